This design comes from an exercise in tuning for small area on the open sky130 flow, not from production work.
The RTL was checked by simulation tests, not by an equivalence proof against the original design.
Runs are listed by start time; runs that overlapped did not see each other's results, and the first one shown may already differ from the original design.
Not every run is shown, and edits may drop behaviour that the tests do not exercise.
Power is estimated from default activity; no workload was simulated.

--- design.v ---
package dataAcqPkg;
  typedef logic [127:0] sensorReadings_t;   
endpackage
`timescale 1ns/100ps
module dataAcqCore (
  input  logic         Clk,
  input  logic         En,
  input  logic [31:0]  cpuCommand,
  input  logic         statusClear,
  input  logic [127:0] sensorReadings,
  output logic [31:0]  resultForCpu,
  output logic [2:0]   statusBits
);
  logic sB, sX, sY;
  logic stIdle, stRun, stDone, stLoad;
  assign stIdle = !sB && !sX && !sY;
  assign stRun  = sB && !sX;
  assign stDone = sB && sX;
  assign stLoad = !sB && sX;
  logic errSticky, doneLatched;
  assign statusBits = {sB, errSticky, doneLatched};
  logic [2:0]  typ;
  logic [1:0]  mode;
  logic        w1Req, w2Req;
  logic        eBad, eTo;
  logic [11:0] toLim;    
  logic [11:0] cnt;      
  logic [6:0]  ev;       
  logic [11:0] prev;     
  logic [2:0] cTyp;
  assign cTyp = cpuCommand[29:27];
  logic cEdge, cSilc;
  assign cEdge = (cTyp == 3'd1) || (cTyp == 3'd4);
  assign cSilc = (cTyp == 3'd5);
  logic [3:0] cNcc;
  logic [5:0] cNs;
  assign cNcc = cpuCommand[23:20];
  assign cNs  = cpuCommand[23:18];
  logic cNccNz;
  assign cNccNz = |cNcc;
  logic isEdge, isSilc, isUns;
  assign isEdge = (typ == 3'd1) || (typ == 3'd4);
  assign isSilc = (typ == 3'd5);
  assign isUns  = (typ == 3'd0) || (typ == 3'd3);
  logic [11:0] smp;
  always_comb begin
    case (typ)
      3'd1:    smp = {11'd0, sensorReadings[16]};
      3'd4:    smp = {11'd0, sensorReadings[64]};
      3'd2:    smp = sensorReadings[32 +: 12];
      3'd5:    smp = sensorReadings[80 +: 12];
      3'd6:    smp = sensorReadings[96 +: 12];
      default: smp = sensorReadings[112 +: 12];
    endcase
  end
  logic evNow, hitLim, reached, dc;
  assign evNow   = isEdge ? (!prev[0] && smp[0]) : (smp < prev);
  assign hitLim  = (cnt == toLim);
  assign reached = isSilc && (&(ev[5:0] + {5'd0, evNow}));
  assign dc      = hitLim || reached;
  always_ff @(posedge Clk) begin
    if (stIdle) begin
      typ   <= cTyp;
      mode  <= cpuCommand[31:30];
      w1Req <= (cpuCommand[3:0] == 4'b0010) || (cpuCommand[3:0] == 4'b0101);
      w2Req <= (cpuCommand[3:0] == 4'b0100) || (cpuCommand[3:0] == 4'b0101);
      eBad  <= (cEdge && !cNccNz) || (cSilc && (cNs == 6'd0));
      eTo   <= 1'b0;
      toLim <= cSilc ? cpuCommand[15:4] : cEdge ? {4'd0, cNcc, 4'd0} : 12'd0;
      cnt   <= {11'd0, cEdge && cNccNz};
      ev    <= cSilc ? {1'b0, ~cNs} : 7'd0;
      prev  <= {11'd0, cEdge};
    end else begin
      cnt <= cnt + {11'd0, stRun && !dc};
      ev  <= ev + {6'd0, stRun && evNow};
      if (stRun) begin
        prev <= smp;
        if (isSilc && hitLim && !reached) eTo <= 1'b1;
      end
    end
  end
  logic [6:0]  r1T1, r1T4, r2T1, r2T4;
  logic [11:0] r1T2, r1T5, r1T6, r1T7, r2T2, r2T5, r2T6, r2T7;
  logic [7:0]  v1, v2;   
  logic [11:0] raw;
  assign raw = isEdge ? {5'd0, ev} : isSilc ? cnt : prev;
  logic        sensOk;
  logic [2:0]  rawErr;
  assign sensOk = !isUns && !eBad && !eTo;
  assign rawErr = isUns ? 3'b111 : eBad ? 3'b100 : 3'b101;
  logic        wr1, wr2;
  logic [11:0] refSel;
  logic [12:0] diff;
  logic [12:0] outVal;
  logic [2:0]  outErr;
  logic [1:0]  outTag;
  always_comb begin
    wr1    = 1'b0;
    wr2    = 1'b0;
    case ({mode[1], typ})
      4'b0001: refSel = {5'd0, r1T1};
      4'b0100: refSel = {5'd0, r1T4};
      4'b0010: refSel = r1T2;
      4'b0101: refSel = r1T5;
      4'b0110: refSel = r1T6;
      4'b0111: refSel = r1T7;
      4'b1001: refSel = {5'd0, r2T1};
      4'b1100: refSel = {5'd0, r2T4};
      4'b1010: refSel = r2T2;
      4'b1101: refSel = r2T5;
      4'b1110: refSel = r2T6;
      default: refSel = r2T7;
    endcase
    diff   = {1'b0, raw} - {1'b0, refSel};
    outVal = '0;
    outTag = 2'b11;
    outErr = rawErr;
    if (sensOk) begin
      case (mode)
        2'b00: begin
          wr1    = !v1[typ] || w1Req;
          wr2    = w2Req;
          outVal = {1'b0, raw};
          outTag = 2'b00;
          outErr = (wr1 || wr2) ? 3'b110 : 3'b001;
        end
        2'b01:
          if (v1[typ]) begin
            outVal = diff;
            outTag = 2'b01;
            outErr = 3'b001;
          end else outErr = 3'b010;
        2'b10:
          if (v2[typ]) begin
            outVal = diff;
            outTag = 2'b10;
            outErr = 3'b001;
          end else outErr = 3'b011;
        default: outErr = 3'b111;
      endcase
    end
  end
  logic ld1, ld2;
  assign ld1 = stLoad && wr1;
  assign ld2 = stLoad && wr2;
  always_ff @(posedge Clk) begin
    if (ld1 && typ == 3'd1) r1T1 <= raw[6:0];
    if (ld1 && typ == 3'd4) r1T4 <= raw[6:0];
    if (ld1 && typ == 3'd2) r1T2 <= raw;
    if (ld1 && typ == 3'd5) r1T5 <= raw;
    if (ld1 && typ == 3'd6) r1T6 <= raw;
    if (ld1 && typ == 3'd7) r1T7 <= raw;
    if (ld2 && typ == 3'd1) r2T1 <= raw[6:0];
    if (ld2 && typ == 3'd4) r2T4 <= raw[6:0];
    if (ld2 && typ == 3'd2) r2T2 <= raw;
    if (ld2 && typ == 3'd5) r2T5 <= raw;
    if (ld2 && typ == 3'd6) r2T6 <= raw;
    if (ld2 && typ == 3'd7) r2T7 <= raw;
  end
  logic [12:0] rVal;
  logic [2:0]  rErr;
  logic [1:0]  rTag;
  assign resultForCpu = {{4{rVal[12]}}, rVal[11:0], rErr, rTag[1] & rTag[0], rTag, 10'd0};
  always_ff @(posedge Clk or negedge En) begin
    if (!En) begin
      sB          <= 1'b0;
      sX          <= 1'b0;
      sY          <= 1'b0;
      errSticky   <= 1'b0;
      doneLatched <= 1'b0;
      v1          <= '0;
      v2          <= '0;
      rVal        <= '0;
      rErr        <= '0;
      rTag        <= '0;
    end else begin
      sB <= (stIdle && (cpuCommand != 32'd0)) || stRun;
      sX <= sB && (sX || dc);
      sY <= (stLoad || sY) && !statusClear;
      if (statusClear) begin
        errSticky   <= 1'b0;
        doneLatched <= 1'b0;
      end else if (stLoad) begin
        doneLatched <= 1'b1;
        if (outErr != 3'b001 && outErr != 3'b110) errSticky <= 1'b1;
      end
      if (stLoad) begin
        for (int i = 0; i < 8; i++) begin
          if (i != 0 && i != 3 && typ == 3'(i)) begin
            if (wr1) v1[i] <= 1'b1;
            if (wr2) v2[i] <= 1'b1;
          end
        end
        rVal <= outVal;
        rErr <= outErr;
        rTag <= outTag;
      end
    end
  end
endmodule
--- constraint.sdc ---
create_clock -name core_clock -period 10.0 [get_ports {Clk}]
set_input_delay 2.0000 -clock core_clock [delete_from_list [all_inputs] [get_ports {Clk}]]
set_output_delay 2.0000 -clock core_clock [all_outputs]
set_load 0.01 [all_outputs]
--- run.sh ---
#!/bin/bash
# synth_recipe.tcl (not shown) runs the flow's synth.tcl, then flattens the netlist and writes it again
# the make line also repeats each setting of config.mk as NAME=value (left out here)
make -C /OpenROAD-flow-scripts/flow DESIGN_CONFIG=/design/flow/config.mk WORK_HOME=/design/flow/orfs CLKGATE_MAP_FILE= SYNTH_SCRIPT=/design/flow/synth_recipe.tcl finish
--- config.mk ---
export PLATFORM = sky130hd
export DESIGN_NAME = dataAcqCore
export DESIGN_NICKNAME = dataAcqCore
export VERILOG_FILES = /design/flow/design.v
export SDC_FILE = /design/flow/constraint.sdc
export NUM_CORES = 4
export LEC_CHECK = 0
export CAP_MARGIN = 20
export CORE_MARGIN = 2
export CORE_UTILIZATION = 40
export SLEW_MARGIN = 20
==> results of run 1 <==
-- cells in the mapped netlist, types with 9 or more instances --
cell type	number
a211oi_1	17
a21o_1	11
a21oi_1	58
a221oi_1	10
a22oi_1	36
and2_1	16
buf_2	22
buf_4	18
clkbuf_1	24
dfrtp_1	35
dfxtp_1	31
edfxtp_1	145
ha_1	29
inv_1	20
mux2_2	9
mux2i_1	19
nand2_1	72
nand2b_1	11
nand3_1	14
nand4_1	9
nor2_1	75
nor2b_1	14
nor3_1	16
o21a_1	10
o21ai_0	53
o22a_1	11
or2_2	9
xnor2_1	27
-- stage by stage --
step | instance area, um2 | hold WS, ps | util (%) | std cells
floorplan | 10490 | 432.9 | - | 945
global placement | 11830 | 447.2 | 45.79 | 1347
detailed placement | 11830 | 451.3 | 45.79 | 1347
CTS | 12520 | 467.5 | 48.46 | 1385
global route | 12520 | 479.9 | 48.46 | 1385
finish | 12520 | 466.1 | 48.46 | 1385
-- power groups by stage --
stage	Combinational, mW	Sequential (mW)	Clock, mW
after floorplan	0.496	1.12	0
after global placement	0.719	1.15	0
after detailed placement	0.727	1.15	0
after CTS	0.732	1.13	0.813
after global routing	0.811	1.14	0.846
final	0.732	1.13	0.802
-- per-layer routing --
metal | track usage, % | part of all wire, % | vias to the layer above
li1 | - | - | 3664
met1 | 28.56 | 46 | 3739
met2 | 33.23 | 47 | 276
met3 | 2.820 | 5.7 | 34
met4 | 4.650 | 1.8 | 0
met5 | 0 | 0 | -
-- registers in the layout, summed over array words and instances (netlist names), 12 cells and up --
signal and cells:
cnt 12, r1T6 12, r2T5 12, r1T5 12, r2T7 12, r2T2 12
toLim 12, prev 12, r1T2 12, rVal 13, r2T6 12, r1T7 12
-- cell type report --
cell class | count | share of cell area (%)
Clock buffer | 24 | 4.367
Clock inverter | 14 | 1.159
Inverter | 20 | 0.5995
Multi-Input combinational cell | 641 | 33.27
Sequential cell | 211 | 46.72
Tap cell | 335 | 3.347
Timing Repair Buffer | 140 | 10.53
-- cell families (layout without fill, tap and decap cells) --
family	count (synthesis)	after routing	share of synthesized area (%)
buffers and inverters	93	198	4.618
adders and majority gates	30	30	3.661
xor gates and xnor gates	34	34	2.847
muxes	29	29	2.931
and+or+nand+nor	270	270	12.57
DFF	211	211	55.94
other	1	10	0.03586
AOI/OAI and AO/OA	268	268	17.39
-- layout by cell type, fill, tap and decap left out, types with 19 or more instances in the layout --
cell type and count:
dfxtp_1 31, nand2_1 72, dfrtp_1 35, clkdlybuf4s50_1 108, buf_4 31, inv_1 20, xnor2_1 27, nor2_1 74
edfxtp_1 145, a22oi_1 36, ha_1 29, o21ai_0 53, clkbuf_16 21, a21oi_1 58, mux2i_1 19
-- worst max-delay path, cell delays in order --
cell             delay [ps]
clkdlybuf4s50_1         400
a211oi_1                230
a21oi_1                  80
o22a_1                  260
ha_1                    300
a21o_1                  160
a21o_1                  170
a211o_1                 280
a311oi_1                320
a21o_1                  190
ha_1                    190
ha_1                    190
xor2_1                   70
nand4_1                  90
nor3_1                   60
a21oi_1                 240
nor2b_1                 160
ha_1                    200
ha_1                    190
nand3_1                 200
nor4_1                  350
xnor2_1                 160
nor2_1                   50
-- worst max path at each step --
stage,depth (start not counted),from,end,slack [ps]
2_1_floorplan,22,sensorReadings[41],cnt[10]$_SDFF_PP0_,4320
3_3_place_gp,23,sensorReadings[41],cnt[10]$_SDFF_PP0_,3410
3_5_place_dp,23,sensorReadings[41],cnt[10]$_SDFF_PP0_,3340
4_1_cts,23,sensorReadings[41],cnt[10]$_SDFF_PP0_,3850
5_1_grt,23,sensorReadings[41],cnt[10]$_SDFF_PP0_,3410
6_report,23,sensorReadings[41],cnt[10]$_SDFF_PP0_,3800
==> results by group, run 1 <==
STA
  – Worst Skew: 15.81 ps
  – Slew margin rel.: 21.86%
  – Final period utilization: 62.00%
  – RSZ-0062 raised after global routing: false
  – Final hold vios: 0
  – Final setup vio count: 0
  – Fmax: 0.1613 GHz
  – Final Slew Violations: 0
  – Final WS setup: 3800 ps
  – Worst-margin pin slew: 1143 ps
  – Setup TNS: 0 ps
  – Minimum clock period: 6200 ps

Clock tree
  – Root buf cell: clkbuf_16
  – CTS buffer count: 21
  – Post-CTS setup buffer count: 0
  – CTS clock-pin slew for the worst setup and hold paths: 60 ps
  – Clock sink count: 211
  – # hold bufs at CTS: 0
  – H-tree lvl count: 1
  – Post_cts resized: 0
  – CTS tree: done
  – Skew-Pair Late Insertion Delay: 510 ps
  – CTS Buffer Depth: 3

Min path
  – Hold path start: v1[4]$_DFFE_PN0P_
  – Worst hold path stage count: 1
  – Worst Hold Path EP: v1[4]$_DFFE_PN0P_
  – Worst hold path class: reg -> reg

Power
  – Sw power: 827.3 uW
  – Tot Pwr: 2.665 mW
  – Int Power: 1.837 mW
  – Pwr/cell area: 212.8 nW/um2
  – Clock share of power: 30.1%
  – Peak supply drop: 0.1121 mV
  – Combinational group share of total power: 27.5%
  – Switching share of power: 31.05%
  – Sequential power share: 42.4%
  – Leak: 4.636 nW

Final layout
  – Multi-input gate area: 4167 um2
  – Share of cells above drive strength 1: 8.667%
  – Final nets: 1,228
  – Fillers: 2,370
  – Area grow syn2layout: 19.73%
  – Total area of sequential cells: 5851 um2
  – ANT cells: 0

Drt
  – Pre-Repair DR Iteration Count: 5
  – DR WL/cell: 20.28 um
  – Total wire length: 28,090 um
  – Vias per Instance: 5.569
  – Routed vias: 7,713
  – Drt first-iter violations: 513
  – Post-route ant nets: 0
  – Residual DRC: 0

Logic synthesis
  – Synth area leader: edfxtp_1
  – Synth area leaders: edfxtp_1, dfrtp_1, dfxtp_1
  – Synth cell types: 70
  – Avg Inst Size Synth: 11.17 um2
  – Share of the synthesized area in the top cell type: 41.63%
  – Post-synth EDFFs: 145
  – Mapped cell area: 10,460 um2
  – Seq cells post-synth: 211
  – Post-synth ARST share: 16.59%
  – Syn Inst Count: 936
  – Yosys warns: 1
  – Sequential-to-total area share from yosys stat: 55.94%
  – Main synth FF type: edfxtp_1

Critical path
  – Worst setup EP type: flip-flop
  – WP data required: 10,380 ps
  – Reg2Reg Setup Slack: 3980 ps
  – Crit Path Max Fanout: 6
  – CP Class: in -> reg
  – Startpoint types: input pin
  – RR Startpoint: typ[1]$_DFFE_PP_
  – Reg2reg end: cnt[10]$_SDFF_PP0_
  – Critical Path AT: 6570 ps
  – Worst r2r path cells: 24

Die
  – DIE WIDTH: 165.7 um
  – Site row count: 59
  – Core area: 25,840 um2
  – Die area: 27,460 um2
  – Io pins: 198
  – Starting density of the core: 40.48%
  – Die height: 165.7 um

Run status
  – Outcome: no timing/DRC/antenna violations

Global route
  – Largest net degree at the start of global routing: 62
  – Global-route wire length before repair: 43,730 um
  – Vias in the first global route: 7,580
  – Initial antenna violation count: 0
  – Total GRT Usage: 20.22%
  – Gr ovfl total: 0

Placed design
  – Detailed placement HPWL: 19,220 um
  – GP Congestion: 0.8345
  – PortBufs: 109
  – Pre-CTS WS: 3343 ps

Run
  – Max_cap viols: 0
==> run 2, diff against run 1 <==
--- a/config.mk
+++ b/config.mk
@@ -5,7 +5,8 @@
 export SDC_FILE = /design/flow/constraint.sdc
 export NUM_CORES = 4
 export LEC_CHECK = 0
+export ABC_AREA = 1
 export CAP_MARGIN = 20
 export CORE_MARGIN = 2
-export CORE_UTILIZATION = 40
+export CORE_UTILIZATION = 65
 export SLEW_MARGIN = 20
==> run 2 against run 1 <==
Effect of this change:
- power grew 13%
- highest routed layer unchanged
- synthesized cell count grew 7.4%
- routed wire length is 13% lower
==> results by group, run 2 <==
Clock tree
  – CTS tree: done (unchanged)
  – H-tree lvl count: 1 (unchanged)
  – Root buf cell: clkbuf_16 (unchanged)
  – Skew-Pair Late Insertion Delay: 520 ps (was 510 ps)
  – # hold bufs at CTS: 0 (unchanged)
  – Post_cts resized: 0 (unchanged)
  – Post-CTS setup buffer count: 0 (unchanged)
  – CTS Buffer Depth: 3 (unchanged)
  – Clock sink count: 211 (unchanged)
  – CTS clock-pin slew for the worst setup and hold paths: 60 ps (about the same)
  – CTS buffer count: 22 (was 21)

Critical path
  – Reg2Reg Setup Slack: 4350 ps (was 3980 ps)
  – Crit Path Max Fanout: 3 (was 6)
  – CP Class: in -> reg (unchanged)
  – Startpoint types: input pin (unchanged)
  – Reg2reg end: cnt[10]$_SDFF_PP0_ (unchanged)
  – CP max-delay cell: clkdlybuf4s50_1 (unchanged)
  – WP data required: 10,390 ps (was 10,380 ps)
  – Worst setup EP type: flip-flop (unchanged)
  – Worst r2r path cells: 29 (was 24)
  – RR Startpoint: typ[2]$_DFFE_PP_ (was typ[1]$_DFFE_PP_)
  – Critical Path AT: 6330 ps (was 6570 ps)
  – Critical Path Max Stage Delay: 460 ps (was 400 ps)

STA
  – Minimum clock period: 5940 ps (was 6200 ps)
  – Final period utilization: 59.40% (was 62.00%)
  – Worst-margin pin slew: 1075 ps (was 1143 ps)
  – Slew margin rel.: 28.06% (was 21.86%)
  – Final hold vios: 0 (unchanged)
  – RSZ-0062 raised after global routing: false (unchanged)
  – Worst Skew: 25.37 ps (was 15.81 ps)
  – Setup TNS: 0 ps (unchanged)
  – Fmax: 0.1684 GHz (was 0.1613 GHz)
  – Final Slew Violations: 0 (unchanged)
  – Final setup vio count: 0 (unchanged)

Power
  – Peak supply drop: 0.1787 mV (was 0.1121 mV)
  – Sequential power share: 38.8% (was 42.4%)
  – Sw power: 1.059 mW (was 827.3 uW)
  – Tot Pwr: 2.999 mW (was 2.665 mW)
  – Combinational group share of total power: 34.0% (was 27.5%)
  – Pwr/cell area: 248.8 nW/um2 (was 212.8 nW/um2)
  – Switching share of power: 35.31% (was 31.05%)
  – Leak: 4.861 nW (was 4.636 nW)
  – Int Power: 1.940 mW (was 1.837 mW)
  – Clock share of power: 27.2% (was 30.1%)

Logic synthesis
  – Post-synth EDFFs: 145 (unchanged)
  – Synth cell types: 50 (was 70)
  – Post-synth ARST share: 16.59% (unchanged)
  – Synth area leader: edfxtp_1 (unchanged)
  – Mapped cell area: 10,100 um2 (was 10,460 um2)
  – Synth area leaders: edfxtp_1, dfrtp_1, nand2_1 (was edfxtp_1, dfrtp_1, dfxtp_1)
  – Share of the synthesized area in the top cell type: 43.11% (was 41.63%)
  – Seq cells post-synth: 211 (unchanged)
  – Syn Inst Count: 1,005 (was 936)
  – Synth top cells by count: nand2_1, edfxtp_1, nor2_1 (was edfxtp_1, nor2_1, nand2_1)
  – Main synth FF type: edfxtp_1 (unchanged)
  – Avg Inst Size Synth: 10.05 um2 (was 11.17 um2)
  – Most frequent cell after synthesis: nand2_1 (was edfxtp_1)
  – Sequential-to-total area share from yosys stat: 57.93% (was 55.94%)
  – Yosys warns: 1 (unchanged)

Min path
  – Hold path start: v1[1]$_DFFE_PN0P_ (was v1[4]$_DFFE_PN0P_)
  – Worst hold path class: reg -> reg (unchanged)
  – Worst hold path stage count: 2 (was 1)
  – Worst Hold Path EP: v1[1]$_DFFE_PN0P_ (was v1[4]$_DFFE_PN0P_)

Drt
  – DR WL/cell: 18.51 um (was 20.28 um)
  – Total wire length: 24,520 um (was 28,090 um)
  – Routed vias: 7,836 (was 7,713)
  – Residual DRC: 0 (unchanged)
  – Vias per Instance: 5.914 (was 5.569)
  – Post-route ant nets: 0 (unchanged)
  – Pre-Repair DR Iteration Count: 5 (unchanged)
  – Drt first-iter violations: 598 (was 513)

Placed design
  – PortBufs: 109 (unchanged)
  – GP Congestion: 0.8979 (was 0.8345)
  – Detailed placement HPWL: 16,890 um (was 19,220 um)

Die
  – DIE WIDTH: 128.7 um (was 165.7 um)
  – Die area: 16,550 um2 (was 27,460 um2)
  – Core area: 15,200 um2 (was 25,840 um2)
  – Io pins: 198 (unchanged)
  – Site row count: 45 (was 59)
  – Die height: 128.7 um (was 165.7 um)
  – Starting density of the core: 66.44% (was 40.48%)

Final layout
  – Top reg by flops: rVal (unchanged)
  – ANT cells: 0 (unchanged)
  – Most common cell after layout, fill and taps aside: nand2_1 (was edfxtp_1)
  – Most frequent cells in the layout: nand2_1, edfxtp_1, clkdlybuf4s50_1 (was edfxtp_1, clkdlybuf4s50_1, nor2_1)
  – Flip-flop count of the largest register after layout: 13 (unchanged)
  – Final nets: 1,315 (was 1,228)
  – Share of cells above drive strength 1: 7.212% (was 8.667%)
  – Area grow syn2layout: 19.33% (was 19.73%)

Global route
  – Initial antenna violation count: 0 (unchanged)
  – Total GRT Usage: 30.21% (was 20.22%)
  – Largest net degree at the start of global routing: 36 (was 62)
  – Vias in the first global route: 7,605 (was 7,580)
  – Gr ovfl total: 0 (unchanged)
  – Global-route wire length before repair: 38,700 um (was 43,730 um)

Run status
  – Outcome: no timing/DRC/antenna violations (unchanged)

Run
  – Max_cap viols: 0 (unchanged)
-- run 2: stage by stage --
| step | util [%] | std cells | setup slack, ps | hold slack [ps] | cell area, um2 |
|---|---|---|---|---|---|
| 4_1_cts | 79.18 | 1324 | 4093 | 461.7 | 12040 |
| 3_3_place_gp | 74.46 | 1285 | 3667 | 443.6 | 11320 |
| 3_5_place_dp | 74.46 | 1285 | 3602 | 448.7 | 11320 |
| 2_1_floorplan | - | 1014 | 4685 | 424.4 | 10130 |
| 5_1_grt | 79.28 | 1325 | 3541 | 478.4 | 12050 |
| 6_report | 79.28 | 1325 | 4060 | 459.5 | 12050 |
-- run 2: cell families after synthesis --
group,Yosys count,synth area share (%)
AND/OR/NAND/NOR,389,16.82
flip-flops,211,57.93
AO/OA/AOI/OAI,203,12.69
buffers and inverters,148,6.739
adder cells (fa/ha/maj),30,3.791
XOR/XNOR,23,1.995
other,1,0.03713
-- run 2: power groups by stage --
stage	Clock, mW	Sequential, mW	Combinational (mW)
after global routing	0.853	1.17	1.13
final	0.816	1.16	1.02
after global placement	0	1.18	0.956
after floorplan	0	1.15	0.700
after detailed placement	0	1.18	0.984
after CTS	0.819	1.16	1.00
-- run 2: critical path, delay by kind of cell --
kind	cells	cell delay, ps
buffers and inverters	3	630
adders and majority gates	5	1080
and+or+nand+nor	15	1810
AOI/OAI and AO/OA	5	830
-- run 2: layer usage --
layer	vias to the layer above	global-route usage, %	wire, um
li1	3739	-	-
met1	3749	37.24	9512
met2	284	54.75	12720
met3	64	4.324	1476
met4	0	10.36	813
met5	-	0	0
-- run 2: layout make-up --
class | count | area (um2)
Sequential cell | 211 | 5851
Multi-Input combinational cell | 655 | 3615
Fill cell | 1039 | 3151
Timing Repair Buffer | 130 | 1244
Clock buffer | 28 | 604.3
Inverter | 102 | 390.4
Tap cell | 188 | 235.2
Clock inverter | 11 | 112.6
-- run 2: worst max-delay path by stage --
stage                             start                 end  slack [ps]  cells after the start
floorplan            sensorReadings[43]  cnt[10]$_SDFF_PP0_        4680                     27
global placement    sensorReadings[107]  cnt[10]$_SDFF_PP0_        3670                     28
detailed placement  sensorReadings[107]  cnt[10]$_SDFF_PP0_        3600                     28
CTS                 sensorReadings[107]  cnt[10]$_SDFF_PP0_        4090                     28
global route        sensorReadings[107]  cnt[11]$_SDFF_PP0_        3540                     27
finish              sensorReadings[107]  cnt[10]$_SDFF_PP0_        4060                     28
==> run 3, diff against run 2 <==
==> design.v (replaced) <==
package dataAcqPkg;
  typedef logic [127:0] sensorReadings_t;   
endpackage
`timescale 1ns/100ps
module dataAcqCore (
  input  logic         Clk,
  input  logic         En,
  input  logic [31:0]  cpuCommand,
  input  logic         statusClear,
  input  logic [127:0] sensorReadings,
  output logic [31:0]  resultForCpu,
  output logic [2:0]   statusBits
);
  logic sB, sX, sY;
  logic stIdle, stRun, stRun1, stLoad;
  assign stIdle = !sB && !sX && !sY;
  assign stRun  = sB && !sX;
  assign stRun1 = sB && sY;
  assign stLoad = !sB && sX;
  logic errSticky, doneLatched;
  assign statusBits = {sB, errSticky, doneLatched};
  logic [2:0] cTyp;
  logic [1:0] cMode;
  logic [3:0] cNcc, cCfg;
  logic [5:0] cNs;
  logic       cEdge, cSilc, cUns, cNccNz;
  assign cTyp   = cpuCommand[29:27];
  assign cMode  = cpuCommand[31:30];
  assign cNcc   = cpuCommand[23:20];
  assign cNs    = cpuCommand[23:18];
  assign cCfg   = cpuCommand[3:0];
  assign cEdge  = (cTyp == 3'd1) || (cTyp == 3'd4);
  assign cSilc  = (cTyp == 3'd5);
  assign cUns   = (cTyp == 3'd0) || (cTyp == 3'd3);
  assign cNccNz = |cNcc;
  logic [6:0]  r1T1, r1T4, r2T1, r2T4;
  logic [11:0] r1T2, r1T5, r1T6, r1T7, r2T2, r2T5, r2T6, r2T7;
  logic [7:0]  v1, v2;   
  logic [2:0]  typ;
  logic [1:0]  mode;
  logic        k1, k2;     
  logic [1:0]  sErr;       
  logic [11:0] lim;        
  logic [12:0] acc;        
  logic [5:0]  slp;        
  logic [11:0] prev;       
  logic isEdge, isSilc, isAna;
  assign isEdge = (typ == 3'd1) || (typ == 3'd4);
  assign isSilc = (typ == 3'd5);
  assign isAna  = (typ == 3'd2) || (typ == 3'd6) || (typ == 3'd7);
  logic [11:0] smp;
  always_comb begin
    case (typ)
      3'd1:    smp = {11'd0, sensorReadings[16]};
      3'd4:    smp = {11'd0, sensorReadings[64]};
      3'd2:    smp = sensorReadings[32 +: 12];
      3'd5:    smp = sensorReadings[80 +: 12];
      3'd6:    smp = sensorReadings[96 +: 12];
      default: smp = sensorReadings[112 +: 12];
    endcase
  end
  logic [11:0] cRef;
  always_comb begin
    case ({cMode[1], cTyp})
      4'b0001: cRef = {5'd0, r1T1};
      4'b0100: cRef = {5'd0, r1T4};
      4'b0010: cRef = r1T2;
      4'b0101: cRef = r1T5;
      4'b0110: cRef = r1T6;
      4'b0111: cRef = r1T7;
      4'b1001: cRef = {5'd0, r2T1};
      4'b1100: cRef = {5'd0, r2T4};
      4'b1010: cRef = r2T2;
      4'b1101: cRef = r2T5;
      4'b1110: cRef = r2T6;
      default: cRef = r2T7;
    endcase
  end
  logic cV1, cV2;
  assign cV1 = v1[cTyp];
  assign cV2 = v2[cTyp];
  logic rise, fall, evt, reached, limHit, dc;
  assign rise    = !prev[0] && smp[0];
  assign fall    = smp < prev;
  assign evt     = !stRun1 && fall;
  logic [5:0] slpNext;
  assign slpNext = slp + {5'd0, evt};
  assign reached = isSilc && (&slpNext);
  assign limHit  = (lim == 12'd0);
  assign dc      = limHit || reached;
  logic        accInc;
  logic [12:0] accAdd;
  assign accInc = stRun && (stRun1 || isSilc || (isEdge && rise));
  assign accAdd = (isAna && stRun1) ? {1'b0, smp} : 13'd0;
  always_ff @(posedge Clk) begin
    prev <= smp;
    if (stIdle) begin
      typ  <= cTyp;
      mode <= cMode;
      k1   <= (cMode == 2'b00) ? (!cV1 || cCfg == 4'b0010 || cCfg == 4'b0101) :
              (cMode == 2'b01) ? cV1 : cV2;
      k2   <= (cCfg == 4'b0100) || (cCfg == 4'b0101);
      sErr <= cUns ? 2'b11 : ((cEdge && !cNccNz) || (cSilc && cNs == 6'd0)) ? 2'b01 : 2'b00;
      lim  <= cSilc ? cpuCommand[15:4] :
              (cEdge && cNccNz) ? {4'd0, cNcc - 4'd1, 4'hF} : 12'd0;
      acc  <= (cMode == 2'b00) ? 13'h1FFF : ~{1'b0, cRef};
      slp  <= ~cNs;
    end else begin
      lim <= lim - 12'd1;
      acc <= acc + accAdd + {12'd0, accInc};
      if (stRun) begin
        slp <= slpNext;
        if (isSilc && limHit && !reached) sErr <= 2'b10;
      end
    end
  end
  logic        sensOk, wr1, wr2, okOut;
  logic [2:0]  outErr;
  logic [1:0]  outTag;
  assign sensOk = (sErr == 2'b00);
  always_comb begin
    wr1    = 1'b0;
    wr2    = 1'b0;
    okOut  = 1'b0;
    outTag = 2'b11;
    case (sErr)
      2'b01:   outErr = 3'b100;
      2'b10:   outErr = 3'b101;
      default: outErr = 3'b111;
    endcase
    if (sensOk) begin
      case (mode)
        2'b00: begin
          wr1    = k1;
          wr2    = k2;
          okOut  = 1'b1;
          outTag = 2'b00;
          outErr = (k1 || k2) ? 3'b110 : 3'b001;
        end
        2'b01: begin
          okOut  = k1;
          outTag = k1 ? 2'b01 : 2'b11;
          outErr = k1 ? 3'b001 : 3'b010;
        end
        2'b10: begin
          okOut  = k1;
          outTag = k1 ? 2'b10 : 2'b11;
          outErr = k1 ? 3'b001 : 3'b011;
        end
        default: outErr = 3'b111;
      endcase
    end
  end
  logic ld1, ld2;
  assign ld1 = stLoad && wr1;
  assign ld2 = stLoad && wr2;
  always_ff @(posedge Clk) begin
    if (ld1 && typ == 3'd1) r1T1 <= acc[6:0];
    if (ld1 && typ == 3'd4) r1T4 <= acc[6:0];
    if (ld1 && typ == 3'd2) r1T2 <= acc[11:0];
    if (ld1 && typ == 3'd5) r1T5 <= acc[11:0];
    if (ld1 && typ == 3'd6) r1T6 <= acc[11:0];
    if (ld1 && typ == 3'd7) r1T7 <= acc[11:0];
    if (ld2 && typ == 3'd1) r2T1 <= acc[6:0];
    if (ld2 && typ == 3'd4) r2T4 <= acc[6:0];
    if (ld2 && typ == 3'd2) r2T2 <= acc[11:0];
    if (ld2 && typ == 3'd5) r2T5 <= acc[11:0];
    if (ld2 && typ == 3'd6) r2T6 <= acc[11:0];
    if (ld2 && typ == 3'd7) r2T7 <= acc[11:0];
  end
  logic [12:0] rVal;
  logic [2:0]  rErr;
  logic [1:0]  rTag;
  assign resultForCpu = {{4{rVal[12]}}, rVal[11:0], rErr, rTag[1] & rTag[0], rTag, 10'd0};
  always_ff @(posedge Clk or negedge En) begin
    if (!En) begin
      sB          <= 1'b0;
      sX          <= 1'b0;
      sY          <= 1'b0;
      errSticky   <= 1'b0;
      doneLatched <= 1'b0;
      v1          <= '0;
      v2          <= '0;
      rVal        <= '0;
      rErr        <= '0;
      rTag        <= '0;
    end else begin
      sB <= (stIdle && (cpuCommand != 32'd0)) || stRun;
      sX <= sB && (sX || dc);
      sY <= (stIdle && (cpuCommand != 32'd0)) || (!sB && (sX || sY) && !statusClear);
      if (statusClear) begin
        errSticky   <= 1'b0;
        doneLatched <= 1'b0;
      end else if (stLoad) begin
        doneLatched <= 1'b1;
        if (outErr != 3'b001 && outErr != 3'b110) errSticky <= 1'b1;
      end
      if (stLoad) begin
        for (int i = 0; i < 8; i++) begin
          if (i != 0 && i != 3 && typ == 3'(i)) begin
            if (wr1) v1[i] <= 1'b1;
            if (wr2) v2[i] <= 1'b1;
          end
        end
        rVal <= okOut ? acc : 13'd0;
        rErr <= outErr;
        rTag <= outTag;
      end
    end
  end
endmodule
--- a/config.mk
+++ b/config.mk
@@ -9,4 +9,6 @@
 export CAP_MARGIN = 20
 export CORE_MARGIN = 2
 export CORE_UTILIZATION = 65
+export CTS_BUF_LIST = sky130_fd_sc_hd__clkbuf_2 sky130_fd_sc_hd__clkbuf_4
+export CTS_CLUSTER_SIZE = 12
 export SLEW_MARGIN = 20
==> run 3 against run 2 <==
Effect of this change:
- sequential cell count is the same
- count of clock-buffer cells in the layout is 48 higher
- final area fell by 2.3%
- sequential power grew 13%
- final cell count grew 4.1%
- core utilization fell by 1.3 points
- critical path type unchanged
- critical endpoint is now sErr[0]$_SDFFCE_PN0P_
- highest routed layer unchanged
==> results by group, run 3 <==
Critical path
  – WP data required: 10,350 ps (was 10,390 ps)
  – Crit Path Max Fanout: 3 (unchanged)
  – Startpoint types: input pin (unchanged)
  – Crit-path most repeated cell: a21oi_1
  – CP max-delay cell: clkdlybuf4s50_1 (unchanged)
  – Critical Path Max Stage Delay: 400 ps (was 460 ps)
  – Worst setup EP type: flip-flop (unchanged)
  – Critical Path AT: 5070 ps (was 6330 ps)
  – Crit-path cells: clkdlybuf4s50_1, a22oi_1, nand2_1, a21oi_1, a21oi_1, ha_1, nand2_1, inv_1, nand3_1, nor3_1, a21oi_1, ha_1, ha_1, inv_1, nor4_1, nand4_1, a21oi_1, a21oi_1
  – CP Class: in -> reg (unchanged)

Drt
  – Total wire length: 22,890 um (was 24,520 um)
  – DR WL/cell: 16.60 um (was 18.51 um)
  – Residual DRC: 0 (unchanged)
  – Post-route ant nets: 0 (unchanged)
  – Routed vias: 7,771 (was 7,836)
  – Drt first-iter violations: 593 (was 598)
  – Pre-Repair DR Iteration Count: 5 (unchanged)
  – Vias per Instance: 5.635 (was 5.914)

Clock tree
  – Clock sink count: 211 (unchanged)
  – Post-CTS setup buffer count: 0 (unchanged)
  – CTS clock-pin slew for the worst setup and hold paths: 70 ps (was 60 ps)
  – Post_cts resized: 0 (unchanged)
  – H-tree lvl count: 2 (was 1)
  – Root buf cell: clkbuf_4 (was clkbuf_16)
  – CTS Buffer Depth: 3 (unchanged)
  – # hold bufs at CTS: 0 (unchanged)
  – CTS buffer count: 50 (was 22)
  – Skew-Pair Late Insertion Delay: 660 ps (was 520 ps)
  – CTS tree: done (unchanged)

Global route
  – Most used routing layer: met2 (unchanged)
  – Total GRT Usage: 28.82% (was 30.21%)
  – Gr ovfl total: 0 (unchanged)
  – Met3 usage: 5.634% (was 4.324%)
  – Global-route wire length before repair: 36,540 um (was 38,700 um)
  – Initial antenna violation count: 1 (was 0)
  – Met1 Use GR: 37.43% (was 37.24%)
  – Vias in the first global route: 7,615 (was 7,605)
  – Global Route met2 Usage: 47.85% (was 54.75%)
  – Largest net degree at the start of global routing: 36 (unchanged)

STA
  – Slew margin rel.: 26.42% (was 28.06%)
  – RSZ-0062 raised after global routing: false (unchanged)
  – Worst Skew: 42.99 ps (was 25.37 ps)
  – Final period utilization: 47.20% (was 59.40%)
  – Fmax: 0.2119 GHz (was 0.1684 GHz)
  – Final setup vio count: 0 (unchanged)
  – WHS: 460.2 ps (was 459.5 ps)
  – Final Slew Violations: 0 (unchanged)
  – Minimum clock period: 4720 ps (was 5940 ps)
  – Final hold vios: 0 (unchanged)
  – Setup TNS: 0 ps (unchanged)
  – Final WS setup: 5280 ps (was 4060 ps)
  – Worst-margin pin slew: 1100 ps (was 1075 ps)

Run status
  – Outcome: no timing/DRC/antenna violations (unchanged)

Die
  – Die height: 127.7 um (was 128.7 um)
  – DIE WIDTH: 127.7 um (was 128.7 um)
  – Io pins: 198 (unchanged)
  – Site row count: 45 (unchanged)
  – Core area: 15,090 um2 (was 15,200 um2)
  – Starting density of the core: 65.89% (was 66.44%)
  – Die area: 16,300 um2 (was 16,550 um2)

Logic synthesis
  – Yosys warns: 1 (unchanged)
  – Mapped cell area: 9942 um2 (was 10,100 um2)
  – Seq cells post-synth: 211 (unchanged)
  – Synth top cells by count: nand2_1, edfxtp_1, inv_1 (was nand2_1, edfxtp_1, nor2_1)
  – Syn Inst Count: 1,013 (was 1,005)
  – Share of the synthesized area in the top cell type: 41.98% (was 43.11%)
  – Synth area leader: edfxtp_1 (unchanged)
  – Synth cell types: 49 (was 50)
  – Post-synth ARST share: 16.59% (unchanged)
  – Post-synth EDFFs: 139 (was 145)
  – Main synth FF type: edfxtp_1 (unchanged)
  – Sequential-to-total area share from yosys stat: 58.24% (was 57.93%)
  – Synth area leaders: edfxtp_1, nand2_1, dfrtp_1 (was edfxtp_1, dfrtp_1, nand2_1)
  – Most frequent cell after synthesis: nand2_1 (unchanged)
  – Avg Inst Size Synth: 9.814 um2 (was 10.05 um2)

Placed design
  – Placed instance count: 1,285 (unchanged)
  – PortBufs: 109 (unchanged)
  – Pre-CTS WS: 4638 ps (was 3602 ps)
  – GP Congestion: 0.9110 (was 0.8979)
  – Detailed placement HPWL: 16,120 um (was 16,890 um)

Final layout
  – Regs by FF count: acc (13), rVal (13)
  – Share of cells above drive strength 1: 11.18% (was 7.212%)
  – Most frequent cells in the layout: nand2_1, edfxtp_1, clkdlybuf4s50_1 (unchanged)
  – Final nets: 1,348 (was 1,315)
  – Fillers: 1,046 (was 1,039)
  – Most common cell after layout, fill and taps aside: nand2_1 (unchanged)
  – Area grow syn2layout: 18.41% (was 19.33%)
  – Non-Filler Instances: 1,379 (was 1,325)

Run
  – Max_cap viols: 0 (unchanged)

Min path
  – Worst hold path class: reg -> reg (unchanged)

Power
  – Leak: 4.822 nW (was 4.861 nW)
  – Peak supply drop: 0.1273 mV (was 0.1787 mV)
  – Pwr/cell area: 236.9 nW/um2 (was 248.8 nW/um2)
[run 3: cell types whose count changed after synthesis, moves of 8 or more]
cell | before | now
nand2_1 | 191 | 260
a21oi_1 | 52 | 61
a211oi_1 | 1 | 11
a22o_1 | 22 | 5
nand3_1 | 30 | 38
xor2_1 | 19 | 6
nor2_1 | 99 | 69
a41oi_1 | 10 | 0
buf_2 | 16 | 8
a221oi_1 | 27 | 0
or2_1 | 9 | 1
[run 3: cell families (layout without fill, tap and decap cells)]
logic type / count (synthesis) / in the layout / share of synthesized area [%]
XOR/XNOR: 14 / 14 / 1.233
flip-flops: 211 / 211 / 58.24
adder cells (fa/ha/maj): 35 / 35 / 4.556
AO/OA/AOI/OAI: 183 / 183 / 11.30
buffers and inverters: 141 / 309 / 6.418
other: 1 / 11 / 0.03772
AND/OR/NAND/NOR: 428 / 428 / 18.21
[run 3: stage by stage]
| step | instance area [um2] | util (%) | total power [mW] |
|---|---|---|---|
| 2_1_floorplan | 9976 | - | 1.802 |
| 3_3_place_gp | 11090 | 73.49 | 2.065 |
| 3_5_place_dp | 11090 | 73.49 | 2.094 |
| 4_1_cts | 11760 | 77.90 | 2.795 |
| 5_1_grt | 11770 | 78.02 | 2.958 |
| 6_report | 11770 | 78.02 | 2.789 |
[run 3: layer usage]
metal	up-vias	wire [um]
li1	3741	-
met1	3596	9402
met2	375	10760
met3	59	2045
met4	0	677
met5	-	0
[run 3: worst max-delay path: cells and delay by family]
family,cells,cell delay [ps]
and+or+nand+nor,6,930
adders and majority gates,3,780
buffers and inverters,3,520
AOI/OAI and AO/OA,6,840
[run 3: cell type report]
type	instances	area, um2	area share (%)
multi-input cells	670	3555	30.19
diodes	1	2.502	0.02126
clock inverters	16	95.09	0.8077
inverters	101	380.4	3.231
flip-flops and latches	211	5791	49.19
repair buffers	116	1144	9.714
clock buffers	76	570.5	4.846
well taps	188	235.2	1.998
[run 3: power breakdown]
part / leakage [nW] / internal, mW / total (mW) / switching [mW]
clock: 0.387 / 0.374 / 0.709 / 0.335
combinational: 2.41 / 0.332 / 0.766 / 0.434
sequential: 2.03 / 1.15 / 1.31 / 0.168
[run 3: path summary, 6_finish.rpt]
path / startpoint / end / slack, ps / cells after the start
max: sensorReadings[43] / sErr[0]$_SDFFCE_PN0P_ / 5280 / 18
min: v2[2]$_DFFE_PN0P_ / v2[2]$_DFFE_PN0P_ / 460 / 2
max reg2reg: typ[1]$_DFFE_PP_ / sErr[0]$_SDFFCE_PN0P_ / 5880 / 21
min reg2reg: v2[2]$_DFFE_PN0P_ / v2[2]$_DFFE_PN0P_ / 460 / 2
max in group asynchronous: En / rErr[2]$_DFFE_PN0P_ / 7880 / 2
min in group asynchronous: En / sX$_DFF_PN0_ / 1770 / 2
==> run 4, diff against run 3 <==
--- a/config.mk
+++ b/config.mk
@@ -9,6 +9,5 @@
 export CAP_MARGIN = 20
 export CORE_MARGIN = 2
 export CORE_UTILIZATION = 65
-export CTS_BUF_LIST = sky130_fd_sc_hd__clkbuf_2 sky130_fd_sc_hd__clkbuf_4
-export CTS_CLUSTER_SIZE = 12
+export CTS_BUF_LIST = sky130_fd_sc_hd__clkbuf_4
 export SLEW_MARGIN = 20
==> run 4 against run 3 <==
Effect of this change:
- highest routed layer unchanged
- still clean on timing, DRC and antenna
- largest cell class unchanged
- synthesized cell count is the same
- power is the same
- critical path depth is the same
==> results by group, run 4 <==
STA
  – Fmax: 0.2119 GHz (unchanged)
  – Slew margin rel.: 26.42% (unchanged)
  – Minimum clock period: 4720 ps (unchanged)
  – Worst Skew: 42.99 ps (unchanged)
  – RSZ-0062 raised after global routing: false (unchanged)
  – Final hold vios: 0 (unchanged)
  – Final period utilization: 47.20% (unchanged)
  – Final Slew Violations: 0 (unchanged)
  – WHS: 460.2 ps (unchanged)
  – Worst-margin pin slew: 1100 ps (unchanged)
  – Final setup vio count: 0 (unchanged)
  – Setup TNS: 0 ps (unchanged)

Global route
  – Initial antenna violation count: 1 (unchanged)
  – Total GRT Usage: 28.82% (unchanged)
  – Global-route wire length before repair: 36,540 um (unchanged)
  – Gr ovfl total: 0 (unchanged)
  – Vias in the first global route: 7,615 (unchanged)
  – Largest net degree at the start of global routing: 36 (unchanged)

Final layout
  – Area grow syn2layout: 18.41% (unchanged)
  – Final nets: 1,348 (unchanged)
  – Most common cell after layout, fill and taps aside: nand2_1 (unchanged)
  – Most frequent cells in the layout: nand2_1, edfxtp_1, clkdlybuf4s50_1 (unchanged)
  – Regs by FF count: acc (13), rVal (13) (unchanged)
  – Share of cells above drive strength 1: 11.18% (unchanged)

Logic synthesis
  – Share of the synthesized area in the top cell type: 41.98% (unchanged)
  – Most frequent cell after synthesis: nand2_1 (unchanged)
  – Synth area leader: edfxtp_1 (unchanged)
  – Synth cell types: 49 (unchanged)
  – Post-synth ARST share: 16.59% (unchanged)
  – Main synth FF type: edfxtp_1 (unchanged)
  – Avg Inst Size Synth: 9.814 um2 (unchanged)
  – Synth top cells by count: nand2_1, edfxtp_1, inv_1 (unchanged)
  – Post-synth EDFFs: 139 (unchanged)
  – Syn Inst Count: 1,013 (unchanged)
  – Yosys warns: 1 (unchanged)
  – Seq cells post-synth: 211 (unchanged)
  – Mapped cell area: 9942 um2 (unchanged)
  – Sequential-to-total area share from yosys stat: 58.24% (unchanged)
  – Synth area leaders: edfxtp_1, nand2_1, dfrtp_1 (unchanged)

Clock tree
  – CTS tree: done (unchanged)
  – Post-CTS setup buffer count: 0 (unchanged)
  – Post_cts resized: 0 (unchanged)
  – CTS clock-pin slew for the worst setup and hold paths: 70 ps (about the same)
  – # hold bufs at CTS: 0 (unchanged)
  – H-tree lvl count: 2 (unchanged)
  – CTS Buffer Depth: 3 (unchanged)
  – Clock sink count: 211 (unchanged)
  – Root buf cell: clkbuf_4 (unchanged)
  – Skew-Pair Late Insertion Delay: 660 ps (about the same)
  – CTS buffer count: 50 (unchanged)

Drt
  – Post-route ant nets: 0 (unchanged)
  – Vias per Instance: 5.635 (unchanged)
  – DR WL/cell: 16.60 um (unchanged)
  – Drt first-iter violations: 593 (unchanged)
  – Routed vias: 7,771 (unchanged)
  – Pre-Repair DR Iteration Count: 5 (unchanged)
  – Residual DRC: 0 (unchanged)
  – Total wire length: 22,890 um (unchanged)

Power
  – Peak supply drop: 0.1273 mV (unchanged)
  – Tot Pwr: 2.789 mW (unchanged)
  – Pwr/cell area: 236.9 nW/um2 (unchanged)
  – Leak: 4.822 nW (unchanged)

Min path
  – Worst hold path class: reg -> reg (unchanged)
  – Worst hold path stage count: 2 (unchanged)

Critical path
  – Startpoint types: input pin (unchanged)
  – Worst setup EP type: flip-flop (unchanged)
  – Critical Path AT: 5070 ps (about the same)
  – CP top delay family: simple AND/OR/NAND/NOR gates (unchanged)
  – Crit-path cells: clkdlybuf4s50_1, a22oi_1, nand2_1, a21oi_1, a21oi_1, ha_1, nand2_1, inv_1, nand3_1, nor3_1, a21oi_1, ha_1, ha_1, inv_1, nor4_1, nand4_1, a21oi_1, a21oi_1 (unchanged)
  – CP Class: in -> reg (unchanged)
  – WP data required: 10,350 ps (about the same)
  – Worst path depth: 18 (unchanged)
  – Crit Path Max Fanout: 3 (unchanged)
  – WP buf/inv: 3 (unchanged)
  – Crit-path most repeated cell: a21oi_1 (unchanged)
  – Critical Path Max Stage Delay: 400 ps (about the same)
  – CP max-delay cell: clkdlybuf4s50_1 (unchanged)
  – Worst r2r path cells: 21 (unchanged)

Die
  – Core area: 15,090 um2 (unchanged)
  – Die area: 16,300 um2 (unchanged)
  – Die height: 127.7 um (unchanged)
  – Site row count: 45 (unchanged)
  – Io pins: 198 (unchanged)
  – DIE WIDTH: 127.7 um (unchanged)
  – Starting density of the core: 65.89% (unchanged)

Placed design
  – Detailed placement HPWL: 16,120 um (unchanged)
  – PortBufs: 109 (unchanged)
  – GP Congestion: 0.9110 (unchanged)

Run
  – Max_cap viols: 0 (unchanged)

Run status
  – Outcome: no timing/DRC/antenna violations (unchanged)
-- run 4: worst paths after layout --
check	start	to	slack, ps
setup reg to reg	typ[1]$_DFFE_PP_	sErr[0]$_SDFFCE_PN0P_	5880
hold reg to reg	v2[2]$_DFFE_PN0P_	v2[2]$_DFFE_PN0P_	460
min in group asynchronous	En	sX$_DFF_PN0_	1770
setup / recovery	sensorReadings[43]	sErr[0]$_SDFFCE_PN0P_	5280
max in group asynchronous	En	rErr[2]$_DFFE_PN0P_	7880
hold / removal	v2[2]$_DFFE_PN0P_	v2[2]$_DFFE_PN0P_	460
-- run 4: final cells by class --
class                   instances  area [um2]
clock buffers                  76       570.5
repair buffers                116        1144
inverters                     101       380.4
flip-flops and latches        211        5791
fillers                      1046        3317
clock inverters                16       95.09
diodes                          1       2.502
multi-input cells             670        3555
well taps                     188       235.2
-- run 4: cell families after synthesis --
kind of cell,count (synthesis),share of synthesized area (%)
buf+inv,141,6.418
flops,211,58.24
fa+ha+maj,35,4.556
compound gates,183,11.30
other cells,1,0.03772
simple gates,428,18.21
xor+xnor,14,1.233
-- run 4: metrics by stage --
step                      cell area, um2  util (%)  setup WS [ps]  instances
after CTS                          11760     77.90           5306       1377
after global placement             11090     73.49           4651       1285
after detailed placement           11090     73.49           4638       1285
after floorplan                     9976         -           5607       1022
after global routing               11770     78.02           5071       1379
final                              11770     78.02           5280       1379
-- run 4: worst min-delay path: stages, from the launching register on --
cell and delay, ps:
dfrtp_1 320, inv_1 40, o21ai_0 60
-- run 4: metal layers --
layer | track usage [%] | vias up | part of all wire, %
li1 | - | 3741 | -
met3 | 5.634 | 59 | 8.9
met2 | 47.85 | 375 | 47
met4 | 12.22 | 0 | 3.0
met1 | 37.43 | 3596 | 41
met5 | 0 | - | 0
-- run 4: where the power goes --
part / leakage, nW / switching (mW) / total, mW / internal [mW]
registers: 2.03 / 0.168 / 1.31 / 1.15
clock network: 0.387 / 0.335 / 0.709 / 0.374
logic: 2.41 / 0.434 / 0.766 / 0.332
==> run 5, diff against run 4 <==
==> flow/run.sh (new file) <==
#!/bin/bash
# Standard ORFS flow with two changes:
#  - synthesis maps logic with an area-oriented ABC script (flow/abc_area.script);
#    registers are untouched (same dfflibmap step as the standard synthesis)
#  - every input and output port still gets a buffer, but a buf_1 one
set -euo pipefail
rm -rf myscripts
cp -r "$FLOW_HOME/scripts" myscripts
cp flow/abc_area.script myscripts/abc_area.script
export SCRIPTS_DIR="$PWD/myscripts"
export BUFFER_PORTS_ARGS="-buffer_cell sky130_fd_sc_hd__buf_1"
bash standard.sh SCRIPTS_DIR="$PWD/myscripts" finish > standard.log 2>&1
==> flow/abc_area.script (new file) <==
strash
&get -n
&st
&dc2
&dch -f
&nf -a -R 1000
&put
topo
==> standard.sh (new file) <==
#!/bin/bash
# synth_recipe.tcl (not shown) runs the flow's synth.tcl, then flattens the netlist and writes it again
# the make line also repeats each setting of config.mk as NAME=value (left out here)
make -C /OpenROAD-flow-scripts/flow DESIGN_CONFIG=/design/flow/config.mk WORK_HOME=/design/flow/orfs CLKGATE_MAP_FILE= SYNTH_SCRIPT=/design/flow/synth_recipe.tcl "${@:-finish}"
removed: run.sh
==> run 5 against run 4 <==
Effect of this change:
- critical path depth is 3 lower
- worst hold slack better by 26 ps
- maximum frequency is 7.4% lower
- die area is 7.0% lower
- routed wire length is 0.93% lower
- global-route usage is 2.2 points higher
- register-to-register slack worse by 860 ps
==> results by group, run 5 <==
Final layout
  – Post-layout util: 75.81% (was 78.02%)
  – Most common cell after layout, fill and taps aside: edfxtp_1 (was nand2_1)
  – Total area of sequential cells: 5791 um2 (unchanged)
  – Area grow syn2layout: 14.13% (was 18.41%)
  – Share of cells above drive strength 1: 10.19% (was 11.18%)
  – ANT cells: 0 (was 1)
  – Fillers: 929 (was 1,046)
  – Regs by FF count: acc (13), rVal (13) (unchanged)
  – Final nets: 1,129 (was 1,348)
  – Multi-input gate area: 3256 um2 (was 3555 um2)
  – Most frequent cells in the layout: edfxtp_1, buf_1, nand2_1 (was nand2_1, edfxtp_1, clkdlybuf4s50_1)

STA
  – Worst-margin pin slew: 1101 ps (was 1100 ps)
  – Slew margin rel.: 26.05% (was 26.42%)
  – Setup TNS: 0 ps (unchanged)
  – Final setup vio count: 0 (unchanged)
  – RSZ-0062 raised after global routing: false (unchanged)
  – Final hold vios: 0 (unchanged)
  – Worst Skew: 26.48 ps (was 42.99 ps)
  – Minimum clock period: 5098 ps (was 4720 ps)
  – Final period utilization: 50.98% (was 47.20%)
  – Final Slew Violations: 0 (unchanged)
  – Fmax: 0.1962 GHz (was 0.2119 GHz)

Critical path
  – Critical Path AT: 5490 ps (was 5070 ps)
  – Critical Path Max Stage Delay: 550 ps (was 400 ps)
  – Crit Path Max Fanout: 2 (was 3)
  – RR Startpoint: typ[1]$_DFFE_PP_ (unchanged)
  – Startpoint types: input pin (unchanged)
  – Crit-path cells: buf_1, a222oi_1, nand2_1, ha_1, and3_1, a221oi_1, a21oi_1, a2111oi_0, ha_1, ha_1, xor2_1, nand4_1, nor3_1, o41ai_1, and2_0 (was clkdlybuf4s50_1, a22oi_1, nand2_1, a21oi_1, a21oi_1, ha_1, nand2_1, inv_1, nand3_1, nor3_1, a21oi_1, ha_1, ha_1, inv_1, nor4_1, nand4_1, a21oi_1, a21oi_1)
  – CP Class: in -> reg (unchanged)
  – Crit-path most repeated cell: ha_1 (was a21oi_1)
  – WP buf/inv: 1 (was 3)
  – Worst setup EP type: flip-flop (unchanged)
  – CP max-delay cell: a2111oi_0 (was clkdlybuf4s50_1)
  – WP data required: 10,390 ps (was 10,350 ps)
  – CP top delay family: compound AO/OA/AOI/OAI gates (was simple AND/OR/NAND/NOR gates)
  – CP startpoint: sensorReadings[101] (was sensorReadings[43])

Placed design
  – PortBufs: 109 (unchanged)
  – GP Congestion: 0.9236 (was 0.9110)
  – Detailed placement HPWL: 15,520 um (was 16,120 um)

Logic synthesis
  – Avg Inst Size Synth: 12.08 um2 (was 9.814 um2)
  – Synth top cells by count: edfxtp_1, nand2_1, a21oi_1 (was nand2_1, edfxtp_1, inv_1)
  – Synth cell types: 52 (was 49)
  – Mapped cell area: 9220 um2 (was 9942 um2)
  – Most frequent cell after synthesis: edfxtp_1 (was nand2_1)
  – Main synth FF type: edfxtp_1 (unchanged)
  – Post-synth EDFFs: 139 (unchanged)
  – Synth area leaders: edfxtp_1, dfrtp_1, dfxtp_1 (was edfxtp_1, nand2_1, dfrtp_1)
  – Seq cells post-synth: 211 (unchanged)
  – Yosys warns: 1 (unchanged)
  – Syn Inst Count: 763 (was 1,013)
  – Synth area leader: edfxtp_1 (unchanged)
  – Sequential-to-total area share from yosys stat: 62.80% (was 58.24%)
  – Share of the synthesized area in the top cell type: 45.27% (was 41.98%)
  – Post-synth ARST share: 16.59% (unchanged)

Run
  – Max_cap viols: 0 (unchanged)

Clock tree
  – Root buf cell: clkbuf_4 (unchanged)
  – Post-CTS setup buffer count: 0 (unchanged)
  – H-tree lvl count: 2 (unchanged)
  – Post_cts resized: 0 (unchanged)
  – Clock sink count: 211 (unchanged)
  – CTS Buffer Depth: 3 (unchanged)
  – CTS buffer count: 50 (unchanged)
  – CTS tree: done (unchanged)
  – CTS clock-pin slew for the worst setup and hold paths: 70 ps (about the same)
  – Skew-Pair Late Insertion Delay: 650 ps (was 660 ps)
  – # hold bufs at CTS: 0 (unchanged)

Drt
  – Vias per Instance: 6.127 (was 5.635)
  – Total wire length: 22,680 um (was 22,890 um)
  – Routed vias: 7,058 (was 7,771)
  – Residual DRC: 0 (unchanged)
  – DR WL/cell: 19.68 um (was 16.60 um)
  – Drt first-iter violations: 815 (was 593)
  – Post-route ant nets: 0 (unchanged)
  – Pre-Repair DR Iteration Count: 7 (was 5)

Die
  – Die height: 123.1 um (was 127.7 um)
  – Core area: 13,880 um2 (was 15,090 um2)
  – DIE WIDTH: 123.1 um (was 127.7 um)
  – Starting density of the core: 66.42% (was 65.89%)
  – Io pins: 198 (unchanged)
  – Site row count: 43 (was 45)
  – Die area: 15,150 um2 (was 16,300 um2)

Global route
  – Vias in the first global route: 6,936 (was 7,615)
  – Total GRT Usage: 31.04% (was 28.82%)
  – Global-route wire length before repair: 35,140 um (was 36,540 um)
  – Gr ovfl total: 0 (unchanged)
  – Initial antenna violation count: 0 (was 1)
  – Largest net degree at the start of global routing: 36 (unchanged)

Run status
  – Outcome: no timing/DRC/antenna violations (unchanged)

Min path
  – Hold path start: v1[1]$_DFFE_PN0P_ (was v2[2]$_DFFE_PN0P_)
  – Worst hold path class: reg -> reg (unchanged)

Power
  – Pwr/cell area: 246.0 nW/um2 (was 236.9 nW/um2)
  – Peak supply drop: 0.1443 mV (was 0.1273 mV)
  – Leak: 3.861 nW (was 4.822 nW)
==> run 5: stage by stage <==
stage	instances	hold WS [ps]	cell area [um2]	setup WS, ps	total power, mW
finish	1152	485.9	10520	4902	2.588
global route	1152	503.6	10520	4649	2.737
CTS	1152	483.0	10510	4866	2.587
detailed placement	1059	469.2	9879	4192	1.910
global placement	1059	459.7	9879	4290	1.867
floorplan	772	442.5	9254	4970	1.688
==> run 5: power breakdown <==
part	switching [mW]	leakage [nW]	internal (mW)	total [mW]
logic	0.359	1.43	0.249	0.608
registers	0.162	2.04	1.13	1.29
clock network	0.344	0.387	0.342	0.686
total	0.865	3.86	1.72	2.59
==> run 5: path summary, 6_finish.rpt <==
path	slack, ps	depth (start not counted)	endpoint
max in group asynchronous	7940	1	rErr[1]$_DFFE_PN0P_
worst min-delay path	490	1	v1[1]$_DFFE_PN0P_
worst max register to register	5020	16	sErr[0]$_SDFFCE_PN0P_
worst min register to register	490	1	v1[1]$_DFFE_PN0P_
min in group asynchronous	1480	1	sX$_DFF_PN0_
worst max-delay path	4900	15	sErr[0]$_SDFFCE_PN0P_
==> run 5: cell families after synthesis <==
family	synth area share (%)
and+or+nand+nor	12.53
DFF	62.80
AOI/OAI and AO/OA	15.12
buffers and inverters	2.402
adders and majority gates	4.913
xor gates and xnor gates	2.090
other	0.04067
muxes	0.1086
==> run 5: per-layer routing <==
layer  wire length, um  global-route usage, %
met3              2146                  7.242
met2             11160                  51.90
met5                 0                      0
met1              8865                  39.78
met4               500                  11.65
==> run 5: cell type report <==
cell class	count	share of cell area [%]
Sequential cell	211	55.03
Multi-Input combinational cell	518	30.94
Clock buffer	74	5.279
Timing Repair Buffer	123	4.899
Tap cell	180	2.140
Inverter	27	0.9631
Clock inverter	19	0.7491
==> run 6, diff against run 5 <==
==> run.sh (new file) <==
#!/bin/bash
# synth_recipe.tcl (not shown) runs the flow's synth.tcl, then flattens the netlist and writes it again
# the make line also repeats each setting of config.mk as NAME=value (left out here)
make -C /OpenROAD-flow-scripts/flow DESIGN_CONFIG=/design/flow/config.mk WORK_HOME=/design/flow/orfs CLKGATE_MAP_FILE= SYNTH_SCRIPT=/design/flow/synth_recipe.tcl finish
--- a/config.mk
+++ b/config.mk
@@ -9,5 +9,7 @@
 export CAP_MARGIN = 20
 export CORE_MARGIN = 2
 export CORE_UTILIZATION = 65
-export CTS_BUF_LIST = sky130_fd_sc_hd__clkbuf_4
+export CTS_BUF_LIST = sky130_fd_sc_hd__clkbuf_8
+export CTS_CLUSTER_DIAMETER = 50
+export CTS_CLUSTER_SIZE = 16
 export SLEW_MARGIN = 20
removed: flow/run.sh
removed: flow/abc_area.script
removed: standard.sh
==> run 6 against run 5 <==
Effect of this change:
- still clean
- via count increased by 5.8%
- sequential cell count unchanged
- critical path depth increased by 3
- area after synthesis increased by 7.8%
- first-iteration DRC count decreased by 30%
==> results by group, run 6 <==
Run status
  – Outcome: no timing/DRC/antenna violations (unchanged)

Run
  – Max_cap viols: 0 (unchanged)

Critical path
  – Worst setup EP type: flip-flop (unchanged)
  – Startpoint types: input pin (unchanged)
  – WP data required: 10,240 ps (was 10,390 ps)
  – Critical Path AT: 5070 ps (was 5490 ps)
  – CP Class: in -> reg (unchanged)
  – Crit Path Max Fanout: 3 (was 2)

Global route
  – Total GRT Usage: 28.06% (was 31.04%)
  – Vias in the first global route: 7,251 (was 6,936)
  – Initial antenna violation count: 0 (unchanged)
  – Largest net degree at the start of global routing: 36 (unchanged)
  – Gr ovfl total: 0 (unchanged)
  – Global-route wire length before repair: 35,770 um (was 35,140 um)

STA
  – Setup TNS: 0 ps (unchanged)
  – Minimum clock period: 4824 ps (was 5098 ps)
  – Final setup vio count: 0 (unchanged)
  – RSZ-0062 raised after global routing: false (unchanged)
  – Slew margin rel.: 25.06% (was 26.05%)
  – Final hold vios: 0 (unchanged)
  – WHS: 465.2 ps (was 485.9 ps)
  – Final Slew Violations: 0 (unchanged)
  – Fmax: 0.2073 GHz (was 0.1962 GHz)
  – Worst-margin pin slew: 1120 ps (was 1101 ps)
  – Final period utilization: 48.24% (was 50.98%)
  – Final WS setup: 5176 ps (was 4902 ps)
  – Worst Skew: 21.05 ps (was 26.48 ps)

Logic synthesis
  – Avg Inst Size Synth: 9.814 um2 (was 12.08 um2)
  – Post-synth ARST share: 16.59% (unchanged)
  – Largest family of logic cells by synthesized area: simple AND/OR/NAND/NOR gates (was compound AO/OA/AOI/OAI gates)
  – Post-synth EDFFs: 139 (unchanged)
  – Xor/xnor share of the synthesized area: 1.233% (was 2.090%)
  – Share of the synthesized area in the top cell type: 41.98% (was 45.27%)
  – Main synth FF type: edfxtp_1 (unchanged)
  – Most frequent cell after synthesis: nand2_1 (was edfxtp_1)
  – Simple-Gate Fraction of Synth Area: 18.21% (was 12.53%)
  – Adder-Cell Fraction of Synth Area: 4.556% (was 4.912%)
  – Synth area leader: edfxtp_1 (unchanged)
  – Sequential-to-total area share from yosys stat: 58.24% (was 62.80%)
  – Compound-Gate Fraction of Synth Area: 11.30% (was 15.12%)
  – Syn Inst Count: 1,013 (was 763)
  – Synth area leaders: edfxtp_1, nand2_1, dfrtp_1 (was edfxtp_1, dfrtp_1, dfxtp_1)
  – Synth cell types: 49 (was 52)
  – Mux cell area share after synthesis: 0% (was 0.1086%)
  – Mapped cell area: 9942 um2 (was 9220 um2)
  – Yosys warns: 1 (unchanged)
  – Seq cells post-synth: 211 (unchanged)
  – Synth top cells by count: nand2_1, edfxtp_1, inv_1 (was edfxtp_1, nand2_1, a21oi_1)

Final layout
  – Share of cells above drive strength 1: 7.319% (was 10.19%)
  – Fin area: 11,520 um2 (was 10,520 um2)
  – Most common cell after layout, fill and taps aside: nand2_1 (was edfxtp_1)
  – ANT cells: 0 (unchanged)
  – Area grow syn2layout: 15.84% (was 14.13%)
  – Non-Filler Instances: 1,322 (was 1,152)
  – Final nets: 1,318 (was 1,129)
  – Regs by FF count: acc (13), rVal (13) (unchanged)
  – Most frequent cells in the layout: nand2_1, edfxtp_1, clkdlybuf4s50_1 (was edfxtp_1, buf_1, nand2_1)
  – Fillers: 1,072 (was 929)

Clock tree
  – CTS Buffer Depth: 3 (unchanged)
  – # hold bufs at CTS: 0 (unchanged)
  – H-tree lvl count: 1 (was 2)
  – Root buf cell: clkbuf_8 (was clkbuf_4)
  – Skew-Pair Late Insertion Delay: 520 ps (was 650 ps)
  – Post-CTS setup buffer count: 0 (unchanged)
  – CTS buffer count: 20 (was 50)
  – Clock sink count: 211 (unchanged)
  – CTS tree: done (unchanged)
  – Post_cts resized: 0 (unchanged)
  – CTS clock-pin slew for the worst setup and hold paths: 90 ps (was 70 ps)

Drt
  – Top sig layer: met4 (unchanged)
  – Pre-Repair DR Iteration Count: 5 (was 7)
  – Post-Route M1 WL: 9543 um (was 8865 um)
  – Post-route ant nets: 0 (unchanged)
  – Residual DRC: 0 (unchanged)
  – Drt first-iter violations: 572 (was 815)
  – DR WL/cell: 16.94 um (was 19.68 um)
  – Routed met3 length: 1718 um (was 2146 um)
  – Routed vias: 7,465 (was 7,058)
  – Metal2 WL: 10,580 um (was 11,160 um)
  – Vias per Instance: 5.647 (was 6.127)
  – Total wire length: 22,400 um (was 22,680 um)

Die
  – Io pins: 198 (unchanged)
  – Site row count: 45 (was 43)
  – Die area: 16,300 um2 (was 15,150 um2)
  – Die height: 127.7 um (was 123.1 um)
  – Core area: 15,090 um2 (was 13,880 um2)
  – Starting density of the core: 65.89% (was 66.42%)
  – DIE WIDTH: 127.7 um (was 123.1 um)

Power
  – Leak: 4.658 nW (was 3.861 nW)
  – Pwr/cell area: 227.6 nW/um2 (was 246.0 nW/um2)
  – Peak supply drop: 0.1427 mV (was 0.1443 mV)

Placed design
  – Pre-CTS WS: 4638 ps (was 4192 ps)
  – Placed cell area: 11,090 um2 (was 9879 um2)
  – Placed instance count: 1,285 (was 1,059)
  – GP Congestion: 0.9110 (was 0.9236)
  – Detailed placement HPWL: 16,120 um (was 15,520 um)
  – PortBufs: 109 (unchanged)

Min path
  – Worst hold path class: reg -> reg (unchanged)
[run 6: changes by cell type in the layout (fill, tap and decap cells not counted), sizes merged, moves of 27 or more]
cell,change
o21ai,+27
inv,+109
clkbuf,-54
nand2,+170
clkinv,-43
buf,-115
clkdlybuf4s50,+109
[run 6: critical path, stage by stage]
cell and delay (ps):
clkdlybuf4s50_1 400, a22oi_1 180, nand2_1 70, a21oi_1 180
a21oi_1 90, ha_1 300, nand2_1 50, inv_1 80
nand3_1 80, nor3_1 230, a21oi_1 140, ha_1 210
ha_1 270, inv_1 40, nor4_1 320, nand4_1 170
a21oi_1 160, a21oi_1 80
[run 6: worst paths after layout]
path	startpoint	endpoint	slack [ps]	cells after the start
worst max-delay path	sensorReadings[43]	sErr[1]$_SDFFCE_PN1P_	5180	18
worst max register to register	typ[1]$_DFFE_PP_	sErr[1]$_SDFFCE_PN1P_	5900	21
worst min register to register	v2[2]$_DFFE_PN0P_	v2[2]$_DFFE_PN0P_	470	2
max in group asynchronous	En	rTag[0]$_DFFE_PN0P_	7790	2
min in group asynchronous	En	sB$_DFF_PN0_	1880	2
worst min-delay path	v2[2]$_DFFE_PN0P_	v2[2]$_DFFE_PN0P_	470	2
[run 6: per-stage QoR]
stage          utilization [%]  total power, mW
2_1_floorplan                -            1.802
3_3_place_gp             73.49            2.065
3_5_place_dp             73.49            2.094
4_1_cts                  76.23            2.625
5_1_grt                  76.33            2.778
6_report                 76.33            2.621
[run 6: layout make-up]
cell class                 instances  area [um2]  share of cell area [%]
multi-input combinational        670        3555                   30.86
clock inverter                    15       123.9                   1.076
timing repair buffer             116        1144                   9.929
tap                              188       235.2                   2.042
clock buffer                      21       289.0                   2.510
inverter                         101       380.4                   3.303
sequential                       211        5791                   50.28
[run 6: report_power, final]
group / total [mW] / switching (mW) / internal (mW)
Combinational: 0.768 / 0.436 / 0.332
Sequential: 1.31 / 0.167 / 1.14
Clock: 0.541 / 0.308 / 0.234
[run 6: kinds of logic (layout without fill, tap and decap cells)]
family / Yosys count / count (layout)
XOR/XNOR: 14 / 14
AND/OR/NAND/NOR: 428 / 428
flip-flops: 211 / 211
buffers and inverters: 141 / 253
adder cells (fa/ha/maj): 35 / 35
AO/OA/AOI/OAI: 183 / 183
other: 1 / 10
[run 6: routing by layer]
metal	up-vias	global-route usage [%]
met1	3476	37.92
met4	0	9.050
met2	309	46.87
met3	41	4.758
met5	-	0
li1	3639	-
==> run 7, diff against run 6 <==
==> flow/run.sh (new file) <==
#!/bin/bash
# Standard ORFS flow with two changes:
#  - synthesis maps logic with an area-oriented ABC script (flow/abc_area.script);
#    registers are untouched (same dfflibmap step as the standard synthesis)
#  - every input and output port still gets a buffer, but a buf_1 one
set -euo pipefail
rm -rf myscripts
cp -r "$FLOW_HOME/scripts" myscripts
cp flow/abc_area.script myscripts/abc_area.script
export SCRIPTS_DIR="$PWD/myscripts"
export BUFFER_PORTS_ARGS="-buffer_cell sky130_fd_sc_hd__buf_1"
bash standard.sh SCRIPTS_DIR="$PWD/myscripts" finish > standard.log 2>&1
==> flow/abc_area.script (new file) <==
strash
&get -n
&st
&dc2
&dch -f
&nf -a -R 1000
&put
topo
==> standard.sh (new file) <==
#!/bin/bash
# synth_recipe.tcl (not shown) runs the flow's synth.tcl, then flattens the netlist and writes it again
# the make line also repeats each setting of config.mk as NAME=value (left out here)
make -C /OpenROAD-flow-scripts/flow DESIGN_CONFIG=/design/flow/config.mk WORK_HOME=/design/flow/orfs CLKGATE_MAP_FILE= SYNTH_SCRIPT=/design/flow/synth_recipe.tcl "${@:-finish}"
removed: run.sh
==> run 7 against run 6 <==
Effect of this change:
- still clean
- core utilization fell by 2.4 points
- die area shrank 7.0%
- final cell count decreased by 17%
- routed wire length fell by 1.2%
- combinational power shrank 21%
- clock power down 8.1%
- power down 8.7%
- worst hold slack better by 24 ps
- count of clock-buffer cells in the layout stayed put
- via count shrank 8.5%
- final area shrank 11%
- first-iteration DRC count grew 26%
- critical endpoint unchanged
==> results by group, run 7 <==
Critical path
  – Reg2Reg Setup Slack: 5060 ps (was 5900 ps)
  – WP data required: 10,260 ps (was 10,240 ps)
  – Worst setup EP type: flip-flop (unchanged)
  – Critical Path Max Stage Delay: 530 ps (was 400 ps)
  – CP Class: in -> reg (unchanged)
  – CP max-delay cell: a2111oi_0 (was clkdlybuf4s50_1)
  – CP startpoint: sensorReadings[101] (was sensorReadings[43])
  – Crit-path most repeated cell: ha_1 (was a21oi_1)
  – Crit-path cells: buf_1, a222oi_1, nand2_1, ha_1, and3_1, a221oi_1, a21oi_1, a2111oi_0, ha_1, ha_1, xor2_1, nand4_1, nor3_1, o41ai_1, and2_0 (was clkdlybuf4s50_1, a22oi_1, nand2_1, a21oi_1, a21oi_1, ha_1, nand2_1, inv_1, nand3_1, nor3_1, a21oi_1, ha_1, ha_1, inv_1, nor4_1, nand4_1, a21oi_1, a21oi_1)
  – Reg2reg end: sErr[1]$_SDFFCE_PN1P_ (unchanged)
  – Startpoint types: input pin (unchanged)
  – Crit Path Max Fanout: 2 (was 3)
  – Critical Path AT: 5460 ps (was 5070 ps)
  – Worst r2r path cells: 16 (was 21)
  – RR Startpoint: typ[1]$_DFFE_PP_ (unchanged)

Logic synthesis
  – Share of the synthesized area in the top cell type: 45.27% (was 41.98%)
  – Synth cell types: 52 (was 49)
  – Most frequent cell after synthesis: edfxtp_1 (was nand2_1)
  – Sequential-to-total area share from yosys stat: 62.80% (was 58.24%)
  – Seq cells post-synth: 211 (unchanged)
  – Synth top cells by count: edfxtp_1, nand2_1, a21oi_1 (was nand2_1, edfxtp_1, inv_1)
  – Yosys warns: 1 (unchanged)
  – Simple-Gate Fraction of Synth Area: 12.53% (was 18.21%)
  – Syn Inst Count: 763 (was 1,013)
  – Mapped cell area: 9220 um2 (was 9942 um2)
  – Post-synth ARST share: 16.59% (unchanged)
  – Adder-Cell Fraction of Synth Area: 4.912% (was 4.556%)
  – Synth area leader: edfxtp_1 (unchanged)
  – Avg Inst Size Synth: 12.08 um2 (was 9.814 um2)
  – Synth area leaders: edfxtp_1, dfrtp_1, dfxtp_1 (was edfxtp_1, nand2_1, dfrtp_1)
  – Largest family of logic cells by synthesized area: compound AO/OA/AOI/OAI gates (was simple AND/OR/NAND/NOR gates)
  – Compound-Gate Fraction of Synth Area: 15.12% (was 11.30%)
  – Post-synth EDFFs: 139 (unchanged)
  – Main synth FF type: edfxtp_1 (unchanged)
  – Mux cell area share after synthesis: 0.1086% (was 0%)
  – Xor/xnor share of the synthesized area: 2.090% (was 1.233%)

Drt
  – Routed vias: 6,832 (was 7,465)
  – Drt first-iter violations: 718 (was 572)
  – Pre-Repair DR Iteration Count: 6 (was 5)
  – Vias per Instance: 6.245 (was 5.647)
  – DR WL/cell: 20.22 um (was 16.94 um)
  – Total wire length: 22,120 um (was 22,400 um)
  – Residual DRC: 0 (unchanged)
  – Post-route ant nets: 0 (unchanged)

Global route
  – Gr ovfl total: 0 (unchanged)
  – Total GRT Usage: 29.78% (was 28.06%)
  – Largest net degree at the start of global routing: 36 (unchanged)
  – Initial antenna violation count: 0 (unchanged)
  – Global-route wire length before repair: 34,230 um (was 35,770 um)
  – Met3 usage: 5.443% (was 4.758%)
  – Met1 Use GR: 39.90% (was 37.92%)
  – Most used routing layer: met2 (unchanged)
  – Vias in the first global route: 6,600 (was 7,251)
  – Global Route met2 Usage: 50.52% (was 46.87%)

Clock tree
  – Root buf cell: clkbuf_8 (unchanged)
  – Post-CTS setup buffer count: 0 (unchanged)
  – Post_cts resized: 0 (unchanged)
  – CTS clock-pin slew for the worst setup and hold paths: 90 ps (about the same)
  – CTS Buffer Depth: 3 (unchanged)
  – # hold bufs at CTS: 0 (unchanged)
  – H-tree lvl count: 1 (unchanged)
  – CTS buffer count: 19 (was 20)
  – Skew-Pair Late Insertion Delay: 520 ps (about the same)
  – Clock sink count: 211 (unchanged)
  – CTS tree: done (unchanged)

STA
  – Final setup vio count: 0 (unchanged)
  – Setup TNS: 0 ps (unchanged)
  – Fmax: 0.1921 GHz (was 0.2073 GHz)
  – Final WS setup: 4794 ps (was 5176 ps)
  – Final period utilization: 52.06% (was 48.24%)
  – Final Slew Violations: 0 (unchanged)
  – Minimum clock period: 5206 ps (was 4824 ps)
  – RSZ-0062 raised after global routing: false (unchanged)
  – Worst Skew: 24.89 ps (was 21.05 ps)
  – Slew margin rel.: 23.44% (was 25.06%)
  – Final hold vios: 0 (unchanged)
  – Worst-margin pin slew: 1140 ps (was 1120 ps)

Power
  – Pwr/cell area: 233.1 nW/um2 (was 227.6 nW/um2)
  – Peak supply drop: 0.1589 mV (was 0.1427 mV)
  – Leak: 3.681 nW (was 4.658 nW)

Run
  – Max_cap viols: 0 (unchanged)

Final layout
  – Post-layout util: 73.97% (was 76.33%)
  – Share of cells above drive strength 1: 5.142% (was 7.319%)
  – Final nets: 1,099 (was 1,318)
  – Most frequent cells in the layout: edfxtp_1, buf_1, nand2_1 (was nand2_1, edfxtp_1, clkdlybuf4s50_1)
  – Most common cell after layout, fill and taps aside: edfxtp_1 (was nand2_1)
  – ANT cells: 0 (unchanged)
  – Area grow syn2layout: 11.36% (was 15.84%)
  – Regs by FF count: acc (13), rVal (13) (unchanged)

Placed design
  – PortBufs: 109 (unchanged)
  – GP Congestion: 0.9236 (was 0.9110)
  – Detailed placement HPWL: 15,520 um (was 16,120 um)
  – Pre-CTS WS: 4192 ps (was 4638 ps)

Die
  – Core area: 13,880 um2 (was 15,090 um2)
  – Starting density of the core: 66.42% (was 65.89%)
  – Io pins: 198 (unchanged)
  – Die height: 123.1 um (was 127.7 um)
  – Site row count: 43 (was 45)
  – DIE WIDTH: 123.1 um (was 127.7 um)
  – Die area: 15,150 um2 (was 16,300 um2)

Run status
  – Outcome: no timing/DRC/antenna violations (unchanged)

Min path
  – Worst hold path stage count: 2 (unchanged)
  – Worst Hold Path EP: rVal[10]$_DFFE_PN0P_ (was v2[2]$_DFFE_PN0P_)
  – Hold path start: rVal[10]$_DFFE_PN0P_ (was v2[2]$_DFFE_PN0P_)
  – Worst hold path class: reg -> reg (unchanged)
-- run 7: power by group --
part,internal [mW],switching [mW]
clock network,0.203,0.294
registers,1.13,0.162
logic,0.249,0.354
total,1.58,0.810
-- run 7: layer usage --
layer	wire [um]	vias up
li1	-	3165
met1	8957	3266
met2	10730	342
met3	1856	59
met4	570	0
met5	0	-
-- run 7: layout make-up --
class                           instances  area, um2
Clock buffer                           21      289.0
Clock inverter                         13      82.58
Fill cell                             958       3613
Inverter                               27      101.3
Multi-Input combinational cell        518       3256
Sequential cell                       211       5791
Tap cell                              180      225.2
Timing Repair Buffer                  124      523.0
-- run 7: through the flow --
stage | instance area (um2) | hold WS (ps) | cells | total power, mW
finish | 10270 | 489.4 | 1094 | 2.393
global route | 10270 | 512.2 | 1094 | 2.531
CTS | 10250 | 490.4 | 1093 | 2.394
detailed placement | 9879 | 469.2 | 1059 | 1.910
global placement | 9879 | 459.7 | 1059 | 1.867
floorplan | 9254 | 442.5 | 772 | 1.688
-- run 7: how the worst max path moves through the flow --
stage / cells after the start / slack (ps) / endpoint
3_3_place_gp: 15 / 4290 / sErr[0]$_SDFFCE_PN0P_
2_1_floorplan: 14 / 4970 / sErr[0]$_SDFFCE_PN0P_
3_5_place_dp: 15 / 4190 / sErr[0]$_SDFFCE_PN0P_
5_1_grt: 15 / 4490 / sErr[1]$_SDFFCE_PN1P_
4_1_cts: 15 / 4710 / sErr[1]$_SDFFCE_PN1P_
6_report: 15 / 4790 / sErr[1]$_SDFFCE_PN1P_
-- run 7: worst max-delay path, delay by kind of cell --
family | cells | cell delay [ps]
AO/OA/AOI/OAI | 5 | 1400
XOR/XNOR | 1 | 210
adder cells (fa/ha/maj) | 3 | 760
buffers and inverters | 1 | 70
AND/OR/NAND/NOR | 5 | 1020
-- run 7: logic make-up (layout without fill, tap and decap cells) --
group           after synthesis  count (layout)
mux                           1               1
compound gates              203             203
buf+inv                      43             185
simple gates                247             247
fa+ha+maj                    35              35
flops                       211             211
other cells                   1              10
xor+xnor                     22              22
==> run 8, diff against run 7 <==
--- a/design.v
+++ b/design.v
@@ -33,9 +33,15 @@
   assign cSilc  = (cTyp == 3'd5);
   assign cUns   = (cTyp == 3'd0) || (cTyp == 3'd3);
   assign cNccNz = |cNcc;
-  logic [6:0]  r1T1, r1T4, r2T1, r2T4;
-  logic [11:0] r1T2, r1T5, r1T6, r1T7, r2T2, r2T5, r2T6, r2T7;
+  logic [11:0] ringA [8];
+  logic [6:0]  ringB [4];
+  logic [2:0]  ph;
   logic [7:0]  v1, v2;   
+  logic [2:0]  pendT;    
+  logic        pend1, pend2;
+  logic [12:0] rVal;
+  logic [2:0]  rErr;
+  logic [1:0]  rTag;
   logic [2:0]  typ;
   logic [1:0]  mode;
   logic        k1, k2;     
@@ -59,22 +65,36 @@
       default: smp = sensorReadings[112 +: 12];
     endcase
   end
+  logic [2:0]  cPosA;
+  logic [1:0]  cPosB;
+  logic        cByp;
   logic [11:0] cRef;
-  always_comb begin
-    case ({cMode[1], cTyp})
-      4'b0001: cRef = {5'd0, r1T1};
-      4'b0100: cRef = {5'd0, r1T4};
-      4'b0010: cRef = r1T2;
-      4'b0101: cRef = r1T5;
-      4'b0110: cRef = r1T6;
-      4'b0111: cRef = r1T7;
-      4'b1001: cRef = {5'd0, r2T1};
-      4'b1100: cRef = {5'd0, r2T4};
-      4'b1010: cRef = r2T2;
-      4'b1101: cRef = r2T5;
-      4'b1110: cRef = r2T6;
-      default: cRef = r2T7;
-    endcase
+  assign cPosA = {cMode[1], cTyp[1] ^ cTyp[2], cTyp[0]} + ph;
+  assign cPosB = {cMode[1], cTyp[2]} + ph[1:0];
+  assign cByp  = (cMode[1] ? pend2 : pend1) && (cTyp == pendT);
+  assign cRef  = cByp ? rVal[11:0] : cEdge ? {5'd0, ringB[cPosB]} : ringA[cPosA];
+  logic [2:0]  phN;
+  assign phN = ph + 3'd1;
+  logic        pendA, pendB, hitA;
+  logic [2:0]  pPosA;
+  logic [1:0]  pPosB1, pPosB2;
+  logic        wA0, wA4, wB0;
+  assign pendA  = (pendT == 3'd2) || (pendT == 3'd5) || (pendT == 3'd6) || (pendT == 3'd7);
+  assign pendB  = (pendT == 3'd1) || (pendT == 3'd4);
+  assign pPosA  = {1'b0, pendT[1] ^ pendT[2], pendT[0]} + phN;
+  assign hitA   = pendA && (pPosA[1:0] == 2'd0);
+  assign wA0    = hitA && (pPosA[2] ? pend2 : pend1);
+  assign wA4    = hitA && (pPosA[2] ? pend1 : pend2);
+  assign pPosB1 = {1'b0, pendT[2]} + phN[1:0];
+  assign pPosB2 = {1'b1, pendT[2]} + phN[1:0];
+  assign wB0    = pendB && ((pend1 && pPosB1 == 2'd0) || (pend2 && pPosB2 == 2'd0));
+  always_ff @(posedge Clk) begin
+    for (int i = 0; i < 8; i++)
+      if (i != 0 && i != 4) ringA[i] <= ringA[i-1];
+    ringA[0] <= wA0 ? rVal[11:0] : ringA[7];
+    ringA[4] <= wA4 ? rVal[11:0] : ringA[3];
+    for (int i = 1; i < 4; i++) ringB[i] <= ringB[i-1];
+    ringB[0] <= wB0 ? rVal[6:0] : ringB[3];
   end
   logic cV1, cV2;
   assign cV1 = v1[cTyp];
@@ -108,8 +128,8 @@
     end else begin
       lim <= lim - 12'd1;
       acc <= acc + accAdd + {12'd0, accInc};
+      slp <= slpNext;
       if (stRun) begin
-        slp <= slpNext;
         if (isSilc && limHit && !reached) sErr <= 2'b10;
       end
     end
@@ -151,26 +171,6 @@
       endcase
     end
   end
-  logic ld1, ld2;
-  assign ld1 = stLoad && wr1;
-  assign ld2 = stLoad && wr2;
-  always_ff @(posedge Clk) begin
-    if (ld1 && typ == 3'd1) r1T1 <= acc[6:0];
-    if (ld1 && typ == 3'd4) r1T4 <= acc[6:0];
-    if (ld1 && typ == 3'd2) r1T2 <= acc[11:0];
-    if (ld1 && typ == 3'd5) r1T5 <= acc[11:0];
-    if (ld1 && typ == 3'd6) r1T6 <= acc[11:0];
-    if (ld1 && typ == 3'd7) r1T7 <= acc[11:0];
-    if (ld2 && typ == 3'd1) r2T1 <= acc[6:0];
-    if (ld2 && typ == 3'd4) r2T4 <= acc[6:0];
-    if (ld2 && typ == 3'd2) r2T2 <= acc[11:0];
-    if (ld2 && typ == 3'd5) r2T5 <= acc[11:0];
-    if (ld2 && typ == 3'd6) r2T6 <= acc[11:0];
-    if (ld2 && typ == 3'd7) r2T7 <= acc[11:0];
-  end
-  logic [12:0] rVal;
-  logic [2:0]  rErr;
-  logic [1:0]  rTag;
   assign resultForCpu = {{4{rVal[12]}}, rVal[11:0], rErr, rTag[1] & rTag[0], rTag, 10'd0};
   always_ff @(posedge Clk or negedge En) begin
     if (!En) begin
@@ -184,7 +184,12 @@
       rVal        <= '0;
       rErr        <= '0;
       rTag        <= '0;
+      ph          <= '0;
+      pend1       <= 1'b0;
+      pend2       <= 1'b0;
+      pendT       <= '0;
     end else begin
+      ph <= ph + 3'd1;
       sB <= (stIdle && (cpuCommand != 32'd0)) || stRun;
       sX <= sB && (sX || dc);
       sY <= (stIdle && (cpuCommand != 32'd0)) || (!sB && (sX || sY) && !statusClear);
@@ -202,6 +207,9 @@
             if (wr2) v2[i] <= 1'b1;
           end
         end
+        pend1 <= wr1;
+        pend2 <= wr2;
+        pendT <= typ;
         rVal <= okOut ? acc : 13'd0;
         rErr <= outErr;
         rTag <= outTag;
==> flow/run.sh (replaced) <==
#!/bin/bash
# Standard ORFS flow with two changes:
#  - synthesis maps logic with an area-oriented ABC script (flow/abc_area.script);
#    registers are untouched (same dfflibmap step as the standard synthesis)
#  - adders are left to ABC too (no ADDER_MAP_FILE half/full adder cells)
#  - every input and output port still gets a buffer, but a buf_1 one
set -euo pipefail
rm -rf myscripts
cp -r "$FLOW_HOME/scripts" myscripts
cp flow/abc_area.script myscripts/abc_area.script
export SCRIPTS_DIR="$PWD/myscripts"
export BUFFER_PORTS_ARGS="-buffer_cell sky130_fd_sc_hd__buf_1"
bash standard.sh SCRIPTS_DIR="$PWD/myscripts" ADDER_MAP_FILE= finish > standard.log 2>&1
==> run 8 against run 7 <==
Effect of this change:
- largest cell class unchanged
- worst setup slack improved by 110 ps
- non-clock buffer count is 1 lower
- sequential share of layout area decreased by 7.9 points
- clock skew down 4.0 ps
- critical endpoint is now acc[0]$_DFF_P_
==> results by group, run 8 <==
Final layout
  – Non-Filler Instances: 1,191 (was 1,094)
  – Regs by FF count: ringA (96), ringB (28) (was acc (13), rVal (13))
  – Share of cells above drive strength 1: 4.335% (was 5.142%)
  – Fin area: 9673 um2 (was 10,270 um2)
  – Top reg by flops: ringA
  – Most frequent cells in the layout: dfxtp_1, buf_1, nand2_1 (was edfxtp_1, buf_1, nand2_1)
  – Fillers: 1,010 (was 958)
  – Flip-flop count of the largest register after layout: 96
  – ANT cells: 0 (unchanged)
  – Area grow syn2layout: 11.80% (was 11.36%)
  – Most common cell after layout, fill and taps aside: dfxtp_1 (was edfxtp_1)
  – Final nets: 1,168 (was 1,099)

Logic synthesis
  – Avg Inst Size Synth: 9.979 um2 (was 12.08 um2)
  – Post-synth ARST share: 19.63% (was 16.59%)
  – Synth cell types: 52 (unchanged)
  – Most frequent cell after synthesis: dfxtp_1 (was edfxtp_1)
  – Seq cells post-synth: 219 (was 211)
  – Share of the synthesized area in the top cell type: 38.64% (was 45.27%)
  – Sequential-to-total area share from yosys stat: 54.20% (was 62.80%)
  – Synth top cells by count: dfxtp_1, nand2_1, o21ai_0 (was edfxtp_1, nand2_1, a21oi_1)
  – Synth area leaders: dfxtp_1, dfrtp_1, nand2_1 (was edfxtp_1, dfrtp_1, dfxtp_1)
  – Syn Inst Count: 867 (was 763)
  – Main synth FF type: dfxtp_1 (was edfxtp_1)
  – Synth area leader: dfxtp_1 (was edfxtp_1)
  – Yosys warns: 3 (was 1)
  – Mapped cell area: 8652 um2 (was 9220 um2)
  – Post-synth EDFFs: 9 (was 139)

Drt
  – Post-Route M1 WL: 9198 um (was 8957 um)
  – Residual DRC: 0 (unchanged)
  – Routed met3 length: 1462 um (was 1856 um)
  – Top sig layer: met4 (unchanged)
  – Total wire length: 22,310 um (was 22,120 um)
  – DR WL/cell: 18.73 um (was 20.22 um)
  – Post-route ant nets: 0 (unchanged)
  – Pre-Repair DR Iteration Count: 7 (was 6)
  – Drt first-iter violations: 585 (was 718)
  – Routed vias: 7,307 (was 6,832)
  – Metal2 WL: 11,140 um (was 10,730 um)
  – Vias per Instance: 6.135 (was 6.245)

Critical path
  – Critical Path AT: 5490 ps (was 5460 ps)
  – CP max-delay cell: nor2b_1 (was a2111oi_0)
  – CP Class: in -> reg (unchanged)
  – Worst path depth: 12 (was 15)
  – CP top delay family: simple AND/OR/NAND/NOR gates (was compound AO/OA/AOI/OAI gates)
  – WP buf/inv: 1 (unchanged)
  – WP data required: 10,400 ps (was 10,260 ps)
  – Worst setup EP type: flip-flop (unchanged)
  – Critical Path Max Stage Delay: 970 ps (was 530 ps)
  – Crit-path most repeated cell: xnor2_1 (was ha_1)
  – Crit Path Max Fanout: 12 (was 2)
  – Worst r2r path cells: 18 (was 16)
  – Crit-path cells: buf_1, xnor2_1, xnor2_1, a21oi_1, xnor2_1, nor2b_1, a22o_1, a221oi_1, a31oi_1, nor3_1, nor2_1, a21oi_1 (was buf_1, a222oi_1, nand2_1, ha_1, and3_1, a221oi_1, a21oi_1, a2111oi_0, ha_1, ha_1, xor2_1, nand4_1, nor3_1, o41ai_1, and2_0)
  – Startpoint types: input pin (unchanged)

Die
  – Io pins: 198 (unchanged)
  – Site row count: 42 (was 43)
  – DIE WIDTH: 119.4 um (was 123.1 um)
  – Die height: 119.4 um (was 123.1 um)
  – Core area: 13,140 um2 (was 13,880 um2)
  – Die area: 14,250 um2 (was 15,150 um2)
  – Starting density of the core: 65.86% (was 66.42%)

Power
  – Tot Pwr: 2.248 mW (was 2.393 mW)
  – Leak: 3.904 nW (was 3.681 nW)
  – Pwr/cell area: 232.4 nW/um2 (was 233.1 nW/um2)
  – Peak supply drop: 0.1628 mV (was 0.1589 mV)

Placed design
  – Pre-CTS WS: 4407 ps (was 4192 ps)
  – Detailed placement HPWL: 15,850 um (was 15,520 um)
  – Placed instance count: 1,159 (was 1,059)
  – GP Congestion: 0.9182 (was 0.9236)
  – PortBufs: 109 (unchanged)
  – Placed cell area: 9301 um2 (was 9879 um2)

STA
  – Final period utilization: 50.95% (was 52.06%)
  – Final Slew Violations: 0 (unchanged)
  – Slew margin rel.: 21.63% (was 23.44%)
  – Minimum clock period: 5095 ps (was 5206 ps)
  – Final hold vios: 0 (unchanged)
  – Fmax: 0.1963 GHz (was 0.1921 GHz)
  – Final setup vio count: 0 (unchanged)
  – Worst-margin pin slew: 1173 ps (was 1140 ps)
  – Setup TNS: 0 ps (unchanged)
  – Final WS setup: 4905 ps (was 4794 ps)
  – RSZ-0062 raised after global routing: false (unchanged)
  – Worst Skew: 20.92 ps (was 24.89 ps)

Clock tree
  – # hold bufs at CTS: 0 (unchanged)
  – Post_cts resized: 0 (unchanged)
  – Post-CTS setup buffer count: 0 (unchanged)
  – Root buf cell: clkbuf_8 (unchanged)
  – CTS tree: done (unchanged)
  – CTS clock-pin slew for the worst setup and hold paths: 100 ps (was 90 ps)
  – CTS Buffer Depth: 3 (unchanged)
  – H-tree lvl count: 1 (unchanged)
  – Clock sink count: 219 (was 211)
  – CTS buffer count: 20 (was 19)
  – Skew-Pair Late Insertion Delay: 520 ps (about the same)

Global route
  – Initial antenna violation count: 0 (unchanged)
  – Largest net degree at the start of global routing: 44 (was 36)
  – Gr ovfl total: 0 (unchanged)
  – Global-route wire length before repair: 35,980 um (was 34,230 um)
  – Vias in the first global route: 7,290 (was 6,600)
  – Total GRT Usage: 31.40% (was 29.78%)

Run
  – Max_cap viols: 0 (unchanged)

Min path
  – Worst hold path class: reg -> reg (unchanged)
  – Worst hold path stage count: 0 (was 2)

Run status
  – Outcome: no timing/DRC/antenna violations (unchanged)
-- run 8: changes by cell type after synthesis, moves of 9 or more --
cell,delta
mux2_1,+32
a22oi_1,+11
o21ai_0,+30
edfxtp_1,-130
ha_1,-33
xnor2_1,+9
a21o_1,+13
dfxtp_1,+130
-- run 8: kinds of logic (layout without fill, tap and decap cells) --
family          Yosys count  count (layout)  share of synthesized area (%)
mux                      38              38                          4.859
flops                   219             219                          54.20
other cells               1              10                        0.04334
xor+xnor                 38              38                          3.847
simple gates            267             267                          14.32
buf+inv                  38             177                          2.343
compound gates          266             266                          20.39
-- run 8: power by group --
group	internal [mW]	switching, mW	leakage, nW
sequential	1.00	0.108	2.03
clock	0.207	0.307	0.208
combinational	0.242	0.382	1.67
total	1.45	0.797	3.90
-- run 8: final timing paths --
| check | from | slack [ps] | endpoint |
|---|---|---|---|
| setup / recovery | cpuCommand[28] | 4900 | acc[0]$_DFF_P_ |
| hold / removal | ringA[0][9]$_DFF_P_ | 350 | ringA[1][9]$_DFF_P_ |
| setup reg to reg | typ[1]$_DFFE_PP_ | 5580 | sErr[1]$_SDFFCE_PN1P_ |
| hold reg to reg | ringA[0][9]$_DFF_P_ | 350 | ringA[1][9]$_DFF_P_ |
| max in group asynchronous | En | 8040 | rVal[7]$_DFFE_PN0P_ |
| min in group asynchronous | En | 1550 | rErr[0]$_DFFE_PN0P_ |
-- run 8: final cells by class --
cell class / instances / area, um2 / area share [%]
multi-input combinational: 619 / 3796 / 39.24
clock buffer: 21 / 289.0 / 2.988
timing repair buffer: 123 / 515.5 / 5.329
clock inverter: 11 / 80.08 / 0.8278
tap: 176 / 220.2 / 2.277
inverter: 22 / 82.58 / 0.8537
sequential: 219 / 4690 / 48.48
-- run 8: per-stage QoR --
| step | hold slack (ps) | util [%] |
|---|---|---|
| global route | 349.2 | 73.63 |
| global placement | 326.3 | 70.80 |
| CTS | 350.2 | 73.61 |
| floorplan | 325.9 | - |
| finish | 349.0 | 73.63 |
| detailed placement | 330.7 | 70.80 |
-- run 8: layer usage --
| layer | vias to the layer above | global-route usage [%] |
|---|---|---|
| li1 | 3442 | - |
| met1 | 3523 | 40.47 |
| met2 | 303 | 54.99 |
| met3 | 39 | 4.406 |
| met4 | 0 | 9.706 |
| met5 | - | 0 |
==> run 9, diff against run 8 <==
--- a/config.mk
+++ b/config.mk
@@ -9,7 +9,7 @@
 export CAP_MARGIN = 20
 export CORE_MARGIN = 2
 export CORE_UTILIZATION = 65
-export CTS_BUF_LIST = sky130_fd_sc_hd__clkbuf_8
-export CTS_CLUSTER_DIAMETER = 50
-export CTS_CLUSTER_SIZE = 16
+export CTS_BUF_LIST = sky130_fd_sc_hd__clkbuf_4
+export CTS_CLUSTER_DIAMETER = 30
+export CTS_CLUSTER_SIZE = 10
 export SLEW_MARGIN = 20
==> run 9 against run 8 <==
Effect of this change:
- combinational power about the same
- final cell count increased by 3.0%
- non-clock buffer count unchanged
- highest routed layer unchanged
- clock power increased by 36%
- largest cell class unchanged
- critical endpoint is now sErr[0]$_SDFFCE_PN0P_
- power increased by 8.4%
==> results by group, run 9 <==
Critical path
  – Crit Path Max Fanout: 5 (was 12)
  – Crit-path cells: buf_1, a222oi_1, a21boi_0, nor2_1, a21oi_1, o211ai_1, a2111oi_0, nand3_1, and4_1, and2_0, nand2_1, nor2_1, nand2_1, xor2_1, nor3_1, o21ai_0 (was buf_1, xnor2_1, xnor2_1, a21oi_1, xnor2_1, nor2b_1, a22o_1, a221oi_1, a31oi_1, nor3_1, nor2_1, a21oi_1)
  – Worst setup EP type: flip-flop (unchanged)
  – WP data required: 10,290 ps (was 10,400 ps)
  – Critical Path Max Stage Delay: 550 ps (was 970 ps)
  – CP top delay family: compound AO/OA/AOI/OAI gates (was simple AND/OR/NAND/NOR gates)
  – WP buf/inv: 1 (unchanged)
  – Critical Path AT: 5290 ps (was 5490 ps)
  – Startpoint types: input pin (unchanged)
  – CP max-delay cell: a21boi_0 (was nor2b_1)
  – CP Class: in -> reg (unchanged)

Drt
  – Total wire length: 22,810 um (was 22,310 um)
  – Residual DRC: 0 (unchanged)
  – DR WL/cell: 18.59 um (was 18.73 um)
  – Drt first-iter violations: 513 (was 585)
  – Pre-Repair DR Iteration Count: 5 (was 7)
  – Routed vias: 7,451 (was 7,307)
  – Vias per Instance: 6.073 (was 6.135)
  – Post-route ant nets: 0 (unchanged)

Power
  – Clock share of power: 28.7% (was 22.9%)
  – Leak: 4.015 nW (was 3.904 nW)
  – Peak supply drop: 0.1552 mV (was 0.1628 mV)
  – Switching share of power: 34.11% (was 35.47%)
  – Sw power: 830.8 uW (was 797.3 uW)
  – Int Power: 1.605 mW (was 1.451 mW)
  – Combinational group share of total power: 25.7% (was 27.8%)
  – Pwr/cell area: 246.1 nW/um2 (was 232.4 nW/um2)
  – Sequential power share: 45.6% (was 49.4%)

Run
  – Max_cap viols: 0 (unchanged)

Final layout
  – Area grow syn2layout: 14.39% (was 11.80%)
  – Top reg by flops: ringA (unchanged)
  – Fillers: 972 (was 1,010)
  – Most common cell after layout, fill and taps aside: dfxtp_1 (unchanged)
  – Final nets: 1,186 (was 1,168)
  – Fin area: 9897 um2 (was 9673 um2)
  – Total area of sequential cells: 4690 um2 (unchanged)
  – Regs by FF count: ringA (96), ringB (28) (unchanged)
  – ANT cells: 0 (unchanged)
  – Flip-flop count of the largest register after layout: 96 (unchanged)
  – Non-Filler Instances: 1,227 (was 1,191)
  – Share of cells above drive strength 1: 7.517% (was 4.335%)
  – Multi-input gate area: 3796 um2 (unchanged)
  – Most frequent cells in the layout: dfxtp_1, buf_1, nand2_1 (unchanged)
  – Post-layout util: 75.33% (was 73.63%)

Logic synthesis
  – Synth area leader: dfxtp_1 (unchanged)
  – Most frequent cell after synthesis: dfxtp_1 (unchanged)
  – Post-synth ARST share: 19.63% (unchanged)
  – Sequential-to-total area share from yosys stat: 54.20% (unchanged)
  – Mapped cell area: 8652 um2 (unchanged)
  – Share of the synthesized area in the top cell type: 38.64% (unchanged)
  – Yosys warns: 3 (unchanged)
  – Syn Inst Count: 867 (unchanged)
  – Synth top cells by count: dfxtp_1, nand2_1, o21ai_0 (unchanged)
  – Seq cells post-synth: 219 (unchanged)
  – Post-synth EDFFs: 9 (unchanged)
  – Synth area leaders: dfxtp_1, dfrtp_1, nand2_1 (unchanged)
  – Main synth FF type: dfxtp_1 (unchanged)
  – Avg Inst Size Synth: 9.979 um2 (unchanged)
  – Synth cell types: 52 (unchanged)

Run status
  – Outcome: no timing/DRC/antenna violations (unchanged)

Clock tree
  – Post_cts resized: 0 (unchanged)
  – Root buf cell: clkbuf_4 (was clkbuf_8)
  – Clock sink count: 219 (unchanged)
  – CTS Buffer Depth: 3 (unchanged)
  – CTS buffer count: 38 (was 20)
  – H-tree lvl count: 2 (was 1)
  – Skew-Pair Late Insertion Delay: 660 ps (was 520 ps)
  – CTS tree: done (unchanged)
  – Post-CTS setup buffer count: 0 (unchanged)
  – # hold bufs at CTS: 0 (unchanged)
  – CTS clock-pin slew for the worst setup and hold paths: 110 ps (was 100 ps)

Global route
  – Largest net degree at the start of global routing: 44 (unchanged)
  – Initial antenna violation count: 0 (unchanged)
  – Total GRT Usage: 32.24% (was 31.40%)
  – Gr ovfl total: 0 (unchanged)
  – Vias in the first global route: 7,500 (was 7,290)
  – Global-route wire length before repair: 36,600 um (was 35,980 um)

STA
  – Final period utilization: 49.99% (was 50.95%)
  – Worst Skew: 58.77 ps (was 20.92 ps)
  – Slew margin rel.: 23.77% (was 21.63%)
  – Final Slew Violations: 0 (unchanged)
  – Setup TNS: 0 ps (unchanged)
  – Worst-margin pin slew: 1141 ps (was 1173 ps)
  – Final hold vios: 0 (unchanged)
  – Fmax: 0.2000 GHz (was 0.1963 GHz)
  – RSZ-0062 raised after global routing: false (unchanged)
  – Final setup vio count: 0 (unchanged)
  – Minimum clock period: 4999 ps (was 5095 ps)
  – WHS: 327.5 ps (was 349.0 ps)

Placed design
  – GP Congestion: 0.9182 (unchanged)
  – Placed instance count: 1,159 (unchanged)
  – PortBufs: 109 (unchanged)
  – Placed cell area: 9301 um2 (unchanged)
  – Detailed placement HPWL: 15,850 um (unchanged)

Die
  – Die area: 14,250 um2 (unchanged)
  – Site row count: 42 (unchanged)
  – Die height: 119.4 um (unchanged)
  – Io pins: 198 (unchanged)
  – Core area: 13,140 um2 (unchanged)
  – DIE WIDTH: 119.4 um (unchanged)
  – Starting density of the core: 65.86% (unchanged)

Min path
  – Worst hold path class: reg -> reg (unchanged)
run 9: cell count changes in the layout (fill, tap and decap cells not counted), moves of 4 or more:
cell,change
clkbuf_4,+47
clkinv_2,+4
clkinv_1,+5
bufinv_16,+5
clkinvlp_4,+5
inv_1,-4
clkbuf_8,-21
run 9: layout make-up:
class / count / share of cell area [%]
flip-flops and latches: 219 / 47.38
inverters: 22 / 0.8344
multi-input cells: 619 / 38.36
clock inverters: 21 / 2.427
clock buffers: 47 / 3.565
well taps: 176 / 2.225
repair buffers: 123 / 5.209
run 9: cells by family (layout without fill, tap and decap cells):
logic type | count (synthesis) | in the layout | share of synthesized area [%]
and+or+nand+nor | 267 | 267 | 14.32
AOI/OAI and AO/OA | 266 | 266 | 20.39
DFF | 219 | 219 | 54.20
xor gates and xnor gates | 38 | 38 | 3.847
muxes | 38 | 38 | 4.859
buffers and inverters | 38 | 213 | 2.343
other | 1 | 10 | 0.04334
run 9: path summary, 6_finish.rpt:
check	startpoint	end	slack [ps]	depth (start not counted)
setup / recovery	sensorReadings[87]	sErr[0]$_SDFFCE_PN0P_	5000	16
hold / removal	ringA[2][3]$_DFF_P_	ringA[3][3]$_DFF_P_	330	0
setup reg to reg	typ[0]$_DFFE_PP_	sErr[0]$_SDFFCE_PN0P_	5540	18
hold reg to reg	ringA[2][3]$_DFF_P_	ringA[3][3]$_DFF_P_	330	0
max in group asynchronous	En	rVal[12]$_DFFE_PN0P_	8120	2
min in group asynchronous	En	rVal[4]$_DFFE_PN0P_	1430	2
run 9: power groups by stage:
stage	registers, mW	clock network, mW	logic [mW]
5_1_grt	1.12	0.740	0.704
3_5_place_dp	1.12	0	0.616
2_1_floorplan	1.10	0	0.445
3_3_place_gp	1.12	0	0.590
4_1_cts	1.11	0.704	0.622
6_report	1.11	0.699	0.627
run 9: worst register-to-register path, stage by stage, from the launching register on:
cell and delay [ps]:
edfxtp_1 450, nand2b_1 150, nor2_1 60, buf_4 200, a222oi_1 350, a21boi_0 550
nor2_1 90, a21oi_1 190, o211ai_1 150, a2111oi_0 400, nand3_1 140, and4_1 220
and2_0 210, nand2_1 140, nor2_1 60, nand2_1 100, xor2_1 240, nor3_1 120
o21ai_0 330
run 9: through the flow:
step	setup slack [ps]	power [mW]
after floorplan	5007	1.548
after detailed placement	4407	1.741
after CTS	5049	2.434
after global routing	4716	2.569
after global placement	4488	1.706
final	5001	2.436
run 9: metal layers:
metal / up-vias / track usage, % / part of all wire, %
met1: 3566 / 39.84 / 41
met3: 55 / 5.891 / 6.6
met4: 0 / 13.31 / 3.1
met5: - / 0 / 0
met2: 320 / 55.75 / 49
li1: 3510 / - / -
==> run 10, diff against run 9 <==
--- a/config.mk
+++ b/config.mk
@@ -9,7 +9,7 @@
 export CAP_MARGIN = 20
 export CORE_MARGIN = 2
 export CORE_UTILIZATION = 65
-export CTS_BUF_LIST = sky130_fd_sc_hd__clkbuf_4
-export CTS_CLUSTER_DIAMETER = 30
-export CTS_CLUSTER_SIZE = 10
+export CTS_BUF_LIST = sky130_fd_sc_hd__clkbuf_16
+export CTS_CLUSTER_DIAMETER = 80
+export CTS_CLUSTER_SIZE = 30
 export SLEW_MARGIN = 20
==> run 10 against run 9 <==
Effect of this change:
- worst hold slack better by 19 ps
- combinational power about the same
- core utilization down 1.5 points
- first-iteration DRC count up 31%
- register-to-register slack worse by 20 ps
- critical path depth down 2
- final area down 2.0%
- synthesized cell count unchanged
- maximum frequency down 3.2%
- routed wire length down 2.8%
- critical path type unchanged
- largest power group unchanged
==> results by group, run 10 <==
Final layout
  – Most common cell after layout, fill and taps aside: dfxtp_1 (unchanged)
  – Fin area: 9703 um2 (was 9897 um2)
  – Area grow syn2layout: 12.15% (was 14.39%)
  – Fillers: 999 (was 972)
  – ANT cells: 0 (unchanged)
  – Most frequent cells in the layout: dfxtp_1, buf_1, nand2_1 (unchanged)
  – Flip-flop count of the largest register after layout: 96 (unchanged)
  – Regs by FF count: ringA (96), ringB (28) (unchanged)
  – Share of cells above drive strength 1: 3.293% (was 7.517%)
  – Top reg by flops: ringA (unchanged)
  – Final nets: 1,160 (was 1,186)

Logic synthesis
  – Yosys warns: 3 (unchanged)
  – Mapped cell area: 8652 um2 (unchanged)
  – Share of the synthesized area in the top cell type: 38.64% (unchanged)
  – Avg Inst Size Synth: 9.979 um2 (unchanged)
  – Sequential-to-total area share from yosys stat: 54.20% (unchanged)
  – Seq cells post-synth: 219 (unchanged)
  – Post-synth EDFFs: 9 (unchanged)
  – Most frequent cell after synthesis: dfxtp_1 (unchanged)
  – Synth area leaders: dfxtp_1, dfrtp_1, nand2_1 (unchanged)
  – Main synth FF type: dfxtp_1 (unchanged)
  – Syn Inst Count: 867 (unchanged)
  – Synth area leader: dfxtp_1 (unchanged)
  – Synth top cells by count: dfxtp_1, nand2_1, o21ai_0 (unchanged)
  – Post-synth ARST share: 19.63% (unchanged)
  – Synth cell types: 52 (unchanged)

Clock tree
  – CTS clock-pin slew for the worst setup and hold paths: 110 ps (about the same)
  – Skew-Pair Late Insertion Delay: 470 ps (was 660 ps)
  – CTS tree: done (unchanged)
  – Post_cts resized: 0 (unchanged)
  – CTS buffer count: 12 (was 38)
  – # hold bufs at CTS: 0 (unchanged)
  – Clock sink count: 219 (unchanged)
  – Root buf cell: clkbuf_16 (was clkbuf_4)
  – H-tree lvl count: 1 (was 2)
  – Post-CTS setup buffer count: 0 (unchanged)
  – CTS Buffer Depth: 3 (unchanged)

Die
  – Starting density of the core: 65.86% (unchanged)
  – Core area: 13,140 um2 (unchanged)
  – Site row count: 42 (unchanged)
  – Die area: 14,250 um2 (unchanged)
  – DIE WIDTH: 119.4 um (unchanged)
  – Die height: 119.4 um (unchanged)
  – Io pins: 198 (unchanged)

STA
  – Worst Skew: 18.42 ps (was 58.77 ps)
  – WHS: 346.4 ps (was 327.5 ps)
  – Slew margin rel.: 24.04% (was 23.77%)
  – Setup TNS: 0 ps (unchanged)
  – Final Slew Violations: 0 (unchanged)
  – RSZ-0062 raised after global routing: false (unchanged)
  – Worst-margin pin slew: 1137 ps (was 1141 ps)
  – Final hold vios: 0 (unchanged)
  – Final setup vio count: 0 (unchanged)
  – Fmax: 0.1936 GHz (was 0.2000 GHz)
  – Final period utilization: 51.67% (was 49.99%)
  – Minimum clock period: 5167 ps (was 4999 ps)

Drt
  – Post-Route M1 WL: 9116 um (was 9370 um)
  – Routed met3 length: 1307 um (was 1500 um)
  – Pre-Repair DR Iteration Count: 7 (was 5)
  – Vias per Instance: 6.183 (was 6.073)
  – Post-route ant nets: 0 (unchanged)
  – Total wire length: 22,170 um (was 22,810 um)
  – Residual DRC: 0 (unchanged)
  – Top sig layer: met4 (unchanged)
  – Routed vias: 7,283 (was 7,451)
  – Drt first-iter violations: 670 (was 513)
  – Metal2 WL: 11,100 um (was 11,240 um)
  – DR WL/cell: 18.82 um (was 18.59 um)

Global route
  – Global-route wire length before repair: 35,690 um (was 36,600 um)
  – Gr ovfl total: 0 (unchanged)
  – Vias in the first global route: 7,184 (was 7,500)
  – Initial antenna violation count: 0 (unchanged)
  – Total GRT Usage: 31.25% (was 32.24%)
  – Largest net degree at the start of global routing: 44 (unchanged)

Power
  – Pwr/cell area: 235.3 nW/um2 (was 246.1 nW/um2)
  – Leak: 3.898 nW (was 4.015 nW)
  – Sw power: 777.9 uW (was 830.8 uW)
  – Clock share of power: 24.0% (was 28.7%)
  – Sequential power share: 48.6% (was 45.6%)
  – Switching share of power: 34.07% (was 34.11%)
  – Int Power: 1.505 mW (was 1.605 mW)
  – Peak supply drop: 0.1784 mV (was 0.1552 mV)
  – Combinational group share of total power: 27.4% (was 25.7%)

Run status
  – Outcome: no timing/DRC/antenna violations (unchanged)

Placed design
  – GP Congestion: 0.9182 (unchanged)
  – Placed cell area: 9301 um2 (unchanged)
  – Detailed placement HPWL: 15,850 um (unchanged)
  – PortBufs: 109 (unchanged)

Critical path
  – Crit Path Max Fanout: 5 (unchanged)
  – Critical Path AT: 5350 ps (was 5290 ps)
  – Crit-path cells: buf_1, a222oi_1, a21boi_0, nor2_1, a21oi_1, o211ai_1, a2111oi_0, nand3_1, and4_1, and2_0, xnor2_1, or3_1, nor3_1, o21ai_0 (was buf_1, a222oi_1, a21boi_0, nor2_1, a21oi_1, o211ai_1, a2111oi_0, nand3_1, and4_1, and2_0, nand2_1, nor2_1, nand2_1, xor2_1, nor3_1, o21ai_0)
  – Worst setup EP type: flip-flop (unchanged)
  – CP max-delay cell: a21boi_0 (unchanged)
  – CP top delay family: compound AO/OA/AOI/OAI gates (unchanged)
  – Reg2Reg Setup Slack: 5520 ps (was 5540 ps)
  – Critical Path Max Stage Delay: 550 ps (about the same)
  – WP data required: 10,190 ps (was 10,290 ps)
  – WP buf/inv: 1 (unchanged)
  – Startpoint types: input pin (unchanged)
  – CP Class: in -> reg (unchanged)

Run
  – Max_cap viols: 0 (unchanged)

Min path
  – Worst hold path class: reg -> reg (unchanged)
[run 10: cell count changes in the layout (fill, tap and decap cells not counted), moves of 5 or more]
cell,previous run,this run
clkbuf_4,47,0
clkbuf_16,0,14
bufinv_16,5,0
clkinv_1,27,22
clkinv_2,5,0
clkinvlp_4,5,0
[run 10: kinds of logic (layout without fill, tap and decap cells)]
family | after synthesis | in the layout | share of synthesized area [%]
and+or+nand+nor | 267 | 267 | 14.32
AOI/OAI and AO/OA | 266 | 266 | 20.39
DFF | 219 | 219 | 54.20
xor gates and xnor gates | 38 | 38 | 3.847
muxes | 38 | 38 | 4.859
buffers and inverters | 38 | 164 | 2.343
other | 1 | 10 | 0.04334
[run 10: power by group through the flow]
stage	sequential [mW]	combinational, mW	clock, mW
4_1_cts	1.11	0.621	0.555
3_3_place_gp	1.12	0.590	0
3_5_place_dp	1.12	0.616	0
5_1_grt	1.12	0.704	0.580
6_report	1.11	0.626	0.548
2_1_floorplan	1.10	0.445	0
[run 10: worst paths after layout]
check | startpoint | end | cells past startpoint
worst max register to register | typ[0]$_DFFE_PP_ | sErr[0]$_SDFFCE_PN0P_ | 16
worst max-delay path | sensorReadings[87] | sErr[0]$_SDFFCE_PN0P_ | 14
max in group asynchronous | En | rVal[12]$_DFFE_PN0P_ | 2
worst min register to register | ringA[5][1]$_DFF_P_ | ringA[6][1]$_DFF_P_ | 0
min in group asynchronous | En | v1[1]$_DFFE_PN0P_ | 2
worst min-delay path | ringA[5][1]$_DFF_P_ | ringA[6][1]$_DFF_P_ | 0
[run 10: worst register-to-register path: stages (launching register included)]
cell and delay (ps):
edfxtp_1 460, nand2b_1 160, nor2_1 60, buf_4 190, a222oi_1 350, a21boi_0 550, nor2_1 80, a21oi_1 190
o211ai_1 150, a2111oi_0 400, nand3_1 140, and4_1 220, and2_0 210, xnor2_1 160, or3_1 390, nor3_1 290
o21ai_0 230
[run 10: final cells by class]
cell class,instances,area (um2),share of cell area (%)
well taps,176,220.2,2.270
inverters,22,82.58,0.8511
clock buffers,14,350.3,3.611
clock inverters,5,48.80,0.5029
flip-flops and latches,219,4690,48.33
repair buffers,123,515.5,5.313
multi-input cells,619,3796,39.12
[run 10: routing by layer]
layer,vias up,GRT usage (%)
met3,44,4.215
met2,281,55.35
li1,3432,-
met1,3526,39.41
met4,0,10.59
met5,-,0
[run 10: metrics by stage]
step	total power [mW]	utilization, %	setup slack [ps]	std cells
3_5_place_dp	1.741	70.80	4407	1159
3_3_place_gp	1.706	70.80	4488	1159
5_1_grt	2.408	73.86	4563	1178
6_report	2.283	73.86	4833	1178
2_1_floorplan	1.548	-	5007	876
4_1_cts	2.283	73.84	4861	1178
==> run 11, diff against run 10 <==
--- a/config.mk
+++ b/config.mk
@@ -8,8 +8,8 @@
 export ABC_AREA = 1
 export CAP_MARGIN = 20
 export CORE_MARGIN = 2
-export CORE_UTILIZATION = 65
-export CTS_BUF_LIST = sky130_fd_sc_hd__clkbuf_16
-export CTS_CLUSTER_DIAMETER = 80
-export CTS_CLUSTER_SIZE = 30
+export CORE_UTILIZATION = 75
+export CTS_BUF_LIST = sky130_fd_sc_hd__clkbuf_8
+export CTS_CLUSTER_DIAMETER = 40
+export CTS_CLUSTER_SIZE = 20
 export SLEW_MARGIN = 20
==> run 11 against run 10 <==
Effect of this change:
- die area shrank 13%
- sequential cell count is the same
- count of clock-buffer cells in the layout grew 14
- power grew 9.6%
==> results by group, run 11 <==
Final layout
  – Regs by FF count: ringA (96), ringB (28) (unchanged)
  – Non-Filler Instances: 1,173 (was 1,178)
  – Share of cells above drive strength 1: 6.117% (was 3.293%)
  – ANT cells: 0 (unchanged)
  – Most common cell after layout, fill and taps aside: dfxtp_1 (unchanged)
  – Area grow syn2layout: 14.49% (was 12.15%)
  – Top reg by flops: ringA (unchanged)
  – Final nets: 1,172 (was 1,160)
  – Post-layout util: 87.50% (was 73.86%)
  – Fin area: 9906 um2 (was 9703 um2)
  – Most frequent cells in the layout: dfxtp_1, buf_1, nand2_1 (unchanged)
  – Flip-flop count of the largest register after layout: 96 (unchanged)

Power
  – Clock share of power: 30.2% (was 24.0%)
  – Peak supply drop: 0.1877 mV (was 0.1784 mV)
  – Int Power: 1.597 mW (was 1.505 mW)
  – Sequential power share: 44.4% (was 48.6%)
  – Combinational group share of total power: 25.4% (was 27.4%)
  – Pwr/cell area: 252.6 nW/um2 (was 235.3 nW/um2)
  – Sw power: 905.9 uW (was 777.9 uW)
  – Switching share of power: 36.20% (was 34.07%)
  – Leak: 4.018 nW (was 3.898 nW)

Logic synthesis
  – Synth area leader: dfxtp_1 (unchanged)
  – Synth top cells by count: dfxtp_1, nand2_1, o21ai_0 (unchanged)
  – Post-synth ARST share: 19.63% (unchanged)
  – Share of the synthesized area in the top cell type: 38.64% (unchanged)
  – Most frequent cell after synthesis: dfxtp_1 (unchanged)
  – Syn Inst Count: 867 (unchanged)
  – Avg Inst Size Synth: 9.979 um2 (unchanged)
  – Synth area leaders: dfxtp_1, dfrtp_1, nand2_1 (unchanged)
  – Mapped cell area: 8652 um2 (unchanged)
  – Post-synth EDFFs: 9 (unchanged)
  – Sequential-to-total area share from yosys stat: 54.20% (unchanged)
  – Yosys warns: 3 (unchanged)
  – Synth cell types: 52 (unchanged)
  – Main synth FF type: dfxtp_1 (unchanged)
  – Seq cells post-synth: 219 (unchanged)

Placed design
  – Detailed placement HPWL: 15,770 um (was 15,850 um)
  – GP Congestion: 0.9325 (was 0.9182)
  – Pre-CTS WS: 4174 ps (was 4407 ps)
  – Placed instance count: 1,123 (was 1,159)
  – Placed cell area: 9238 um2 (was 9301 um2)
  – PortBufs: 109 (unchanged)

Die
  – Starting density of the core: 76.43% (was 65.86%)
  – Die area: 12,410 um2 (was 14,250 um2)
  – Die height: 111.4 um (was 119.4 um)
  – Core area: 11,320 um2 (was 13,140 um2)
  – DIE WIDTH: 111.4 um (was 119.4 um)
  – Io pins: 198 (unchanged)
  – Site row count: 39 (was 42)

Critical path
  – Worst setup EP type: flip-flop (unchanged)
  – Critical Path Max Stage Delay: 1050 ps (was 550 ps)
  – Crit-path cells: buf_1, xnor2_1, xnor2_1, a21oi_1, xnor2_1, nor2b_1, a22oi_1, nand4_1, a21oi_1, nor3_1, a21oi_1 (was buf_1, a222oi_1, a21boi_0, nor2_1, a21oi_1, o211ai_1, a2111oi_0, nand3_1, and4_1, and2_0, xnor2_1, or3_1, nor3_1, o21ai_0)
  – CP top delay family: simple AND/OR/NAND/NOR gates (was compound AO/OA/AOI/OAI gates)
  – Critical Path AT: 5890 ps (was 5350 ps)
  – Startpoint types: input pin (unchanged)
  – WP buf/inv: 1 (unchanged)
  – CP Class: in -> reg (unchanged)
  – CP max-delay cell: nor2b_1 (was a21boi_0)
  – WP data required: 10,470 ps (was 10,190 ps)
  – Crit Path Max Fanout: 16 (was 5)

Global route
  – Met3 usage: 6.696% (was 4.215%)
  – Met1 Use GR: 46.00% (was 39.41%)
  – Initial antenna violation count: 0 (unchanged)
  – Total GRT Usage: 37.91% (was 31.25%)
  – Largest net degree at the start of global routing: 44 (unchanged)
  – Global Route met2 Usage: 66.46% (was 55.35%)
  – Gr ovfl total: 0 (unchanged)
  – Vias in the first global route: 7,710 (was 7,184)
  – Most used routing layer: met2 (unchanged)
  – Global-route wire length before repair: 38,120 um (was 35,690 um)

Clock tree
  – H-tree lvl count: 1 (unchanged)
  – Root buf cell: clkbuf_8 (was clkbuf_16)
  – Skew-Pair Late Insertion Delay: 600 ps (was 470 ps)
  – CTS Buffer Depth: 3 (unchanged)
  – CTS clock-pin slew for the worst setup and hold paths: 110 ps (about the same)
  – Post_cts resized: 0 (unchanged)
  – Post-CTS setup buffer count: 0 (unchanged)
  – Clock sink count: 219 (unchanged)
  – # hold bufs at CTS: 0 (unchanged)
  – CTS buffer count: 27 (was 12)
  – CTS tree: done (unchanged)

Drt
  – Drt first-iter violations: 926 (was 670)
  – Pre-Repair DR Iteration Count: 8 (was 7)
  – Vias per Instance: 6.508 (was 6.183)
  – DR WL/cell: 20.19 um (was 18.82 um)
  – Residual DRC: 0 (unchanged)
  – Post-route ant nets: 0 (unchanged)
  – Routed vias: 7,634 (was 7,283)
  – Total wire length: 23,680 um (was 22,170 um)

STA
  – Setup TNS: 0 ps (unchanged)
  – Final Slew Violations: 0 (unchanged)
  – RSZ-0062 raised after global routing: false (unchanged)
  – Final hold vios: 0 (unchanged)
  – Final setup vio count: 0 (unchanged)
  – Final period utilization: 54.14% (was 51.67%)
  – Worst Skew: 72.86 ps (was 18.42 ps)
  – Minimum clock period: 5414 ps (was 5167 ps)
  – Final WS setup: 4586 ps (was 4833 ps)
  – Fmax: 0.1847 GHz (was 0.1936 GHz)
  – Slew margin rel.: 16.51% (was 24.04%)
  – Worst-margin pin slew: 1250 ps (was 1137 ps)

Run status
  – Outcome: no timing/DRC/antenna violations (unchanged)

Run
  – Max_cap viols: 0 (unchanged)

Min path
  – Worst hold path class: reg -> reg (unchanged)
## run 11: cell counts after synthesis
No cell type changed its count.
## run 11: area by class of cell
type                       instances  area, um2
tap                              143      178.9
clock buffer                      28      385.4
fill                             596       1415
clock inverter                    22      277.8
inverter                          22      82.58
sequential                       219       4690
timing repair buffer             120      493.0
multi-input combinational        619       3799
## run 11: metrics by stage
| step | power [mW] | hold slack [ps] |
|---|---|---|
| detailed placement | 1.735 | 332.2 |
| CTS | 2.489 | 347.2 |
| global placement | 1.697 | 327.3 |
| global route | 2.618 | 349.5 |
| finish | 2.503 | 348.0 |
| floorplan | 1.548 | 325.9 |
## run 11: cells by family after synthesis
group / share of synthesized area, %
other: 0.04334
buffers and inverters: 2.343
AND/OR/NAND/NOR: 14.32
XOR/XNOR: 3.847
multiplexers: 4.859
flip-flops: 54.20
AO/OA/AOI/OAI: 20.39
## run 11: power groups by stage
stage | clock network (mW) | logic, mW | registers (mW)
after floorplan | 0 | 0.445 | 1.10
after global placement | 0 | 0.583 | 1.11
after detailed placement | 0 | 0.611 | 1.12
after CTS | 0.758 | 0.624 | 1.11
after global routing | 0.788 | 0.703 | 1.13
final | 0.756 | 0.635 | 1.11
## run 11: final timing paths
| check | cells past startpoint | startpoint | slack [ps] | to |
|---|---|---|---|---|
| worst min register to register | 0 | ringA[0][7]$_DFF_P_ | 350 | ringA[1][7]$_DFF_P_ |
| worst max-delay path | 11 | cpuCommand[29] | 4590 | acc[4]$_DFF_P_ |
| max in group asynchronous | 1 | En | 7750 | ph[1]$_DFF_PN0_ |
| min in group asynchronous | 1 | En | 1570 | rVal[8]$_DFFE_PN0P_ |
| worst min-delay path | 0 | ringA[0][7]$_DFF_P_ | 350 | ringA[1][7]$_DFF_P_ |
| worst max register to register | 16 | typ[0]$_DFFE_PP_ | 5390 | sErr[0]$_SDFFCE_PN0P_ |
## run 11: layer usage
metal	routed length [um]	vias up
met4	869	0
met2	11740	484
li1	-	3476
met5	0	-
met1	8927	3598
met3	2137	76
==> run 12, diff against run 11 <==
--- a/design.v
+++ b/design.v
@@ -35,8 +35,9 @@
   assign cNccNz = |cNcc;
   logic [11:0] ringA [8];
   logic [6:0]  ringB [4];
+  logic [7:0]  ringAv;   
+  logic [3:0]  ringBv;
   logic [2:0]  ph;
-  logic [7:0]  v1, v2;   
   logic [2:0]  pendT;    
   logic        pend1, pend2;
   logic [12:0] rVal;
@@ -73,6 +74,8 @@
   assign cPosB = {cMode[1], cTyp[2]} + ph[1:0];
   assign cByp  = (cMode[1] ? pend2 : pend1) && (cTyp == pendT);
   assign cRef  = cByp ? rVal[11:0] : cEdge ? {5'd0, ringB[cPosB]} : ringA[cPosA];
+  logic cV;
+  assign cV = cByp || (cEdge ? ringBv[cPosB] : ringAv[cPosA]);
   logic [2:0]  phN;
   assign phN = ph + 3'd1;
   logic        pendA, pendB, hitA;
@@ -88,6 +91,8 @@
   assign pPosB1 = {1'b0, pendT[2]} + phN[1:0];
   assign pPosB2 = {1'b1, pendT[2]} + phN[1:0];
   assign wB0    = pendB && ((pend1 && pPosB1 == 2'd0) || (pend2 && pPosB2 == 2'd0));
+  always_ff @(posedge Clk)
+    if (stLoad) pendT <= typ;
   always_ff @(posedge Clk) begin
     for (int i = 0; i < 8; i++)
       if (i != 0 && i != 4) ringA[i] <= ringA[i-1];
@@ -96,9 +101,6 @@
     for (int i = 1; i < 4; i++) ringB[i] <= ringB[i-1];
     ringB[0] <= wB0 ? rVal[6:0] : ringB[3];
   end
-  logic cV1, cV2;
-  assign cV1 = v1[cTyp];
-  assign cV2 = v2[cTyp];
   logic rise, fall, evt, reached, limHit, dc;
   assign rise    = !prev[0] && smp[0];
   assign fall    = smp < prev;
@@ -117,8 +119,7 @@
     if (stIdle) begin
       typ  <= cTyp;
       mode <= cMode;
-      k1   <= (cMode == 2'b00) ? (!cV1 || cCfg == 4'b0010 || cCfg == 4'b0101) :
-              (cMode == 2'b01) ? cV1 : cV2;
+      k1   <= (cMode == 2'b00) ? (!cV || cCfg == 4'b0010 || cCfg == 4'b0101) : cV;
       k2   <= (cCfg == 4'b0100) || (cCfg == 4'b0101);
       sErr <= cUns ? 2'b11 : ((cEdge && !cNccNz) || (cSilc && cNs == 6'd0)) ? 2'b01 : 2'b00;
       lim  <= cSilc ? cpuCommand[15:4] :
@@ -179,17 +180,22 @@
       sY          <= 1'b0;
       errSticky   <= 1'b0;
       doneLatched <= 1'b0;
-      v1          <= '0;
-      v2          <= '0;
+      ringAv      <= '0;
+      ringBv      <= '0;
       rVal        <= '0;
       rErr        <= '0;
       rTag        <= '0;
       ph          <= '0;
       pend1       <= 1'b0;
       pend2       <= 1'b0;
-      pendT       <= '0;
     end else begin
       ph <= ph + 3'd1;
+      for (int i = 0; i < 8; i++)
+        if (i != 0 && i != 4) ringAv[i] <= ringAv[i-1];
+      ringAv[0] <= wA0 || ringAv[7];
+      ringAv[4] <= wA4 || ringAv[3];
+      for (int i = 1; i < 4; i++) ringBv[i] <= ringBv[i-1];
+      ringBv[0] <= wB0 || ringBv[3];
       sB <= (stIdle && (cpuCommand != 32'd0)) || stRun;
       sX <= sB && (sX || dc);
       sY <= (stIdle && (cpuCommand != 32'd0)) || (!sB && (sX || sY) && !statusClear);
@@ -201,15 +207,8 @@
         if (outErr != 3'b001 && outErr != 3'b110) errSticky <= 1'b1;
       end
       if (stLoad) begin
-        for (int i = 0; i < 8; i++) begin
-          if (i != 0 && i != 3 && typ == 3'(i)) begin
-            if (wr1) v1[i] <= 1'b1;
-            if (wr2) v2[i] <= 1'b1;
-          end
-        end
         pend1 <= wr1;
         pend2 <= wr2;
-        pendT <= typ;
         rVal <= okOut ? acc : 13'd0;
         rErr <= outErr;
         rTag <= outTag;
==> flow/abc_area.script (replaced) <==
strash
&get -n
&st
&deepsyn -T 60
&dch -f
&nf -a -R 1000
&put
topo
--- a/config.mk
+++ b/config.mk
@@ -8,8 +8,8 @@
 export ABC_AREA = 1
 export CAP_MARGIN = 20
 export CORE_MARGIN = 2
-export CORE_UTILIZATION = 75
+export CORE_UTILIZATION = 65
 export CTS_BUF_LIST = sky130_fd_sc_hd__clkbuf_8
-export CTS_CLUSTER_DIAMETER = 40
-export CTS_CLUSTER_SIZE = 20
+export CTS_CLUSTER_DIAMETER = 50
+export CTS_CLUSTER_SIZE = 16
 export SLEW_MARGIN = 20
==> run 12 against run 11 <==
Effect of this change:
- clock power decreased by 27%
- core utilization decreased by 13 points
- clock skew decreased by 49 ps
- highest routed layer unchanged
- die area increased by 10%
- area after synthesis decreased by 4.4%
- first-iteration DRC count decreased by 25%
- worst setup slack got worse by 1200 ps
==> results by group, run 12 <==
Run
  – Max_cap viols: 0 (unchanged)

Logic synthesis
  – Post-synth EDFFs: 12 (was 9)
  – Simple-Gate Fraction of Synth Area: 13.83% (was 14.32%)
  – Share of the synthesized area in the top cell type: 40.40% (was 38.64%)
  – Synth cell types: 50 (was 52)
  – Sequential-to-total area share from yosys stat: 56.85% (was 54.20%)
  – Mapped cell area: 8275 um2 (was 8652 um2)
  – Adder-Cell Fraction of Synth Area: 0.6048% (was 0%)
  – Most frequent cell after synthesis: dfxtp_1 (unchanged)
  – Post-synth ARST share: 18.26% (was 19.63%)
  – Main synth FF type: dfxtp_1 (unchanged)
  – Seq cells post-synth: 219 (unchanged)
  – Avg Inst Size Synth: 10.53 um2 (was 9.979 um2)
  – Synth area leader: dfxtp_1 (unchanged)
  – Largest family of logic cells by synthesized area: compound AO/OA/AOI/OAI gates (unchanged)
  – Yosys warns: 3 (unchanged)
  – Syn Inst Count: 786 (was 867)
  – Xor/xnor share of the synthesized area: 4.339% (was 3.847%)
  – Synth area leaders: dfxtp_1, dfrtp_1, edfxtp_1 (was dfxtp_1, dfrtp_1, nand2_1)
  – Synth top cells by count: dfxtp_1, nand2_1, nor2_1 (was dfxtp_1, nand2_1, o21ai_0)
  – Compound-Gate Fraction of Synth Area: 16.93% (was 20.39%)
  – Mux cell area share after synthesis: 4.717% (was 4.859%)

Clock tree
  – Root buf cell: clkbuf_8 (unchanged)
  – H-tree lvl count: 1 (unchanged)
  – # hold bufs at CTS: 0 (unchanged)
  – CTS clock-pin slew for the worst setup and hold paths: 100 ps (was 110 ps)
  – Post_cts resized: 0 (unchanged)
  – Clock sink count: 219 (unchanged)
  – CTS buffer count: 21 (was 27)
  – Skew-Pair Late Insertion Delay: 510 ps (was 600 ps)
  – Post-CTS setup buffer count: 0 (unchanged)
  – CTS tree: done (unchanged)
  – CTS Buffer Depth: 3 (unchanged)

Drt
  – Post-route ant nets: 0 (unchanged)
  – Vias per Instance: 6.042 (was 6.508)
  – Pre-Repair DR Iteration Count: 6 (was 8)
  – Residual DRC: 0 (unchanged)
  – Drt first-iter violations: 694 (was 926)
  – Total wire length: 20,190 um (was 23,680 um)
  – Routed vias: 6,682 (was 7,634)
  – DR WL/cell: 18.25 um (was 20.19 um)

Global route
  – Global-route wire length before repair: 31,890 um (was 38,120 um)
  – Largest net degree at the start of global routing: 41 (was 44)
  – Vias in the first global route: 6,421 (was 7,710)
  – Gr ovfl total: 0 (unchanged)
  – Total GRT Usage: 29.60% (was 37.91%)
  – Initial antenna violation count: 0 (unchanged)

Die
  – DIE WIDTH: 116.8 um (was 111.4 um)
  – Core area: 12,520 um2 (was 11,320 um2)
  – Io pins: 198 (unchanged)
  – Die area: 13,650 um2 (was 12,410 um2)
  – Site row count: 41 (was 39)
  – Die height: 116.8 um (was 111.4 um)
  – Starting density of the core: 66.11% (was 76.43%)

Placed design
  – GP Congestion: 0.8522 (was 0.9325)
  – Detailed placement HPWL: 14,440 um (was 15,770 um)
  – Placed cell area: 8896 um2 (was 9238 um2)
  – PortBufs: 109 (unchanged)

Power
  – Peak supply drop: 0.1708 mV (was 0.1877 mV)
  – Leak: 3.621 nW (was 4.018 nW)
  – Pwr/cell area: 239.4 nW/um2 (was 252.6 nW/um2)

Final layout
  – Most common cell after layout, fill and taps aside: dfxtp_1 (unchanged)
  – Most frequent cells in the layout: dfxtp_1, buf_1, nand2_1 (unchanged)
  – Regs by FF count: ringA (96), ringB (28) (unchanged)
  – ANT cells: 0 (unchanged)
  – Fin area: 9329 um2 (was 9906 um2)
  – Post-layout util: 74.53% (was 87.50%)
  – Flip-flop count of the largest register after layout: 96 (unchanged)
  – Top reg by flops: ringA (unchanged)
  – Final nets: 1,085 (was 1,172)
  – Share of cells above drive strength 1: 4.925% (was 6.117%)
  – Area grow syn2layout: 12.73% (was 14.49%)

STA
  – Final period utilization: 66.43% (was 54.14%)
  – Fmax: 0.1505 GHz (was 0.1847 GHz)
  – RSZ-0062 raised after global routing: false (unchanged)
  – Final setup vio count: 0 (unchanged)
  – Setup TNS: 0 ps (unchanged)
  – Minimum clock period: 6643 ps (was 5414 ps)
  – Worst-margin pin slew: 1162 ps (was 1250 ps)
  – Worst Skew: 23.85 ps (was 72.86 ps)
  – Final Slew Violations: 0 (unchanged)
  – Slew margin rel.: 22.24% (was 16.51%)
  – Final hold vios: 0 (unchanged)

Run status
  – Outcome: no timing/DRC/antenna violations (unchanged)

Min path
  – Worst hold path class: reg -> reg (unchanged)

Critical path
  – Critical Path Max Stage Delay: 390 ps (was 1050 ps)
  – WP data required: 10,420 ps (was 10,470 ps)
  – Startpoint types: input pin (unchanged)
  – Crit Path Max Fanout: 3 (was 16)
  – Critical Path AT: 7060 ps (was 5890 ps)
  – Worst setup EP type: flip-flop (unchanged)
  – CP Class: in -> reg (unchanged)
  – CP max-delay cell: o31ai_1 (was nor2b_1)
## run 12: cell types whose count changed in the layout (fill, tap and decap cells not counted), sizes merged, moves of 6 or more
cell,previous run,this run
a21o,18,0
a21oi,59,48
a221oi,14,8
a222oi,17,30
a31oi,12,2
clkbuf,28,22
nand2,100,79
nor3,13,22
o21ai,68,27
o22ai,5,11
## run 12: final timing paths
| path | start | endpoint | slack, ps | cells after the start |
|---|---|---|---|---|
| max | sensorReadings[16] | acc[11]$_DFF_P_ | 3360 | 31 |
| min | ringB[1][1]$_DFF_P_ | ringB[2][1]$_DFF_P_ | 350 | 0 |
| max reg2reg | typ[0]$_DFFE_PP_ | acc[11]$_DFF_P_ | 3780 | 30 |
| min reg2reg | ringB[1][1]$_DFF_P_ | ringB[2][1]$_DFF_P_ | 350 | 0 |
| max in group asynchronous | En | sB$_DFF_PN0_ | 7800 | 1 |
| min in group asynchronous | En | ringAv[3]$_DFF_PN0_ | 1610 | 1 |
## run 12: routing by layer
metal / GRT usage [%] / vias to the layer above / wire length [um]
li1: - / 3145 / -
met1: 39.41 / 3214 / 8589
met2: 50.87 / 279 / 9714
met3: 4.222 / 44 / 1388
met4: 8.471 / 0 / 498
met5: 0 / - / 0
## run 12: kinds of logic (layout without fill, tap and decap cells)
| logic type | count (synthesis) | after routing |
|---|---|---|
| compound gates | 198 | 198 |
| xor+xnor | 41 | 41 |
| fa+ha+maj | 5 | 5 |
| buf+inv | 43 | 182 |
| flops | 219 | 219 |
| mux | 35 | 35 |
| other cells | 1 | 10 |
| simple gates | 244 | 244 |
## run 12: final cells by class
cell class                 count  area, um2
inverter                      27      101.3
multi-input combinational    533       3390
sequential                   219       4705
fill                         950       3188
clock inverter                13      125.1
timing repair buffer         120      490.5
tap                          172      215.2
clock buffer                  22      302.8
## run 12: critical path, delay by kind of cell
| kind | cells | cell delay, ps |
|---|---|---|
| AO/OA/AOI/OAI | 8 | 1420 |
| XOR/XNOR | 5 | 750 |
| adder cells (fa/ha/maj) | 4 | 1250 |
| buffers and inverters | 2 | 150 |
| AND/OR/NAND/NOR | 12 | 1500 |
## run 12: power by group
group          switching (mW)  internal, mW
clock                   0.312         0.243
combinational           0.326         0.236
sequential              0.103          1.01
## run 12: metrics by stage
stage / std cells / power [mW] / hold WS (ps) / setup WS, ps
global route: 1106 / 2.364 / 343.2 / 2840
detailed placement: 1070 / 1.687 / 332.4 / 2889
floorplan: 795 / 1.524 / 322.6 / 3556
finish: 1106 / 2.233 / 350.8 / 3357
CTS: 1105 / 2.236 / 345.3 / 3381
global placement: 1070 / 1.654 / 329.5 / 3107
==> run 13, diff against run 12 <==
==> flow/run.sh (replaced) <==
#!/bin/bash
# Standard ORFS flow with two changes:
#  - synthesis maps logic with an area-oriented ABC script (flow/abc_area.script);
#    registers are untouched (same dfflibmap step as the standard synthesis)
#  - adders are left to ABC too (no ADDER_MAP_FILE half/full adder cells)
#  - every input and output port still gets a buffer, but a buf_1 one, and the
#    buffers synthesis puts on outputs sharing a net (insbuf) are buf_1 too
set -euo pipefail
rm -rf myscripts
cp -r "$FLOW_HOME/scripts" myscripts
cp flow/abc_area.script myscripts/abc_area.script
export SCRIPTS_DIR="$PWD/myscripts"
export BUFFER_PORTS_ARGS="-buffer_cell sky130_fd_sc_hd__buf_1"
bash standard.sh SCRIPTS_DIR="$PWD/myscripts" ADDER_MAP_FILE= "MIN_BUF_CELL_AND_PORTS=sky130_fd_sc_hd__buf_1 A X" finish > standard.log 2>&1
==> run 13 against run 12 <==
Effect of this change:
- still clean on timing, DRC and antenna
- combinational power up 0.7%
- synthesized cell count unchanged
- first-iteration DRC count down 14%
- worst setup slack worse by 96 ps
- clock skew down 3.3 ps
- critical endpoint is now acc[12]$_SDFF_PP1_
- largest cell class unchanged
- highest routed layer unchanged
==> results by group, run 13 <==
Global route
  – Largest net degree at the start of global routing: 41 (unchanged)
  – Total GRT Usage: 29.93% (was 29.60%)
  – Initial antenna violation count: 0 (unchanged)
  – Vias in the first global route: 6,315 (was 6,421)
  – Global-route wire length before repair: 31,710 um (was 31,890 um)
  – Gr ovfl total: 0 (unchanged)

Die
  – Die height: 116.4 um (was 116.8 um)
  – DIE WIDTH: 116.4 um (was 116.8 um)
  – Site row count: 41 (unchanged)
  – Starting density of the core: 65.90% (was 66.11%)
  – Die area: 13,550 um2 (was 13,650 um2)
  – Core area: 12,470 um2 (was 12,520 um2)
  – Io pins: 198 (unchanged)

Logic synthesis
  – Mapped cell area: 8215 um2 (was 8275 um2)
  – Main synth FF type: dfxtp_1 (unchanged)
  – Xor/xnor share of the synthesized area: 4.371% (was 4.339%)
  – Most frequent cell after synthesis: dfxtp_1 (unchanged)
  – Syn Inst Count: 786 (unchanged)
  – Synth top cells by count: dfxtp_1, nand2_1, nor2_1 (unchanged)
  – Share of the synthesized area in the top cell type: 40.69% (was 40.40%)
  – Adder-Cell Fraction of Synth Area: 0.6092% (was 0.6048%)
  – Avg Inst Size Synth: 10.45 um2 (was 10.53 um2)
  – Simple-Gate Fraction of Synth Area: 13.94% (was 13.83%)
  – Yosys warns: 3 (unchanged)
  – Sequential-to-total area share from yosys stat: 57.26% (was 56.85%)
  – Post-synth ARST share: 18.26% (unchanged)
  – Seq cells post-synth: 219 (unchanged)
  – Post-synth EDFFs: 12 (unchanged)
  – Compound-Gate Fraction of Synth Area: 17.06% (was 16.93%)
  – Synth area leader: dfxtp_1 (unchanged)
  – Largest family of logic cells by synthesized area: compound AO/OA/AOI/OAI gates (unchanged)
  – Mux cell area share after synthesis: 4.752% (was 4.717%)
  – Synth cell types: 50 (unchanged)
  – Synth area leaders: dfxtp_1, dfrtp_1, edfxtp_1 (unchanged)

Critical path
  – Crit Path Max Fanout: 3 (unchanged)
  – Reg2Reg Setup Slack: 3660 ps (was 3780 ps)
  – Critical Path AT: 7140 ps (was 7060 ps)
  – Worst setup EP type: flip-flop (unchanged)
  – CP Class: in -> reg (unchanged)
  – Startpoint types: input pin (unchanged)
  – CP max-delay cell: maj3_1 (was o31ai_1)
  – Critical Path Max Stage Delay: 380 ps (was 390 ps)
  – Crit-path most repeated cell: a21oi_1
  – WP data required: 10,400 ps (was 10,420 ps)

Drt
  – Total wire length: 20,140 um (was 20,190 um)
  – Drt first-iter violations: 600 (was 694)
  – Post-route ant nets: 0 (unchanged)
  – Pre-Repair DR Iteration Count: 6 (unchanged)
  – Vias per Instance: 6.034 (was 6.042)
  – DR WL/cell: 18.31 um (was 18.25 um)
  – Residual DRC: 0 (unchanged)
  – Routed vias: 6,637 (was 6,682)

STA
  – Final setup vio count: 0 (unchanged)
  – Worst-margin pin slew: 1180 ps (was 1162 ps)
  – Final WS setup: 3261 ps (was 3357 ps)
  – Minimum clock period: 6739 ps (was 6643 ps)
  – Slew margin rel.: 21.06% (was 22.24%)
  – Fmax: 0.1484 GHz (was 0.1505 GHz)
  – Setup TNS: 0 ps (unchanged)
  – Final Slew Violations: 0 (unchanged)
  – Worst Skew: 20.52 ps (was 23.85 ps)
  – Final hold vios: 0 (unchanged)
  – RSZ-0062 raised after global routing: false (unchanged)
  – Final period utilization: 67.39% (was 66.43%)

Clock tree
  – Skew-Pair Late Insertion Delay: 530 ps (was 510 ps)
  – CTS buffer count: 19 (was 21)
  – CTS Buffer Depth: 3 (unchanged)
  – Post-CTS setup buffer count: 0 (unchanged)
  – Root buf cell: clkbuf_8 (unchanged)
  – Clock sink count: 219 (unchanged)
  – H-tree lvl count: 1 (unchanged)
  – # hold bufs at CTS: 0 (unchanged)
  – CTS clock-pin slew for the worst setup and hold paths: 100 ps (about the same)
  – CTS tree: done (unchanged)
  – Post_cts resized: 0 (unchanged)

Placed design
  – Placed instance count: 1,070 (unchanged)
  – Pre-CTS WS: 2805 ps (was 2889 ps)
  – PortBufs: 109 (unchanged)
  – Detailed placement HPWL: 14,240 um (was 14,440 um)
  – GP Congestion: 0.8801 (was 0.8522)

Final layout
  – Flip-flop count of the largest register after layout: 96 (unchanged)
  – Regs by FF count: ringA (96), ringB (28) (unchanged)
  – Area grow syn2layout: 12.66% (was 12.73%)
  – Fillers: 935 (was 950)
  – Most frequent cells in the layout: dfxtp_1, buf_1, nand2_1 (unchanged)
  – ANT cells: 0 (unchanged)
  – Final nets: 1,082 (was 1,085)
  – Total area of sequential cells: 4705 um2 (unchanged)
  – Top reg by flops: ringA (unchanged)
  – Post-layout util: 74.24% (was 74.53%)
  – Non-Filler Instances: 1,100 (was 1,106)
  – Share of cells above drive strength 1: 4.203% (was 4.925%)
  – Most common cell after layout, fill and taps aside: dfxtp_1 (unchanged)
  – Multi-input gate area: 3390 um2 (unchanged)

Run
  – Max_cap viols: 0 (unchanged)

Run status
  – Outcome: no timing/DRC/antenna violations (unchanged)

Power
  – Pwr/cell area: 236.5 nW/um2 (was 239.4 nW/um2)
  – Leak: 3.572 nW (was 3.621 nW)
  – Peak supply drop: 0.1837 mV (was 0.1708 mV)
  – Tot Pwr: 2.189 mW (was 2.233 mW)

Min path
  – Worst hold path class: reg -> reg (unchanged)
==> run 13: where the power goes <==
group	switching, mW	internal [mW]	total, mW
registers	0.102	1.01	1.11
logic	0.330	0.236	0.566
clock network	0.298	0.210	0.509
==> run 13: cell families (layout without fill, tap and decap cells) <==
logic type,Yosys count,count (layout)
compound gates,198,198
xor+xnor,41,41
fa+ha+maj,5,5
other cells,1,10
buf+inv,43,176
flops,219,219
mux,35,35
simple gates,244,244
==> run 13: final timing paths <==
| check | startpoint | to | cells past startpoint |
|---|---|---|---|
| max | sensorReadings[16] | acc[12]$_SDFF_PP1_ | 31 |
| max reg2reg | typ[0]$_DFFE_PP_ | acc[12]$_SDFF_PP1_ | 30 |
| min in group asynchronous | En | ringBv[0]$_DFF_PN0_ | 1 |
| max in group asynchronous | En | rVal[8]$_DFFE_PN0P_ | 1 |
| min | ringA[4][1]$_DFF_P_ | ringA[5][1]$_DFF_P_ | 0 |
| min reg2reg | ringA[4][1]$_DFF_P_ | ringA[5][1]$_DFF_P_ | 0 |
==> run 13: critical path, delay by kind of cell <==
family | cells | cell delay, ps
adders and majority gates | 4 | 1260
buffers and inverters | 2 | 170
and+or+nand+nor | 12 | 1570
xor gates and xnor gates | 4 | 680
AOI/OAI and AO/OA | 9 | 1450
==> run 13: cell type report <==
type	instances	area share (%)
multi-input combinational	533	36.62
inverter	27	1.095
tap	172	2.325
sequential	219	50.83
clock inverter	11	1.054
clock buffer	19	2.825
timing repair buffer	119	5.245
==> run 13: layer usage <==
layer | vias to the layer above | part of all wire, % | GRT usage [%]
met4 | 0 | 2.3 | 6.984
met1 | 3223 | 43 | 39.90
met2 | 236 | 49 | 51.78
met3 | 41 | 5.7 | 4.619
li1 | 3137 | - | -
met5 | - | 0 | 0
==> run 13: per-stage QoR <==
step | instance area [um2] | hold WS [ps]
after floorplan | 8249 | 322.6
after global placement | 8894 | 329.3
after detailed placement | 8894 | 327.6
after CTS | 9253 | 348.2
after global routing | 9255 | 347.2
final | 9255 | 344.1
==> run 14, diff against run 13 <==
--- a/design.v
+++ b/design.v
@@ -55,6 +55,14 @@
   assign isEdge = (typ == 3'd1) || (typ == 3'd4);
   assign isSilc = (typ == 3'd5);
   assign isAna  = (typ == 3'd2) || (typ == 3'd6) || (typ == 3'd7);
+  logic [2:0]  posA;
+  logic [1:0]  posB;
+  logic        hit;
+  logic [11:0] tap;
+  assign posA = {mode[1], typ[1] ^ typ[2], typ[0]} + ph;
+  assign posB = {mode[1], typ[2]} + ph[1:0];
+  assign hit  = isEdge ? (posB == 2'd0) : (posA[1:0] == 2'd0);
+  assign tap  = isEdge ? {5'd0, ringB[0]} : posA[2] ? ringA[4] : ringA[0];
   logic [11:0] smp;
   always_comb begin
     case (typ)
@@ -68,12 +76,14 @@
   end
   logic [2:0]  cPosA;
   logic [1:0]  cPosB;
-  logic        cByp;
-  logic [11:0] cRef;
-  assign cPosA = {cMode[1], cTyp[1] ^ cTyp[2], cTyp[0]} + ph;
-  assign cPosB = {cMode[1], cTyp[2]} + ph[1:0];
-  assign cByp  = (cMode[1] ? pend2 : pend1) && (cTyp == pendT);
-  assign cRef  = cByp ? rVal[11:0] : cEdge ? {5'd0, ringB[cPosB]} : ringA[cPosA];
+  logic        cByp, cHit, cRefMode;
+  logic [11:0] cTap;
+  assign cPosA    = {cMode[1], cTyp[1] ^ cTyp[2], cTyp[0]} + ph;
+  assign cPosB    = {cMode[1], cTyp[2]} + ph[1:0];
+  assign cByp     = (cMode[1] ? pend2 : pend1) && (cTyp == pendT);
+  assign cHit     = cEdge ? (cPosB == 2'd0) : (cPosA[1:0] == 2'd0);
+  assign cTap     = cEdge ? {5'd0, ringB[0]} : cPosA[2] ? ringA[4] : ringA[0];
+  assign cRefMode = (cMode != 2'b00);
   logic cV;
   assign cV = cByp || (cEdge ? ringBv[cPosB] : ringAv[cPosA]);
   logic [2:0]  phN;
@@ -110,10 +120,19 @@
   assign reached = isSilc && (&slpNext);
   assign limHit  = (lim == 12'd0);
   assign dc      = limHit || reached;
-  logic        accInc;
-  logic [12:0] accAdd;
-  assign accInc = stRun && (stRun1 || isSilc || (isEdge && rise));
-  assign accAdd = (isAna && stRun1) ? {1'b0, smp} : 13'd0;
+  logic        needRef, incPend, stDone;
+  logic        refAdd, inc0, ana0, lateInc, accCin;
+  logic [12:0] accAdd, accSum;
+  assign stDone  = sB && sX;
+  assign refAdd  = needRef && hit && !stIdle;
+  assign inc0    = stRun && (stRun1 || isSilc || (isEdge && rise));
+  assign ana0    = isAna && stRun1;
+  assign lateInc = stDone && incPend;
+  assign accCin  = refAdd || inc0 || ana0 || lateInc;
+  assign accAdd  = refAdd ? {1'b1, ~tap} :
+                   ana0 ? {1'b0, smp} :
+                   (lateInc && isAna) ? {1'b0, prev} : 13'd0;
+  assign accSum  = acc + accAdd + {12'd0, accCin};
   always_ff @(posedge Clk) begin
     prev <= smp;
     if (stIdle) begin
@@ -124,11 +143,16 @@
       sErr <= cUns ? 2'b11 : ((cEdge && !cNccNz) || (cSilc && cNs == 6'd0)) ? 2'b01 : 2'b00;
       lim  <= cSilc ? cpuCommand[15:4] :
               (cEdge && cNccNz) ? {4'd0, cNcc - 4'd1, 4'hF} : 12'd0;
-      acc  <= (cMode == 2'b00) ? 13'h1FFF : ~{1'b0, cRef};
+      acc  <= (cRefMode && cByp) ? ~{1'b0, rVal[11:0]} :
+              (cRefMode && cHit) ? ~{1'b0, cTap} : 13'h1FFF;
+      needRef <= cRefMode && !cByp && !cHit;
+      incPend <= 1'b0;
       slp  <= ~cNs;
     end else begin
       lim <= lim - 12'd1;
-      acc <= acc + accAdd + {12'd0, accInc};
+      acc <= accSum;
+      if (refAdd) needRef <= 1'b0;
+      if (refAdd && (inc0 || ana0)) incPend <= 1'b1;
       slp <= slpNext;
       if (stRun) begin
         if (isSilc && limHit && !reached) sErr <= 2'b10;
@@ -209,7 +233,7 @@
       if (stLoad) begin
         pend1 <= wr1;
         pend2 <= wr2;
-        rVal <= okOut ? acc : 13'd0;
+        rVal <= okOut ? accSum : 13'd0;
         rErr <= outErr;
         rTag <= outTag;
       end
==> run 14 against run 13 <==
Effect of this change:
- final area fell by 1.5%
- first-iteration DRC count down 20%
- critical path depth fell by 6
- area after synthesis fell by 1.5%
- die area decreased by 1.5%
- combinational power increased by 45%
- final cell count shrank 4.1%
- largest power group unchanged
==> results by group, run 14 <==
Run
  – Max_cap viols: 0 (unchanged)

Critical path
  – Crit Path Max Fanout: 13 (was 3)
  – RR Startpoint: typ[1]$_DFFE_PP_ (was typ[0]$_DFFE_PP_)
  – Reg2Reg Setup Slack: 2700 ps (was 3660 ps)
  – Worst r2r path cells: 25 (was 30)
  – Critical Path AT: 7660 ps (was 7140 ps)
  – Setup crit end: rVal[12]$_DFFE_PN0P_ (was acc[12]$_SDFF_PP1_)
  – Critical Path Max Stage Delay: 570 ps (was 380 ps)
  – CP startpoint: typ[1]$_DFFE_PP_ (was sensorReadings[16])
  – CP Class: reg -> reg (was in -> reg)
  – Crit-path most repeated cell: maj3_1 (was a21oi_1)
  – WP data required: 10,360 ps (was 10,400 ps)
  – Startpoint types: flip-flop (was input pin)
  – Reg2reg end: rVal[12]$_DFFE_PN0P_ (was acc[12]$_SDFF_PP1_)
  – Worst setup EP type: flip-flop (unchanged)
  – CP max-delay cell: edfxtp_1 (was maj3_1)

Logic synthesis
  – Mapped cell area: 8090 um2 (was 8215 um2)
  – Most frequent cell after synthesis: dfxtp_1 (unchanged)
  – Main synth FF type: dfxtp_1 (unchanged)
  – Post-synth ARST share: 18.10% (was 18.26%)
  – Synth area leader: dfxtp_1 (unchanged)
  – Avg Inst Size Synth: 10.83 um2 (was 10.45 um2)
  – Syn Inst Count: 747 (was 786)
  – Sequential-to-total area share from yosys stat: 58.77% (was 57.26%)
  – Post-synth EDFFs: 13 (was 12)
  – Seq cells post-synth: 221 (was 219)
  – Synth cell types: 54 (was 50)
  – Share of the synthesized area in the top cell type: 41.57% (was 40.69%)
  – Yosys warns: 3 (unchanged)
  – Synth top cells by count: dfxtp_1, nand2_1, nor2_1 (unchanged)
  – Synth area leaders: dfxtp_1, dfrtp_1, edfxtp_1 (unchanged)

Drt
  – Routed vias: 6,278 (was 6,637)
  – Total wire length: 19,250 um (was 20,140 um)
  – Vias per Instance: 5.951 (was 6.034)
  – Post-route ant nets: 0 (unchanged)
  – Drt first-iter violations: 480 (was 600)
  – Pre-Repair DR Iteration Count: 5 (was 6)
  – Residual DRC: 0 (unchanged)
  – DR WL/cell: 18.24 um (was 18.31 um)

Final layout
  – Most common cell after layout, fill and taps aside: dfxtp_1 (unchanged)
  – ANT cells: 0 (unchanged)
  – Regs by FF count: ringA (96), ringB (28) (unchanged)
  – Top reg by flops: ringA (unchanged)
  – Share of cells above drive strength 1: 3.946% (was 4.203%)
  – Final nets: 1,040 (was 1,082)
  – Most frequent cells in the layout: dfxtp_1, buf_1, nand2_1 (unchanged)
  – Area grow syn2layout: 12.64% (was 12.66%)
  – Flip-flop count of the largest register after layout: 96 (unchanged)
  – Fin area: 9112 um2 (was 9255 um2)
  – Non-Filler Instances: 1,055 (was 1,100)

Global route
  – Largest net degree at the start of global routing: 41 (unchanged)
  – Initial antenna violation count: 0 (unchanged)
  – Gr ovfl total: 0 (unchanged)
  – Total GRT Usage: 29.30% (was 29.93%)
  – Vias in the first global route: 5,982 (was 6,315)
  – Global-route wire length before repair: 30,560 um (was 31,710 um)

STA
  – Setup TNS: 0 ps (unchanged)
  – Worst-margin pin slew: 1172 ps (was 1180 ps)
  – Final Slew Violations: 0 (unchanged)
  – Slew margin rel.: 21.73% (was 21.06%)
  – Worst Skew: 20.57 ps (was 20.52 ps)
  – RSZ-0062 raised after global routing: false (unchanged)
  – Final setup vio count: 0 (unchanged)
  – Fmax: 0.1370 GHz (was 0.1484 GHz)
  – Final hold vios: 0 (unchanged)
  – Final period utilization: 72.99% (was 67.39%)
  – WHS: 330.4 ps (was 344.1 ps)
  – Minimum clock period: 7299 ps (was 6739 ps)

Die
  – Die area: 13,360 um2 (was 13,550 um2)
  – DIE WIDTH: 115.6 um (was 116.4 um)
  – Die height: 115.6 um (was 116.4 um)
  – Site row count: 40 (was 41)
  – Starting density of the core: 67.07% (was 65.90%)
  – Io pins: 198 (unchanged)
  – Core area: 12,060 um2 (was 12,470 um2)

Clock tree
  – Root buf cell: clkbuf_8 (unchanged)
  – CTS buffer count: 18 (was 19)
  – Post-CTS setup buffer count: 0 (unchanged)
  – CTS clock-pin slew for the worst setup and hold paths: 100 ps (about the same)
  – CTS Buffer Depth: 3 (unchanged)
  – Post_cts resized: 0 (unchanged)
  – # hold bufs at CTS: 0 (unchanged)
  – Skew-Pair Late Insertion Delay: 510 ps (was 530 ps)
  – H-tree lvl count: 1 (unchanged)
  – CTS tree: done (unchanged)
  – Clock sink count: 221 (was 219)

Placed design
  – GP Congestion: 0.9279 (was 0.8801)
  – PortBufs: 109 (unchanged)
  – Placed cell area: 8753 um2 (was 8894 um2)
  – Detailed placement HPWL: 13,470 um (was 14,240 um)
  – Placed instance count: 1,025 (was 1,070)

Power
  – Peak supply drop: 0.1655 mV (was 0.1837 mV)
  – Leak: 3.556 nW (was 3.572 nW)
  – Pwr/cell area: 281.5 nW/um2 (was 236.5 nW/um2)

Run status
  – Outcome: no timing/DRC/antenna violations (unchanged)

Min path
  – Worst hold path class: reg -> reg (unchanged)
==> run 14: kinds of logic (layout without fill, tap and decap cells) <==
kind of cell / after synthesis / after routing / synth area share (%)
flip-flops: 221 / 221 / 58.77
AND/OR/NAND/NOR: 205 / 205 / 11.82
AO/OA/AOI/OAI: 176 / 176 / 15.26
XOR/XNOR: 54 / 54 / 5.846
buffers and inverters: 44 / 175 / 2.041
multiplexers: 36 / 36 / 4.980
adder cells (fa/ha/maj): 10 / 10 / 1.237
other: 1 / 10 / 0.04635
==> run 14: worst min path at each step <==
stage / depth (start not counted) / startpoint / slack (ps) / to
4_1_cts: 0 / ringA[6][11]$_DFF_P_ / 330 / ringA[7][11]$_DFF_P_
2_1_floorplan: 0 / ringA[1][0]$_DFF_P_ / 310 / ringA[2][0]$_DFF_P_
5_1_grt: 0 / ringA[5][8]$_DFF_P_ / 340 / ringA[6][8]$_DFF_P_
3_5_place_dp: 0 / ringB[1][5]$_DFF_P_ / 310 / ringB[2][5]$_DFF_P_
6_report: 0 / ringA[6][11]$_DFF_P_ / 330 / ringA[7][11]$_DFF_P_
3_3_place_gp: 0 / ringA[1][5]$_DFF_P_ / 310 / ringA[2][5]$_DFF_P_
==> run 14: per-stage QoR <==
step	util (%)	setup slack (ps)	power, mW
finish	75.55	2701	2.565
global route	75.55	2220	2.721
CTS	75.51	2766	2.565
detailed placement	72.57	2377	2.070
global placement	72.57	2442	2.025
floorplan	-	3127	1.836
==> run 14: layer usage <==
layer	routed length [um]	share of wire (%)	vias up	GRT usage (%)
met5	0	0	-	0
met4	619	3.2	0	11.73
met3	1299	6.7	52	4.132
met2	8916	46	264	46.55
met1	8413	44	3011	40.95
li1	-	-	2951	-
==> run 14: where the power goes <==
group          total (mW)  internal (mW)  switching, mW
logic               0.818          0.353          0.466
clock network       0.496          0.219          0.277
registers            1.25           1.10          0.146
==> run 14: final cells by class <==
type / count / area (um2)
Fill cell: 855 / 2949
Inverter: 28 / 105.1
Sequential cell: 221 / 4755
Clock buffer: 21 / 289.0
Clock inverter: 9 / 65.06
Tap cell: 168 / 210.2
Multi-Input combinational cell: 491 / 3218
Timing Repair Buffer: 117 / 470.5
==> run 14: critical path: cells and delay by family, from the launching register on <==
| kind | cells | cell delay [ps] |
|---|---|---|
| xor+xnor | 1 | 250 |
| fa+ha+maj | 9 | 3350 |
| buf+inv | 3 | 230 |
| simple gates | 6 | 1720 |
| flops | 1 | 570 |
| compound gates | 6 | 1020 |
==> run 15, diff against run 14 <==
--- a/config.mk
+++ b/config.mk
@@ -10,6 +10,6 @@
 export CORE_MARGIN = 2
 export CORE_UTILIZATION = 65
 export CTS_BUF_LIST = sky130_fd_sc_hd__clkbuf_8
-export CTS_CLUSTER_DIAMETER = 50
-export CTS_CLUSTER_SIZE = 16
+export CTS_CLUSTER_DIAMETER = 45
+export CTS_CLUSTER_SIZE = 18
 export SLEW_MARGIN = 20
==> run 15 against run 14 <==
Effect of this change:
- still clean
- clock skew increased by 2.3 ps
- synthesized cell count is the same
- worst hold slack worse by 2.0 ps
- critical path depth stayed put
- sequential power about the same
- final cell count is 0.57% higher
- register-to-register slack got worse by 40 ps
- count of clock-buffer cells in the layout did not move
==> results by group, run 15 <==
Run status
  – Outcome: no timing/DRC/antenna violations (unchanged)

Clock tree
  – CTS clock-pin slew for the worst setup and hold paths: 100 ps (about the same)
  – Skew-Pair Late Insertion Delay: 530 ps (was 510 ps)
  – Post_cts resized: 0 (unchanged)
  – Root buf cell: clkbuf_8 (unchanged)
  – # hold bufs at CTS: 0 (unchanged)
  – Post-CTS setup buffer count: 0 (unchanged)
  – CTS buffer count: 20 (was 18)
  – CTS tree: done (unchanged)
  – Clock sink count: 221 (unchanged)
  – CTS Buffer Depth: 3 (unchanged)
  – H-tree lvl count: 1 (unchanged)

Logic synthesis
  – Synth area leader: dfxtp_1 (unchanged)
  – Post-synth ARST share: 18.10% (unchanged)
  – Share of the synthesized area in the top cell type: 41.57% (unchanged)
  – Avg Inst Size Synth: 10.83 um2 (unchanged)
  – Yosys warns: 3 (unchanged)
  – Seq cells post-synth: 221 (unchanged)
  – Mapped cell area: 8090 um2 (unchanged)
  – Post-synth EDFFs: 13 (unchanged)
  – Syn Inst Count: 747 (unchanged)
  – Sequential-to-total area share from yosys stat: 58.77% (unchanged)
  – Synth area leaders: dfxtp_1, dfrtp_1, edfxtp_1 (unchanged)
  – Synth top cells by count: dfxtp_1, nand2_1, nor2_1 (unchanged)
  – Main synth FF type: dfxtp_1 (unchanged)
  – Most frequent cell after synthesis: dfxtp_1 (unchanged)
  – Synth cell types: 54 (unchanged)

STA
  – Setup TNS: 0 ps (unchanged)
  – Final WS setup: 2656 ps (was 2701 ps)
  – Worst-margin pin slew: 1167 ps (was 1172 ps)
  – Worst Skew: 22.86 ps (was 20.57 ps)
  – Final period utilization: 73.44% (was 72.99%)
  – Minimum clock period: 7344 ps (was 7299 ps)
  – Final setup vio count: 0 (unchanged)
  – Final hold vios: 0 (unchanged)
  – Slew margin rel.: 22.04% (was 21.73%)
  – RSZ-0062 raised after global routing: false (unchanged)
  – Final Slew Violations: 0 (unchanged)
  – Fmax: 0.1362 GHz (was 0.1370 GHz)

Power
  – Switching share of power: 35.90% (was 34.66%)
  – Sequential power share: 47.9% (was 48.8%)
  – Clock share of power: 20.6% (was 19.4%)
  – Peak supply drop: 0.1717 mV (was 0.1655 mV)
  – Tot Pwr: 2.610 mW (was 2.565 mW)
  – Combinational group share of total power: 31.4% (was 31.9%)
  – Pwr/cell area: 284.6 nW/um2 (was 281.5 nW/um2)
  – Sw power: 937.0 uW (was 889.1 uW)
  – Int Power: 1.673 mW (was 1.676 mW)
  – Leak: 3.578 nW (was 3.556 nW)

Critical path
  – Critical Path AT: 7710 ps (was 7660 ps)
  – RR Startpoint: typ[1]$_DFFE_PP_ (unchanged)
  – Crit Path Max Fanout: 13 (unchanged)
  – WP data required: 10,370 ps (was 10,360 ps)
  – WP buf/inv: 3 (unchanged)
  – Worst r2r path cells: 25 (unchanged)
  – Reg2Reg Setup Slack: 2660 ps (was 2700 ps)
  – Critical Path Max Stage Delay: 570 ps (about the same)
  – CP top delay family: adder cells (unchanged)
  – Reg2reg end: rVal[12]$_DFFE_PN0P_ (unchanged)
  – CP Class: reg -> reg (unchanged)
  – Startpoint types: flip-flop (unchanged)
  – Worst setup EP type: flip-flop (unchanged)
  – Crit-path most repeated cell: maj3_1 (unchanged)
  – CP max-delay cell: edfxtp_1 (unchanged)

Final layout
  – Flip-flop count of the largest register after layout: 96 (unchanged)
  – ANT cells: 0 (unchanged)
  – Most common cell after layout, fill and taps aside: dfxtp_1 (unchanged)
  – Final nets: 1,042 (was 1,040)
  – Area grow syn2layout: 13.36% (was 12.64%)
  – Non-Filler Instances: 1,061 (was 1,055)
  – Top reg by flops: ringA (unchanged)
  – Most frequent cells in the layout: dfxtp_1, buf_1, nand2_1 (unchanged)
  – Regs by FF count: ringA (96), ringB (28) (unchanged)
  – Share of cells above drive strength 1: 4.927% (was 3.946%)
  – Fin area: 9171 um2 (was 9112 um2)

Die
  – Die area: 13,360 um2 (unchanged)
  – Starting density of the core: 67.07% (unchanged)
  – Io pins: 198 (unchanged)
  – Site row count: 40 (unchanged)
  – Core area: 12,060 um2 (unchanged)
  – Die height: 115.6 um (unchanged)
  – DIE WIDTH: 115.6 um (unchanged)

Drt
  – Pre-Repair DR Iteration Count: 6 (was 5)
  – DR WL/cell: 18.18 um (was 18.24 um)
  – Drt first-iter violations: 521 (was 480)
  – Vias per Instance: 5.920 (was 5.951)
  – Residual DRC: 0 (unchanged)
  – Total wire length: 19,280 um (was 19,250 um)
  – Routed vias: 6,281 (was 6,278)
  – Post-route ant nets: 0 (unchanged)

Min path
  – Hold path start: ringA[5][10]$_DFF_P_ (was ringA[6][11]$_DFF_P_)
  – Worst hold path stage count: 0 (unchanged)
  – Worst Hold Path EP: ringA[6][10]$_DFF_P_ (was ringA[7][11]$_DFF_P_)
  – Worst hold path class: reg -> reg (unchanged)

Global route
  – Global-route wire length before repair: 30,670 um (was 30,560 um)
  – Initial antenna violation count: 0 (unchanged)
  – Gr ovfl total: 0 (unchanged)
  – Total GRT Usage: 29.45% (was 29.30%)
  – Largest net degree at the start of global routing: 41 (unchanged)
  – Vias in the first global route: 6,004 (was 5,982)

Placed design
  – Pre-CTS WS: 2377 ps (unchanged)
  – PortBufs: 109 (unchanged)
  – GP Congestion: 0.9279 (unchanged)
  – Placed cell area: 8753 um2 (unchanged)
  – Placed instance count: 1,025 (unchanged)
  – Detailed placement HPWL: 13,470 um (unchanged)

Run
  – Max_cap viols: 0 (unchanged)
## run 15: worst max path at each step
stage,cells after the start,from,endpoint
floorplan,25,sensorReadings[16],rVal[12]$_DFFE_PN0P_
global placement,26,sensorReadings[16],rVal[12]$_DFFE_PN0P_
detailed placement,26,sensorReadings[16],rVal[12]$_DFFE_PN0P_
CTS,25,typ[1]$_DFFE_PP_,rVal[12]$_DFFE_PN0P_
global route,25,typ[1]$_DFFE_PP_,rVal[12]$_DFFE_PN0P_
finish,25,typ[1]$_DFFE_PP_,rVal[12]$_DFFE_PN0P_
## run 15: cells by family after synthesis
| group | count (synthesis) | synth area share (%) |
|---|---|---|
| xor+xnor | 54 | 5.846 |
| buf+inv | 44 | 2.041 |
| other cells | 1 | 0.04635 |
| mux | 36 | 4.980 |
| simple gates | 205 | 11.82 |
| flops | 221 | 58.77 |
| compound gates | 176 | 15.26 |
| fa+ha+maj | 10 | 1.237 |
## run 15: layout make-up
cell class,instances,area (um2)
sequential,221,4755
multi-input combinational,491,3218
fill,853,2890
timing repair buffer,117,470.5
clock buffer,21,289.0
tap,168,210.2
clock inverter,15,123.9
inverter,28,105.1
## run 15: power by group through the flow
stage | logic, mW | clock network, mW | registers, mW
2_1_floorplan | 0.602 | 0 | 1.23
6_report | 0.821 | 0.539 | 1.25
3_5_place_dp | 0.805 | 0 | 1.27
3_3_place_gp | 0.773 | 0 | 1.25
5_1_grt | 0.916 | 0.583 | 1.27
4_1_cts | 0.813 | 0.548 | 1.25
## run 15: metal layers
metal	global-route usage [%]	up-vias	wire length, um
met4	11.89	0	610
met3	5.126	51	1494
met2	46.32	272	8813
met1	40.87	2999	8366
met5	0	-	0
li1	-	2959	-
## run 15: per-stage QoR
stage                     utilization, %  hold WS, ps
final                              76.04        328.4
after global routing               76.04        331.3
after CTS                          76.00        329.7
after detailed placement           72.57        312.1
after global placement             72.57        309.9
after floorplan                        -        309.6
==> run 16, diff against run 15 <==
--- a/config.mk
+++ b/config.mk
@@ -10,6 +10,6 @@
 export CORE_MARGIN = 2
 export CORE_UTILIZATION = 65
 export CTS_BUF_LIST = sky130_fd_sc_hd__clkbuf_8
-export CTS_CLUSTER_DIAMETER = 45
-export CTS_CLUSTER_SIZE = 18
+export CTS_CLUSTER_DIAMETER = 40
+export CTS_CLUSTER_SIZE = 14
 export SLEW_MARGIN = 20
==> run 16 against run 15 <==
Effect of this change:
- maximum frequency rose by 0.54%
- critical path depth is the same
- via count grew 1.3%
- sequential power hardly changed
- sequential share of layout area decreased by 1.4 points
- worst hold slack worse by 4.0 ps
- final cell count rose by 1.1%
- core utilization grew 2.1 points
- area after synthesis did not move
- die area unchanged
- still clean
- routed wire length increased by 2.2%
==> results by group, run 16 <==
Run status
  – Outcome: no timing/DRC/antenna violations (unchanged)

Drt
  – Pre-Repair DR Iteration Count: 5 (was 6)
  – Vias per Instance: 5.932 (was 5.920)
  – Routed vias: 6,365 (was 6,281)
  – Drt first-iter violations: 506 (was 521)
  – Post-route ant nets: 0 (unchanged)
  – DR WL/cell: 18.38 um (was 18.18 um)
  – Residual DRC: 0 (unchanged)
  – Total wire length: 19,720 um (was 19,280 um)

Final layout
  – Share of cells above drive strength 1: 6.409% (was 4.927%)
  – Fin area: 9419 um2 (was 9171 um2)
  – Flip-flop count of the largest register after layout: 96 (unchanged)
  – ANT cells: 0 (unchanged)
  – Fillers: 810 (was 853)
  – Final nets: 1,048 (was 1,042)
  – Top reg by flops: ringA (unchanged)
  – Most common cell after layout, fill and taps aside: dfxtp_1 (unchanged)
  – Regs by FF count: ringA (96), ringB (28) (unchanged)
  – Area grow syn2layout: 16.42% (was 13.36%)
  – Most frequent cells in the layout: dfxtp_1, buf_1, nand2_1 (unchanged)

Run
  – Max_cap viols: 0 (unchanged)

Clock tree
  – # hold bufs at CTS: 0 (unchanged)
  – CTS tree: done (unchanged)
  – Clock sink count: 221 (unchanged)
  – Root buf cell: clkbuf_8 (unchanged)
  – Post-CTS setup buffer count: 0 (unchanged)
  – CTS buffer count: 26 (was 20)
  – Post_cts resized: 0 (unchanged)
  – H-tree lvl count: 1 (unchanged)
  – CTS clock-pin slew for the worst setup and hold paths: 90 ps (was 100 ps)
  – Skew-Pair Late Insertion Delay: 550 ps (was 530 ps)
  – CTS Buffer Depth: 3 (unchanged)

Die
  – Core area: 12,060 um2 (unchanged)
  – Site row count: 40 (unchanged)
  – Die area: 13,360 um2 (unchanged)
  – Io pins: 198 (unchanged)
  – Die height: 115.6 um (unchanged)
  – DIE WIDTH: 115.6 um (unchanged)
  – Starting density of the core: 67.07% (unchanged)

STA
  – Fmax: 0.1369 GHz (was 0.1362 GHz)
  – RSZ-0062 raised after global routing: false (unchanged)
  – Final period utilization: 73.04% (was 73.44%)
  – WHS: 324.4 ps (was 328.4 ps)
  – Slew margin rel.: 25.69% (was 22.04%)
  – Final Slew Violations: 0 (unchanged)
  – Setup TNS: 0 ps (unchanged)
  – Worst Skew: 13.75 ps (was 22.86 ps)
  – Worst-margin pin slew: 1112 ps (was 1167 ps)
  – Minimum clock period: 7304 ps (was 7344 ps)
  – Final WS setup: 2696 ps (was 2656 ps)
  – Final hold vios: 0 (unchanged)
  – Final setup vio count: 0 (unchanged)

Critical path
  – Worst r2r path cells: 25 (unchanged)
  – RR Startpoint: typ[1]$_DFFE_PP_ (unchanged)
  – Reg2Reg Setup Slack: 2700 ps (was 2660 ps)
  – CP Class: reg -> reg (unchanged)
  – Startpoint types: flip-flop (unchanged)
  – Critical Path AT: 7700 ps (was 7710 ps)
  – WP data required: 10,400 ps (was 10,370 ps)
  – Worst setup EP type: flip-flop (unchanged)
  – Crit Path Max Fanout: 13 (unchanged)
  – CP top delay family: adder cells (unchanged)
  – CP startpoint: typ[1]$_DFFE_PP_ (unchanged)
  – CP max-delay cell: edfxtp_1 (unchanged)
  – Worst path depth: 25 (unchanged)
  – Reg2reg end: rVal[12]$_DFFE_PN0P_ (unchanged)
  – Critical Path Max Stage Delay: 560 ps (was 570 ps)
  – Crit-path most repeated cell: maj3_1 (unchanged)
  – WP buf/inv: 3 (unchanged)
  – Setup crit end: rVal[12]$_DFFE_PN0P_ (unchanged)

Logic synthesis
  – Syn Inst Count: 747 (unchanged)
  – Synth cell types: 54 (unchanged)
  – Post-synth EDFFs: 13 (unchanged)
  – Seq cells post-synth: 221 (unchanged)
  – Main synth FF type: dfxtp_1 (unchanged)
  – Post-synth ARST share: 18.10% (unchanged)
  – Most frequent cell after synthesis: dfxtp_1 (unchanged)
  – Synth top cells by count: dfxtp_1, nand2_1, nor2_1 (unchanged)
  – Avg Inst Size Synth: 10.83 um2 (unchanged)
  – Synth area leaders: dfxtp_1, dfrtp_1, edfxtp_1 (unchanged)
  – Mapped cell area: 8090 um2 (unchanged)
  – Synth area leader: dfxtp_1 (unchanged)
  – Sequential-to-total area share from yosys stat: 58.77% (unchanged)
  – Share of the synthesized area in the top cell type: 41.57% (unchanged)
  – Yosys warns: 3 (unchanged)

Power
  – Sw power: 953.1 uW (was 937.0 uW)
  – Combinational group share of total power: 28.9% (was 31.4%)
  – Pwr/cell area: 301.4 nW/um2 (was 284.6 nW/um2)
  – Leak: 3.694 nW (was 3.578 nW)
  – Peak supply drop: 0.1552 mV (was 0.1717 mV)
  – Switching share of power: 33.58% (was 35.90%)
  – Int Power: 1.885 mW (was 1.673 mW)
  – Clock share of power: 27.0% (was 20.6%)
  – Tot Pwr: 2.838 mW (was 2.610 mW)
  – Sequential power share: 44.1% (was 47.9%)

Global route
  – Global-route wire length before repair: 31,230 um (was 30,670 um)
  – Vias in the first global route: 6,148 (was 6,004)
  – Gr ovfl total: 0 (unchanged)
  – Total GRT Usage: 30.11% (was 29.45%)
  – Initial antenna violation count: 0 (unchanged)
  – Largest net degree at the start of global routing: 41 (unchanged)

Placed design
  – Pre-CTS WS: 2377 ps (unchanged)
  – GP Congestion: 0.9279 (unchanged)
  – Detailed placement HPWL: 13,470 um (unchanged)
  – Placed cell area: 8753 um2 (unchanged)
  – PortBufs: 109 (unchanged)

Min path
  – Worst hold path class: reg -> reg (unchanged)
run 16: logic make-up after synthesis:
kind of cell | share of synthesized area [%]
AO/OA/AOI/OAI | 15.26
XOR/XNOR | 5.846
adder cells (fa/ha/maj) | 1.237
buffers and inverters | 2.041
flip-flops | 58.77
multiplexers | 4.980
other | 0.04635
AND/OR/NAND/NOR | 11.82
run 16: cell type report:
| type | count | area (um2) | area share [%] |
|---|---|---|---|
| Tap cell | 168 | 210.2 | 2.232 |
| Sequential cell | 221 | 4755 | 50.48 |
| Clock inverter | 20 | 275.3 | 2.922 |
| Clock buffer | 28 | 385.4 | 4.091 |
| Timing Repair Buffer | 117 | 470.5 | 4.995 |
| Inverter | 28 | 105.1 | 1.116 |
| Multi-Input combinational cell | 491 | 3218 | 34.17 |
run 16: per-stage QoR:
step | std cells | util (%)
3_3_place_gp | 1025 | 72.57
3_5_place_dp | 1025 | 72.57
4_1_cts | 1073 | 78.05
5_1_grt | 1073 | 78.09
2_1_floorplan | 756 | -
6_report | 1073 | 78.09
run 16: metal layers:
metal,global-route usage (%),part of all wire [%],up-vias
li1,-,-,2981
met1,40.19,43,3048
met2,48.23,46,278
met3,4.969,6.5,58
met4,14.54,3.8,0
met5,0,0,-
run 16: worst min path at each step:
stage / start / endpoint / slack (ps) / cells after the start
floorplan: ringA[1][0]$_DFF_P_ / ringA[2][0]$_DFF_P_ / 310 / 0
global placement: ringA[1][5]$_DFF_P_ / ringA[2][5]$_DFF_P_ / 310 / 0
detailed placement: ringB[1][5]$_DFF_P_ / ringB[2][5]$_DFF_P_ / 310 / 0
CTS: ringA[5][10]$_DFF_P_ / ringA[6][10]$_DFF_P_ / 330 / 0
global route: ringA[1][4]$_DFF_P_ / ringA[2][4]$_DFF_P_ / 340 / 0
finish: ringA[5][10]$_DFF_P_ / ringA[6][10]$_DFF_P_ / 320 / 0
run 16: power groups by stage:
stage          combinational, mW  clock, mW  sequential (mW)
2_1_floorplan              0.602          0             1.23
3_3_place_gp               0.773          0             1.25
3_5_place_dp               0.805          0             1.27
4_1_cts                    0.816      0.773             1.25
5_1_grt                    0.918      0.808             1.27
6_report                   0.821      0.766             1.25
==> run 17, diff against run 16 <==
--- a/flow/run.sh
+++ b/flow/run.sh
@@ -11,4 +11,4 @@
 cp flow/abc_area.script myscripts/abc_area.script
 export SCRIPTS_DIR="$PWD/myscripts"
 export BUFFER_PORTS_ARGS="-buffer_cell sky130_fd_sc_hd__buf_1"
-bash standard.sh SCRIPTS_DIR="$PWD/myscripts" ADDER_MAP_FILE= "MIN_BUF_CELL_AND_PORTS=sky130_fd_sc_hd__buf_1 A X" finish > standard.log 2>&1
+bash standard.sh SCRIPTS_DIR="$PWD/myscripts" ADDER_MAP_FILE= "CTS_ARGS=-sink_clustering_enable -repair_clock_nets -dont_use_dummy_load -buf_list sky130_fd_sc_hd__clkbuf_8 -sink_clustering_size 16 -sink_clustering_max_diameter 50" "MIN_BUF_CELL_AND_PORTS=sky130_fd_sc_hd__buf_1 A X" finish > standard.log 2>&1
--- a/config.mk
+++ b/config.mk
@@ -10,6 +10,6 @@
 export CORE_MARGIN = 2
 export CORE_UTILIZATION = 65
 export CTS_BUF_LIST = sky130_fd_sc_hd__clkbuf_8
-export CTS_CLUSTER_DIAMETER = 40
-export CTS_CLUSTER_SIZE = 14
+export CTS_CLUSTER_DIAMETER = 50
+export CTS_CLUSTER_SIZE = 16
 export SLEW_MARGIN = 20
==> run 17 against run 16 <==
Effect of this change:
- routed wire length fell by 2.5%
- non-clock buffer count unchanged
- combinational power decreased by 0.6%
- synthesized cell count is the same
- critical path type unchanged
- sequential share of layout area up 2.3 points
- via count is 3.4% lower
- critical path depth unchanged
- largest cell class unchanged
- count of clock-buffer cells in the layout is 10 lower
- core utilization shrank 3.4 points
- global-route usage is 0.94 points lower
- clock power shrank 45%
- worst hold slack got worse by 10 ps
==> results by group, run 17 <==
Run status
  – Outcome: no timing/DRC/antenna violations (unchanged)

Die
  – Die height: 115.6 um (unchanged)
  – Starting density of the core: 67.07% (unchanged)
  – DIE WIDTH: 115.6 um (unchanged)
  – Site row count: 40 (unchanged)
  – Die area: 13,360 um2 (unchanged)
  – Core area: 12,060 um2 (unchanged)
  – Io pins: 198 (unchanged)

Logic synthesis
  – Sequential-to-total area share from yosys stat: 58.77% (unchanged)
  – Post-synth EDFFs: 13 (unchanged)
  – Seq cells post-synth: 221 (unchanged)
  – Synth area leader: dfxtp_1 (unchanged)
  – Synth top cells by count: dfxtp_1, nand2_1, nor2_1 (unchanged)
  – Share of the synthesized area in the top cell type: 41.57% (unchanged)
  – Synth cell types: 54 (unchanged)
  – Synth area leaders: dfxtp_1, dfrtp_1, edfxtp_1 (unchanged)
  – Avg Inst Size Synth: 10.83 um2 (unchanged)
  – Most frequent cell after synthesis: dfxtp_1 (unchanged)
  – Post-synth ARST share: 18.10% (unchanged)
  – Mapped cell area: 8090 um2 (unchanged)
  – Yosys warns: 3 (unchanged)
  – Syn Inst Count: 747 (unchanged)
  – Main synth FF type: dfxtp_1 (unchanged)

STA
  – Slew margin rel.: 23.64% (was 25.69%)
  – Fmax: 0.1375 GHz (was 0.1369 GHz)
  – Final hold vios: 0 (unchanged)
  – Worst-margin pin slew: 1143 ps (was 1112 ps)
  – Setup TNS: 0 ps (unchanged)
  – RSZ-0062 raised after global routing: false (unchanged)
  – Minimum clock period: 7271 ps (was 7304 ps)
  – Worst Skew: 39.85 ps (was 13.75 ps)
  – Final WS setup: 2729 ps (was 2696 ps)
  – WHS: 314.2 ps (was 324.4 ps)
  – Final Slew Violations: 0 (unchanged)
  – Final setup vio count: 0 (unchanged)
  – Final period utilization: 72.71% (was 73.04%)

Clock tree
  – CTS tree: done (unchanged)
  – Clock sink count: 221 (unchanged)
  – # hold bufs at CTS: 0 (unchanged)
  – Root buf cell: clkbuf_8 (unchanged)
  – H-tree lvl count: 1 (unchanged)
  – CTS buffer count: 18 (was 26)
  – Skew-Pair Late Insertion Delay: 510 ps (was 550 ps)
  – CTS clock-pin slew for the worst setup and hold paths: 100 ps (was 90 ps)
  – CTS Buffer Depth: 3 (unchanged)
  – Post-CTS setup buffer count: 0 (unchanged)
  – Post_cts resized: 0 (unchanged)

Final layout
  – Top reg by flops: ringA (unchanged)
  – Fillers: 874 (was 810)
  – Share of cells above drive strength 1: 3.429% (was 6.409%)
  – Fin area: 9006 um2 (was 9419 um2)
  – Area grow syn2layout: 11.32% (was 16.42%)
  – Regs by FF count: ringA (96), ringB (28) (unchanged)
  – ANT cells: 0 (unchanged)
  – Most common cell after layout, fill and taps aside: dfxtp_1 (unchanged)
  – Final nets: 1,040 (was 1,048)
  – Most frequent cells in the layout: dfxtp_1, buf_1, nand2_1 (unchanged)
  – Flip-flop count of the largest register after layout: 96 (unchanged)
  – Post-layout util: 74.67% (was 78.09%)

Drt
  – Routed vias: 6,150 (was 6,365)
  – DR WL/cell: 18.43 um (was 18.38 um)
  – Residual DRC: 0 (unchanged)
  – Post-route ant nets: 0 (unchanged)
  – Vias per Instance: 5.896 (was 5.932)
  – Pre-Repair DR Iteration Count: 8 (was 5)
  – Total wire length: 19,230 um (was 19,720 um)
  – Drt first-iter violations: 508 (was 506)

Critical path
  – Critical Path Max Stage Delay: 570 ps (was 560 ps)
  – RR Startpoint: typ[1]$_DFFE_PP_ (unchanged)
  – Critical Path AT: 7630 ps (was 7700 ps)
  – Worst setup EP type: flip-flop (unchanged)
  – WP data required: 10,360 ps (was 10,400 ps)
  – Worst r2r path cells: 25 (unchanged)
  – CP Class: reg -> reg (unchanged)
  – CP startpoint: typ[1]$_DFFE_PP_ (unchanged)
  – CP max-delay cell: edfxtp_1 (unchanged)
  – Startpoint types: flip-flop (unchanged)
  – CP top delay family: adder cells (unchanged)
  – WP buf/inv: 3 (unchanged)
  – Crit-path most repeated cell: maj3_1 (unchanged)
  – Worst path depth: 25 (unchanged)
  – Crit Path Max Fanout: 13 (unchanged)

Power
  – Peak supply drop: 0.1627 mV (was 0.1552 mV)
  – Pwr/cell area: 276.3 nW/um2 (was 301.4 nW/um2)
  – Sequential power share: 50.2% (was 44.1%)
  – Sw power: 869.2 uW (was 953.1 uW)
  – Leak: 3.478 nW (was 3.694 nW)
  – Int Power: 1.619 mW (was 1.885 mW)
  – Clock share of power: 17.0% (was 27.0%)
  – Combinational group share of total power: 32.8% (was 28.9%)
  – Switching share of power: 34.93% (was 33.58%)

Placed design
  – GP Congestion: 0.9279 (unchanged)
  – Pre-CTS WS: 2377 ps (unchanged)
  – PortBufs: 109 (unchanged)
  – Detailed placement HPWL: 13,470 um (unchanged)
  – Placed cell area: 8753 um2 (unchanged)

Global route
  – Global-route wire length before repair: 30,440 um (was 31,230 um)
  – Gr ovfl total: 0 (unchanged)
  – Vias in the first global route: 5,989 (was 6,148)
  – Largest net degree at the start of global routing: 41 (unchanged)
  – Initial antenna violation count: 0 (unchanged)
  – Total GRT Usage: 29.17% (was 30.11%)

Min path
  – Worst hold path class: reg -> reg (unchanged)
  – Worst hold path stage count: 0 (unchanged)
  – Hold path start: ringA[6][11]$_DFF_P_ (was ringA[5][10]$_DFF_P_)

Run
  – Max_cap viols: 0 (unchanged)
==> run 17: cell counts after synthesis <==
Identical to the previous run, type by type.
==> run 17: path summary, 6_finish.rpt <==
path | to | slack (ps)
setup / recovery | rVal[12]$_DFFE_PN0P_ | 2730
hold / removal | ringA[7][11]$_DFF_P_ | 310
setup reg to reg | rVal[12]$_DFFE_PN0P_ | 2730
hold reg to reg | ringA[7][11]$_DFF_P_ | 310
max in group asynchronous | rVal[8]$_DFFE_PN0P_ | 8010
min in group asynchronous | sX$_DFF_PN0_ | 1570
==> run 17: worst register-to-register path: stages, from the launching register on <==
cell and delay (ps):
edfxtp_1 570, or3_1 450, nand2_1 90, nor2_1 40, or4_1 470, o41ai_1 170, nor2b_1 280, and2_0 390
a21oi_1 250, a41oi_1 210, maj3_1 460, maj3_1 420, maj3_1 410, maj3_1 420, maj3_1 410, clkinv_1 80
maj3_1 220, maj3_1 240, clkinv_1 100, maj3_1 400, clkinv_1 60, a21o_1 160, a21oi_1 120, maj3_1 370
xnor2_1 250, o21ai_0 110
==> run 17: cells by family (layout without fill, tap and decap cells) <==
group           Yosys count  count (layout)  share of synthesized area (%)
compound gates          176             176                          15.26
simple gates            205             205                          11.82
other cells               1              10                        0.04635
xor+xnor                 54              54                          5.846
buf+inv                  44             163                          2.041
fa+ha+maj                10              10                          1.237
mux                      36              36                          4.980
flops                   221             221                          58.77
==> run 17: final cells by class <==
type / count / area (um2) / share of cell area [%]
Inverter: 28 / 105.1 / 1.167
Tap cell: 168 / 210.2 / 2.334
Multi-Input combinational cell: 491 / 3218 / 35.73
Sequential cell: 221 / 4755 / 52.79
Timing Repair Buffer: 117 / 470.5 / 5.224
Clock buffer: 18 / 247.7 / 2.751
==> run 17: power groups by stage <==
stage,Clock (mW),Combinational (mW),Sequential (mW)
2_1_floorplan,0,0.602,1.23
3_3_place_gp,0,0.773,1.25
3_5_place_dp,0,0.805,1.27
4_1_cts,0.429,0.812,1.25
5_1_grt,0.459,0.913,1.27
6_report,0.422,0.816,1.25
==> run 17: stage by stage <==
step / total power, mW / cells
finish: 2.489 / 1043
global route: 2.645 / 1043
CTS: 2.489 / 1043
detailed placement: 2.070 / 1025
global placement: 2.025 / 1025
floorplan: 1.836 / 756
==> run 17: layer usage <==
layer | vias up | global-route usage [%] | part of all wire [%]
li1 | 2943 | - | -
met1 | 2936 | 40.62 | 44
met2 | 226 | 46.24 | 46
met3 | 45 | 4.550 | 6.2
met4 | 0 | 11.57 | 3.2
met5 | - | 0 | 0
==> run 18, diff against run 17 <==
--- a/flow/run.sh
+++ b/flow/run.sh
@@ -11,4 +11,4 @@
 cp flow/abc_area.script myscripts/abc_area.script
 export SCRIPTS_DIR="$PWD/myscripts"
 export BUFFER_PORTS_ARGS="-buffer_cell sky130_fd_sc_hd__buf_1"
-bash standard.sh SCRIPTS_DIR="$PWD/myscripts" ADDER_MAP_FILE= "CTS_ARGS=-sink_clustering_enable -repair_clock_nets -dont_use_dummy_load -buf_list sky130_fd_sc_hd__clkbuf_8 -sink_clustering_size 16 -sink_clustering_max_diameter 50" "MIN_BUF_CELL_AND_PORTS=sky130_fd_sc_hd__buf_1 A X" finish > standard.log 2>&1
+bash standard.sh SCRIPTS_DIR="$PWD/myscripts" ADDER_MAP_FILE= "MIN_BUF_CELL_AND_PORTS=sky130_fd_sc_hd__buf_1 A X" finish > standard.log 2>&1
--- a/config.mk
+++ b/config.mk
@@ -12,4 +12,5 @@
 export CTS_BUF_LIST = sky130_fd_sc_hd__clkbuf_8
 export CTS_CLUSTER_DIAMETER = 50
 export CTS_CLUSTER_SIZE = 16
+export GPL_TIMING_DRIVEN = 0
 export SLEW_MARGIN = 20
==> run 18 against run 17 <==
Effect of this change:
- area after synthesis is the same
- register-to-register slack lost 60 ps
- routed wire length grew 2.7%
- largest cell class unchanged
- via count grew 3.5%
- power grew 4.3%
- critical path type unchanged
- count of clock-buffer cells in the layout grew 5
- clock skew shrank 24 ps
- first-iteration DRC count grew 14%
- critical path depth is the same
==> results by group, run 18 <==
Die
  – Die area: 13,360 um2 (unchanged)
  – Die height: 115.6 um (unchanged)
  – Starting density of the core: 67.07% (unchanged)
  – Site row count: 40 (unchanged)
  – Core area: 12,060 um2 (unchanged)
  – Io pins: 198 (unchanged)
  – DIE WIDTH: 115.6 um (unchanged)

STA
  – Final WS setup: 2672 ps (was 2729 ps)
  – Final setup vio count: 0 (unchanged)
  – Final Slew Violations: 0 (unchanged)
  – Fmax: 0.1365 GHz (was 0.1375 GHz)
  – WHS: 321.2 ps (was 314.2 ps)
  – Minimum clock period: 7328 ps (was 7271 ps)
  – Setup TNS: 0 ps (unchanged)
  – Worst Skew: 16.35 ps (was 39.85 ps)
  – RSZ-0062 raised after global routing: false (unchanged)
  – Slew margin rel.: 24.56% (was 23.64%)
  – Worst-margin pin slew: 1123 ps (was 1143 ps)
  – Final period utilization: 73.28% (was 72.71%)
  – Final hold vios: 0 (unchanged)

Placed design
  – GP Congestion: 0.8999 (was 0.9279)
  – Placed instance count: 1,039 (was 1,025)
  – Placed cell area: 8836 um2 (was 8753 um2)
  – Detailed placement HPWL: 13,800 um (was 13,470 um)
  – PortBufs: 109 (unchanged)
  – Pre-CTS WS: 2441 ps (was 2377 ps)

Drt
  – DR WL/cell: 18.43 um (about the same)
  – Top sig layer: met4 (unchanged)
  – Routed met3 length: 1572 um (was 1200 um)
  – Residual DRC: 0 (unchanged)
  – Routed vias: 6,363 (was 6,150)
  – Post-route ant nets: 0 (unchanged)
  – Metal2 WL: 9106 um (was 8913 um)
  – Vias per Instance: 5.941 (was 5.896)
  – Drt first-iter violations: 578 (was 508)
  – Pre-Repair DR Iteration Count: 5 (was 8)
  – Total wire length: 19,740 um (was 19,230 um)
  – Post-Route M1 WL: 8293 um (was 8488 um)

Final layout
  – Post-layout util: 76.47% (was 74.67%)
  – Final nets: 1,054 (was 1,040)
  – Non-Filler Instances: 1,071 (was 1,043)
  – Area grow syn2layout: 14.01% (was 11.32%)
  – Flip-flop count of the largest register after layout: 96 (unchanged)
  – Top reg by flops: ringA (unchanged)
  – Fin area: 9224 um2 (was 9006 um2)
  – Regs by FF count: ringA (96), ringB (28) (unchanged)
  – Fillers: 848 (was 874)
  – Most frequent cells in the layout: dfxtp_1, buf_1, nand2_1 (unchanged)
  – Share of cells above drive strength 1: 4.430% (was 3.429%)
  – Most common cell after layout, fill and taps aside: dfxtp_1 (unchanged)
  – ANT cells: 0 (unchanged)

Run
  – Max_cap viols: 0 (unchanged)

Logic synthesis
  – Synth cell types: 54 (unchanged)
  – Post-synth ARST share: 18.10% (unchanged)
  – Share of the synthesized area in the top cell type: 41.57% (unchanged)
  – Synth area leader: dfxtp_1 (unchanged)
  – Post-synth EDFFs: 13 (unchanged)
  – Most frequent cell after synthesis: dfxtp_1 (unchanged)
  – Avg Inst Size Synth: 10.83 um2 (unchanged)
  – Synth top cells by count: dfxtp_1, nand2_1, nor2_1 (unchanged)
  – Sequential-to-total area share from yosys stat: 58.77% (unchanged)
  – Yosys warns: 3 (unchanged)
  – Seq cells post-synth: 221 (unchanged)
  – Main synth FF type: dfxtp_1 (unchanged)
  – Syn Inst Count: 747 (unchanged)
  – Synth area leaders: dfxtp_1, dfrtp_1, edfxtp_1 (unchanged)
  – Mapped cell area: 8090 um2 (unchanged)

Clock tree
  – CTS tree: done (unchanged)
  – CTS Buffer Depth: 3 (unchanged)
  – H-tree lvl count: 1 (unchanged)
  – Post_cts resized: 0 (unchanged)
  – CTS clock-pin slew for the worst setup and hold paths: 90 ps (was 100 ps)
  – Skew-Pair Late Insertion Delay: 510 ps (about the same)
  – # hold bufs at CTS: 0 (unchanged)
  – Root buf cell: clkbuf_8 (unchanged)
  – Clock sink count: 221 (unchanged)
  – Post-CTS setup buffer count: 0 (unchanged)
  – CTS buffer count: 18 (unchanged)

Critical path
  – Critical Path AT: 7680 ps (was 7630 ps)
  – CP startpoint: typ[1]$_DFFE_PP_ (unchanged)
  – RR Startpoint: typ[1]$_DFFE_PP_ (unchanged)
  – WP data required: 10,350 ps (was 10,360 ps)
  – Crit Path Max Fanout: 13 (unchanged)
  – CP Class: reg -> reg (unchanged)
  – Startpoint types: flip-flop (unchanged)
  – Worst setup EP type: flip-flop (unchanged)

Min path
  – Hold path start: ringB[2][2]$_DFF_P_ (was ringA[6][11]$_DFF_P_)
  – Worst hold path class: reg -> reg (unchanged)

Global route
  – Vias in the first global route: 6,082 (was 5,989)
  – Gr ovfl total: 0 (unchanged)
  – Total GRT Usage: 29.49% (was 29.17%)
  – Largest net degree at the start of global routing: 29 (was 41)
  – Initial antenna violation count: 0 (unchanged)
  – Global-route wire length before repair: 30,820 um (was 30,440 um)

Power
  – Leak: 3.588 nW (was 3.478 nW)
  – Peak supply drop: 0.1841 mV (was 0.1627 mV)
  – Pwr/cell area: 281.4 nW/um2 (was 276.3 nW/um2)
  – Tot Pwr: 2.596 mW (was 2.489 mW)

Run status
  – Outcome: no timing/DRC/antenna violations (unchanged)
[run 18: cell counts after synthesis]
No cell type changed its count.
[run 18: cells by family (layout without fill, tap and decap cells)]
logic type | after synthesis | after routing | synth area share (%)
AOI/OAI and AO/OA | 176 | 176 | 15.26
muxes | 36 | 36 | 4.980
adders and majority gates | 10 | 10 | 1.237
other | 1 | 10 | 0.04635
xor gates and xnor gates | 54 | 54 | 5.846
buffers and inverters | 44 | 191 | 2.041
DFF | 221 | 221 | 58.77
and+or+nand+nor | 205 | 205 | 11.82
[run 18: worst paths after layout]
| check | to | slack (ps) | cells after the start |
|---|---|---|---|
| max in group asynchronous | ringAv[6]$_DFF_PN0_ | 8090 | 2 |
| worst min register to register | ringB[3][2]$_DFF_P_ | 320 | 0 |
| worst max-delay path | rVal[12]$_DFFE_PN0P_ | 2670 | 25 |
| min in group asynchronous | rVal[7]$_DFFE_PN0P_ | 1400 | 1 |
| worst min-delay path | ringB[3][2]$_DFF_P_ | 320 | 0 |
| worst max register to register | rVal[12]$_DFFE_PN0P_ | 2670 | 25 |
[run 18: metal layers]
metal	GRT usage (%)	vias up
met5	0	-
met4	12.21	0
met3	5.439	57
met2	47.10	295
met1	40.00	3032
li1	-	2979
[run 18: layout make-up]
type                    count  area [um2]  share of cell area (%)
multi-input cells         491        3236                   35.08
well taps                 168       210.2                   2.279
repair buffers            115       479.2                   5.195
clock inverters             9       62.56                  0.6782
inverters                  28       105.1                   1.139
plain buffers              16       60.06                  0.6511
clock buffers              23       316.6                   3.432
flip-flops and latches    221        4755                   51.55
[run 18: report_power, final]
group | leakage (nW) | internal (mW) | switching [mW]
clock network | 0.221 | 0.235 | 0.279
registers | 1.99 | 1.10 | 0.147
logic | 1.38 | 0.355 | 0.476
[run 18: critical path: stages, from the launching register on]
cell and delay, ps:
edfxtp_1 580, or3_1 470, nand2_1 100, nor2_1 40, or4_1 480, o41ai_1 180
nor2b_1 290, and2_0 390, a21oi_1 250, a41oi_1 230, maj3_1 470, maj3_1 410
maj3_1 420, maj3_1 430, maj3_1 410, clkinv_1 70, maj3_1 220, maj3_1 230
clkinv_1 80, maj3_1 390, clkinv_1 60, a21o_1 150, a21oi_1 120, maj3_1 400
xnor2_1 200, o21ai_0 90
==> run 19, diff against run 18 <==
--- a/design.v
+++ b/design.v
@@ -40,7 +40,8 @@
   logic [2:0]  ph;
   logic [2:0]  pendT;    
   logic        pend1, pend2;
-  logic [12:0] rVal;
+  logic [12:0] rVal, rValNext;
+  logic        sensOk, wr1, wr2, okOut;
   logic [2:0]  rErr;
   logic [1:0]  rTag;
   logic [2:0]  typ;
@@ -92,24 +93,29 @@
   logic [2:0]  pPosA;
   logic [1:0]  pPosB1, pPosB2;
   logic        wA0, wA4, wB0;
-  assign pendA  = (pendT == 3'd2) || (pendT == 3'd5) || (pendT == 3'd6) || (pendT == 3'd7);
-  assign pendB  = (pendT == 3'd1) || (pendT == 3'd4);
-  assign pPosA  = {1'b0, pendT[1] ^ pendT[2], pendT[0]} + phN;
+  logic [2:0]  pT;
+  logic        p1, p2;
+  assign pT     = stLoad ? typ : pendT;
+  assign p1     = stLoad ? wr1 : pend1;
+  assign p2     = stLoad ? wr2 : pend2;
+  assign pendA  = (pT == 3'd2) || (pT == 3'd5) || (pT == 3'd6) || (pT == 3'd7);
+  assign pendB  = (pT == 3'd1) || (pT == 3'd4);
+  assign pPosA  = {1'b0, pT[1] ^ pT[2], pT[0]} + phN;
   assign hitA   = pendA && (pPosA[1:0] == 2'd0);
-  assign wA0    = hitA && (pPosA[2] ? pend2 : pend1);
-  assign wA4    = hitA && (pPosA[2] ? pend1 : pend2);
-  assign pPosB1 = {1'b0, pendT[2]} + phN[1:0];
-  assign pPosB2 = {1'b1, pendT[2]} + phN[1:0];
-  assign wB0    = pendB && ((pend1 && pPosB1 == 2'd0) || (pend2 && pPosB2 == 2'd0));
+  assign wA0    = hitA && (pPosA[2] ? p2 : p1);
+  assign wA4    = hitA && (pPosA[2] ? p1 : p2);
+  assign pPosB1 = {1'b0, pT[2]} + phN[1:0];
+  assign pPosB2 = {1'b1, pT[2]} + phN[1:0];
+  assign wB0    = pendB && ((p1 && pPosB1 == 2'd0) || (p2 && pPosB2 == 2'd0));
   always_ff @(posedge Clk)
     if (stLoad) pendT <= typ;
   always_ff @(posedge Clk) begin
     for (int i = 0; i < 8; i++)
       if (i != 0 && i != 4) ringA[i] <= ringA[i-1];
-    ringA[0] <= wA0 ? rVal[11:0] : ringA[7];
-    ringA[4] <= wA4 ? rVal[11:0] : ringA[3];
+    ringA[0] <= wA0 ? rValNext[11:0] : ringA[7];
+    ringA[4] <= wA4 ? rValNext[11:0] : ringA[3];
     for (int i = 1; i < 4; i++) ringB[i] <= ringB[i-1];
-    ringB[0] <= wB0 ? rVal[6:0] : ringB[3];
+    ringB[0] <= wB0 ? rValNext[6:0] : ringB[3];
   end
   logic rise, fall, evt, reached, limHit, dc;
   assign rise    = !prev[0] && smp[0];
@@ -143,9 +149,8 @@
       sErr <= cUns ? 2'b11 : ((cEdge && !cNccNz) || (cSilc && cNs == 6'd0)) ? 2'b01 : 2'b00;
       lim  <= cSilc ? cpuCommand[15:4] :
               (cEdge && cNccNz) ? {4'd0, cNcc - 4'd1, 4'hF} : 12'd0;
-      acc  <= (cRefMode && cByp) ? ~{1'b0, rVal[11:0]} :
-              (cRefMode && cHit) ? ~{1'b0, cTap} : 13'h1FFF;
-      needRef <= cRefMode && !cByp && !cHit;
+      acc  <= (cRefMode && cHit) ? ~{1'b0, cTap} : 13'h1FFF;
+      needRef <= cRefMode && !cHit;
       incPend <= 1'b0;
       slp  <= ~cNs;
     end else begin
@@ -159,7 +164,6 @@
       end
     end
   end
-  logic        sensOk, wr1, wr2, okOut;
   logic [2:0]  outErr;
   logic [1:0]  outTag;
   assign sensOk = (sErr == 2'b00);
@@ -196,6 +200,7 @@
       endcase
     end
   end
+  assign rValNext = stLoad ? (okOut ? accSum : 13'd0) : rVal;
   assign resultForCpu = {{4{rVal[12]}}, rVal[11:0], rErr, rTag[1] & rTag[0], rTag, 10'd0};
   always_ff @(posedge Clk or negedge En) begin
     if (!En) begin
@@ -233,7 +238,7 @@
       if (stLoad) begin
         pend1 <= wr1;
         pend2 <= wr2;
-        rVal <= okOut ? accSum : 13'd0;
+        rVal <= rValNext;
         rErr <= outErr;
         rTag <= outTag;
       end
==> flow/run.sh (replaced) <==
#!/bin/bash
# Standard ORFS flow with two changes:
#  - synthesis maps logic with an area-oriented ABC script (flow/abc_area.script);
#    registers are untouched (same dfflibmap step as the standard synthesis)
#  - adders are left to ABC too (no ADDER_MAP_FILE half/full adder cells)
#  - clock tree synthesis without dummy loads (same tree settings otherwise)
#  - every input and output port still gets a buffer, but a buf_1 one, and the
#    buffers synthesis puts on outputs sharing a net (insbuf) are buf_1 too
set -euo pipefail
rm -rf myscripts
cp -r "$FLOW_HOME/scripts" myscripts
cp flow/abc_area.script myscripts/abc_area.script
export SCRIPTS_DIR="$PWD/myscripts"
export BUFFER_PORTS_ARGS="-buffer_cell sky130_fd_sc_hd__buf_1"
bash standard.sh SCRIPTS_DIR="$PWD/myscripts" ADDER_MAP_FILE= "CTS_ARGS=-sink_clustering_enable -repair_clock_nets -dont_use_dummy_load -buf_list sky130_fd_sc_hd__clkbuf_8 -sink_clustering_size 16 -sink_clustering_max_diameter 50" "MIN_BUF_CELL_AND_PORTS=sky130_fd_sc_hd__buf_1 A X" finish > standard.log 2>&1
--- a/config.mk
+++ b/config.mk
@@ -12,5 +12,4 @@
 export CTS_BUF_LIST = sky130_fd_sc_hd__clkbuf_8
 export CTS_CLUSTER_DIAMETER = 50
 export CTS_CLUSTER_SIZE = 16
-export GPL_TIMING_DRIVEN = 0
 export SLEW_MARGIN = 20
==> run 19 against run 18 <==
Effect of this change:
- highest routed layer unchanged
- sequential share of layout area grew 1.6 points
- count of clock-buffer cells in the layout shrank 4
- register-to-register slack is essentially flat
- worst setup slack lost 1.7 ps
- core utilization shrank 2.5 points
- critical path depth grew 3
- critical path type unchanged
- power shrank 7.1%
==> results by group, run 19 <==
Run status
  – Outcome: no timing/DRC/antenna violations (unchanged)

Die
  – Die area: 13,160 um2 (was 13,360 um2)
  – Site row count: 40 (unchanged)
  – Die height: 114.7 um (was 115.6 um)
  – Core area: 12,010 um2 (was 12,060 um2)
  – DIE WIDTH: 114.7 um (was 115.6 um)
  – Starting density of the core: 66.33% (was 67.07%)
  – Io pins: 198 (unchanged)

Clock tree
  – H-tree lvl count: 1 (unchanged)
  – CTS clock-pin slew for the worst setup and hold paths: 90 ps (about the same)
  – CTS tree: done (unchanged)
  – CTS Buffer Depth: 3 (unchanged)
  – CTS buffer count: 19 (was 18)
  – Clock sink count: 221 (unchanged)
  – Post_cts resized: 0 (unchanged)
  – Skew-Pair Late Insertion Delay: 500 ps (was 510 ps)
  – Post-CTS setup buffer count: 0 (unchanged)
  – Root buf cell: clkbuf_8 (unchanged)
  – # hold bufs at CTS: 0 (unchanged)

Placed design
  – Pre-CTS WS: 2384 ps (was 2441 ps)
  – Placed instance count: 995 (was 1,039)
  – Detailed placement HPWL: 12,710 um (was 13,800 um)
  – PortBufs: 109 (unchanged)
  – GP Congestion: 0.8609 (was 0.8999)

Global route
  – Gr ovfl total: 0 (unchanged)
  – Global-route wire length before repair: 29,460 um (was 30,820 um)
  – Initial antenna violation count: 0 (unchanged)
  – Total GRT Usage: 28.53% (was 29.49%)
  – Largest net degree at the start of global routing: 41 (was 29)
  – Vias in the first global route: 5,929 (was 6,082)

Drt
  – Total wire length: 18,420 um (was 19,740 um)
  – Post-route ant nets: 0 (unchanged)
  – DR WL/cell: 18.15 um (was 18.43 um)
  – Residual DRC: 0 (unchanged)
  – Vias per Instance: 6.060 (was 5.941)
  – Routed vias: 6,151 (was 6,363)
  – Pre-Repair DR Iteration Count: 6 (was 5)
  – Drt first-iter violations: 565 (was 578)

STA
  – Final hold vios: 0 (unchanged)
  – Final setup vio count: 0 (unchanged)
  – Slew margin rel.: 24.64% (was 24.56%)
  – RSZ-0062 raised after global routing: false (unchanged)
  – Final period utilization: 73.29% (was 73.28%)
  – Worst-margin pin slew: 1123 ps (about the same)
  – Final Slew Violations: 0 (unchanged)
  – Minimum clock period: 7329 ps (was 7328 ps)
  – Fmax: 0.1364 GHz (was 0.1365 GHz)
  – Worst Skew: 29.51 ps (was 16.35 ps)
  – Setup TNS: 0 ps (unchanged)
  – Final WS setup: 2671 ps (was 2672 ps)

Final layout
  – Final nets: 1,033 (was 1,054)
  – Area grow syn2layout: 11.57% (was 14.01%)
  – Most common cell after layout, fill and taps aside: dfxtp_1 (unchanged)
  – Fillers: 900 (was 848)
  – Non-Filler Instances: 1,015 (was 1,071)
  – ANT cells: 0 (unchanged)
  – Multi-input gate area: 3115 um2 (was 3236 um2)
  – Flip-flop count of the largest register after layout: 96 (unchanged)
  – Share of cells above drive strength 1: 3.687% (was 4.430%)
  – Most frequent cells in the layout: dfxtp_1, buf_1, nand2_1 (unchanged)
  – Regs by FF count: ringA (96), ringB (28) (unchanged)
  – Top reg by flops: ringA (unchanged)
  – Total area of sequential cells: 4725 um2 (was 4755 um2)

Logic synthesis
  – Mapped cell area: 7968 um2 (was 8090 um2)
  – Synth cell types: 51 (was 54)
  – Synth top cells by count: dfxtp_1, nand2_1, o21ai_0 (was dfxtp_1, nand2_1, nor2_1)
  – Yosys warns: 3 (unchanged)
  – Share of the synthesized area in the top cell type: 42.96% (was 41.57%)
  – Post-synth EDFFs: 10 (was 13)
  – Synth area leader: dfxtp_1 (unchanged)
  – Main synth FF type: dfxtp_1 (unchanged)
  – Sequential-to-total area share from yosys stat: 59.30% (was 58.77%)
  – Most frequent cell after synthesis: dfxtp_1 (unchanged)
  – Syn Inst Count: 738 (was 747)
  – Avg Inst Size Synth: 10.80 um2 (was 10.83 um2)
  – Post-synth ARST share: 18.10% (unchanged)
  – Synth area leaders: dfxtp_1, dfrtp_1, mux2_1 (was dfxtp_1, dfrtp_1, edfxtp_1)
  – Seq cells post-synth: 221 (unchanged)

Min path
  – Hold path start: ringB[1][2]$_DFF_P_ (was ringB[2][2]$_DFF_P_)
  – Worst hold path stage count: 0 (unchanged)
  – Worst hold path class: reg -> reg (unchanged)

Critical path
  – Worst setup EP type: flip-flop (unchanged)
  – CP startpoint: typ[0]$_DFFE_PP_ (was typ[1]$_DFFE_PP_)
  – Crit Path Max Fanout: 13 (unchanged)
  – Critical Path Max Stage Delay: 620 ps (was 580 ps)
  – WP data required: 10,390 ps (was 10,350 ps)
  – CP max-delay cell: a31oi_1 (was edfxtp_1)
  – Crit-path most repeated cell: nor2_1 (was maj3_1)
  – Startpoint types: flip-flop (unchanged)
  – RR Startpoint: typ[0]$_DFFE_PP_ (was typ[1]$_DFFE_PP_)
  – Critical Path AT: 7720 ps (was 7680 ps)
  – Worst r2r path cells: 28 (was 25)
  – CP Class: reg -> reg (unchanged)

Power
  – Pwr/cell area: 271.2 nW/um2 (was 281.4 nW/um2)
  – Leak: 3.557 nW (was 3.588 nW)
  – Peak supply drop: 0.1492 mV (was 0.1841 mV)

Run
  – Max_cap viols: 0 (unchanged)
run 19: cell count changes after synthesis, moves of 4 or more:
| cell | change |
|---|---|
| o22ai_1 | -4 |
| nand2_1 | -4 |
| o211ai_1 | +6 |
| maj3_1 | -6 |
| o21ai_0 | +9 |
| a211oi_1 | +4 |
| xnor2_1 | -9 |
| o22a_1 | +4 |
| a22oi_1 | -6 |
run 19: power by group:
part | internal [mW] | total (mW) | switching [mW]
registers | 1.05 | 1.16 | 0.106
logic | 0.349 | 0.823 | 0.475
clock network | 0.171 | 0.430 | 0.260
total | 1.57 | 2.41 | 0.840
run 19: logic make-up after synthesis:
group,synth area share [%]
AND/OR/NAND/NOR,11.09
multiplexers,5.167
AO/OA/AOI/OAI,16.50
flip-flops,59.30
other,0.04707
adder cells (fa/ha/maj),0.5025
buffers and inverters,2.214
XOR/XNOR,5.182
run 19: layer usage:
metal	wire (um)	vias up	share of wire, %	global-route usage (%)
li1	-	2909	-	-
met2	8570	267	47	45.44
met4	571	0	3.1	10.60
met5	0	-	0	0
met1	7921	2922	43	39.79
met3	1355	53	7.4	4.553
run 19: per-stage QoR:
| stage | total power [mW] | instance area [um2] | hold WS, ps | util [%] |
|---|---|---|---|---|
| detailed placement | 1.979 | 8611 | 312.1 | 71.69 |
| CTS | 2.409 | 8872 | 304.6 | 73.86 |
| finish | 2.411 | 8890 | 299.3 | 74.01 |
| global route | 2.575 | 8890 | 313.9 | 74.01 |
| floorplan | 1.765 | 8001 | 309.6 | - |
| global placement | 1.941 | 8611 | 310.8 | 71.69 |
run 19: final timing paths:
check	slack, ps	to
max	2670	ringA[0][11]$_DFF_P_
max in group asynchronous	8080	ph[1]$_DFF_PN0_
max reg2reg	2670	ringA[0][11]$_DFF_P_
min in group asynchronous	1490	ringAv[2]$_DFF_PN0_
min reg2reg	300	ringB[2][2]$_DFF_P_
min	300	ringB[2][2]$_DFF_P_
run 19: cell type report:
class,count,area share (%)
Tap cell,147,2.069
Inverter,31,1.309
Timing Repair Buffer,118,5.489
Multi-Input combinational cell,479,35.05
Clock buffer,19,2.942
Sequential cell,221,53.15
run 19: critical path, delay by kind of cell, from the launching register on:
family / cells / cell delay, ps
adders and majority gates: 3 / 1220
and+or+nand+nor: 13 / 2680
AOI/OAI and AO/OA: 9 / 2140
xor gates and xnor gates: 1 / 260
buffers and inverters: 1 / 120
DFF: 1 / 500
muxes: 1 / 310
==> run 20, diff against run 19 <==
--- a/flow/run.sh
+++ b/flow/run.sh
@@ -12,4 +12,4 @@
 cp flow/abc_area.script myscripts/abc_area.script
 export SCRIPTS_DIR="$PWD/myscripts"
 export BUFFER_PORTS_ARGS="-buffer_cell sky130_fd_sc_hd__buf_1"
-bash standard.sh SCRIPTS_DIR="$PWD/myscripts" ADDER_MAP_FILE= "CTS_ARGS=-sink_clustering_enable -repair_clock_nets -dont_use_dummy_load -buf_list sky130_fd_sc_hd__clkbuf_8 -sink_clustering_size 16 -sink_clustering_max_diameter 50" "MIN_BUF_CELL_AND_PORTS=sky130_fd_sc_hd__buf_1 A X" finish > standard.log 2>&1
+bash standard.sh SCRIPTS_DIR="$PWD/myscripts" ADDER_MAP_FILE= "CTS_ARGS=-sink_clustering_enable -repair_clock_nets -dont_use_dummy_load -buf_list sky130_fd_sc_hd__clkbuf_16 -sink_clustering_size 32 -sink_clustering_max_diameter 80" "MIN_BUF_CELL_AND_PORTS=sky130_fd_sc_hd__buf_1 A X" finish > standard.log 2>&1
==> run 20 against run 19 <==
Effect of this change:
- global-route usage down 0.42 points
- sequential cell count unchanged
- area after synthesis unchanged
- final area up 0.15%
- via count down 1.3%
- non-clock buffer count unchanged
- routed wire length down 0.82%
- maximum frequency down 1.1%
- worst setup slack worse by 81 ps
- power up 0.91%
- synthesized cell count unchanged
- clock skew up 15 ps
- critical endpoint unchanged
- largest cell class unchanged
- largest power group unchanged
==> results by group, run 20 <==
Final layout
  – Fillers: 888 (was 900)
  – Share of cells above drive strength 1: 2.791% (was 3.687%)
  – ANT cells: 0 (unchanged)
  – Fin area: 8904 um2 (was 8890 um2)
  – Most common cell after layout, fill and taps aside: dfxtp_1 (unchanged)
  – Most frequent cells in the layout: dfxtp_1, buf_1, nand2_1 (unchanged)
  – Flip-flop count of the largest register after layout: 96 (unchanged)
  – Area grow syn2layout: 11.75% (was 11.57%)
  – Final nets: 1,025 (was 1,033)
  – Regs by FF count: ringA (96), ringB (28) (unchanged)
  – Top reg by flops: ringA (unchanged)

STA
  – Final period utilization: 74.10% (was 73.29%)
  – Final Slew Violations: 0 (unchanged)
  – Setup TNS: 0 ps (unchanged)
  – Final hold vios: 0 (unchanged)
  – Worst-margin pin slew: 1123 ps (about the same)
  – Final setup vio count: 0 (unchanged)
  – Minimum clock period: 7410 ps (was 7329 ps)
  – RSZ-0062 raised after global routing: false (unchanged)
  – Worst Skew: 44.50 ps (was 29.51 ps)
  – Fmax: 0.1349 GHz (was 0.1364 GHz)
  – Slew margin rel.: 24.62% (was 24.64%)

Drt
  – Metal2 WL: 8645 um (was 8570 um)
  – Post-Route M1 WL: 8004 um (was 7921 um)
  – Vias per Instance: 6.031 (was 6.060)
  – Post-route ant nets: 0 (unchanged)
  – Top sig layer: met4 (unchanged)
  – DR WL/cell: 18.14 um (was 18.15 um)
  – Routed vias: 6,073 (was 6,151)
  – Residual DRC: 0 (unchanged)
  – Routed met3 length: 1171 um (was 1355 um)
  – Drt first-iter violations: 593 (was 565)
  – Total wire length: 18,270 um (was 18,420 um)
  – Pre-Repair DR Iteration Count: 12 (was 6)

Clock tree
  – Skew-Pair Late Insertion Delay: 460 ps (was 500 ps)
  – H-tree lvl count: 1 (unchanged)
  – Post-CTS setup buffer count: 0 (unchanged)
  – CTS buffer count: 11 (was 19)
  – Clock sink count: 221 (unchanged)
  – Post_cts resized: 0 (unchanged)
  – CTS tree: done (unchanged)
  – # hold bufs at CTS: 0 (unchanged)
  – CTS clock-pin slew for the worst setup and hold paths: 110 ps (was 90 ps)
  – Root buf cell: clkbuf_16 (was clkbuf_8)
  – CTS Buffer Depth: 3 (unchanged)

Power
  – Peak supply drop: 0.1665 mV (was 0.1492 mV)
  – Leak: 3.556 nW (was 3.557 nW)
  – Pwr/cell area: 273.3 nW/um2 (was 271.2 nW/um2)
  – Tot Pwr: 2.433 mW (was 2.411 mW)

Critical path
  – WP data required: 10,360 ps (was 10,390 ps)
  – Crit Path Max Fanout: 13 (unchanged)
  – Critical Path AT: 7770 ps (was 7720 ps)
  – Worst setup EP type: flip-flop (unchanged)
  – Startpoint types: flip-flop (unchanged)
  – CP Class: reg -> reg (unchanged)
  – Critical Path Max Stage Delay: 660 ps (was 620 ps)
  – Crit-path most repeated cell: nor2_1 (unchanged)
  – CP max-delay cell: a31oi_1 (unchanged)

Logic synthesis
  – Syn Inst Count: 738 (unchanged)
  – Sequential-to-total area share from yosys stat: 59.30% (unchanged)
  – Mapped cell area: 7968 um2 (unchanged)
  – Synth top cells by count: dfxtp_1, nand2_1, o21ai_0 (unchanged)
  – Seq cells post-synth: 221 (unchanged)
  – Post-synth ARST share: 18.10% (unchanged)
  – Most frequent cell after synthesis: dfxtp_1 (unchanged)
  – Share of the synthesized area in the top cell type: 42.96% (unchanged)
  – Synth cell types: 51 (unchanged)
  – Avg Inst Size Synth: 10.80 um2 (unchanged)
  – Main synth FF type: dfxtp_1 (unchanged)
  – Synth area leader: dfxtp_1 (unchanged)
  – Yosys warns: 3 (unchanged)
  – Synth area leaders: dfxtp_1, dfrtp_1, mux2_1 (unchanged)
  – Post-synth EDFFs: 10 (unchanged)

Placed design
  – PortBufs: 109 (unchanged)
  – Detailed placement HPWL: 12,710 um (unchanged)
  – Placed cell area: 8611 um2 (unchanged)
  – GP Congestion: 0.8609 (unchanged)

Die
  – Die area: 13,160 um2 (unchanged)
  – Core area: 12,010 um2 (unchanged)
  – Starting density of the core: 66.33% (unchanged)
  – Site row count: 40 (unchanged)
  – Io pins: 198 (unchanged)
  – DIE WIDTH: 114.7 um (unchanged)
  – Die height: 114.7 um (unchanged)

Run
  – Max_cap viols: 0 (unchanged)

Global route
  – Total GRT Usage: 28.11% (was 28.53%)
  – Vias in the first global route: 5,744 (was 5,929)
  – Largest net degree at the start of global routing: 41 (unchanged)
  – Gr ovfl total: 0 (unchanged)
  – Global-route wire length before repair: 29,050 um (was 29,460 um)
  – Initial antenna violation count: 0 (unchanged)

Min path
  – Worst hold path class: reg -> reg (unchanged)

Run status
  – Outcome: no timing/DRC/antenna violations (unchanged)
==> run 20: cell families after synthesis <==
group           after synthesis  synth area share, %
flops                       221                59.30
simple gates                194                11.09
compound gates              190                16.50
buf+inv                      47                2.214
xor+xnor                     44                5.182
mux                          37                5.167
fa+ha+maj                     4               0.5025
other cells                   1              0.04707
==> run 20: cell type report <==
type / instances / area, um2 / share of cell area, %
Inverter: 31 / 116.4 / 1.307
Tap cell: 147 / 183.9 / 2.066
Sequential cell: 221 / 4725 / 53.06
Timing Repair Buffer: 118 / 488.0 / 5.481
Clock buffer: 11 / 275.3 / 3.092
Multi-Input combinational cell: 479 / 3115 / 34.99
==> run 20: power breakdown <==
part / leakage, nW / internal, mW / switching, mW
Combinational: 1.36 / 0.349 / 0.473
Clock: 0.136 / 0.199 / 0.255
Sequential: 2.06 / 1.05 / 0.106
Total: 3.56 / 1.60 / 0.834
==> run 20: critical path, delay by kind of cell, from the launching register on <==
kind | cells | cell delay [ps]
mux | 1 | 310
compound gates | 9 | 2180
flops | 1 | 510
buf+inv | 1 | 120
simple gates | 13 | 2720
xor+xnor | 1 | 260
fa+ha+maj | 3 | 1220
==> run 20: path summary, 6_finish.rpt <==
check                      slack [ps]              endpoint  depth (start not counted)            startpoint
setup / recovery                 2590  ringA[0][11]$_DFF_P_                         28      typ[0]$_DFFE_PP_
hold / removal                    280  ringA[3][11]$_DFF_P_                          0  ringA[2][11]$_DFF_P_
setup reg to reg                 2590  ringA[0][11]$_DFF_P_                         28      typ[0]$_DFFE_PP_
hold reg to reg                   280  ringA[3][11]$_DFF_P_                          0  ringA[2][11]$_DFF_P_
max in group asynchronous        8050   rVal[0]$_DFFE_PN0P_                          1                    En
min in group asynchronous        1540   rVal[5]$_DFFE_PN0P_                          1                    En
==> run 20: layer usage <==
| layer | vias up | track usage [%] |
|---|---|---|
| met5 | - | 0 |
| met4 | 0 | 8.193 |
| met3 | 33 | 3.706 |
| met2 | 230 | 45.48 |
| met1 | 2917 | 40.06 |
| li1 | 2893 | - |
==> run 20: metrics by stage <==
| stage | cells | setup WS [ps] | utilization (%) | hold slack (ps) |
|---|---|---|---|---|
| finish | 1007 | 2590 | 74.13 | 276.5 |
| global route | 1007 | 2014 | 74.13 | 291.0 |
| CTS | 1006 | 2708 | 73.98 | 278.9 |
| detailed placement | 995 | 2384 | 71.69 | 312.1 |
| global placement | 995 | 2459 | 71.69 | 310.8 |
| floorplan | 747 | 3157 | - | 309.6 |
==> run 21, diff against run 20 <==
--- a/flow/run.sh
+++ b/flow/run.sh
@@ -12,4 +12,4 @@
 cp flow/abc_area.script myscripts/abc_area.script
 export SCRIPTS_DIR="$PWD/myscripts"
 export BUFFER_PORTS_ARGS="-buffer_cell sky130_fd_sc_hd__buf_1"
-bash standard.sh SCRIPTS_DIR="$PWD/myscripts" ADDER_MAP_FILE= "CTS_ARGS=-sink_clustering_enable -repair_clock_nets -dont_use_dummy_load -buf_list sky130_fd_sc_hd__clkbuf_16 -sink_clustering_size 32 -sink_clustering_max_diameter 80" "MIN_BUF_CELL_AND_PORTS=sky130_fd_sc_hd__buf_1 A X" finish > standard.log 2>&1
+bash standard.sh SCRIPTS_DIR="$PWD/myscripts" ADDER_MAP_FILE= "CTS_ARGS=-sink_clustering_enable -repair_clock_nets -dont_use_dummy_load -buf_list {sky130_fd_sc_hd__clkbuf_8 sky130_fd_sc_hd__clkbuf_16} -sink_clustering_size 24 -sink_clustering_max_diameter 60" "MIN_BUF_CELL_AND_PORTS=sky130_fd_sc_hd__buf_1 A X" finish > standard.log 2>&1
==> run 21 against run 20 <==
Effect of this change:
- critical path type unchanged
- count of clock-buffer cells in the layout increased by 3
- core utilization increased by 0.63 points
- via count increased by 0.76%
- largest cell class unchanged
- register-to-register slack about the same
- global-route usage increased by 0.55 points
- synthesized cell count unchanged
- power increased by 2.7%
- clock skew decreased by 11 ps
- area after synthesis unchanged
- non-clock buffer count unchanged
==> results by group, run 21 <==
Run status
  – Outcome: no timing/DRC/antenna violations (unchanged)

Final layout
  – Flip-flop count of the largest register after layout: 96 (unchanged)
  – Most common cell after layout, fill and taps aside: dfxtp_1 (unchanged)
  – Share of cells above drive strength 1: 3.129% (was 2.791%)
  – Area grow syn2layout: 12.69% (was 11.75%)
  – Fillers: 872 (was 888)
  – ANT cells: 0 (unchanged)
  – Most frequent cells in the layout: dfxtp_1, buf_1, nand2_1 (unchanged)
  – Final nets: 1,028 (was 1,025)
  – Top reg by flops: ringA (unchanged)
  – Regs by FF count: ringA (96), ringB (28) (unchanged)

Clock tree
  – CTS Buffer Depth: 3 (unchanged)
  – H-tree lvl count: 1 (unchanged)
  – # hold bufs at CTS: 0 (unchanged)
  – CTS tree: done (unchanged)
  – CTS clock-pin slew for the worst setup and hold paths: 90 ps (was 110 ps)
  – Post-CTS setup buffer count: 0 (unchanged)
  – Root buf cell: clkbuf_16 (unchanged)
  – Post_cts resized: 0 (unchanged)
  – CTS buffer count: 14 (was 11)
  – Clock sink count: 221 (unchanged)
  – Skew-Pair Late Insertion Delay: 470 ps (was 460 ps)

Critical path
  – RR Startpoint: typ[0]$_DFFE_PP_ (unchanged)
  – Crit Path Max Fanout: 13 (unchanged)
  – CP max-delay cell: a31oi_1 (unchanged)
  – Setup crit end: ringA[0][11]$_DFF_P_ (unchanged)
  – Crit-path most repeated cell: nor2_1 (unchanged)
  – CP startpoint: typ[0]$_DFFE_PP_ (unchanged)
  – Reg2reg end: ringA[0][11]$_DFF_P_ (unchanged)
  – Critical Path AT: 7770 ps (about the same)
  – Worst r2r path cells: 28 (unchanged)
  – Reg2Reg Setup Slack: 2590 ps (about the same)
  – WP data required: 10,360 ps (about the same)
  – Startpoint types: flip-flop (unchanged)
  – CP Class: reg -> reg (unchanged)
  – Worst setup EP type: flip-flop (unchanged)
  – Critical Path Max Stage Delay: 640 ps (was 660 ps)

Die
  – DIE WIDTH: 114.7 um (unchanged)
  – Site row count: 40 (unchanged)
  – Io pins: 198 (unchanged)
  – Starting density of the core: 66.33% (unchanged)
  – Die height: 114.7 um (unchanged)
  – Die area: 13,160 um2 (unchanged)
  – Core area: 12,010 um2 (unchanged)

Drt
  – Pre-Repair DR Iteration Count: 7 (was 12)
  – Vias per Instance: 6.058 (was 6.031)
  – Routed vias: 6,119 (was 6,073)
  – Residual DRC: 0 (unchanged)
  – Total wire length: 18,470 um (was 18,270 um)
  – Post-route ant nets: 0 (unchanged)
  – DR WL/cell: 18.28 um (was 18.14 um)
  – Drt first-iter violations: 525 (was 593)

STA
  – Final setup vio count: 0 (unchanged)
  – Setup TNS: 0 ps (unchanged)
  – Final period utilization: 74.05% (was 74.10%)
  – Slew margin rel.: 25.97% (was 24.62%)
  – Worst Skew: 33.52 ps (was 44.50 ps)
  – Fmax: 0.1350 GHz (was 0.1349 GHz)
  – Worst-margin pin slew: 1103 ps (was 1123 ps)
  – RSZ-0062 raised after global routing: false (unchanged)
  – Minimum clock period: 7405 ps (was 7410 ps)
  – Final hold vios: 0 (unchanged)
  – Final Slew Violations: 0 (unchanged)

Logic synthesis
  – Synth area leaders: dfxtp_1, dfrtp_1, mux2_1 (unchanged)
  – Post-synth EDFFs: 10 (unchanged)
  – Mapped cell area: 7968 um2 (unchanged)
  – Avg Inst Size Synth: 10.80 um2 (unchanged)
  – Main synth FF type: dfxtp_1 (unchanged)
  – Syn Inst Count: 738 (unchanged)
  – Most frequent cell after synthesis: dfxtp_1 (unchanged)
  – Seq cells post-synth: 221 (unchanged)
  – Yosys warns: 3 (unchanged)
  – Synth area leader: dfxtp_1 (unchanged)
  – Synth top cells by count: dfxtp_1, nand2_1, o21ai_0 (unchanged)
  – Share of the synthesized area in the top cell type: 42.96% (unchanged)
  – Post-synth ARST share: 18.10% (unchanged)
  – Synth cell types: 51 (unchanged)
  – Sequential-to-total area share from yosys stat: 59.30% (unchanged)

Global route
  – Gr ovfl total: 0 (unchanged)
  – Initial antenna violation count: 0 (unchanged)
  – Total GRT Usage: 28.66% (was 28.11%)
  – Global-route wire length before repair: 29,580 um (was 29,050 um)
  – Vias in the first global route: 5,861 (was 5,744)
  – Largest net degree at the start of global routing: 41 (unchanged)

Placed design
  – Detailed placement HPWL: 12,710 um (unchanged)
  – PortBufs: 109 (unchanged)
  – GP Congestion: 0.8609 (unchanged)

Power
  – Pwr/cell area: 278.2 nW/um2 (was 273.3 nW/um2)
  – Peak supply drop: 0.1914 mV (was 0.1665 mV)
  – Leak: 3.593 nW (was 3.556 nW)
  – Tot Pwr: 2.498 mW (was 2.433 mW)

Min path
  – Worst hold path stage count: 0 (unchanged)
  – Worst hold path class: reg -> reg (unchanged)

Run
  – Max_cap viols: 0 (unchanged)
==> run 21: cell families after synthesis <==
group / share of synthesized area [%]
buffers and inverters: 2.214
and+or+nand+nor: 11.09
adders and majority gates: 0.5025
muxes: 5.167
xor gates and xnor gates: 5.182
other: 0.04707
DFF: 59.30
AOI/OAI and AO/OA: 16.50
==> run 21: worst max-delay path, delay by kind of cell, from the launching register on <==
kind	cells	cell delay [ps]
compound gates	9	2160
xor+xnor	1	260
fa+ha+maj	3	1220
buf+inv	1	110
flops	1	500
mux	1	310
simple gates	13	2720
==> run 21: how the worst min path moves through the flow <==
stage                                     from              endpoint
final                     ringA[2][11]$_DFF_P_  ringA[3][11]$_DFF_P_
after global placement    ringA[2][11]$_DFF_P_  ringA[3][11]$_DFF_P_
after CTS                 ringA[2][11]$_DFF_P_  ringA[3][11]$_DFF_P_
after floorplan            ringA[1][0]$_DFF_P_   ringA[2][0]$_DFF_P_
after detailed placement  ringA[2][11]$_DFF_P_  ringA[3][11]$_DFF_P_
after global routing      ringA[5][11]$_DFF_P_  ringA[6][11]$_DFF_P_
==> run 21: final cells by class <==
cell class | instances | area [um2] | share of cell area [%]
inverters | 31 | 116.4 | 1.296
flip-flops and latches | 221 | 4725 | 52.62
clock buffers | 14 | 350.3 | 3.902
well taps | 147 | 183.9 | 2.048
multi-input cells | 479 | 3115 | 34.70
repair buffers | 118 | 488.0 | 5.435
==> run 21: per-layer routing <==
metal  GRT usage [%]  up-vias  share of wire (%)
met5               0        -                  0
met4           9.157        0                2.5
met3           4.659       40                7.0
met2           46.11      224                 48
met1           40.13     2953                 43
li1                -     2902                  -
==> run 21: through the flow <==
step                utilization (%)  cells  cell area (um2)  hold WS (ps)  setup slack (ps)
floorplan                         -    747             8001         309.6              3157
global placement              71.69    995             8611         310.8              2459
detailed placement            71.69    995             8611         312.1              2384
CTS                           74.60   1009             8961         298.4              2719
global route                  74.75   1010             8979         312.8              2024
finish                        74.75   1010             8979         300.9              2595
==> run 21: power by group <==
group / leakage (nW) / internal (mW) / total [mW] / switching (mW)
clock network: 0.173 / 0.250 / 0.516 / 0.266
registers: 2.06 / 1.05 / 1.16 / 0.106
logic: 1.36 / 0.349 / 0.825 / 0.476
==> run 22, diff against run 21 <==
--- a/flow/run.sh
+++ b/flow/run.sh
@@ -12,4 +12,4 @@
 cp flow/abc_area.script myscripts/abc_area.script
 export SCRIPTS_DIR="$PWD/myscripts"
 export BUFFER_PORTS_ARGS="-buffer_cell sky130_fd_sc_hd__buf_1"
-bash standard.sh SCRIPTS_DIR="$PWD/myscripts" ADDER_MAP_FILE= "CTS_ARGS=-sink_clustering_enable -repair_clock_nets -dont_use_dummy_load -buf_list {sky130_fd_sc_hd__clkbuf_8 sky130_fd_sc_hd__clkbuf_16} -sink_clustering_size 24 -sink_clustering_max_diameter 60" "MIN_BUF_CELL_AND_PORTS=sky130_fd_sc_hd__buf_1 A X" finish > standard.log 2>&1
+bash standard.sh SCRIPTS_DIR="$PWD/myscripts" ADDER_MAP_FILE= "CTS_ARGS=-sink_clustering_enable -repair_clock_nets -dont_use_dummy_load -buf_list {sky130_fd_sc_hd__clkbuf_8} -sink_clustering_size 20 -sink_clustering_max_diameter 50" "MIN_BUF_CELL_AND_PORTS=sky130_fd_sc_hd__buf_1 A X" finish > standard.log 2>&1
==> run 22 against run 21 <==
Effect of this change:
- sequential power about the same
- power down 4.4%
- clock skew up 34 ps
- register-to-register slack better by 80 ps
- sequential share of layout area up 0.69 points
- routed wire length down 1.4%
- non-clock buffer count unchanged
- via count down 0.90%
- largest cell class unchanged
- largest power group unchanged
==> results by group, run 22 <==
Run status
  – Outcome: no timing/DRC/antenna violations (unchanged)

Power
  – Peak supply drop: 0.2034 mV (was 0.1914 mV)
  – Pwr/cell area: 269.4 nW/um2 (was 278.2 nW/um2)
  – Leak: 3.542 nW (was 3.593 nW)

Global route
  – Global-route wire length before repair: 29,120 um (was 29,580 um)
  – Largest net degree at the start of global routing: 41 (unchanged)
  – Vias in the first global route: 5,827 (was 5,861)
  – Initial antenna violation count: 0 (unchanged)
  – Gr ovfl total: 0 (unchanged)
  – Total GRT Usage: 28.30% (was 28.66%)

Final layout
  – Area grow syn2layout: 11.23% (was 12.69%)
  – Fillers: 901 (was 872)
  – Non-Filler Instances: 1,013 (was 1,010)
  – Regs by FF count: ringA (96), ringB (28) (unchanged)
  – Post-layout util: 73.78% (was 74.75%)
  – Share of cells above drive strength 1: 3.464% (was 3.129%)
  – Multi-input gate area: 3115 um2 (unchanged)
  – Final nets: 1,031 (was 1,028)
  – Total area of sequential cells: 4725 um2 (unchanged)
  – Flip-flop count of the largest register after layout: 96 (unchanged)
  – ANT cells: 0 (unchanged)
  – Most common cell after layout, fill and taps aside: dfxtp_1 (unchanged)
  – Most frequent cells in the layout: dfxtp_1, buf_1, nand2_1 (unchanged)
  – Top reg by flops: ringA (unchanged)

Logic synthesis
  – Yosys warns: 3 (unchanged)
  – Syn Inst Count: 738 (unchanged)
  – Sequential-to-total area share from yosys stat: 59.30% (unchanged)
  – Mapped cell area: 7968 um2 (unchanged)
  – Synth area leader: dfxtp_1 (unchanged)
  – Synth area leaders: dfxtp_1, dfrtp_1, mux2_1 (unchanged)
  – Seq cells post-synth: 221 (unchanged)
  – Post-synth EDFFs: 10 (unchanged)
  – Share of the synthesized area in the top cell type: 42.96% (unchanged)
  – Synth cell types: 51 (unchanged)
  – Post-synth ARST share: 18.10% (unchanged)
  – Synth top cells by count: dfxtp_1, nand2_1, o21ai_0 (unchanged)
  – Most frequent cell after synthesis: dfxtp_1 (unchanged)
  – Avg Inst Size Synth: 10.80 um2 (unchanged)
  – Main synth FF type: dfxtp_1 (unchanged)

STA
  – Worst-margin pin slew: 1064 ps (was 1103 ps)
  – Final Slew Violations: 0 (unchanged)
  – Final hold vios: 0 (unchanged)
  – Fmax: 0.1365 GHz (was 0.1350 GHz)
  – Final period utilization: 73.29% (was 74.05%)
  – Slew margin rel.: 28.70% (was 25.97%)
  – RSZ-0062 raised after global routing: false (unchanged)
  – Worst Skew: 67.88 ps (was 33.52 ps)
  – Setup TNS: 0 ps (unchanged)
  – Final setup vio count: 0 (unchanged)
  – Minimum clock period: 7329 ps (was 7405 ps)

Critical path
  – Critical Path AT: 7720 ps (was 7770 ps)
  – CP max-delay cell: a31oi_1 (unchanged)
  – Crit-path most repeated cell: nor2_1 (unchanged)
  – Reg2Reg Setup Slack: 2670 ps (was 2590 ps)
  – Reg2reg end: ringA[0][11]$_DFF_P_ (unchanged)
  – WP data required: 10,390 ps (was 10,360 ps)
  – Worst setup EP type: flip-flop (unchanged)
  – Startpoint types: flip-flop (unchanged)
  – Crit Path Max Fanout: 13 (unchanged)
  – CP Class: reg -> reg (unchanged)
  – RR Startpoint: typ[0]$_DFFE_PP_ (unchanged)
  – Worst r2r path cells: 28 (unchanged)
  – Critical Path Max Stage Delay: 620 ps (was 640 ps)

Drt
  – Post-Route M1 WL: 8084 um (was 7893 um)
  – Pre-Repair DR Iteration Count: 9 (was 7)
  – Routed vias: 6,064 (was 6,119)
  – Vias per Instance: 5.986 (was 6.058)
  – Residual DRC: 0 (unchanged)
  – Metal2 WL: 8522 um (was 8816 um)
  – Routed met3 length: 1282 um (was 1300 um)
  – Top sig layer: met4 (unchanged)
  – DR WL/cell: 17.97 um (was 18.28 um)
  – Drt first-iter violations: 527 (was 525)
  – Total wire length: 18,210 um (was 18,470 um)
  – Post-route ant nets: 0 (unchanged)

Clock tree
  – # hold bufs at CTS: 0 (unchanged)
  – CTS Buffer Depth: 3 (unchanged)
  – CTS clock-pin slew for the worst setup and hold paths: 110 ps (was 90 ps)
  – Post_cts resized: 0 (unchanged)
  – Post-CTS setup buffer count: 0 (unchanged)
  – CTS tree: done (unchanged)
  – Clock sink count: 221 (unchanged)
  – H-tree lvl count: 1 (unchanged)
  – CTS buffer count: 17 (was 14)
  – Root buf cell: clkbuf_8 (was clkbuf_16)
  – Skew-Pair Late Insertion Delay: 520 ps (was 470 ps)

Die
  – Die height: 114.7 um (unchanged)
  – Site row count: 40 (unchanged)
  – Die area: 13,160 um2 (unchanged)
  – Core area: 12,010 um2 (unchanged)
  – Starting density of the core: 66.33% (unchanged)
  – DIE WIDTH: 114.7 um (unchanged)
  – Io pins: 198 (unchanged)

Min path
  – Worst hold path stage count: 0 (unchanged)
  – Worst Hold Path EP: ringA[7][6]$_DFF_P_ (was ringA[3][11]$_DFF_P_)
  – Worst hold path class: reg -> reg (unchanged)
  – Hold path start: ringA[6][6]$_DFF_P_ (was ringA[2][11]$_DFF_P_)

Placed design
  – PortBufs: 109 (unchanged)
  – Detailed placement HPWL: 12,710 um (unchanged)
  – GP Congestion: 0.8609 (unchanged)
  – Placed instance count: 995 (unchanged)

Run
  – Max_cap viols: 0 (unchanged)
-- run 22: worst max path at each step --
| stage | from | to | slack (ps) | cells past startpoint |
|---|---|---|---|---|
| after floorplan | sensorReadings[16] | ringA[0][11]$_DFF_P_ | 3160 | 27 |
| after global placement | sensorReadings[16] | ringA[4][11]$_DFF_P_ | 2460 | 28 |
| after detailed placement | sensorReadings[16] | ringA[0][11]$_DFF_P_ | 2380 | 28 |
| after CTS | typ[0]$_DFFE_PP_ | ringA[0][11]$_DFF_P_ | 2750 | 28 |
| after global routing | typ[0]$_DFFE_PP_ | ringA[0][11]$_DFF_P_ | 2050 | 28 |
| final | typ[0]$_DFFE_PP_ | ringA[0][11]$_DFF_P_ | 2670 | 28 |
-- run 22: per-layer routing --
layer | up-vias | GRT usage (%)
met5 | - | 0
met4 | 0 | 9.639
met3 | 34 | 5.029
met2 | 224 | 45.05
met1 | 2901 | 39.54
li1 | 2905 | -
-- run 22: kinds of logic after synthesis --
group / share of synthesized area [%]
compound gates: 16.50
mux: 5.167
other cells: 0.04707
buf+inv: 2.214
flops: 59.30
simple gates: 11.09
xor+xnor: 5.182
fa+ha+maj: 0.5025
-- run 22: power by group --
part / switching (mW) / total, mW / internal (mW)
combinational: 0.472 / 0.820 / 0.349
clock: 0.256 / 0.409 / 0.154
sequential: 0.106 / 1.16 / 1.05
-- run 22: worst max-delay path: cells and delay by family, from the launching register on --
kind | cells | cell delay [ps]
adder cells (fa/ha/maj) | 3 | 1220
AO/OA/AOI/OAI | 9 | 2140
flip-flops | 1 | 510
AND/OR/NAND/NOR | 13 | 2680
XOR/XNOR | 1 | 260
buffers and inverters | 1 | 120
multiplexers | 1 | 310
-- run 22: area by class of cell --
type,instances,share of cell area (%)
Sequential cell,221,53.31
Inverter,31,1.313
Clock buffer,17,2.640
Tap cell,147,2.075
Timing Repair Buffer,118,5.506
Multi-Input combinational cell,479,35.15
-- run 22: through the flow --
stage                     hold WS [ps]  setup slack [ps]  total power [mW]  cell area (um2)
after global routing             337.1              2052             2.554             8862
after detailed placement         312.1              2384             1.979             8611
final                            333.6              2671             2.388             8862
after global placement           310.8              2459             1.941             8611
after CTS                        330.0              2753             2.384             8845
after floorplan                  309.6              3157             1.765             8001
==> run 23, diff against run 22 <==
--- a/flow/run.sh
+++ b/flow/run.sh
@@ -12,4 +12,4 @@
 cp flow/abc_area.script myscripts/abc_area.script
 export SCRIPTS_DIR="$PWD/myscripts"
 export BUFFER_PORTS_ARGS="-buffer_cell sky130_fd_sc_hd__buf_1"
-bash standard.sh SCRIPTS_DIR="$PWD/myscripts" ADDER_MAP_FILE= "CTS_ARGS=-sink_clustering_enable -repair_clock_nets -dont_use_dummy_load -buf_list {sky130_fd_sc_hd__clkbuf_8} -sink_clustering_size 20 -sink_clustering_max_diameter 50" "MIN_BUF_CELL_AND_PORTS=sky130_fd_sc_hd__buf_1 A X" finish > standard.log 2>&1
+bash standard.sh SCRIPTS_DIR="$PWD/myscripts" ADDER_MAP_FILE= "CTS_ARGS=-sink_clustering_enable -repair_clock_nets -dont_use_dummy_load -buf_list {sky130_fd_sc_hd__clkbuf_4} -sink_clustering_size 12 -sink_clustering_max_diameter 35" "MIN_BUF_CELL_AND_PORTS=sky130_fd_sc_hd__buf_1 A X" finish > standard.log 2>&1
==> run 23 against run 22 <==
Effect of this change:
- clock skew is 7.8 ps lower
- critical path type unchanged
- sequential share of layout area is 0.053 points higher
- die area stayed put
- worst setup slack worse by 44 ps
- clock power is 2% lower
==> results by group, run 23 <==
Run status
  – Outcome: no timing/DRC/antenna violations (unchanged)

Die
  – Io pins: 198 (unchanged)
  – Die area: 13,160 um2 (unchanged)
  – Die height: 114.7 um (unchanged)
  – Starting density of the core: 66.33% (unchanged)
  – DIE WIDTH: 114.7 um (unchanged)
  – Core area: 12,010 um2 (unchanged)
  – Site row count: 40 (unchanged)

Critical path
  – CP Class: reg -> reg (unchanged)
  – Critical Path AT: 7910 ps (was 7720 ps)
  – Startpoint types: flip-flop (unchanged)
  – Crit Path Max Fanout: 13 (unchanged)
  – Worst setup EP type: flip-flop (unchanged)
  – CP max-delay cell: a31oi_1 (unchanged)
  – Crit-path most repeated cell: nor2_1 (unchanged)
  – Reg2Reg Setup Slack: 2630 ps (was 2670 ps)
  – Critical Path Max Stage Delay: 620 ps (about the same)
  – WP data required: 10,530 ps (was 10,390 ps)

Final layout
  – Flip-flop count of the largest register after layout: 96 (unchanged)
  – Fillers: 901 (unchanged)
  – Most frequent cells in the layout: dfxtp_1, buf_1, nand2_1 (unchanged)
  – Final nets: 1,044 (was 1,031)
  – Area grow syn2layout: 11.12% (was 11.23%)
  – ANT cells: 0 (unchanged)
  – Share of cells above drive strength 1: 4.892% (was 3.464%)
  – Most common cell after layout, fill and taps aside: dfxtp_1 (unchanged)
  – Top reg by flops: ringA (unchanged)
  – Regs by FF count: ringA (96), ringB (28) (unchanged)

Logic synthesis
  – Post-synth EDFFs: 10 (unchanged)
  – Seq cells post-synth: 221 (unchanged)
  – Most frequent cell after synthesis: dfxtp_1 (unchanged)
  – Synth area leader: dfxtp_1 (unchanged)
  – Sequential-to-total area share from yosys stat: 59.30% (unchanged)
  – Main synth FF type: dfxtp_1 (unchanged)
  – Synth cell types: 51 (unchanged)
  – Synth area leaders: dfxtp_1, dfrtp_1, mux2_1 (unchanged)
  – Share of the synthesized area in the top cell type: 42.96% (unchanged)
  – Post-synth ARST share: 18.10% (unchanged)
  – Mapped cell area: 7968 um2 (unchanged)
  – Syn Inst Count: 738 (unchanged)
  – Avg Inst Size Synth: 10.80 um2 (unchanged)
  – Yosys warns: 3 (unchanged)
  – Synth top cells by count: dfxtp_1, nand2_1, o21ai_0 (unchanged)

Drt
  – Vias per Instance: 5.998 (was 5.986)
  – Metal2 WL: 8652 um (was 8522 um)
  – Total wire length: 18,330 um (was 18,210 um)
  – Pre-Repair DR Iteration Count: 6 (was 9)
  – Routed vias: 6,154 (was 6,064)
  – Drt first-iter violations: 606 (was 527)
  – Routed met3 length: 1409 um (was 1282 um)
  – Post-Route M1 WL: 7839 um (was 8084 um)
  – Top sig layer: met4 (unchanged)
  – Post-route ant nets: 0 (unchanged)
  – DR WL/cell: 17.86 um (was 17.97 um)
  – Residual DRC: 0 (unchanged)

Clock tree
  – Root buf cell: clkbuf_4 (was clkbuf_8)
  – Skew-Pair Late Insertion Delay: 650 ps (was 520 ps)
  – CTS clock-pin slew for the worst setup and hold paths: 110 ps (about the same)
  – # hold bufs at CTS: 0 (unchanged)
  – H-tree lvl count: 1 (unchanged)
  – CTS Buffer Depth: 3 (unchanged)
  – Post_cts resized: 0 (unchanged)
  – CTS tree: done (unchanged)
  – CTS buffer count: 30 (was 17)
  – Clock sink count: 221 (unchanged)
  – Post-CTS setup buffer count: 0 (unchanged)

Power
  – Pwr/cell area: 268.6 nW/um2 (was 269.4 nW/um2)
  – Leak: 3.558 nW (was 3.542 nW)
  – Peak supply drop: 0.1860 mV (was 0.2034 mV)
  – Tot Pwr: 2.378 mW (was 2.388 mW)

STA
  – Fmax: 0.1356 GHz (was 0.1365 GHz)
  – Worst-margin pin slew: 1091 ps (was 1064 ps)
  – Final hold vios: 0 (unchanged)
  – Final period utilization: 73.73% (was 73.29%)
  – Final setup vio count: 0 (unchanged)
  – Worst Skew: 60.05 ps (was 67.88 ps)
  – Final Slew Violations: 0 (unchanged)
  – RSZ-0062 raised after global routing: false (unchanged)
  – Setup TNS: 0 ps (unchanged)
  – Minimum clock period: 7373 ps (was 7329 ps)
  – Slew margin rel.: 26.80% (was 28.70%)

Min path
  – Worst hold path class: reg -> reg (unchanged)

Run
  – Max_cap viols: 0 (unchanged)

Global route
  – Initial antenna violation count: 0 (unchanged)
  – Global-route wire length before repair: 29,370 um (was 29,120 um)
  – Gr ovfl total: 0 (unchanged)
  – Total GRT Usage: 28.43% (was 28.30%)
  – Vias in the first global route: 5,932 (was 5,827)
  – Largest net degree at the start of global routing: 41 (unchanged)

Placed design
  – Detailed placement HPWL: 12,710 um (unchanged)
  – GP Congestion: 0.8609 (unchanged)
  – PortBufs: 109 (unchanged)
==> run 23: cell families after synthesis <==
logic type | count (synthesis) | synth area share [%]
flops | 221 | 59.30
simple gates | 194 | 11.09
buf+inv | 47 | 2.214
compound gates | 190 | 16.50
mux | 37 | 5.167
xor+xnor | 44 | 5.182
other cells | 1 | 0.04707
fa+ha+maj | 4 | 0.5025
==> run 23: report_power, final <==
part | internal (mW) | leakage, nW | total, mW | switching [mW]
sequential | 1.05 | 2.06 | 1.16 | 0.106
combinational | 0.349 | 1.36 | 0.821 | 0.473
clock | 0.137 | 0.138 | 0.399 | 0.262
total | 1.54 | 3.56 | 2.38 | 0.841
==> run 23: final cells by class <==
type                       instances  area (um2)  share of cell area [%]
timing repair buffer             118       488.0                   5.512
multi-input combinational        479        3115                   35.19
tap                              147       183.9                   2.077
sequential                       221        4725                   53.36
clock buffer                      30       225.2                   2.544
inverter                          31       116.4                   1.314
==> run 23: path summary, 6_finish.rpt <==
check                                    startpoint              endpoint  cells past startpoint
worst min register to register  ringB[1][2]$_DFF_P_   ringB[2][2]$_DFF_P_                      0
max in group asynchronous                        En       ph[1]$_DFF_PN0_                      1
worst min-delay path            ringB[1][2]$_DFF_P_   ringB[2][2]$_DFF_P_                      0
min in group asynchronous                        En   rVal[4]$_DFFE_PN0P_                      1
worst max register to register     typ[0]$_DFFE_PP_  ringA[0][11]$_DFF_P_                     28
worst max-delay path               typ[0]$_DFFE_PP_  ringA[0][11]$_DFF_P_                     28
==> run 23: routing by layer <==
metal	track usage, %	vias up
li1	-	2941
met2	45.52	239
met1	39.45	2935
met5	0	-
met3	5.506	39
met4	9.076	0
==> run 23: through the flow <==
stage	instances	hold slack, ps	instance area, um2	utilization, %	setup WS, ps
global route	1026	290.0	8853	73.71	2017
finish	1026	289.0	8853	73.71	2627
floorplan	747	309.6	8001	-	3157
CTS	1025	295.0	8836	73.56	2742
detailed placement	995	312.1	8611	71.69	2384
global placement	995	310.8	8611	71.69	2459
==> run 23: critical path, delay by kind of cell, from the launching register on <==
kind	cells	cell delay, ps
flops	1	500
mux	1	310
fa+ha+maj	3	1220
compound gates	9	2140
buf+inv	1	120
xor+xnor	1	260
simple gates	13	2730
==> run 24, diff against run 23 <==
--- a/flow/run.sh
+++ b/flow/run.sh
@@ -12,4 +12,4 @@
 cp flow/abc_area.script myscripts/abc_area.script
 export SCRIPTS_DIR="$PWD/myscripts"
 export BUFFER_PORTS_ARGS="-buffer_cell sky130_fd_sc_hd__buf_1"
-bash standard.sh SCRIPTS_DIR="$PWD/myscripts" ADDER_MAP_FILE= "CTS_ARGS=-sink_clustering_enable -repair_clock_nets -dont_use_dummy_load -buf_list {sky130_fd_sc_hd__clkbuf_4} -sink_clustering_size 12 -sink_clustering_max_diameter 35" "MIN_BUF_CELL_AND_PORTS=sky130_fd_sc_hd__buf_1 A X" finish > standard.log 2>&1
+bash standard.sh SCRIPTS_DIR="$PWD/myscripts" ADDER_MAP_FILE= "CTS_ARGS=-sink_clustering_enable -repair_clock_nets -dont_use_dummy_load -buf_list {sky130_fd_sc_hd__clkbuf_8} -sink_clustering_size 20 -sink_clustering_max_diameter 50" "MIN_BUF_CELL_AND_PORTS=sky130_fd_sc_hd__buf_1 A X" finish > standard.log 2>&1
==> config.mk (replaced) <==
export PLATFORM = sky130hd
export DESIGN_NAME = dataAcqCore
export DESIGN_NICKNAME = dataAcqCore
export VERILOG_FILES = /design/flow/design.v
export SDC_FILE = /design/flow/constraint.sdc
export NUM_CORES = 4
export LEC_CHECK = 0
export ABC_AREA = 1
export CAP_MARGIN = 5
export CORE_MARGIN = 2
export CORE_UTILIZATION = 65
export SLEW_MARGIN = 5
==> run 24 against run 23 <==
Effect of this change:
- first-iteration DRC count down 4.8%
- non-clock buffer count down 1
- synthesized cell count unchanged
- combinational power down 0.7%
- global-route usage down 0.13 points
- power up 0.19%
- register-to-register slack about the same
- area after synthesis unchanged
- clock skew up 5.8 ps
- sequential share of layout area up 0.053 points
- maximum frequency up 0.10%
==> results by group, run 24 <==
Critical path
  – Worst setup EP type: flip-flop (unchanged)
  – Critical Path AT: 7760 ps (was 7910 ps)
  – Setup crit end: ringA[0][11]$_DFF_P_ (unchanged)
  – CP startpoint: typ[0]$_DFFE_PP_ (unchanged)
  – Critical Path Max Stage Delay: 640 ps (was 620 ps)
  – WP data required: 10,390 ps (was 10,530 ps)
  – Reg2reg end: ringA[0][11]$_DFF_P_ (unchanged)
  – Worst r2r path cells: 28 (unchanged)
  – CP max-delay cell: a31oi_1 (unchanged)
  – Startpoint types: flip-flop (unchanged)
  – Crit-path most repeated cell: nor2_1 (unchanged)
  – Reg2Reg Setup Slack: 2640 ps (was 2630 ps)
  – CP Class: reg -> reg (unchanged)
  – Crit Path Max Fanout: 13 (unchanged)
  – RR Startpoint: typ[0]$_DFFE_PP_ (unchanged)

Logic synthesis
  – Syn Inst Count: 738 (unchanged)
  – Avg Inst Size Synth: 10.80 um2 (unchanged)
  – Mapped cell area: 7968 um2 (unchanged)
  – Synth top cells by count: dfxtp_1, nand2_1, o21ai_0 (unchanged)
  – Seq cells post-synth: 221 (unchanged)
  – Synth area leaders: dfxtp_1, dfrtp_1, mux2_1 (unchanged)
  – Main synth FF type: dfxtp_1 (unchanged)
  – Share of the synthesized area in the top cell type: 42.96% (unchanged)
  – Yosys warns: 3 (unchanged)
  – Sequential-to-total area share from yosys stat: 59.30% (unchanged)
  – Synth area leader: dfxtp_1 (unchanged)
  – Synth cell types: 51 (unchanged)
  – Post-synth ARST share: 18.10% (unchanged)
  – Post-synth EDFFs: 10 (unchanged)
  – Most frequent cell after synthesis: dfxtp_1 (unchanged)

Placed design
  – Pre-CTS WS: 2384 ps (unchanged)
  – Placed instance count: 995 (unchanged)
  – PortBufs: 109 (unchanged)
  – Placed cell area: 8611 um2 (unchanged)
  – Detailed placement HPWL: 12,710 um (unchanged)
  – GP Congestion: 0.8609 (unchanged)

Final layout
  – Top reg by flops: ringA (unchanged)
  – Final nets: 1,030 (was 1,044)
  – Share of cells above drive strength 1: 3.353% (was 4.892%)
  – ANT cells: 0 (unchanged)
  – Most frequent cells in the layout: dfxtp_1, buf_1, nand2_1 (unchanged)
  – Regs by FF count: ringA (96), ringB (28) (unchanged)
  – Flip-flop count of the largest register after layout: 96 (unchanged)
  – Fillers: 902 (was 901)
  – Area grow syn2layout: 11.01% (was 11.12%)
  – Most common cell after layout, fill and taps aside: dfxtp_1 (unchanged)
  – Fin area: 8845 um2 (was 8853 um2)
  – Non-Filler Instances: 1,012 (was 1,026)

Clock tree
  – Clock sink count: 221 (unchanged)
  – CTS buffer count: 17 (was 30)
  – CTS clock-pin slew for the worst setup and hold paths: 110 ps (about the same)
  – Post-CTS setup buffer count: 0 (unchanged)
  – H-tree lvl count: 1 (unchanged)
  – CTS Buffer Depth: 3 (unchanged)
  – CTS tree: done (unchanged)
  – Skew-Pair Late Insertion Delay: 520 ps (was 650 ps)
  – Root buf cell: clkbuf_8 (was clkbuf_4)
  – Post_cts resized: 0 (unchanged)
  – # hold bufs at CTS: 0 (unchanged)

Drt
  – Drt first-iter violations: 577 (was 606)
  – Post-route ant nets: 0 (unchanged)
  – Pre-Repair DR Iteration Count: 8 (was 6)
  – DR WL/cell: 17.95 um (was 17.86 um)
  – Vias per Instance: 6.012 (was 5.998)
  – Residual DRC: 0 (unchanged)
  – Routed vias: 6,084 (was 6,154)
  – Total wire length: 18,170 um (was 18,330 um)

Global route
  – Gr ovfl total: 0 (unchanged)
  – Global-route wire length before repair: 29,120 um (was 29,370 um)
  – Total GRT Usage: 28.30% (was 28.43%)
  – Vias in the first global route: 5,827 (was 5,932)
  – Largest net degree at the start of global routing: 41 (unchanged)
  – Initial antenna violation count: 0 (unchanged)

Power
  – Leak: 3.534 nW (was 3.558 nW)
  – Peak supply drop: 0.2035 mV (was 0.1860 mV)
  – Pwr/cell area: 269.4 nW/um2 (was 268.6 nW/um2)

STA
  – Setup TNS: 0 ps (unchanged)
  – Final Slew Violations: 0 (unchanged)
  – Final period utilization: 73.65% (was 73.73%)
  – Worst-margin pin slew: 1168 ps (was 1091 ps)
  – WHS: 332.2 ps (was 289.0 ps)
  – Final WS setup: 2635 ps (was 2627 ps)
  – Worst Skew: 65.85 ps (was 60.05 ps)
  – RSZ-0062 raised after global routing: false (unchanged)
  – Final setup vio count: 0 (unchanged)
  – Final hold vios: 0 (unchanged)
  – Fmax: 0.1358 GHz (was 0.1356 GHz)
  – Minimum clock period: 7365 ps (was 7373 ps)
  – Slew margin rel.: 22.16% (was 26.80%)

Die
  – Core area: 12,010 um2 (unchanged)
  – Starting density of the core: 66.33% (unchanged)
  – Die area: 13,160 um2 (unchanged)
  – DIE WIDTH: 114.7 um (unchanged)
  – Io pins: 198 (unchanged)
  – Site row count: 40 (unchanged)
  – Die height: 114.7 um (unchanged)

Min path
  – Worst hold path class: reg -> reg (unchanged)

Run status
  – Outcome: no timing/DRC/antenna violations (unchanged)

Run
  – Max_cap viols: 0 (unchanged)
run 24: cell counts after synthesis:
No cell type changed its count.
run 24: logic make-up after synthesis:
group           synth area share (%)
buf+inv                        2.214
other cells                  0.04707
compound gates                 16.50
simple gates                   11.09
flops                          59.30
fa+ha+maj                     0.5025
xor+xnor                       5.182
mux                            5.167
run 24: critical path, delay by kind of cell, from the launching register on:
family | cells | cell delay, ps
XOR/XNOR | 1 | 260
AO/OA/AOI/OAI | 9 | 2160
buffers and inverters | 1 | 110
flip-flops | 1 | 510
multiplexers | 1 | 310
adder cells (fa/ha/maj) | 3 | 1220
AND/OR/NAND/NOR | 13 | 2710
run 24: report_power, final:
group	total (mW)	switching [mW]	internal, mW	leakage, nW
Sequential	1.16	0.106	1.05	2.06
Combinational	0.815	0.470	0.344	1.35
Clock	0.410	0.257	0.154	0.122
Total	2.38	0.833	1.55	3.53
run 24: layer usage:
metal  part of all wire (%)  wire [um]  GRT usage [%]  vias up
li1                       -          -              -     2901
met1                     44       7948          39.54     2905
met2                     47       8533          45.05      244
met3                    7.4       1352          5.029       34
met4                    1.8        335          9.639        0
met5                      0          0              0        -
run 24: worst min-delay path by stage:
stage / slack (ps) / start / to / cells after the start
final: 330 / ringA[2][2]$_DFF_P_ / ringA[3][2]$_DFF_P_ / 0
after global routing: 340 / ringB[1][1]$_DFF_P_ / ringB[2][1]$_DFF_P_ / 0
after CTS: 330 / ringA[2][2]$_DFF_P_ / ringA[3][2]$_DFF_P_ / 0
after detailed placement: 310 / ringA[2][11]$_DFF_P_ / ringA[3][11]$_DFF_P_ / 0
after global placement: 310 / ringA[2][11]$_DFF_P_ / ringA[3][11]$_DFF_P_ / 0
after floorplan: 310 / ringA[1][0]$_DFF_P_ / ringA[2][0]$_DFF_P_ / 0
run 24: per-stage QoR:
stage | utilization [%] | power [mW]
after floorplan | - | 1.765
after global placement | 71.69 | 1.941
after detailed placement | 71.69 | 1.979
after CTS | 73.64 | 2.384
after global routing | 73.64 | 2.548
final | 73.64 | 2.383
run 24: final cells by class:
cell class                 instances  area [um2]  share of cell area, %
timing repair buffer             117       470.5                  5.319
multi-input combinational        479        3115                  35.22
sequential                       221        4725                  53.42
clock buffer                      17       234.0                  2.645
tap                              147       183.9                  2.079
inverter                          31       116.4                  1.316
==> run 25, diff against run 24 <==
--- a/design.v
+++ b/design.v
@@ -56,6 +56,8 @@
   assign isEdge = (typ == 3'd1) || (typ == 3'd4);
   assign isSilc = (typ == 3'd5);
   assign isAna  = (typ == 3'd2) || (typ == 3'd6) || (typ == 3'd7);
+  logic [2:0]  cPosA;
+  logic [1:0]  cPosB;
   logic [2:0]  posA;
   logic [1:0]  posB;
   logic        hit;
@@ -63,7 +65,10 @@
   assign posA = {mode[1], typ[1] ^ typ[2], typ[0]} + ph;
   assign posB = {mode[1], typ[2]} + ph[1:0];
   assign hit  = isEdge ? (posB == 2'd0) : (posA[1:0] == 2'd0);
-  assign tap  = isEdge ? {5'd0, ringB[0]} : posA[2] ? ringA[4] : ringA[0];
+  logic tapB, tap4;
+  assign tapB = stIdle ? cEdge : isEdge;
+  assign tap4 = stIdle ? cPosA[2] : posA[2];
+  assign tap  = tapB ? {5'd0, ringB[0]} : tap4 ? ringA[4] : ringA[0];
   logic [11:0] smp;
   always_comb begin
     case (typ)
@@ -75,15 +80,13 @@
       default: smp = sensorReadings[112 +: 12];
     endcase
   end
-  logic [2:0]  cPosA;
-  logic [1:0]  cPosB;
   logic        cByp, cHit, cRefMode;
   logic [11:0] cTap;
   assign cPosA    = {cMode[1], cTyp[1] ^ cTyp[2], cTyp[0]} + ph;
   assign cPosB    = {cMode[1], cTyp[2]} + ph[1:0];
   assign cByp     = (cMode[1] ? pend2 : pend1) && (cTyp == pendT);
   assign cHit     = cEdge ? (cPosB == 2'd0) : (cPosA[1:0] == 2'd0);
-  assign cTap     = cEdge ? {5'd0, ringB[0]} : cPosA[2] ? ringA[4] : ringA[0];
+  assign cTap     = tap;
   assign cRefMode = (cMode != 2'b00);
   logic cV;
   assign cV = cByp || (cEdge ? ringBv[cPosB] : ringAv[cPosA]);
@@ -130,7 +133,7 @@
   logic        refAdd, inc0, ana0, lateInc, accCin;
   logic [12:0] accAdd, accSum;
   assign stDone  = sB && sX;
-  assign refAdd  = needRef && hit && !stIdle;
+  assign refAdd  = stIdle ? (cRefMode && cHit) : (needRef && hit);
   assign inc0    = stRun && (stRun1 || isSilc || (isEdge && rise));
   assign ana0    = isAna && stRun1;
   assign lateInc = stDone && incPend;
@@ -138,9 +141,10 @@
   assign accAdd  = refAdd ? {1'b1, ~tap} :
                    ana0 ? {1'b0, smp} :
                    (lateInc && isAna) ? {1'b0, prev} : 13'd0;
-  assign accSum  = acc + accAdd + {12'd0, accCin};
+  assign accSum  = (acc | {13{stIdle}}) + accAdd + {12'd0, accCin};
   always_ff @(posedge Clk) begin
     prev <= smp;
+    acc  <= accSum;
     if (stIdle) begin
       typ  <= cTyp;
       mode <= cMode;
@@ -149,13 +153,11 @@
       sErr <= cUns ? 2'b11 : ((cEdge && !cNccNz) || (cSilc && cNs == 6'd0)) ? 2'b01 : 2'b00;
       lim  <= cSilc ? cpuCommand[15:4] :
               (cEdge && cNccNz) ? {4'd0, cNcc - 4'd1, 4'hF} : 12'd0;
-      acc  <= (cRefMode && cHit) ? ~{1'b0, cTap} : 13'h1FFF;
       needRef <= cRefMode && !cHit;
       incPend <= 1'b0;
       slp  <= ~cNs;
     end else begin
       lim <= lim - 12'd1;
-      acc <= accSum;
       if (refAdd) needRef <= 1'b0;
       if (refAdd && (inc0 || ana0)) incPend <= 1'b1;
       slp <= slpNext;
--- a/config.mk
+++ b/config.mk
@@ -6,7 +6,7 @@
 export NUM_CORES = 4
 export LEC_CHECK = 0
 export ABC_AREA = 1
-export CAP_MARGIN = 5
+export CAP_MARGIN = 20
 export CORE_MARGIN = 2
 export CORE_UTILIZATION = 65
-export SLEW_MARGIN = 5
+export SLEW_MARGIN = 20
==> run 25 against run 24 <==
Effect of this change:
- combinational power rose by 29%
- synthesized cell count shrank 4.3%
- area after synthesis down 1.9%
- critical endpoint is now ringA[4][11]$_DFF_P_
- register-to-register slack lost 550 ps
- critical path type is now in -> reg
- largest power group unchanged
- final cell count fell by 2.6%
==> results by group, run 25 <==
Logic synthesis
  – Seq cells post-synth: 221 (unchanged)
  – Yosys warns: 3 (unchanged)
  – Share of the synthesized area in the top cell type: 43.78% (was 42.96%)
  – Most frequent cell after synthesis: dfxtp_1 (unchanged)
  – Syn Inst Count: 706 (was 738)
  – Main synth FF type: dfxtp_1 (unchanged)
  – Post-synth ARST share: 18.10% (unchanged)
  – Synth area leader: dfxtp_1 (unchanged)
  – Avg Inst Size Synth: 11.07 um2 (was 10.80 um2)
  – Synth cell types: 51 (unchanged)
  – Synth top cells by count: dfxtp_1, nor2_1, nand2_1 (was dfxtp_1, nand2_1, o21ai_0)
  – Mapped cell area: 7819 um2 (was 7968 um2)
  – Sequential-to-total area share from yosys stat: 60.43% (was 59.30%)
  – Post-synth EDFFs: 10 (unchanged)
  – Synth area leaders: dfxtp_1, dfrtp_1, mux2_1 (unchanged)

Global route
  – Initial antenna violation count: 0 (unchanged)
  – Global-route wire length before repair: 28,280 um (was 29,120 um)
  – Vias in the first global route: 5,690 (was 5,827)
  – Gr ovfl total: 0 (unchanged)
  – Total GRT Usage: 27.68% (was 28.30%)
  – Largest net degree at the start of global routing: 41 (unchanged)

Critical path
  – Critical Path AT: 9490 ps (was 7760 ps)
  – Critical Path Max Stage Delay: 480 ps (was 640 ps)
  – Crit Path Max Fanout: 5 (was 13)
  – Worst setup EP type: flip-flop (unchanged)
  – WP data required: 10,380 ps (was 10,390 ps)
  – Crit-path most repeated cell: maj3_1 (was nor2_1)
  – CP Class: in -> reg (was reg -> reg)
  – CP max-delay cell: xnor2_1 (was a31oi_1)
  – WP buf/inv: 1 (unchanged)
  – Startpoint types: input pin (was flip-flop)
  – CP top delay family: adder cells (was simple AND/OR/NAND/NOR gates)

Clock tree
  – CTS Buffer Depth: 3 (unchanged)
  – CTS tree: done (unchanged)
  – H-tree lvl count: 1 (unchanged)
  – # hold bufs at CTS: 0 (unchanged)
  – Skew-Pair Late Insertion Delay: 500 ps (was 520 ps)
  – Clock sink count: 221 (unchanged)
  – CTS buffer count: 17 (unchanged)
  – Post_cts resized: 0 (unchanged)
  – Root buf cell: clkbuf_8 (unchanged)
  – Post-CTS setup buffer count: 0 (unchanged)
  – CTS clock-pin slew for the worst setup and hold paths: 110 ps (about the same)

Power
  – Peak supply drop: 0.2157 mV (was 0.2035 mV)
  – Leak: 3.454 nW (was 3.534 nW)
  – Pwr/cell area: 296.7 nW/um2 (was 269.4 nW/um2)

Final layout
  – Flip-flop count of the largest register after layout: 96 (unchanged)
  – Fillers: 886 (was 902)
  – Final nets: 1,004 (was 1,030)
  – Fin area: 8743 um2 (was 8845 um2)
  – ANT cells: 0 (unchanged)
  – Share of cells above drive strength 1: 4.291% (was 3.353%)
  – Top reg by flops: ringA (unchanged)
  – Most frequent cells in the layout: dfxtp_1, buf_1, nor2_1 (was dfxtp_1, buf_1, nand2_1)
  – Regs by FF count: ringA (96), ringB (28) (unchanged)
  – Most common cell after layout, fill and taps aside: dfxtp_1 (unchanged)
  – Non-Filler Instances: 986 (was 1,012)
  – Area grow syn2layout: 11.83% (was 11.01%)

Placed design
  – GP Congestion: 0.8659 (was 0.8609)
  – Detailed placement HPWL: 12,730 um (was 12,710 um)
  – Placed instance count: 969 (was 995)
  – PortBufs: 109 (unchanged)
  – Placed cell area: 8509 um2 (was 8611 um2)

Run status
  – Outcome: no timing/DRC/antenna violations (unchanged)

Drt
  – DR WL/cell: 17.77 um (was 17.95 um)
  – Drt first-iter violations: 432 (was 577)
  – Post-route ant nets: 0 (unchanged)
  – Residual DRC: 0 (unchanged)
  – Pre-Repair DR Iteration Count: 5 (was 8)
  – Vias per Instance: 5.762 (was 6.012)
  – Total wire length: 17,530 um (was 18,170 um)
  – Routed vias: 5,681 (was 6,084)

Die
  – Die height: 113.7 um (was 114.7 um)
  – DIE WIDTH: 113.7 um (was 114.7 um)
  – Starting density of the core: 65.92% (was 66.33%)
  – Die area: 12,920 um2 (was 13,160 um2)
  – Core area: 11,860 um2 (was 12,010 um2)
  – Io pins: 198 (unchanged)
  – Site row count: 40 (unchanged)

STA
  – Fmax: 0.1098 GHz (was 0.1358 GHz)
  – Worst-margin pin slew: 1027 ps (was 1168 ps)
  – Setup TNS: 0 ps (unchanged)
  – Final hold vios: 0 (unchanged)
  – RSZ-0062 raised after global routing: false (unchanged)
  – Final Slew Violations: 0 (unchanged)
  – Slew margin rel.: 31.44% (was 22.16%)
  – Final setup vio count: 0 (unchanged)
  – Minimum clock period: 9109 ps (was 7365 ps)
  – Final period utilization: 91.09% (was 73.65%)
  – Worst Skew: 48.26 ps (was 65.85 ps)

Run
  – Max_cap viols: 0 (unchanged)

Min path
  – Worst hold path class: reg -> reg (unchanged)
-- run 25: changes by cell type after synthesis, moves of 8 or more --
cell      before  now
a22o_1         5   13
o21ai_0       49   34
nand2_1       78   52
maj3_1         4   12
a222oi_1      19   10
nor2_1        45   65
-- run 25: cell families after synthesis --
| family | synth area share, % |
|---|---|
| AOI/OAI and AO/OA | 14.23 |
| xor gates and xnor gates | 5.377 |
| adders and majority gates | 1.536 |
| buffers and inverters | 1.968 |
| DFF | 60.43 |
| muxes | 5.633 |
| other | 0.04796 |
| and+or+nand+nor | 10.79 |
-- run 25: layer usage --
| metal | GRT usage, % | share of wire [%] | wire (um) |
|---|---|---|---|
| met2 | 47.94 | 49 | 8574 |
| met3 | 3.294 | 5.3 | 924 |
| met1 | 36.98 | 44 | 7630 |
| met4 | 8.049 | 2.3 | 395 |
| met5 | 0 | 0 | 0 |
-- run 25: layout make-up --
cell class                      instances  area [um2]  share of cell area (%)
Sequential cell                       221        4725                   54.04
Multi-Input combinational cell        453        2994                   34.24
Timing Repair Buffer                  123       513.0                   5.867
Clock buffer                           17       234.0                   2.676
Tap cell                              147       183.9                   2.104
Inverter                               25       93.84                   1.073
-- run 25: final timing paths --
| check | depth (start not counted) | from | slack (ps) | endpoint |
|---|---|---|---|---|
| max | 27 | cpuCommand[28] | 890 | ringA[4][11]$_DFF_P_ |
| min | 0 | ringA[6][6]$_DFF_P_ | 280 | ringA[7][6]$_DFF_P_ |
| max reg2reg | 23 | sB$_DFF_PN0_ | 2090 | ringA[4][11]$_DFF_P_ |
| min reg2reg | 0 | ringA[6][6]$_DFF_P_ | 280 | ringA[7][6]$_DFF_P_ |
| max in group asynchronous | 1 | En | 7710 | ringBv[3]$_DFF_PN0_ |
| min in group asynchronous | 1 | En | 1650 | rVal[10]$_DFFE_PN0P_ |
-- run 25: worst reg2reg max path, stage by stage, from the launching register on --
cell and delay [ps]:
dfrtp_1 500, or3_1 520, clkinv_1 570, o31ai_1 290, nand2_1 240, nor2_1 190
nand2_1 210, o221ai_1 320, nor2_1 110, maj3_1 420, maj3_1 410, maj3_1 400
maj3_1 420, maj3_1 410, maj3_1 410, maj3_1 410, maj3_1 420, maj3_1 410
nand2_1 90, o31ai_1 120, xor2_1 200, xnor2_1 160, a22o_1 230, mux2_1 310
-- run 25: power by group --
part	internal [mW]	leakage, nW	switching [mW]	total [mW]
registers	1.04	2.03	0.0905	1.14
logic	0.445	1.30	0.607	1.05
clock network	0.154	0.122	0.254	0.408
total	1.64	3.45	0.951	2.59
-- run 25: stage by stage --
stage	hold slack, ps	utilization [%]	power [mW]	setup slack [ps]
2_1_floorplan	309.6	-	1.929	1447
3_3_place_gp	309.7	71.70	2.136	617.5
3_5_place_dp	312.1	71.74	2.195	400.7
4_1_cts	282.4	73.71	2.599	922.6
5_1_grt	284.9	73.71	2.761	456.1
6_report	280.1	73.71	2.594	891.0
==> run 26, diff against run 25 <==
--- a/config.mk
+++ b/config.mk
@@ -8,5 +8,5 @@
 export ABC_AREA = 1
 export CAP_MARGIN = 20
 export CORE_MARGIN = 2
-export CORE_UTILIZATION = 65
+export CORE_UTILIZATION = 70
 export SLEW_MARGIN = 20
==> run 26 against run 25 <==
Effect of this change:
- die area decreased by 6.9%
- non-clock buffer count is 4 lower
- core utilization increased by 6.2 points
- sequential share of layout area rose by 0.28 points
- maximum frequency shrank 2.0%
- critical path depth unchanged
- global-route usage rose by 3.0 points
- power increased by 0.48%
- critical path type unchanged
- largest power group unchanged
- highest routed layer unchanged
==> results by group, run 26 <==
Critical path
  – Worst r2r path cells: 23 (unchanged)
  – Reg2Reg Setup Slack: 1720 ps (was 2090 ps)
  – Reg2reg end: ringA[4][11]$_DFF_P_ (unchanged)
  – RR Startpoint: sB$_DFF_PN0_ (unchanged)
  – Critical Path AT: 9640 ps (was 9490 ps)
  – Worst setup EP type: flip-flop (unchanged)
  – Crit Path Max Fanout: 10 (was 5)
  – Startpoint types: input pin (unchanged)
  – CP Class: in -> reg (unchanged)
  – WP data required: 10,340 ps (was 10,380 ps)

Final layout
  – Area grow syn2layout: 11.25% (was 11.83%)
  – Final nets: 999 (was 1,004)
  – Most frequent cells in the layout: dfxtp_1, buf_1, nor2_1 (unchanged)
  – Regs by FF count: ringA (96), ringB (28) (unchanged)
  – Top reg by flops: ringA (unchanged)
  – ANT cells: 0 (unchanged)
  – Flip-flop count of the largest register after layout: 96 (unchanged)
  – Share of cells above drive strength 1: 3.837% (was 4.291%)
  – Most common cell after layout, fill and taps aside: dfxtp_1 (unchanged)

Logic synthesis
  – Simple-Gate Fraction of Synth Area: 10.79% (unchanged)
  – Compound-Gate Fraction of Synth Area: 14.23% (unchanged)
  – Synth area leader: dfxtp_1 (unchanged)
  – Largest family of logic cells by synthesized area: compound AO/OA/AOI/OAI gates (unchanged)
  – Sequential-to-total area share from yosys stat: 60.43% (unchanged)
  – Seq cells post-synth: 221 (unchanged)
  – Syn Inst Count: 706 (unchanged)
  – Most frequent cell after synthesis: dfxtp_1 (unchanged)
  – Post-synth ARST share: 18.10% (unchanged)
  – Synth cell types: 51 (unchanged)
  – Mux cell area share after synthesis: 5.633% (unchanged)
  – Yosys warns: 3 (unchanged)
  – Main synth FF type: dfxtp_1 (unchanged)
  – Mapped cell area: 7819 um2 (unchanged)
  – Post-synth EDFFs: 10 (unchanged)
  – Synth area leaders: dfxtp_1, dfrtp_1, mux2_1 (unchanged)
  – Adder-Cell Fraction of Synth Area: 1.536% (unchanged)
  – Xor/xnor share of the synthesized area: 5.377% (unchanged)
  – Avg Inst Size Synth: 11.07 um2 (unchanged)
  – Synth top cells by count: dfxtp_1, nor2_1, nand2_1 (unchanged)
  – Share of the synthesized area in the top cell type: 43.78% (unchanged)

STA
  – Setup TNS: 0 ps (unchanged)
  – Final Slew Violations: 0 (unchanged)
  – Final WS setup: 702.1 ps (was 891.0 ps)
  – RSZ-0062 raised after global routing: false (unchanged)
  – Final period utilization: 92.98% (was 91.09%)
  – Worst-margin pin slew: 1124 ps (was 1027 ps)
  – Minimum clock period: 9298 ps (was 9109 ps)
  – Fmax: 0.1076 GHz (was 0.1098 GHz)
  – Worst Skew: 46.02 ps (was 48.26 ps)
  – Final hold vios: 0 (unchanged)
  – Final setup vio count: 0 (unchanged)
  – Slew margin rel.: 24.95% (was 31.44%)

Clock tree
  – Post_cts resized: 0 (unchanged)
  – CTS Buffer Depth: 3 (unchanged)
  – H-tree lvl count: 1 (unchanged)
  – CTS clock-pin slew for the worst setup and hold paths: 100 ps (was 110 ps)
  – CTS buffer count: 16 (was 17)
  – CTS tree: done (unchanged)
  – Root buf cell: clkbuf_8 (unchanged)
  – Skew-Pair Late Insertion Delay: 500 ps (about the same)
  – Post-CTS setup buffer count: 0 (unchanged)
  – Clock sink count: 221 (unchanged)
  – # hold bufs at CTS: 0 (unchanged)

Die
  – Die area: 12,030 um2 (was 12,920 um2)
  – Site row count: 38 (was 40)
  – DIE WIDTH: 109.7 um (was 113.7 um)
  – Die height: 109.7 um (was 113.7 um)
  – Starting density of the core: 71.81% (was 65.92%)
  – Core area: 10,890 um2 (was 11,860 um2)
  – Io pins: 198 (unchanged)

Global route
  – Initial antenna violation count: 0 (unchanged)
  – Vias in the first global route: 5,659 (was 5,690)
  – Global-route wire length before repair: 28,170 um (was 28,280 um)
  – Largest net degree at the start of global routing: 41 (unchanged)
  – Gr ovfl total: 0 (unchanged)
  – Total GRT Usage: 30.68% (was 27.68%)

Drt
  – DR WL/cell: 18.88 um (was 17.77 um)
  – Post-route ant nets: 0 (unchanged)
  – Routed vias: 5,912 (was 5,681)
  – Residual DRC: 0 (unchanged)
  – Vias per Instance: 6.070 (was 5.762)
  – Total wire length: 18,390 um (was 17,530 um)
  – Drt first-iter violations: 531 (was 432)
  – Pre-Repair DR Iteration Count: 6 (was 5)

Placed design
  – PortBufs: 109 (unchanged)
  – GP Congestion: 0.9131 (was 0.8659)
  – Detailed placement HPWL: 13,100 um (was 12,730 um)
  – Pre-CTS WS: 322.4 ps (was 400.7 ps)

Power
  – Peak supply drop: 0.2161 mV (was 0.2157 mV)
  – Pwr/cell area: 299.7 nW/um2 (was 296.7 nW/um2)
  – Leak: 3.427 nW (was 3.454 nW)

Run status
  – Outcome: no timing/DRC/antenna violations (unchanged)

Min path
  – Worst Hold Path EP: ringA[3][11]$_DFF_P_ (was ringA[7][6]$_DFF_P_)
  – Worst hold path class: reg -> reg (unchanged)
  – Hold path start: ringA[2][11]$_DFF_P_ (was ringA[6][6]$_DFF_P_)
  – Worst hold path stage count: 0 (unchanged)

Run
  – Max_cap viols: 0 (unchanged)
run 26: worst max-delay path by stage:
stage	depth (start not counted)	start	to	slack [ps]
floorplan	27	cpuCommand[28]	ringA[0][11]$_DFF_P_	1450
CTS	27	cpuCommand[29]	ringA[4][11]$_DFF_P_	760
global placement	27	cpuCommand[29]	ringA[4][11]$_DFF_P_	480
detailed placement	27	cpuCommand[29]	ringA[4][11]$_DFF_P_	320
finish	27	cpuCommand[29]	ringA[4][11]$_DFF_P_	700
global route	27	cpuCommand[29]	ringA[4][11]$_DFF_P_	260
run 26: final cells by class:
class,count,area [um2]
sequential,221,4725
multi-input combinational,453,2999
fill,708,2190
timing repair buffer,119,485.5
clock buffer,16,220.2
tap,140,175.2
inverter,25,93.84
run 26: routing by layer:
layer / vias to the layer above / GRT usage, % / wire length, um
li1: 2766 / - / -
met1: 2846 / 40.90 / 7595
met2: 260 / 52.03 / 9038
met3: 40 / 4.564 / 1317
met4: 0 / 9.222 / 435
met5: - / 0 / 0
run 26: power breakdown:
group	switching, mW	internal [mW]	total [mW]
clock	0.252	0.145	0.397
sequential	0.0897	1.04	1.13
combinational	0.633	0.442	1.07
total	0.975	1.63	2.61
run 26: kinds of logic (layout without fill, tap and decap cells):
| kind of cell | after synthesis | in the layout |
|---|---|---|
| xor gates and xnor gates | 48 | 48 |
| and+or+nand+nor | 184 | 184 |
| other | 1 | 10 |
| adders and majority gates | 12 | 12 |
| DFF | 221 | 221 |
| AOI/OAI and AO/OA | 160 | 160 |
| muxes | 39 | 39 |
| buffers and inverters | 41 | 160 |
run 26: stage by stage:
step | hold slack (ps) | instances | total power [mW] | instance area (um2) | utilization, %
floorplan | 309.6 | 715 | 1.929 | 7853 | -
finish | 316.8 | 974 | 2.607 | 8698 | 79.89
global placement | 310.0 | 958 | 2.130 | 8473 | 77.82
global route | 328.2 | 974 | 2.760 | 8698 | 79.89
CTS | 313.0 | 974 | 2.594 | 8698 | 79.89
detailed placement | 312.1 | 958 | 2.198 | 8478 | 77.87
run 26: critical path, stage by stage:
cell,delay (ps)
buf_1,350
xor2_1,240
nor2_1,80
nand2b_1,220
xor2_1,210
a21oi_1,130
o31ai_1,450
nand2_1,240
nor2_1,180
nand2_1,250
o221ai_1,330
nor2_1,120
maj3_1,410
maj3_1,410
maj3_1,400
maj3_1,400
maj3_1,440
maj3_1,420
maj3_1,410
maj3_1,410
maj3_1,400
nand2_1,80
o31ai_1,110
xor2_1,210
xnor2_1,160
a22o_1,230
mux2_1,320
==> run 27, diff against run 26 <==
--- a/design.v
+++ b/design.v
@@ -56,19 +56,18 @@
   assign isEdge = (typ == 3'd1) || (typ == 3'd4);
   assign isSilc = (typ == 3'd5);
   assign isAna  = (typ == 3'd2) || (typ == 3'd6) || (typ == 3'd7);
-  logic [2:0]  cPosA;
-  logic [1:0]  cPosB;
-  logic [2:0]  posA;
-  logic [1:0]  posB;
-  logic        hit;
+  logic        uEdge, uHit;
+  logic [2:0]  uPosA;
+  logic [1:0]  uPosB;
   logic [11:0] tap;
-  assign posA = {mode[1], typ[1] ^ typ[2], typ[0]} + ph;
-  assign posB = {mode[1], typ[2]} + ph[1:0];
-  assign hit  = isEdge ? (posB == 2'd0) : (posA[1:0] == 2'd0);
-  logic tapB, tap4;
-  assign tapB = stIdle ? cEdge : isEdge;
-  assign tap4 = stIdle ? cPosA[2] : posA[2];
-  assign tap  = tapB ? {5'd0, ringB[0]} : tap4 ? ringA[4] : ringA[0];
+  logic        tapV;
+  assign uEdge = stIdle ? cEdge : isEdge;
+  assign uPosA = (stIdle ? {cMode[1], cTyp[1] ^ cTyp[2], cTyp[0]} :
+                           {mode[1], typ[1] ^ typ[2], typ[0]}) + ph;
+  assign uPosB = (stIdle ? {cMode[1], cTyp[2]} : {mode[1], typ[2]}) + ph[1:0];
+  assign uHit  = uEdge ? (uPosB == 2'd0) : (uPosA[1:0] == 2'd0);
+  assign tap   = uEdge ? {5'd0, ringB[0]} : uPosA[2] ? ringA[4] : ringA[0];
+  assign tapV  = uEdge ? ringBv[0] : uPosA[2] ? ringAv[4] : ringAv[0];
   logic [11:0] smp;
   always_comb begin
     case (typ)
@@ -80,16 +79,9 @@
       default: smp = sensorReadings[112 +: 12];
     endcase
   end
-  logic        cByp, cHit, cRefMode;
-  logic [11:0] cTap;
-  assign cPosA    = {cMode[1], cTyp[1] ^ cTyp[2], cTyp[0]} + ph;
-  assign cPosB    = {cMode[1], cTyp[2]} + ph[1:0];
-  assign cByp     = (cMode[1] ? pend2 : pend1) && (cTyp == pendT);
-  assign cHit     = cEdge ? (cPosB == 2'd0) : (cPosA[1:0] == 2'd0);
-  assign cTap     = tap;
+  logic cRefMode, cW1;
   assign cRefMode = (cMode != 2'b00);
-  logic cV;
-  assign cV = cByp || (cEdge ? ringBv[cPosB] : ringAv[cPosA]);
+  assign cW1      = (cCfg == 4'b0010) || (cCfg == 4'b0101);
   logic [2:0]  phN;
   assign phN = ph + 3'd1;
   logic        pendA, pendB, hitA;
@@ -129,11 +121,14 @@
   assign reached = isSilc && (&slpNext);
   assign limHit  = (lim == 12'd0);
   assign dc      = limHit || reached;
-  logic        needRef, incPend, stDone;
+  logic        needTap, incPend, stDone, tapNow, kTap, kEff;
   logic        refAdd, inc0, ana0, lateInc, accCin;
   logic [12:0] accAdd, accSum;
   assign stDone  = sB && sX;
-  assign refAdd  = stIdle ? (cRefMode && cHit) : (needRef && hit);
+  assign tapNow  = needTap && uHit && !stIdle;
+  assign kTap    = (mode == 2'b00) ? (k1 || !tapV) : tapV;
+  assign kEff    = tapNow ? kTap : k1;
+  assign refAdd  = stIdle ? (cRefMode && uHit) : (tapNow && (mode != 2'b00));
   assign inc0    = stRun && (stRun1 || isSilc || (isEdge && rise));
   assign ana0    = isAna && stRun1;
   assign lateInc = stDone && incPend;
@@ -148,17 +143,20 @@
     if (stIdle) begin
       typ  <= cTyp;
       mode <= cMode;
-      k1   <= (cMode == 2'b00) ? (!cV || cCfg == 4'b0010 || cCfg == 4'b0101) : cV;
+      k1   <= uHit ? (cRefMode ? tapV : (!tapV || cW1)) : (!cRefMode && cW1);
       k2   <= (cCfg == 4'b0100) || (cCfg == 4'b0101);
       sErr <= cUns ? 2'b11 : ((cEdge && !cNccNz) || (cSilc && cNs == 6'd0)) ? 2'b01 : 2'b00;
       lim  <= cSilc ? cpuCommand[15:4] :
               (cEdge && cNccNz) ? {4'd0, cNcc - 4'd1, 4'hF} : 12'd0;
-      needRef <= cRefMode && !cHit;
+      needTap <= !uHit;
       incPend <= 1'b0;
       slp  <= ~cNs;
     end else begin
       lim <= lim - 12'd1;
-      if (refAdd) needRef <= 1'b0;
+      if (tapNow) begin
+        needTap <= 1'b0;
+        k1      <= kTap;
+      end
       if (refAdd && (inc0 || ana0)) incPend <= 1'b1;
       slp <= slpNext;
       if (stRun) begin
@@ -182,21 +180,21 @@
     if (sensOk) begin
       case (mode)
         2'b00: begin
-          wr1    = k1;
+          wr1    = kEff;
           wr2    = k2;
           okOut  = 1'b1;
           outTag = 2'b00;
-          outErr = (k1 || k2) ? 3'b110 : 3'b001;
+          outErr = (kEff || k2) ? 3'b110 : 3'b001;
         end
         2'b01: begin
-          okOut  = k1;
-          outTag = k1 ? 2'b01 : 2'b11;
-          outErr = k1 ? 3'b001 : 3'b010;
+          okOut  = kEff;
+          outTag = kEff ? 2'b01 : 2'b11;
+          outErr = kEff ? 3'b001 : 3'b010;
         end
         2'b10: begin
-          okOut  = k1;
-          outTag = k1 ? 2'b10 : 2'b11;
-          outErr = k1 ? 3'b001 : 3'b011;
+          okOut  = kEff;
+          outTag = kEff ? 2'b10 : 2'b11;
+          outErr = kEff ? 3'b001 : 3'b011;
         end
         default: outErr = 3'b111;
       endcase
--- a/config.mk
+++ b/config.mk
@@ -8,5 +8,5 @@
 export ABC_AREA = 1
 export CAP_MARGIN = 20
 export CORE_MARGIN = 2
-export CORE_UTILIZATION = 70
+export CORE_UTILIZATION = 65
 export SLEW_MARGIN = 20
==> run 27 against run 26 <==
Effect of this change:
- still clean
- routed wire length decreased by 5.7%
- synthesized cell count decreased by 2.3%
- die area increased by 5.3%
- clock skew decreased by 9.1 ps
- first-iteration DRC count decreased by 17%
==> results by group, run 27 <==
Run status
  – Outcome: no timing/DRC/antenna violations (unchanged)

Clock tree
  – Root buf cell: clkbuf_8 (unchanged)
  – H-tree lvl count: 1 (unchanged)
  – Skew-Pair Late Insertion Delay: 490 ps (was 500 ps)
  – CTS tree: done (unchanged)
  – CTS Buffer Depth: 3 (unchanged)
  – CTS clock-pin slew for the worst setup and hold paths: 110 ps (was 100 ps)
  – Clock sink count: 221 (unchanged)
  – CTS buffer count: 16 (unchanged)
  – # hold bufs at CTS: 0 (unchanged)

STA
  – Minimum clock period: 9463 ps (was 9298 ps)
  – Worst-margin pin slew: 1021 ps (was 1124 ps)
  – Setup TNS: 0 ps (unchanged)
  – Final setup vio count: 0 (unchanged)
  – Worst Skew: 36.89 ps (was 46.02 ps)
  – Final Slew Violations: 0 (unchanged)
  – Fmax: 0.1057 GHz (was 0.1076 GHz)
  – Final period utilization: 94.63% (was 92.98%)
  – Slew margin rel.: 31.97% (was 24.95%)
  – Final hold vios: 0 (unchanged)

Critical path
  – Critical Path Max Stage Delay: 420 ps (was 450 ps)
  – CP max-delay cell: maj3_1 (was o31ai_1)
  – CP Class: in -> reg (unchanged)
  – WP data required: 10,370 ps (was 10,340 ps)
  – Crit-path most repeated cell: a21oi_1 (was maj3_1)
  – CP top delay family: compound AO/OA/AOI/OAI gates (was adder cells)
  – Worst r2r path cells: 37 (was 23)
  – Crit Path Max Fanout: 6 (was 10)
  – Critical Path AT: 9840 ps (was 9640 ps)
  – Reg2Reg Setup Slack: 1230 ps (was 1720 ps)
  – RR Startpoint: sB$_DFF_PN0_ (unchanged)
  – Startpoint types: input pin (unchanged)
  – WP buf/inv: 3 (was 1)
  – Worst setup EP type: flip-flop (unchanged)
  – Reg2reg end: ringA[4][11]$_DFF_P_ (unchanged)

Placed design
  – PortBufs: 109 (unchanged)
  – Placed cell area: 8431 um2 (was 8478 um2)
  – GP Congestion: 0.8692 (was 0.9131)
  – Detailed placement HPWL: 12,320 um (was 13,100 um)

Logic synthesis
  – Seq cells post-synth: 221 (unchanged)
  – Yosys warns: 3 (unchanged)
  – Share of the synthesized area in the top cell type: 44.95% (was 43.78%)
  – Main synth FF type: dfxtp_1 (unchanged)
  – Avg Inst Size Synth: 11.10 um2 (was 11.07 um2)
  – Post-synth EDFFs: 9 (was 10)
  – Synth area leader: dfxtp_1 (unchanged)
  – Sequential-to-total area share from yosys stat: 61.54% (was 60.43%)
  – Syn Inst Count: 690 (was 706)
  – Post-synth ARST share: 18.10% (unchanged)
  – Synth cell types: 50 (was 51)
  – Synth top cells by count: dfxtp_1, nor2_1, nand2_1 (unchanged)
  – Most frequent cell after synthesis: dfxtp_1 (unchanged)
  – Mapped cell area: 7661 um2 (was 7819 um2)
  – Synth area leaders: dfxtp_1, dfrtp_1, mux2_1 (unchanged)

Final layout
  – Fillers: 828 (was 708)
  – ANT cells: 0 (unchanged)
  – Most common cell after layout, fill and taps aside: dfxtp_1 (unchanged)
  – Area grow syn2layout: 13.20% (was 11.25%)
  – Final nets: 998 (was 999)
  – Flip-flop count of the largest register after layout: 96 (unchanged)
  – Regs by FF count: ringA (96), ringB (28) (unchanged)
  – Most frequent cells in the layout: dfxtp_1, buf_1, nor2_1 (unchanged)
  – Top reg by flops: ringA (unchanged)
  – Share of cells above drive strength 1: 6.002% (was 3.837%)
  – Fin area: 8672 um2 (was 8698 um2)

Min path
  – Hold path start: ringA[0][1]$_DFF_P_ (was ringA[2][11]$_DFF_P_)
  – Worst hold path stage count: 0 (unchanged)
  – Worst hold path class: reg -> reg (unchanged)
  – Worst Hold Path EP: ringA[1][1]$_DFF_P_ (was ringA[3][11]$_DFF_P_)

Die
  – Site row count: 39 (was 38)
  – Starting density of the core: 66.81% (was 71.81%)
  – Die area: 12,670 um2 (was 12,030 um2)
  – DIE WIDTH: 112.6 um (was 109.7 um)
  – Core area: 11,470 um2 (was 10,890 um2)
  – Die height: 112.6 um (was 109.7 um)
  – Io pins: 198 (unchanged)

Drt
  – Total wire length: 17,350 um (was 18,390 um)
  – Pre-Repair DR Iteration Count: 8 (was 6)
  – Post-route ant nets: 0 (unchanged)
  – DR WL/cell: 17.77 um (was 18.88 um)
  – Vias per Instance: 5.799 (was 6.070)
  – Residual DRC: 0 (unchanged)
  – Routed vias: 5,660 (was 5,912)
  – Drt first-iter violations: 439 (was 531)

Global route
  – Gr ovfl total: 0 (unchanged)
  – Total GRT Usage: 27.31% (was 30.68%)
  – Initial antenna violation count: 0 (unchanged)
  – Global-route wire length before repair: 27,680 um (was 28,170 um)
  – Largest net degree at the start of global routing: 41 (unchanged)
  – Vias in the first global route: 5,589 (was 5,659)

Power
  – Leak: 3.473 nW (was 3.427 nW)
  – Peak supply drop: 0.3243 mV (was 0.2161 mV)
  – Pwr/cell area: 329.0 nW/um2 (was 299.7 nW/um2)

Run
  – Max_cap viols: 0 (unchanged)
==> run 27: cell type report <==
cell class              count  area, um2  share of cell area, %
multi-input cells         440       2878                  33.18
flip-flops and latches    221       4715                  54.36
repair buffers            134      598.1                  6.897
inverters                  22      82.58                 0.9522
clock buffers              16      220.2                  2.539
well taps                 143      178.9                  2.063
==> run 27: report_power, final <==
part / switching (mW) / leakage (nW) / internal (mW)
Clock: 0.252 / 0.115 / 0.145
Combinational: 0.718 / 1.36 / 0.542
Sequential: 0.106 / 2.00 / 1.09
Total: 1.08 / 3.47 / 1.78
==> run 27: how the worst max path moves through the flow <==
stage                         startpoint                   end  slack [ps]  cells after the start
after floorplan           cpuCommand[27]  ringA[4][11]$_DFF_P_         270                     36
after global placement    cpuCommand[28]  ringA[0][11]$_DFF_P_         170                     38
after detailed placement  cpuCommand[28]  ringA[0][11]$_DFF_P_         -90                     38
after CTS                 cpuCommand[28]  ringA[0][11]$_DFF_P_         310                     38
after global routing      cpuCommand[28]  ringA[4][11]$_DFF_P_         -30                     38
final                     cpuCommand[28]  ringA[4][11]$_DFF_P_         540                     38
==> run 27: per-layer routing <==
layer  global-route usage, %  part of all wire, %  wire length [um]  vias up
li1                        -                    -                 -     2720
met1                   38.63                   45              7821     2698
met2                   44.75                   47              8130      207
met3                   4.050                  5.9              1024       35
met4                   6.748                  2.1               371        0
met5                       0                    0                 0        -
==> run 27: cells by family (layout without fill, tap and decap cells) <==
kind of cell	count (synthesis)	in the layout	synth area share [%]
other cells	1	10	0.04895
mux	38	38	5.471
simple gates	182	182	11.02
fa+ha+maj	6	6	0.7840
compound gates	161	161	14.36
xor+xnor	43	43	4.916
buf+inv	38	172	1.862
flops	221	221	61.54
==> run 27: repair_timing <==
item                       CTS  global route
setup endpoints to repair    0             5
setup buffers                0             0
resized for setup            0             5
==> run 27: through the flow <==
stage	worst slack (ps)	utilization, %	power, mW	std cells	hold WS (ps)
floorplan	269.0	-	2.077	699	309.6
global placement	166.1	73.52	2.365	959	309.7
detailed placement	-92.30	73.52	2.436	959	312.1
CTS	315.0	75.44	2.837	975	326.7
global route	-29.11	75.62	3.042	976	332.6
finish	536.9	75.62	2.853	976	323.5
==> run 28, diff against run 27 <==
--- a/config.mk
+++ b/config.mk
@@ -8,5 +8,5 @@
 export ABC_AREA = 1
 export CAP_MARGIN = 20
 export CORE_MARGIN = 2
-export CORE_UTILIZATION = 65
+export CORE_UTILIZATION = 70
 export SLEW_MARGIN = 20
==> run 28 against run 27 <==
Effect of this change:
- final area down 0.13%
- clock skew grew 11 ps
- non-clock buffer count did not move
- synthesized cell count stayed put
- register-to-register slack lost 90 ps
- core utilization is 5.0 points higher
- final cell count fell by 0.31%
- critical endpoint unchanged
==> results by group, run 28 <==
Drt
  – Pre-Repair DR Iteration Count: 9 (was 8)
  – Vias per Instance: 5.919 (was 5.799)
  – Post-route ant nets: 0 (unchanged)
  – DR WL/cell: 18.49 um (was 17.77 um)
  – Routed vias: 5,759 (was 5,660)
  – Total wire length: 17,990 um (was 17,350 um)
  – Residual DRC: 0 (unchanged)
  – Drt first-iter violations: 527 (was 439)

Final layout
  – Share of cells above drive strength 1: 5.642% (was 6.002%)
  – ANT cells: 0 (unchanged)
  – Most common cell after layout, fill and taps aside: dfxtp_1 (unchanged)
  – Regs by FF count: ringA (96), ringB (28) (unchanged)
  – Flip-flop count of the largest register after layout: 96 (unchanged)
  – Top reg by flops: ringA (unchanged)
  – Non-Filler Instances: 973 (was 976)
  – Most frequent cells in the layout: dfxtp_1, buf_1, nor2_1 (unchanged)
  – Final nets: 998 (unchanged)
  – Post-layout util: 80.60% (was 75.62%)
  – Fin area: 8661 um2 (was 8672 um2)
  – Area grow syn2layout: 13.05% (was 13.20%)

Critical path
  – RR Startpoint: sX$_DFF_PN0_ (was sB$_DFF_PN0_)
  – WP data required: 10,380 ps (was 10,370 ps)
  – Critical Path AT: 9960 ps (was 9840 ps)
  – Crit-path most repeated cell: a21oi_1 (unchanged)
  – Worst setup EP type: flip-flop (unchanged)
  – CP max-delay cell: maj3_1 (unchanged)
  – Startpoint types: input pin (unchanged)
  – Crit Path Max Fanout: 6 (unchanged)
  – CP Class: in -> reg (unchanged)
  – CP startpoint: cpuCommand[27] (was cpuCommand[28])
  – Critical Path Max Stage Delay: 430 ps (was 420 ps)

Logic synthesis
  – Yosys warns: 3 (unchanged)
  – Post-synth ARST share: 18.10% (unchanged)
  – Synth area leader: dfxtp_1 (unchanged)
  – Most frequent cell after synthesis: dfxtp_1 (unchanged)
  – Syn Inst Count: 690 (unchanged)
  – Avg Inst Size Synth: 11.10 um2 (unchanged)
  – Main synth FF type: dfxtp_1 (unchanged)
  – Share of the synthesized area in the top cell type: 44.95% (unchanged)
  – Synth top cells by count: dfxtp_1, nor2_1, nand2_1 (unchanged)
  – Mapped cell area: 7661 um2 (unchanged)
  – Synth area leaders: dfxtp_1, dfrtp_1, mux2_1 (unchanged)
  – Synth cell types: 50 (unchanged)
  – Sequential-to-total area share from yosys stat: 61.54% (unchanged)
  – Seq cells post-synth: 221 (unchanged)
  – Post-synth EDFFs: 9 (unchanged)

Global route
  – Vias in the first global route: 5,648 (was 5,589)
  – Initial antenna violation count: 0 (unchanged)
  – Largest net degree at the start of global routing: 41 (unchanged)
  – Global-route wire length before repair: 27,950 um (was 27,680 um)
  – Total GRT Usage: 30.80% (was 27.31%)
  – Gr ovfl total: 0 (unchanged)

Clock tree
  – Skew-Pair Late Insertion Delay: 500 ps (was 490 ps)
  – H-tree lvl count: 1 (unchanged)
  – Root buf cell: clkbuf_8 (unchanged)
  – # hold bufs at CTS: 0 (unchanged)
  – CTS tree: done (unchanged)
  – Clock sink count: 221 (unchanged)
  – CTS buffer count: 16 (unchanged)
  – CTS Buffer Depth: 3 (unchanged)
  – CTS clock-pin slew for the worst setup and hold paths: 110 ps (about the same)

Min path
  – Hold path start: ringB[2][5]$_DFF_P_ (was ringA[0][1]$_DFF_P_)
  – Worst hold path class: reg -> reg (unchanged)

Run
  – Max_cap viols: 0 (unchanged)

Placed design
  – Detailed placement HPWL: 12,760 um (was 12,320 um)
  – Placed instance count: 957 (was 959)
  – Pre-CTS WS: -63.84 ps (was -92.30 ps)
  – GP Congestion: 0.8771 (was 0.8692)
  – PortBufs: 109 (unchanged)
  – Placed cell area: 8434 um2 (was 8431 um2)

Die
  – Io pins: 198 (unchanged)
  – DIE WIDTH: 108.6 um (was 112.6 um)
  – Die height: 108.6 um (was 112.6 um)
  – Starting density of the core: 71.30% (was 66.81%)
  – Core area: 10,750 um2 (was 11,470 um2)
  – Die area: 11,800 um2 (was 12,670 um2)
  – Site row count: 38 (was 39)

STA
  – Final period utilization: 95.75% (was 94.63%)
  – Slew margin rel.: 28.43% (was 31.97%)
  – WHS: 288.1 ps (was 323.5 ps)
  – Minimum clock period: 9575 ps (was 9463 ps)
  – Final Slew Violations: 0 (unchanged)
  – Worst-margin pin slew: 1073 ps (was 1021 ps)
  – Final WS setup: 425.4 ps (was 536.9 ps)
  – Fmax: 0.1044 GHz (was 0.1057 GHz)
  – Worst Skew: 47.78 ps (was 36.89 ps)
  – Final hold vios: 0 (unchanged)
  – Setup TNS: 0 ps (unchanged)
  – Final setup vio count: 0 (unchanged)
  – RSZ-0062 raised after global routing: false

Power
  – Pwr/cell area: 331.9 nW/um2 (was 329.0 nW/um2)
  – Peak supply drop: 0.2177 mV (was 0.3243 mV)
  – Leak: 3.474 nW (was 3.473 nW)
  – Tot Pwr: 2.874 mW (was 2.853 mW)

Run status
  – Outcome: no timing/DRC/antenna violations (unchanged)
-- run 28: kinds of logic (layout without fill, tap and decap cells) --
group	Yosys count	after routing	synth area share, %
DFF	221	221	61.54
and+or+nand+nor	182	182	11.02
AOI/OAI and AO/OA	161	161	14.36
xor gates and xnor gates	43	43	4.916
muxes	38	38	5.471
buffers and inverters	38	172	1.862
adders and majority gates	6	6	0.7840
other	1	10	0.04895
-- run 28: worst paths after layout --
path / depth (start not counted) / endpoint / slack [ps]
worst min-delay path: 0 / ringB[3][5]$_DFF_P_ / 290
worst min register to register: 0 / ringB[3][5]$_DFF_P_ / 290
worst max-delay path: 39 / ringA[4][11]$_DFF_P_ / 430
max in group asynchronous: 1 / rVal[5]$_DFFE_PN0P_ / 8090
worst max register to register: 37 / ringA[4][11]$_DFF_P_ / 1140
min in group asynchronous: 1 / pend2$_DFF_PN0_ / 1490
-- run 28: where the power goes --
group / leakage (nW) / internal, mW / switching [mW]
clock network: 0.115 / 0.145 / 0.253
logic: 1.36 / 0.550 / 0.729
registers: 2.00 / 1.09 / 0.107
-- run 28: metal layers --
layer	wire length (um)	up-vias	track usage [%]
met1	7762	2819	41.37
met4	423	0	10.07
met2	8875	181	51.96
met5	0	-	0
li1	-	2717	-
met3	930	42	4.184
-- run 28: area by class of cell --
cell class / instances / area, um2
repair buffers: 134 / 600.6
clock buffers: 16 / 220.2
inverters: 22 / 82.58
flip-flops and latches: 221 / 4715
well taps: 140 / 175.2
fillers: 672 / 2085
multi-input cells: 440 / 2868
-- run 28: critical path: cells and delay by family --
family,cells,cell delay (ps)
AOI/OAI and AO/OA,15,2640
xor gates and xnor gates,7,1320
adders and majority gates,4,1650
buffers and inverters,4,500
muxes,2,620
and+or+nand+nor,7,1230
-- run 28: timing repair --
item                       in CTS  in global routing
setup endpoints to repair       0                  2
setup buffers                   0                  0
hold endpoints to repair        0                  0
gates resized for setup         0                  1
==> run 29, diff against run 28 <==
--- a/design.v
+++ b/design.v
@@ -102,8 +102,6 @@
   assign pPosB1 = {1'b0, pT[2]} + phN[1:0];
   assign pPosB2 = {1'b1, pT[2]} + phN[1:0];
   assign wB0    = pendB && ((p1 && pPosB1 == 2'd0) || (p2 && pPosB2 == 2'd0));
-  always_ff @(posedge Clk)
-    if (stLoad) pendT <= typ;
   always_ff @(posedge Clk) begin
     for (int i = 0; i < 8; i++)
       if (i != 0 && i != 4) ringA[i] <= ringA[i-1];
@@ -217,6 +215,7 @@
       ph          <= '0;
       pend1       <= 1'b0;
       pend2       <= 1'b0;
+      pendT       <= '0;
     end else begin
       ph <= ph + 3'd1;
       for (int i = 0; i < 8; i++)
@@ -238,6 +237,7 @@
       if (stLoad) begin
         pend1 <= wr1;
         pend2 <= wr2;
+        pendT <= typ;
         rVal <= rValNext;
         rErr <= outErr;
         rTag <= outTag;
--- a/config.mk
+++ b/config.mk
@@ -8,5 +8,5 @@
 export ABC_AREA = 1
 export CAP_MARGIN = 20
 export CORE_MARGIN = 2
-export CORE_UTILIZATION = 70
+export CORE_UTILIZATION = 65
 export SLEW_MARGIN = 20
==> run 29 against run 28 <==
Effect of this change:
- sequential share of layout area grew 0.20 points
- clock power grew 3%
- sequential power shrank 6%
- critical path type unchanged
- largest cell class unchanged
- die area grew 7.5%
- worst setup slack gained 570 ps
- core utilization shrank 5.1 points
- still clean on timing, DRC and antenna
- final cell count grew 1.4%
- final area is essentially flat
- count of clock-buffer cells in the layout grew 1
- sequential cell count is the same
- routed wire length shrank 2.2%
==> results by group, run 29 <==
Final layout
  – Area grow syn2layout: 12.91% (was 13.05%)
  – Regs by FF count: ringA (96), ringB (28) (unchanged)
  – Most frequent cells in the layout: dfxtp_1, buf_1, nand2_1 (was dfxtp_1, buf_1, nor2_1)
  – Final nets: 1,009 (was 998)
  – Top reg by flops: ringA (unchanged)
  – ANT cells: 0 (unchanged)
  – Share of cells above drive strength 1: 5.332% (was 5.642%)
  – Fillers: 829 (was 672)
  – Most common cell after layout, fill and taps aside: dfxtp_1 (unchanged)
  – Non-Filler Instances: 987 (was 973)
  – Flip-flop count of the largest register after layout: 96 (unchanged)

STA
  – Fmax: 0.1111 GHz (was 0.1044 GHz)
  – Setup TNS: 0 ps (unchanged)
  – Slew margin rel.: 25.29% (was 28.43%)
  – Final period utilization: 90.03% (was 95.75%)
  – Final Slew Violations: 0 (unchanged)
  – Minimum clock period: 9003 ps (was 9575 ps)
  – Final hold vios: 0 (unchanged)
  – Worst-margin pin slew: 1121 ps (was 1073 ps)
  – RSZ-0062 raised after global routing: false (unchanged)
  – Worst Skew: 39.66 ps (was 47.78 ps)
  – Final WS setup: 997.4 ps (was 425.4 ps)
  – Final setup vio count: 0 (unchanged)

Logic synthesis
  – Post-synth ARST share: 19.46% (was 18.10%)
  – Synth cell types: 50 (unchanged)
  – Synth area leader: dfxtp_1 (unchanged)
  – Yosys warns: 3 (unchanged)
  – Syn Inst Count: 701 (was 690)
  – Most frequent cell after synthesis: dfxtp_1 (unchanged)
  – Synth area leaders: dfxtp_1, dfrtp_1, mux2_1 (unchanged)
  – Share of the synthesized area in the top cell type: 44.13% (was 44.95%)
  – Seq cells post-synth: 221 (unchanged)
  – Main synth FF type: dfxtp_1 (unchanged)
  – Post-synth EDFFs: 9 (unchanged)
  – Synth top cells by count: dfxtp_1, nand2_1, nor2_1 (was dfxtp_1, nor2_1, nand2_1)
  – Sequential-to-total area share from yosys stat: 61.68% (was 61.54%)
  – Mapped cell area: 7667 um2 (was 7661 um2)
  – Avg Inst Size Synth: 10.94 um2 (was 11.10 um2)

Critical path
  – Critical Path AT: 9370 ps (was 9960 ps)
  – RR Startpoint: sB$_DFF_PN0_ (was sX$_DFF_PN0_)
  – Crit Path Max Fanout: 8 (was 6)
  – CP startpoint: cpuCommand[29] (was cpuCommand[27])
  – CP top delay family: simple AND/OR/NAND/NOR gates (was compound AO/OA/AOI/OAI gates)
  – CP max-delay cell: nor4b_1 (was maj3_1)
  – Critical Path Max Stage Delay: 560 ps (was 430 ps)
  – Crit-path most repeated cell: nand2_1 (was a21oi_1)
  – WP buf/inv: 1 (was 4)
  – Worst setup EP type: flip-flop (unchanged)
  – CP Class: in -> reg (unchanged)
  – WP data required: 10,370 ps (was 10,380 ps)
  – Startpoint types: input pin (unchanged)

Drt
  – Drt first-iter violations: 456 (was 527)
  – Residual DRC: 0 (unchanged)
  – Routed vias: 5,716 (was 5,759)
  – DR WL/cell: 17.82 um (was 18.49 um)
  – Post-route ant nets: 0 (unchanged)
  – Vias per Instance: 5.791 (was 5.919)
  – Pre-Repair DR Iteration Count: 6 (was 9)
  – Total wire length: 17,590 um (was 17,990 um)

Placed design
  – Pre-CTS WS: 525.9 ps (was -63.84 ps)
  – Detailed placement HPWL: 12,670 um (was 12,760 um)
  – GP Congestion: 0.7957 (was 0.8771)
  – PortBufs: 109 (unchanged)
  – Placed instance count: 970 (was 957)

Power
  – Switching share of power: 36.61% (was 37.89%)
  – Peak supply drop: 0.1982 mV (was 0.2177 mV)
  – Sequential power share: 43.6% (was 41.6%)
  – Pwr/cell area: 300.3 nW/um2 (was 331.9 nW/um2)
  – Combinational group share of total power: 40.7% (was 44.5%)
  – Sw power: 951.9 uW (was 1.089 mW)
  – Leak: 3.533 nW (was 3.474 nW)
  – Int Power: 1.648 mW (was 1.785 mW)
  – Clock share of power: 15.7% (was 13.8%)

Die
  – Starting density of the core: 66.86% (was 71.30%)
  – Io pins: 198 (unchanged)
  – Die height: 112.6 um (was 108.6 um)
  – Core area: 11,470 um2 (was 10,750 um2)
  – DIE WIDTH: 112.6 um (was 108.6 um)
  – Site row count: 39 (was 38)
  – Die area: 12,680 um2 (was 11,800 um2)

Min path
  – Hold path start: ringB[2][4]$_DFF_P_ (was ringB[2][5]$_DFF_P_)
  – Worst hold path class: reg -> reg (unchanged)

Global route
  – Total GRT Usage: 27.51% (was 30.80%)
  – Initial antenna violation count: 0 (unchanged)
  – Gr ovfl total: 0 (unchanged)
  – Vias in the first global route: 5,741 (was 5,648)
  – Global-route wire length before repair: 27,930 um (was 27,950 um)
  – Largest net degree at the start of global routing: 44 (was 41)

Clock tree
  – CTS clock-pin slew for the worst setup and hold paths: 110 ps (about the same)
  – Post-CTS setup buffer count: 0 (unchanged)
  – CTS buffer count: 17 (was 16)
  – Post_cts resized: 0 (unchanged)
  – CTS tree: done (unchanged)
  – H-tree lvl count: 1 (unchanged)
  – # hold bufs at CTS: 0 (unchanged)
  – CTS Buffer Depth: 3 (unchanged)
  – Skew-Pair Late Insertion Delay: 500 ps (about the same)
  – Root buf cell: clkbuf_8 (unchanged)
  – Clock sink count: 221 (unchanged)

Run
  – Max_cap viols: 0 (unchanged)

Run status
  – Outcome: no timing/DRC/antenna violations (unchanged)
[run 29: kinds of logic (layout without fill, tap and decap cells)]
kind of cell / count (synthesis) / after routing / share of synthesized area, %
flip-flops: 221 / 221 / 61.68
AND/OR/NAND/NOR: 206 / 206 / 12.34
AO/OA/AOI/OAI: 158 / 158 / 13.97
XOR/XNOR: 38 / 38 / 4.341
multiplexers: 36 / 36 / 5.206
buffers and inverters: 36 / 170 / 1.762
adder cells (fa/ha/maj): 5 / 5 / 0.6528
other: 1 / 10 / 0.04891
[run 29: metal layers]
layer / track usage, % / vias to the layer above / routed length [um]
li1: - / 2747 / -
met1: 35.73 / 2743 / 7434
met2: 47.82 / 198 / 8648
met3: 4.644 / 28 / 1079
met4: 7.642 / 0 / 425
met5: 0 / - / 0
[run 29: final timing paths]
kind / depth (start not counted) / end / slack, ps
min: 0 / ringB[3][4]$_DFF_P_ / 290
min in group asynchronous: 2 / rVal[6]$_DFFE_PN0P_ / 1600
max: 34 / ringA[0][11]$_DFF_P_ / 1000
max reg2reg: 34 / ringA[0][11]$_DFF_P_ / 1280
max in group asynchronous: 2 / errSticky$_DFFE_PN0P_ / 7960
min reg2reg: 0 / ringB[3][4]$_DFF_P_ / 290
[run 29: cell type report]
type	instances	area, um2	share of cell area (%)
clock buffers	17	234.0	2.703
well taps	143	178.9	2.067
flip-flops and latches	221	4730	54.63
inverters	20	75.07	0.8672
multi-input cells	453	2849	32.91
repair buffers	133	590.6	6.822
[run 29: through the flow]
step | util [%] | power [mW] | hold WS [ps] | instance area [um2]
after global placement | 73.39 | 2.143 | 310.1 | 8416
after detailed placement | 73.45 | 2.202 | 312.1 | 8423
after global routing | 75.49 | 2.763 | 295.2 | 8657
after floorplan | - | 1.859 | 309.6 | 7701
final | 75.49 | 2.600 | 289.5 | 8657
after CTS | 75.49 | 2.603 | 295.1 | 8657
[run 29: power by group through the flow]
stage	Sequential [mW]	Clock, mW	Combinational, mW
after CTS	1.13	0.414	1.06
final	1.13	0.408	1.06
after floorplan	1.14	0	0.719
after detailed placement	1.15	0	1.05
after global routing	1.15	0.443	1.17
after global placement	1.14	0	1.00
[run 29: worst reg2reg max path, delay by kind of cell (launching register included)]
| kind | cells | cell delay (ps) |
|---|---|---|
| AND/OR/NAND/NOR | 13 | 2580 |
| AO/OA/AOI/OAI | 11 | 2160 |
| adder cells (fa/ha/maj) | 4 | 1590 |
| buffers and inverters | 1 | 630 |
| XOR/XNOR | 3 | 600 |
| multiplexers | 2 | 520 |
| flip-flops | 1 | 500 |
==> run 30, diff against run 29 <==
--- a/config.mk
+++ b/config.mk
@@ -9,4 +9,5 @@
 export CAP_MARGIN = 20
 export CORE_MARGIN = 2
 export CORE_UTILIZATION = 65
+export GPL_TIMING_DRIVEN = 0
 export SLEW_MARGIN = 20
==> run 30 against run 29 <==
Effect of this change:
- still clean
- power is 2.6% lower
- routed wire length is 1.3% lower
- global-route usage is 0.12 points higher
- combinational power is 7% lower
- maximum frequency is 3.6% lower
- die area stayed put
- final cell count is 0.30% lower
- synthesized cell count stayed put
- sequential share of layout area is 0.20 points higher
- largest power group unchanged
==> results by group, run 30 <==
Run status
  – Outcome: no timing/DRC/antenna violations (unchanged)

Clock tree
  – H-tree lvl count: 1 (unchanged)
  – Root buf cell: clkbuf_8 (unchanged)
  – CTS buffer count: 17 (unchanged)
  – # hold bufs at CTS: 0 (unchanged)
  – Skew-Pair Late Insertion Delay: 500 ps (about the same)
  – Post-CTS setup buffer count: 0 (unchanged)
  – CTS clock-pin slew for the worst setup and hold paths: 110 ps (about the same)
  – Clock sink count: 221 (unchanged)
  – CTS Buffer Depth: 3 (unchanged)
  – CTS tree: done (unchanged)

Final layout
  – ANT cells: 0 (unchanged)
  – Flip-flop count of the largest register after layout: 96 (unchanged)
  – Area grow syn2layout: 12.50% (was 12.91%)
  – Regs by FF count: ringA (96), ringB (28) (unchanged)
  – Most frequent cells in the layout: dfxtp_1, buf_1, nand2_1 (unchanged)
  – Final nets: 1,006 (was 1,009)
  – Share of cells above drive strength 1: 3.567% (was 5.332%)
  – Top reg by flops: ringA (unchanged)
  – Post-layout util: 75.22% (was 75.49%)
  – Most common cell after layout, fill and taps aside: dfxtp_1 (unchanged)

Min path
  – Worst Hold Path EP: ringA[2][3]$_DFF_P_ (was ringB[3][4]$_DFF_P_)
  – Hold path start: ringA[1][3]$_DFF_P_ (was ringB[2][4]$_DFF_P_)
  – Worst hold path stage count: 0 (unchanged)
  – Worst hold path class: reg -> reg (unchanged)

Critical path
  – RR Startpoint: sB$_DFF_PN0_ (unchanged)
  – Reg2reg end: ringA[4][11]$_DFF_P_ (was ringA[0][11]$_DFF_P_)
  – CP top delay family: simple AND/OR/NAND/NOR gates (unchanged)
  – WP data required: 10,390 ps (was 10,370 ps)
  – Startpoint types: input pin (unchanged)
  – Crit-path most repeated cell: nand2_1 (unchanged)
  – Worst r2r path cells: 34 (unchanged)
  – Reg2Reg Setup Slack: 940 ps (was 1280 ps)
  – Worst setup EP type: flip-flop (unchanged)
  – Crit Path Max Fanout: 14 (was 8)
  – Critical Path AT: 9730 ps (was 9370 ps)
  – Critical Path Max Stage Delay: 450 ps (was 560 ps)
  – CP Class: in -> reg (unchanged)
  – CP max-delay cell: maj3_1 (was nor4b_1)
  – WP buf/inv: 1 (unchanged)

Logic synthesis
  – Adder-Cell Fraction of Synth Area: 0.6527% (unchanged)
  – Synth area leaders: dfxtp_1, dfrtp_1, mux2_1 (unchanged)
  – Avg Inst Size Synth: 10.94 um2 (unchanged)
  – Seq cells post-synth: 221 (unchanged)
  – Largest family of logic cells by synthesized area: compound AO/OA/AOI/OAI gates (unchanged)
  – Synth area leader: dfxtp_1 (unchanged)
  – Compound-Gate Fraction of Synth Area: 13.97% (unchanged)
  – Synth cell types: 50 (unchanged)
  – Share of the synthesized area in the top cell type: 44.13% (unchanged)
  – Main synth FF type: dfxtp_1 (unchanged)
  – Mapped cell area: 7667 um2 (unchanged)
  – Synth top cells by count: dfxtp_1, nand2_1, nor2_1 (unchanged)
  – Simple-Gate Fraction of Synth Area: 12.34% (unchanged)
  – Sequential-to-total area share from yosys stat: 61.68% (unchanged)
  – Yosys warns: 3 (unchanged)
  – Post-synth EDFFs: 9 (unchanged)
  – Mux cell area share after synthesis: 5.206% (unchanged)
  – Xor/xnor share of the synthesized area: 4.341% (unchanged)
  – Most frequent cell after synthesis: dfxtp_1 (unchanged)
  – Post-synth ARST share: 19.46% (unchanged)
  – Syn Inst Count: 701 (unchanged)

STA
  – Fmax: 0.1071 GHz (was 0.1111 GHz)
  – WHS: 277.9 ps (was 289.5 ps)
  – Final Slew Violations: 0 (unchanged)
  – Worst-margin pin slew: 1138 ps (was 1121 ps)
  – Minimum clock period: 9335 ps (was 9003 ps)
  – Final hold vios: 0 (unchanged)
  – Setup TNS: 0 ps (unchanged)
  – Final WS setup: 664.6 ps (was 997.4 ps)
  – RSZ-0062 raised after global routing: false (unchanged)
  – Final period utilization: 93.35% (was 90.03%)
  – Slew margin rel.: 23.85% (was 25.29%)
  – Final setup vio count: 0 (unchanged)
  – Worst Skew: 56.26 ps (was 39.66 ps)

Drt
  – Top sig layer: met4 (unchanged)
  – Total wire length: 17,360 um (was 17,590 um)
  – Vias per Instance: 5.780 (was 5.791)
  – Routed vias: 5,688 (was 5,716)
  – Post-Route M1 WL: 7385 um (was 7434 um)
  – Metal2 WL: 8590 um (was 8648 um)
  – Residual DRC: 0 (unchanged)
  – DR WL/cell: 17.65 um (was 17.82 um)
  – Routed met3 length: 1036 um (was 1079 um)
  – Pre-Repair DR Iteration Count: 5 (was 6)
  – Post-route ant nets: 0 (unchanged)
  – Drt first-iter violations: 428 (was 456)

Die
  – Core area: 11,470 um2 (unchanged)
  – Die height: 112.6 um (unchanged)
  – Die area: 12,680 um2 (unchanged)
  – DIE WIDTH: 112.6 um (unchanged)
  – Starting density of the core: 66.86% (unchanged)
  – Io pins: 198 (unchanged)
  – Site row count: 39 (unchanged)

Power
  – Leak: 3.477 nW (was 3.533 nW)
  – Switching share of power: 37.40% (was 36.61%)
  – Sequential power share: 44.8% (was 43.6%)
  – Peak supply drop: 0.2240 mV (was 0.1982 mV)
  – Int Power: 1.585 mW (was 1.648 mW)
  – Sw power: 947.0 uW (was 951.9 uW)
  – Clock share of power: 16.1% (was 15.7%)
  – Combinational group share of total power: 39.1% (was 40.7%)
  – Pwr/cell area: 293.6 nW/um2 (was 300.3 nW/um2)

Global route
  – Total GRT Usage: 27.64% (was 27.51%)
  – Largest net degree at the start of global routing: 42 (was 44)
  – Global-route wire length before repair: 27,960 um (was 27,930 um)
  – Gr ovfl total: 0 (unchanged)
  – Vias in the first global route: 5,697 (was 5,741)
  – Initial antenna violation count: 0 (unchanged)

Run
  – Max_cap viols: 0 (unchanged)

Placed design
  – Detailed placement HPWL: 12,400 um (was 12,670 um)
  – Pre-CTS WS: -367.7 ps (was 525.9 ps)
  – PortBufs: 109 (unchanged)
  – GP Congestion: 0.7813 (was 0.7957)
-- run 30: area by class of cell --
type	count	area, um2
Tap cell	143	178.9
Sequential cell	221	4730
Multi-Input combinational cell	453	2868
Clock buffer	17	234.0
Timing Repair Buffer	114	475.5
Fill cell	844	2841
Buffer	16	60.06
Inverter	20	80.08
-- run 30: cell families (layout without fill, tap and decap cells) --
group,Yosys count,in the layout
simple gates,206,206
buf+inv,36,167
other cells,1,10
xor+xnor,38,38
compound gates,158,158
fa+ha+maj,5,5
flops,221,221
mux,36,36
-- run 30: layer usage --
layer  vias up  track usage, %
li1       2742               -
met1      2730           36.73
met2       181           47.78
met3        35           3.672
met4         0           7.805
met5         -               0
-- run 30: through the flow --
step | total power [mW] | cell area [um2] | std cells
2_1_floorplan | 1.859 | 7701 | 710
3_5_place_dp | 2.127 | 8369 | 967
6_report | 2.532 | 8626 | 984
4_1_cts | 2.531 | 8607 | 984
5_1_grt | 2.694 | 8626 | 984
3_3_place_gp | 2.062 | 8289 | 962
-- run 30: how the worst max path moves through the flow --
stage / slack (ps) / end / startpoint / depth (start not counted)
floorplan: 1480 / ringA[4][11]$_DFF_P_ / cpuCommand[29] / 31
global placement: -530 / ringA[0][11]$_DFF_P_ / sB$_DFF_PN0_ / 31
detailed placement: -370 / ringA[4][11]$_DFF_P_ / cpuCommand[29] / 32
CTS: 150 / ringA[4][11]$_DFF_P_ / cpuCommand[27] / 32
global route: 50 / ringA[4][11]$_DFF_P_ / cpuCommand[29] / 35
finish: 660 / ringA[4][11]$_DFF_P_ / cpuCommand[27] / 35
-- run 30: repair_timing --
action / 4_1_cts / 5_1_grt
pin swaps: 0 / 0
cloned: 0 / 0
resized for setup: 1 / 4
setup endpoints to repair: 2 / 8
-- run 30: power groups by stage --
stage          clock [mW]  sequential, mW  combinational [mW]
2_1_floorplan           0            1.14               0.719
6_report            0.407            1.14               0.989
3_5_place_dp            0            1.15               0.975
3_3_place_gp            0            1.14               0.920
4_1_cts             0.414            1.13               0.983
5_1_grt             0.441            1.15                1.10
==> run 31, diff against run 30 <==
--- a/flow/run.sh
+++ b/flow/run.sh
@@ -12,4 +12,4 @@
 cp flow/abc_area.script myscripts/abc_area.script
 export SCRIPTS_DIR="$PWD/myscripts"
 export BUFFER_PORTS_ARGS="-buffer_cell sky130_fd_sc_hd__buf_1"
-bash standard.sh SCRIPTS_DIR="$PWD/myscripts" ADDER_MAP_FILE= "CTS_ARGS=-sink_clustering_enable -repair_clock_nets -dont_use_dummy_load -buf_list {sky130_fd_sc_hd__clkbuf_8} -sink_clustering_size 20 -sink_clustering_max_diameter 50" "MIN_BUF_CELL_AND_PORTS=sky130_fd_sc_hd__buf_1 A X" finish > standard.log 2>&1
+bash standard.sh SCRIPTS_DIR="$PWD/myscripts" ADDER_MAP_FILE= "CTS_ARGS=-sink_clustering_enable -repair_clock_nets -dont_use_dummy_load -buf_list {sky130_fd_sc_hd__clkbuf_4} -sink_clustering_size 12 -sink_clustering_max_diameter 35" "MIN_BUF_CELL_AND_PORTS=sky130_fd_sc_hd__buf_1 A X" finish > standard.log 2>&1
==> run 31 against run 30 <==
Effect of this change:
- synthesized cell count stayed put
- via count is 1.0% higher
- worst hold slack better by 18 ps
- worst setup slack better by 96 ps
- still clean
- clock skew is 22 ps higher
- final cell count is 1.3% higher
- power is 0.79% lower
- critical path type unchanged
- area after synthesis stayed put
==> results by group, run 31 <==
Run status
  – Outcome: no timing/DRC/antenna violations (unchanged)

Critical path
  – Reg2reg end: ringA[4][11]$_DFF_P_ (unchanged)
  – Crit Path Max Fanout: 14 (unchanged)
  – Critical Path Max Stage Delay: 470 ps (was 450 ps)
  – Reg2Reg Setup Slack: 970 ps (was 940 ps)
  – RR Startpoint: sB$_DFF_PN0_ (unchanged)
  – Worst setup EP type: flip-flop (unchanged)
  – Crit-path most repeated cell: nand2_1 (unchanged)
  – Startpoint types: input pin (unchanged)
  – WP data required: 10,510 ps (was 10,390 ps)
  – CP max-delay cell: a21oi_2 (was maj3_1)
  – Worst r2r path cells: 34 (unchanged)
  – Setup crit end: ringA[4][11]$_DFF_P_ (unchanged)
  – CP startpoint: cpuCommand[27] (unchanged)
  – CP Class: in -> reg (unchanged)
  – Critical Path AT: 9750 ps (was 9730 ps)

Final layout
  – Fillers: 849 (was 844)
  – Area grow syn2layout: 12.29% (was 12.50%)
  – ANT cells: 0 (unchanged)
  – Flip-flop count of the largest register after layout: 96 (unchanged)
  – Fin area: 8610 um2 (was 8626 um2)
  – Share of cells above drive strength 1: 5.035% (was 3.567%)
  – Total area of sequential cells: 4730 um2 (unchanged)
  – Final nets: 1,019 (was 1,006)
  – Most frequent cells in the layout: dfxtp_1, buf_1, nand2_1 (unchanged)
  – Most common cell after layout, fill and taps aside: dfxtp_1 (unchanged)
  – Non-Filler Instances: 997 (was 984)
  – Multi-input gate area: 2860 um2 (was 2868 um2)
  – Top reg by flops: ringA (unchanged)
  – Regs by FF count: ringA (96), ringB (28) (unchanged)

Power
  – Tot Pwr: 2.512 mW (was 2.532 mW)
  – Switching share of power: 37.73% (was 37.40%)
  – Pwr/cell area: 291.8 nW/um2 (was 293.6 nW/um2)
  – Int Power: 1.564 mW (was 1.585 mW)
  – Sequential power share: 45.2% (was 44.8%)
  – Peak supply drop: 0.1980 mV (was 0.2240 mV)
  – Clock share of power: 15.5% (was 16.1%)
  – Leak: 3.491 nW (was 3.477 nW)
  – Combinational group share of total power: 39.3% (was 39.1%)
  – Sw power: 947.8 uW (was 947.0 uW)

Global route
  – Total GRT Usage: 27.83% (was 27.64%)
  – Vias in the first global route: 5,809 (was 5,697)
  – Largest net degree at the start of global routing: 42 (unchanged)
  – Global-route wire length before repair: 28,240 um (was 27,960 um)
  – Initial antenna violation count: 0 (unchanged)
  – Gr ovfl total: 0 (unchanged)

Die
  – Core area: 11,470 um2 (unchanged)
  – Die height: 112.6 um (unchanged)
  – Io pins: 198 (unchanged)
  – Site row count: 39 (unchanged)
  – Starting density of the core: 66.86% (unchanged)
  – Die area: 12,680 um2 (unchanged)
  – DIE WIDTH: 112.6 um (unchanged)

Drt
  – Post-route ant nets: 0 (unchanged)
  – DR WL/cell: 17.45 um (was 17.65 um)
  – Routed vias: 5,746 (was 5,688)
  – Vias per Instance: 5.763 (was 5.780)
  – Pre-Repair DR Iteration Count: 8 (was 5)
  – Total wire length: 17,400 um (was 17,360 um)
  – Residual DRC: 0 (unchanged)
  – Drt first-iter violations: 394 (was 428)

Placed design
  – Detailed placement HPWL: 12,400 um (unchanged)
  – Pre-CTS WS: -367.7 ps (unchanged)
  – Placed instance count: 967 (unchanged)
  – PortBufs: 109 (unchanged)
  – Placed cell area: 8369 um2 (unchanged)
  – GP Congestion: 0.7813 (unchanged)

STA
  – Final period utilization: 92.39% (was 93.35%)
  – Final Slew Violations: 0 (unchanged)
  – Fmax: 0.1082 GHz (was 0.1071 GHz)
  – Worst-margin pin slew: 1149 ps (was 1138 ps)
  – Minimum clock period: 9239 ps (was 9335 ps)
  – Final setup vio count: 0 (unchanged)
  – Final WS setup: 760.7 ps (was 664.6 ps)
  – Slew margin rel.: 23.38% (was 23.85%)
  – WHS: 296.1 ps (was 277.9 ps)
  – Worst Skew: 77.76 ps (was 56.26 ps)
  – RSZ-0062 raised after global routing: false (unchanged)
  – Final hold vios: 0 (unchanged)

Logic synthesis
  – Share of the synthesized area in the top cell type: 44.13% (unchanged)
  – Sequential-to-total area share from yosys stat: 61.68% (unchanged)
  – Synth cell types: 50 (unchanged)
  – Mapped cell area: 7667 um2 (unchanged)
  – Yosys warns: 3 (unchanged)
  – Avg Inst Size Synth: 10.94 um2 (unchanged)
  – Seq cells post-synth: 221 (unchanged)
  – Synth area leaders: dfxtp_1, dfrtp_1, mux2_1 (unchanged)
  – Synth area leader: dfxtp_1 (unchanged)
  – Post-synth EDFFs: 9 (unchanged)
  – Main synth FF type: dfxtp_1 (unchanged)
  – Syn Inst Count: 701 (unchanged)
  – Most frequent cell after synthesis: dfxtp_1 (unchanged)
  – Synth top cells by count: dfxtp_1, nand2_1, nor2_1 (unchanged)
  – Post-synth ARST share: 19.46% (unchanged)

Min path
  – Hold path start: ringB[2][4]$_DFF_P_ (was ringA[1][3]$_DFF_P_)
  – Worst hold path class: reg -> reg (unchanged)
  – Worst hold path stage count: 0 (unchanged)

Clock tree
  – Clock sink count: 221 (unchanged)
  – Post-CTS setup buffer count: 0 (unchanged)
  – CTS clock-pin slew for the worst setup and hold paths: 120 ps (was 110 ps)
  – Skew-Pair Late Insertion Delay: 630 ps (was 500 ps)
  – CTS tree: done (unchanged)
  – Root buf cell: clkbuf_4 (was clkbuf_8)
  – H-tree lvl count: 1 (unchanged)
  – CTS buffer count: 29 (was 17)
  – CTS Buffer Depth: 3 (unchanged)
  – # hold bufs at CTS: 0 (unchanged)

Run
  – Max_cap viols: 0 (unchanged)
-- run 31: changes by cell type in the layout (fill, tap and decap cells not counted) --
cell      previous run  this run
a21oi_2              2         3
clkbuf_8            17         0
a21oi_4              1         0
clkbuf_4             0        29
buf_4                1         2
-- run 31: per-stage QoR --
step / util (%) / setup TNS, ps
6_report: 75.08 / 0
5_1_grt: 75.08 / 0
3_5_place_dp: 72.98 / -977.5
4_1_cts: 74.92 / 0
2_1_floorplan: - / 0
3_3_place_gp: 72.29 / -1846
-- run 31: final cells by class --
| type | count | share of cell area (%) |
|---|---|---|
| plain buffers | 16 | 0.6976 |
| clock buffers | 29 | 2.529 |
| inverters | 20 | 0.9301 |
| multi-input cells | 453 | 33.22 |
| flip-flops and latches | 221 | 54.93 |
| well taps | 143 | 2.078 |
| repair buffers | 115 | 5.610 |
-- run 31: logic make-up after synthesis --
family,after synthesis,share of synthesized area (%)
flip-flops,221,61.68
AND/OR/NAND/NOR,206,12.34
AO/OA/AOI/OAI,158,13.97
XOR/XNOR,38,4.341
multiplexers,36,5.206
buffers and inverters,36,1.762
adder cells (fa/ha/maj),5,0.6528
other,1,0.04891
-- run 31: critical path, delay by kind of cell --
| kind | cells | cell delay, ps |
|---|---|---|
| AND/OR/NAND/NOR | 13 | 2580 |
| adder cells (fa/ha/maj) | 4 | 1700 |
| AO/OA/AOI/OAI | 11 | 2680 |
| XOR/XNOR | 2 | 320 |
| multiplexers | 1 | 290 |
| buffers and inverters | 1 | 200 |
-- run 31: routing by layer --
layer	global-route usage, %	part of all wire [%]	vias to the layer above
met3	3.888	6.0	21
met5	0	0	-
met1	36.89	43	2747
met2	48.46	50	205
li1	-	-	2773
met4	7.073	1.2	0
-- run 31: timing repair --
action                                  CTS  global route
endpoints found under the setup margin    2             5
gates resized for setup                   1             3
endpoints found under the hold margin     0             0
-- run 31: power groups by stage --
stage	clock, mW	sequential (mW)	combinational (mW)
3_5_place_dp	0	1.15	0.975
4_1_cts	0.398	1.13	0.983
6_report	0.390	1.14	0.988
5_1_grt	0.429	1.15	1.10
3_3_place_gp	0	1.14	0.920
2_1_floorplan	0	1.14	0.719
-- run 31: worst min-delay path by stage --
stage	end	slack, ps
floorplan	ringA[2][0]$_DFF_P_	310
global placement	ringA[7][0]$_DFF_P_	310
detailed placement	ringA[2][5]$_DFF_P_	310
CTS	ringB[3][4]$_DFF_P_	300
global route	ringB[3][4]$_DFF_P_	300
finish	ringB[3][4]$_DFF_P_	300
==> run 32, diff against run 31 <==
--- a/flow/run.sh
+++ b/flow/run.sh
@@ -1,9 +1,10 @@
 #!/bin/bash
-# Standard ORFS flow with two changes:
+# Standard ORFS flow with these changes:
 #  - synthesis maps logic with an area-oriented ABC script (flow/abc_area.script);
 #    registers are untouched (same dfflibmap step as the standard synthesis)
 #  - adders are left to ABC too (no ADDER_MAP_FILE half/full adder cells)
-#  - clock tree synthesis without dummy loads (same tree settings otherwise)
+#  - clock tree synthesis without dummy loads, clustering sinks in groups of
+#    up to 12 under clkbuf_4 buffers
 #  - every input and output port still gets a buffer, but a buf_1 one, and the
 #    buffers synthesis puts on outputs sharing a net (insbuf) are buf_1 too
 set -euo pipefail
==> run 32 against run 31 <==
Effect of this change:
- still clean on timing, DRC and antenna
- clock power about the same
- global-route usage is the same
- final cell count unchanged
- non-clock buffer count stayed put
- critical endpoint unchanged
- largest cell class unchanged
==> results by group, run 32 <==
Power
  – Leak: 3.491 nW (unchanged)
  – Tot Pwr: 2.512 mW (unchanged)
  – Pwr/cell area: 291.8 nW/um2 (unchanged)
  – Peak supply drop: 0.1980 mV (unchanged)

Logic synthesis
  – Post-synth ARST share: 19.46% (unchanged)
  – Most frequent cell after synthesis: dfxtp_1 (unchanged)
  – Share of the synthesized area in the top cell type: 44.13% (unchanged)
  – Mapped cell area: 7667 um2 (unchanged)
  – Yosys warns: 3 (unchanged)
  – Sequential-to-total area share from yosys stat: 61.68% (unchanged)
  – Main synth FF type: dfxtp_1 (unchanged)
  – Post-synth EDFFs: 9 (unchanged)
  – Synth area leaders: dfxtp_1, dfrtp_1, mux2_1 (unchanged)
  – Seq cells post-synth: 221 (unchanged)
  – Synth cell types: 50 (unchanged)
  – Syn Inst Count: 701 (unchanged)
  – Synth top cells by count: dfxtp_1, nand2_1, nor2_1 (unchanged)
  – Synth area leader: dfxtp_1 (unchanged)
  – Avg Inst Size Synth: 10.94 um2 (unchanged)

Global route
  – Gr ovfl total: 0 (unchanged)
  – Global-route wire length before repair: 28,240 um (unchanged)
  – Initial antenna violation count: 0 (unchanged)
  – Vias in the first global route: 5,809 (unchanged)
  – Total GRT Usage: 27.83% (unchanged)
  – Largest net degree at the start of global routing: 42 (unchanged)

Die
  – DIE WIDTH: 112.6 um (unchanged)
  – Site row count: 39 (unchanged)
  – Io pins: 198 (unchanged)
  – Die area: 12,680 um2 (unchanged)
  – Starting density of the core: 66.86% (unchanged)
  – Die height: 112.6 um (unchanged)
  – Core area: 11,470 um2 (unchanged)

STA
  – Final Slew Violations: 0 (unchanged)
  – Final period utilization: 92.39% (unchanged)
  – Fmax: 0.1082 GHz (unchanged)
  – RSZ-0062 raised after global routing: false (unchanged)
  – Final hold vios: 0 (unchanged)
  – Worst-margin pin slew: 1149 ps (unchanged)
  – Minimum clock period: 9239 ps (unchanged)
  – Final setup vio count: 0 (unchanged)
  – WHS: 296.1 ps (unchanged)
  – Slew margin rel.: 23.38% (unchanged)
  – Worst Skew: 77.76 ps (unchanged)

Placed design
  – PortBufs: 109 (unchanged)
  – Placed cell area: 8369 um2 (unchanged)
  – Detailed placement HPWL: 12,400 um (unchanged)
  – GP Congestion: 0.7813 (unchanged)

Drt
  – Residual DRC: 0 (unchanged)
  – Routed vias: 5,746 (unchanged)
  – DR WL/cell: 17.45 um (unchanged)
  – Vias per Instance: 5.763 (unchanged)
  – Total wire length: 17,400 um (unchanged)
  – Pre-Repair DR Iteration Count: 8 (unchanged)
  – Post-route ant nets: 0 (unchanged)
  – Drt first-iter violations: 394 (unchanged)

Clock tree
  – Clock sink count: 221 (unchanged)
  – CTS tree: done (unchanged)
  – CTS clock-pin slew for the worst setup and hold paths: 120 ps (about the same)
  – Skew-Pair Late Insertion Delay: 630 ps (about the same)
  – # hold bufs at CTS: 0 (unchanged)
  – Post-CTS setup buffer count: 0 (unchanged)
  – Post_cts resized: 1 (unchanged)
  – CTS Buffer Depth: 3 (unchanged)
  – H-tree lvl count: 1 (unchanged)
  – CTS buffer count: 29 (unchanged)
  – Root buf cell: clkbuf_4 (unchanged)

Final layout
  – Area grow syn2layout: 12.29% (unchanged)
  – Most frequent cells in the layout: dfxtp_1, buf_1, nand2_1 (unchanged)
  – Fin area: 8610 um2 (unchanged)
  – Regs by FF count: ringA (96), ringB (28) (unchanged)
  – Most common cell after layout, fill and taps aside: dfxtp_1 (unchanged)
  – Flip-flop count of the largest register after layout: 96 (unchanged)
  – Final nets: 1,019 (unchanged)
  – ANT cells: 0 (unchanged)
  – Fillers: 849 (unchanged)
  – Top reg by flops: ringA (unchanged)
  – Share of cells above drive strength 1: 5.035% (unchanged)
  – Total area of sequential cells: 4730 um2 (unchanged)
  – Multi-input gate area: 2860 um2 (unchanged)
  – Post-layout util: 75.08% (unchanged)

Critical path
  – Crit-path most repeated cell: nand2_1 (unchanged)
  – Reg2Reg Setup Slack: 970 ps (about the same)
  – Startpoint types: input pin (unchanged)
  – Reg2reg end: ringA[4][11]$_DFF_P_ (unchanged)
  – CP startpoint: cpuCommand[27] (unchanged)
  – Critical Path AT: 9750 ps (about the same)
  – CP Class: in -> reg (unchanged)
  – Critical Path Max Stage Delay: 470 ps (about the same)
  – Worst r2r path cells: 34 (unchanged)
  – WP data required: 10,510 ps (about the same)
  – CP max-delay cell: a21oi_2 (unchanged)
  – Worst setup EP type: flip-flop (unchanged)
  – Crit Path Max Fanout: 14 (unchanged)
  – RR Startpoint: sB$_DFF_PN0_ (unchanged)

Min path
  – Worst hold path stage count: 0 (unchanged)
  – Worst hold path class: reg -> reg (unchanged)
  – Worst Hold Path EP: ringB[3][4]$_DFF_P_ (unchanged)
  – Hold path start: ringB[2][4]$_DFF_P_ (unchanged)

Run
  – Max_cap viols: 0 (unchanged)

Run status
  – Outcome: no timing/DRC/antenna violations (unchanged)
[run 32: cell counts after synthesis]
Identical to the previous run, type by type.
[run 32: final cells by class]
cell class | instances | share of cell area, %
Multi-Input combinational cell | 453 | 33.22
Timing Repair Buffer | 115 | 5.610
Clock buffer | 29 | 2.529
Inverter | 20 | 0.9301
Sequential cell | 221 | 54.93
Buffer | 16 | 0.6976
Tap cell | 143 | 2.078
[run 32: kinds of logic (layout without fill, tap and decap cells)]
kind of cell,Yosys count,in the layout,share of synthesized area (%)
and+or+nand+nor,206,206,12.34
DFF,221,221,61.68
AOI/OAI and AO/OA,158,158,13.97
muxes,36,36,5.206
xor gates and xnor gates,38,38,4.341
buffers and inverters,36,180,1.762
other,1,10,0.04891
adders and majority gates,5,5,0.6528
[run 32: routing by layer]
| layer | vias up | GRT usage [%] | wire length, um |
|---|---|---|---|
| li1 | 2773 | - | - |
| met1 | 2747 | 36.89 | 7449 |
| met2 | 205 | 48.46 | 8683 |
| met3 | 21 | 3.888 | 1049 |
| met4 | 0 | 7.073 | 213 |
| met5 | - | 0 | 0 |
[run 32: worst max-delay path, delay by kind of cell]
family          cells  cell delay, ps
compound gates     11            2680
buf+inv             1             200
simple gates       13            2580
fa+ha+maj           4            1700
mux                 1             290
xor+xnor            2             320
[run 32: worst max path at each step]
stage and to:
3_5_place_dp ringA[4][11]$_DFF_P_, 6_report ringA[4][11]$_DFF_P_, 4_1_cts ringA[4][11]$_DFF_P_, 2_1_floorplan ringA[4][11]$_DFF_P_, 3_3_place_gp ringA[0][11]$_DFF_P_, 5_1_grt ringA[4][11]$_DFF_P_
[run 32: per-stage QoR]
stage | TNS, ps | setup WS [ps] | std cells
after floorplan | 0 | 1479 | 710
after global placement | -1846 | -530.1 | 962
after detailed placement | -977.5 | -367.7 | 967
after CTS | 0 | 200.8 | 996
after global routing | 0 | 103.5 | 997
final | 0 | 760.7 | 997
[run 32: where the power goes]
part	leakage, nW	switching [mW]	total [mW]	internal [mW]
clock network	0.133	0.257	0.390	0.132
registers	2.02	0.0911	1.14	1.04
logic	1.33	0.600	0.988	0.388
total	3.49	0.948	2.51	1.56

## port drivers added, routing unchanged
The flow's constraints put no driver on any port. The routed layouts listed below were extracted and timed again, unchanged, in two steps. Step 1 assumes that a clkbuf_16 drives the clock port and a buf_2 every other input. Step 2 adds t to the input delays and takes it off the output delays; t is the mean of the earliest and latest rising clock arrival at the registers after step 1. Input paths then give back, and output paths get back, about the clock's delay inside the block. Slacks: ideal / step 1 / step 2; pairs: ideal / step 1.
run | t, ns | slack for setup (ns) | hold slack, ns | clock arrival spread, ns
run 1 | 0.549 | 3.800 / 3.822 / 3.273 | 0.466 / 0.466 / 0.466 | 0.016 / 0.016
run 2 | 0.547 | 4.060 / 4.081 / 3.534 | 0.460 / 0.460 / 0.460 | 0.026 / 0.026
run 3 | 0.668 | 5.280 / 5.293 / 4.625 | 0.460 / 0.460 / 0.460 | 0.049 / 0.049
run 4 | 0.668 | 5.280 / 5.293 / 4.625 | 0.460 / 0.460 / 0.460 | 0.049 / 0.049
run 5 | 0.671 | 4.902 / 4.911 / 4.241 | 0.486 / 0.486 / 0.486 | 0.027 / 0.027
run 6 | 0.550 | 5.176 / 5.194 / 4.644 | 0.465 / 0.465 / 0.465 | 0.025 / 0.024
run 7 | 0.534 | 4.794 / 4.806 / 4.271 | 0.489 / 0.489 / 0.489 | 0.025 / 0.025
run 8 | 0.546 | 4.905 / 4.911 / 4.364 | 0.349 / 0.349 / 0.349 | 0.021 / 0.021
run 9 | 0.657 | 5.001 / 5.017 / 4.359 | 0.327 / 0.327 / 0.327 | 0.067 / 0.067
run 10 | 0.509 | 4.833 / 4.861 / 4.352 | 0.346 / 0.346 / 0.346 | 0.018 / 0.018
run 11 | 0.601 | 4.586 / 4.592 / 3.990 | 0.348 / 0.348 / 0.348 | 0.073 / 0.073
run 12 | 0.533 | 3.357 / 3.365 / 2.832 | 0.351 / 0.351 / 0.351 | 0.024 / 0.024
run 13 | 0.545 | 3.261 / 3.270 / 2.725 | 0.344 / 0.344 / 0.344 | 0.021 / 0.020
run 14 | 0.536 | 2.701 / 2.701 / 2.246 | 0.330 / 0.330 / 0.330 | 0.021 / 0.021
run 15 | 0.554 | 2.656 / 2.656 / 2.216 | 0.328 / 0.328 / 0.328 | 0.023 / 0.022
run 16 | 0.583 | 2.696 / 2.696 / 2.199 | 0.324 / 0.324 / 0.324 | 0.015 / 0.014
run 17 | 0.527 | 2.729 / 2.729 / 2.265 | 0.314 / 0.314 / 0.314 | 0.040 / 0.040
run 18 | 0.536 | 2.672 / 2.672 / 2.337 | 0.321 / 0.321 / 0.321 | 0.019 / 0.019
run 19 | 0.524 | 2.671 / 2.671 / 2.283 | 0.299 / 0.299 / 0.299 | 0.029 / 0.029
run 20 | 0.481 | 2.590 / 2.590 / 2.315 | 0.276 / 0.276 / 0.276 | 0.046 / 0.045
run 21 | 0.494 | 2.595 / 2.595 / 2.245 | 0.301 / 0.301 / 0.301 | 0.034 / 0.034
run 22 | 0.520 | 2.671 / 2.671 / 2.261 | 0.334 / 0.334 / 0.334 | 0.068 / 0.068
run 23 | 0.657 | 2.627 / 2.627 / 2.286 | 0.289 / 0.289 / 0.289 | 0.060 / 0.060
run 24 | 0.522 | 2.635 / 2.635 / 2.264 | 0.332 / 0.332 / 0.332 | 0.066 / 0.066
run 25 | 0.516 | 0.891 / 0.903 / 0.387 | 0.280 / 0.280 / 0.280 | 0.049 / 0.049
run 26 | 0.515 | 0.702 / 0.716 / 0.201 | 0.317 / 0.317 / 0.317 | 0.046 / 0.046
run 27 | 0.508 | 0.537 / 0.554 / 0.045 | 0.324 / 0.324 / 0.324 | 0.037 / 0.037
run 28 | 0.514 | 0.425 / 0.439 / -0.075 | 0.288 / 0.288 / 0.288 | 0.049 / 0.048
run 29 | 0.514 | 0.997 / 0.997 / 0.482 | 0.289 / 0.289 / 0.289 | 0.040 / 0.039
run 30 | 0.509 | 0.665 / 0.663 / 0.154 | 0.278 / 0.278 / 0.278 | 0.057 / 0.056
run 31 | 0.629 | 0.761 / 0.762 / 0.133 | 0.296 / 0.296 / 0.296 | 0.078 / 0.078
run 32 | 0.629 | 0.761 / 0.762 / 0.133 | 0.296 / 0.296 / 0.296 | 0.078 / 0.078
Met with ideal ports but missed after step 2: setup timing in run 28. For run 5, which loses most, drivers alone change the setup slack by +0.009 ns; drivers and shift together by -0.661 ns.
